Context: an optimization exercise on an open-source flow, tuned for small area and a short achievable clock period. The choices shown serve that exercise and are no tape-out recipe. At most, simulation tests tie the RTL to the original design; equivalence was not proved. Runs are listed by start time; runs that overlapped did not see each other's results, and the first one shown may already differ from the original design. The series may have gaps, and a smaller design here may also do less where the tests do not look. No functional check of the RTL was part of runs 1 to 7 and 12 to 14. Power and IR drop assume default switching activity.

$ cat flow/design.v
package fpu_pkg;
	localparam int FLOAT_W  = 32;    
	localparam int EXP_W    = 8;
	localparam int FRAC_W   = 23;    
	localparam int EXP_BIAS = 127;
	localparam int EXP_MAX  = 255;   
	localparam logic [FLOAT_W-1:0] QNAN_CANON = 32'h7fc0_0001;
	typedef enum logic [1:0] {
		OP_ADD = 2'd0,
		OP_SUB = 2'd1,
		OP_MUL = 2'd2
	} fpu_op_e;
	typedef enum logic [1:0] {
		RM_NEAREST = 2'd0,   
		RM_ZERO    = 2'd1,
		RM_UP      = 2'd2,   
		RM_DOWN    = 2'd3    
	} round_mode_e;
endpackage
import fpu_pkg::*;
module operand_classify (
	input  logic [31:0] opa,
	input  logic [31:0] opb,
	input  logic        is_mul,
	input  logic        is_sub,
	output logic        spec_nan,
	output logic        spec_inf,
	output logic        spec_zero,
	output logic        spec_sign,
	output logic        spec_snan
);
	logic a_nan, a_snan, a_inf, a_zero, a_emax;
	logic b_nan, b_snan, b_inf, b_zero, b_emax;
	logic sb_eff;
	assign a_emax = &opa[30:23];
	assign b_emax = &opb[30:23];
	assign a_zero = (opa[30:23] == '0);
	assign b_zero = (opb[30:23] == '0);
	assign a_inf  = a_emax & (opa[22:0] == '0);
	assign a_nan  = a_emax & (opa[22:0] != '0);
	assign b_inf  = b_emax & (opb[22:0] == '0);
	assign b_nan  = b_emax & (opb[22:0] != '0);
	assign a_snan = a_nan & ~opa[22];
	assign b_snan = b_nan & ~opb[22];
	assign sb_eff = opb[31] ^ is_sub;
	assign spec_nan = a_nan | b_nan
		| (~is_mul & a_inf & b_inf & (opa[31] != sb_eff))
		| (is_mul & ((a_inf & b_zero) | (b_inf & a_zero)));
	assign spec_inf  = ~spec_nan & (a_inf | b_inf);
	assign spec_zero = ~spec_nan & ~spec_inf & is_mul & (a_zero | b_zero);
	assign spec_sign = spec_nan ? 1'b0 :
	                   is_mul   ? opa[31] ^ opb[31] :
	                   a_inf    ? opa[31] : sb_eff;
	assign spec_snan = a_snan | b_snan;
endmodule
import fpu_pkg::*;
module addsub_prenorm (
	input  logic [31:0] opa,
	input  logic [31:0] opb,
	input  logic        is_mul,
	input  logic        is_sub,
	input  logic [1:0]  rmode,
	output logic [27:0] row0,
	output logic [27:0] row1,
	output logic [7:0]  exp_big,
	output logic        sign_as,
	output logic        zero_sign
);
	logic        sa, sb_eff, eff_sub, a_big, az, bz, en;
	logic [7:0]  ea, eb, exp_diff;
	logic [23:0] ma, mb, m_big, m_small;
	logic [49:0] shifted;
	logic [26:0] small_al;
	assign sa      = opa[31];
	assign sb_eff  = opb[31] ^ is_sub;
	assign eff_sub = sa ^ sb_eff;
	assign ea      = opa[30:23];
	assign eb      = opb[30:23];
	assign az      = (ea == '0);
	assign bz      = (eb == '0);
	assign ma      = az ? 24'b0 : {1'b1, opa[22:0]};   
	assign mb      = bz ? 24'b0 : {1'b1, opb[22:0]};
	assign en      = ~is_mul;
	assign a_big    = ({ea, ma[22:0]} >= {eb, mb[22:0]});
	assign m_big    = a_big ? ma : mb;
	assign m_small  = a_big ? mb : ma;
	assign exp_diff = a_big ? ea - eb : eb - ea;
	assign shifted  = {m_small, 26'b0} >> exp_diff;
	assign small_al = (exp_diff > 8'd26) ? {26'b0, |m_small}
	                                     : {shifted[49:24], |shifted[23:0]};
	assign row0 = en ? {1'b0, m_big, 2'b00, eff_sub} : '0;
	assign row1 = en ? {eff_sub, small_al ^ {27{eff_sub}}} : '0;
	assign exp_big   = a_big ? ea : eb;
	assign sign_as   = a_big ? sa : sb_eff;
	assign zero_sign = eff_sub ? (rmode == RM_DOWN) : sa;   
endmodule
module mul_prenorm (
	input  logic [22:0] frac,
	input  logic        m,       
	output logic [11:0] x1,      
	output logic [11:0] x2,      
	output logic [11:0] neg      
);
	logic [24:-1] bb;
	assign bb = {1'b0, 1'b1, frac, 1'b0};   
	always_comb
	begin
		for (int j = 0; j < 12; j++)
		begin
			x1[j]  = m & (bb[2*j] ^ bb[2*j-1]);
			x2[j]  = m & ((bb[2*j+1] & ~bb[2*j] & ~bb[2*j-1]) | (~bb[2*j+1] & bb[2*j] & bb[2*j-1]));
			neg[j] = m & bb[2*j+1];
		end
	end
endmodule
module mantissa_arith (
	input  logic [23:0] a,
	input  logic [11:0] x1,
	input  logic [11:0] x2,
	input  logic [11:0] neg,
	input  logic        m,
	output logic [47:0] s0,
	output logic [47:0] s1
);
	wire p1 = ((x1[0] & a[0])) ^ neg[0];
	wire p2 = ((x1[0] & a[1]) | (x2[0] & a[0])) ^ neg[0];
	wire p3 = ((x1[0] & a[2]) | (x2[0] & a[1])) ^ neg[0];
	wire p4 = ((x1[0] & a[3]) | (x2[0] & a[2])) ^ neg[0];
	wire p5 = ((x1[0] & a[4]) | (x2[0] & a[3])) ^ neg[0];
	wire p6 = ((x1[0] & a[5]) | (x2[0] & a[4])) ^ neg[0];
	wire p7 = ((x1[0] & a[6]) | (x2[0] & a[5])) ^ neg[0];
	wire p8 = ((x1[0] & a[7]) | (x2[0] & a[6])) ^ neg[0];
	wire p9 = ((x1[0] & a[8]) | (x2[0] & a[7])) ^ neg[0];
	wire p10 = ((x1[0] & a[9]) | (x2[0] & a[8])) ^ neg[0];
	wire p11 = ((x1[0] & a[10]) | (x2[0] & a[9])) ^ neg[0];
	wire p12 = ((x1[0] & a[11]) | (x2[0] & a[10])) ^ neg[0];
	wire p13 = ((x1[0] & a[12]) | (x2[0] & a[11])) ^ neg[0];
	wire p14 = ((x1[0] & a[13]) | (x2[0] & a[12])) ^ neg[0];
	wire p15 = ((x1[0] & a[14]) | (x2[0] & a[13])) ^ neg[0];
	wire p16 = ((x1[0] & a[15]) | (x2[0] & a[14])) ^ neg[0];
	wire p17 = ((x1[0] & a[16]) | (x2[0] & a[15])) ^ neg[0];
	wire p18 = ((x1[0] & a[17]) | (x2[0] & a[16])) ^ neg[0];
	wire p19 = ((x1[0] & a[18]) | (x2[0] & a[17])) ^ neg[0];
	wire p20 = ((x1[0] & a[19]) | (x2[0] & a[18])) ^ neg[0];
	wire p21 = ((x1[0] & a[20]) | (x2[0] & a[19])) ^ neg[0];
	wire p22 = ((x1[0] & a[21]) | (x2[0] & a[20])) ^ neg[0];
	wire p23 = ((x1[0] & a[22]) | (x2[0] & a[21])) ^ neg[0];
	wire p24 = ((x1[0] & a[23]) | (x2[0] & a[22])) ^ neg[0];
	wire p25 = ((x2[0] & a[23])) ^ neg[0];
	wire e26 = m & ~neg[0];
	wire p27 = ((x1[1] & a[0])) ^ neg[1];
	wire p28 = ((x1[1] & a[1]) | (x2[1] & a[0])) ^ neg[1];
	wire p29 = ((x1[1] & a[2]) | (x2[1] & a[1])) ^ neg[1];
	wire p30 = ((x1[1] & a[3]) | (x2[1] & a[2])) ^ neg[1];
	wire p31 = ((x1[1] & a[4]) | (x2[1] & a[3])) ^ neg[1];
	wire p32 = ((x1[1] & a[5]) | (x2[1] & a[4])) ^ neg[1];
	wire p33 = ((x1[1] & a[6]) | (x2[1] & a[5])) ^ neg[1];
	wire p34 = ((x1[1] & a[7]) | (x2[1] & a[6])) ^ neg[1];
	wire p35 = ((x1[1] & a[8]) | (x2[1] & a[7])) ^ neg[1];
	wire p36 = ((x1[1] & a[9]) | (x2[1] & a[8])) ^ neg[1];
	wire p37 = ((x1[1] & a[10]) | (x2[1] & a[9])) ^ neg[1];
	wire p38 = ((x1[1] & a[11]) | (x2[1] & a[10])) ^ neg[1];
	wire p39 = ((x1[1] & a[12]) | (x2[1] & a[11])) ^ neg[1];
	wire p40 = ((x1[1] & a[13]) | (x2[1] & a[12])) ^ neg[1];
	wire p41 = ((x1[1] & a[14]) | (x2[1] & a[13])) ^ neg[1];
	wire p42 = ((x1[1] & a[15]) | (x2[1] & a[14])) ^ neg[1];
	wire p43 = ((x1[1] & a[16]) | (x2[1] & a[15])) ^ neg[1];
	wire p44 = ((x1[1] & a[17]) | (x2[1] & a[16])) ^ neg[1];
	wire p45 = ((x1[1] & a[18]) | (x2[1] & a[17])) ^ neg[1];
	wire p46 = ((x1[1] & a[19]) | (x2[1] & a[18])) ^ neg[1];
	wire p47 = ((x1[1] & a[20]) | (x2[1] & a[19])) ^ neg[1];
	wire p48 = ((x1[1] & a[21]) | (x2[1] & a[20])) ^ neg[1];
	wire p49 = ((x1[1] & a[22]) | (x2[1] & a[21])) ^ neg[1];
	wire p50 = ((x1[1] & a[23]) | (x2[1] & a[22])) ^ neg[1];
	wire p51 = ((x2[1] & a[23])) ^ neg[1];
	wire e52 = m & ~neg[1];
	wire p53 = ((x1[2] & a[0])) ^ neg[2];
	wire p54 = ((x1[2] & a[1]) | (x2[2] & a[0])) ^ neg[2];
	wire p55 = ((x1[2] & a[2]) | (x2[2] & a[1])) ^ neg[2];
	wire p56 = ((x1[2] & a[3]) | (x2[2] & a[2])) ^ neg[2];
	wire p57 = ((x1[2] & a[4]) | (x2[2] & a[3])) ^ neg[2];
	wire p58 = ((x1[2] & a[5]) | (x2[2] & a[4])) ^ neg[2];
	wire p59 = ((x1[2] & a[6]) | (x2[2] & a[5])) ^ neg[2];
	wire p60 = ((x1[2] & a[7]) | (x2[2] & a[6])) ^ neg[2];
	wire p61 = ((x1[2] & a[8]) | (x2[2] & a[7])) ^ neg[2];
	wire p62 = ((x1[2] & a[9]) | (x2[2] & a[8])) ^ neg[2];
	wire p63 = ((x1[2] & a[10]) | (x2[2] & a[9])) ^ neg[2];
	wire p64 = ((x1[2] & a[11]) | (x2[2] & a[10])) ^ neg[2];
	wire p65 = ((x1[2] & a[12]) | (x2[2] & a[11])) ^ neg[2];
	wire p66 = ((x1[2] & a[13]) | (x2[2] & a[12])) ^ neg[2];
	wire p67 = ((x1[2] & a[14]) | (x2[2] & a[13])) ^ neg[2];
	wire p68 = ((x1[2] & a[15]) | (x2[2] & a[14])) ^ neg[2];
	wire p69 = ((x1[2] & a[16]) | (x2[2] & a[15])) ^ neg[2];
	wire p70 = ((x1[2] & a[17]) | (x2[2] & a[16])) ^ neg[2];
	wire p71 = ((x1[2] & a[18]) | (x2[2] & a[17])) ^ neg[2];
	wire p72 = ((x1[2] & a[19]) | (x2[2] & a[18])) ^ neg[2];
	wire p73 = ((x1[2] & a[20]) | (x2[2] & a[19])) ^ neg[2];
	wire p74 = ((x1[2] & a[21]) | (x2[2] & a[20])) ^ neg[2];
	wire p75 = ((x1[2] & a[22]) | (x2[2] & a[21])) ^ neg[2];
	wire p76 = ((x1[2] & a[23]) | (x2[2] & a[22])) ^ neg[2];
	wire p77 = ((x2[2] & a[23])) ^ neg[2];
	wire e78 = m & ~neg[2];
	wire p79 = ((x1[3] & a[0])) ^ neg[3];
	wire p80 = ((x1[3] & a[1]) | (x2[3] & a[0])) ^ neg[3];
	wire p81 = ((x1[3] & a[2]) | (x2[3] & a[1])) ^ neg[3];
	wire p82 = ((x1[3] & a[3]) | (x2[3] & a[2])) ^ neg[3];
	wire p83 = ((x1[3] & a[4]) | (x2[3] & a[3])) ^ neg[3];
	wire p84 = ((x1[3] & a[5]) | (x2[3] & a[4])) ^ neg[3];
	wire p85 = ((x1[3] & a[6]) | (x2[3] & a[5])) ^ neg[3];
	wire p86 = ((x1[3] & a[7]) | (x2[3] & a[6])) ^ neg[3];
	wire p87 = ((x1[3] & a[8]) | (x2[3] & a[7])) ^ neg[3];
	wire p88 = ((x1[3] & a[9]) | (x2[3] & a[8])) ^ neg[3];
	wire p89 = ((x1[3] & a[10]) | (x2[3] & a[9])) ^ neg[3];
	wire p90 = ((x1[3] & a[11]) | (x2[3] & a[10])) ^ neg[3];
	wire p91 = ((x1[3] & a[12]) | (x2[3] & a[11])) ^ neg[3];
	wire p92 = ((x1[3] & a[13]) | (x2[3] & a[12])) ^ neg[3];
	wire p93 = ((x1[3] & a[14]) | (x2[3] & a[13])) ^ neg[3];
	wire p94 = ((x1[3] & a[15]) | (x2[3] & a[14])) ^ neg[3];
	wire p95 = ((x1[3] & a[16]) | (x2[3] & a[15])) ^ neg[3];
	wire p96 = ((x1[3] & a[17]) | (x2[3] & a[16])) ^ neg[3];
	wire p97 = ((x1[3] & a[18]) | (x2[3] & a[17])) ^ neg[3];
	wire p98 = ((x1[3] & a[19]) | (x2[3] & a[18])) ^ neg[3];
	wire p99 = ((x1[3] & a[20]) | (x2[3] & a[19])) ^ neg[3];
	wire p100 = ((x1[3] & a[21]) | (x2[3] & a[20])) ^ neg[3];
	wire p101 = ((x1[3] & a[22]) | (x2[3] & a[21])) ^ neg[3];
	wire p102 = ((x1[3] & a[23]) | (x2[3] & a[22])) ^ neg[3];
	wire p103 = ((x2[3] & a[23])) ^ neg[3];
	wire e104 = m & ~neg[3];
	wire p105 = ((x1[4] & a[0])) ^ neg[4];
	wire p106 = ((x1[4] & a[1]) | (x2[4] & a[0])) ^ neg[4];
	wire p107 = ((x1[4] & a[2]) | (x2[4] & a[1])) ^ neg[4];
	wire p108 = ((x1[4] & a[3]) | (x2[4] & a[2])) ^ neg[4];
	wire p109 = ((x1[4] & a[4]) | (x2[4] & a[3])) ^ neg[4];
	wire p110 = ((x1[4] & a[5]) | (x2[4] & a[4])) ^ neg[4];
	wire p111 = ((x1[4] & a[6]) | (x2[4] & a[5])) ^ neg[4];
	wire p112 = ((x1[4] & a[7]) | (x2[4] & a[6])) ^ neg[4];
	wire p113 = ((x1[4] & a[8]) | (x2[4] & a[7])) ^ neg[4];
	wire p114 = ((x1[4] & a[9]) | (x2[4] & a[8])) ^ neg[4];
	wire p115 = ((x1[4] & a[10]) | (x2[4] & a[9])) ^ neg[4];
	wire p116 = ((x1[4] & a[11]) | (x2[4] & a[10])) ^ neg[4];
	wire p117 = ((x1[4] & a[12]) | (x2[4] & a[11])) ^ neg[4];
	wire p118 = ((x1[4] & a[13]) | (x2[4] & a[12])) ^ neg[4];
	wire p119 = ((x1[4] & a[14]) | (x2[4] & a[13])) ^ neg[4];
	wire p120 = ((x1[4] & a[15]) | (x2[4] & a[14])) ^ neg[4];
	wire p121 = ((x1[4] & a[16]) | (x2[4] & a[15])) ^ neg[4];
	wire p122 = ((x1[4] & a[17]) | (x2[4] & a[16])) ^ neg[4];
	wire p123 = ((x1[4] & a[18]) | (x2[4] & a[17])) ^ neg[4];
	wire p124 = ((x1[4] & a[19]) | (x2[4] & a[18])) ^ neg[4];
	wire p125 = ((x1[4] & a[20]) | (x2[4] & a[19])) ^ neg[4];
	wire p126 = ((x1[4] & a[21]) | (x2[4] & a[20])) ^ neg[4];
	wire p127 = ((x1[4] & a[22]) | (x2[4] & a[21])) ^ neg[4];
	wire p128 = ((x1[4] & a[23]) | (x2[4] & a[22])) ^ neg[4];
	wire p129 = ((x2[4] & a[23])) ^ neg[4];
	wire e130 = m & ~neg[4];
	wire p131 = ((x1[5] & a[0])) ^ neg[5];
	wire p132 = ((x1[5] & a[1]) | (x2[5] & a[0])) ^ neg[5];
	wire p133 = ((x1[5] & a[2]) | (x2[5] & a[1])) ^ neg[5];
	wire p134 = ((x1[5] & a[3]) | (x2[5] & a[2])) ^ neg[5];
	wire p135 = ((x1[5] & a[4]) | (x2[5] & a[3])) ^ neg[5];
	wire p136 = ((x1[5] & a[5]) | (x2[5] & a[4])) ^ neg[5];
	wire p137 = ((x1[5] & a[6]) | (x2[5] & a[5])) ^ neg[5];
	wire p138 = ((x1[5] & a[7]) | (x2[5] & a[6])) ^ neg[5];
	wire p139 = ((x1[5] & a[8]) | (x2[5] & a[7])) ^ neg[5];
	wire p140 = ((x1[5] & a[9]) | (x2[5] & a[8])) ^ neg[5];
	wire p141 = ((x1[5] & a[10]) | (x2[5] & a[9])) ^ neg[5];
	wire p142 = ((x1[5] & a[11]) | (x2[5] & a[10])) ^ neg[5];
	wire p143 = ((x1[5] & a[12]) | (x2[5] & a[11])) ^ neg[5];
	wire p144 = ((x1[5] & a[13]) | (x2[5] & a[12])) ^ neg[5];
	wire p145 = ((x1[5] & a[14]) | (x2[5] & a[13])) ^ neg[5];
	wire p146 = ((x1[5] & a[15]) | (x2[5] & a[14])) ^ neg[5];
	wire p147 = ((x1[5] & a[16]) | (x2[5] & a[15])) ^ neg[5];
	wire p148 = ((x1[5] & a[17]) | (x2[5] & a[16])) ^ neg[5];
	wire p149 = ((x1[5] & a[18]) | (x2[5] & a[17])) ^ neg[5];
	wire p150 = ((x1[5] & a[19]) | (x2[5] & a[18])) ^ neg[5];
	wire p151 = ((x1[5] & a[20]) | (x2[5] & a[19])) ^ neg[5];
	wire p152 = ((x1[5] & a[21]) | (x2[5] & a[20])) ^ neg[5];
	wire p153 = ((x1[5] & a[22]) | (x2[5] & a[21])) ^ neg[5];
	wire p154 = ((x1[5] & a[23]) | (x2[5] & a[22])) ^ neg[5];
	wire p155 = ((x2[5] & a[23])) ^ neg[5];
	wire e156 = m & ~neg[5];
	wire p157 = ((x1[6] & a[0])) ^ neg[6];
	wire p158 = ((x1[6] & a[1]) | (x2[6] & a[0])) ^ neg[6];
	wire p159 = ((x1[6] & a[2]) | (x2[6] & a[1])) ^ neg[6];
	wire p160 = ((x1[6] & a[3]) | (x2[6] & a[2])) ^ neg[6];
	wire p161 = ((x1[6] & a[4]) | (x2[6] & a[3])) ^ neg[6];
	wire p162 = ((x1[6] & a[5]) | (x2[6] & a[4])) ^ neg[6];
	wire p163 = ((x1[6] & a[6]) | (x2[6] & a[5])) ^ neg[6];
	wire p164 = ((x1[6] & a[7]) | (x2[6] & a[6])) ^ neg[6];
	wire p165 = ((x1[6] & a[8]) | (x2[6] & a[7])) ^ neg[6];
	wire p166 = ((x1[6] & a[9]) | (x2[6] & a[8])) ^ neg[6];
	wire p167 = ((x1[6] & a[10]) | (x2[6] & a[9])) ^ neg[6];
	wire p168 = ((x1[6] & a[11]) | (x2[6] & a[10])) ^ neg[6];
	wire p169 = ((x1[6] & a[12]) | (x2[6] & a[11])) ^ neg[6];
	wire p170 = ((x1[6] & a[13]) | (x2[6] & a[12])) ^ neg[6];
	wire p171 = ((x1[6] & a[14]) | (x2[6] & a[13])) ^ neg[6];
	wire p172 = ((x1[6] & a[15]) | (x2[6] & a[14])) ^ neg[6];
	wire p173 = ((x1[6] & a[16]) | (x2[6] & a[15])) ^ neg[6];
	wire p174 = ((x1[6] & a[17]) | (x2[6] & a[16])) ^ neg[6];
	wire p175 = ((x1[6] & a[18]) | (x2[6] & a[17])) ^ neg[6];
	wire p176 = ((x1[6] & a[19]) | (x2[6] & a[18])) ^ neg[6];
	wire p177 = ((x1[6] & a[20]) | (x2[6] & a[19])) ^ neg[6];
	wire p178 = ((x1[6] & a[21]) | (x2[6] & a[20])) ^ neg[6];
	wire p179 = ((x1[6] & a[22]) | (x2[6] & a[21])) ^ neg[6];
	wire p180 = ((x1[6] & a[23]) | (x2[6] & a[22])) ^ neg[6];
	wire p181 = ((x2[6] & a[23])) ^ neg[6];
	wire e182 = m & ~neg[6];
	wire p183 = ((x1[7] & a[0])) ^ neg[7];
	wire p184 = ((x1[7] & a[1]) | (x2[7] & a[0])) ^ neg[7];
	wire p185 = ((x1[7] & a[2]) | (x2[7] & a[1])) ^ neg[7];
	wire p186 = ((x1[7] & a[3]) | (x2[7] & a[2])) ^ neg[7];
	wire p187 = ((x1[7] & a[4]) | (x2[7] & a[3])) ^ neg[7];
	wire p188 = ((x1[7] & a[5]) | (x2[7] & a[4])) ^ neg[7];
	wire p189 = ((x1[7] & a[6]) | (x2[7] & a[5])) ^ neg[7];
	wire p190 = ((x1[7] & a[7]) | (x2[7] & a[6])) ^ neg[7];
	wire p191 = ((x1[7] & a[8]) | (x2[7] & a[7])) ^ neg[7];
	wire p192 = ((x1[7] & a[9]) | (x2[7] & a[8])) ^ neg[7];
	wire p193 = ((x1[7] & a[10]) | (x2[7] & a[9])) ^ neg[7];
	wire p194 = ((x1[7] & a[11]) | (x2[7] & a[10])) ^ neg[7];
	wire p195 = ((x1[7] & a[12]) | (x2[7] & a[11])) ^ neg[7];
	wire p196 = ((x1[7] & a[13]) | (x2[7] & a[12])) ^ neg[7];
	wire p197 = ((x1[7] & a[14]) | (x2[7] & a[13])) ^ neg[7];
	wire p198 = ((x1[7] & a[15]) | (x2[7] & a[14])) ^ neg[7];
	wire p199 = ((x1[7] & a[16]) | (x2[7] & a[15])) ^ neg[7];
	wire p200 = ((x1[7] & a[17]) | (x2[7] & a[16])) ^ neg[7];
	wire p201 = ((x1[7] & a[18]) | (x2[7] & a[17])) ^ neg[7];
	wire p202 = ((x1[7] & a[19]) | (x2[7] & a[18])) ^ neg[7];
	wire p203 = ((x1[7] & a[20]) | (x2[7] & a[19])) ^ neg[7];
	wire p204 = ((x1[7] & a[21]) | (x2[7] & a[20])) ^ neg[7];
	wire p205 = ((x1[7] & a[22]) | (x2[7] & a[21])) ^ neg[7];
	wire p206 = ((x1[7] & a[23]) | (x2[7] & a[22])) ^ neg[7];
	wire p207 = ((x2[7] & a[23])) ^ neg[7];
	wire e208 = m & ~neg[7];
	wire p209 = ((x1[8] & a[0])) ^ neg[8];
	wire p210 = ((x1[8] & a[1]) | (x2[8] & a[0])) ^ neg[8];
	wire p211 = ((x1[8] & a[2]) | (x2[8] & a[1])) ^ neg[8];
	wire p212 = ((x1[8] & a[3]) | (x2[8] & a[2])) ^ neg[8];
	wire p213 = ((x1[8] & a[4]) | (x2[8] & a[3])) ^ neg[8];
	wire p214 = ((x1[8] & a[5]) | (x2[8] & a[4])) ^ neg[8];
	wire p215 = ((x1[8] & a[6]) | (x2[8] & a[5])) ^ neg[8];
	wire p216 = ((x1[8] & a[7]) | (x2[8] & a[6])) ^ neg[8];
	wire p217 = ((x1[8] & a[8]) | (x2[8] & a[7])) ^ neg[8];
	wire p218 = ((x1[8] & a[9]) | (x2[8] & a[8])) ^ neg[8];
	wire p219 = ((x1[8] & a[10]) | (x2[8] & a[9])) ^ neg[8];
	wire p220 = ((x1[8] & a[11]) | (x2[8] & a[10])) ^ neg[8];
	wire p221 = ((x1[8] & a[12]) | (x2[8] & a[11])) ^ neg[8];
	wire p222 = ((x1[8] & a[13]) | (x2[8] & a[12])) ^ neg[8];
	wire p223 = ((x1[8] & a[14]) | (x2[8] & a[13])) ^ neg[8];
	wire p224 = ((x1[8] & a[15]) | (x2[8] & a[14])) ^ neg[8];
	wire p225 = ((x1[8] & a[16]) | (x2[8] & a[15])) ^ neg[8];
	wire p226 = ((x1[8] & a[17]) | (x2[8] & a[16])) ^ neg[8];
	wire p227 = ((x1[8] & a[18]) | (x2[8] & a[17])) ^ neg[8];
	wire p228 = ((x1[8] & a[19]) | (x2[8] & a[18])) ^ neg[8];
	wire p229 = ((x1[8] & a[20]) | (x2[8] & a[19])) ^ neg[8];
	wire p230 = ((x1[8] & a[21]) | (x2[8] & a[20])) ^ neg[8];
	wire p231 = ((x1[8] & a[22]) | (x2[8] & a[21])) ^ neg[8];
	wire p232 = ((x1[8] & a[23]) | (x2[8] & a[22])) ^ neg[8];
	wire p233 = ((x2[8] & a[23])) ^ neg[8];
	wire e234 = m & ~neg[8];
	wire p235 = ((x1[9] & a[0])) ^ neg[9];
	wire p236 = ((x1[9] & a[1]) | (x2[9] & a[0])) ^ neg[9];
	wire p237 = ((x1[9] & a[2]) | (x2[9] & a[1])) ^ neg[9];
	wire p238 = ((x1[9] & a[3]) | (x2[9] & a[2])) ^ neg[9];
	wire p239 = ((x1[9] & a[4]) | (x2[9] & a[3])) ^ neg[9];
	wire p240 = ((x1[9] & a[5]) | (x2[9] & a[4])) ^ neg[9];
	wire p241 = ((x1[9] & a[6]) | (x2[9] & a[5])) ^ neg[9];
	wire p242 = ((x1[9] & a[7]) | (x2[9] & a[6])) ^ neg[9];
	wire p243 = ((x1[9] & a[8]) | (x2[9] & a[7])) ^ neg[9];
	wire p244 = ((x1[9] & a[9]) | (x2[9] & a[8])) ^ neg[9];
	wire p245 = ((x1[9] & a[10]) | (x2[9] & a[9])) ^ neg[9];
	wire p246 = ((x1[9] & a[11]) | (x2[9] & a[10])) ^ neg[9];
	wire p247 = ((x1[9] & a[12]) | (x2[9] & a[11])) ^ neg[9];
	wire p248 = ((x1[9] & a[13]) | (x2[9] & a[12])) ^ neg[9];
	wire p249 = ((x1[9] & a[14]) | (x2[9] & a[13])) ^ neg[9];
	wire p250 = ((x1[9] & a[15]) | (x2[9] & a[14])) ^ neg[9];
	wire p251 = ((x1[9] & a[16]) | (x2[9] & a[15])) ^ neg[9];
	wire p252 = ((x1[9] & a[17]) | (x2[9] & a[16])) ^ neg[9];
	wire p253 = ((x1[9] & a[18]) | (x2[9] & a[17])) ^ neg[9];
	wire p254 = ((x1[9] & a[19]) | (x2[9] & a[18])) ^ neg[9];
	wire p255 = ((x1[9] & a[20]) | (x2[9] & a[19])) ^ neg[9];
	wire p256 = ((x1[9] & a[21]) | (x2[9] & a[20])) ^ neg[9];
	wire p257 = ((x1[9] & a[22]) | (x2[9] & a[21])) ^ neg[9];
	wire p258 = ((x1[9] & a[23]) | (x2[9] & a[22])) ^ neg[9];
	wire p259 = ((x2[9] & a[23])) ^ neg[9];
	wire e260 = m & ~neg[9];
	wire p261 = ((x1[10] & a[0])) ^ neg[10];
	wire p262 = ((x1[10] & a[1]) | (x2[10] & a[0])) ^ neg[10];
	wire p263 = ((x1[10] & a[2]) | (x2[10] & a[1])) ^ neg[10];
	wire p264 = ((x1[10] & a[3]) | (x2[10] & a[2])) ^ neg[10];
	wire p265 = ((x1[10] & a[4]) | (x2[10] & a[3])) ^ neg[10];
	wire p266 = ((x1[10] & a[5]) | (x2[10] & a[4])) ^ neg[10];
	wire p267 = ((x1[10] & a[6]) | (x2[10] & a[5])) ^ neg[10];
	wire p268 = ((x1[10] & a[7]) | (x2[10] & a[6])) ^ neg[10];
	wire p269 = ((x1[10] & a[8]) | (x2[10] & a[7])) ^ neg[10];
	wire p270 = ((x1[10] & a[9]) | (x2[10] & a[8])) ^ neg[10];
	wire p271 = ((x1[10] & a[10]) | (x2[10] & a[9])) ^ neg[10];
	wire p272 = ((x1[10] & a[11]) | (x2[10] & a[10])) ^ neg[10];
	wire p273 = ((x1[10] & a[12]) | (x2[10] & a[11])) ^ neg[10];
	wire p274 = ((x1[10] & a[13]) | (x2[10] & a[12])) ^ neg[10];
	wire p275 = ((x1[10] & a[14]) | (x2[10] & a[13])) ^ neg[10];
	wire p276 = ((x1[10] & a[15]) | (x2[10] & a[14])) ^ neg[10];
	wire p277 = ((x1[10] & a[16]) | (x2[10] & a[15])) ^ neg[10];
	wire p278 = ((x1[10] & a[17]) | (x2[10] & a[16])) ^ neg[10];
	wire p279 = ((x1[10] & a[18]) | (x2[10] & a[17])) ^ neg[10];
	wire p280 = ((x1[10] & a[19]) | (x2[10] & a[18])) ^ neg[10];
	wire p281 = ((x1[10] & a[20]) | (x2[10] & a[19])) ^ neg[10];
	wire p282 = ((x1[10] & a[21]) | (x2[10] & a[20])) ^ neg[10];
	wire p283 = ((x1[10] & a[22]) | (x2[10] & a[21])) ^ neg[10];
	wire p284 = ((x1[10] & a[23]) | (x2[10] & a[22])) ^ neg[10];
	wire p285 = ((x2[10] & a[23])) ^ neg[10];
	wire e286 = m & ~neg[10];
	wire p287 = ((x1[11] & a[0])) ^ neg[11];
	wire p288 = ((x1[11] & a[1]) | (x2[11] & a[0])) ^ neg[11];
	wire p289 = ((x1[11] & a[2]) | (x2[11] & a[1])) ^ neg[11];
	wire p290 = ((x1[11] & a[3]) | (x2[11] & a[2])) ^ neg[11];
	wire p291 = ((x1[11] & a[4]) | (x2[11] & a[3])) ^ neg[11];
	wire p292 = ((x1[11] & a[5]) | (x2[11] & a[4])) ^ neg[11];
	wire p293 = ((x1[11] & a[6]) | (x2[11] & a[5])) ^ neg[11];
	wire p294 = ((x1[11] & a[7]) | (x2[11] & a[6])) ^ neg[11];
	wire p295 = ((x1[11] & a[8]) | (x2[11] & a[7])) ^ neg[11];
	wire p296 = ((x1[11] & a[9]) | (x2[11] & a[8])) ^ neg[11];
	wire p297 = ((x1[11] & a[10]) | (x2[11] & a[9])) ^ neg[11];
	wire p298 = ((x1[11] & a[11]) | (x2[11] & a[10])) ^ neg[11];
	wire p299 = ((x1[11] & a[12]) | (x2[11] & a[11])) ^ neg[11];
	wire p300 = ((x1[11] & a[13]) | (x2[11] & a[12])) ^ neg[11];
	wire p301 = ((x1[11] & a[14]) | (x2[11] & a[13])) ^ neg[11];
	wire p302 = ((x1[11] & a[15]) | (x2[11] & a[14])) ^ neg[11];
	wire p303 = ((x1[11] & a[16]) | (x2[11] & a[15])) ^ neg[11];
	wire p304 = ((x1[11] & a[17]) | (x2[11] & a[16])) ^ neg[11];
	wire p305 = ((x1[11] & a[18]) | (x2[11] & a[17])) ^ neg[11];
	wire p306 = ((x1[11] & a[19]) | (x2[11] & a[18])) ^ neg[11];
	wire p307 = ((x1[11] & a[20]) | (x2[11] & a[19])) ^ neg[11];
	wire p308 = ((x1[11] & a[21]) | (x2[11] & a[20])) ^ neg[11];
	wire p309 = ((x1[11] & a[22]) | (x2[11] & a[21])) ^ neg[11];
	wire p310 = ((x1[11] & a[23]) | (x2[11] & a[22])) ^ neg[11];
	wire p311 = ((x2[11] & a[23])) ^ neg[11];
	wire e312 = m & ~neg[11];
	wire r313 = m & a[0];
	wire r314 = m & a[1];
	wire r315 = m & a[2];
	wire r316 = m & a[3];
	wire r317 = m & a[4];
	wire r318 = m & a[5];
	wire r319 = m & a[6];
	wire r320 = m & a[7];
	wire r321 = m & a[8];
	wire r322 = m & a[9];
	wire r323 = m & a[10];
	wire r324 = m & a[11];
	wire r325 = m & a[12];
	wire r326 = m & a[13];
	wire r327 = m & a[14];
	wire r328 = m & a[15];
	wire r329 = m & a[16];
	wire r330 = m & a[17];
	wire r331 = m & a[18];
	wire r332 = m & a[19];
	wire r333 = m & a[20];
	wire r334 = m & a[21];
	wire r335 = m & a[22];
	wire r336 = m & a[23];
	wire s337 = neg[1] ^ p3;
	wire c338 = neg[1] & p3;
	wire s339 = p4 ^ p28;
	wire c340 = p4 & p28;
	wire s341 = neg[2] ^ p5 ^ p29;
	wire c342 = (neg[2] & p5) | (neg[2] & p29) | (p5 & p29);
	wire s343 = p53 ^ c340;
	wire c344 = p53 & c340;
	wire s345 = p6 ^ p30 ^ p54;
	wire c346 = (p6 & p30) | (p6 & p54) | (p30 & p54);
	wire s347 = c342 ^ c344;
	wire c348 = c342 & c344;
	wire s349 = neg[3] ^ p7 ^ p31;
	wire c350 = (neg[3] & p7) | (neg[3] & p31) | (p7 & p31);
	wire s351 = p55 ^ p79 ^ c346;
	wire c352 = (p55 & p79) | (p55 & c346) | (p79 & c346);
	wire s353 = s349 ^ c348;
	wire c354 = s349 & c348;
	wire s355 = p8 ^ p32 ^ p56;
	wire c356 = (p8 & p32) | (p8 & p56) | (p32 & p56);
	wire s357 = p80 ^ c350 ^ s355;
	wire c358 = (p80 & c350) | (p80 & s355) | (c350 & s355);
	wire s359 = c352 ^ c354;
	wire c360 = c352 & c354;
	wire s361 = neg[4] ^ p9 ^ p33;
	wire c362 = (neg[4] & p9) | (neg[4] & p33) | (p9 & p33);
	wire s363 = p57 ^ p81 ^ p105;
	wire c364 = (p57 & p81) | (p57 & p105) | (p81 & p105);
	wire s365 = c356 ^ s361 ^ s363;
	wire c366 = (c356 & s361) | (c356 & s363) | (s361 & s363);
	wire s367 = c358 ^ s365;
	wire c368 = c358 & s365;
	wire s369 = p10 ^ p34 ^ p58;
	wire c370 = (p10 & p34) | (p10 & p58) | (p34 & p58);
	wire s371 = p82 ^ p106 ^ c362;
	wire c372 = (p82 & p106) | (p82 & c362) | (p106 & c362);
	wire s373 = c364 ^ s369 ^ c366;
	wire c374 = (c364 & s369) | (c364 & c366) | (s369 & c366);
	wire s375 = s371 ^ c368;
	wire c376 = s371 & c368;
	wire s377 = neg[5] ^ p11 ^ p35;
	wire c378 = (neg[5] & p11) | (neg[5] & p35) | (p11 & p35);
	wire s379 = p59 ^ p83 ^ p107;
	wire c380 = (p59 & p83) | (p59 & p107) | (p83 & p107);
	wire s381 = p131 ^ c370 ^ s377;
	wire c382 = (p131 & c370) | (p131 & s377) | (c370 & s377);
	wire s383 = s379 ^ c372 ^ s381;
	wire c384 = (s379 & c372) | (s379 & s381) | (c372 & s381);
	wire s385 = c374 ^ c376;
	wire c386 = c374 & c376;
	wire s387 = p12 ^ p36 ^ p60;
	wire c388 = (p12 & p36) | (p12 & p60) | (p36 & p60);
	wire s389 = p84 ^ p108 ^ p132;
	wire c390 = (p84 & p108) | (p84 & p132) | (p108 & p132);
	wire s391 = c378 ^ c380 ^ s387;
	wire c392 = (c378 & c380) | (c378 & s387) | (c380 & s387);
	wire s393 = s389 ^ c382 ^ s391;
	wire c394 = (s389 & c382) | (s389 & s391) | (c382 & s391);
	wire s395 = c384 ^ s393;
	wire c396 = c384 & s393;
	wire s397 = neg[6] ^ p13 ^ p37;
	wire c398 = (neg[6] & p13) | (neg[6] & p37) | (p13 & p37);
	wire s399 = p61 ^ p85 ^ p109;
	wire c400 = (p61 & p85) | (p61 & p109) | (p85 & p109);
	wire s401 = p133 ^ p157 ^ c388;
	wire c402 = (p133 & p157) | (p133 & c388) | (p157 & c388);
	wire s403 = c390 ^ s397 ^ s399;
	wire c404 = (c390 & s397) | (c390 & s399) | (s397 & s399);
	wire s405 = c392 ^ s401 ^ s403;
	wire c406 = (c392 & s401) | (c392 & s403) | (s401 & s403);
	wire s407 = c394 ^ s405;
	wire c408 = c394 & s405;
	wire s409 = p14 ^ p38 ^ p62;
	wire c410 = (p14 & p38) | (p14 & p62) | (p38 & p62);
	wire s411 = p86 ^ p110 ^ p134;
	wire c412 = (p86 & p110) | (p86 & p134) | (p110 & p134);
	wire s413 = p158 ^ c398 ^ c400;
	wire c414 = (p158 & c398) | (p158 & c400) | (c398 & c400);
	wire s415 = s409 ^ s411 ^ c402;
	wire c416 = (s409 & s411) | (s409 & c402) | (s411 & c402);
	wire s417 = c404 ^ s413 ^ s415;
	wire c418 = (c404 & s413) | (c404 & s415) | (s413 & s415);
	wire s419 = c406 ^ c408;
	wire c420 = c406 & c408;
	wire s421 = neg[7] ^ p15 ^ p39;
	wire c422 = (neg[7] & p15) | (neg[7] & p39) | (p15 & p39);
	wire s423 = p63 ^ p87 ^ p111;
	wire c424 = (p63 & p87) | (p63 & p111) | (p87 & p111);
	wire s425 = p135 ^ p159 ^ p183;
	wire c426 = (p135 & p159) | (p135 & p183) | (p159 & p183);
	wire s427 = c410 ^ c412 ^ s421;
	wire c428 = (c410 & c412) | (c410 & s421) | (c412 & s421);
	wire s429 = s423 ^ s425 ^ c414;
	wire c430 = (s423 & s425) | (s423 & c414) | (s425 & c414);
	wire s431 = s427 ^ c416 ^ s429;
	wire c432 = (s427 & c416) | (s427 & s429) | (c416 & s429);
	wire s433 = c418 ^ s431;
	wire c434 = c418 & s431;
	wire s435 = p16 ^ p40 ^ p64;
	wire c436 = (p16 & p40) | (p16 & p64) | (p40 & p64);
	wire s437 = p88 ^ p112 ^ p136;
	wire c438 = (p88 & p112) | (p88 & p136) | (p112 & p136);
	wire s439 = p160 ^ p184 ^ c422;
	wire c440 = (p160 & p184) | (p160 & c422) | (p184 & c422);
	wire s441 = c424 ^ c426 ^ s435;
	wire c442 = (c424 & c426) | (c424 & s435) | (c426 & s435);
	wire s443 = s437 ^ c428 ^ s439;
	wire c444 = (s437 & c428) | (s437 & s439) | (c428 & s439);
	wire s445 = s441 ^ c430 ^ s443;
	wire c446 = (s441 & c430) | (s441 & s443) | (c430 & s443);
	wire s447 = c432 ^ s445;
	wire c448 = c432 & s445;
	wire s449 = neg[8] ^ p17 ^ p41;
	wire c450 = (neg[8] & p17) | (neg[8] & p41) | (p17 & p41);
	wire s451 = p65 ^ p89 ^ p113;
	wire c452 = (p65 & p89) | (p65 & p113) | (p89 & p113);
	wire s453 = p137 ^ p161 ^ p185;
	wire c454 = (p137 & p161) | (p137 & p185) | (p161 & p185);
	wire s455 = p209 ^ c436 ^ c438;
	wire c456 = (p209 & c436) | (p209 & c438) | (c436 & c438);
	wire s457 = s449 ^ s451 ^ s453;
	wire c458 = (s449 & s451) | (s449 & s453) | (s451 & s453);
	wire s459 = c440 ^ c442 ^ s455;
	wire c460 = (c440 & c442) | (c440 & s455) | (c442 & s455);
	wire s461 = s457 ^ c444 ^ s459;
	wire c462 = (s457 & c444) | (s457 & s459) | (c444 & s459);
	wire s463 = c446 ^ s461;
	wire c464 = c446 & s461;
	wire s465 = p18 ^ p42 ^ p66;
	wire c466 = (p18 & p42) | (p18 & p66) | (p42 & p66);
	wire s467 = p90 ^ p114 ^ p138;
	wire c468 = (p90 & p114) | (p90 & p138) | (p114 & p138);
	wire s469 = p162 ^ p186 ^ p210;
	wire c470 = (p162 & p186) | (p162 & p210) | (p186 & p210);
	wire s471 = c450 ^ c452 ^ c454;
	wire c472 = (c450 & c452) | (c450 & c454) | (c452 & c454);
	wire s473 = s465 ^ s467 ^ s469;
	wire c474 = (s465 & s467) | (s465 & s469) | (s467 & s469);
	wire s475 = c456 ^ c458 ^ s471;
	wire c476 = (c456 & c458) | (c456 & s471) | (c458 & s471);
	wire s477 = s473 ^ c460 ^ s475;
	wire c478 = (s473 & c460) | (s473 & s475) | (c460 & s475);
	wire s479 = c462 ^ s477;
	wire c480 = c462 & s477;
	wire s481 = neg[9] ^ p19 ^ p43;
	wire c482 = (neg[9] & p19) | (neg[9] & p43) | (p19 & p43);
	wire s483 = p67 ^ p91 ^ p115;
	wire c484 = (p67 & p91) | (p67 & p115) | (p91 & p115);
	wire s485 = p139 ^ p163 ^ p187;
	wire c486 = (p139 & p163) | (p139 & p187) | (p163 & p187);
	wire s487 = p211 ^ p235 ^ c466;
	wire c488 = (p211 & p235) | (p211 & c466) | (p235 & c466);
	wire s489 = c468 ^ c470 ^ s481;
	wire c490 = (c468 & c470) | (c468 & s481) | (c470 & s481);
	wire s491 = s483 ^ s485 ^ c472;
	wire c492 = (s483 & s485) | (s483 & c472) | (s485 & c472);
	wire s493 = c474 ^ s487 ^ s489;
	wire c494 = (c474 & s487) | (c474 & s489) | (s487 & s489);
	wire s495 = c476 ^ s491 ^ s493;
	wire c496 = (c476 & s491) | (c476 & s493) | (s491 & s493);
	wire s497 = c478 ^ s495;
	wire c498 = c478 & s495;
	wire s499 = p20 ^ p44 ^ p68;
	wire c500 = (p20 & p44) | (p20 & p68) | (p44 & p68);
	wire s501 = p92 ^ p116 ^ p140;
	wire c502 = (p92 & p116) | (p92 & p140) | (p116 & p140);
	wire s503 = p164 ^ p188 ^ p212;
	wire c504 = (p164 & p188) | (p164 & p212) | (p188 & p212);
	wire s505 = p236 ^ c482 ^ c484;
	wire c506 = (p236 & c482) | (p236 & c484) | (c482 & c484);
	wire s507 = c486 ^ s499 ^ s501;
	wire c508 = (c486 & s499) | (c486 & s501) | (s499 & s501);
	wire s509 = s503 ^ c488 ^ c490;
	wire c510 = (s503 & c488) | (s503 & c490) | (c488 & c490);
	wire s511 = s505 ^ s507 ^ c492;
	wire c512 = (s505 & s507) | (s505 & c492) | (s507 & c492);
	wire s513 = c494 ^ s509 ^ s511;
	wire c514 = (c494 & s509) | (c494 & s511) | (s509 & s511);
	wire s515 = c496 ^ c498;
	wire c516 = c496 & c498;
	wire s517 = neg[10] ^ p21 ^ p45;
	wire c518 = (neg[10] & p21) | (neg[10] & p45) | (p21 & p45);
	wire s519 = p69 ^ p93 ^ p117;
	wire c520 = (p69 & p93) | (p69 & p117) | (p93 & p117);
	wire s521 = p141 ^ p165 ^ p189;
	wire c522 = (p141 & p165) | (p141 & p189) | (p165 & p189);
	wire s523 = p213 ^ p237 ^ p261;
	wire c524 = (p213 & p237) | (p213 & p261) | (p237 & p261);
	wire s525 = c500 ^ c502 ^ c504;
	wire c526 = (c500 & c502) | (c500 & c504) | (c502 & c504);
	wire s527 = s517 ^ s519 ^ s521;
	wire c528 = (s517 & s519) | (s517 & s521) | (s519 & s521);
	wire s529 = s523 ^ c506 ^ c508;
	wire c530 = (s523 & c506) | (s523 & c508) | (c506 & c508);
	wire s531 = s525 ^ s527 ^ c510;
	wire c532 = (s525 & s527) | (s525 & c510) | (s527 & c510);
	wire s533 = s529 ^ c512 ^ s531;
	wire c534 = (s529 & c512) | (s529 & s531) | (c512 & s531);
	wire s535 = c514 ^ s533;
	wire c536 = c514 & s533;
	wire s537 = p22 ^ p46 ^ p70;
	wire c538 = (p22 & p46) | (p22 & p70) | (p46 & p70);
	wire s539 = p94 ^ p118 ^ p142;
	wire c540 = (p94 & p118) | (p94 & p142) | (p118 & p142);
	wire s541 = p166 ^ p190 ^ p214;
	wire c542 = (p166 & p190) | (p166 & p214) | (p190 & p214);
	wire s543 = p238 ^ p262 ^ c518;
	wire c544 = (p238 & p262) | (p238 & c518) | (p262 & c518);
	wire s545 = c520 ^ c522 ^ c524;
	wire c546 = (c520 & c522) | (c520 & c524) | (c522 & c524);
	wire s547 = s537 ^ s539 ^ s541;
	wire c548 = (s537 & s539) | (s537 & s541) | (s539 & s541);
	wire s549 = c526 ^ c528 ^ s543;
	wire c550 = (c526 & c528) | (c526 & s543) | (c528 & s543);
	wire s551 = s545 ^ s547 ^ c530;
	wire c552 = (s545 & s547) | (s545 & c530) | (s547 & c530);
	wire s553 = s549 ^ c532 ^ s551;
	wire c554 = (s549 & c532) | (s549 & s551) | (c532 & s551);
	wire s555 = c534 ^ s553;
	wire c556 = c534 & s553;
	wire s557 = neg[11] ^ p23 ^ p47;
	wire c558 = (neg[11] & p23) | (neg[11] & p47) | (p23 & p47);
	wire s559 = p71 ^ p95 ^ p119;
	wire c560 = (p71 & p95) | (p71 & p119) | (p95 & p119);
	wire s561 = p143 ^ p167 ^ p191;
	wire c562 = (p143 & p167) | (p143 & p191) | (p167 & p191);
	wire s563 = p215 ^ p239 ^ p263;
	wire c564 = (p215 & p239) | (p215 & p263) | (p239 & p263);
	wire s565 = p287 ^ c538 ^ c540;
	wire c566 = (p287 & c538) | (p287 & c540) | (c538 & c540);
	wire s567 = c542 ^ s557 ^ s559;
	wire c568 = (c542 & s557) | (c542 & s559) | (s557 & s559);
	wire s569 = s561 ^ s563 ^ c544;
	wire c570 = (s561 & s563) | (s561 & c544) | (s563 & c544);
	wire s571 = c546 ^ c548 ^ s565;
	wire c572 = (c546 & c548) | (c546 & s565) | (c548 & s565);
	wire s573 = s567 ^ c550 ^ s569;
	wire c574 = (s567 & c550) | (s567 & s569) | (c550 & s569);
	wire s575 = s571 ^ c552 ^ s573;
	wire c576 = (s571 & c552) | (s571 & s573) | (c552 & s573);
	wire s577 = c554 ^ s575;
	wire c578 = c554 & s575;
	wire s579 = p24 ^ p48 ^ p72;
	wire c580 = (p24 & p48) | (p24 & p72) | (p48 & p72);
	wire s581 = p96 ^ p120 ^ p144;
	wire c582 = (p96 & p120) | (p96 & p144) | (p120 & p144);
	wire s583 = p168 ^ p192 ^ p216;
	wire c584 = (p168 & p192) | (p168 & p216) | (p192 & p216);
	wire s585 = p240 ^ p264 ^ p288;
	wire c586 = (p240 & p264) | (p240 & p288) | (p264 & p288);
	wire s587 = c558 ^ c560 ^ c562;
	wire c588 = (c558 & c560) | (c558 & c562) | (c560 & c562);
	wire s589 = c564 ^ s579 ^ s581;
	wire c590 = (c564 & s579) | (c564 & s581) | (s579 & s581);
	wire s591 = s583 ^ s585 ^ c566;
	wire c592 = (s583 & s585) | (s583 & c566) | (s585 & c566);
	wire s593 = c568 ^ s587 ^ s589;
	wire c594 = (c568 & s587) | (c568 & s589) | (s587 & s589);
	wire s595 = c570 ^ c572 ^ s591;
	wire c596 = (c570 & c572) | (c570 & s591) | (c572 & s591);
	wire s597 = s593 ^ c574 ^ s595;
	wire c598 = (s593 & c574) | (s593 & s595) | (c574 & s595);
	wire s599 = c576 ^ s597;
	wire c600 = c576 & s597;
	wire s601 = r313 ^ p25 ^ p49;
	wire c602 = (r313 & p25) | (r313 & p49) | (p25 & p49);
	wire s603 = p73 ^ p97 ^ p121;
	wire c604 = (p73 & p97) | (p73 & p121) | (p97 & p121);
	wire s605 = p145 ^ p169 ^ p193;
	wire c606 = (p145 & p169) | (p145 & p193) | (p169 & p193);
	wire s607 = p217 ^ p241 ^ p265;
	wire c608 = (p217 & p241) | (p217 & p265) | (p241 & p265);
	wire s609 = p289 ^ c580 ^ c582;
	wire c610 = (p289 & c580) | (p289 & c582) | (c580 & c582);
	wire s611 = c584 ^ c586 ^ s601;
	wire c612 = (c584 & c586) | (c584 & s601) | (c586 & s601);
	wire s613 = s603 ^ s605 ^ s607;
	wire c614 = (s603 & s605) | (s603 & s607) | (s605 & s607);
	wire s615 = c588 ^ c590 ^ s609;
	wire c616 = (c588 & c590) | (c588 & s609) | (c590 & s609);
	wire s617 = s611 ^ s613 ^ c592;
	wire c618 = (s611 & s613) | (s611 & c592) | (s613 & c592);
	wire s619 = c594 ^ s615 ^ c596;
	wire c620 = (c594 & s615) | (c594 & c596) | (s615 & c596);
	wire s621 = s617 ^ c598 ^ s619;
	wire c622 = (s617 & c598) | (s617 & s619) | (c598 & s619);
	wire s623 = neg[0] ^ r314 ^ p50;
	wire c624 = (neg[0] & r314) | (neg[0] & p50) | (r314 & p50);
	wire s625 = p74 ^ p98 ^ p122;
	wire c626 = (p74 & p98) | (p74 & p122) | (p98 & p122);
	wire s627 = p146 ^ p170 ^ p194;
	wire c628 = (p146 & p170) | (p146 & p194) | (p170 & p194);
	wire s629 = p218 ^ p242 ^ p266;
	wire c630 = (p218 & p242) | (p218 & p266) | (p242 & p266);
	wire s631 = p290 ^ c602 ^ c604;
	wire c632 = (p290 & c602) | (p290 & c604) | (c602 & c604);
	wire s633 = c606 ^ c608 ^ s623;
	wire c634 = (c606 & c608) | (c606 & s623) | (c608 & s623);
	wire s635 = s625 ^ s627 ^ s629;
	wire c636 = (s625 & s627) | (s625 & s629) | (s627 & s629);
	wire s637 = c610 ^ c612 ^ c614;
	wire c638 = (c610 & c612) | (c610 & c614) | (c612 & c614);
	wire s639 = s631 ^ s633 ^ s635;
	wire c640 = (s631 & s633) | (s631 & s635) | (s633 & s635);
	wire s641 = c616 ^ s637 ^ s639;
	wire c642 = (c616 & s637) | (c616 & s639) | (s637 & s639);
	wire s643 = c618 ^ s641 ^ c620;
	wire c644 = (c618 & s641) | (c618 & c620) | (s641 & c620);
	wire s645 = neg[0] ^ r315 ^ p51;
	wire c646 = (neg[0] & r315) | (neg[0] & p51) | (r315 & p51);
	wire s647 = p75 ^ p99 ^ p123;
	wire c648 = (p75 & p99) | (p75 & p123) | (p99 & p123);
	wire s649 = p147 ^ p171 ^ p195;
	wire c650 = (p147 & p171) | (p147 & p195) | (p171 & p195);
	wire s651 = p219 ^ p243 ^ p267;
	wire c652 = (p219 & p243) | (p219 & p267) | (p243 & p267);
	wire s653 = p291 ^ c624 ^ c626;
	wire c654 = (p291 & c624) | (p291 & c626) | (c624 & c626);
	wire s655 = c628 ^ c630 ^ s645;
	wire c656 = (c628 & c630) | (c628 & s645) | (c630 & s645);
	wire s657 = s647 ^ s649 ^ s651;
	wire c658 = (s647 & s649) | (s647 & s651) | (s649 & s651);
	wire s659 = c632 ^ c634 ^ c636;
	wire c660 = (c632 & c634) | (c632 & c636) | (c634 & c636);
	wire s661 = s653 ^ s655 ^ s657;
	wire c662 = (s653 & s655) | (s653 & s657) | (s655 & s657);
	wire s663 = c638 ^ c640 ^ s659;
	wire c664 = (c638 & c640) | (c638 & s659) | (c640 & s659);
	wire s665 = s661 ^ c642 ^ s663;
	wire c666 = (s661 & c642) | (s661 & s663) | (c642 & s663);
	wire s667 = e26 ^ e52 ^ r316;
	wire c668 = (e26 & e52) | (e26 & r316) | (e52 & r316);
	wire s669 = p76 ^ p100 ^ p124;
	wire c670 = (p76 & p100) | (p76 & p124) | (p100 & p124);
	wire s671 = p148 ^ p172 ^ p196;
	wire c672 = (p148 & p172) | (p148 & p196) | (p172 & p196);
	wire s673 = p220 ^ p244 ^ p268;
	wire c674 = (p220 & p244) | (p220 & p268) | (p244 & p268);
	wire s675 = p292 ^ s667 ^ c646;
	wire c676 = (p292 & s667) | (p292 & c646) | (s667 & c646);
	wire s677 = c648 ^ c650 ^ c652;
	wire c678 = (c648 & c650) | (c648 & c652) | (c650 & c652);
	wire s679 = s669 ^ s671 ^ s673;
	wire c680 = (s669 & s671) | (s669 & s673) | (s671 & s673);
	wire s681 = c654 ^ c656 ^ c658;
	wire c682 = (c654 & c656) | (c654 & c658) | (c656 & c658);
	wire s683 = s675 ^ s677 ^ s679;
	wire c684 = (s675 & s677) | (s675 & s679) | (s677 & s679);
	wire s685 = c660 ^ c662 ^ s681;
	wire c686 = (c660 & c662) | (c660 & s681) | (c662 & s681);
	wire s687 = s683 ^ c664 ^ s685;
	wire c688 = (s683 & c664) | (s683 & s685) | (c664 & s685);
	wire s689 = m ^ r317 ^ p77;
	wire c690 = (m & r317) | (m & p77) | (r317 & p77);
	wire s691 = p101 ^ p125 ^ p149;
	wire c692 = (p101 & p125) | (p101 & p149) | (p125 & p149);
	wire s693 = p173 ^ p197 ^ p221;
	wire c694 = (p173 & p197) | (p173 & p221) | (p197 & p221);
	wire s695 = p245 ^ p269 ^ p293;
	wire c696 = (p245 & p269) | (p245 & p293) | (p269 & p293);
	wire s697 = c668 ^ c670 ^ c672;
	wire c698 = (c668 & c670) | (c668 & c672) | (c670 & c672);
	wire s699 = c674 ^ s689 ^ s691;
	wire c700 = (c674 & s689) | (c674 & s691) | (s689 & s691);
	wire s701 = s693 ^ s695 ^ c676;
	wire c702 = (s693 & s695) | (s693 & c676) | (s695 & c676);
	wire s703 = c678 ^ c680 ^ s697;
	wire c704 = (c678 & c680) | (c678 & s697) | (c680 & s697);
	wire s705 = s699 ^ c682 ^ s701;
	wire c706 = (s699 & c682) | (s699 & s701) | (c682 & s701);
	wire s707 = c684 ^ s703 ^ c686;
	wire c708 = (c684 & s703) | (c684 & c686) | (s703 & c686);
	wire s709 = s705 ^ c688;
	wire c710 = s705 & c688;
	wire s711 = e78 ^ r318 ^ p102;
	wire c712 = (e78 & r318) | (e78 & p102) | (r318 & p102);
	wire s713 = p126 ^ p150 ^ p174;
	wire c714 = (p126 & p150) | (p126 & p174) | (p150 & p174);
	wire s715 = p198 ^ p222 ^ p246;
	wire c716 = (p198 & p222) | (p198 & p246) | (p222 & p246);
	wire s717 = p270 ^ p294 ^ c690;
	wire c718 = (p270 & p294) | (p270 & c690) | (p294 & c690);
	wire s719 = c692 ^ c694 ^ c696;
	wire c720 = (c692 & c694) | (c692 & c696) | (c694 & c696);
	wire s721 = s711 ^ s713 ^ s715;
	wire c722 = (s711 & s713) | (s711 & s715) | (s713 & s715);
	wire s723 = c698 ^ c700 ^ s717;
	wire c724 = (c698 & c700) | (c698 & s717) | (c700 & s717);
	wire s725 = s719 ^ s721 ^ c702;
	wire c726 = (s719 & s721) | (s719 & c702) | (s721 & c702);
	wire s727 = c704 ^ s723 ^ c706;
	wire c728 = (c704 & s723) | (c704 & c706) | (s723 & c706);
	wire s729 = s725 ^ c708 ^ s727;
	wire c730 = (s725 & c708) | (s725 & s727) | (c708 & s727);
	wire s731 = m ^ r319 ^ p103;
	wire c732 = (m & r319) | (m & p103) | (r319 & p103);
	wire s733 = p127 ^ p151 ^ p175;
	wire c734 = (p127 & p151) | (p127 & p175) | (p151 & p175);
	wire s735 = p199 ^ p223 ^ p247;
	wire c736 = (p199 & p223) | (p199 & p247) | (p223 & p247);
	wire s737 = p271 ^ p295 ^ c712;
	wire c738 = (p271 & p295) | (p271 & c712) | (p295 & c712);
	wire s739 = c714 ^ c716 ^ s731;
	wire c740 = (c714 & c716) | (c714 & s731) | (c716 & s731);
	wire s741 = s733 ^ s735 ^ c718;
	wire c742 = (s733 & s735) | (s733 & c718) | (s735 & c718);
	wire s743 = c720 ^ c722 ^ s737;
	wire c744 = (c720 & c722) | (c720 & s737) | (c722 & s737);
	wire s745 = s739 ^ c724 ^ s741;
	wire c746 = (s739 & c724) | (s739 & s741) | (c724 & s741);
	wire s747 = s743 ^ c726 ^ s745;
	wire c748 = (s743 & c726) | (s743 & s745) | (c726 & s745);
	wire s749 = c728 ^ s747;
	wire c750 = c728 & s747;
	wire s751 = e104 ^ r320 ^ p128;
	wire c752 = (e104 & r320) | (e104 & p128) | (r320 & p128);
	wire s753 = p152 ^ p176 ^ p200;
	wire c754 = (p152 & p176) | (p152 & p200) | (p176 & p200);
	wire s755 = p224 ^ p248 ^ p272;
	wire c756 = (p224 & p248) | (p224 & p272) | (p248 & p272);
	wire s757 = p296 ^ c732 ^ c734;
	wire c758 = (p296 & c732) | (p296 & c734) | (c732 & c734);
	wire s759 = c736 ^ s751 ^ s753;
	wire c760 = (c736 & s751) | (c736 & s753) | (s751 & s753);
	wire s761 = s755 ^ c738 ^ c740;
	wire c762 = (s755 & c738) | (s755 & c740) | (c738 & c740);
	wire s763 = s757 ^ s759 ^ c742;
	wire c764 = (s757 & s759) | (s757 & c742) | (s759 & c742);
	wire s765 = c744 ^ s761 ^ c746;
	wire c766 = (c744 & s761) | (c744 & c746) | (s761 & c746);
	wire s767 = s763 ^ c748 ^ s765;
	wire c768 = (s763 & c748) | (s763 & s765) | (c748 & s765);
	wire s769 = m ^ r321 ^ p129;
	wire c770 = (m & r321) | (m & p129) | (r321 & p129);
	wire s771 = p153 ^ p177 ^ p201;
	wire c772 = (p153 & p177) | (p153 & p201) | (p177 & p201);
	wire s773 = p225 ^ p249 ^ p273;
	wire c774 = (p225 & p249) | (p225 & p273) | (p249 & p273);
	wire s775 = p297 ^ c752 ^ c754;
	wire c776 = (p297 & c752) | (p297 & c754) | (c752 & c754);
	wire s777 = c756 ^ s769 ^ s771;
	wire c778 = (c756 & s769) | (c756 & s771) | (s769 & s771);
	wire s779 = s773 ^ c758 ^ c760;
	wire c780 = (s773 & c758) | (s773 & c760) | (c758 & c760);
	wire s781 = s775 ^ s777 ^ c762;
	wire c782 = (s775 & s777) | (s775 & c762) | (s777 & c762);
	wire s783 = s779 ^ c764 ^ s781;
	wire c784 = (s779 & c764) | (s779 & s781) | (c764 & s781);
	wire s785 = c766 ^ s783;
	wire c786 = c766 & s783;
	wire s787 = e130 ^ r322 ^ p154;
	wire c788 = (e130 & r322) | (e130 & p154) | (r322 & p154);
	wire s789 = p178 ^ p202 ^ p226;
	wire c790 = (p178 & p202) | (p178 & p226) | (p202 & p226);
	wire s791 = p250 ^ p274 ^ p298;
	wire c792 = (p250 & p274) | (p250 & p298) | (p274 & p298);
	wire s793 = c770 ^ c772 ^ c774;
	wire c794 = (c770 & c772) | (c770 & c774) | (c772 & c774);
	wire s795 = s787 ^ s789 ^ s791;
	wire c796 = (s787 & s789) | (s787 & s791) | (s789 & s791);
	wire s797 = c776 ^ c778 ^ s793;
	wire c798 = (c776 & c778) | (c776 & s793) | (c778 & s793);
	wire s799 = s795 ^ c780 ^ s797;
	wire c800 = (s795 & c780) | (s795 & s797) | (c780 & s797);
	wire s801 = c782 ^ s799 ^ c784;
	wire c802 = (c782 & s799) | (c782 & c784) | (s799 & c784);
	wire s803 = m ^ r323 ^ p155;
	wire c804 = (m & r323) | (m & p155) | (r323 & p155);
	wire s805 = p179 ^ p203 ^ p227;
	wire c806 = (p179 & p203) | (p179 & p227) | (p203 & p227);
	wire s807 = p251 ^ p275 ^ p299;
	wire c808 = (p251 & p275) | (p251 & p299) | (p275 & p299);
	wire s809 = c788 ^ c790 ^ c792;
	wire c810 = (c788 & c790) | (c788 & c792) | (c790 & c792);
	wire s811 = s803 ^ s805 ^ s807;
	wire c812 = (s803 & s805) | (s803 & s807) | (s805 & s807);
	wire s813 = c794 ^ c796 ^ s809;
	wire c814 = (c794 & c796) | (c794 & s809) | (c796 & s809);
	wire s815 = s811 ^ c798 ^ s813;
	wire c816 = (s811 & c798) | (s811 & s813) | (c798 & s813);
	wire s817 = c800 ^ s815;
	wire c818 = c800 & s815;
	wire s819 = e156 ^ r324 ^ p180;
	wire c820 = (e156 & r324) | (e156 & p180) | (r324 & p180);
	wire s821 = p204 ^ p228 ^ p252;
	wire c822 = (p204 & p228) | (p204 & p252) | (p228 & p252);
	wire s823 = p276 ^ p300 ^ c804;
	wire c824 = (p276 & p300) | (p276 & c804) | (p300 & c804);
	wire s825 = c806 ^ c808 ^ s819;
	wire c826 = (c806 & c808) | (c806 & s819) | (c808 & s819);
	wire s827 = s821 ^ c810 ^ c812;
	wire c828 = (s821 & c810) | (s821 & c812) | (c810 & c812);
	wire s829 = s823 ^ s825 ^ c814;
	wire c830 = (s823 & s825) | (s823 & c814) | (s825 & c814);
	wire s831 = s827 ^ c816 ^ s829;
	wire c832 = (s827 & c816) | (s827 & s829) | (c816 & s829);
	wire s833 = m ^ r325 ^ p181;
	wire c834 = (m & r325) | (m & p181) | (r325 & p181);
	wire s835 = p205 ^ p229 ^ p253;
	wire c836 = (p205 & p229) | (p205 & p253) | (p229 & p253);
	wire s837 = p277 ^ p301 ^ c820;
	wire c838 = (p277 & p301) | (p277 & c820) | (p301 & c820);
	wire s839 = c822 ^ s833 ^ s835;
	wire c840 = (c822 & s833) | (c822 & s835) | (s833 & s835);
	wire s841 = c824 ^ c826 ^ s837;
	wire c842 = (c824 & c826) | (c824 & s837) | (c826 & s837);
	wire s843 = s839 ^ c828 ^ s841;
	wire c844 = (s839 & c828) | (s839 & s841) | (c828 & s841);
	wire s845 = c830 ^ s843;
	wire c846 = c830 & s843;
	wire s847 = e182 ^ r326 ^ p206;
	wire c848 = (e182 & r326) | (e182 & p206) | (r326 & p206);
	wire s849 = p230 ^ p254 ^ p278;
	wire c850 = (p230 & p254) | (p230 & p278) | (p254 & p278);
	wire s851 = p302 ^ c834 ^ c836;
	wire c852 = (p302 & c834) | (p302 & c836) | (c834 & c836);
	wire s853 = s847 ^ s849 ^ c838;
	wire c854 = (s847 & s849) | (s847 & c838) | (s849 & c838);
	wire s855 = c840 ^ s851 ^ c842;
	wire c856 = (c840 & s851) | (c840 & c842) | (s851 & c842);
	wire s857 = s853 ^ c844 ^ s855;
	wire c858 = (s853 & c844) | (s853 & s855) | (c844 & s855);
	wire s859 = m ^ r327 ^ p207;
	wire c860 = (m & r327) | (m & p207) | (r327 & p207);
	wire s861 = p231 ^ p255 ^ p279;
	wire c862 = (p231 & p255) | (p231 & p279) | (p255 & p279);
	wire s863 = p303 ^ c848 ^ c850;
	wire c864 = (p303 & c848) | (p303 & c850) | (c848 & c850);
	wire s865 = s859 ^ s861 ^ c852;
	wire c866 = (s859 & s861) | (s859 & c852) | (s861 & c852);
	wire s867 = s863 ^ c854 ^ s865;
	wire c868 = (s863 & c854) | (s863 & s865) | (c854 & s865);
	wire s869 = c856 ^ s867;
	wire c870 = c856 & s867;
	wire s871 = e208 ^ r328 ^ p232;
	wire c872 = (e208 & r328) | (e208 & p232) | (r328 & p232);
	wire s873 = p256 ^ p280 ^ p304;
	wire c874 = (p256 & p280) | (p256 & p304) | (p280 & p304);
	wire s875 = c860 ^ c862 ^ s871;
	wire c876 = (c860 & c862) | (c860 & s871) | (c862 & s871);
	wire s877 = s873 ^ c864 ^ s875;
	wire c878 = (s873 & c864) | (s873 & s875) | (c864 & s875);
	wire s879 = c866 ^ s877 ^ c868;
	wire c880 = (c866 & s877) | (c866 & c868) | (s877 & c868);
	wire s881 = m ^ r329 ^ p233;
	wire c882 = (m & r329) | (m & p233) | (r329 & p233);
	wire s883 = p257 ^ p281 ^ p305;
	wire c884 = (p257 & p281) | (p257 & p305) | (p281 & p305);
	wire s885 = c872 ^ c874 ^ s881;
	wire c886 = (c872 & c874) | (c872 & s881) | (c874 & s881);
	wire s887 = s883 ^ c876 ^ s885;
	wire c888 = (s883 & c876) | (s883 & s885) | (c876 & s885);
	wire s889 = c878 ^ s887;
	wire c890 = c878 & s887;
	wire s891 = e234 ^ r330 ^ p258;
	wire c892 = (e234 & r330) | (e234 & p258) | (r330 & p258);
	wire s893 = p282 ^ p306 ^ c882;
	wire c894 = (p282 & p306) | (p282 & c882) | (p306 & c882);
	wire s895 = c884 ^ s891 ^ c886;
	wire c896 = (c884 & s891) | (c884 & c886) | (s891 & c886);
	wire s897 = s893 ^ c888 ^ s895;
	wire c898 = (s893 & c888) | (s893 & s895) | (c888 & s895);
	wire s899 = m ^ r331 ^ p259;
	wire c900 = (m & r331) | (m & p259) | (r331 & p259);
	wire s901 = p283 ^ p307 ^ c892;
	wire c902 = (p283 & p307) | (p283 & c892) | (p307 & c892);
	wire s903 = s899 ^ c894 ^ s901;
	wire c904 = (s899 & c894) | (s899 & s901) | (c894 & s901);
	wire s905 = c896 ^ s903;
	wire c906 = c896 & s903;
	wire s907 = e260 ^ r332 ^ p284;
	wire c908 = (e260 & r332) | (e260 & p284) | (r332 & p284);
	wire s909 = p308 ^ c900 ^ s907;
	wire c910 = (p308 & c900) | (p308 & s907) | (c900 & s907);
	wire s911 = c902 ^ s909 ^ c904;
	wire c912 = (c902 & s909) | (c902 & c904) | (s909 & c904);
	wire s913 = m ^ r333 ^ p285;
	wire c914 = (m & r333) | (m & p285) | (r333 & p285);
	wire s915 = p309 ^ c908 ^ s913;
	wire c916 = (p309 & c908) | (p309 & s913) | (c908 & s913);
	wire s917 = c910 ^ s915;
	wire c918 = c910 & s915;
	wire s919 = e286 ^ r334 ^ p310;
	wire c920 = (e286 & r334) | (e286 & p310) | (r334 & p310);
	wire s921 = c914 ^ s919 ^ c916;
	wire c922 = (c914 & s919) | (c914 & c916) | (s919 & c916);
	wire s923 = m ^ r335 ^ p311;
	wire c924 = (m & r335) | (m & p311) | (r335 & p311);
	wire s925 = c920 ^ s923;
	wire c926 = c920 & s923;
	wire s927 = e312 ^ r336 ^ c924;
	wire c928 = (e312 & r336) | (e312 & c924) | (r336 & c924);
	assign s0 = {c926, c922, c918, c912, c906, c898, c890, c880, c870, c858, c846, c832, c818, c802, c786, c768, c750, c730, c710, s707, c666, c644, c622, c600, c578, c556, c536, c516, s513, c480, c464, c448, c434, c420, s417, c396, c386, s383, s373, c360, s357, s351, s345, s341, c338, p27, p2, p1};
	assign s1 = {s927, s925, s921, s917, s911, s905, s897, s889, s879, s869, s857, s845, s831, s817, s801, s785, s767, s749, s729, s709, s687, s665, s643, s621, s599, s577, s555, s535, s515, s497, s479, s463, s447, s433, s419, s407, s395, s385, s375, s367, s359, s353, s347, s343, s339, s337, 1'b0, neg[0]};
endmodule
import fpu_pkg::*;
module norm_count (
	input  logic [47:0] s0,
	input  logic [47:0] s1,
	output logic [27:0] x,
	output logic        low_sticky,
	output logic [4:0]  lz,
	output logic        is_zero
);
	logic [47:0] sum;
	assign sum        = s0 + s1;
	assign x          = sum[47:20];
	assign low_sticky = |sum[19:0];
	assign is_zero    = (x == '0);   
	always_comb
	begin
		lz = 5'd0;
		for (int i = 0; i < 28; i++)
		begin
			if (x[i])
				lz = 5'(27 - i);   
		end
	end
endmodule
module norm_round (
	input  logic [27:0]       x,
	input  logic              low_sticky,
	input  logic [4:0]        lz,
	input  logic signed [9:0] exp_in,
	input  logic              sign,
	input  logic [1:0]        rmode,
	output logic [22:0]       mant,
	output logic              round_up,
	output logic              carry,
	output logic              inexact,
	output logic signed [9:0] exp_n,
	output logic              to_inf
);
	logic [28:0] norm;
	logic        guard, sticky;
	assign norm   = {x, low_sticky} << lz;
	assign guard  = norm[4];
	assign sticky = |norm[3:0];
	assign mant   = norm[27:5];
	assign exp_n  = exp_in + 10'sd1 - $signed({5'b0, lz});
	always_comb
	begin
		case (rmode)
			RM_NEAREST: round_up = guard & (sticky | norm[5]);   
			RM_UP:      round_up = ~sign & (guard | sticky);
			RM_DOWN:    round_up = sign & (guard | sticky);
			default:    round_up = 1'b0;
		endcase
	end
	assign carry   = round_up & (&norm[27:5]);   
	assign inexact = guard | sticky;
	assign to_inf  = (rmode == RM_NEAREST)
		| ((rmode == RM_UP) & ~sign)
		| ((rmode == RM_DOWN) & sign);
endmodule
import fpu_pkg::*;
module result_select (
	input  logic [22:0]       mant,
	input  logic              round_up,
	input  logic              carry,
	input  logic              inexact,
	input  logic signed [9:0] exp_n,
	input  logic              sign,
	input  logic              is_zero,
	input  logic              zero_sign,
	input  logic              to_inf,
	input  logic              spec_nan,
	input  logic              spec_inf,
	input  logic              spec_zero,
	input  logic              spec_sign,
	input  logic              spec_snan,
	output logic [31:0]       out,
	output logic              inf,
	output logic              snan,
	output logic              qnan,
	output logic              ine,
	output logic              overflow,
	output logic              underflow,
	output logic              zero
);
	logic [22:0]       mant_rnd;
	logic signed [9:0] exp_f;
	logic              unf, ovf;
	assign mant_rnd = mant + 23'(round_up);   
	assign exp_f    = exp_n + $signed({9'b0, carry});
	assign unf      = (exp_f < 10'sd1);
	assign ovf      = (exp_f >= 10'sd255);
	always_comb
	begin
		out       = {sign, exp_f[7:0], mant_rnd};
		inf       = 1'b0;
		snan      = 1'b0;
		qnan      = 1'b0;
		ine       = inexact;
		overflow  = 1'b0;
		underflow = 1'b0;
		zero      = 1'b0;
		if (spec_nan)
		begin
			out  = QNAN_CANON;
			qnan = 1'b1;
			snan = spec_snan;
			ine  = 1'b0;
		end
		else if (spec_inf)
		begin
			out = {spec_sign, 8'hff, 23'b0};
			inf = 1'b1;
			ine = 1'b0;
		end
		else if (spec_zero)
		begin
			out  = {spec_sign, 31'b0};
			zero = 1'b1;
			ine  = 1'b0;
		end
		else if (is_zero)
		begin
			out  = {zero_sign, 31'b0};   
			zero = 1'b1;
			ine  = 1'b0;
		end
		else if (unf)
		begin
			out       = {sign, 31'b0};   
			underflow = 1'b1;
			ine       = 1'b1;
			zero      = 1'b1;
		end
		else if (ovf)
		begin
			out      = to_inf ? {sign, 8'hff, 23'b0} : {sign, 8'hfe, {23{1'b1}}};
			inf      = to_inf;
			overflow = 1'b1;
			ine      = 1'b1;
		end
	end
endmodule
import fpu_pkg::*;
module fpu_top (
	input  logic                        clk,
	input  logic                        arst_n,
	input  logic [fpu_pkg::FLOAT_W-1:0] opa,
	input  logic [fpu_pkg::FLOAT_W-1:0] opb,
	input  logic [1:0]                  fpu_op,    
	input  logic [1:0]                  rmode,     
	output logic [fpu_pkg::FLOAT_W-1:0] out,
	output logic                        inf,
	output logic                        snan,
	output logic                        qnan,
	output logic                        ine,
	output logic                        overflow,
	output logic                        underflow,
	output logic                        zero
);
	logic [31:0]       opa_r, opb_r;
	logic              mul_r, sub_r;
	logic [1:0]        rmode_r;
	logic [11:0]       bx1, bx2, bneg, bx1_r, bx2_r, bneg_r;
	logic [47:0]       pp0, pp1, rows0, rows1;
	logic [27:0]       as0, as1;
	logic [7:0]        exp_big;
	logic              sign_as, zsign_d;
	logic              nan_d, inf_d, zero_d, ssign_d, snan_d;
	logic [47:0]       s0_p, s1_p;
	logic signed [9:0] exp_p;
	logic              sign_p, zsign_p;
	logic [1:0]        rmode_p;
	logic [4:0]        spec_p;
	logic [27:0]       x_d, x_a;
	logic              ls_d, ls_a, isz_d, isz_a;
	logic [4:0]        lz_d, lz_a;
	logic signed [9:0] exp_a;
	logic              sign_a, zsign_a;
	logic [1:0]        rmode_a;
	logic [4:0]        spec_a;
	logic [22:0]       mant_d, mant_n;
	logic              rup_d, cy_d, ine_d, toinf_d;
	logic signed [9:0] expn_d, exp_n;
	logic              rup_n, cy_n, ine_n, toinf_n, sign_n, zsign_n, isz_n;
	logic [4:0]        spec_n;
	logic [31:0]       out_d;
	logic [6:0]        flags_d;
	mul_prenorm u_mul_pre (.frac(opb[22:0]), .m(fpu_op[1]), .x1(bx1), .x2(bx2), .neg(bneg));
	always_ff @(posedge clk)
	begin
		opa_r   <= opa;
		opb_r   <= opb;
		mul_r   <= fpu_op[1];   
		sub_r   <= fpu_op[0];
		rmode_r <= rmode;
		bx1_r   <= bx1;
		bx2_r   <= bx2;
		bneg_r  <= bneg;
	end
	operand_classify u_classify (
		.opa(opa_r), .opb(opb_r), .is_mul(mul_r), .is_sub(sub_r),
		.spec_nan(nan_d), .spec_inf(inf_d), .spec_zero(zero_d), .spec_sign(ssign_d), .spec_snan(snan_d)
	);
	mantissa_arith u_arith (
		.a({1'b1, opa_r[22:0]}), .x1(bx1_r), .x2(bx2_r), .neg(bneg_r), .m(mul_r),
		.s0(pp0), .s1(pp1)
	);
	addsub_prenorm u_addsub_pre (
		.opa(opa_r), .opb(opb_r), .is_mul(mul_r), .is_sub(sub_r), .rmode(rmode_r),
		.row0(as0), .row1(as1), .exp_big, .sign_as, .zero_sign(zsign_d)
	);
	assign rows0 = pp0 | {as0, 20'b0};
	assign rows1 = pp1 | {as1, 20'b0};
	always_ff @(posedge clk)
	begin
		s0_p    <= rows0;
		s1_p    <= rows1;
		exp_p   <= mul_r ? $signed({2'b00, opa_r[30:23]}) + $signed({2'b00, opb_r[30:23]}) - 10'sd127
		                 : $signed({2'b00, exp_big});
		sign_p  <= mul_r ? opa_r[31] ^ opb_r[31] : sign_as;
		zsign_p <= zsign_d;
		rmode_p <= rmode_r;
		spec_p  <= {nan_d, inf_d, zero_d, ssign_d, snan_d};
	end
	norm_count u_count (
		.s0(s0_p), .s1(s1_p), .x(x_d), .low_sticky(ls_d), .lz(lz_d), .is_zero(isz_d)
	);
	always_ff @(posedge clk)
	begin
		x_a     <= x_d;
		ls_a    <= ls_d;
		lz_a    <= lz_d;
		isz_a   <= isz_d;
		exp_a   <= exp_p;
		sign_a  <= sign_p;
		zsign_a <= zsign_p;
		rmode_a <= rmode_p;
		spec_a  <= spec_p;
	end
	norm_round u_round (
		.x(x_a), .low_sticky(ls_a), .lz(lz_a), .exp_in(exp_a), .sign(sign_a), .rmode(rmode_a),
		.mant(mant_d), .round_up(rup_d), .carry(cy_d), .inexact(ine_d), .exp_n(expn_d), .to_inf(toinf_d)
	);
	always_ff @(posedge clk)
	begin
		mant_n  <= mant_d;
		rup_n   <= rup_d;
		cy_n    <= cy_d;
		ine_n   <= ine_d;
		exp_n   <= expn_d;
		toinf_n <= toinf_d;
		sign_n  <= sign_a;
		zsign_n <= zsign_a;
		isz_n   <= isz_a;
		spec_n  <= spec_a;
	end
	result_select u_result (
		.mant(mant_n), .round_up(rup_n), .carry(cy_n), .inexact(ine_n), .exp_n, .sign(sign_n),
		.is_zero(isz_n), .zero_sign(zsign_n), .to_inf(toinf_n),
		.spec_nan(spec_n[4]), .spec_inf(spec_n[3]), .spec_zero(spec_n[2]), .spec_sign(spec_n[1]), .spec_snan(spec_n[0]),
		.out(out_d), .inf(flags_d[6]), .snan(flags_d[5]), .qnan(flags_d[4]), .ine(flags_d[3]),
		.overflow(flags_d[2]), .underflow(flags_d[1]), .zero(flags_d[0])
	);
	always_ff @(posedge clk)
	begin
		out <= out_d;
		{inf, snan, qnan, ine, overflow, underflow, zero} <= flags_d;
	end
endmodule
$ cat flow/run.sh
#!/bin/bash
# synth_recipe.tcl (not shown) runs the flow's synth.tcl, then flattens the netlist and writes it again
# the make line also repeats each setting of config.mk as NAME=value (left out here)
make -C /OpenROAD-flow-scripts/flow DESIGN_CONFIG=/design/flow/config.mk WORK_HOME=/design/flow/orfs CLKGATE_MAP_FILE= SYNTH_SCRIPT=/design/flow/synth_recipe.tcl finish
$ cat flow/config.mk
export PLATFORM = sky130hd
export DESIGN_NAME = fpu_top
export DESIGN_NICKNAME = fpu_top
export VERILOG_FILES = /design/flow/design.v
export SDC_FILE = /design/flow/constraint.sdc
export NUM_CORES = 4
export LEC_CHECK = 0
export CAP_MARGIN = 20
export CORE_MARGIN = 2
export CORE_UTILIZATION = 40
export SLEW_MARGIN = 20
$ cat flow/constraint.sdc
create_clock -name core_clock -period 8.5 [get_ports {clk}]
set_input_delay 1.7000 -clock core_clock [delete_from_list [all_inputs] [get_ports {clk}]]
set_output_delay 1.7000 -clock core_clock [all_outputs]
set_load 0.01 [all_outputs]
==> results of run 1 <==
placed cells by master (no fill, tap or decap), types with 22 or more instances in the layout:
master           count
xnor2_1            222
a211oi_1            27
nand2_1            241
clkdlybuf4s50_1    107
inv_1              325
a22oi_1            270
nand2b_1            24
a21oi_1            184
nand4_1             35
buf_4               80
nor4_1              22
nand3_1             50
and2_1              80
dfxtp_1            353
nor2_1             191
ha_1               150
and3_1              28
fa_1               257
clkbuf_16           43
o21bai_1            40
a31oi_1             26
mux2i_1             70
mux4_2              25
xor2_1             213
nor3_1              50
a21o_1              60
o21ai_0             98
path summary, 6_finish.rpt:
kind | to | cells past startpoint
setup reg to reg | s1_p[23]$_DFF_P_ | 18
hold reg to reg | zsign_a$_DFF_P_ | 0
hold / removal | zsign_a$_DFF_P_ | 0
setup / recovery | s1_p[23]$_DFF_P_ | 18
metal layers:
metal,share of wire,vias to the layer above,track usage
li1,-,12100,-
met1,0.41,12600,0.321
met2,0.45,1346,0.386
met3,0.096,252,0.0522
met4,0.042,0,0.0925
met5,0,-,0
layout make-up:
type / instances / area [µm²] / area share
sequential: 354 / 7090 / 0.204
tap: 1040 / 1300 / 0.0374
clock buffer: 57 / 1160 / 0.0333
inverter: 332 / 1250 / 0.0359
clock inverter: 18 / 254 / 0.00731
multi-input combinational: 2601 / 22000 / 0.634
timing repair buffer: 187 / 1670 / 0.0481
power by group:
part	internal (mW)	leakage, nW	switching [mW]	total, mW
Combinational	3.35	10.9	4.69	8.04
Clock	1.07	0.675	0.771	1.84
Sequential	2.25	2.97	0.268	2.52
cell families after synthesis:
family	synth area share
fa+ha+maj	0.224
compound gates	0.184
mux	0.0463
flops	0.226
simple gates	0.122
buf+inv	0.0744
xor+xnor	0.123
through the flow:
step	std cells	setup WS [ns]	cell area [µm²]
final	4589	1.84	34800
after global routing	4589	1.53	34800
after CTS	4589	1.97	34700
after detailed placement	4514	2.04	33300
after global placement	4514	2.06	33300
after floorplan	3561	3.12	31400
state kept, by name (all words and copies together), names as in the netlist, 11 cells and up:
signal  count
s0_p       48
s1_p       47
opa_r      32
opb_r      32
out        32
x_a        27
mant_n     23
bx1_r      12
bx2_r      12
bneg_r     11
==> impl_metrics.yaml, run 1 <==
clock_tree:
  clk_latency_ns: 0.61
  postCtsHoldBufs: 0
  cts_resized: 0
  post_cts_buffers: 0
  cts_tree: "built"
  cts-root-buf: "clkbuf_16"
  clkTransAtPathRegs_ns: 0.06
  htree_levels: 2
  cts_buffers: 43
  clock-sinks: 354
  clock_path_buffers: 3
finish:
  nFillCells: 7720
  drive_gt1_frac: 0.0648
  syn2layout_area_growth_pct: 10.6
  diodes: 0
  fin_util: 0.448
  final_net_count: 3997
global_routing:
  grt_max_degree: 69
  antenna_found_initial: 0
  track_usage: 0.242
  grt_pass1_vias: 25700
  grt_pass1_wl_um: 153000
  overflow: 0
yosys:
  yosysMostFrequentCell: "dfxtp_1"
  synth_top_area_frac: 0.226
  synth_ff_type: "dfxtp_1"
  synth_commonest_cells: "dfxtp_1 (354), inv_1 (325), a22oi_1 (270), fa_1 (257), nand2_1 (241)"
  syn_area_mm2: 0.0314
  yosysUniqueCellTypes: 84
  ys_ff_latch: 354
  syn_inst: 3561
  yosys-top-cells-area: "dfxtp_1 (23%), fa_1 (16%), a22oi_1 (6.5%)"
  syn_nets: 4039
  synthArstFlopShare: 0
  synth_seq_area_share: 0.226
  yosysWarnings: 5
  synth_area_per_cell_um2: 8.82
  synth_edf_count: 0
  yosys.area.top_type: "dfxtp_1"
setup_path:
  start_kind: "flip-flop"
  required_ns: 8.96
  rrSetupSlack_ns: 1.84
  worstReg2RegStart: "opb_r[28]$_DFF_P_"
  crit_buf_inv: 1
  crit_path_max_incr_delay_ns: 0.76
  crit_type: "flip-flop to flip-flop"
  crit_family: "simple AND/OR/NAND/NOR gates"
  crit_start: "opb_r[28]$_DFF_P_"
  crit_slowest_cell: "xnor2_2"
  arrival_ns: 7.12
  endpoint_kind: "flip-flop"
  worstPathMaxFanout: 38
  path_cells: "or4_1, or2_2, nand2_1, ha_1, a21o_1, a21oi_1, o211ai_1, o2111ai_1, buf_4, nand3_4, mux2i_1, xnor2_2, nand4_1, nor2_1, a31oi_1, o21ai_0, xor2_1, o21bai_1"
sta:
  finalSetupTns_ns: 0
  setup_violations: 0
  relSlewSlack: 0.377
  finalHoldViolCount: 0
  fin_skew_ns: 0.0372
  rsz0062_at_grt: "no"
  period_minus_slack_ns: 6.66
  worstMarginPinSlew_ns: 0.930
  min_period_over_period: 0.784
  drv_slew: 0
  fmax_mhz: 150
  holdWs_ns: 0.320
power_and_ir_drop:
  ir_drop_mv: 0.235
  leakagePower_nw: 14.5
  power_mw: 12.4
  p_per_area_mw_per_mm2: 357
floorplan:
  dieHeight_um: 284
  core-area_mm2: 0.0776
  rows: 102
  initial_core_util: 0.405
  die_x_um: 284
  die_area_mm2: 0.0808
  io_pins: 109
routing:
  drt_iter0_markers: 2657
  wl_per_cell_um: 21.7
  wl_um: 99600
  drt_first_pass_iters: 8
  postRouteAntennaNets: 0
  viasPerCell: 5.72
  vias: 26300
  drc: 0
flow_run:
  max-cap-violations: 0
min_path:
  worstHoldStart: "zsign_p$_DFF_P_"
  holdCritPathClass: "flip-flop to flip-flop"
placed_design:
  portBuffers: 107
  place.gp.congestion: 0.955
  dp_hpwl_um: 69600
status:
  status: "no timing/DRC/antenna violations"
==> run 2: changes to the inputs <==
--- a/flow/config.mk
+++ b/flow/config.mk
@@ -9,3 +9,4 @@
 export CORE_MARGIN = 2
 export CORE_UTILIZATION = 40
+export SETUP_SLACK_MARGIN = 5
 export SLEW_MARGIN = 20
==> run 2 against run 1 <==
Clock-buffer cell count decreased by 3; flip-flop and latch count unchanged; still clean on timing, DRC and antenna; largest power group unchanged; register-to-register slack improved by 1.3 ns.
==> impl_metrics.yaml, run 2 <==
clock_tree:
  htree_levels: 2
  clkTransAtPathRegs_ns: 0.08
  clock_path_buffers: 3
  cts-root-buf: "clkbuf_16"
  postCtsHoldBufs: 0
  cts_buffers: 42
  clock-sinks: 354
  clk_latency_ns: 0.65
  cts_tree: "built"
setup_path:
  crit_type: "flip-flop to flip-flop"
  rr_worst_depth: 20
  rrSetupSlack_ns: 3.18
  start_kind: "flip-flop"
  required_ns: 9.08
  crit_start: "opa_r[24]$_DFF_P_"
  worstReg2RegStart: "opa_r[24]$_DFF_P_"
  rr_endpoint: "s1_p[20]$_DFF_P_"
  crit_path_max_incr_delay_ns: 0.52
  crit_slowest_cell: "or4_1"
  worstPathMaxFanout: 5
  path_cells: "or4_4, or2_4, buf_12, buf_16, and2_4, ha_4, nor2b_1, o211ai_1, a21oi_4, buf_4, o2111a_1, o311ai_2, o31a_1, mux2_2, a21o_1, and4_1, o2111a_1, o221ai_2, or4_1, nand3_1"
  crit_end: "s1_p[20]$_DFF_P_"
  arrival_ns: 5.90
  cp_common_cell: "o2111a_1"
  endpoint_kind: "flip-flop"
floorplan:
  io_pins: 109
  initial_core_util: 0.405
  die_area_mm2: 0.0808
  rows: 102
  die_x_um: 284
  dieHeight_um: 284
  core-area_mm2: 0.0776
yosys:
  ys_ff_latch: 354
  synthArstFlopShare: 0
  synth_top_area_frac: 0.226
  syn_inst: 3561
  synth_seq_area_share: 0.226
  synth_ff_type: "dfxtp_1"
  yosysWarnings: 5
  yosys.area.top_type: "dfxtp_1"
  syn_area_mm2: 0.0314
  synth_edf_count: 0
  synth_commonest_cells: "dfxtp_1 (354), inv_1 (325), a22oi_1 (270), fa_1 (257), nand2_1 (241)"
  yosysUniqueCellTypes: 84
  synth_area_per_cell_um2: 8.82
  yosys-top-cells-area: "dfxtp_1 (23%), fa_1 (16%), a22oi_1 (6.5%)"
  yosysMostFrequentCell: "dfxtp_1"
  syn_nets: 4039
sta:
  worstMarginPinSlew_ns: 0.911
  setup_violations: 0
  finalSetupTns_ns: 0
  min_period_over_period: 0.626
  fin_skew_ns: 0.106
  relSlewSlack: 0.388
  fmax_mhz: 188
  holdWs_ns: 0.320
  period_minus_slack_ns: 5.32
  drv_slew: 0
  rsz0062_at_grt: "yes"
  finalHoldViolCount: 0
finish:
  design_area_mm2: 0.0399
  final_net_count: 4178
  reg_top3: "s0_p (48), s1_p (47)"
  syn2layout_area_growth_pct: 27.1
  fin_util: 0.515
  layout_commonest_cell: "dfxtp_1"
  largest_reg_flops: 48
  regMostFlops: "s0_p"
  drive_gt1_frac: 0.209
  nFillCells: 7103
  final_cell_mix: "dfxtp_1 (325), inv_1 (315), a22oi_1 (250), fa_1 (236), nand2_1 (223)"
power_and_ir_drop:
  p_per_area_mw_per_mm2: 342
  ir_drop_mv: 0.207
  leakagePower_nw: 16.4
min_path:
  worstHoldStart: "exp_p[6]$_DFF_P_"
  holdCritPathClass: "flip-flop to flip-flop"
routing:
  wl_per_cell_um: 23.5
  postRouteAntennaNets: 0
  viasPerCell: 5.81
  wl_um: 112000
  vias: 27700
  drt_iter0_markers: 3067
  drc: 0
  drt_first_pass_iters: 6
placed_design:
  dp_hpwl_um: 69700
  place.gp.congestion: 0.950
  portBuffers: 107
  placed_area_mm2: 0.0337
global_routing:
  track_usage: 0.267
  grt_pass1_vias: 27300
  grt_max_degree: 58
  grt_pass1_wl_um: 167000
  overflow: 0
  antenna_found_initial: 2
flow_run:
  max-cap-violations: 0
status:
  status: "no timing/DRC/antenna violations"
[run 2: cell counts after synthesis]
Identical to the previous run, type by type.
[run 2: final cells by class]
type / count / area, µm² / area share
Antenna cell: 2 / 5.00 / 0.000125
Multi-Input combinational cell: 2607 / 24400 / 0.611
Clock inverter: 21 / 260 / 0.00652
Tap cell: 1040 / 1300 / 0.0326
Clock buffer: 54 / 1150 / 0.0287
Inverter: 332 / 1260 / 0.0315
Sequential cell: 354 / 7170 / 0.179
Timing Repair Buffer: 363 / 4400 / 0.110
[run 2: where the power goes]
group,switching (mW),total [mW],internal (mW)
logic,5.20,9.31,4.11
clock network,0.790,1.82,1.03
registers,0.285,2.54,2.25
total,6.28,13.7,7.39
[run 2: how the worst min path moves through the flow]
| stage | endpoint | cells past startpoint |
|---|---|---|
| floorplan | exp_a[0]$_DFF_P_ | 0 |
| global placement | zsign_a$_DFF_P_ | 0 |
| detailed placement | exp_a[7]$_DFF_P_ | 0 |
| CTS | exp_a[6]$_DFF_P_ | 0 |
| global route | exp_a[6]$_DFF_P_ | 0 |
| finish | exp_a[6]$_DFF_P_ | 0 |
[run 2: layer usage]
metal  routed length [µm]  global-route usage
met1                43400               0.331
met2                48400               0.406
met3                12200              0.0780
met4                 8270               0.166
met5                    9                   0
[run 2: cells by family after synthesis]
group	after synthesis	synth area share
simple gates	791	0.122
xor+xnor	440	0.123
mux	112	0.0463
buf+inv	606	0.0744
fa+ha+maj	408	0.224
flops	354	0.226
compound gates	850	0.184
[run 2: per-stage QoR]
stage / worst slack [ns] / cells / power, mW
5_1_grt: 3.10 / 4771 / 14.7
2_1_floorplan: 3.62 / 3561 / 8.12
3_3_place_gp: 2.35 / 4512 / 10.4
3_5_place_dp: 2.34 / 4512 / 10.5
4_1_cts: 3.50 / 4716 / 13.1
6_report: 3.18 / 4773 / 13.7
[run 2: timing repair]
action,CTS,global route
setup buffers,102,49
gates cloned,27,6
pin swaps,118,105
endpoints found under the setup margin,81,88
resized for setup,449,195
[run 2: worst max-delay path: cells and delay by family, from the launching register on]
family | cells | cell delay, ns
AOI/OAI and AO/OA | 8 | 2.06
muxes | 1 | 0.18
buffers and inverters | 3 | 0.45
and+or+nand+nor | 7 | 1.97
adders and majority gates | 1 | 0.24
DFF | 1 | 0.36
==> run 3: changes to the inputs <==
--- a/flow/design.v
+++ b/flow/design.v
@@ -55,7 +55,26 @@
 endmodule
 import fpu_pkg::*;
+module addsub_compare (
+	input  logic [31:0] opa,
+	input  logic [31:0] opb,
+	output logic        a_big,      
+	output logic [4:0]  diff,       
+	output logic        diff_big    
+);
+	logic [7:0] ea, eb, dab, dba;
+	assign ea  = opa[30:23];
+	assign eb  = opb[30:23];
+	assign dab = ea - eb;
+	assign dba = eb - ea;
+	assign a_big    = (ea > eb) | ((ea == eb) & ((ea == '0) | (opa[22:0] >= opb[22:0])));
+	assign diff     = a_big ? dab[4:0] : dba[4:0];
+	assign diff_big = a_big ? (dab > 8'd26) : (dba > 8'd26);
+endmodule
 module addsub_prenorm (
 	input  logic [31:0] opa,
 	input  logic [31:0] opb,
+	input  logic        a_big,
+	input  logic [4:0]  diff,
+	input  logic        diff_big,
 	input  logic        is_mul,
 	input  logic        is_sub,
@@ -67,6 +86,6 @@
 	output logic        zero_sign
 );
-	logic        sa, sb_eff, eff_sub, a_big, az, bz, en;
-	logic [7:0]  ea, eb, exp_diff;
+	logic        sa, sb_eff, eff_sub, az, bz, en;
+	logic [7:0]  ea, eb;
 	logic [23:0] ma, mb, m_big, m_small;
 	logic [49:0] shifted;
@@ -82,11 +101,9 @@
 	assign mb      = bz ? 24'b0 : {1'b1, opb[22:0]};
 	assign en      = ~is_mul;
-	assign a_big    = ({ea, ma[22:0]} >= {eb, mb[22:0]});
 	assign m_big    = a_big ? ma : mb;
 	assign m_small  = a_big ? mb : ma;
-	assign exp_diff = a_big ? ea - eb : eb - ea;
-	assign shifted  = {m_small, 26'b0} >> exp_diff;
-	assign small_al = (exp_diff > 8'd26) ? {26'b0, |m_small}
-	                                     : {shifted[49:24], |shifted[23:0]};
+	assign shifted  = {m_small, 26'b0} >> diff;
+	assign small_al = diff_big ? {26'b0, |m_small}
+	                           : {shifted[49:24], |shifted[23:0]};
 	assign row0 = en ? {1'b0, m_big, 2'b00, eff_sub} : '0;
 	assign row1 = en ? {eff_sub, small_al ^ {27{eff_sub}}} : '0;
@@ -1218,4 +1235,6 @@
 	logic [1:0]        rmode_r;
 	logic [11:0]       bx1, bx2, bneg, bx1_r, bx2_r, bneg_r;
+	logic              abig, abig_r, dbig, dbig_r;
+	logic [4:0]        diff, diff_r;
 	logic [47:0]       pp0, pp1, rows0, rows1;
 	logic [27:0]       as0, as1;
@@ -1243,4 +1262,5 @@
 	logic [6:0]        flags_d;
 	mul_prenorm u_mul_pre (.frac(opb[22:0]), .m(fpu_op[1]), .x1(bx1), .x2(bx2), .neg(bneg));
+	addsub_compare u_compare (.opa, .opb, .a_big(abig), .diff, .diff_big(dbig));
 	always_ff @(posedge clk)
 	begin
@@ -1253,4 +1273,7 @@
 		bx2_r   <= bx2;
 		bneg_r  <= bneg;
+		abig_r  <= abig;
+		diff_r  <= diff;
+		dbig_r  <= dbig;
 	end
 	operand_classify u_classify (
@@ -1263,6 +1286,6 @@
 	);
 	addsub_prenorm u_addsub_pre (
-		.opa(opa_r), .opb(opb_r), .is_mul(mul_r), .is_sub(sub_r), .rmode(rmode_r),
-		.row0(as0), .row1(as1), .exp_big, .sign_as, .zero_sign(zsign_d)
+		.opa(opa_r), .opb(opb_r), .a_big(abig_r), .diff(diff_r), .diff_big(dbig_r),
+		.is_mul(mul_r), .is_sub(sub_r), .rmode(rmode_r), .row0(as0), .row1(as1), .exp_big, .sign_as, .zero_sign(zsign_d)
 	);
 	assign rows0 = pp0 | {as0, 20'b0};
--- a/flow/config.mk
+++ b/flow/config.mk
@@ -9,4 +9,3 @@
 export CORE_MARGIN = 2
 export CORE_UTILIZATION = 40
-export SETUP_SLACK_MARGIN = 5
 export SLEW_MARGIN = 20
==> run 3 against run 2 <==
Clock skew fell by 0.078 ns; clock-buffer cell count rose by 1; hold slack better by 0.0057 ns; still clean; largest cell class unchanged; global-route usage decreased by 2.2 points; largest power group unchanged; die area fell by 2.1%; core utilization down 6.6 points; worst setup slack gained 0.42 ns.
==> impl_metrics.yaml, run 3 <==
finish:
  final_cell_mix: "inv_1 (349), dfxtp_1 (341), a22oi_1 (284), fa_1 (257), xnor2_1 (227)"
  reg_top3: "s0_p (48), s1_p (47)"
  largest_reg_flops: 48
  nFillCells: 7469
  fin_util: 0.449
  diodes: 0
  regMostFlops: "s0_p"
  final_net_count: 3806
  syn2layout_area_growth_pct: 10.9
  layout_commonest_cell: "inv_1"
  drive_gt1_frac: 0.0726
setup_path:
  required_ns: 8.98
  rr_endpoint: "s1_p[29]$_DFF_P_"
  rrSetupSlack_ns: 3.82
  worstReg2RegStart: "bneg_r[3]$_DFF_P_"
  start_kind: "input pin"
  rr_worst_depth: 11
  arrival_ns: 5.38
  crit_type: "input pin to flip-flop"
  worstPathMaxFanout: 4
  endpoint_kind: "flip-flop"
  crit_start: "opb[8]"
  crit_end: "diff_r[4]$_DFF_P_"
routing:
  wl_per_cell_um: 22.2
  drt_iter0_markers: 2291
  viasPerCell: 5.69
  postRouteAntennaNets: 0
  wl_met1_um: 40800
  drc: 0
  wl_um: 97300
  top_layer: "met4"
  wl_met3_um: 10500
  drt_first_pass_iters: 6
  vias: 25000
  wl_met2_um: 41900
yosys:
  yosys.area.top_type: "dfxtp_1"
  syn_area_mm2: 0.0308
  synth_top_area_frac: 0.235
  synth_xor_area_frac: 0.124
  yosysUniqueCellTypes: 99
  ys_ff_latch: 361
  synth_edf_count: 0
  synth_commonest_cells: "dfxtp_1 (361), inv_1 (350), a22oi_1 (284), fa_1 (257), xnor2_1 (228)"
  synthSimpleGateAreaFrac: 0.103
  synth_comb_area_leader: "adder cells"
  synth_seq_area_share: 0.235
  yosys-top-cells-area: "dfxtp_1 (23%), fa_1 (17%), a22oi_1 (6.9%)"
  syn_inst: 3381
  syn_nets: 3859
  synthAdderAreaFrac: 0.229
  synth_area_per_cell_um2: 9.10
  yosysMostFrequentCell: "dfxtp_1"
  synth_ff_type: "dfxtp_1"
  synth_compound_area_frac: 0.185
  synthArstFlopShare: 0
  yosysWarnings: 5
  synth_mux_area_frac: 0.0492
power_and_ir_drop:
  leakagePower_nw: 14.4
  p_seq_frac: 0.212
  ir_drop_mv: 0.184
  p_comb_frac: 0.628
  p_per_area_mw_per_mm2: 361
  cell_internal_pwr_mw: 6.72
  power_switching_mw: 5.59
  switching_share: 0.454
  clockPowerShare: 0.160
sta:
  drv_slew: 0
  fmax_mhz: 204
  period_minus_slack_ns: 4.90
  setup_violations: 0
  relSlewSlack: 0.185
  rsz0062_at_grt: "no"
  min_period_over_period: 0.577
  fin_skew_ns: 0.0282
  worstMarginPinSlew_ns: 1.22
  finalSetupTns_ns: 0
  layout_setup_ws_ns: 3.60
  finalHoldViolCount: 0
floorplan:
  io_pins: 109
  die_area_mm2: 0.0791
  die_x_um: 281
  core-area_mm2: 0.0761
  dieHeight_um: 281
  initial_core_util: 0.404
  rows: 101
clock_tree:
  clkTransAtPathRegs_ns: 0.06
  postCtsHoldBufs: 0
  cts_resized: 0
  cts_buffers: 42
  post_cts_buffers: 0
  cts_tree: "built"
  clock-sinks: 361
  clock_path_buffers: 3
  cts-root-buf: "clkbuf_16"
  clk_latency_ns: 0.60
  htree_levels: 2
global_routing:
  grt_max_degree: 59
  grt_pass1_wl_um: 148000
  antenna_found_initial: 2
  grt_pass1_vias: 25100
  track_usage: 0.245
  overflow: 0
min_path:
  holdCritPathClass: "flip-flop to flip-flop"
  worstHoldStart: "rmode_p[1]$_DFF_P_"
placed_design:
  portBuffers: 107
  dpl_worst_slack_ns: 2.89
  place.gp.congestion: 0.897
  dp_hpwl_um: 65900
status:
  status: "no timing/DRC/antenna violations"
flow_run:
  max-cap-violations: 0
run 3: worst max-delay path: stages:
cell and delay, ns:
clkdlybuf4s50_1 0.56, inv_1 0.08, ha_1 0.29, a21o_1 0.18, a21o_1 0.17, a21oi_1 0.18, nor2_1 0.05, a2111oi_0 0.51
a21oi_1 0.20, o2111ai_1 0.32, a21oi_1 0.14, o21ai_0 0.60, mux2_2 0.40
run 3: metrics by stage:
step / cell area, µm² / power [mW] / std cells / hold WS [ns]
2_1_floorplan: 30800 / 8.04 / 3381 / 0.310
3_3_place_gp: 32600 / 10.2 / 4314 / 0.310
3_5_place_dp: 32600 / 10.2 / 4314 / 0.312
4_1_cts: 34100 / 12.2 / 4390 / 0.326
5_1_grt: 34100 / 13.4 / 4390 / 0.333
6_report: 34100 / 12.3 / 4390 / 0.326
run 3: worst min path at each step:
| stage | cells after the start | endpoint | slack (ns) |
|---|---|---|---|
| global route | 0 | exp_a[2]$_DFF_P_ | 0.33 |
| detailed placement | 0 | rmode_a[0]$_DFF_P_ | 0.31 |
| global placement | 0 | zsign_n$_DFF_P_ | 0.31 |
| floorplan | 0 | exp_a[0]$_DFF_P_ | 0.31 |
| CTS | 0 | spec_n[2]$_DFF_P_ | 0.33 |
| finish | 0 | rmode_a[1]$_DFF_P_ | 0.33 |
run 3: power groups by stage:
stage | sequential, mW | combinational (mW) | clock (mW)
global route | 2.65 | 8.64 | 2.08
CTS | 2.60 | 7.63 | 2.02
floorplan | 2.51 | 5.53 | 0
finish | 2.60 | 7.73 | 1.97
detailed placement | 2.63 | 7.57 | 0
global placement | 2.63 | 7.53 | 0
run 3: layer usage:
| metal | vias up | track usage |
|---|---|---|
| met2 | 1321 | 0.372 |
| met5 | - | 0 |
| met1 | 11900 | 0.331 |
| li1 | 11400 | - |
| met3 | 280 | 0.0626 |
| met4 | 0 | 0.0998 |
run 3: cell type report:
cell class	count	area (µm²)	area share
multi-input cells	2405	21200	0.622
repair buffers	162	1480	0.0435
clock buffers	55	1200	0.0352
clock inverters	21	342	0.0100
inverters	356	1340	0.0392
flip-flops and latches	361	7250	0.213
well taps	1030	1290	0.0378
run 3: logic make-up after synthesis:
group                      after synthesis
xor gates and xnor gates               434
muxes                                  106
adders and majority gates              408
buffers and inverters                  615
and+or+nand+nor                        643
AOI/OAI and AO/OA                      814
DFF                                    361
==> run 4: changes to the inputs <==
--- a/flow/config.mk
+++ b/flow/config.mk
@@ -9,3 +9,4 @@
 export CORE_MARGIN = 2
 export CORE_UTILIZATION = 40
+export SETUP_SLACK_MARGIN = 5
 export SLEW_MARGIN = 20
==> run 4 against run 3 <==
Clock-buffer cell count shrank 10; clock skew grew 0.0030 ns; critical path depth is the same; hold slack is essentially flat; fmax grew 22%; combinational power grew 27%; final area grew 19%; via count grew 11%; clock power shrank 6%; core utilization grew 8.5 points; critical path type is now flip-flop to flip-flop; critical endpoint is now s1_p[20]$_DFF_P_; largest power group unchanged.
==> impl_metrics.yaml, run 4 <==
routing:
  wl_um: 115000
  vias: 27700
  viasPerCell: 5.94
  drt_first_pass_iters: 6
  wl_per_cell_um: 24.7
  wl_met3_um: 15100
  wl_met2_um: 49600
  wl_met1_um: 43500
  drc: 0
  drt_iter0_markers: 2909
  top_layer: "met5"
  postRouteAntennaNets: 0
setup_path:
  crit_type: "flip-flop to flip-flop"
  start_kind: "flip-flop"
  rr_endpoint: "s1_p[20]$_DFF_P_"
  arrival_ns: 4.50
  endpoint_kind: "flip-flop"
  worstReg2RegStart: "opb_r[25]$_DFF_P_"
  rr_worst_depth: 13
  rrSetupSlack_ns: 4.50
  worstPathMaxFanout: 7
  required_ns: 9.00
floorplan:
  die_area_mm2: 0.0791
  initial_core_util: 0.404
  rows: 101
  core-area_mm2: 0.0761
  die_x_um: 281
  dieHeight_um: 281
  io_pins: 109
finish:
  nFillCells: 6637
  final_net_count: 4086
  final_cell_mix: "dfxtp_1 (304), inv_1 (285), xnor2_1 (196), nand2_1 (195), xor2_1 (190)"
  design_area_mm2: 0.0406
  drive_gt1_frac: 0.284
  largest_reg_flops: 48
  reg_top3: "s0_p (48), s1_p (47)"
  regMostFlops: "s0_p"
  syn2layout_area_growth_pct: 31.9
  layout_commonest_cell: "dfxtp_1"
yosys:
  yosysUniqueCellTypes: 99
  yosysWarnings: 5
  yosysMostFrequentCell: "dfxtp_1"
  synth_edf_count: 0
  synth_commonest_cells: "dfxtp_1 (361), inv_1 (350), a22oi_1 (284), fa_1 (257), xnor2_1 (228)"
  synth_area_per_cell_um2: 9.10
  synth_top_area_frac: 0.235
  syn_inst: 3381
  synth_seq_area_share: 0.235
  syn_area_mm2: 0.0308
  synth_ff_type: "dfxtp_1"
  synthArstFlopShare: 0
  ys_ff_latch: 361
  yosys.area.top_type: "dfxtp_1"
  yosys-top-cells-area: "dfxtp_1 (23%), fa_1 (17%), a22oi_1 (6.9%)"
  syn_nets: 3859
clock_tree:
  htree_levels: 2
  clock-sinks: 361
  cts_buffers: 40
  cts-root-buf: "clkbuf_16"
  clkTransAtPathRegs_ns: 0.06
  clk_latency_ns: 0.60
  clock_path_buffers: 3
  cts_tree: "built"
  postCtsHoldBufs: 0
power_and_ir_drop:
  p_comb_frac: 0.686
  clockPowerShare: 0.129
  cell_internal_pwr_mw: 7.79
  switching_share: 0.457
  p_seq_frac: 0.185
  p_per_area_mw_per_mm2: 354
  leakagePower_nw: 16.7
  ir_drop_mv: 0.222
  power_switching_mw: 6.55
flow_run:
  max-cap-violations: 0
global_routing:
  overflow: 0
  track_usage: 0.280
  antenna_found_initial: 4
  grt_pass1_vias: 27100
  grt_pass1_wl_um: 167000
  grt_max_degree: 59
sta:
  min_period_over_period: 0.471
  finalSetupTns_ns: 0
  worstMarginPinSlew_ns: 0.969
  period_minus_slack_ns: 4.00
  fin_skew_ns: 0.0312
  fmax_mhz: 250
  relSlewSlack: 0.353
  rsz0062_at_grt: "yes"
  layout_setup_ws_ns: 4.50
  drv_slew: 0
  finalHoldViolCount: 0
  setup_violations: 0
min_path:
  worstHoldStart: "spec_p[1]$_SDFF_PP0_"
  holdPathStages: 0
  holdCritPathClass: "flip-flop to flip-flop"
  hold_path_end: "spec_a[1]$_DFF_P_"
placed_design:
  placed_area_mm2: 0.0329
  place.gp.congestion: 0.930
  dp_hpwl_um: 63200
  portBuffers: 107
  dpl_worst_slack_ns: 3.45
status:
  status: "no timing/DRC/antenna violations"
run 4: cell counts after synthesis:
Identical to the previous run, type by type.
run 4: critical path, cell delays in order (launching register included):
cell and delay, ns:
dfxtp_2 0.34, or4_4 0.55, o21a_4 0.26, buf_12 0.15
a22o_1 0.18, mux4_2 0.51, o21bai_4 0.21, nor4_4 0.33
buf_4 0.16, nand4_1 0.12, a22o_1 0.25, o31a_1 0.29
xnor2_2 0.31, a21o_1 0.23
run 4: timing repair:
action                     4_1_cts  5_1_grt
setup endpoints to repair       85       97
resized for setup              532      250
setup buffers                  187       67
pin swaps                      195      153
cloned                          36        0
run 4: worst max-delay path by stage:
stage	startpoint	to	slack, ns	cells after the start
floorplan	opa[1]	diff_r[1]$_DFF_P_	4.67	12
global placement	opb[1]	diff_r[1]$_DFF_P_	3.49	14
detailed placement	opb[1]	diff_r[4]$_DFF_P_	3.45	14
CTS	opb_r[26]$_DFF_P_	s1_p[20]$_DFF_P_	4.64	13
global route	opa_r[23]$_DFF_P_	s1_p[20]$_DFF_P_	4.48	13
finish	opb_r[25]$_DFF_P_	s1_p[20]$_DFF_P_	4.50	13
run 4: layout make-up:
cell class | instances | area, µm² | share of cell area
repair buffers | 441 | 5540 | 0.137
well taps | 1030 | 1290 | 0.0318
flip-flops and latches | 361 | 7390 | 0.182
diodes | 1 | 2.50 | 0.0000617
inverters | 356 | 1380 | 0.0340
clock buffers | 45 | 1030 | 0.0254
clock inverters | 26 | 363 | 0.00895
multi-input cells | 2408 | 23600 | 0.581
run 4: cell families after synthesis:
logic type | count (synthesis) | share of synthesized area
adders and majority gates | 408 | 0.229
AOI/OAI and AO/OA | 814 | 0.185
muxes | 106 | 0.0492
and+or+nand+nor | 643 | 0.103
DFF | 361 | 0.235
buffers and inverters | 615 | 0.0756
xor gates and xnor gates | 434 | 0.124
run 4: power groups by stage:
stage / Combinational, mW / Sequential, mW / Clock (mW)
final: 9.84 / 2.66 / 1.85
after global routing: 10.7 / 2.71 / 1.96
after CTS: 8.78 / 2.64 / 1.89
after detailed placement: 7.67 / 2.69 / 0
after global placement: 7.65 / 2.68 / 0
after floorplan: 5.67 / 2.52 / 0
run 4: metal layers:
metal,vias up,global-route usage
li1,12000,-
met1,13300,0.349
met2,1876,0.420
met3,544,0.101
met4,4,0.157
met5,-,0
run 4: stage by stage:
stage / std cells / total power, mW / util / hold WS [ns]
after floorplan: 3381 / 8.19 / - / 0.310
after global placement: 4306 / 10.3 / 0.433 / 0.310
after detailed placement: 4306 / 10.4 / 0.433 / 0.312
after CTS: 4600 / 13.3 / 0.511 / 0.324
after global routing: 4667 / 15.4 / 0.533 / 0.325
final: 4668 / 14.3 / 0.533 / 0.326
==> run 5: changes to the inputs <==
--- a/flow/config.mk
+++ b/flow/config.mk
@@ -6,4 +6,5 @@
 export NUM_CORES = 4
 export LEC_CHECK = 0
+export ABC_AREA = 1
 export CAP_MARGIN = 20
 export CORE_MARGIN = 2
==> run 5 against run 4 <==
Via count decreased by 1.9%; cell count increased by 5.5%; largest cell class unchanged; clock-buffer cell count increased by 3; sequential power decreased by 3%; critical endpoint is now s1_p[33]$_DFF_P_; die area decreased by 2.7%; highest routed layer unchanged; worst setup slack got worse by 0.19 ns.
==> impl_metrics.yaml, run 5 <==
status:
  status: "no timing/DRC/antenna violations"
global_routing:
  grt_max_degree: 61
  grt_util_met3: 0.0676
  track_usage: 0.261
  overflow: 0
  grt_pass1_vias: 26600
  grtUsageMet1: 0.327
  grtUsageMet2: 0.409
  antenna_found_initial: 1
  grt_pass1_wl_um: 155000
  busiest_layer: "met2"
routing:
  drt_iter0_markers: 2753
  wl_per_cell_um: 21.0
  wl_um: 104000
  viasPerCell: 5.52
  vias: 27200
  drc: 0
  drt_first_pass_iters: 10
  postRouteAntennaNets: 0
power_and_ir_drop:
  clockPowerShare: 0.139
  ir_drop_mv: 0.289
  power_mw: 13.5
  cell_internal_pwr_mw: 7.20
  p_seq_frac: 0.192
  p_per_area_mw_per_mm2: 364
  leakagePower_nw: 17.0
  p_comb_frac: 0.670
  power_switching_mw: 6.32
  switching_share: 0.468
placed_design:
  dpl_worst_slack_ns: 3.20
  placed_area_mm2: 0.0322
  portBuffers: 107
  dp_hpwl_um: 68600
  place.gp.congestion: 0.948
setup_path:
  cp_common_cell: "fa_1"
  crit_path_max_incr_delay_ns: 0.86
  worstPathMaxFanout: 11
  crit_slowest_cell: "o21ai_0"
  start_kind: "flip-flop"
  arrival_ns: 4.67
  path_cells: "xor2_1, o21ai_0, fa_1, fa_1, inv_1, fa_1, fa_2, a311o_1"
  crit_family: "adder cells"
  required_ns: 8.98
  crit_type: "flip-flop to flip-flop"
  crit_buf_inv: 1
  endpoint_kind: "flip-flop"
sta:
  rsz0062_at_grt: "yes"
  setup_violations: 0
  finalHoldViolCount: 0
  fmax_mhz: 239
  fin_skew_ns: 0.0212
  period_minus_slack_ns: 4.19
  finalSetupTns_ns: 0
  relSlewSlack: 0.293
  min_period_over_period: 0.493
  drv_slew: 0
  layout_setup_ws_ns: 4.31
  worstMarginPinSlew_ns: 1.05
clock_tree:
  cts-root-buf: "clkbuf_16"
  cts_buffers: 42
  clock_path_buffers: 3
  postCtsHoldBufs: 0
  htree_levels: 2
  clk_latency_ns: 0.61
  cts_tree: "built"
  clock-sinks: 361
  clkTransAtPathRegs_ns: 0.07
finish:
  layout_commonest_cell: "nand2_1"
  design_area_mm2: 0.0372
  largest_reg_flops: 48
  final_net_count: 4399
  multi_input_area_mm2: 0.0216
  drive_gt1_frac: 0.200
  diodes: 0
  nFillCells: 6932
  final_cell_mix: "nand2_1 (581), inv_1 (502), xor2_1 (334), dfxtp_1 (309), nor2_1 (210)"
  register_area_mm2: 0.00738
  regMostFlops: "s0_p"
  syn2layout_area_growth_pct: 24.2
  reg_top3: "s0_p (48), s1_p (47)"
yosys:
  synth_edf_count: 0
  synth_top_area_frac: 0.242
  syn_inst: 3799
  syn_area_mm2: 0.0299
  synth_area_per_cell_um2: 7.88
  yosys.area.top_type: "dfxtp_1"
  yosysMostFrequentCell: "nand2_1"
  synth_commonest_cells: "nand2_1 (599), inv_1 (582), dfxtp_1 (361), xor2_1 (357), o22ai_1 (274)"
  yosysUniqueCellTypes: 64
  syn_nets: 4277
  ys_ff_latch: 361
  synth_seq_area_share: 0.242
  synthArstFlopShare: 0
  yosysWarnings: 5
  synth_ff_type: "dfxtp_1"
  yosys-top-cells-area: "dfxtp_1 (24%), fa_1 (17%), xor2_1 (10%)"
floorplan:
  dieHeight_um: 277
  core-area_mm2: 0.0742
  die_area_mm2: 0.0770
  rows: 100
  die_x_um: 277
  io_pins: 109
  initial_core_util: 0.403
flow_run:
  max-cap-violations: 0
min_path:
  holdCritPathClass: "flip-flop to flip-flop"
-- run 5: cell count changes after synthesis, sizes merged, moves of 31 or more --
cell	change
buf	-31
nand2	+420
o22ai	+260
xnor2	-196
nor2	+94
mux2i	-32
inv	+242
mux4	-34
and2	-43
xor2	+153
a21o	-87
a22oi	-283
o21ai	+119
-- run 5: what timing repair did --
| item | CTS | global route |
|---|---|---|
| hold endpoints to repair | 0 | 0 |
| gates cloned | 26 | 3 |
| setup buffers | 77 | 38 |
| pin swaps | 71 | 99 |
| endpoints found under the setup margin | 72 | 98 |
| resized for setup | 375 | 259 |
-- run 5: area by class of cell --
cell class,instances,share of cell area
Clock buffer,48,0.0297
Clock inverter,30,0.00916
Inverter,620,0.0730
Multi-Input combinational cell,2614,0.580
Sequential cell,361,0.198
Tap cell,969,0.0326
Timing Repair Buffer,256,0.0708
Timing Repair inverter,26,0.00603
-- run 5: layer usage --
layer / part of all wire / up-vias
li1: - / 12500
met1: 0.39 / 12700
met2: 0.43 / 1528
met3: 0.11 / 481
met4: 0.070 / 4
met5: 0.00040 / -
-- run 5: final timing paths --
| kind | to | start | cells past startpoint | slack, ns |
|---|---|---|---|---|
| worst max-delay path | s1_p[33]$_DFF_P_ | bneg_r[4]$_DFF_P_ | 8 | 4.31 |
| worst min-delay path | spec_a[1]$_DFF_P_ | spec_p[1]$_SDFF_PP0_ | 0 | 0.32 |
| worst max register to register | s1_p[33]$_DFF_P_ | bneg_r[4]$_DFF_P_ | 8 | 4.31 |
| worst min register to register | spec_a[1]$_DFF_P_ | spec_p[1]$_SDFF_PP0_ | 0 | 0.32 |
-- run 5: power groups by stage --
| stage | sequential [mW] | combinational, mW | clock (mW) |
|---|---|---|---|
| 4_1_cts | 2.56 | 8.42 | 1.91 |
| 3_5_place_dp | 2.59 | 7.82 | 0 |
| 2_1_floorplan | 2.52 | 5.52 | 0 |
| 3_3_place_gp | 2.58 | 7.77 | 0 |
| 5_1_grt | 2.64 | 10.1 | 1.97 |
| 6_report | 2.59 | 9.05 | 1.87 |
-- run 5: cells by family after synthesis --
group | Yosys count | synth area share
AOI/OAI and AO/OA | 771 | 0.153
xor gates and xnor gates | 391 | 0.115
adders and majority gates | 408 | 0.235
buffers and inverters | 824 | 0.104
DFF | 361 | 0.242
muxes | 28 | 0.00937
and+or+nand+nor | 1016 | 0.143
-- run 5: metrics by stage --
stage | util | instances | hold WS (ns)
floorplan | - | 3799 | 0.310
finish | 0.501 | 4924 | 0.324
detailed placement | 0.434 | 4702 | 0.312
CTS | 0.482 | 4883 | 0.325
global route | 0.501 | 4924 | 0.332
global placement | 0.434 | 4702 | 0.311
==> run 6: changes to the inputs <==
--- a/flow/design.v
+++ b/flow/design.v
@@ -63,11 +63,13 @@
 );
 	logic [7:0] ea, eb, dab, dba;
-	assign ea  = opa[30:23];
-	assign eb  = opb[30:23];
-	assign dab = ea - eb;
-	assign dba = eb - ea;
+	logic       ea_ge;
+	assign ea    = opa[30:23];
+	assign eb    = opb[30:23];
+	assign dab   = ea - eb;
+	assign dba   = eb - ea;
+	assign ea_ge = (ea >= eb);
 	assign a_big    = (ea > eb) | ((ea == eb) & ((ea == '0) | (opa[22:0] >= opb[22:0])));
-	assign diff     = a_big ? dab[4:0] : dba[4:0];
-	assign diff_big = a_big ? (dab > 8'd26) : (dba > 8'd26);
+	assign diff     = ea_ge ? dab[4:0] : dba[4:0];
+	assign diff_big = ea_ge ? (dab > 8'd26) : (dba > 8'd26);
 endmodule
 module addsub_prenorm (
@@ -75,4 +77,6 @@
 	input  logic [31:0] opb,
 	input  logic        a_big,
+	input  logic        a_norm,     
+	input  logic        b_norm,
 	input  logic [4:0]  diff,
 	input  logic        diff_big,
@@ -91,4 +95,6 @@
 	logic [49:0] shifted;
 	logic [26:0] small_al;
+	logic [23:0] lost;       
+	logic        sticky;
 	assign sa      = opa[31];
 	assign sb_eff  = opb[31] ^ is_sub;
@@ -96,6 +102,6 @@
 	assign ea      = opa[30:23];
 	assign eb      = opb[30:23];
-	assign az      = (ea == '0);
-	assign bz      = (eb == '0);
+	assign az      = ~a_norm;
+	assign bz      = ~b_norm;
 	assign ma      = az ? 24'b0 : {1'b1, opa[22:0]};   
 	assign mb      = bz ? 24'b0 : {1'b1, opb[22:0]};
@@ -104,6 +110,11 @@
 	assign m_small  = a_big ? mb : ma;
 	assign shifted  = {m_small, 26'b0} >> diff;
-	assign small_al = diff_big ? {26'b0, |m_small}
-	                           : {shifted[49:24], |shifted[23:0]};
+	always_comb
+	begin
+		for (int k = 0; k < 24; k++)
+			lost[k] = diff_big | (5'(k + 2) < diff);
+	end
+	assign sticky   = |(m_small & lost);
+	assign small_al = {diff_big ? 26'b0 : shifted[49:24], sticky};
 	assign row0 = en ? {1'b0, m_big, 2'b00, eff_sub} : '0;
 	assign row1 = en ? {eff_sub, small_al ^ {27{eff_sub}}} : '0;
@@ -1235,5 +1246,5 @@
 	logic [1:0]        rmode_r;
 	logic [11:0]       bx1, bx2, bneg, bx1_r, bx2_r, bneg_r;
-	logic              abig, abig_r, dbig, dbig_r;
+	logic              abig, abig_r, dbig, dbig_r, anorm_r, bnorm_r;
 	logic [4:0]        diff, diff_r;
 	logic [47:0]       pp0, pp1, rows0, rows1;
@@ -1274,4 +1285,6 @@
 		bneg_r  <= bneg;
 		abig_r  <= abig;
+		anorm_r <= |opa[30:23];
+		bnorm_r <= |opb[30:23];
 		diff_r  <= diff;
 		dbig_r  <= dbig;
@@ -1286,5 +1299,5 @@
 	);
 	addsub_prenorm u_addsub_pre (
-		.opa(opa_r), .opb(opb_r), .a_big(abig_r), .diff(diff_r), .diff_big(dbig_r),
+		.opa(opa_r), .opb(opb_r), .a_big(abig_r), .a_norm(anorm_r), .b_norm(bnorm_r), .diff(diff_r), .diff_big(dbig_r),
 		.is_mul(mul_r), .is_sub(sub_r), .rmode(rmode_r), .row0(as0), .row1(as1), .exp_big, .sign_as, .zero_sign(zsign_d)
 	);
--- a/flow/config.mk
+++ b/flow/config.mk
@@ -6,8 +6,6 @@
 export NUM_CORES = 4
 export LEC_CHECK = 0
-export ABC_AREA = 1
 export CAP_MARGIN = 20
 export CORE_MARGIN = 2
 export CORE_UTILIZATION = 40
-export SETUP_SLACK_MARGIN = 5
 export SLEW_MARGIN = 20
==> run 6 against run 5 <==
Worst setup slack got worse by 0.57 ns; global-route usage is 2.7 points lower; highest routed layer unchanged; largest cell class unchanged; non-clock buffer count is 77 lower; critical endpoint is now s1_p[29]$_DFF_P_; sequential share of layout area rose by 1.5 points; power fell by 5.9%; wire length is 11% lower; largest power group unchanged; combinational power fell by 9.1%.
==> impl_metrics.yaml, run 6 <==
routing:
  viasPerCell: 5.59
  drt_first_pass_iters: 5
  drc: 0
  drt_iter0_markers: 2221
  postRouteAntennaNets: 0
  vias: 24700
  wl_um: 92400
  wl_per_cell_um: 20.9
global_routing:
  overflow: 0
  track_usage: 0.234
  antenna_found_initial: 2
  busiest_layer: "met2"
  grt_util_met3: 0.0463
  grtUsageMet2: 0.379
  grt_pass1_vias: 24900
  grt_pass1_wl_um: 144000
  grtUsageMet1: 0.303
  grt_max_degree: 58
yosys:
  syn_area_mm2: 0.0307
  synth_area_per_cell_um2: 9.04
  syn_inst: 3394
  yosysUniqueCellTypes: 84
  yosysMostFrequentCell: "dfxtp_1"
  synth_edf_count: 0
  synth_ff_type: "dfxtp_1"
  synth_top_area_frac: 0.237
  yosys.area.top_type: "dfxtp_1"
  synth_seq_area_share: 0.237
  yosysWarnings: 6
  synthArstFlopShare: 0
  syn_nets: 3872
  ys_ff_latch: 363
  synth_commonest_cells: "dfxtp_1 (363), inv_1 (336), a22oi_1 (289), fa_1 (257), xnor2_1 (226)"
  yosys-top-cells-area: "dfxtp_1 (24%), fa_1 (17%), a22oi_1 (7.1%)"
setup_path:
  rr_endpoint: "s1_p[29]$_DFF_P_"
  endpoint_kind: "flip-flop"
  rrSetupSlack_ns: 3.74
  arrival_ns: 5.25
  rr_worst_depth: 12
  start_kind: "flip-flop"
  required_ns: 8.99
  worstPathMaxFanout: 57
  crit_start: "mul_r$_DFF_P_"
  crit_end: "s1_p[29]$_DFF_P_"
  worstReg2RegStart: "mul_r$_DFF_P_"
  crit_type: "flip-flop to flip-flop"
sta:
  worstMarginPinSlew_ns: 1.14
  fin_skew_ns: 0.0745
  fmax_mhz: 210
  rsz0062_at_grt: "no"
  finalHoldViolCount: 0
  min_period_over_period: 0.560
  relSlewSlack: 0.242
  drv_slew: 0
  period_minus_slack_ns: 4.76
  setup_violations: 0
  finalSetupTns_ns: 0
clock_tree:
  postCtsHoldBufs: 0
  cts_tree: "built"
  clk_latency_ns: 0.63
  clock_path_buffers: 3
  clkTransAtPathRegs_ns: 0.06
  clock-sinks: 363
  post_cts_buffers: 0
  cts_resized: 0
  cts-root-buf: "clkbuf_16"
  cts_buffers: 42
  htree_levels: 2
placed_design:
  placed_area_mm2: 0.0326
  place.gp.congestion: 0.926
  portBuffers: 107
  dp_hpwl_um: 63800
floorplan:
  die_x_um: 281
  initial_core_util: 0.404
  rows: 101
  dieHeight_um: 281
  io_pins: 109
  die_area_mm2: 0.0789
  core-area_mm2: 0.0759
status:
  status: "no timing/DRC/antenna violations"
finish:
  final_net_count: 3832
  nFillCells: 7436
  reg_top3: "s0_p (48), s1_p (47)"
  drive_gt1_frac: 0.0617
  multi_input_area_mm2: 0.0211
  largest_reg_flops: 48
  syn2layout_area_growth_pct: 11.0
  design_area_mm2: 0.0340
  regMostFlops: "s0_p"
  register_area_mm2: 0.00727
  layout_commonest_cell: "dfxtp_1"
  final_cell_mix: "dfxtp_1 (360), inv_1 (335), a22oi_1 (289), fa_1 (257), xnor2_1 (225)"
power_and_ir_drop:
  p_comb_frac: 0.647
  power_switching_mw: 5.89
  clockPowerShare: 0.150
  switching_share: 0.463
  p_per_area_mw_per_mm2: 374
  p_seq_frac: 0.203
  cell_internal_pwr_mw: 6.83
  ir_drop_mv: 0.243
  leakagePower_nw: 14.1
min_path:
  holdCritPathClass: "flip-flop to flip-flop"
flow_run:
  max-cap-violations: 0
==> run 6: worst min-delay path by stage <==
stage                     startpoint          endpoint  slack (ns)  cells past startpoint
floorplan           exp_p[0]$_DFF_P_  exp_a[0]$_DFF_P_        0.31                      0
global placement    exp_p[6]$_DFF_P_  exp_a[6]$_DFF_P_        0.31                      0
detailed placement  exp_p[1]$_DFF_P_  exp_a[1]$_DFF_P_        0.31                      0
CTS                 exp_p[1]$_DFF_P_  exp_a[1]$_DFF_P_        0.32                      0
global route        exp_p[1]$_DFF_P_  exp_a[1]$_DFF_P_        0.33                      0
finish              exp_p[2]$_DFF_P_  exp_a[2]$_DFF_P_        0.32                      0
==> run 6: final cells by class <==
type                            instances  share of cell area
Tap cell                             1030              0.0379
Inverter                              342              0.0377
Multi-Input combinational cell       2426               0.620
Timing Repair Buffer                  179              0.0473
Clock inverter                         22             0.00879
Antenna cell                            1           0.0000735
Sequential cell                       363               0.214
Clock buffer                           53              0.0342
==> run 6: cells by family (layout without fill, tap and decap cells) <==
| logic type | count (synthesis) | after routing | share of synthesized area |
|---|---|---|---|
| mux | 120 | 120 | 0.0471 |
| other cells | 0 | 1 | 0 |
| compound gates | 822 | 822 | 0.185 |
| simple gates | 639 | 639 | 0.101 |
| xor+xnor | 436 | 436 | 0.125 |
| buf+inv | 605 | 596 | 0.0749 |
| fa+ha+maj | 409 | 409 | 0.230 |
| flops | 363 | 363 | 0.237 |
==> run 6: stage by stage <==
stage	setup WS [ns]	hold WS (ns)	utilization	power (mW)	instances
4_1_cts	3.79	0.320	0.448	12.7	4415
3_5_place_dp	3.67	0.312	0.429	10.7	4340
2_1_floorplan	4.19	0.310	-	8.29	3394
5_1_grt	3.63	0.326	0.448	13.9	4415
3_3_place_gp	3.64	0.311	0.429	10.6	4340
6_report	3.74	0.318	0.448	12.7	4416
==> run 6: power by group through the flow <==
stage          combinational (mW)  clock [mW]  sequential, mW
5_1_grt                      9.23        2.02            2.63
6_report                     8.23        1.91            2.58
3_3_place_gp                 8.04           0            2.61
2_1_floorplan                5.77           0            2.52
3_5_place_dp                 8.10           0            2.62
4_1_cts                      8.15        1.95            2.58
==> run 6: routing by layer <==
metal,vias to the layer above,routed length [µm]
met2,1076,42000
li1,11500,-
met4,2,4000
met1,11800,38600
met5,-,18
met3,282,7730
==> run 6: critical path, stage by stage (launching register included) <==
cell     delay (ns)
dfxtp_4        0.52
inv_2          0.09
buf_4          0.68
nor2_1         0.17
fa_1           0.58
inv_1          0.05
fa_1           0.42
fa_1           0.47
fa_1           0.39
fa_1           0.50
inv_1          0.05
fa_1           0.53
a21o_1         0.19
==> run 7: changes to the inputs <==
==> flow/design.v (replaced) <==
package fpu_pkg;
	localparam int FLOAT_W  = 32;    
	localparam int EXP_W    = 8;
	localparam int FRAC_W   = 23;    
	localparam int EXP_BIAS = 127;
	localparam int EXP_MAX  = 255;   
	localparam int MUL_K = 10;
	localparam logic [FLOAT_W-1:0] QNAN_CANON = 32'h7fc0_0001;
	typedef enum logic [1:0] {
		OP_ADD = 2'd0,
		OP_SUB = 2'd1,
		OP_MUL = 2'd2
	} fpu_op_e;
	typedef enum logic [1:0] {
		RM_NEAREST = 2'd0,   
		RM_ZERO    = 2'd1,
		RM_UP      = 2'd2,   
		RM_DOWN    = 2'd3    
	} round_mode_e;
endpackage
import fpu_pkg::*;
module operand_classify (
	input  logic [31:0] opa,
	input  logic [31:0] opb,
	input  logic        is_mul,
	input  logic        is_sub,
	output logic        spec_nan,
	output logic        spec_inf,
	output logic        spec_zero,
	output logic        spec_sign,
	output logic        spec_snan
);
	logic a_nan, a_snan, a_inf, a_zero, a_emax;
	logic b_nan, b_snan, b_inf, b_zero, b_emax;
	logic sb_eff;
	assign a_emax = &opa[30:23];
	assign b_emax = &opb[30:23];
	assign a_zero = (opa[30:23] == '0);
	assign b_zero = (opb[30:23] == '0);
	assign a_inf  = a_emax & (opa[22:0] == '0);
	assign a_nan  = a_emax & (opa[22:0] != '0);
	assign b_inf  = b_emax & (opb[22:0] == '0);
	assign b_nan  = b_emax & (opb[22:0] != '0);
	assign a_snan = a_nan & ~opa[22];
	assign b_snan = b_nan & ~opb[22];
	assign sb_eff = opb[31] ^ is_sub;
	assign spec_nan = a_nan | b_nan
		| (~is_mul & a_inf & b_inf & (opa[31] != sb_eff))
		| (is_mul & ((a_inf & b_zero) | (b_inf & a_zero)));
	assign spec_inf  = ~spec_nan & (a_inf | b_inf);
	assign spec_zero = ~spec_nan & ~spec_inf & is_mul & (a_zero | b_zero);
	assign spec_sign = spec_nan ? 1'b0 :
	                   is_mul   ? opa[31] ^ opb[31] :
	                   a_inf    ? opa[31] : sb_eff;
	assign spec_snan = a_snan | b_snan;
endmodule
import fpu_pkg::*;
module addsub_compare (
	input  logic [31:0] opa,
	input  logic [31:0] opb,
	output logic        a_big,      
	output logic [7:0]  diff        
);
	logic [7:0] ea, eb, dab, dba;
	logic       ea_ge;
	assign ea    = opa[30:23];
	assign eb    = opb[30:23];
	assign dab   = ea - eb;
	assign dba   = eb - ea;
	assign ea_ge = (ea >= eb);
	assign a_big    = (ea > eb) | ((ea == eb) & ((ea == '0) | (opa[22:0] >= opb[22:0])));
	assign diff     = ea_ge ? dab : dba;
endmodule
module addsub_prenorm (
	input  logic [31:0] opa,
	input  logic [31:0] opb,
	input  logic        a_big,
	input  logic        a_norm,     
	input  logic        b_norm,
	input  logic [7:0]  diff,
	input  logic        is_mul,
	input  logic        is_sub,
	input  logic [1:0]  rmode,
	output logic [27:0] row0,
	output logic [27:0] row1,
	output logic [7:0]  exp_big,
	output logic        sign_as,
	output logic        zero_sign
);
	logic        sa, sb_eff, eff_sub, az, bz, en, diff_big;
	logic [7:0]  ea, eb;
	logic [23:0] ma, mb, m_big, m_small;
	logic [49:0] shifted;
	logic [26:0] small_al;
	logic [23:0] lost;       
	logic        sticky;
	assign sa      = opa[31];
	assign sb_eff  = opb[31] ^ is_sub;
	assign eff_sub = sa ^ sb_eff;
	assign ea      = opa[30:23];
	assign eb      = opb[30:23];
	assign az      = ~a_norm;
	assign bz      = ~b_norm;
	assign ma      = az ? 24'b0 : {1'b1, opa[22:0]};   
	assign mb      = bz ? 24'b0 : {1'b1, opb[22:0]};
	assign en      = ~is_mul;
	assign m_big    = a_big ? ma : mb;
	assign m_small  = a_big ? mb : ma;
	assign diff_big = (diff > 8'd26);
	assign shifted  = {m_small, 26'b0} >> diff[4:0];
	always_comb
	begin
		for (int k = 0; k < 24; k++)
			lost[k] = diff_big | (5'(k + 2) < diff[4:0]);
	end
	assign sticky   = |(m_small & lost);
	assign small_al = {diff_big ? 26'b0 : shifted[49:24], sticky};
	assign row0 = en ? {1'b0, m_big, 2'b00, eff_sub} : '0;
	assign row1 = en ? {eff_sub, small_al ^ {27{eff_sub}}} : '0;
	assign exp_big   = a_big ? ea : eb;
	assign sign_as   = a_big ? sa : sb_eff;
	assign zero_sign = eff_sub ? (rmode == RM_DOWN) : sa;   
endmodule
module mul_prenorm (
	input  logic [22:0] frac,
	input  logic        m,       
	output logic [11:0] x1,      
	output logic [11:0] x2,      
	output logic [11:0] neg      
);
	logic [24:-1] bb;
	assign bb = {1'b0, 1'b1, frac, 1'b0};   
	always_comb
	begin
		for (int j = 0; j < 12; j++)
		begin
			x1[j]  = m & (bb[2*j] ^ bb[2*j-1]);
			x2[j]  = m & ((bb[2*j+1] & ~bb[2*j] & ~bb[2*j-1]) | (~bb[2*j+1] & bb[2*j] & bb[2*j-1]));
			neg[j] = m & bb[2*j+1];
		end
	end
endmodule
module mantissa_arith (
	input  logic [23:0] a,
	input  logic [11:0] x1,
	input  logic [11:0] x2,
	input  logic [11:0] neg,
	input  logic        m,
	output logic [47:10] s0,
	output logic [47:10] s1,
	output logic [47:10] s2,
	output logic        lo_carry,
	output logic        lo_zero
);
	logic [9:0] l0, l1;
	logic [10:0]   lo_sum;
	wire p1 = ((x1[0] & a[0])) ^ neg[0];
	wire p2 = ((x1[0] & a[1]) | (x2[0] & a[0])) ^ neg[0];
	wire p3 = ((x1[0] & a[2]) | (x2[0] & a[1])) ^ neg[0];
	wire p4 = ((x1[0] & a[3]) | (x2[0] & a[2])) ^ neg[0];
	wire p5 = ((x1[0] & a[4]) | (x2[0] & a[3])) ^ neg[0];
	wire p6 = ((x1[0] & a[5]) | (x2[0] & a[4])) ^ neg[0];
	wire p7 = ((x1[0] & a[6]) | (x2[0] & a[5])) ^ neg[0];
	wire p8 = ((x1[0] & a[7]) | (x2[0] & a[6])) ^ neg[0];
	wire p9 = ((x1[0] & a[8]) | (x2[0] & a[7])) ^ neg[0];
	wire p10 = ((x1[0] & a[9]) | (x2[0] & a[8])) ^ neg[0];
	wire p11 = ((x1[0] & a[10]) | (x2[0] & a[9])) ^ neg[0];
	wire p12 = ((x1[0] & a[11]) | (x2[0] & a[10])) ^ neg[0];
	wire p13 = ((x1[0] & a[12]) | (x2[0] & a[11])) ^ neg[0];
	wire p14 = ((x1[0] & a[13]) | (x2[0] & a[12])) ^ neg[0];
	wire p15 = ((x1[0] & a[14]) | (x2[0] & a[13])) ^ neg[0];
	wire p16 = ((x1[0] & a[15]) | (x2[0] & a[14])) ^ neg[0];
	wire p17 = ((x1[0] & a[16]) | (x2[0] & a[15])) ^ neg[0];
	wire p18 = ((x1[0] & a[17]) | (x2[0] & a[16])) ^ neg[0];
	wire p19 = ((x1[0] & a[18]) | (x2[0] & a[17])) ^ neg[0];
	wire p20 = ((x1[0] & a[19]) | (x2[0] & a[18])) ^ neg[0];
	wire p21 = ((x1[0] & a[20]) | (x2[0] & a[19])) ^ neg[0];
	wire p22 = ((x1[0] & a[21]) | (x2[0] & a[20])) ^ neg[0];
	wire p23 = ((x1[0] & a[22]) | (x2[0] & a[21])) ^ neg[0];
	wire p24 = ((x1[0] & a[23]) | (x2[0] & a[22])) ^ neg[0];
	wire p25 = ((x2[0] & a[23])) ^ neg[0];
	wire e26 = m & ~neg[0];
	wire p27 = ((x1[1] & a[0])) ^ neg[1];
	wire p28 = ((x1[1] & a[1]) | (x2[1] & a[0])) ^ neg[1];
	wire p29 = ((x1[1] & a[2]) | (x2[1] & a[1])) ^ neg[1];
	wire p30 = ((x1[1] & a[3]) | (x2[1] & a[2])) ^ neg[1];
	wire p31 = ((x1[1] & a[4]) | (x2[1] & a[3])) ^ neg[1];
	wire p32 = ((x1[1] & a[5]) | (x2[1] & a[4])) ^ neg[1];
	wire p33 = ((x1[1] & a[6]) | (x2[1] & a[5])) ^ neg[1];
	wire p34 = ((x1[1] & a[7]) | (x2[1] & a[6])) ^ neg[1];
	wire p35 = ((x1[1] & a[8]) | (x2[1] & a[7])) ^ neg[1];
	wire p36 = ((x1[1] & a[9]) | (x2[1] & a[8])) ^ neg[1];
	wire p37 = ((x1[1] & a[10]) | (x2[1] & a[9])) ^ neg[1];
	wire p38 = ((x1[1] & a[11]) | (x2[1] & a[10])) ^ neg[1];
	wire p39 = ((x1[1] & a[12]) | (x2[1] & a[11])) ^ neg[1];
	wire p40 = ((x1[1] & a[13]) | (x2[1] & a[12])) ^ neg[1];
	wire p41 = ((x1[1] & a[14]) | (x2[1] & a[13])) ^ neg[1];
	wire p42 = ((x1[1] & a[15]) | (x2[1] & a[14])) ^ neg[1];
	wire p43 = ((x1[1] & a[16]) | (x2[1] & a[15])) ^ neg[1];
	wire p44 = ((x1[1] & a[17]) | (x2[1] & a[16])) ^ neg[1];
	wire p45 = ((x1[1] & a[18]) | (x2[1] & a[17])) ^ neg[1];
	wire p46 = ((x1[1] & a[19]) | (x2[1] & a[18])) ^ neg[1];
	wire p47 = ((x1[1] & a[20]) | (x2[1] & a[19])) ^ neg[1];
	wire p48 = ((x1[1] & a[21]) | (x2[1] & a[20])) ^ neg[1];
	wire p49 = ((x1[1] & a[22]) | (x2[1] & a[21])) ^ neg[1];
	wire p50 = ((x1[1] & a[23]) | (x2[1] & a[22])) ^ neg[1];
	wire p51 = ((x2[1] & a[23])) ^ neg[1];
	wire e52 = m & ~neg[1];
	wire p53 = ((x1[2] & a[0])) ^ neg[2];
	wire p54 = ((x1[2] & a[1]) | (x2[2] & a[0])) ^ neg[2];
	wire p55 = ((x1[2] & a[2]) | (x2[2] & a[1])) ^ neg[2];
	wire p56 = ((x1[2] & a[3]) | (x2[2] & a[2])) ^ neg[2];
	wire p57 = ((x1[2] & a[4]) | (x2[2] & a[3])) ^ neg[2];
	wire p58 = ((x1[2] & a[5]) | (x2[2] & a[4])) ^ neg[2];
	wire p59 = ((x1[2] & a[6]) | (x2[2] & a[5])) ^ neg[2];
	wire p60 = ((x1[2] & a[7]) | (x2[2] & a[6])) ^ neg[2];
	wire p61 = ((x1[2] & a[8]) | (x2[2] & a[7])) ^ neg[2];
	wire p62 = ((x1[2] & a[9]) | (x2[2] & a[8])) ^ neg[2];
	wire p63 = ((x1[2] & a[10]) | (x2[2] & a[9])) ^ neg[2];
	wire p64 = ((x1[2] & a[11]) | (x2[2] & a[10])) ^ neg[2];
	wire p65 = ((x1[2] & a[12]) | (x2[2] & a[11])) ^ neg[2];
	wire p66 = ((x1[2] & a[13]) | (x2[2] & a[12])) ^ neg[2];
	wire p67 = ((x1[2] & a[14]) | (x2[2] & a[13])) ^ neg[2];
	wire p68 = ((x1[2] & a[15]) | (x2[2] & a[14])) ^ neg[2];
	wire p69 = ((x1[2] & a[16]) | (x2[2] & a[15])) ^ neg[2];
	wire p70 = ((x1[2] & a[17]) | (x2[2] & a[16])) ^ neg[2];
	wire p71 = ((x1[2] & a[18]) | (x2[2] & a[17])) ^ neg[2];
	wire p72 = ((x1[2] & a[19]) | (x2[2] & a[18])) ^ neg[2];
	wire p73 = ((x1[2] & a[20]) | (x2[2] & a[19])) ^ neg[2];
	wire p74 = ((x1[2] & a[21]) | (x2[2] & a[20])) ^ neg[2];
	wire p75 = ((x1[2] & a[22]) | (x2[2] & a[21])) ^ neg[2];
	wire p76 = ((x1[2] & a[23]) | (x2[2] & a[22])) ^ neg[2];
	wire p77 = ((x2[2] & a[23])) ^ neg[2];
	wire e78 = m & ~neg[2];
	wire p79 = ((x1[3] & a[0])) ^ neg[3];
	wire p80 = ((x1[3] & a[1]) | (x2[3] & a[0])) ^ neg[3];
	wire p81 = ((x1[3] & a[2]) | (x2[3] & a[1])) ^ neg[3];
	wire p82 = ((x1[3] & a[3]) | (x2[3] & a[2])) ^ neg[3];
	wire p83 = ((x1[3] & a[4]) | (x2[3] & a[3])) ^ neg[3];
	wire p84 = ((x1[3] & a[5]) | (x2[3] & a[4])) ^ neg[3];
	wire p85 = ((x1[3] & a[6]) | (x2[3] & a[5])) ^ neg[3];
	wire p86 = ((x1[3] & a[7]) | (x2[3] & a[6])) ^ neg[3];
	wire p87 = ((x1[3] & a[8]) | (x2[3] & a[7])) ^ neg[3];
	wire p88 = ((x1[3] & a[9]) | (x2[3] & a[8])) ^ neg[3];
	wire p89 = ((x1[3] & a[10]) | (x2[3] & a[9])) ^ neg[3];
	wire p90 = ((x1[3] & a[11]) | (x2[3] & a[10])) ^ neg[3];
	wire p91 = ((x1[3] & a[12]) | (x2[3] & a[11])) ^ neg[3];
	wire p92 = ((x1[3] & a[13]) | (x2[3] & a[12])) ^ neg[3];
	wire p93 = ((x1[3] & a[14]) | (x2[3] & a[13])) ^ neg[3];
	wire p94 = ((x1[3] & a[15]) | (x2[3] & a[14])) ^ neg[3];
	wire p95 = ((x1[3] & a[16]) | (x2[3] & a[15])) ^ neg[3];
	wire p96 = ((x1[3] & a[17]) | (x2[3] & a[16])) ^ neg[3];
	wire p97 = ((x1[3] & a[18]) | (x2[3] & a[17])) ^ neg[3];
	wire p98 = ((x1[3] & a[19]) | (x2[3] & a[18])) ^ neg[3];
	wire p99 = ((x1[3] & a[20]) | (x2[3] & a[19])) ^ neg[3];
	wire p100 = ((x1[3] & a[21]) | (x2[3] & a[20])) ^ neg[3];
	wire p101 = ((x1[3] & a[22]) | (x2[3] & a[21])) ^ neg[3];
	wire p102 = ((x1[3] & a[23]) | (x2[3] & a[22])) ^ neg[3];
	wire p103 = ((x2[3] & a[23])) ^ neg[3];
	wire e104 = m & ~neg[3];
	wire p105 = ((x1[4] & a[0])) ^ neg[4];
	wire p106 = ((x1[4] & a[1]) | (x2[4] & a[0])) ^ neg[4];
	wire p107 = ((x1[4] & a[2]) | (x2[4] & a[1])) ^ neg[4];
	wire p108 = ((x1[4] & a[3]) | (x2[4] & a[2])) ^ neg[4];
	wire p109 = ((x1[4] & a[4]) | (x2[4] & a[3])) ^ neg[4];
	wire p110 = ((x1[4] & a[5]) | (x2[4] & a[4])) ^ neg[4];
	wire p111 = ((x1[4] & a[6]) | (x2[4] & a[5])) ^ neg[4];
	wire p112 = ((x1[4] & a[7]) | (x2[4] & a[6])) ^ neg[4];
	wire p113 = ((x1[4] & a[8]) | (x2[4] & a[7])) ^ neg[4];
	wire p114 = ((x1[4] & a[9]) | (x2[4] & a[8])) ^ neg[4];
	wire p115 = ((x1[4] & a[10]) | (x2[4] & a[9])) ^ neg[4];
	wire p116 = ((x1[4] & a[11]) | (x2[4] & a[10])) ^ neg[4];
	wire p117 = ((x1[4] & a[12]) | (x2[4] & a[11])) ^ neg[4];
	wire p118 = ((x1[4] & a[13]) | (x2[4] & a[12])) ^ neg[4];
	wire p119 = ((x1[4] & a[14]) | (x2[4] & a[13])) ^ neg[4];
	wire p120 = ((x1[4] & a[15]) | (x2[4] & a[14])) ^ neg[4];
	wire p121 = ((x1[4] & a[16]) | (x2[4] & a[15])) ^ neg[4];
	wire p122 = ((x1[4] & a[17]) | (x2[4] & a[16])) ^ neg[4];
	wire p123 = ((x1[4] & a[18]) | (x2[4] & a[17])) ^ neg[4];
	wire p124 = ((x1[4] & a[19]) | (x2[4] & a[18])) ^ neg[4];
	wire p125 = ((x1[4] & a[20]) | (x2[4] & a[19])) ^ neg[4];
	wire p126 = ((x1[4] & a[21]) | (x2[4] & a[20])) ^ neg[4];
	wire p127 = ((x1[4] & a[22]) | (x2[4] & a[21])) ^ neg[4];
	wire p128 = ((x1[4] & a[23]) | (x2[4] & a[22])) ^ neg[4];
	wire p129 = ((x2[4] & a[23])) ^ neg[4];
	wire e130 = m & ~neg[4];
	wire p131 = ((x1[5] & a[0])) ^ neg[5];
	wire p132 = ((x1[5] & a[1]) | (x2[5] & a[0])) ^ neg[5];
	wire p133 = ((x1[5] & a[2]) | (x2[5] & a[1])) ^ neg[5];
	wire p134 = ((x1[5] & a[3]) | (x2[5] & a[2])) ^ neg[5];
	wire p135 = ((x1[5] & a[4]) | (x2[5] & a[3])) ^ neg[5];
	wire p136 = ((x1[5] & a[5]) | (x2[5] & a[4])) ^ neg[5];
	wire p137 = ((x1[5] & a[6]) | (x2[5] & a[5])) ^ neg[5];
	wire p138 = ((x1[5] & a[7]) | (x2[5] & a[6])) ^ neg[5];
	wire p139 = ((x1[5] & a[8]) | (x2[5] & a[7])) ^ neg[5];
	wire p140 = ((x1[5] & a[9]) | (x2[5] & a[8])) ^ neg[5];
	wire p141 = ((x1[5] & a[10]) | (x2[5] & a[9])) ^ neg[5];
	wire p142 = ((x1[5] & a[11]) | (x2[5] & a[10])) ^ neg[5];
	wire p143 = ((x1[5] & a[12]) | (x2[5] & a[11])) ^ neg[5];
	wire p144 = ((x1[5] & a[13]) | (x2[5] & a[12])) ^ neg[5];
	wire p145 = ((x1[5] & a[14]) | (x2[5] & a[13])) ^ neg[5];
	wire p146 = ((x1[5] & a[15]) | (x2[5] & a[14])) ^ neg[5];
	wire p147 = ((x1[5] & a[16]) | (x2[5] & a[15])) ^ neg[5];
	wire p148 = ((x1[5] & a[17]) | (x2[5] & a[16])) ^ neg[5];
	wire p149 = ((x1[5] & a[18]) | (x2[5] & a[17])) ^ neg[5];
	wire p150 = ((x1[5] & a[19]) | (x2[5] & a[18])) ^ neg[5];
	wire p151 = ((x1[5] & a[20]) | (x2[5] & a[19])) ^ neg[5];
	wire p152 = ((x1[5] & a[21]) | (x2[5] & a[20])) ^ neg[5];
	wire p153 = ((x1[5] & a[22]) | (x2[5] & a[21])) ^ neg[5];
	wire p154 = ((x1[5] & a[23]) | (x2[5] & a[22])) ^ neg[5];
	wire p155 = ((x2[5] & a[23])) ^ neg[5];
	wire e156 = m & ~neg[5];
	wire p157 = ((x1[6] & a[0])) ^ neg[6];
	wire p158 = ((x1[6] & a[1]) | (x2[6] & a[0])) ^ neg[6];
	wire p159 = ((x1[6] & a[2]) | (x2[6] & a[1])) ^ neg[6];
	wire p160 = ((x1[6] & a[3]) | (x2[6] & a[2])) ^ neg[6];
	wire p161 = ((x1[6] & a[4]) | (x2[6] & a[3])) ^ neg[6];
	wire p162 = ((x1[6] & a[5]) | (x2[6] & a[4])) ^ neg[6];
	wire p163 = ((x1[6] & a[6]) | (x2[6] & a[5])) ^ neg[6];
	wire p164 = ((x1[6] & a[7]) | (x2[6] & a[6])) ^ neg[6];
	wire p165 = ((x1[6] & a[8]) | (x2[6] & a[7])) ^ neg[6];
	wire p166 = ((x1[6] & a[9]) | (x2[6] & a[8])) ^ neg[6];
	wire p167 = ((x1[6] & a[10]) | (x2[6] & a[9])) ^ neg[6];
	wire p168 = ((x1[6] & a[11]) | (x2[6] & a[10])) ^ neg[6];
	wire p169 = ((x1[6] & a[12]) | (x2[6] & a[11])) ^ neg[6];
	wire p170 = ((x1[6] & a[13]) | (x2[6] & a[12])) ^ neg[6];
	wire p171 = ((x1[6] & a[14]) | (x2[6] & a[13])) ^ neg[6];
	wire p172 = ((x1[6] & a[15]) | (x2[6] & a[14])) ^ neg[6];
	wire p173 = ((x1[6] & a[16]) | (x2[6] & a[15])) ^ neg[6];
	wire p174 = ((x1[6] & a[17]) | (x2[6] & a[16])) ^ neg[6];
	wire p175 = ((x1[6] & a[18]) | (x2[6] & a[17])) ^ neg[6];
	wire p176 = ((x1[6] & a[19]) | (x2[6] & a[18])) ^ neg[6];
	wire p177 = ((x1[6] & a[20]) | (x2[6] & a[19])) ^ neg[6];
	wire p178 = ((x1[6] & a[21]) | (x2[6] & a[20])) ^ neg[6];
	wire p179 = ((x1[6] & a[22]) | (x2[6] & a[21])) ^ neg[6];
	wire p180 = ((x1[6] & a[23]) | (x2[6] & a[22])) ^ neg[6];
	wire p181 = ((x2[6] & a[23])) ^ neg[6];
	wire e182 = m & ~neg[6];
	wire p183 = ((x1[7] & a[0])) ^ neg[7];
	wire p184 = ((x1[7] & a[1]) | (x2[7] & a[0])) ^ neg[7];
	wire p185 = ((x1[7] & a[2]) | (x2[7] & a[1])) ^ neg[7];
	wire p186 = ((x1[7] & a[3]) | (x2[7] & a[2])) ^ neg[7];
	wire p187 = ((x1[7] & a[4]) | (x2[7] & a[3])) ^ neg[7];
	wire p188 = ((x1[7] & a[5]) | (x2[7] & a[4])) ^ neg[7];
	wire p189 = ((x1[7] & a[6]) | (x2[7] & a[5])) ^ neg[7];
	wire p190 = ((x1[7] & a[7]) | (x2[7] & a[6])) ^ neg[7];
	wire p191 = ((x1[7] & a[8]) | (x2[7] & a[7])) ^ neg[7];
	wire p192 = ((x1[7] & a[9]) | (x2[7] & a[8])) ^ neg[7];
	wire p193 = ((x1[7] & a[10]) | (x2[7] & a[9])) ^ neg[7];
	wire p194 = ((x1[7] & a[11]) | (x2[7] & a[10])) ^ neg[7];
	wire p195 = ((x1[7] & a[12]) | (x2[7] & a[11])) ^ neg[7];
	wire p196 = ((x1[7] & a[13]) | (x2[7] & a[12])) ^ neg[7];
	wire p197 = ((x1[7] & a[14]) | (x2[7] & a[13])) ^ neg[7];
	wire p198 = ((x1[7] & a[15]) | (x2[7] & a[14])) ^ neg[7];
	wire p199 = ((x1[7] & a[16]) | (x2[7] & a[15])) ^ neg[7];
	wire p200 = ((x1[7] & a[17]) | (x2[7] & a[16])) ^ neg[7];
	wire p201 = ((x1[7] & a[18]) | (x2[7] & a[17])) ^ neg[7];
	wire p202 = ((x1[7] & a[19]) | (x2[7] & a[18])) ^ neg[7];
	wire p203 = ((x1[7] & a[20]) | (x2[7] & a[19])) ^ neg[7];
	wire p204 = ((x1[7] & a[21]) | (x2[7] & a[20])) ^ neg[7];
	wire p205 = ((x1[7] & a[22]) | (x2[7] & a[21])) ^ neg[7];
	wire p206 = ((x1[7] & a[23]) | (x2[7] & a[22])) ^ neg[7];
	wire p207 = ((x2[7] & a[23])) ^ neg[7];
	wire e208 = m & ~neg[7];
	wire p209 = ((x1[8] & a[0])) ^ neg[8];
	wire p210 = ((x1[8] & a[1]) | (x2[8] & a[0])) ^ neg[8];
	wire p211 = ((x1[8] & a[2]) | (x2[8] & a[1])) ^ neg[8];
	wire p212 = ((x1[8] & a[3]) | (x2[8] & a[2])) ^ neg[8];
	wire p213 = ((x1[8] & a[4]) | (x2[8] & a[3])) ^ neg[8];
	wire p214 = ((x1[8] & a[5]) | (x2[8] & a[4])) ^ neg[8];
	wire p215 = ((x1[8] & a[6]) | (x2[8] & a[5])) ^ neg[8];
	wire p216 = ((x1[8] & a[7]) | (x2[8] & a[6])) ^ neg[8];
	wire p217 = ((x1[8] & a[8]) | (x2[8] & a[7])) ^ neg[8];
	wire p218 = ((x1[8] & a[9]) | (x2[8] & a[8])) ^ neg[8];
	wire p219 = ((x1[8] & a[10]) | (x2[8] & a[9])) ^ neg[8];
	wire p220 = ((x1[8] & a[11]) | (x2[8] & a[10])) ^ neg[8];
	wire p221 = ((x1[8] & a[12]) | (x2[8] & a[11])) ^ neg[8];
	wire p222 = ((x1[8] & a[13]) | (x2[8] & a[12])) ^ neg[8];
	wire p223 = ((x1[8] & a[14]) | (x2[8] & a[13])) ^ neg[8];
	wire p224 = ((x1[8] & a[15]) | (x2[8] & a[14])) ^ neg[8];
	wire p225 = ((x1[8] & a[16]) | (x2[8] & a[15])) ^ neg[8];
	wire p226 = ((x1[8] & a[17]) | (x2[8] & a[16])) ^ neg[8];
	wire p227 = ((x1[8] & a[18]) | (x2[8] & a[17])) ^ neg[8];
	wire p228 = ((x1[8] & a[19]) | (x2[8] & a[18])) ^ neg[8];
	wire p229 = ((x1[8] & a[20]) | (x2[8] & a[19])) ^ neg[8];
	wire p230 = ((x1[8] & a[21]) | (x2[8] & a[20])) ^ neg[8];
	wire p231 = ((x1[8] & a[22]) | (x2[8] & a[21])) ^ neg[8];
	wire p232 = ((x1[8] & a[23]) | (x2[8] & a[22])) ^ neg[8];
	wire p233 = ((x2[8] & a[23])) ^ neg[8];
	wire e234 = m & ~neg[8];
	wire p235 = ((x1[9] & a[0])) ^ neg[9];
	wire p236 = ((x1[9] & a[1]) | (x2[9] & a[0])) ^ neg[9];
	wire p237 = ((x1[9] & a[2]) | (x2[9] & a[1])) ^ neg[9];
	wire p238 = ((x1[9] & a[3]) | (x2[9] & a[2])) ^ neg[9];
	wire p239 = ((x1[9] & a[4]) | (x2[9] & a[3])) ^ neg[9];
	wire p240 = ((x1[9] & a[5]) | (x2[9] & a[4])) ^ neg[9];
	wire p241 = ((x1[9] & a[6]) | (x2[9] & a[5])) ^ neg[9];
	wire p242 = ((x1[9] & a[7]) | (x2[9] & a[6])) ^ neg[9];
	wire p243 = ((x1[9] & a[8]) | (x2[9] & a[7])) ^ neg[9];
	wire p244 = ((x1[9] & a[9]) | (x2[9] & a[8])) ^ neg[9];
	wire p245 = ((x1[9] & a[10]) | (x2[9] & a[9])) ^ neg[9];
	wire p246 = ((x1[9] & a[11]) | (x2[9] & a[10])) ^ neg[9];
	wire p247 = ((x1[9] & a[12]) | (x2[9] & a[11])) ^ neg[9];
	wire p248 = ((x1[9] & a[13]) | (x2[9] & a[12])) ^ neg[9];
	wire p249 = ((x1[9] & a[14]) | (x2[9] & a[13])) ^ neg[9];
	wire p250 = ((x1[9] & a[15]) | (x2[9] & a[14])) ^ neg[9];
	wire p251 = ((x1[9] & a[16]) | (x2[9] & a[15])) ^ neg[9];
	wire p252 = ((x1[9] & a[17]) | (x2[9] & a[16])) ^ neg[9];
	wire p253 = ((x1[9] & a[18]) | (x2[9] & a[17])) ^ neg[9];
	wire p254 = ((x1[9] & a[19]) | (x2[9] & a[18])) ^ neg[9];
	wire p255 = ((x1[9] & a[20]) | (x2[9] & a[19])) ^ neg[9];
	wire p256 = ((x1[9] & a[21]) | (x2[9] & a[20])) ^ neg[9];
	wire p257 = ((x1[9] & a[22]) | (x2[9] & a[21])) ^ neg[9];
	wire p258 = ((x1[9] & a[23]) | (x2[9] & a[22])) ^ neg[9];
	wire p259 = ((x2[9] & a[23])) ^ neg[9];
	wire e260 = m & ~neg[9];
	wire p261 = ((x1[10] & a[0])) ^ neg[10];
	wire p262 = ((x1[10] & a[1]) | (x2[10] & a[0])) ^ neg[10];
	wire p263 = ((x1[10] & a[2]) | (x2[10] & a[1])) ^ neg[10];
	wire p264 = ((x1[10] & a[3]) | (x2[10] & a[2])) ^ neg[10];
	wire p265 = ((x1[10] & a[4]) | (x2[10] & a[3])) ^ neg[10];
	wire p266 = ((x1[10] & a[5]) | (x2[10] & a[4])) ^ neg[10];
	wire p267 = ((x1[10] & a[6]) | (x2[10] & a[5])) ^ neg[10];
	wire p268 = ((x1[10] & a[7]) | (x2[10] & a[6])) ^ neg[10];
	wire p269 = ((x1[10] & a[8]) | (x2[10] & a[7])) ^ neg[10];
	wire p270 = ((x1[10] & a[9]) | (x2[10] & a[8])) ^ neg[10];
	wire p271 = ((x1[10] & a[10]) | (x2[10] & a[9])) ^ neg[10];
	wire p272 = ((x1[10] & a[11]) | (x2[10] & a[10])) ^ neg[10];
	wire p273 = ((x1[10] & a[12]) | (x2[10] & a[11])) ^ neg[10];
	wire p274 = ((x1[10] & a[13]) | (x2[10] & a[12])) ^ neg[10];
	wire p275 = ((x1[10] & a[14]) | (x2[10] & a[13])) ^ neg[10];
	wire p276 = ((x1[10] & a[15]) | (x2[10] & a[14])) ^ neg[10];
	wire p277 = ((x1[10] & a[16]) | (x2[10] & a[15])) ^ neg[10];
	wire p278 = ((x1[10] & a[17]) | (x2[10] & a[16])) ^ neg[10];
	wire p279 = ((x1[10] & a[18]) | (x2[10] & a[17])) ^ neg[10];
	wire p280 = ((x1[10] & a[19]) | (x2[10] & a[18])) ^ neg[10];
	wire p281 = ((x1[10] & a[20]) | (x2[10] & a[19])) ^ neg[10];
	wire p282 = ((x1[10] & a[21]) | (x2[10] & a[20])) ^ neg[10];
	wire p283 = ((x1[10] & a[22]) | (x2[10] & a[21])) ^ neg[10];
	wire p284 = ((x1[10] & a[23]) | (x2[10] & a[22])) ^ neg[10];
	wire p285 = ((x2[10] & a[23])) ^ neg[10];
	wire e286 = m & ~neg[10];
	wire p287 = ((x1[11] & a[0])) ^ neg[11];
	wire p288 = ((x1[11] & a[1]) | (x2[11] & a[0])) ^ neg[11];
	wire p289 = ((x1[11] & a[2]) | (x2[11] & a[1])) ^ neg[11];
	wire p290 = ((x1[11] & a[3]) | (x2[11] & a[2])) ^ neg[11];
	wire p291 = ((x1[11] & a[4]) | (x2[11] & a[3])) ^ neg[11];
	wire p292 = ((x1[11] & a[5]) | (x2[11] & a[4])) ^ neg[11];
	wire p293 = ((x1[11] & a[6]) | (x2[11] & a[5])) ^ neg[11];
	wire p294 = ((x1[11] & a[7]) | (x2[11] & a[6])) ^ neg[11];
	wire p295 = ((x1[11] & a[8]) | (x2[11] & a[7])) ^ neg[11];
	wire p296 = ((x1[11] & a[9]) | (x2[11] & a[8])) ^ neg[11];
	wire p297 = ((x1[11] & a[10]) | (x2[11] & a[9])) ^ neg[11];
	wire p298 = ((x1[11] & a[11]) | (x2[11] & a[10])) ^ neg[11];
	wire p299 = ((x1[11] & a[12]) | (x2[11] & a[11])) ^ neg[11];
	wire p300 = ((x1[11] & a[13]) | (x2[11] & a[12])) ^ neg[11];
	wire p301 = ((x1[11] & a[14]) | (x2[11] & a[13])) ^ neg[11];
	wire p302 = ((x1[11] & a[15]) | (x2[11] & a[14])) ^ neg[11];
	wire p303 = ((x1[11] & a[16]) | (x2[11] & a[15])) ^ neg[11];
	wire p304 = ((x1[11] & a[17]) | (x2[11] & a[16])) ^ neg[11];
	wire p305 = ((x1[11] & a[18]) | (x2[11] & a[17])) ^ neg[11];
	wire p306 = ((x1[11] & a[19]) | (x2[11] & a[18])) ^ neg[11];
	wire p307 = ((x1[11] & a[20]) | (x2[11] & a[19])) ^ neg[11];
	wire p308 = ((x1[11] & a[21]) | (x2[11] & a[20])) ^ neg[11];
	wire p309 = ((x1[11] & a[22]) | (x2[11] & a[21])) ^ neg[11];
	wire p310 = ((x1[11] & a[23]) | (x2[11] & a[22])) ^ neg[11];
	wire p311 = ((x2[11] & a[23])) ^ neg[11];
	wire e312 = m & ~neg[11];
	wire r313 = m & a[0];
	wire r314 = m & a[1];
	wire r315 = m & a[2];
	wire r316 = m & a[3];
	wire r317 = m & a[4];
	wire r318 = m & a[5];
	wire r319 = m & a[6];
	wire r320 = m & a[7];
	wire r321 = m & a[8];
	wire r322 = m & a[9];
	wire r323 = m & a[10];
	wire r324 = m & a[11];
	wire r325 = m & a[12];
	wire r326 = m & a[13];
	wire r327 = m & a[14];
	wire r328 = m & a[15];
	wire r329 = m & a[16];
	wire r330 = m & a[17];
	wire r331 = m & a[18];
	wire r332 = m & a[19];
	wire r333 = m & a[20];
	wire r334 = m & a[21];
	wire r335 = m & a[22];
	wire r336 = m & a[23];
	wire s337 = neg[1] ^ p3;
	wire c338 = neg[1] & p3;
	wire s339 = p4 ^ p28;
	wire c340 = p4 & p28;
	wire s341 = neg[2] ^ p5 ^ p29;
	wire c342 = (neg[2] & p5) | (neg[2] & p29) | (p5 & p29);
	wire s343 = p53 ^ c340;
	wire c344 = p53 & c340;
	wire s345 = p6 ^ p30 ^ p54;
	wire c346 = (p6 & p30) | (p6 & p54) | (p30 & p54);
	wire s347 = c342 ^ c344;
	wire c348 = c342 & c344;
	wire s349 = neg[3] ^ p7 ^ p31;
	wire c350 = (neg[3] & p7) | (neg[3] & p31) | (p7 & p31);
	wire s351 = p55 ^ p79 ^ c346;
	wire c352 = (p55 & p79) | (p55 & c346) | (p79 & c346);
	wire s353 = s349 ^ c348;
	wire c354 = s349 & c348;
	wire s355 = p8 ^ p32 ^ p56;
	wire c356 = (p8 & p32) | (p8 & p56) | (p32 & p56);
	wire s357 = p80 ^ c350 ^ s355;
	wire c358 = (p80 & c350) | (p80 & s355) | (c350 & s355);
	wire s359 = c352 ^ c354;
	wire c360 = c352 & c354;
	wire s361 = neg[4] ^ p9 ^ p33;
	wire c362 = (neg[4] & p9) | (neg[4] & p33) | (p9 & p33);
	wire s363 = p57 ^ p81 ^ p105;
	wire c364 = (p57 & p81) | (p57 & p105) | (p81 & p105);
	wire s365 = c356 ^ s361 ^ s363;
	wire c366 = (c356 & s361) | (c356 & s363) | (s361 & s363);
	wire s367 = c358 ^ s365;
	wire c368 = c358 & s365;
	wire s369 = p10 ^ p34 ^ p58;
	wire c370 = (p10 & p34) | (p10 & p58) | (p34 & p58);
	wire s371 = p82 ^ p106 ^ c362;
	wire c372 = (p82 & p106) | (p82 & c362) | (p106 & c362);
	wire s373 = c364 ^ s369 ^ c366;
	wire c374 = (c364 & s369) | (c364 & c366) | (s369 & c366);
	wire s375 = s371 ^ c368;
	wire c376 = s371 & c368;
	wire s377 = neg[5] ^ p11 ^ p35;
	wire c378 = (neg[5] & p11) | (neg[5] & p35) | (p11 & p35);
	wire s379 = p59 ^ p83 ^ p107;
	wire c380 = (p59 & p83) | (p59 & p107) | (p83 & p107);
	wire s381 = p131 ^ c370 ^ s377;
	wire c382 = (p131 & c370) | (p131 & s377) | (c370 & s377);
	wire s383 = s379 ^ c372 ^ s381;
	wire c384 = (s379 & c372) | (s379 & s381) | (c372 & s381);
	wire s385 = p12 ^ p36 ^ p60;
	wire c386 = (p12 & p36) | (p12 & p60) | (p36 & p60);
	wire s387 = p84 ^ p108 ^ p132;
	wire c388 = (p84 & p108) | (p84 & p132) | (p108 & p132);
	wire s389 = c378 ^ c380 ^ s385;
	wire c390 = (c378 & c380) | (c378 & s385) | (c380 & s385);
	wire s391 = s387 ^ c382;
	wire c392 = s387 & c382;
	wire s393 = neg[6] ^ p13 ^ p37;
	wire c394 = (neg[6] & p13) | (neg[6] & p37) | (p13 & p37);
	wire s395 = p61 ^ p85 ^ p109;
	wire c396 = (p61 & p85) | (p61 & p109) | (p85 & p109);
	wire s397 = p133 ^ p157 ^ c386;
	wire c398 = (p133 & p157) | (p133 & c386) | (p157 & c386);
	wire s399 = c388 ^ s393 ^ s395;
	wire c400 = (c388 & s393) | (c388 & s395) | (s393 & s395);
	wire s401 = c390 ^ s397;
	wire c402 = c390 & s397;
	wire s403 = p14 ^ p38 ^ p62;
	wire c404 = (p14 & p38) | (p14 & p62) | (p38 & p62);
	wire s405 = p86 ^ p110 ^ p134;
	wire c406 = (p86 & p110) | (p86 & p134) | (p110 & p134);
	wire s407 = p158 ^ c394 ^ c396;
	wire c408 = (p158 & c394) | (p158 & c396) | (c394 & c396);
	wire s409 = s403 ^ s405 ^ c398;
	wire c410 = (s403 & s405) | (s403 & c398) | (s405 & c398);
	wire s411 = c400 ^ s407;
	wire c412 = c400 & s407;
	wire s413 = neg[7] ^ p15 ^ p39;
	wire c414 = (neg[7] & p15) | (neg[7] & p39) | (p15 & p39);
	wire s415 = p63 ^ p87 ^ p111;
	wire c416 = (p63 & p87) | (p63 & p111) | (p87 & p111);
	wire s417 = p135 ^ p159 ^ p183;
	wire c418 = (p135 & p159) | (p135 & p183) | (p159 & p183);
	wire s419 = c404 ^ c406 ^ s413;
	wire c420 = (c404 & c406) | (c404 & s413) | (c406 & s413);
	wire s421 = s415 ^ s417 ^ c408;
	wire c422 = (s415 & s417) | (s415 & c408) | (s417 & c408);
	wire s423 = s419 ^ c412;
	wire c424 = s419 & c412;
	wire s425 = p16 ^ p40 ^ p64;
	wire c426 = (p16 & p40) | (p16 & p64) | (p40 & p64);
	wire s427 = p88 ^ p112 ^ p136;
	wire c428 = (p88 & p112) | (p88 & p136) | (p112 & p136);
	wire s429 = p160 ^ p184 ^ c414;
	wire c430 = (p160 & p184) | (p160 & c414) | (p184 & c414);
	wire s431 = c416 ^ c418 ^ s425;
	wire c432 = (c416 & c418) | (c416 & s425) | (c418 & s425);
	wire s433 = s427 ^ c420 ^ s429;
	wire c434 = (s427 & c420) | (s427 & s429) | (c420 & s429);
	wire s435 = s431 ^ c422;
	wire c436 = s431 & c422;
	wire s437 = neg[8] ^ p17 ^ p41;
	wire c438 = (neg[8] & p17) | (neg[8] & p41) | (p17 & p41);
	wire s439 = p65 ^ p89 ^ p113;
	wire c440 = (p65 & p89) | (p65 & p113) | (p89 & p113);
	wire s441 = p137 ^ p161 ^ p185;
	wire c442 = (p137 & p161) | (p137 & p185) | (p161 & p185);
	wire s443 = p209 ^ c426 ^ c428;
	wire c444 = (p209 & c426) | (p209 & c428) | (c426 & c428);
	wire s445 = s437 ^ s439 ^ s441;
	wire c446 = (s437 & s439) | (s437 & s441) | (s439 & s441);
	wire s447 = c430 ^ c432 ^ s443;
	wire c448 = (c430 & c432) | (c430 & s443) | (c432 & s443);
	wire s449 = s445 ^ c434;
	wire c450 = s445 & c434;
	wire s451 = p18 ^ p42 ^ p66;
	wire c452 = (p18 & p42) | (p18 & p66) | (p42 & p66);
	wire s453 = p90 ^ p114 ^ p138;
	wire c454 = (p90 & p114) | (p90 & p138) | (p114 & p138);
	wire s455 = p162 ^ p186 ^ p210;
	wire c456 = (p162 & p186) | (p162 & p210) | (p186 & p210);
	wire s457 = c438 ^ c440 ^ c442;
	wire c458 = (c438 & c440) | (c438 & c442) | (c440 & c442);
	wire s459 = s451 ^ s453 ^ s455;
	wire c460 = (s451 & s453) | (s451 & s455) | (s453 & s455);
	wire s461 = c444 ^ c446 ^ s457;
	wire c462 = (c444 & c446) | (c444 & s457) | (c446 & s457);
	wire s463 = s459 ^ c448;
	wire c464 = s459 & c448;
	wire s465 = neg[9] ^ p19 ^ p43;
	wire c466 = (neg[9] & p19) | (neg[9] & p43) | (p19 & p43);
	wire s467 = p67 ^ p91 ^ p115;
	wire c468 = (p67 & p91) | (p67 & p115) | (p91 & p115);
	wire s469 = p139 ^ p163 ^ p187;
	wire c470 = (p139 & p163) | (p139 & p187) | (p163 & p187);
	wire s471 = p211 ^ p235 ^ c452;
	wire c472 = (p211 & p235) | (p211 & c452) | (p235 & c452);
	wire s473 = c454 ^ c456 ^ s465;
	wire c474 = (c454 & c456) | (c454 & s465) | (c456 & s465);
	wire s475 = s467 ^ s469 ^ c458;
	wire c476 = (s467 & s469) | (s467 & c458) | (s469 & c458);
	wire s477 = c460 ^ s471 ^ s473;
	wire c478 = (c460 & s471) | (c460 & s473) | (s471 & s473);
	wire s479 = c462 ^ s475;
	wire c480 = c462 & s475;
	wire s481 = p20 ^ p44 ^ p68;
	wire c482 = (p20 & p44) | (p20 & p68) | (p44 & p68);
	wire s483 = p92 ^ p116 ^ p140;
	wire c484 = (p92 & p116) | (p92 & p140) | (p116 & p140);
	wire s485 = p164 ^ p188 ^ p212;
	wire c486 = (p164 & p188) | (p164 & p212) | (p188 & p212);
	wire s487 = p236 ^ c466 ^ c468;
	wire c488 = (p236 & c466) | (p236 & c468) | (c466 & c468);
	wire s489 = c470 ^ s481 ^ s483;
	wire c490 = (c470 & s481) | (c470 & s483) | (s481 & s483);
	wire s491 = s485 ^ c472 ^ c474;
	wire c492 = (s485 & c472) | (s485 & c474) | (c472 & c474);
	wire s493 = s487 ^ s489 ^ c476;
	wire c494 = (s487 & s489) | (s487 & c476) | (s489 & c476);
	wire s495 = c478 ^ s491;
	wire c496 = c478 & s491;
	wire s497 = neg[10] ^ p21 ^ p45;
	wire c498 = (neg[10] & p21) | (neg[10] & p45) | (p21 & p45);
	wire s499 = p69 ^ p93 ^ p117;
	wire c500 = (p69 & p93) | (p69 & p117) | (p93 & p117);
	wire s501 = p141 ^ p165 ^ p189;
	wire c502 = (p141 & p165) | (p141 & p189) | (p165 & p189);
	wire s503 = p213 ^ p237 ^ p261;
	wire c504 = (p213 & p237) | (p213 & p261) | (p237 & p261);
	wire s505 = c482 ^ c484 ^ c486;
	wire c506 = (c482 & c484) | (c482 & c486) | (c484 & c486);
	wire s507 = s497 ^ s499 ^ s501;
	wire c508 = (s497 & s499) | (s497 & s501) | (s499 & s501);
	wire s509 = s503 ^ c488 ^ c490;
	wire c510 = (s503 & c488) | (s503 & c490) | (c488 & c490);
	wire s511 = s505 ^ s507 ^ c492;
	wire c512 = (s505 & s507) | (s505 & c492) | (s507 & c492);
	wire s513 = s509 ^ c496;
	wire c514 = s509 & c496;
	wire s515 = p22 ^ p46 ^ p70;
	wire c516 = (p22 & p46) | (p22 & p70) | (p46 & p70);
	wire s517 = p94 ^ p118 ^ p142;
	wire c518 = (p94 & p118) | (p94 & p142) | (p118 & p142);
	wire s519 = p166 ^ p190 ^ p214;
	wire c520 = (p166 & p190) | (p166 & p214) | (p190 & p214);
	wire s521 = p238 ^ p262 ^ c498;
	wire c522 = (p238 & p262) | (p238 & c498) | (p262 & c498);
	wire s523 = c500 ^ c502 ^ c504;
	wire c524 = (c500 & c502) | (c500 & c504) | (c502 & c504);
	wire s525 = s515 ^ s517 ^ s519;
	wire c526 = (s515 & s517) | (s515 & s519) | (s517 & s519);
	wire s527 = c506 ^ c508 ^ s521;
	wire c528 = (c506 & c508) | (c506 & s521) | (c508 & s521);
	wire s529 = s523 ^ s525 ^ c510;
	wire c530 = (s523 & s525) | (s523 & c510) | (s525 & c510);
	wire s531 = s527 ^ c512;
	wire c532 = s527 & c512;
	wire s533 = neg[11] ^ p23 ^ p47;
	wire c534 = (neg[11] & p23) | (neg[11] & p47) | (p23 & p47);
	wire s535 = p71 ^ p95 ^ p119;
	wire c536 = (p71 & p95) | (p71 & p119) | (p95 & p119);
	wire s537 = p143 ^ p167 ^ p191;
	wire c538 = (p143 & p167) | (p143 & p191) | (p167 & p191);
	wire s539 = p215 ^ p239 ^ p263;
	wire c540 = (p215 & p239) | (p215 & p263) | (p239 & p263);
	wire s541 = p287 ^ c516 ^ c518;
	wire c542 = (p287 & c516) | (p287 & c518) | (c516 & c518);
	wire s543 = c520 ^ s533 ^ s535;
	wire c544 = (c520 & s533) | (c520 & s535) | (s533 & s535);
	wire s545 = s537 ^ s539 ^ c522;
	wire c546 = (s537 & s539) | (s537 & c522) | (s539 & c522);
	wire s547 = c524 ^ c526 ^ s541;
	wire c548 = (c524 & c526) | (c524 & s541) | (c526 & s541);
	wire s549 = s543 ^ c528 ^ s545;
	wire c550 = (s543 & c528) | (s543 & s545) | (c528 & s545);
	wire s551 = s547 ^ c530;
	wire c552 = s547 & c530;
	wire s553 = p24 ^ p48 ^ p72;
	wire c554 = (p24 & p48) | (p24 & p72) | (p48 & p72);
	wire s555 = p96 ^ p120 ^ p144;
	wire c556 = (p96 & p120) | (p96 & p144) | (p120 & p144);
	wire s557 = p168 ^ p192 ^ p216;
	wire c558 = (p168 & p192) | (p168 & p216) | (p192 & p216);
	wire s559 = p240 ^ p264 ^ p288;
	wire c560 = (p240 & p264) | (p240 & p288) | (p264 & p288);
	wire s561 = c534 ^ c536 ^ c538;
	wire c562 = (c534 & c536) | (c534 & c538) | (c536 & c538);
	wire s563 = c540 ^ s553 ^ s555;
	wire c564 = (c540 & s553) | (c540 & s555) | (s553 & s555);
	wire s565 = s557 ^ s559 ^ c542;
	wire c566 = (s557 & s559) | (s557 & c542) | (s559 & c542);
	wire s567 = c544 ^ s561 ^ s563;
	wire c568 = (c544 & s561) | (c544 & s563) | (s561 & s563);
	wire s569 = c546 ^ c548 ^ s565;
	wire c570 = (c546 & c548) | (c546 & s565) | (c548 & s565);
	wire s571 = s567 ^ c550;
	wire c572 = s567 & c550;
	wire s573 = p25 ^ p49 ^ p73;
	wire c574 = (p25 & p49) | (p25 & p73) | (p49 & p73);
	wire s575 = p97 ^ p121 ^ p145;
	wire c576 = (p97 & p121) | (p97 & p145) | (p121 & p145);
	wire s577 = p169 ^ p193 ^ p217;
	wire c578 = (p169 & p193) | (p169 & p217) | (p193 & p217);
	wire s579 = p241 ^ p265 ^ p289;
	wire c580 = (p241 & p265) | (p241 & p289) | (p265 & p289);
	wire s581 = r313 ^ c554 ^ c556;
	wire c582 = (r313 & c554) | (r313 & c556) | (c554 & c556);
	wire s583 = c558 ^ c560 ^ s573;
	wire c584 = (c558 & c560) | (c558 & s573) | (c560 & s573);
	wire s585 = s575 ^ s577 ^ s579;
	wire c586 = (s575 & s577) | (s575 & s579) | (s577 & s579);
	wire s587 = c562 ^ c564 ^ s581;
	wire c588 = (c562 & c564) | (c562 & s581) | (c564 & s581);
	wire s589 = s583 ^ s585 ^ c566;
	wire c590 = (s583 & s585) | (s583 & c566) | (s585 & c566);
	wire s591 = c568 ^ s587 ^ c570;
	wire c592 = (c568 & s587) | (c568 & c570) | (s587 & c570);
	wire s593 = neg[0] ^ p50 ^ p74;
	wire c594 = (neg[0] & p50) | (neg[0] & p74) | (p50 & p74);
	wire s595 = p98 ^ p122 ^ p146;
	wire c596 = (p98 & p122) | (p98 & p146) | (p122 & p146);
	wire s597 = p170 ^ p194 ^ p218;
	wire c598 = (p170 & p194) | (p170 & p218) | (p194 & p218);
	wire s599 = p242 ^ p266 ^ p290;
	wire c600 = (p242 & p266) | (p242 & p290) | (p266 & p290);
	wire s601 = r314 ^ c574 ^ c576;
	wire c602 = (r314 & c574) | (r314 & c576) | (c574 & c576);
	wire s603 = c578 ^ c580 ^ s593;
	wire c604 = (c578 & c580) | (c578 & s593) | (c580 & s593);
	wire s605 = s595 ^ s597 ^ s599;
	wire c606 = (s595 & s597) | (s595 & s599) | (s597 & s599);
	wire s607 = c582 ^ c584 ^ c586;
	wire c608 = (c582 & c584) | (c582 & c586) | (c584 & c586);
	wire s609 = s601 ^ s603 ^ s605;
	wire c610 = (s601 & s603) | (s601 & s605) | (s603 & s605);
	wire s611 = c588 ^ s607 ^ s609;
	wire c612 = (c588 & s607) | (c588 & s609) | (s607 & s609);
	wire s613 = neg[0] ^ p51 ^ p75;
	wire c614 = (neg[0] & p51) | (neg[0] & p75) | (p51 & p75);
	wire s615 = p99 ^ p123 ^ p147;
	wire c616 = (p99 & p123) | (p99 & p147) | (p123 & p147);
	wire s617 = p171 ^ p195 ^ p219;
	wire c618 = (p171 & p195) | (p171 & p219) | (p195 & p219);
	wire s619 = p243 ^ p267 ^ p291;
	wire c620 = (p243 & p267) | (p243 & p291) | (p267 & p291);
	wire s621 = r315 ^ c594 ^ c596;
	wire c622 = (r315 & c594) | (r315 & c596) | (c594 & c596);
	wire s623 = c598 ^ c600 ^ s613;
	wire c624 = (c598 & c600) | (c598 & s613) | (c600 & s613);
	wire s625 = s615 ^ s617 ^ s619;
	wire c626 = (s615 & s617) | (s615 & s619) | (s617 & s619);
	wire s627 = c602 ^ c604 ^ c606;
	wire c628 = (c602 & c604) | (c602 & c606) | (c604 & c606);
	wire s629 = s621 ^ s623 ^ s625;
	wire c630 = (s621 & s623) | (s621 & s625) | (s623 & s625);
	wire s631 = c608 ^ c610 ^ s627;
	wire c632 = (c608 & c610) | (c608 & s627) | (c610 & s627);
	wire s633 = p76 ^ p100 ^ p124;
	wire c634 = (p76 & p100) | (p76 & p124) | (p100 & p124);
	wire s635 = p148 ^ p172 ^ p196;
	wire c636 = (p148 & p172) | (p148 & p196) | (p172 & p196);
	wire s637 = p220 ^ p244 ^ p268;
	wire c638 = (p220 & p244) | (p220 & p268) | (p244 & p268);
	wire s639 = p292 ^ e26 ^ e52;
	wire c640 = (p292 & e26) | (p292 & e52) | (e26 & e52);
	wire s641 = r316 ^ c614 ^ c616;
	wire c642 = (r316 & c614) | (r316 & c616) | (c614 & c616);
	wire s643 = c618 ^ c620 ^ s633;
	wire c644 = (c618 & c620) | (c618 & s633) | (c620 & s633);
	wire s645 = s635 ^ s637 ^ s639;
	wire c646 = (s635 & s637) | (s635 & s639) | (s637 & s639);
	wire s647 = c622 ^ c624 ^ c626;
	wire c648 = (c622 & c624) | (c622 & c626) | (c624 & c626);
	wire s649 = s641 ^ s643 ^ s645;
	wire c650 = (s641 & s643) | (s641 & s645) | (s643 & s645);
	wire s651 = c628 ^ c630 ^ s647;
	wire c652 = (c628 & c630) | (c628 & s647) | (c630 & s647);
	wire s653 = p77 ^ p101 ^ p125;
	wire c654 = (p77 & p101) | (p77 & p125) | (p101 & p125);
	wire s655 = p149 ^ p173 ^ p197;
	wire c656 = (p149 & p173) | (p149 & p197) | (p173 & p197);
	wire s657 = p221 ^ p245 ^ p269;
	wire c658 = (p221 & p245) | (p221 & p269) | (p245 & p269);
	wire s659 = p293 ^ m ^ r317;
	wire c660 = (p293 & m) | (p293 & r317) | (m & r317);
	wire s661 = c634 ^ c636 ^ c638;
	wire c662 = (c634 & c636) | (c634 & c638) | (c636 & c638);
	wire s663 = s653 ^ s655 ^ s657;
	wire c664 = (s653 & s655) | (s653 & s657) | (s655 & s657);
	wire s665 = c640 ^ s659 ^ c642;
	wire c666 = (c640 & s659) | (c640 & c642) | (s659 & c642);
	wire s667 = c644 ^ s661 ^ s663;
	wire c668 = (c644 & s661) | (c644 & s663) | (s661 & s663);
	wire s669 = c646 ^ c648 ^ s665;
	wire c670 = (c646 & c648) | (c646 & s665) | (c648 & s665);
	wire s671 = s667 ^ c650;
	wire c672 = s667 & c650;
	wire s673 = p102 ^ p126 ^ p150;
	wire c674 = (p102 & p126) | (p102 & p150) | (p126 & p150);
	wire s675 = p174 ^ p198 ^ p222;
	wire c676 = (p174 & p198) | (p174 & p222) | (p198 & p222);
	wire s677 = p246 ^ p270 ^ p294;
	wire c678 = (p246 & p270) | (p246 & p294) | (p270 & p294);
	wire s679 = e78 ^ r318 ^ c654;
	wire c680 = (e78 & r318) | (e78 & c654) | (r318 & c654);
	wire s681 = c656 ^ c658 ^ s673;
	wire c682 = (c656 & c658) | (c656 & s673) | (c658 & s673);
	wire s683 = s675 ^ s677 ^ c660;
	wire c684 = (s675 & s677) | (s675 & c660) | (s677 & c660);
	wire s685 = c662 ^ c664 ^ s679;
	wire c686 = (c662 & c664) | (c662 & s679) | (c664 & s679);
	wire s687 = s681 ^ s683 ^ c666;
	wire c688 = (s681 & s683) | (s681 & c666) | (s683 & c666);
	wire s689 = c668 ^ s685 ^ c670;
	wire c690 = (c668 & s685) | (c668 & c670) | (s685 & c670);
	wire s691 = p103 ^ p127 ^ p151;
	wire c692 = (p103 & p127) | (p103 & p151) | (p127 & p151);
	wire s693 = p175 ^ p199 ^ p223;
	wire c694 = (p175 & p199) | (p175 & p223) | (p199 & p223);
	wire s695 = p247 ^ p271 ^ p295;
	wire c696 = (p247 & p271) | (p247 & p295) | (p271 & p295);
	wire s697 = m ^ r319 ^ c674;
	wire c698 = (m & r319) | (m & c674) | (r319 & c674);
	wire s699 = c676 ^ c678 ^ s691;
	wire c700 = (c676 & c678) | (c676 & s691) | (c678 & s691);
	wire s701 = s693 ^ s695 ^ c680;
	wire c702 = (s693 & s695) | (s693 & c680) | (s695 & c680);
	wire s703 = c682 ^ s697 ^ c684;
	wire c704 = (c682 & s697) | (c682 & c684) | (s697 & c684);
	wire s705 = s699 ^ c686 ^ s701;
	wire c706 = (s699 & c686) | (s699 & s701) | (c686 & s701);
	wire s707 = s703 ^ c688;
	wire c708 = s703 & c688;
	wire s709 = p128 ^ p152 ^ p176;
	wire c710 = (p128 & p152) | (p128 & p176) | (p152 & p176);
	wire s711 = p200 ^ p224 ^ p248;
	wire c712 = (p200 & p224) | (p200 & p248) | (p224 & p248);
	wire s713 = p272 ^ p296 ^ e104;
	wire c714 = (p272 & p296) | (p272 & e104) | (p296 & e104);
	wire s715 = r320 ^ c692 ^ c694;
	wire c716 = (r320 & c692) | (r320 & c694) | (c692 & c694);
	wire s717 = c696 ^ s709 ^ s711;
	wire c718 = (c696 & s709) | (c696 & s711) | (s709 & s711);
	wire s719 = s713 ^ c698 ^ c700;
	wire c720 = (s713 & c698) | (s713 & c700) | (c698 & c700);
	wire s721 = s715 ^ s717 ^ c702;
	wire c722 = (s715 & s717) | (s715 & c702) | (s717 & c702);
	wire s723 = c704 ^ s719 ^ c706;
	wire c724 = (c704 & s719) | (c704 & c706) | (s719 & c706);
	wire s725 = p129 ^ p153 ^ p177;
	wire c726 = (p129 & p153) | (p129 & p177) | (p153 & p177);
	wire s727 = p201 ^ p225 ^ p249;
	wire c728 = (p201 & p225) | (p201 & p249) | (p225 & p249);
	wire s729 = p273 ^ p297 ^ m;
	wire c730 = (p273 & p297) | (p273 & m) | (p297 & m);
	wire s731 = r321 ^ c710 ^ c712;
	wire c732 = (r321 & c710) | (r321 & c712) | (c710 & c712);
	wire s733 = s725 ^ s727 ^ c714;
	wire c734 = (s725 & s727) | (s725 & c714) | (s727 & c714);
	wire s735 = s729 ^ c716 ^ c718;
	wire c736 = (s729 & c716) | (s729 & c718) | (c716 & c718);
	wire s737 = s731 ^ s733 ^ c720;
	wire c738 = (s731 & s733) | (s731 & c720) | (s733 & c720);
	wire s739 = s735 ^ c722;
	wire c740 = s735 & c722;
	wire s741 = p154 ^ p178 ^ p202;
	wire c742 = (p154 & p178) | (p154 & p202) | (p178 & p202);
	wire s743 = p226 ^ p250 ^ p274;
	wire c744 = (p226 & p250) | (p226 & p274) | (p250 & p274);
	wire s745 = p298 ^ e130 ^ r322;
	wire c746 = (p298 & e130) | (p298 & r322) | (e130 & r322);
	wire s747 = c726 ^ c728 ^ s741;
	wire c748 = (c726 & c728) | (c726 & s741) | (c728 & s741);
	wire s749 = s743 ^ c730 ^ s745;
	wire c750 = (s743 & c730) | (s743 & s745) | (c730 & s745);
	wire s751 = c732 ^ c734 ^ s747;
	wire c752 = (c732 & c734) | (c732 & s747) | (c734 & s747);
	wire s753 = s749 ^ c736 ^ s751;
	wire c754 = (s749 & c736) | (s749 & s751) | (c736 & s751);
	wire s755 = p155 ^ p179 ^ p203;
	wire c756 = (p155 & p179) | (p155 & p203) | (p179 & p203);
	wire s757 = p227 ^ p251 ^ p275;
	wire c758 = (p227 & p251) | (p227 & p275) | (p251 & p275);
	wire s759 = p299 ^ m ^ r323;
	wire c760 = (p299 & m) | (p299 & r323) | (m & r323);
	wire s761 = c742 ^ c744 ^ s755;
	wire c762 = (c742 & c744) | (c742 & s755) | (c744 & s755);
	wire s763 = s757 ^ c746 ^ s759;
	wire c764 = (s757 & c746) | (s757 & s759) | (c746 & s759);
	wire s765 = c748 ^ s761 ^ c750;
	wire c766 = (c748 & s761) | (c748 & c750) | (s761 & c750);
	wire s767 = s763 ^ c752;
	wire c768 = s763 & c752;
	wire s769 = p180 ^ p204 ^ p228;
	wire c770 = (p180 & p204) | (p180 & p228) | (p204 & p228);
	wire s771 = p252 ^ p276 ^ p300;
	wire c772 = (p252 & p276) | (p252 & p300) | (p276 & p300);
	wire s773 = e156 ^ r324 ^ c756;
	wire c774 = (e156 & r324) | (e156 & c756) | (r324 & c756);
	wire s775 = c758 ^ s769 ^ s771;
	wire c776 = (c758 & s769) | (c758 & s771) | (s769 & s771);
	wire s777 = c760 ^ c762 ^ s773;
	wire c778 = (c760 & c762) | (c760 & s773) | (c762 & s773);
	wire s779 = s775 ^ c764 ^ s777;
	wire c780 = (s775 & c764) | (s775 & s777) | (c764 & s777);
	wire s781 = p181 ^ p205 ^ p229;
	wire c782 = (p181 & p205) | (p181 & p229) | (p205 & p229);
	wire s783 = p253 ^ p277 ^ p301;
	wire c784 = (p253 & p277) | (p253 & p301) | (p277 & p301);
	wire s785 = m ^ r325 ^ c770;
	wire c786 = (m & r325) | (m & c770) | (r325 & c770);
	wire s787 = c772 ^ s781 ^ s783;
	wire c788 = (c772 & s781) | (c772 & s783) | (s781 & s783);
	wire s789 = c774 ^ c776 ^ s785;
	wire c790 = (c774 & c776) | (c774 & s785) | (c776 & s785);
	wire s791 = s787 ^ c778;
	wire c792 = s787 & c778;
	wire s793 = p206 ^ p230 ^ p254;
	wire c794 = (p206 & p230) | (p206 & p254) | (p230 & p254);
	wire s795 = p278 ^ p302 ^ e182;
	wire c796 = (p278 & p302) | (p278 & e182) | (p302 & e182);
	wire s797 = r326 ^ c782 ^ c784;
	wire c798 = (r326 & c782) | (r326 & c784) | (c782 & c784);
	wire s799 = s793 ^ s795 ^ c786;
	wire c800 = (s793 & s795) | (s793 & c786) | (s795 & c786);
	wire s801 = c788 ^ s797 ^ c790;
	wire c802 = (c788 & s797) | (c788 & c790) | (s797 & c790);
	wire s803 = p207 ^ p231 ^ p255;
	wire c804 = (p207 & p231) | (p207 & p255) | (p231 & p255);
	wire s805 = p279 ^ p303 ^ m;
	wire c806 = (p279 & p303) | (p279 & m) | (p303 & m);
	wire s807 = r327 ^ c794 ^ s803;
	wire c808 = (r327 & c794) | (r327 & s803) | (c794 & s803);
	wire s809 = c796 ^ s805 ^ c798;
	wire c810 = (c796 & s805) | (c796 & c798) | (s805 & c798);
	wire s811 = s807 ^ c800;
	wire c812 = s807 & c800;
	wire s813 = p232 ^ p256 ^ p280;
	wire c814 = (p232 & p256) | (p232 & p280) | (p256 & p280);
	wire s815 = p304 ^ e208 ^ r328;
	wire c816 = (p304 & e208) | (p304 & r328) | (e208 & r328);
	wire s817 = c804 ^ s813 ^ c806;
	wire c818 = (c804 & s813) | (c804 & c806) | (s813 & c806);
	wire s819 = s815 ^ c808 ^ s817;
	wire c820 = (s815 & c808) | (s815 & s817) | (c808 & s817);
	wire s821 = p233 ^ p257 ^ p281;
	wire c822 = (p233 & p257) | (p233 & p281) | (p257 & p281);
	wire s823 = p305 ^ m ^ r329;
	wire c824 = (p305 & m) | (p305 & r329) | (m & r329);
	wire s825 = c814 ^ s821 ^ c816;
	wire c826 = (c814 & s821) | (c814 & c816) | (s821 & c816);
	wire s827 = s823 ^ c818;
	wire c828 = s823 & c818;
	wire s829 = p258 ^ p282 ^ p306;
	wire c830 = (p258 & p282) | (p258 & p306) | (p282 & p306);
	wire s831 = e234 ^ r330 ^ c822;
	wire c832 = (e234 & r330) | (e234 & c822) | (r330 & c822);
	wire s833 = s829 ^ c824 ^ s831;
	wire c834 = (s829 & c824) | (s829 & s831) | (c824 & s831);
	wire s835 = p259 ^ p283 ^ p307;
	wire c836 = (p259 & p283) | (p259 & p307) | (p283 & p307);
	wire s837 = m ^ r331 ^ c830;
	wire c838 = (m & r331) | (m & c830) | (r331 & c830);
	wire s839 = s835 ^ c832;
	wire c840 = s835 & c832;
	wire s841 = p284 ^ p308 ^ e260;
	wire c842 = (p284 & p308) | (p284 & e260) | (p308 & e260);
	wire s843 = r332 ^ c836 ^ s841;
	wire c844 = (r332 & c836) | (r332 & s841) | (c836 & s841);
	wire s845 = p285 ^ p309 ^ m;
	wire c846 = (p285 & p309) | (p285 & m) | (p309 & m);
	wire s847 = r333 ^ c842;
	wire c848 = r333 & c842;
	wire s849 = p310 ^ e286 ^ r334;
	wire c850 = (p310 & e286) | (p310 & r334) | (e286 & r334);
	wire s851 = p311 ^ m;
	wire c852 = p311 & m;
	assign s0 = {e312, r335, c846, s845, c838, s837, c826, s825, c810, s809, s799, s789, c766, s765, c738, s737, s721, s705, s687, c652, s649, s629, c590, s589, s569, s549, s529, c494, c480, s477, s461, s447, c424, c410, c402, s399, s389, c374};
	assign s1 = {r336, c850, c848, c844, c840, c834, c828, c820, c812, c802, c792, c780, c768, c754, c740, c724, c708, c690, c672, s669, c632, c612, c592, c572, c552, c532, c514, s511, s493, c464, c450, c436, s433, s421, s409, c392, c384, c376};
	assign s2 = {c852, s851, s849, s847, s843, s839, s833, s827, s819, s811, s801, s791, s779, s767, s753, s739, s723, s707, s689, s671, s651, s631, s611, s591, s571, s551, s531, s513, s495, s479, s463, s449, s435, s423, s411, s401, s391, s383};
	assign l0 = {s373, c360, s357, s351, s345, s341, c338, p27, p2, p1};
	assign l1 = {s375, s367, s359, s353, s347, s343, s339, s337, 1'b0, neg[0]};
	assign lo_sum   = l0 + l1;
	assign lo_carry = lo_sum[10];
	assign lo_zero  = ((l0 ^ l1) == {(l0[8:0] | l1[8:0]), 1'b0});
endmodule
import fpu_pkg::*;
module norm_add (
	input  logic [47:fpu_pkg::MUL_K] s0,
	input  logic [47:fpu_pkg::MUL_K] s1,
	input  logic [47:fpu_pkg::MUL_K] s2,
	input  logic                     lo_carry,    
	input  logic                     lo_zero,     
	output logic [27:0]              x,
	output logic                     low_sticky
);
	localparam int N = 48 - MUL_K;
	logic [N-1:0] t0, t1;
	logic [N:0]   sum;   
	assign t0 = s0 ^ s1 ^ s2;
	assign t1 = {((s0[46:MUL_K] & s1[46:MUL_K]) | (s0[46:MUL_K] & s2[46:MUL_K]) | (s1[46:MUL_K] & s2[46:MUL_K])), 1'b0};
	assign sum        = {t0, 1'b1} + {t1, lo_carry};
	assign x          = sum[N:N-27];
	assign low_sticky = (|sum[N-28:1]) | ~lo_zero;
endmodule
module norm_shift (
	input  logic [27:0]       x,
	input  logic              low_sticky,
	input  logic signed [9:0] exp_in,   
	output logic [22:0]       mant,
	output logic              guard,
	output logic              sticky,
	output logic signed [9:0] exp_n,
	output logic              is_zero
);
	logic [4:0]  lz;
	logic [28:0] norm;
	always_comb
	begin
		lz = 5'd0;
		for (int i = 0; i < 28; i++)
		begin
			if (x[i])
				lz = 5'(27 - i);   
		end
	end
	assign is_zero = (x == '0);   
	assign norm    = {x, low_sticky} << lz;
	assign guard   = norm[4];
	assign sticky  = |norm[3:0];
	assign mant    = norm[27:5];
	assign exp_n   = exp_in - $signed({5'b0, lz});   
endmodule
import fpu_pkg::*;
module result_select (
	input  logic [22:0]       mant,
	input  logic              guard,
	input  logic              sticky,
	input  logic signed [9:0] exp_n,
	input  logic              sign,
	input  logic [1:0]        rmode,
	input  logic              is_zero,
	input  logic              zero_sign,
	input  logic              spec_nan,
	input  logic              spec_inf,
	input  logic              spec_zero,
	input  logic              spec_sign,
	input  logic              spec_snan,
	output logic [31:0]       out,
	output logic              inf,
	output logic              snan,
	output logic              qnan,
	output logic              ine,
	output logic              overflow,
	output logic              underflow,
	output logic              zero
);
	logic              round_up, carry, to_inf, unf, ovf;
	logic [22:0]       mant_rnd;
	logic signed [9:0] exp_f;
	always_comb
	begin
		case (rmode)
			RM_NEAREST: round_up = guard & (sticky | mant[0]);   
			RM_UP:      round_up = ~sign & (guard | sticky);
			RM_DOWN:    round_up = sign & (guard | sticky);
			default:    round_up = 1'b0;
		endcase
	end
	assign to_inf = (rmode == RM_NEAREST)
		| ((rmode == RM_UP) & ~sign)
		| ((rmode == RM_DOWN) & sign);
	assign carry    = round_up & (&mant);             
	assign mant_rnd = mant + 23'(round_up);           
	assign exp_f    = exp_n + $signed({9'b0, carry});
	assign unf      = (exp_f < 10'sd1);
	assign ovf      = (exp_f >= 10'sd255);
	always_comb
	begin
		out       = {sign, exp_f[7:0], mant_rnd};
		inf       = 1'b0;
		snan      = 1'b0;
		qnan      = 1'b0;
		ine       = guard | sticky;
		overflow  = 1'b0;
		underflow = 1'b0;
		zero      = 1'b0;
		if (spec_nan)
		begin
			out  = QNAN_CANON;
			qnan = 1'b1;
			snan = spec_snan;
			ine  = 1'b0;
		end
		else if (spec_inf)
		begin
			out = {spec_sign, 8'hff, 23'b0};
			inf = 1'b1;
			ine = 1'b0;
		end
		else if (spec_zero)
		begin
			out  = {spec_sign, 31'b0};
			zero = 1'b1;
			ine  = 1'b0;
		end
		else if (is_zero)
		begin
			out  = {zero_sign, 31'b0};   
			zero = 1'b1;
			ine  = 1'b0;
		end
		else if (unf)
		begin
			out       = {sign, 31'b0};   
			underflow = 1'b1;
			ine       = 1'b1;
			zero      = 1'b1;
		end
		else if (ovf)
		begin
			out      = to_inf ? {sign, 8'hff, 23'b0} : {sign, 8'hfe, {23{1'b1}}};
			inf      = to_inf;
			overflow = 1'b1;
			ine      = 1'b1;
		end
	end
endmodule
import fpu_pkg::*;
module fpu_top (
	input  logic                        clk,
	input  logic                        arst_n,
	input  logic [fpu_pkg::FLOAT_W-1:0] opa,
	input  logic [fpu_pkg::FLOAT_W-1:0] opb,
	input  logic [1:0]                  fpu_op,    
	input  logic [1:0]                  rmode,     
	output logic [fpu_pkg::FLOAT_W-1:0] out,
	output logic                        inf,
	output logic                        snan,
	output logic                        qnan,
	output logic                        ine,
	output logic                        overflow,
	output logic                        underflow,
	output logic                        zero
);
	logic [31:0]       opa_r, opb_r;
	logic              mul_r, sub_r;
	logic [1:0]        rmode_r;
	logic [11:0]       bx1, bx2, bneg, bx1_r, bx2_r, bneg_r;
	logic              abig, abig_r, anorm_r, bnorm_r;
	logic [7:0]        diff, diff_r;
	logic [47:MUL_K]   pp0, pp1, pp2, rows0, rows1;
	logic              lo_carry, lo_zero, lc_p, lzero_p;
	logic [27:0]       as0, as1;
	logic [7:0]        exp_big;
	logic              sign_as, zsign_d;
	logic              nan_d, inf_d, zero_d, ssign_d, snan_d;
	logic [47:MUL_K]   s0_p, s1_p, s2_p;
	logic signed [9:0] exp_p;
	logic              sign_p, zsign_p;
	logic [1:0]        rmode_p;
	logic [4:0]        spec_p;
	logic [27:0]       x_d, x_a;
	logic              ls_d, ls_a;
	logic signed [9:0] exp_a;
	logic              sign_a, zsign_a;
	logic [1:0]        rmode_a;
	logic [4:0]        spec_a;
	logic [22:0]       mant_d, mant_n;
	logic              guard_d, sticky_d, isz_d;
	logic signed [9:0] expn_d, exp_n;
	logic              guard_n, sticky_n, sign_n, zsign_n, isz_n;
	logic [1:0]        rmode_n;
	logic [4:0]        spec_n;
	logic [31:0]       out_d;
	logic [6:0]        flags_d;
	mul_prenorm u_mul_pre (.frac(opb[22:0]), .m(fpu_op[1]), .x1(bx1), .x2(bx2), .neg(bneg));
	addsub_compare u_compare (.opa, .opb, .a_big(abig), .diff);
	always_ff @(posedge clk)
	begin
		opa_r   <= opa;
		opb_r   <= opb;
		mul_r   <= fpu_op[1];   
		sub_r   <= fpu_op[0];
		rmode_r <= rmode;
		bx1_r   <= bx1;
		bx2_r   <= bx2;
		bneg_r  <= bneg;
		abig_r  <= abig;
		anorm_r <= |opa[30:23];
		bnorm_r <= |opb[30:23];
		diff_r  <= diff;
	end
	operand_classify u_classify (
		.opa(opa_r), .opb(opb_r), .is_mul(mul_r), .is_sub(sub_r),
		.spec_nan(nan_d), .spec_inf(inf_d), .spec_zero(zero_d), .spec_sign(ssign_d), .spec_snan(snan_d)
	);
	mantissa_arith u_arith (
		.a({1'b1, opa_r[22:0]}), .x1(bx1_r), .x2(bx2_r), .neg(bneg_r), .m(mul_r),
		.s0(pp0), .s1(pp1), .s2(pp2), .lo_carry, .lo_zero
	);
	addsub_prenorm u_addsub_pre (
		.opa(opa_r), .opb(opb_r), .a_big(abig_r), .a_norm(anorm_r), .b_norm(bnorm_r), .diff(diff_r),
		.is_mul(mul_r), .is_sub(sub_r), .rmode(rmode_r), .row0(as0), .row1(as1), .exp_big, .sign_as, .zero_sign(zsign_d)
	);
	assign rows0 = pp0 | {as0, (20 - MUL_K)'(0)};
	assign rows1 = pp1 | {as1, (20 - MUL_K)'(0)};
	always_ff @(posedge clk)
	begin
		s0_p    <= rows0;
		s1_p    <= rows1;
		s2_p    <= pp2;
		lc_p    <= lo_carry;
		lzero_p <= lo_zero;
		exp_p   <= mul_r ? $signed({2'b00, opa_r[30:23]}) + $signed({2'b00, opb_r[30:23]}) - 10'sd127
		                 : $signed({2'b00, exp_big});
		sign_p  <= mul_r ? opa_r[31] ^ opb_r[31] : sign_as;
		zsign_p <= zsign_d;
		rmode_p <= rmode_r;
		spec_p  <= {nan_d, inf_d, zero_d, ssign_d, snan_d};
	end
	norm_add u_add (
		.s0(s0_p), .s1(s1_p), .s2(s2_p), .lo_carry(lc_p), .lo_zero(lzero_p), .x(x_d), .low_sticky(ls_d)
	);
	always_ff @(posedge clk)
	begin
		x_a     <= x_d;
		ls_a    <= ls_d;
		exp_a   <= exp_p + 10'sd1;   
		sign_a  <= sign_p;
		zsign_a <= zsign_p;
		rmode_a <= rmode_p;
		spec_a  <= spec_p;
	end
	norm_shift u_shift (
		.x(x_a), .low_sticky(ls_a), .exp_in(exp_a),
		.mant(mant_d), .guard(guard_d), .sticky(sticky_d), .exp_n(expn_d), .is_zero(isz_d)
	);
	always_ff @(posedge clk)
	begin
		mant_n   <= mant_d;
		guard_n  <= guard_d;
		sticky_n <= sticky_d;
		exp_n    <= expn_d;
		sign_n   <= sign_a;
		zsign_n  <= zsign_a;
		rmode_n  <= rmode_a;
		isz_n    <= isz_d;
		spec_n   <= spec_a;
	end
	result_select u_result (
		.mant(mant_n), .guard(guard_n), .sticky(sticky_n), .exp_n, .sign(sign_n), .rmode(rmode_n),
		.is_zero(isz_n), .zero_sign(zsign_n),
		.spec_nan(spec_n[4]), .spec_inf(spec_n[3]), .spec_zero(spec_n[2]), .spec_sign(spec_n[1]), .spec_snan(spec_n[0]),
		.out(out_d), .inf(flags_d[6]), .snan(flags_d[5]), .qnan(flags_d[4]), .ine(flags_d[3]),
		.overflow(flags_d[2]), .underflow(flags_d[1]), .zero(flags_d[0])
	);
	always_ff @(posedge clk)
	begin
		out <= out_d;
		{inf, snan, qnan, ine, overflow, underflow, zero} <= flags_d;
	end
endmodule
--- a/flow/config.mk
+++ b/flow/config.mk
@@ -6,6 +6,8 @@
 export NUM_CORES = 4
 export LEC_CHECK = 0
+export ABC_AREA = 1
 export CAP_MARGIN = 20
 export CORE_MARGIN = 2
 export CORE_UTILIZATION = 40
+export SETUP_SLACK_MARGIN = 5
 export SLEW_MARGIN = 20
==> run 7 against run 6 <==
Clock power is essentially flat; final area grew 4.3%; sequential share of layout area grew 0.48 points; die area shrank 3.0%; clock skew shrank 0.031 ns; worst setup slack gained 1.2 ns; combinational power shrank 2.7%; largest cell class unchanged; largest power group unchanged.
==> impl_metrics.yaml, run 7 <==
routing:
  wl_per_cell_um: 21.2
  drc: 0
  wl_um: 101000
  vias: 26600
  drt_first_pass_iters: 6
  drt_iter0_markers: 2567
  viasPerCell: 5.59
  postRouteAntennaNets: 0
floorplan:
  initial_core_util: 0.406
  dieHeight_um: 277
  core-area_mm2: 0.0733
  rows: 99
  die_area_mm2: 0.0766
  io_pins: 109
  die_x_um: 277
setup_path:
  cp_common_cell: "fa_1"
  required_ns: 8.90
  crit_family: "adder cells"
  rr_worst_depth: 15
  crit_buf_inv: 6
  start_kind: "flip-flop"
  worstPathMaxFanout: 6
  crit_end: "s1_p[32]$_DFF_P_"
  cp.depth: 15
  crit_slowest_cell: "fa_2"
  worstReg2RegStart: "opa_r[22]$_DFF_P_"
  arrival_ns: 3.96
  crit_type: "flip-flop to flip-flop"
  rr_endpoint: "s1_p[32]$_DFF_P_"
  path_cells: "buf_12, clkinvlp_4, buf_4, o22ai_2, xor2_1, fa_1, fa_2, inv_1, fa_1, inv_1, fa_1, inv_2, fa_2, a21oi_1, o21ai_1"
  rrSetupSlack_ns: 4.94
  crit_path_max_incr_delay_ns: 0.54
  crit_start: "opa_r[22]$_DFF_P_"
  endpoint_kind: "flip-flop"
global_routing:
  grtUsageMet2: 0.399
  grt_max_degree: 55
  overflow: 0
  grt_util_met3: 0.0623
  antenna_found_initial: 1
  busiest_layer: "met2"
  grt_pass1_vias: 26400
  grtUsageMet1: 0.342
  track_usage: 0.259
  grt_pass1_wl_um: 155000
yosys:
  syn_area_mm2: 0.0297
  yosys.area.top_type: "dfxtp_1"
  syn_inst: 3649
  ys_ff_latch: 380
  yosysMostFrequentCell: "inv_1"
  synth_top_area_frac: 0.256
  synth_seq_area_share: 0.256
  yosysWarnings: 5
  synthArstFlopShare: 0
  synth_commonest_cells: "inv_1 (532), nand2_1 (498), dfxtp_1 (380), xor2_1 (346), o22ai_1 (315)"
  syn_nets: 4128
  synth_area_per_cell_um2: 8.15
  synth_edf_count: 0
  yosysUniqueCellTypes: 62
  yosys-top-cells-area: "dfxtp_1 (26%), fa_1 (17%), xor2_1 (10%)"
  synth_ff_type: "dfxtp_1"
min_path:
  holdCritPathClass: "flip-flop to flip-flop"
  holdPathStages: 0
  worstHoldStart: "spec_a[0]$_DFF_P_"
finish:
  final_net_count: 4253
  diodes: 0
  fin_util: 0.484
  nFillCells: 7087
  final_cell_mix: "inv_1 (503), nand2_1 (481), xor2_1 (340), dfxtp_1 (322), o22ai_1 (288)"
  drive_gt1_frac: 0.142
  syn2layout_area_growth_pct: 19.3
  reg_top3: "s1_p (38), s2_p (38), s0_p (37)"
  layout_commonest_cell: "inv_1"
flow_run:
  max-cap-violations: 0
sta:
  fin_skew_ns: 0.0436
  rsz0062_at_grt: "yes"
  finalSetupTns_ns: 0
  fmax_mhz: 281
  worstMarginPinSlew_ns: 1.02
  layout_setup_ws_ns: 4.94
  min_period_over_period: 0.419
  period_minus_slack_ns: 3.56
  setup_violations: 0
  relSlewSlack: 0.311
  drv_slew: 0
  finalHoldViolCount: 0
clock_tree:
  clk_latency_ns: 0.61
  clock-sinks: 380
  clkTransAtPathRegs_ns: 0.06
  htree_levels: 2
  cts-root-buf: "clkbuf_16"
  cts_buffers: 42
  clock_path_buffers: 3
  cts_tree: "built"
power_and_ir_drop:
  leakagePower_nw: 16.2
  p_per_area_mw_per_mm2: 360
  ir_drop_mv: 0.202
status:
  status: "no timing/DRC/antenna violations"
placed_design:
  dp_hpwl_um: 70500
  place.gp.congestion: 0.951
  portBuffers: 107
  dpl_worst_slack_ns: 3.85
[run 7: changes by cell type in the layout (fill, tap and decap cells not counted), moves of 37 or more]
cell	delta
xnor2_1	-188
mux2i_1	-83
a22oi_1	-288
dfxtp_1	-38
inv_1	+168
xor2_1	+131
o21bai_1	-37
nand2_1	+303
o21ai_0	+48
buf_4	+50
nand3_1	+122
and2_1	-46
o22ai_1	+280
[run 7: worst min path at each step]
stage                                     to  slack [ns]
after floorplan           rmode_a[0]$_DFF_P_        0.31
after global placement     spec_a[4]$_DFF_P_        0.31
after detailed placement  rmode_n[1]$_DFF_P_        0.31
after CTS                  spec_n[0]$_DFF_P_        0.31
after global routing       spec_n[0]$_DFF_P_        0.32
final                      spec_n[0]$_DFF_P_        0.31
[run 7: cell families after synthesis]
group | after synthesis | share of synthesized area
AOI/OAI and AO/OA | 743 | 0.149
muxes | 6 | 0.00202
adders and majority gates | 409 | 0.237
xor gates and xnor gates | 384 | 0.113
and+or+nand+nor | 956 | 0.144
DFF | 380 | 0.256
buffers and inverters | 771 | 0.0992
[run 7: final cells by class]
class / count / area, µm² / area share
clock buffer: 54 / 1160 / 0.0326
clock inverter: 24 / 332 / 0.00934
inverter: 566 / 2340 / 0.0660
multi-input combinational: 2500 / 20100 / 0.565
sequential: 380 / 7750 / 0.218
tap: 959 / 1200 / 0.0338
timing repair buffer: 269 / 2540 / 0.0715
timing repair inverter: 15 / 108 / 0.00303
[run 7: layer usage]
layer  share of wire  up-vias
met5         0.00012        -
met4           0.053        2
met3            0.10      329
met2            0.43     1427
met1            0.41    12600
li1                -    12300
[run 7: power breakdown]
group	leakage [nW]	switching, mW	internal, mW
combinational	12.3	4.69	3.31
sequential	3.21	0.412	2.45
clock	0.713	0.794	1.11
[run 7: repair_timing]
item                                    in CTS  in global routing
cloned                                      16                  3
setup buffers                               69                 47
endpoints found under the setup margin     115                109
pin swaps                                   11                 68
gates resized for setup                    202                238
hold buffers                                 0                  0
[run 7: metrics by stage]
| stage | std cells | hold slack [ns] | power [mW] | area [µm²] |
|---|---|---|---|---|
| floorplan | 3649 | 0.310 | 7.94 | 29800 |
| global placement | 4554 | 0.311 | 9.91 | 31600 |
| detailed placement | 4554 | 0.312 | 9.98 | 31600 |
| CTS | 4717 | 0.307 | 12.2 | 34300 |
| global route | 4767 | 0.315 | 13.9 | 35500 |
| finish | 4767 | 0.311 | 12.8 | 35500 |
==> run 8: changes to the inputs <==
--- a/flow/design.v
+++ b/flow/design.v
@@ -60,5 +60,6 @@
 	input  logic [31:0] opb,
 	output logic        a_big,      
-	output logic [7:0]  diff        
+	output logic [4:0]  diff,       
+	output logic        diff_big    
 );
 	logic [7:0] ea, eb, dab, dba;
@@ -70,5 +71,6 @@
 	assign ea_ge = (ea >= eb);
 	assign a_big    = (ea > eb) | ((ea == eb) & ((ea == '0) | (opa[22:0] >= opb[22:0])));
-	assign diff     = ea_ge ? dab : dba;
+	assign diff     = ea_ge ? dab[4:0] : dba[4:0];
+	assign diff_big = ea_ge ? (dab > 8'd26) : (dba > 8'd26);
 endmodule
 module addsub_prenorm (
@@ -78,5 +80,6 @@
 	input  logic        a_norm,     
 	input  logic        b_norm,
-	input  logic [7:0]  diff,
+	input  logic [4:0]  diff,
+	input  logic        diff_big,
 	input  logic        is_mul,
 	input  logic        is_sub,
@@ -88,5 +91,5 @@
 	output logic        zero_sign
 );
-	logic        sa, sb_eff, eff_sub, az, bz, en, diff_big;
+	logic        sa, sb_eff, eff_sub, az, bz, en;
 	logic [7:0]  ea, eb;
 	logic [23:0] ma, mb, m_big, m_small;
@@ -107,10 +110,9 @@
 	assign m_big    = a_big ? ma : mb;
 	assign m_small  = a_big ? mb : ma;
-	assign diff_big = (diff > 8'd26);
-	assign shifted  = {m_small, 26'b0} >> diff[4:0];
+	assign shifted  = {m_small, 26'b0} >> diff;
 	always_comb
 	begin
 		for (int k = 0; k < 24; k++)
-			lost[k] = diff_big | (5'(k + 2) < diff[4:0]);
+			lost[k] = diff_big | (5'(k + 2) < diff);
 	end
 	assign sticky   = |(m_small & lost);
@@ -727,14 +729,14 @@
 	wire s571 = s567 ^ c550;
 	wire c572 = s567 & c550;
-	wire s573 = p25 ^ p49 ^ p73;
-	wire c574 = (p25 & p49) | (p25 & p73) | (p49 & p73);
-	wire s575 = p97 ^ p121 ^ p145;
-	wire c576 = (p97 & p121) | (p97 & p145) | (p121 & p145);
-	wire s577 = p169 ^ p193 ^ p217;
-	wire c578 = (p169 & p193) | (p169 & p217) | (p193 & p217);
-	wire s579 = p241 ^ p265 ^ p289;
-	wire c580 = (p241 & p265) | (p241 & p289) | (p265 & p289);
-	wire s581 = r313 ^ c554 ^ c556;
-	wire c582 = (r313 & c554) | (r313 & c556) | (c554 & c556);
+	wire s573 = r313 ^ p25 ^ p49;
+	wire c574 = (r313 & p25) | (r313 & p49) | (p25 & p49);
+	wire s575 = p73 ^ p97 ^ p121;
+	wire c576 = (p73 & p97) | (p73 & p121) | (p97 & p121);
+	wire s577 = p145 ^ p169 ^ p193;
+	wire c578 = (p145 & p169) | (p145 & p193) | (p169 & p193);
+	wire s579 = p217 ^ p241 ^ p265;
+	wire c580 = (p217 & p241) | (p217 & p265) | (p241 & p265);
+	wire s581 = p289 ^ c554 ^ c556;
+	wire c582 = (p289 & c554) | (p289 & c556) | (c554 & c556);
 	wire s583 = c558 ^ c560 ^ s573;
 	wire c584 = (c558 & c560) | (c558 & s573) | (c560 & s573);
@@ -747,14 +749,14 @@
 	wire s591 = c568 ^ s587 ^ c570;
 	wire c592 = (c568 & s587) | (c568 & c570) | (s587 & c570);
-	wire s593 = neg[0] ^ p50 ^ p74;
-	wire c594 = (neg[0] & p50) | (neg[0] & p74) | (p50 & p74);
-	wire s595 = p98 ^ p122 ^ p146;
-	wire c596 = (p98 & p122) | (p98 & p146) | (p122 & p146);
-	wire s597 = p170 ^ p194 ^ p218;
-	wire c598 = (p170 & p194) | (p170 & p218) | (p194 & p218);
-	wire s599 = p242 ^ p266 ^ p290;
-	wire c600 = (p242 & p266) | (p242 & p290) | (p266 & p290);
-	wire s601 = r314 ^ c574 ^ c576;
-	wire c602 = (r314 & c574) | (r314 & c576) | (c574 & c576);
+	wire s593 = neg[0] ^ r314 ^ p50;
+	wire c594 = (neg[0] & r314) | (neg[0] & p50) | (r314 & p50);
+	wire s595 = p74 ^ p98 ^ p122;
+	wire c596 = (p74 & p98) | (p74 & p122) | (p98 & p122);
+	wire s597 = p146 ^ p170 ^ p194;
+	wire c598 = (p146 & p170) | (p146 & p194) | (p170 & p194);
+	wire s599 = p218 ^ p242 ^ p266;
+	wire c600 = (p218 & p242) | (p218 & p266) | (p242 & p266);
+	wire s601 = p290 ^ c574 ^ c576;
+	wire c602 = (p290 & c574) | (p290 & c576) | (c574 & c576);
 	wire s603 = c578 ^ c580 ^ s593;
 	wire c604 = (c578 & c580) | (c578 & s593) | (c580 & s593);
@@ -767,14 +769,14 @@
 	wire s611 = c588 ^ s607 ^ s609;
 	wire c612 = (c588 & s607) | (c588 & s609) | (s607 & s609);
-	wire s613 = neg[0] ^ p51 ^ p75;
-	wire c614 = (neg[0] & p51) | (neg[0] & p75) | (p51 & p75);
-	wire s615 = p99 ^ p123 ^ p147;
-	wire c616 = (p99 & p123) | (p99 & p147) | (p123 & p147);
-	wire s617 = p171 ^ p195 ^ p219;
-	wire c618 = (p171 & p195) | (p171 & p219) | (p195 & p219);
-	wire s619 = p243 ^ p267 ^ p291;
-	wire c620 = (p243 & p267) | (p243 & p291) | (p267 & p291);
-	wire s621 = r315 ^ c594 ^ c596;
-	wire c622 = (r315 & c594) | (r315 & c596) | (c594 & c596);
+	wire s613 = neg[0] ^ r315 ^ p51;
+	wire c614 = (neg[0] & r315) | (neg[0] & p51) | (r315 & p51);
+	wire s615 = p75 ^ p99 ^ p123;
+	wire c616 = (p75 & p99) | (p75 & p123) | (p99 & p123);
+	wire s617 = p147 ^ p171 ^ p195;
+	wire c618 = (p147 & p171) | (p147 & p195) | (p171 & p195);
+	wire s619 = p219 ^ p243 ^ p267;
+	wire c620 = (p219 & p243) | (p219 & p267) | (p243 & p267);
+	wire s621 = p291 ^ c594 ^ c596;
+	wire c622 = (p291 & c594) | (p291 & c596) | (c594 & c596);
 	wire s623 = c598 ^ c600 ^ s613;
 	wire c624 = (c598 & c600) | (c598 & s613) | (c600 & s613);
@@ -787,16 +789,16 @@
 	wire s631 = c608 ^ c610 ^ s627;
 	wire c632 = (c608 & c610) | (c608 & s627) | (c610 & s627);
-	wire s633 = p76 ^ p100 ^ p124;
-	wire c634 = (p76 & p100) | (p76 & p124) | (p100 & p124);
-	wire s635 = p148 ^ p172 ^ p196;
-	wire c636 = (p148 & p172) | (p148 & p196) | (p172 & p196);
-	wire s637 = p220 ^ p244 ^ p268;
-	wire c638 = (p220 & p244) | (p220 & p268) | (p244 & p268);
-	wire s639 = p292 ^ e26 ^ e52;
-	wire c640 = (p292 & e26) | (p292 & e52) | (e26 & e52);
-	wire s641 = r316 ^ c614 ^ c616;
-	wire c642 = (r316 & c614) | (r316 & c616) | (c614 & c616);
-	wire s643 = c618 ^ c620 ^ s633;
-	wire c644 = (c618 & c620) | (c618 & s633) | (c620 & s633);
+	wire s633 = e26 ^ e52 ^ r316;
+	wire c634 = (e26 & e52) | (e26 & r316) | (e52 & r316);
+	wire s635 = p76 ^ p100 ^ p124;
+	wire c636 = (p76 & p100) | (p76 & p124) | (p100 & p124);
+	wire s637 = p148 ^ p172 ^ p196;
+	wire c638 = (p148 & p172) | (p148 & p196) | (p172 & p196);
+	wire s639 = p220 ^ p244 ^ p268;
+	wire c640 = (p220 & p244) | (p220 & p268) | (p244 & p268);
+	wire s641 = p292 ^ s633 ^ c614;
+	wire c642 = (p292 & s633) | (p292 & c614) | (s633 & c614);
+	wire s643 = c616 ^ c618 ^ c620;
+	wire c644 = (c616 & c618) | (c616 & c620) | (c618 & c620);
 	wire s645 = s635 ^ s637 ^ s639;
 	wire c646 = (s635 & s637) | (s635 & s639) | (s637 & s639);
@@ -807,68 +809,68 @@
 	wire s651 = c628 ^ c630 ^ s647;
 	wire c652 = (c628 & c630) | (c628 & s647) | (c630 & s647);
-	wire s653 = p77 ^ p101 ^ p125;
-	wire c654 = (p77 & p101) | (p77 & p125) | (p101 & p125);
-	wire s655 = p149 ^ p173 ^ p197;
-	wire c656 = (p149 & p173) | (p149 & p197) | (p173 & p197);
-	wire s657 = p221 ^ p245 ^ p269;
-	wire c658 = (p221 & p245) | (p221 & p269) | (p245 & p269);
-	wire s659 = p293 ^ m ^ r317;
-	wire c660 = (p293 & m) | (p293 & r317) | (m & r317);
+	wire s653 = m ^ r317 ^ p77;
+	wire c654 = (m & r317) | (m & p77) | (r317 & p77);
+	wire s655 = p101 ^ p125 ^ p149;
+	wire c656 = (p101 & p125) | (p101 & p149) | (p125 & p149);
+	wire s657 = p173 ^ p197 ^ p221;
+	wire c658 = (p173 & p197) | (p173 & p221) | (p197 & p221);
+	wire s659 = p245 ^ p269 ^ p293;
+	wire c660 = (p245 & p269) | (p245 & p293) | (p269 & p293);
 	wire s661 = c634 ^ c636 ^ c638;
 	wire c662 = (c634 & c636) | (c634 & c638) | (c636 & c638);
-	wire s663 = s653 ^ s655 ^ s657;
-	wire c664 = (s653 & s655) | (s653 & s657) | (s655 & s657);
-	wire s665 = c640 ^ s659 ^ c642;
-	wire c666 = (c640 & s659) | (c640 & c642) | (s659 & c642);
-	wire s667 = c644 ^ s661 ^ s663;
-	wire c668 = (c644 & s661) | (c644 & s663) | (s661 & s663);
-	wire s669 = c646 ^ c648 ^ s665;
-	wire c670 = (c646 & c648) | (c646 & s665) | (c648 & s665);
-	wire s671 = s667 ^ c650;
-	wire c672 = s667 & c650;
-	wire s673 = p102 ^ p126 ^ p150;
-	wire c674 = (p102 & p126) | (p102 & p150) | (p126 & p150);
-	wire s675 = p174 ^ p198 ^ p222;
-	wire c676 = (p174 & p198) | (p174 & p222) | (p198 & p222);
-	wire s677 = p246 ^ p270 ^ p294;
-	wire c678 = (p246 & p270) | (p246 & p294) | (p270 & p294);
-	wire s679 = e78 ^ r318 ^ c654;
-	wire c680 = (e78 & r318) | (e78 & c654) | (r318 & c654);
-	wire s681 = c656 ^ c658 ^ s673;
-	wire c682 = (c656 & c658) | (c656 & s673) | (c658 & s673);
-	wire s683 = s675 ^ s677 ^ c660;
-	wire c684 = (s675 & s677) | (s675 & c660) | (s677 & c660);
+	wire s663 = c640 ^ s653 ^ s655;
+	wire c664 = (c640 & s653) | (c640 & s655) | (s653 & s655);
+	wire s665 = s657 ^ s659 ^ c642;
+	wire c666 = (s657 & s659) | (s657 & c642) | (s659 & c642);
+	wire s667 = c644 ^ c646 ^ s661;
+	wire c668 = (c644 & c646) | (c644 & s661) | (c646 & s661);
+	wire s669 = s663 ^ c648 ^ s665;
+	wire c670 = (s663 & c648) | (s663 & s665) | (c648 & s665);
+	wire s671 = c650 ^ s667;
+	wire c672 = c650 & s667;
+	wire s673 = e78 ^ r318 ^ p102;
+	wire c674 = (e78 & r318) | (e78 & p102) | (r318 & p102);
+	wire s675 = p126 ^ p150 ^ p174;
+	wire c676 = (p126 & p150) | (p126 & p174) | (p150 & p174);
+	wire s677 = p198 ^ p222 ^ p246;
+	wire c678 = (p198 & p222) | (p198 & p246) | (p222 & p246);
+	wire s679 = p270 ^ p294 ^ c654;
+	wire c680 = (p270 & p294) | (p270 & c654) | (p294 & c654);
+	wire s681 = c656 ^ c658 ^ c660;
+	wire c682 = (c656 & c658) | (c656 & c660) | (c658 & c660);
+	wire s683 = s673 ^ s675 ^ s677;
+	wire c684 = (s673 & s675) | (s673 & s677) | (s675 & s677);
 	wire s685 = c662 ^ c664 ^ s679;
 	wire c686 = (c662 & c664) | (c662 & s679) | (c664 & s679);
 	wire s687 = s681 ^ s683 ^ c666;
 	wire c688 = (s681 & s683) | (s681 & c666) | (s683 & c666);
-	wire s689 = c668 ^ s685 ^ c670;
-	wire c690 = (c668 & s685) | (c668 & c670) | (s685 & c670);
-	wire s691 = p103 ^ p127 ^ p151;
-	wire c692 = (p103 & p127) | (p103 & p151) | (p127 & p151);
-	wire s693 = p175 ^ p199 ^ p223;
-	wire c694 = (p175 & p199) | (p175 & p223) | (p199 & p223);
-	wire s695 = p247 ^ p271 ^ p295;
-	wire c696 = (p247 & p271) | (p247 & p295) | (p271 & p295);
-	wire s697 = m ^ r319 ^ c674;
-	wire c698 = (m & r319) | (m & c674) | (r319 & c674);
+	wire s689 = c668 ^ s685 ^ c672;
+	wire c690 = (c668 & s685) | (c668 & c672) | (s685 & c672);
+	wire s691 = m ^ r319 ^ p103;
+	wire c692 = (m & r319) | (m & p103) | (r319 & p103);
+	wire s693 = p127 ^ p151 ^ p175;
+	wire c694 = (p127 & p151) | (p127 & p175) | (p151 & p175);
+	wire s695 = p199 ^ p223 ^ p247;
+	wire c696 = (p199 & p223) | (p199 & p247) | (p223 & p247);
+	wire s697 = p271 ^ p295 ^ c674;
+	wire c698 = (p271 & p295) | (p271 & c674) | (p295 & c674);
 	wire s699 = c676 ^ c678 ^ s691;
 	wire c700 = (c676 & c678) | (c676 & s691) | (c678 & s691);
 	wire s701 = s693 ^ s695 ^ c680;
 	wire c702 = (s693 & s695) | (s693 & c680) | (s695 & c680);
-	wire s703 = c682 ^ s697 ^ c684;
-	wire c704 = (c682 & s697) | (c682 & c684) | (s697 & c684);
+	wire s703 = c682 ^ c684 ^ s697;
+	wire c704 = (c682 & c684) | (c682 & s697) | (c684 & s697);
 	wire s705 = s699 ^ c686 ^ s701;
 	wire c706 = (s699 & c686) | (s699 & s701) | (c686 & s701);
 	wire s707 = s703 ^ c688;
 	wire c708 = s703 & c688;
-	wire s709 = p128 ^ p152 ^ p176;
-	wire c710 = (p128 & p152) | (p128 & p176) | (p152 & p176);
-	wire s711 = p200 ^ p224 ^ p248;
-	wire c712 = (p200 & p224) | (p200 & p248) | (p224 & p248);
-	wire s713 = p272 ^ p296 ^ e104;
-	wire c714 = (p272 & p296) | (p272 & e104) | (p296 & e104);
-	wire s715 = r320 ^ c692 ^ c694;
-	wire c716 = (r320 & c692) | (r320 & c694) | (c692 & c694);
+	wire s709 = e104 ^ r320 ^ p128;
+	wire c710 = (e104 & r320) | (e104 & p128) | (r320 & p128);
+	wire s711 = p152 ^ p176 ^ p200;
+	wire c712 = (p152 & p176) | (p152 & p200) | (p176 & p200);
+	wire s713 = p224 ^ p248 ^ p272;
+	wire c714 = (p224 & p248) | (p224 & p272) | (p248 & p272);
+	wire s715 = p296 ^ c692 ^ c694;
+	wire c716 = (p296 & c692) | (p296 & c694) | (c692 & c694);
 	wire s717 = c696 ^ s709 ^ s711;
 	wire c718 = (c696 & s709) | (c696 & s711) | (s709 & s711);
@@ -879,14 +881,14 @@
 	wire s723 = c704 ^ s719 ^ c706;
 	wire c724 = (c704 & s719) | (c704 & c706) | (s719 & c706);
-	wire s725 = p129 ^ p153 ^ p177;
-	wire c726 = (p129 & p153) | (p129 & p177) | (p153 & p177);
-	wire s727 = p201 ^ p225 ^ p249;
-	wire c728 = (p201 & p225) | (p201 & p249) | (p225 & p249);
-	wire s729 = p273 ^ p297 ^ m;
-	wire c730 = (p273 & p297) | (p273 & m) | (p297 & m);
-	wire s731 = r321 ^ c710 ^ c712;
-	wire c732 = (r321 & c710) | (r321 & c712) | (c710 & c712);
-	wire s733 = s725 ^ s727 ^ c714;
-	wire c734 = (s725 & s727) | (s725 & c714) | (s727 & c714);
+	wire s725 = m ^ r321 ^ p129;
+	wire c726 = (m & r321) | (m & p129) | (r321 & p129);
+	wire s727 = p153 ^ p177 ^ p201;
+	wire c728 = (p153 & p177) | (p153 & p201) | (p177 & p201);
+	wire s729 = p225 ^ p249 ^ p273;
+	wire c730 = (p225 & p249) | (p225 & p273) | (p249 & p273);
+	wire s731 = p297 ^ c710 ^ c712;
+	wire c732 = (p297 & c710) | (p297 & c712) | (c710 & c712);
+	wire s733 = c714 ^ s725 ^ s727;
+	wire c734 = (c714 & s725) | (c714 & s727) | (s725 & s727);
 	wire s735 = s729 ^ c716 ^ c718;
 	wire c736 = (s729 & c716) | (s729 & c718) | (c716 & c718);
@@ -895,50 +897,50 @@
 	wire s739 = s735 ^ c722;
 	wire c740 = s735 & c722;
-	wire s741 = p154 ^ p178 ^ p202;
-	wire c742 = (p154 & p178) | (p154 & p202) | (p178 & p202);
-	wire s743 = p226 ^ p250 ^ p274;
-	wire c744 = (p226 & p250) | (p226 & p274) | (p250 & p274);
-	wire s745 = p298 ^ e130 ^ r322;
-	wire c746 = (p298 & e130) | (p298 & r322) | (e130 & r322);
-	wire s747 = c726 ^ c728 ^ s741;
-	wire c748 = (c726 & c728) | (c726 & s741) | (c728 & s741);
-	wire s749 = s743 ^ c730 ^ s745;
-	wire c750 = (s743 & c730) | (s743 & s745) | (c730 & s745);
+	wire s741 = e130 ^ r322 ^ p154;
+	wire c742 = (e130 & r322) | (e130 & p154) | (r322 & p154);
+	wire s743 = p178 ^ p202 ^ p226;
+	wire c744 = (p178 & p202) | (p178 & p226) | (p202 & p226);
+	wire s745 = p250 ^ p274 ^ p298;
+	wire c746 = (p250 & p274) | (p250 & p298) | (p274 & p298);
+	wire s747 = c726 ^ c728 ^ c730;
+	wire c748 = (c726 & c728) | (c726 & c730) | (c728 & c730);
+	wire s749 = s741 ^ s743 ^ s745;
+	wire c750 = (s741 & s743) | (s741 & s745) | (s743 & s745);
 	wire s751 = c732 ^ c734 ^ s747;
 	wire c752 = (c732 & c734) | (c732 & s747) | (c734 & s747);
 	wire s753 = s749 ^ c736 ^ s751;
 	wire c754 = (s749 & c736) | (s749 & s751) | (c736 & s751);
-	wire s755 = p155 ^ p179 ^ p203;
-	wire c756 = (p155 & p179) | (p155 & p203) | (p179 & p203);
-	wire s757 = p227 ^ p251 ^ p275;
-	wire c758 = (p227 & p251) | (p227 & p275) | (p251 & p275);
-	wire s759 = p299 ^ m ^ r323;
-	wire c760 = (p299 & m) | (p299 & r323) | (m & r323);
-	wire s761 = c742 ^ c744 ^ s755;
-	wire c762 = (c742 & c744) | (c742 & s755) | (c744 & s755);
-	wire s763 = s757 ^ c746 ^ s759;
-	wire c764 = (s757 & c746) | (s757 & s759) | (c746 & s759);
-	wire s765 = c748 ^ s761 ^ c750;
-	wire c766 = (c748 & s761) | (c748 & c750) | (s761 & c750);
+	wire s755 = m ^ r323 ^ p155;
+	wire c756 = (m & r323) | (m & p155) | (r323 & p155);
+	wire s757 = p179 ^ p203 ^ p227;
+	wire c758 = (p179 & p203) | (p179 & p227) | (p203 & p227);
+	wire s759 = p251 ^ p275 ^ p299;
+	wire c760 = (p251 & p275) | (p251 & p299) | (p275 & p299);
+	wire s761 = c742 ^ c744 ^ c746;
+	wire c762 = (c742 & c744) | (c742 & c746) | (c744 & c746);
+	wire s763 = s755 ^ s757 ^ s759;
+	wire c764 = (s755 & s757) | (s755 & s759) | (s757 & s759);
+	wire s765 = c748 ^ c750 ^ s761;
+	wire c766 = (c748 & c750) | (c748 & s761) | (c750 & s761);
 	wire s767 = s763 ^ c752;
 	wire c768 = s763 & c752;
-	wire s769 = p180 ^ p204 ^ p228;
-	wire c770 = (p180 & p204) | (p180 & p228) | (p204 & p228);
-	wire s771 = p252 ^ p276 ^ p300;
-	wire c772 = (p252 & p276) | (p252 & p300) | (p276 & p300);
-	wire s773 = e156 ^ r324 ^ c756;
-	wire c774 = (e156 & r324) | (e156 & c756) | (r324 & c756);
-	wire s775 = c758 ^ s769 ^ s771;
-	wire c776 = (c758 & s769) | (c758 & s771) | (s769 & s771);
-	wire s777 = c760 ^ c762 ^ s773;
-	wire c778 = (c760 & c762) | (c760 & s773) | (c762 & s773);
-	wire s779 = s775 ^ c764 ^ s777;
-	wire c780 = (s775 & c764) | (s775 & s777) | (c764 & s777);
-	wire s781 = p181 ^ p205 ^ p229;
-	wire c782 = (p181 & p205) | (p181 & p229) | (p205 & p229);
-	wire s783 = p253 ^ p277 ^ p301;
-	wire c784 = (p253 & p277) | (p253 & p301) | (p277 & p301);
-	wire s785 = m ^ r325 ^ c770;
-	wire c786 = (m & r325) | (m & c770) | (r325 & c770);
+	wire s769 = e156 ^ r324 ^ p180;
+	wire c770 = (e156 & r324) | (e156 & p180) | (r324 & p180);
+	wire s771 = p204 ^ p228 ^ p252;
+	wire c772 = (p204 & p228) | (p204 & p252) | (p228 & p252);
+	wire s773 = p276 ^ p300 ^ c756;
+	wire c774 = (p276 & p300) | (p276 & c756) | (p300 & c756);
+	wire s775 = c758 ^ c760 ^ s769;
+	wire c776 = (c758 & c760) | (c758 & s769) | (c760 & s769);
+	wire s777 = s771 ^ c762 ^ c764;
+	wire c778 = (s771 & c762) | (s771 & c764) | (c762 & c764);
+	wire s779 = s773 ^ s775 ^ c766;
+	wire c780 = (s773 & s775) | (s773 & c766) | (s775 & c766);
+	wire s781 = m ^ r325 ^ p181;
+	wire c782 = (m & r325) | (m & p181) | (r325 & p181);
+	wire s783 = p205 ^ p229 ^ p253;
+	wire c784 = (p205 & p229) | (p205 & p253) | (p229 & p253);
+	wire s785 = p277 ^ p301 ^ c770;
+	wire c786 = (p277 & p301) | (p277 & c770) | (p301 & c770);
 	wire s787 = c772 ^ s781 ^ s783;
 	wire c788 = (c772 & s781) | (c772 & s783) | (s781 & s783);
@@ -947,66 +949,66 @@
 	wire s791 = s787 ^ c778;
 	wire c792 = s787 & c778;
-	wire s793 = p206 ^ p230 ^ p254;
-	wire c794 = (p206 & p230) | (p206 & p254) | (p230 & p254);
-	wire s795 = p278 ^ p302 ^ e182;
-	wire c796 = (p278 & p302) | (p278 & e182) | (p302 & e182);
-	wire s797 = r326 ^ c782 ^ c784;
-	wire c798 = (r326 & c782) | (r326 & c784) | (c782 & c784);
+	wire s793 = e182 ^ r326 ^ p206;
+	wire c794 = (e182 & r326) | (e182 & p206) | (r326 & p206);
+	wire s795 = p230 ^ p254 ^ p278;
+	wire c796 = (p230 & p254) | (p230 & p278) | (p254 & p278);
+	wire s797 = p302 ^ c782 ^ c784;
+	wire c798 = (p302 & c782) | (p302 & c784) | (c782 & c784);
 	wire s799 = s793 ^ s795 ^ c786;
 	wire c800 = (s793 & s795) | (s793 & c786) | (s795 & c786);
 	wire s801 = c788 ^ s797 ^ c790;
 	wire c802 = (c788 & s797) | (c788 & c790) | (s797 & c790);
-	wire s803 = p207 ^ p231 ^ p255;
-	wire c804 = (p207 & p231) | (p207 & p255) | (p231 & p255);
-	wire s805 = p279 ^ p303 ^ m;
-	wire c806 = (p279 & p303) | (p279 & m) | (p303 & m);
-	wire s807 = r327 ^ c794 ^ s803;
-	wire c808 = (r327 & c794) | (r327 & s803) | (c794 & s803);
-	wire s809 = c796 ^ s805 ^ c798;
-	wire c810 = (c796 & s805) | (c796 & c798) | (s805 & c798);
+	wire s803 = m ^ r327 ^ p207;
+	wire c804 = (m & r327) | (m & p207) | (r327 & p207);
+	wire s805 = p231 ^ p255 ^ p279;
+	wire c806 = (p231 & p255) | (p231 & p279) | (p255 & p279);
+	wire s807 = p303 ^ c794 ^ c796;
+	wire c808 = (p303 & c794) | (p303 & c796) | (c794 & c796);
+	wire s809 = s803 ^ s805 ^ c798;
+	wire c810 = (s803 & s805) | (s803 & c798) | (s805 & c798);
 	wire s811 = s807 ^ c800;
 	wire c812 = s807 & c800;
-	wire s813 = p232 ^ p256 ^ p280;
-	wire c814 = (p232 & p256) | (p232 & p280) | (p256 & p280);
-	wire s815 = p304 ^ e208 ^ r328;
-	wire c816 = (p304 & e208) | (p304 & r328) | (e208 & r328);
-	wire s817 = c804 ^ s813 ^ c806;
-	wire c818 = (c804 & s813) | (c804 & c806) | (s813 & c806);
+	wire s813 = e208 ^ r328 ^ p232;
+	wire c814 = (e208 & r328) | (e208 & p232) | (r328 & p232);
+	wire s815 = p256 ^ p280 ^ p304;
+	wire c816 = (p256 & p280) | (p256 & p304) | (p280 & p304);
+	wire s817 = c804 ^ c806 ^ s813;
+	wire c818 = (c804 & c806) | (c804 & s813) | (c806 & s813);
 	wire s819 = s815 ^ c808 ^ s817;
 	wire c820 = (s815 & c808) | (s815 & s817) | (c808 & s817);
-	wire s821 = p233 ^ p257 ^ p281;
-	wire c822 = (p233 & p257) | (p233 & p281) | (p257 & p281);
-	wire s823 = p305 ^ m ^ r329;
-	wire c824 = (p305 & m) | (p305 & r329) | (m & r329);
-	wire s825 = c814 ^ s821 ^ c816;
-	wire c826 = (c814 & s821) | (c814 & c816) | (s821 & c816);
+	wire s821 = m ^ r329 ^ p233;
+	wire c822 = (m & r329) | (m & p233) | (r329 & p233);
+	wire s823 = p257 ^ p281 ^ p305;
+	wire c824 = (p257 & p281) | (p257 & p305) | (p281 & p305);
+	wire s825 = c814 ^ c816 ^ s821;
+	wire c826 = (c814 & c816) | (c814 & s821) | (c816 & s821);
 	wire s827 = s823 ^ c818;
 	wire c828 = s823 & c818;
-	wire s829 = p258 ^ p282 ^ p306;
-	wire c830 = (p258 & p282) | (p258 & p306) | (p282 & p306);
-	wire s831 = e234 ^ r330 ^ c822;
-	wire c832 = (e234 & r330) | (e234 & c822) | (r330 & c822);
-	wire s833 = s829 ^ c824 ^ s831;
-	wire c834 = (s829 & c824) | (s829 & s831) | (c824 & s831);
-	wire s835 = p259 ^ p283 ^ p307;
-	wire c836 = (p259 & p283) | (p259 & p307) | (p283 & p307);
-	wire s837 = m ^ r331 ^ c830;
-	wire c838 = (m & r331) | (m & c830) | (r331 & c830);
+	wire s829 = e234 ^ r330 ^ p258;
+	wire c830 = (e234 & r330) | (e234 & p258) | (r330 & p258);
+	wire s831 = p282 ^ p306 ^ c822;
+	wire c832 = (p282 & p306) | (p282 & c822) | (p306 & c822);
+	wire s833 = c824 ^ s829 ^ c826;
+	wire c834 = (c824 & s829) | (c824 & c826) | (s829 & c826);
+	wire s835 = m ^ r331 ^ p259;
+	wire c836 = (m & r331) | (m & p259) | (r331 & p259);
+	wire s837 = p283 ^ p307 ^ c830;
+	wire c838 = (p283 & p307) | (p283 & c830) | (p307 & c830);
 	wire s839 = s835 ^ c832;
 	wire c840 = s835 & c832;
-	wire s841 = p284 ^ p308 ^ e260;
-	wire c842 = (p284 & p308) | (p284 & e260) | (p308 & e260);
-	wire s843 = r332 ^ c836 ^ s841;
-	wire c844 = (r332 & c836) | (r332 & s841) | (c836 & s841);
-	wire s845 = p285 ^ p309 ^ m;
-	wire c846 = (p285 & p309) | (p285 & m) | (p309 & m);
-	wire s847 = r333 ^ c842;
-	wire c848 = r333 & c842;
-	wire s849 = p310 ^ e286 ^ r334;
-	wire c850 = (p310 & e286) | (p310 & r334) | (e286 & r334);
-	wire s851 = p311 ^ m;
-	wire c852 = p311 & m;
-	assign s0 = {e312, r335, c846, s845, c838, s837, c826, s825, c810, s809, s799, s789, c766, s765, c738, s737, s721, s705, s687, c652, s649, s629, c590, s589, s569, s549, s529, c494, c480, s477, s461, s447, c424, c410, c402, s399, s389, c374};
-	assign s1 = {r336, c850, c848, c844, c840, c834, c828, c820, c812, c802, c792, c780, c768, c754, c740, c724, c708, c690, c672, s669, c632, c612, c592, c572, c552, c532, c514, s511, s493, c464, c450, c436, s433, s421, s409, c392, c384, c376};
+	wire s841 = e260 ^ r332 ^ p284;
+	wire c842 = (e260 & r332) | (e260 & p284) | (r332 & p284);
+	wire s843 = p308 ^ c836 ^ s841;
+	wire c844 = (p308 & c836) | (p308 & s841) | (c836 & s841);
+	wire s845 = m ^ r333 ^ p285;
+	wire c846 = (m & r333) | (m & p285) | (r333 & p285);
+	wire s847 = p309 ^ c842;
+	wire c848 = p309 & c842;
+	wire s849 = e286 ^ r334 ^ p310;
+	wire c850 = (e286 & r334) | (e286 & p310) | (r334 & p310);
+	wire s851 = m ^ r335;
+	wire c852 = m & r335;
+	assign s0 = {e312, p311, c846, s845, c838, s837, s831, s825, c810, s809, s799, s789, s777, s765, c738, s737, s721, s705, c670, c652, s649, s629, c590, s589, s569, s549, s529, c494, c480, s477, s461, s447, c424, c410, c402, s399, s389, c374};
+	assign s1 = {r336, c850, c848, c844, c840, c834, c828, c820, c812, c802, c792, c780, c768, c754, c740, c724, c708, c690, s687, s669, c632, c612, c592, c572, c552, c532, c514, s511, s493, c464, c450, c436, s433, s421, s409, c392, c384, c376};
 	assign s2 = {c852, s851, s849, s847, s843, s839, s833, s827, s819, s811, s801, s791, s779, s767, s753, s739, s723, s707, s689, s671, s651, s631, s611, s591, s571, s551, s531, s513, s495, s479, s463, s449, s435, s423, s411, s401, s391, s383};
 	assign l0 = {s373, c360, s357, s351, s345, s341, c338, p27, p2, p1};
@@ -1038,5 +1040,5 @@
 	input  logic [27:0]       x,
 	input  logic              low_sticky,
-	input  logic signed [9:0] exp_in,   
+	input  logic signed [9:0] exp_in,
 	output logic [22:0]       mant,
 	output logic              guard,
@@ -1061,5 +1063,5 @@
 	assign sticky  = |norm[3:0];
 	assign mant    = norm[27:5];
-	assign exp_n   = exp_in - $signed({5'b0, lz});   
+	assign exp_n   = exp_in + 10'sd1 - $signed({5'b0, lz});
 endmodule
 import fpu_pkg::*;
@@ -1179,6 +1181,6 @@
 	logic [1:0]        rmode_r;
 	logic [11:0]       bx1, bx2, bneg, bx1_r, bx2_r, bneg_r;
-	logic              abig, abig_r, anorm_r, bnorm_r;
-	logic [7:0]        diff, diff_r;
+	logic              abig, abig_r, dbig, dbig_r, anorm_r, bnorm_r;
+	logic [4:0]        diff, diff_r;
 	logic [47:MUL_K]   pp0, pp1, pp2, rows0, rows1;
 	logic              lo_carry, lo_zero, lc_p, lzero_p;
@@ -1207,5 +1209,5 @@
 	logic [6:0]        flags_d;
 	mul_prenorm u_mul_pre (.frac(opb[22:0]), .m(fpu_op[1]), .x1(bx1), .x2(bx2), .neg(bneg));
-	addsub_compare u_compare (.opa, .opb, .a_big(abig), .diff);
+	addsub_compare u_compare (.opa, .opb, .a_big(abig), .diff, .diff_big(dbig));
 	always_ff @(posedge clk)
 	begin
@@ -1222,4 +1224,5 @@
 		bnorm_r <= |opb[30:23];
 		diff_r  <= diff;
+		dbig_r  <= dbig;
 	end
 	operand_classify u_classify (
@@ -1232,5 +1235,5 @@
 	);
 	addsub_prenorm u_addsub_pre (
-		.opa(opa_r), .opb(opb_r), .a_big(abig_r), .a_norm(anorm_r), .b_norm(bnorm_r), .diff(diff_r),
+		.opa(opa_r), .opb(opb_r), .a_big(abig_r), .a_norm(anorm_r), .b_norm(bnorm_r), .diff(diff_r), .diff_big(dbig_r),
 		.is_mul(mul_r), .is_sub(sub_r), .rmode(rmode_r), .row0(as0), .row1(as1), .exp_big, .sign_as, .zero_sign(zsign_d)
 	);
@@ -1258,5 +1261,5 @@
 		x_a     <= x_d;
 		ls_a    <= ls_d;
-		exp_a   <= exp_p + 10'sd1;   
+		exp_a   <= exp_p;
 		sign_a  <= sign_p;
 		zsign_a <= zsign_p;
--- a/flow/config.mk
+++ b/flow/config.mk
@@ -6,8 +6,7 @@
 export NUM_CORES = 4
 export LEC_CHECK = 0
-export ABC_AREA = 1
 export CAP_MARGIN = 20
 export CORE_MARGIN = 2
 export CORE_UTILIZATION = 40
-export SETUP_SLACK_MARGIN = 5
+export SETUP_SLACK_MARGIN = 4.5
 export SLEW_MARGIN = 20
==> run 8 against run 7 <==
Worst setup slack got worse by 0.35 ns; synthesized area rose by 2.4%; sequential share of layout area rose by 0.49 points; non-clock buffer count fell by 84; combinational power fell by 4.6%; clock skew fell by 0.022 ns; wire length fell by 8.8%; cell count fell by 10%; final area fell by 4.3%; hold slack improved by 0.013 ns; die area rose by 2.4%; critical path type unchanged; critical endpoint is now s1_p[30]$_DFF_P_; largest power group unchanged.
==> impl_metrics.yaml, run 8 <==
status:
  status: "no timing/DRC/antenna violations"
yosys:
  yosys.area.top_type: "dfxtp_1"
  ys_ff_latch: 378
  syn_nets: 3756
  syn_inst: 3271
  yosys-top-cells-area: "dfxtp_1 (25%), fa_1 (17%), a22oi_1 (7.4%)"
  synth_area_per_cell_um2: 9.31
  synth_edf_count: 0
  synth_commonest_cells: "dfxtp_1 (378), inv_1 (321), a22oi_1 (302), fa_1 (259), xnor2_1 (229)"
  yosysMostFrequentCell: "dfxtp_1"
  synth_top_area_frac: 0.248
  synthArstFlopShare: 0
  syn_area_mm2: 0.0305
  synth_ff_type: "dfxtp_1"
  yosysWarnings: 5
  synth_seq_area_share: 0.248
  yosysUniqueCellTypes: 93
clock_tree:
  clkTransAtPathRegs_ns: 0.06
  clock-sinks: 378
  cts-root-buf: "clkbuf_16"
  htree_levels: 2
  cts_tree: "built"
  clock_path_buffers: 3
  clk_latency_ns: 0.59
  cts_buffers: 43
  postCtsHoldBufs: 0
routing:
  postRouteAntennaNets: 0
  drt_first_pass_iters: 6
  drc: 0
  viasPerCell: 5.69
  drt_iter0_markers: 2278
  wl_um: 92100
  wl_per_cell_um: 21.6
  vias: 24300
finish:
  nFillCells: 7366
  drive_gt1_frac: 0.0787
  reg_top3: "s1_p (38), s2_p (38), s0_p (37)"
  final_cell_mix: "dfxtp_1 (368), inv_1 (316), a22oi_1 (302), fa_1 (258), xnor2_1 (228)"
  diodes: 0
  syn2layout_area_growth_pct: 11.5
  layout_commonest_cell: "dfxtp_1"
  final_net_count: 3741
power_and_ir_drop:
  p_seq_frac: 0.231
  power_switching_mw: 5.52
  p_comb_frac: 0.623
  cell_internal_pwr_mw: 6.74
  leakagePower_nw: 14.0
  p_per_area_mw_per_mm2: 361
  clockPowerShare: 0.146
  power_mw: 12.3
  switching_share: 0.450
  ir_drop_mv: 0.221
sta:
  finalHoldViolCount: 0
  period_minus_slack_ns: 3.91
  fmax_mhz: 256
  finalSetupTns_ns: 0
  rsz0062_at_grt: "yes"
  fin_skew_ns: 0.0213
  drv_slew: 0
  worstMarginPinSlew_ns: 1.18
  setup_violations: 0
  relSlewSlack: 0.210
  min_period_over_period: 0.460
setup_path:
  worstPathMaxFanout: 30
  endpoint_kind: "flip-flop"
  start_kind: "flip-flop"
  rr_worst_depth: 9
  arrival_ns: 4.38
  required_ns: 8.97
  crit_type: "flip-flop to flip-flop"
  rrSetupSlack_ns: 4.59
placed_design:
  portBuffers: 107
  place.gp.congestion: 0.936
  dp_hpwl_um: 62600
global_routing:
  grt_pass1_vias: 24500
  grt_pass1_wl_um: 143000
  track_usage: 0.234
  antenna_found_initial: 3
  grt_max_degree: 51
  overflow: 0
min_path:
  holdCritPathClass: "flip-flop to flip-flop"
  holdPathStages: 0
flow_run:
  max-cap-violations: 0
floorplan:
  die_x_um: 280
  initial_core_util: 0.402
  dieHeight_um: 280
  core-area_mm2: 0.0757
  io_pins: 109
  die_area_mm2: 0.0784
  rows: 101
[run 8: path summary, 6_finish.rpt]
path	start	endpoint
max	opa_r[12]$_DFF_P_	s1_p[30]$_DFF_P_
min	exp_p[3]$_DFF_P_	exp_a[3]$_DFF_P_
max reg2reg	opa_r[12]$_DFF_P_	s1_p[30]$_DFF_P_
min reg2reg	exp_p[3]$_DFF_P_	exp_a[3]$_DFF_P_
[run 8: metrics by stage]
stage	hold WS (ns)	setup slack, ns	util	std cells	instance area [µm²]
6_report	0.323	4.59	0.449	4267	34000
5_1_grt	0.330	4.46	0.449	4267	34000
4_1_cts	0.324	4.48	0.447	4259	33800
3_5_place_dp	0.312	3.52	0.427	4176	32300
3_3_place_gp	0.310	3.52	0.427	4176	32300
2_1_floorplan	0.310	4.51	-	3271	30500
[run 8: cells by family after synthesis]
kind of cell / after synthesis / synth area share
AO/OA/AOI/OAI: 810 / 0.189
buffers and inverters: 571 / 0.0722
AND/OR/NAND/NOR: 564 / 0.0911
XOR/XNOR: 429 / 0.123
adder cells (fa/ha/maj): 415 / 0.234
flip-flops: 378 / 0.248
multiplexers: 104 / 0.0414
[run 8: layout make-up]
type / count / area [µm²] / area share
Multi-Input combinational cell: 2322 / 20800 / 0.613
Sequential cell: 378 / 7580 / 0.223
Timing Repair Buffer: 185 / 1680 / 0.0493
Inverter: 325 / 1240 / 0.0366
Clock buffer: 61 / 1220 / 0.0360
Tap cell: 978 / 1220 / 0.0360
Clock inverter: 17 / 174 / 0.00512
Timing Repair inverter: 1 / 5.00 / 0.000147
[run 8: timing repair]
| action | 4_1_cts | 5_1_grt |
|---|---|---|
| setup buffers | 5 | 7 |
| endpoints found under the hold margin | 0 | 0 |
| pin swaps | 3 | 5 |
| gates cloned | 0 | 1 |
| setup endpoints to repair | 34 | 44 |
| resized for setup | 15 | 31 |
[run 8: power groups by stage]
stage | clock (mW) | combinational [mW] | sequential (mW)
after global routing | 1.92 | 8.53 | 2.91
after global placement | 0 | 7.48 | 2.86
after floorplan | 0 | 5.61 | 2.75
after CTS | 1.84 | 7.60 | 2.84
final | 1.79 | 7.64 | 2.84
after detailed placement | 0 | 7.54 | 2.87
[run 8: worst max-delay path, stage by stage, from the launching register on]
cell and delay [ns]:
dfxtp_2 0.95, a22oi_1 0.24, xor2_1 0.21, fa_1 0.42
fa_1 0.58, inv_1 0.09, fa_1 0.45, ha_1 0.23
fa_1 0.37, a21o_1 0.20
[run 8: metal layers]
metal  vias up  GRT usage  wire, µm
met5         -          0        13
met4         2     0.0926      3730
met3       240     0.0586      9170
met2      1177      0.370     40600
met1     11700      0.308     38600
li1      11200          -         -
==> run 9: changes to the inputs <==
--- a/flow/design.v
+++ b/flow/design.v
@@ -60,6 +60,5 @@
 	input  logic [31:0] opb,
 	output logic        a_big,      
-	output logic [4:0]  diff,       
-	output logic        diff_big    
+	output logic [7:0]  diff        
 );
 	logic [7:0] ea, eb, dab, dba;
@@ -71,6 +70,5 @@
 	assign ea_ge = (ea >= eb);
 	assign a_big    = (ea > eb) | ((ea == eb) & ((ea == '0) | (opa[22:0] >= opb[22:0])));
-	assign diff     = ea_ge ? dab[4:0] : dba[4:0];
-	assign diff_big = ea_ge ? (dab > 8'd26) : (dba > 8'd26);
+	assign diff     = ea_ge ? dab : dba;
 endmodule
 module addsub_prenorm (
@@ -80,6 +78,5 @@
 	input  logic        a_norm,     
 	input  logic        b_norm,
-	input  logic [4:0]  diff,
-	input  logic        diff_big,
+	input  logic [7:0]  diff,
 	input  logic        is_mul,
 	input  logic        is_sub,
@@ -91,5 +88,5 @@
 	output logic        zero_sign
 );
-	logic        sa, sb_eff, eff_sub, az, bz, en;
+	logic        sa, sb_eff, eff_sub, az, bz, en, diff_big;
 	logic [7:0]  ea, eb;
 	logic [23:0] ma, mb, m_big, m_small;
@@ -110,9 +107,10 @@
 	assign m_big    = a_big ? ma : mb;
 	assign m_small  = a_big ? mb : ma;
-	assign shifted  = {m_small, 26'b0} >> diff;
+	assign diff_big = (diff > 8'd26);
+	assign shifted  = {m_small, 26'b0} >> diff[4:0];
 	always_comb
 	begin
 		for (int k = 0; k < 24; k++)
-			lost[k] = diff_big | (5'(k + 2) < diff);
+			lost[k] = diff_big | (5'(k + 2) < diff[4:0]);
 	end
 	assign sticky   = |(m_small & lost);
@@ -729,14 +727,14 @@
 	wire s571 = s567 ^ c550;
 	wire c572 = s567 & c550;
-	wire s573 = r313 ^ p25 ^ p49;
-	wire c574 = (r313 & p25) | (r313 & p49) | (p25 & p49);
-	wire s575 = p73 ^ p97 ^ p121;
-	wire c576 = (p73 & p97) | (p73 & p121) | (p97 & p121);
-	wire s577 = p145 ^ p169 ^ p193;
-	wire c578 = (p145 & p169) | (p145 & p193) | (p169 & p193);
-	wire s579 = p217 ^ p241 ^ p265;
-	wire c580 = (p217 & p241) | (p217 & p265) | (p241 & p265);
-	wire s581 = p289 ^ c554 ^ c556;
-	wire c582 = (p289 & c554) | (p289 & c556) | (c554 & c556);
+	wire s573 = p25 ^ p49 ^ p73;
+	wire c574 = (p25 & p49) | (p25 & p73) | (p49 & p73);
+	wire s575 = p97 ^ p121 ^ p145;
+	wire c576 = (p97 & p121) | (p97 & p145) | (p121 & p145);
+	wire s577 = p169 ^ p193 ^ p217;
+	wire c578 = (p169 & p193) | (p169 & p217) | (p193 & p217);
+	wire s579 = p241 ^ p265 ^ p289;
+	wire c580 = (p241 & p265) | (p241 & p289) | (p265 & p289);
+	wire s581 = r313 ^ c554 ^ c556;
+	wire c582 = (r313 & c554) | (r313 & c556) | (c554 & c556);
 	wire s583 = c558 ^ c560 ^ s573;
 	wire c584 = (c558 & c560) | (c558 & s573) | (c560 & s573);
@@ -749,14 +747,14 @@
 	wire s591 = c568 ^ s587 ^ c570;
 	wire c592 = (c568 & s587) | (c568 & c570) | (s587 & c570);
-	wire s593 = neg[0] ^ r314 ^ p50;
-	wire c594 = (neg[0] & r314) | (neg[0] & p50) | (r314 & p50);
-	wire s595 = p74 ^ p98 ^ p122;
-	wire c596 = (p74 & p98) | (p74 & p122) | (p98 & p122);
-	wire s597 = p146 ^ p170 ^ p194;
-	wire c598 = (p146 & p170) | (p146 & p194) | (p170 & p194);
-	wire s599 = p218 ^ p242 ^ p266;
-	wire c600 = (p218 & p242) | (p218 & p266) | (p242 & p266);
-	wire s601 = p290 ^ c574 ^ c576;
-	wire c602 = (p290 & c574) | (p290 & c576) | (c574 & c576);
+	wire s593 = neg[0] ^ p50 ^ p74;
+	wire c594 = (neg[0] & p50) | (neg[0] & p74) | (p50 & p74);
+	wire s595 = p98 ^ p122 ^ p146;
+	wire c596 = (p98 & p122) | (p98 & p146) | (p122 & p146);
+	wire s597 = p170 ^ p194 ^ p218;
+	wire c598 = (p170 & p194) | (p170 & p218) | (p194 & p218);
+	wire s599 = p242 ^ p266 ^ p290;
+	wire c600 = (p242 & p266) | (p242 & p290) | (p266 & p290);
+	wire s601 = r314 ^ c574 ^ c576;
+	wire c602 = (r314 & c574) | (r314 & c576) | (c574 & c576);
 	wire s603 = c578 ^ c580 ^ s593;
 	wire c604 = (c578 & c580) | (c578 & s593) | (c580 & s593);
@@ -769,14 +767,14 @@
 	wire s611 = c588 ^ s607 ^ s609;
 	wire c612 = (c588 & s607) | (c588 & s609) | (s607 & s609);
-	wire s613 = neg[0] ^ r315 ^ p51;
-	wire c614 = (neg[0] & r315) | (neg[0] & p51) | (r315 & p51);
-	wire s615 = p75 ^ p99 ^ p123;
-	wire c616 = (p75 & p99) | (p75 & p123) | (p99 & p123);
-	wire s617 = p147 ^ p171 ^ p195;
-	wire c618 = (p147 & p171) | (p147 & p195) | (p171 & p195);
-	wire s619 = p219 ^ p243 ^ p267;
-	wire c620 = (p219 & p243) | (p219 & p267) | (p243 & p267);
-	wire s621 = p291 ^ c594 ^ c596;
-	wire c622 = (p291 & c594) | (p291 & c596) | (c594 & c596);
+	wire s613 = neg[0] ^ p51 ^ p75;
+	wire c614 = (neg[0] & p51) | (neg[0] & p75) | (p51 & p75);
+	wire s615 = p99 ^ p123 ^ p147;
+	wire c616 = (p99 & p123) | (p99 & p147) | (p123 & p147);
+	wire s617 = p171 ^ p195 ^ p219;
+	wire c618 = (p171 & p195) | (p171 & p219) | (p195 & p219);
+	wire s619 = p243 ^ p267 ^ p291;
+	wire c620 = (p243 & p267) | (p243 & p291) | (p267 & p291);
+	wire s621 = r315 ^ c594 ^ c596;
+	wire c622 = (r315 & c594) | (r315 & c596) | (c594 & c596);
 	wire s623 = c598 ^ c600 ^ s613;
 	wire c624 = (c598 & c600) | (c598 & s613) | (c600 & s613);
@@ -789,16 +787,16 @@
 	wire s631 = c608 ^ c610 ^ s627;
 	wire c632 = (c608 & c610) | (c608 & s627) | (c610 & s627);
-	wire s633 = e26 ^ e52 ^ r316;
-	wire c634 = (e26 & e52) | (e26 & r316) | (e52 & r316);
-	wire s635 = p76 ^ p100 ^ p124;
-	wire c636 = (p76 & p100) | (p76 & p124) | (p100 & p124);
-	wire s637 = p148 ^ p172 ^ p196;
-	wire c638 = (p148 & p172) | (p148 & p196) | (p172 & p196);
-	wire s639 = p220 ^ p244 ^ p268;
-	wire c640 = (p220 & p244) | (p220 & p268) | (p244 & p268);
-	wire s641 = p292 ^ s633 ^ c614;
-	wire c642 = (p292 & s633) | (p292 & c614) | (s633 & c614);
-	wire s643 = c616 ^ c618 ^ c620;
-	wire c644 = (c616 & c618) | (c616 & c620) | (c618 & c620);
+	wire s633 = p76 ^ p100 ^ p124;
+	wire c634 = (p76 & p100) | (p76 & p124) | (p100 & p124);
+	wire s635 = p148 ^ p172 ^ p196;
+	wire c636 = (p148 & p172) | (p148 & p196) | (p172 & p196);
+	wire s637 = p220 ^ p244 ^ p268;
+	wire c638 = (p220 & p244) | (p220 & p268) | (p244 & p268);
+	wire s639 = p292 ^ e26 ^ e52;
+	wire c640 = (p292 & e26) | (p292 & e52) | (e26 & e52);
+	wire s641 = r316 ^ c614 ^ c616;
+	wire c642 = (r316 & c614) | (r316 & c616) | (c614 & c616);
+	wire s643 = c618 ^ c620 ^ s633;
+	wire c644 = (c618 & c620) | (c618 & s633) | (c620 & s633);
 	wire s645 = s635 ^ s637 ^ s639;
 	wire c646 = (s635 & s637) | (s635 & s639) | (s637 & s639);
@@ -809,68 +807,68 @@
 	wire s651 = c628 ^ c630 ^ s647;
 	wire c652 = (c628 & c630) | (c628 & s647) | (c630 & s647);
-	wire s653 = m ^ r317 ^ p77;
-	wire c654 = (m & r317) | (m & p77) | (r317 & p77);
-	wire s655 = p101 ^ p125 ^ p149;
-	wire c656 = (p101 & p125) | (p101 & p149) | (p125 & p149);
-	wire s657 = p173 ^ p197 ^ p221;
-	wire c658 = (p173 & p197) | (p173 & p221) | (p197 & p221);
-	wire s659 = p245 ^ p269 ^ p293;
-	wire c660 = (p245 & p269) | (p245 & p293) | (p269 & p293);
+	wire s653 = p77 ^ p101 ^ p125;
+	wire c654 = (p77 & p101) | (p77 & p125) | (p101 & p125);
+	wire s655 = p149 ^ p173 ^ p197;
+	wire c656 = (p149 & p173) | (p149 & p197) | (p173 & p197);
+	wire s657 = p221 ^ p245 ^ p269;
+	wire c658 = (p221 & p245) | (p221 & p269) | (p245 & p269);
+	wire s659 = p293 ^ m ^ r317;
+	wire c660 = (p293 & m) | (p293 & r317) | (m & r317);
 	wire s661 = c634 ^ c636 ^ c638;
 	wire c662 = (c634 & c636) | (c634 & c638) | (c636 & c638);
-	wire s663 = c640 ^ s653 ^ s655;
-	wire c664 = (c640 & s653) | (c640 & s655) | (s653 & s655);
-	wire s665 = s657 ^ s659 ^ c642;
-	wire c666 = (s657 & s659) | (s657 & c642) | (s659 & c642);
-	wire s667 = c644 ^ c646 ^ s661;
-	wire c668 = (c644 & c646) | (c644 & s661) | (c646 & s661);
-	wire s669 = s663 ^ c648 ^ s665;
-	wire c670 = (s663 & c648) | (s663 & s665) | (c648 & s665);
-	wire s671 = c650 ^ s667;
-	wire c672 = c650 & s667;
-	wire s673 = e78 ^ r318 ^ p102;
-	wire c674 = (e78 & r318) | (e78 & p102) | (r318 & p102);
-	wire s675 = p126 ^ p150 ^ p174;
-	wire c676 = (p126 & p150) | (p126 & p174) | (p150 & p174);
-	wire s677 = p198 ^ p222 ^ p246;
-	wire c678 = (p198 & p222) | (p198 & p246) | (p222 & p246);
-	wire s679 = p270 ^ p294 ^ c654;
-	wire c680 = (p270 & p294) | (p270 & c654) | (p294 & c654);
-	wire s681 = c656 ^ c658 ^ c660;
-	wire c682 = (c656 & c658) | (c656 & c660) | (c658 & c660);
-	wire s683 = s673 ^ s675 ^ s677;
-	wire c684 = (s673 & s675) | (s673 & s677) | (s675 & s677);
+	wire s663 = s653 ^ s655 ^ s657;
+	wire c664 = (s653 & s655) | (s653 & s657) | (s655 & s657);
+	wire s665 = c640 ^ s659 ^ c642;
+	wire c666 = (c640 & s659) | (c640 & c642) | (s659 & c642);
+	wire s667 = c644 ^ s661 ^ s663;
+	wire c668 = (c644 & s661) | (c644 & s663) | (s661 & s663);
+	wire s669 = c646 ^ c648 ^ s665;
+	wire c670 = (c646 & c648) | (c646 & s665) | (c648 & s665);
+	wire s671 = s667 ^ c650;
+	wire c672 = s667 & c650;
+	wire s673 = p102 ^ p126 ^ p150;
+	wire c674 = (p102 & p126) | (p102 & p150) | (p126 & p150);
+	wire s675 = p174 ^ p198 ^ p222;
+	wire c676 = (p174 & p198) | (p174 & p222) | (p198 & p222);
+	wire s677 = p246 ^ p270 ^ p294;
+	wire c678 = (p246 & p270) | (p246 & p294) | (p270 & p294);
+	wire s679 = e78 ^ r318 ^ c654;
+	wire c680 = (e78 & r318) | (e78 & c654) | (r318 & c654);
+	wire s681 = c656 ^ c658 ^ s673;
+	wire c682 = (c656 & c658) | (c656 & s673) | (c658 & s673);
+	wire s683 = s675 ^ s677 ^ c660;
+	wire c684 = (s675 & s677) | (s675 & c660) | (s677 & c660);
 	wire s685 = c662 ^ c664 ^ s679;
 	wire c686 = (c662 & c664) | (c662 & s679) | (c664 & s679);
 	wire s687 = s681 ^ s683 ^ c666;
 	wire c688 = (s681 & s683) | (s681 & c666) | (s683 & c666);
-	wire s689 = c668 ^ s685 ^ c672;
-	wire c690 = (c668 & s685) | (c668 & c672) | (s685 & c672);
-	wire s691 = m ^ r319 ^ p103;
-	wire c692 = (m & r319) | (m & p103) | (r319 & p103);
-	wire s693 = p127 ^ p151 ^ p175;
-	wire c694 = (p127 & p151) | (p127 & p175) | (p151 & p175);
-	wire s695 = p199 ^ p223 ^ p247;
-	wire c696 = (p199 & p223) | (p199 & p247) | (p223 & p247);
-	wire s697 = p271 ^ p295 ^ c674;
-	wire c698 = (p271 & p295) | (p271 & c674) | (p295 & c674);
+	wire s689 = c668 ^ s685 ^ c670;
+	wire c690 = (c668 & s685) | (c668 & c670) | (s685 & c670);
+	wire s691 = p103 ^ p127 ^ p151;
+	wire c692 = (p103 & p127) | (p103 & p151) | (p127 & p151);
+	wire s693 = p175 ^ p199 ^ p223;
+	wire c694 = (p175 & p199) | (p175 & p223) | (p199 & p223);
+	wire s695 = p247 ^ p271 ^ p295;
+	wire c696 = (p247 & p271) | (p247 & p295) | (p271 & p295);
+	wire s697 = m ^ r319 ^ c674;
+	wire c698 = (m & r319) | (m & c674) | (r319 & c674);
 	wire s699 = c676 ^ c678 ^ s691;
 	wire c700 = (c676 & c678) | (c676 & s691) | (c678 & s691);
 	wire s701 = s693 ^ s695 ^ c680;
 	wire c702 = (s693 & s695) | (s693 & c680) | (s695 & c680);
-	wire s703 = c682 ^ c684 ^ s697;
-	wire c704 = (c682 & c684) | (c682 & s697) | (c684 & s697);
+	wire s703 = c682 ^ s697 ^ c684;
+	wire c704 = (c682 & s697) | (c682 & c684) | (s697 & c684);
 	wire s705 = s699 ^ c686 ^ s701;
 	wire c706 = (s699 & c686) | (s699 & s701) | (c686 & s701);
 	wire s707 = s703 ^ c688;
 	wire c708 = s703 & c688;
-	wire s709 = e104 ^ r320 ^ p128;
-	wire c710 = (e104 & r320) | (e104 & p128) | (r320 & p128);
-	wire s711 = p152 ^ p176 ^ p200;
-	wire c712 = (p152 & p176) | (p152 & p200) | (p176 & p200);
-	wire s713 = p224 ^ p248 ^ p272;
-	wire c714 = (p224 & p248) | (p224 & p272) | (p248 & p272);
-	wire s715 = p296 ^ c692 ^ c694;
-	wire c716 = (p296 & c692) | (p296 & c694) | (c692 & c694);
+	wire s709 = p128 ^ p152 ^ p176;
+	wire c710 = (p128 & p152) | (p128 & p176) | (p152 & p176);
+	wire s711 = p200 ^ p224 ^ p248;
+	wire c712 = (p200 & p224) | (p200 & p248) | (p224 & p248);
+	wire s713 = p272 ^ p296 ^ e104;
+	wire c714 = (p272 & p296) | (p272 & e104) | (p296 & e104);
+	wire s715 = r320 ^ c692 ^ c694;
+	wire c716 = (r320 & c692) | (r320 & c694) | (c692 & c694);
 	wire s717 = c696 ^ s709 ^ s711;
 	wire c718 = (c696 & s709) | (c696 & s711) | (s709 & s711);
@@ -881,14 +879,14 @@
 	wire s723 = c704 ^ s719 ^ c706;
 	wire c724 = (c704 & s719) | (c704 & c706) | (s719 & c706);
-	wire s725 = m ^ r321 ^ p129;
-	wire c726 = (m & r321) | (m & p129) | (r321 & p129);
-	wire s727 = p153 ^ p177 ^ p201;
-	wire c728 = (p153 & p177) | (p153 & p201) | (p177 & p201);
-	wire s729 = p225 ^ p249 ^ p273;
-	wire c730 = (p225 & p249) | (p225 & p273) | (p249 & p273);
-	wire s731 = p297 ^ c710 ^ c712;
-	wire c732 = (p297 & c710) | (p297 & c712) | (c710 & c712);
-	wire s733 = c714 ^ s725 ^ s727;
-	wire c734 = (c714 & s725) | (c714 & s727) | (s725 & s727);
+	wire s725 = p129 ^ p153 ^ p177;
+	wire c726 = (p129 & p153) | (p129 & p177) | (p153 & p177);
+	wire s727 = p201 ^ p225 ^ p249;
+	wire c728 = (p201 & p225) | (p201 & p249) | (p225 & p249);
+	wire s729 = p273 ^ p297 ^ m;
+	wire c730 = (p273 & p297) | (p273 & m) | (p297 & m);
+	wire s731 = r321 ^ c710 ^ c712;
+	wire c732 = (r321 & c710) | (r321 & c712) | (c710 & c712);
+	wire s733 = s725 ^ s727 ^ c714;
+	wire c734 = (s725 & s727) | (s725 & c714) | (s727 & c714);
 	wire s735 = s729 ^ c716 ^ c718;
 	wire c736 = (s729 & c716) | (s729 & c718) | (c716 & c718);
@@ -897,50 +895,50 @@
 	wire s739 = s735 ^ c722;
 	wire c740 = s735 & c722;
-	wire s741 = e130 ^ r322 ^ p154;
-	wire c742 = (e130 & r322) | (e130 & p154) | (r322 & p154);
-	wire s743 = p178 ^ p202 ^ p226;
-	wire c744 = (p178 & p202) | (p178 & p226) | (p202 & p226);
-	wire s745 = p250 ^ p274 ^ p298;
-	wire c746 = (p250 & p274) | (p250 & p298) | (p274 & p298);
-	wire s747 = c726 ^ c728 ^ c730;
-	wire c748 = (c726 & c728) | (c726 & c730) | (c728 & c730);
-	wire s749 = s741 ^ s743 ^ s745;
-	wire c750 = (s741 & s743) | (s741 & s745) | (s743 & s745);
+	wire s741 = p154 ^ p178 ^ p202;
+	wire c742 = (p154 & p178) | (p154 & p202) | (p178 & p202);
+	wire s743 = p226 ^ p250 ^ p274;
+	wire c744 = (p226 & p250) | (p226 & p274) | (p250 & p274);
+	wire s745 = p298 ^ e130 ^ r322;
+	wire c746 = (p298 & e130) | (p298 & r322) | (e130 & r322);
+	wire s747 = c726 ^ c728 ^ s741;
+	wire c748 = (c726 & c728) | (c726 & s741) | (c728 & s741);
+	wire s749 = s743 ^ c730 ^ s745;
+	wire c750 = (s743 & c730) | (s743 & s745) | (c730 & s745);
 	wire s751 = c732 ^ c734 ^ s747;
 	wire c752 = (c732 & c734) | (c732 & s747) | (c734 & s747);
 	wire s753 = s749 ^ c736 ^ s751;
 	wire c754 = (s749 & c736) | (s749 & s751) | (c736 & s751);
-	wire s755 = m ^ r323 ^ p155;
-	wire c756 = (m & r323) | (m & p155) | (r323 & p155);
-	wire s757 = p179 ^ p203 ^ p227;
-	wire c758 = (p179 & p203) | (p179 & p227) | (p203 & p227);
-	wire s759 = p251 ^ p275 ^ p299;
-	wire c760 = (p251 & p275) | (p251 & p299) | (p275 & p299);
-	wire s761 = c742 ^ c744 ^ c746;
-	wire c762 = (c742 & c744) | (c742 & c746) | (c744 & c746);
-	wire s763 = s755 ^ s757 ^ s759;
-	wire c764 = (s755 & s757) | (s755 & s759) | (s757 & s759);
-	wire s765 = c748 ^ c750 ^ s761;
-	wire c766 = (c748 & c750) | (c748 & s761) | (c750 & s761);
+	wire s755 = p155 ^ p179 ^ p203;
+	wire c756 = (p155 & p179) | (p155 & p203) | (p179 & p203);
+	wire s757 = p227 ^ p251 ^ p275;
+	wire c758 = (p227 & p251) | (p227 & p275) | (p251 & p275);
+	wire s759 = p299 ^ m ^ r323;
+	wire c760 = (p299 & m) | (p299 & r323) | (m & r323);
+	wire s761 = c742 ^ c744 ^ s755;
+	wire c762 = (c742 & c744) | (c742 & s755) | (c744 & s755);
+	wire s763 = s757 ^ c746 ^ s759;
+	wire c764 = (s757 & c746) | (s757 & s759) | (c746 & s759);
+	wire s765 = c748 ^ s761 ^ c750;
+	wire c766 = (c748 & s761) | (c748 & c750) | (s761 & c750);
 	wire s767 = s763 ^ c752;
 	wire c768 = s763 & c752;
-	wire s769 = e156 ^ r324 ^ p180;
-	wire c770 = (e156 & r324) | (e156 & p180) | (r324 & p180);
-	wire s771 = p204 ^ p228 ^ p252;
-	wire c772 = (p204 & p228) | (p204 & p252) | (p228 & p252);
-	wire s773 = p276 ^ p300 ^ c756;
-	wire c774 = (p276 & p300) | (p276 & c756) | (p300 & c756);
-	wire s775 = c758 ^ c760 ^ s769;
-	wire c776 = (c758 & c760) | (c758 & s769) | (c760 & s769);
-	wire s777 = s771 ^ c762 ^ c764;
-	wire c778 = (s771 & c762) | (s771 & c764) | (c762 & c764);
-	wire s779 = s773 ^ s775 ^ c766;
-	wire c780 = (s773 & s775) | (s773 & c766) | (s775 & c766);
-	wire s781 = m ^ r325 ^ p181;
-	wire c782 = (m & r325) | (m & p181) | (r325 & p181);
-	wire s783 = p205 ^ p229 ^ p253;
-	wire c784 = (p205 & p229) | (p205 & p253) | (p229 & p253);
-	wire s785 = p277 ^ p301 ^ c770;
-	wire c786 = (p277 & p301) | (p277 & c770) | (p301 & c770);
+	wire s769 = p180 ^ p204 ^ p228;
+	wire c770 = (p180 & p204) | (p180 & p228) | (p204 & p228);
+	wire s771 = p252 ^ p276 ^ p300;
+	wire c772 = (p252 & p276) | (p252 & p300) | (p276 & p300);
+	wire s773 = e156 ^ r324 ^ c756;
+	wire c774 = (e156 & r324) | (e156 & c756) | (r324 & c756);
+	wire s775 = c758 ^ s769 ^ s771;
+	wire c776 = (c758 & s769) | (c758 & s771) | (s769 & s771);
+	wire s777 = c760 ^ c762 ^ s773;
+	wire c778 = (c760 & c762) | (c760 & s773) | (c762 & s773);
+	wire s779 = s775 ^ c764 ^ s777;
+	wire c780 = (s775 & c764) | (s775 & s777) | (c764 & s777);
+	wire s781 = p181 ^ p205 ^ p229;
+	wire c782 = (p181 & p205) | (p181 & p229) | (p205 & p229);
+	wire s783 = p253 ^ p277 ^ p301;
+	wire c784 = (p253 & p277) | (p253 & p301) | (p277 & p301);
+	wire s785 = m ^ r325 ^ c770;
+	wire c786 = (m & r325) | (m & c770) | (r325 & c770);
 	wire s787 = c772 ^ s781 ^ s783;
 	wire c788 = (c772 & s781) | (c772 & s783) | (s781 & s783);
@@ -949,66 +947,66 @@
 	wire s791 = s787 ^ c778;
 	wire c792 = s787 & c778;
-	wire s793 = e182 ^ r326 ^ p206;
-	wire c794 = (e182 & r326) | (e182 & p206) | (r326 & p206);
-	wire s795 = p230 ^ p254 ^ p278;
-	wire c796 = (p230 & p254) | (p230 & p278) | (p254 & p278);
-	wire s797 = p302 ^ c782 ^ c784;
-	wire c798 = (p302 & c782) | (p302 & c784) | (c782 & c784);
+	wire s793 = p206 ^ p230 ^ p254;
+	wire c794 = (p206 & p230) | (p206 & p254) | (p230 & p254);
+	wire s795 = p278 ^ p302 ^ e182;
+	wire c796 = (p278 & p302) | (p278 & e182) | (p302 & e182);
+	wire s797 = r326 ^ c782 ^ c784;
+	wire c798 = (r326 & c782) | (r326 & c784) | (c782 & c784);
 	wire s799 = s793 ^ s795 ^ c786;
 	wire c800 = (s793 & s795) | (s793 & c786) | (s795 & c786);
 	wire s801 = c788 ^ s797 ^ c790;
 	wire c802 = (c788 & s797) | (c788 & c790) | (s797 & c790);
-	wire s803 = m ^ r327 ^ p207;
-	wire c804 = (m & r327) | (m & p207) | (r327 & p207);
-	wire s805 = p231 ^ p255 ^ p279;
-	wire c806 = (p231 & p255) | (p231 & p279) | (p255 & p279);
-	wire s807 = p303 ^ c794 ^ c796;
-	wire c808 = (p303 & c794) | (p303 & c796) | (c794 & c796);
-	wire s809 = s803 ^ s805 ^ c798;
-	wire c810 = (s803 & s805) | (s803 & c798) | (s805 & c798);
+	wire s803 = p207 ^ p231 ^ p255;
+	wire c804 = (p207 & p231) | (p207 & p255) | (p231 & p255);
+	wire s805 = p279 ^ p303 ^ m;
+	wire c806 = (p279 & p303) | (p279 & m) | (p303 & m);
+	wire s807 = r327 ^ c794 ^ s803;
+	wire c808 = (r327 & c794) | (r327 & s803) | (c794 & s803);
+	wire s809 = c796 ^ s805 ^ c798;
+	wire c810 = (c796 & s805) | (c796 & c798) | (s805 & c798);
 	wire s811 = s807 ^ c800;
 	wire c812 = s807 & c800;
-	wire s813 = e208 ^ r328 ^ p232;
-	wire c814 = (e208 & r328) | (e208 & p232) | (r328 & p232);
-	wire s815 = p256 ^ p280 ^ p304;
-	wire c816 = (p256 & p280) | (p256 & p304) | (p280 & p304);
-	wire s817 = c804 ^ c806 ^ s813;
-	wire c818 = (c804 & c806) | (c804 & s813) | (c806 & s813);
+	wire s813 = p232 ^ p256 ^ p280;
+	wire c814 = (p232 & p256) | (p232 & p280) | (p256 & p280);
+	wire s815 = p304 ^ e208 ^ r328;
+	wire c816 = (p304 & e208) | (p304 & r328) | (e208 & r328);
+	wire s817 = c804 ^ s813 ^ c806;
+	wire c818 = (c804 & s813) | (c804 & c806) | (s813 & c806);
 	wire s819 = s815 ^ c808 ^ s817;
 	wire c820 = (s815 & c808) | (s815 & s817) | (c808 & s817);
-	wire s821 = m ^ r329 ^ p233;
-	wire c822 = (m & r329) | (m & p233) | (r329 & p233);
-	wire s823 = p257 ^ p281 ^ p305;
-	wire c824 = (p257 & p281) | (p257 & p305) | (p281 & p305);
-	wire s825 = c814 ^ c816 ^ s821;
-	wire c826 = (c814 & c816) | (c814 & s821) | (c816 & s821);
+	wire s821 = p233 ^ p257 ^ p281;
+	wire c822 = (p233 & p257) | (p233 & p281) | (p257 & p281);
+	wire s823 = p305 ^ m ^ r329;
+	wire c824 = (p305 & m) | (p305 & r329) | (m & r329);
+	wire s825 = c814 ^ s821 ^ c816;
+	wire c826 = (c814 & s821) | (c814 & c816) | (s821 & c816);
 	wire s827 = s823 ^ c818;
 	wire c828 = s823 & c818;
-	wire s829 = e234 ^ r330 ^ p258;
-	wire c830 = (e234 & r330) | (e234 & p258) | (r330 & p258);
-	wire s831 = p282 ^ p306 ^ c822;
-	wire c832 = (p282 & p306) | (p282 & c822) | (p306 & c822);
-	wire s833 = c824 ^ s829 ^ c826;
-	wire c834 = (c824 & s829) | (c824 & c826) | (s829 & c826);
-	wire s835 = m ^ r331 ^ p259;
-	wire c836 = (m & r331) | (m & p259) | (r331 & p259);
-	wire s837 = p283 ^ p307 ^ c830;
-	wire c838 = (p283 & p307) | (p283 & c830) | (p307 & c830);
+	wire s829 = p258 ^ p282 ^ p306;
+	wire c830 = (p258 & p282) | (p258 & p306) | (p282 & p306);
+	wire s831 = e234 ^ r330 ^ c822;
+	wire c832 = (e234 & r330) | (e234 & c822) | (r330 & c822);
+	wire s833 = s829 ^ c824 ^ s831;
+	wire c834 = (s829 & c824) | (s829 & s831) | (c824 & s831);
+	wire s835 = p259 ^ p283 ^ p307;
+	wire c836 = (p259 & p283) | (p259 & p307) | (p283 & p307);
+	wire s837 = m ^ r331 ^ c830;
+	wire c838 = (m & r331) | (m & c830) | (r331 & c830);
 	wire s839 = s835 ^ c832;
 	wire c840 = s835 & c832;
-	wire s841 = e260 ^ r332 ^ p284;
-	wire c842 = (e260 & r332) | (e260 & p284) | (r332 & p284);
-	wire s843 = p308 ^ c836 ^ s841;
-	wire c844 = (p308 & c836) | (p308 & s841) | (c836 & s841);
-	wire s845 = m ^ r333 ^ p285;
-	wire c846 = (m & r333) | (m & p285) | (r333 & p285);
-	wire s847 = p309 ^ c842;
-	wire c848 = p309 & c842;
-	wire s849 = e286 ^ r334 ^ p310;
-	wire c850 = (e286 & r334) | (e286 & p310) | (r334 & p310);
-	wire s851 = m ^ r335;
-	wire c852 = m & r335;
-	assign s0 = {e312, p311, c846, s845, c838, s837, s831, s825, c810, s809, s799, s789, s777, s765, c738, s737, s721, s705, c670, c652, s649, s629, c590, s589, s569, s549, s529, c494, c480, s477, s461, s447, c424, c410, c402, s399, s389, c374};
-	assign s1 = {r336, c850, c848, c844, c840, c834, c828, c820, c812, c802, c792, c780, c768, c754, c740, c724, c708, c690, s687, s669, c632, c612, c592, c572, c552, c532, c514, s511, s493, c464, c450, c436, s433, s421, s409, c392, c384, c376};
+	wire s841 = p284 ^ p308 ^ e260;
+	wire c842 = (p284 & p308) | (p284 & e260) | (p308 & e260);
+	wire s843 = r332 ^ c836 ^ s841;
+	wire c844 = (r332 & c836) | (r332 & s841) | (c836 & s841);
+	wire s845 = p285 ^ p309 ^ m;
+	wire c846 = (p285 & p309) | (p285 & m) | (p309 & m);
+	wire s847 = r333 ^ c842;
+	wire c848 = r333 & c842;
+	wire s849 = p310 ^ e286 ^ r334;
+	wire c850 = (p310 & e286) | (p310 & r334) | (e286 & r334);
+	wire s851 = p311 ^ m;
+	wire c852 = p311 & m;
+	assign s0 = {e312, r335, c846, s845, c838, s837, c826, s825, c810, s809, s799, s789, c766, s765, c738, s737, s721, s705, s687, c652, s649, s629, c590, s589, s569, s549, s529, c494, c480, s477, s461, s447, c424, c410, c402, s399, s389, c374};
+	assign s1 = {r336, c850, c848, c844, c840, c834, c828, c820, c812, c802, c792, c780, c768, c754, c740, c724, c708, c690, c672, s669, c632, c612, c592, c572, c552, c532, c514, s511, s493, c464, c450, c436, s433, s421, s409, c392, c384, c376};
 	assign s2 = {c852, s851, s849, s847, s843, s839, s833, s827, s819, s811, s801, s791, s779, s767, s753, s739, s723, s707, s689, s671, s651, s631, s611, s591, s571, s551, s531, s513, s495, s479, s463, s449, s435, s423, s411, s401, s391, s383};
 	assign l0 = {s373, c360, s357, s351, s345, s341, c338, p27, p2, p1};
@@ -1040,12 +1038,10 @@
 	input  logic [27:0]       x,
 	input  logic              low_sticky,
-	input  logic signed [9:0] exp_in,
 	output logic [22:0]       mant,
 	output logic              guard,
 	output logic              sticky,
-	output logic signed [9:0] exp_n,
+	output logic [4:0]        lz,
 	output logic              is_zero
 );
-	logic [4:0]  lz;
 	logic [28:0] norm;
 	always_comb
@@ -1063,5 +1059,4 @@
 	assign sticky  = |norm[3:0];
 	assign mant    = norm[27:5];
-	assign exp_n   = exp_in + 10'sd1 - $signed({5'b0, lz});
 endmodule
 import fpu_pkg::*;
@@ -1070,5 +1065,6 @@
 	input  logic              guard,
 	input  logic              sticky,
-	input  logic signed [9:0] exp_n,
+	input  logic signed [9:0] exp_in,   
+	input  logic [4:0]        lz,
 	input  logic              sign,
 	input  logic [1:0]        rmode,
@@ -1091,5 +1087,6 @@
 	logic              round_up, carry, to_inf, unf, ovf;
 	logic [22:0]       mant_rnd;
-	logic signed [9:0] exp_f;
+	logic signed [9:0] exp_n, exp_n1, exp_f;
+	logic              unf0, unf1, ovf0, ovf1;
 	always_comb
 	begin
@@ -1106,7 +1103,13 @@
 	assign carry    = round_up & (&mant);             
 	assign mant_rnd = mant + 23'(round_up);           
-	assign exp_f    = exp_n + $signed({9'b0, carry});
-	assign unf      = (exp_f < 10'sd1);
-	assign ovf      = (exp_f >= 10'sd255);
+	assign exp_n    = exp_in - $signed({5'b0, lz});
+	assign exp_n1   = exp_in + 10'sd1 - $signed({5'b0, lz});
+	assign unf0     = (exp_n < 10'sd1);
+	assign unf1     = (exp_n1 < 10'sd1);
+	assign ovf0     = (exp_n >= 10'sd255);
+	assign ovf1     = (exp_n1 >= 10'sd255);
+	assign exp_f    = carry ? exp_n1 : exp_n;
+	assign unf      = carry ? unf1 : unf0;
+	assign ovf      = carry ? ovf1 : ovf0;
 	always_comb
 	begin
@@ -1181,6 +1184,6 @@
 	logic [1:0]        rmode_r;
 	logic [11:0]       bx1, bx2, bneg, bx1_r, bx2_r, bneg_r;
-	logic              abig, abig_r, dbig, dbig_r, anorm_r, bnorm_r;
-	logic [4:0]        diff, diff_r;
+	logic              abig, abig_r, anorm_r, bnorm_r;
+	logic [7:0]        diff, diff_r;
 	logic [47:MUL_K]   pp0, pp1, pp2, rows0, rows1;
 	logic              lo_carry, lo_zero, lc_p, lzero_p;
@@ -1202,5 +1205,6 @@
 	logic [22:0]       mant_d, mant_n;
 	logic              guard_d, sticky_d, isz_d;
-	logic signed [9:0] expn_d, exp_n;
+	logic [4:0]        lz_d, lz_n;
+	logic signed [9:0] exp_n;
 	logic              guard_n, sticky_n, sign_n, zsign_n, isz_n;
 	logic [1:0]        rmode_n;
@@ -1209,5 +1213,5 @@
 	logic [6:0]        flags_d;
 	mul_prenorm u_mul_pre (.frac(opb[22:0]), .m(fpu_op[1]), .x1(bx1), .x2(bx2), .neg(bneg));
-	addsub_compare u_compare (.opa, .opb, .a_big(abig), .diff, .diff_big(dbig));
+	addsub_compare u_compare (.opa, .opb, .a_big(abig), .diff);
 	always_ff @(posedge clk)
 	begin
@@ -1224,5 +1228,4 @@
 		bnorm_r <= |opb[30:23];
 		diff_r  <= diff;
-		dbig_r  <= dbig;
 	end
 	operand_classify u_classify (
@@ -1235,5 +1238,5 @@
 	);
 	addsub_prenorm u_addsub_pre (
-		.opa(opa_r), .opb(opb_r), .a_big(abig_r), .a_norm(anorm_r), .b_norm(bnorm_r), .diff(diff_r), .diff_big(dbig_r),
+		.opa(opa_r), .opb(opb_r), .a_big(abig_r), .a_norm(anorm_r), .b_norm(bnorm_r), .diff(diff_r),
 		.is_mul(mul_r), .is_sub(sub_r), .rmode(rmode_r), .row0(as0), .row1(as1), .exp_big, .sign_as, .zero_sign(zsign_d)
 	);
@@ -1261,5 +1264,5 @@
 		x_a     <= x_d;
 		ls_a    <= ls_d;
-		exp_a   <= exp_p;
+		exp_a   <= exp_p + 10'sd1;   
 		sign_a  <= sign_p;
 		zsign_a <= zsign_p;
@@ -1268,6 +1271,6 @@
 	end
 	norm_shift u_shift (
-		.x(x_a), .low_sticky(ls_a), .exp_in(exp_a),
-		.mant(mant_d), .guard(guard_d), .sticky(sticky_d), .exp_n(expn_d), .is_zero(isz_d)
+		.x(x_a), .low_sticky(ls_a),
+		.mant(mant_d), .guard(guard_d), .sticky(sticky_d), .lz(lz_d), .is_zero(isz_d)
 	);
 	always_ff @(posedge clk)
@@ -1276,5 +1279,6 @@
 		guard_n  <= guard_d;
 		sticky_n <= sticky_d;
-		exp_n    <= expn_d;
+		exp_n    <= exp_a;
+		lz_n     <= lz_d;
 		sign_n   <= sign_a;
 		zsign_n  <= zsign_a;
@@ -1284,5 +1288,5 @@
 	end
 	result_select u_result (
-		.mant(mant_n), .guard(guard_n), .sticky(sticky_n), .exp_n, .sign(sign_n), .rmode(rmode_n),
+		.mant(mant_n), .guard(guard_n), .sticky(sticky_n), .exp_in(exp_n), .lz(lz_n), .sign(sign_n), .rmode(rmode_n),
 		.is_zero(isz_n), .zero_sign(zsign_n),
 		.spec_nan(spec_n[4]), .spec_inf(spec_n[3]), .spec_zero(spec_n[2]), .spec_sign(spec_n[1]), .spec_snan(spec_n[0]),
--- a/flow/config.mk
+++ b/flow/config.mk
@@ -6,7 +6,9 @@
 export NUM_CORES = 4
 export LEC_CHECK = 0
+export ABC_AREA = 1
 export CAP_MARGIN = 20
 export CORE_MARGIN = 2
 export CORE_UTILIZATION = 40
-export SETUP_SLACK_MARGIN = 4.5
+export SETUP_SLACK_MARGIN = 5
 export SLEW_MARGIN = 20
+export TNS_END_PERCENT = 5
==> run 9 against run 8 <==
Still clean; clock-buffer cell count down 10; combinational power up 3.4%; hold slack worse by 0.0094 ns; worst setup slack better by 0.32 ns; clock skew up 0.022 ns; critical path depth up 4; largest cell class unchanged.
==> impl_metrics.yaml, run 9 <==
status:
  status: "no timing/DRC/antenna violations"
yosys:
  syn_area_mm2: 0.0304
  synth_edf_count: 0
  syn_nets: 4227
  synthArstFlopShare: 0
  syn_inst: 3733
  yosysWarnings: 5
  synthSimpleGateAreaFrac: 0.145
  synth_mux_area_frac: 0.00238
  synth_compound_area_frac: 0.148
  synth_ff_type: "dfxtp_1"
  synth_commonest_cells: "inv_1 (547), nand2_1 (485), dfxtp_1 (385), xor2_1 (347), o22ai_1 (319)"
  yosys.area.top_type: "dfxtp_1"
  synth_comb_area_leader: "adder cells"
  synth_top_area_frac: 0.253
  ys_ff_latch: 385
  synth_seq_area_share: 0.253
  synthAdderAreaFrac: 0.239
  yosysUniqueCellTypes: 70
  synth_xor_area_frac: 0.113
  yosysMostFrequentCell: "inv_1"
  synth_area_per_cell_um2: 8.15
  yosys-top-cells-area: "dfxtp_1 (25%), fa_1 (17%), xor2_1 (10%)"
clock_tree:
  htree_levels: 2
  clock_path_buffers: 3
  clock-sinks: 385
  cts-root-buf: "clkbuf_16"
  clkTransAtPathRegs_ns: 0.06
  postCtsHoldBufs: 0
  clk_latency_ns: 0.61
  cts_buffers: 42
  cts_tree: "built"
setup_path:
  crit_slowest_cell: "fa_1"
  start_kind: "flip-flop"
  worstPathMaxFanout: 24
  crit_path_max_incr_delay_ns: 0.49
  endpoint_kind: "flip-flop"
  arrival_ns: 4.01
  crit_type: "flip-flop to flip-flop"
  path_cells: "inv_1, buf_6, o22ai_1, xor2_1, fa_1, fa_1, fa_1, inv_1, fa_1, inv_1, fa_1, a21oi_1, o21ai_1"
  rr_worst_depth: 13
  required_ns: 8.92
  cp_common_cell: "fa_1"
floorplan:
  die_area_mm2: 0.0783
  die_x_um: 280
  rows: 101
  core-area_mm2: 0.0757
  io_pins: 109
  initial_core_util: 0.402
  dieHeight_um: 280
finish:
  final_cell_count_no_fill: 4822
  layout_commonest_cell: "inv_1"
  final_net_count: 4306
  nFillCells: 7342
  fin_util: 0.464
  final_cell_mix: "inv_1 (522), nand2_1 (478), xor2_1 (346), dfxtp_1 (345), o22ai_1 (313)"
  design_area_mm2: 0.0351
  reg_top3: "s1_p (38), s2_p (38), s0_p (37)"
  syn2layout_area_growth_pct: 15.3
  drive_gt1_frac: 0.106
power_and_ir_drop:
  p_per_area_mw_per_mm2: 359
  ir_drop_mv: 0.239
  leakagePower_nw: 16.1
  power_mw: 12.6
placed_design:
  placed_area_mm2: 0.0322
  place.gp.congestion: 0.955
  dp_hpwl_um: 71200
  portBuffers: 107
  dp_cells: 4655
  dpl_worst_slack_ns: 3.83
sta:
  min_period_over_period: 0.423
  relSlewSlack: 0.305
  worstMarginPinSlew_ns: 1.04
  drv_slew: 0
  period_minus_slack_ns: 3.59
  holdWs_ns: 0.314
  layout_setup_ws_ns: 4.91
  finalSetupTns_ns: 0
  rsz0062_at_grt: "yes"
  fmax_mhz: 278
  fin_skew_ns: 0.0436
  setup_violations: 0
  finalHoldViolCount: 0
routing:
  drt_first_pass_iters: 6
  wl_um: 101000
  vias: 26600
  drt_iter0_markers: 2686
  viasPerCell: 5.51
  wl_per_cell_um: 20.9
  postRouteAntennaNets: 0
  drc: 0
global_routing:
  grt_max_degree: 44
  overflow: 0
  antenna_found_initial: 4
  grt_pass1_wl_um: 152000
  grt_pass1_vias: 25700
  track_usage: 0.252
min_path:
  holdPathStages: 0
  holdCritPathClass: "flip-flop to flip-flop"
flow_run:
  max-cap-violations: 0
[run 9: changes by cell type in the layout (fill, tap and decap cells not counted), sizes merged, moves of 34 or more]
cell / delta
xor2: +147
o22ai: +310
nand3: +150
and2: -40
buf: +34
mux2i: -71
a21oi: +44
nand2: +364
o21bai: -38
a22oi: -302
clkinvlp: +41
xnor2: -184
o21ai: +72
inv: +235
[run 9: critical path: cells and delay by family (launching register included)]
family	cells	cell delay, ns
DFF	1	0.44
AOI/OAI and AO/OA	3	0.44
buffers and inverters	4	0.42
adders and majority gates	5	1.90
xor gates and xnor gates	1	0.20
[run 9: cell type report]
cell class	count	area, µm²	share of cell area
diodes	1	2.50	0.0000713
clock buffers	51	1110	0.0318
clock inverters	24	322	0.00916
inverters	584	2370	0.0674
multi-input cells	2562	20100	0.572
flip-flops and latches	385	7800	0.222
well taps	978	1220	0.0349
repair buffers	219	2070	0.0588
repair inverters	18	126	0.00360
[run 9: metal layers]
layer	up-vias	wire length, µm	GRT usage
met2	1415	42200	0.377
met4	6	5680	0.124
met3	331	10800	0.0675
met1	12400	41900	0.335
li1	12400	-	-
met5	-	32	0
[run 9: timing repair]
item,in CTS,in global routing
cloned,14,4
setup endpoints to repair,89,117
setup buffers,43,30
pin swaps,2,20
resized for setup,85,170
[run 9: worst paths after layout]
path                                         from                to  slack, ns
worst min-delay path             exp_a[1]$_DFF_P_  exp_n[1]$_DFF_P_       0.31
worst max-delay path            opa_r[21]$_DFF_P_  s1_p[30]$_DFF_P_       4.91
worst max register to register  opa_r[21]$_DFF_P_  s1_p[30]$_DFF_P_       4.91
worst min register to register   exp_a[1]$_DFF_P_  exp_n[1]$_DFF_P_       0.31
[run 9: logic make-up after synthesis]
group / Yosys count
simple gates: 976
compound gates: 763
mux: 7
flops: 385
buf+inv: 786
fa+ha+maj: 424
xor+xnor: 392
[run 9: power breakdown]
part           internal (mW)  switching, mW
clock network           1.06          0.798
registers               2.46          0.386
logic                   3.15           4.75
total                   6.67           5.93
==> run 10: changes to the inputs <==
==> flow/flow/run.sh (new file) <==
#!/bin/bash
set -euo pipefail
bash standard.sh SETUP_SLACK_MARGIN=5.5 finish > standard.log 2>&1
==> flow/standard.sh (new file) <==
#!/bin/bash
# synth_recipe.tcl (not shown) runs the flow's synth.tcl, then flattens the netlist and writes it again
# the make line also repeats each setting of config.mk as NAME=value (left out here)
make -C /OpenROAD-flow-scripts/flow DESIGN_CONFIG=/design/flow/config.mk WORK_HOME=/design/flow/orfs CLKGATE_MAP_FILE= SYNTH_SCRIPT=/design/flow/synth_recipe.tcl "${@:-finish}"
--- a/flow/config.mk
+++ b/flow/config.mk
@@ -10,5 +10,3 @@
 export CORE_MARGIN = 2
 export CORE_UTILIZATION = 40
-export SETUP_SLACK_MARGIN = 5
 export SLEW_MARGIN = 20
-export TNS_END_PERCENT = 5
removed: flow/run.sh
==> run 10 against run 9 <==
Cell count is 3.8% higher; clock skew is 0.020 ns lower; power is 25% higher; combinational power is 38% higher; critical path type unchanged; largest cell class unchanged.
==> impl_metrics.yaml, run 10 <==
yosys:
  yosysMostFrequentCell: "inv_1"
  yosys-top-cells-area: "dfxtp_1 (25%), fa_1 (17%), xor2_1 (10%)"
  synth_seq_area_share: 0.253
  synth_ff_type: "dfxtp_1"
  syn_inst: 3733
  yosys.area.top_type: "dfxtp_1"
  yosysWarnings: 5
  synth_commonest_cells: "inv_1 (547), nand2_1 (485), dfxtp_1 (385), xor2_1 (347), o22ai_1 (319)"
  syn_area_mm2: 0.0304
  synth_edf_count: 0
  ys_ff_latch: 385
  synthArstFlopShare: 0
  synth_area_per_cell_um2: 8.15
  syn_nets: 4227
  synth_top_area_frac: 0.253
  yosysUniqueCellTypes: 70
power_and_ir_drop:
  leakagePower_nw: 18.1
  p_per_area_mw_per_mm2: 384
  ir_drop_mv: 0.283
setup_path:
  crit_start: "bx1_r[10]$_DFF_P_"
  arrival_ns: 3.94
  endpoint_kind: "flip-flop"
  worstPathMaxFanout: 6
  rr_worst_depth: 11
  crit_type: "flip-flop to flip-flop"
  required_ns: 8.92
  worstReg2RegStart: "bx1_r[10]$_DFF_P_"
  start_kind: "flip-flop"
global_routing:
  grt_pass1_wl_um: 165000
  antenna_found_initial: 1
  busiest_layer: "met2"
  grtUsageMet2: 0.420
  grt_max_degree: 40
  grt_pass1_vias: 27500
  grtUsageMet1: 0.358
  track_usage: 0.276
  overflow: 0
  grt_util_met3: 0.0752
clock_tree:
  clock-sinks: 385
  postCtsHoldBufs: 0
  clock_path_buffers: 3
  clkTransAtPathRegs_ns: 0.06
  cts_tree: "built"
  cts-root-buf: "clkbuf_16"
  cts_buffers: 43
  htree_levels: 2
  clk_latency_ns: 0.60
routing:
  drt_iter0_markers: 2637
  postRouteAntennaNets: 0
  wl_um: 113000
  vias: 28500
  viasPerCell: 5.70
  drt_first_pass_iters: 8
  wl_per_cell_um: 22.6
  drc: 0
finish:
  drive_gt1_frac: 0.313
  nFillCells: 6636
  register_area_mm2: 0.00788
  syn2layout_area_growth_pct: 35.2
  final_net_count: 4487
  reg_top3: "s1_p (38), s2_p (38), s0_p (37)"
  diodes: 0
  multi_input_area_mm2: 0.0237
  final_cell_mix: "inv_1 (436), nand2_1 (405), dfxtp_1 (322), xor2_1 (299), o22ai_1 (224)"
  layout_commonest_cell: "inv_1"
sta:
  finalSetupTns_ns: 0
  holdWs_ns: 0.321
  rsz0062_at_grt: "yes"
  relSlewSlack: 0.116
  period_minus_slack_ns: 3.51
  drv_slew: 0
  setup_violations: 0
  fmax_mhz: 285
  fin_skew_ns: 0.0236
  min_period_over_period: 0.413
  worstMarginPinSlew_ns: 1.32
  finalHoldViolCount: 0
min_path:
  worstHoldStart: "rmode_a[1]$_DFF_P_"
  holdPathStages: 0
  holdCritPathClass: "flip-flop to flip-flop"
floorplan:
  dieHeight_um: 280
  io_pins: 109
  rows: 101
  die_x_um: 280
  die_area_mm2: 0.0783
  initial_core_util: 0.402
  core-area_mm2: 0.0757
placed_design:
  dp_hpwl_um: 72100
  place.gp.congestion: 0.943
  portBuffers: 107
flow_run:
  max-cap-violations: 0
status:
  status: "no timing/DRC/antenna violations"
==> run 10: cell counts after synthesis <==
No cell type changed its count.
==> run 10: path summary, 6_finish.rpt <==
path,endpoint,slack (ns)
setup / recovery,s1_p[26]$_DFF_P_,4.99
hold / removal,rmode_n[1]$_DFF_P_,0.32
setup reg to reg,s1_p[26]$_DFF_P_,4.99
hold reg to reg,rmode_n[1]$_DFF_P_,0.32
==> run 10: timing repair <==
item	4_1_cts	5_1_grt
endpoints found under the setup margin	201	150
gates resized for setup	778	515
pin swaps	195	241
gates cloned	31	8
setup buffers	161	77
==> run 10: report_power, final <==
group,total (mW),internal (mW),switching (mW)
registers,2.87,2.46,0.403
clock network,1.98,1.16,0.816
logic,10.9,4.80,6.13
total,15.8,8.43,7.35
==> run 10: logic make-up (layout without fill, tap and decap cells) <==
kind of cell | Yosys count | count (layout) | synth area share
and+or+nand+nor | 976 | 983 | 0.145
buffers and inverters | 786 | 1074 | 0.0999
AOI/OAI and AO/OA | 763 | 763 | 0.148
adders and majority gates | 424 | 424 | 0.239
xor gates and xnor gates | 392 | 392 | 0.113
DFF | 385 | 385 | 0.253
muxes | 7 | 7 | 0.00238
==> run 10: metrics by stage <==
stage	setup WS [ns]	util	area [µm²]	total power, mW	cells
after floorplan	4.76	-	31700	8.35	3733
after global placement	3.87	0.431	32600	10.4	4649
after detailed placement	3.86	0.431	32600	10.4	4649
after CTS	5.08	0.504	38200	13.9	4921
after global routing	4.90	0.544	41200	17.0	5006
final	4.99	0.544	41200	15.8	5006
==> run 10: routing by layer <==
metal  up-vias  share of wire
met2      1718           0.43
met3       485           0.11
met1     13500           0.39
met4         2          0.062
met5         -        0.00014
li1      12800              -
==> run 10: area by class of cell <==
| class | count | area share |
|---|---|---|
| tap | 978 | 0.0297 |
| multi-input combinational | 2569 | 0.576 |
| sequential | 385 | 0.192 |
| timing repair inverter | 25 | 0.00489 |
| clock inverter | 24 | 0.00866 |
| inverter | 584 | 0.0635 |
| clock buffer | 56 | 0.0281 |
| timing repair buffer | 385 | 0.0978 |
==> run 10: critical path: stages (launching register included) <==
cell and delay [ns]:
dfxtp_4 0.44, clkinvlp_4 0.21, buf_4 0.20, o22ai_4 0.14, xor2_2 0.10, fa_1 0.57
fa_2 0.47, fa_2 0.54, inv_2 0.05, fa_2 0.36, a21oi_2 0.15, o21ai_2 0.10
==> run 11: changes to the inputs <==
==> flow/run.sh (new file) <==
#!/bin/bash
# synth_recipe.tcl (not shown) runs the flow's synth.tcl, then flattens the netlist and writes it again
# the make line also repeats each setting of config.mk as NAME=value (left out here)
make -C /OpenROAD-flow-scripts/flow DESIGN_CONFIG=/design/flow/config.mk WORK_HOME=/design/flow/orfs CLKGATE_MAP_FILE= SYNTH_SCRIPT=/design/flow/synth_recipe.tcl finish
--- a/flow/config.mk
+++ b/flow/config.mk
@@ -10,3 +10,4 @@
 export CORE_MARGIN = 2
 export CORE_UTILIZATION = 40
+export SETUP_SLACK_MARGIN = 5
 export SLEW_MARGIN = 20
removed: flow/flow/run.sh
removed: flow/standard.sh
==> run 11 against run 10 <==
Still clean; first-iteration DRC count is 4.4% higher; cell count is 3.0% lower; clock skew is 0.017 ns higher; clock-buffer cell count is 4 lower; wire length is 9.7% lower; synthesized cell count stayed put; critical path type unchanged.
==> impl_metrics.yaml, run 11 <==
status:
  status: "no timing/DRC/antenna violations"
setup_path:
  required_ns: 8.94
  rr_worst_depth: 14
  arrival_ns: 3.90
  rr_endpoint: "s1_p[32]$_DFF_P_"
  crit_type: "flip-flop to flip-flop"
  worstReg2RegStart: "opa_r[21]$_DFF_P_"
  endpoint_kind: "flip-flop"
  rrSetupSlack_ns: 5.03
  worstPathMaxFanout: 12
  start_kind: "flip-flop"
global_routing:
  grt_max_degree: 54
  track_usage: 0.255
  grt_pass1_vias: 26000
  antenna_found_initial: 3
  grt_pass1_wl_um: 154000
  overflow: 0
clock_tree:
  clock-sinks: 385
  clkTransAtPathRegs_ns: 0.06
  htree_levels: 2
  cts_tree: "built"
  clk_latency_ns: 0.60
  postCtsHoldBufs: 0
  cts_buffers: 42
  clock_path_buffers: 3
  cts-root-buf: "clkbuf_16"
yosys:
  synthArstFlopShare: 0
  syn_area_mm2: 0.0304
  synth_top_area_frac: 0.253
  yosysWarnings: 5
  synth_area_per_cell_um2: 8.15
  syn_nets: 4227
  synth_commonest_cells: "inv_1 (547), nand2_1 (485), dfxtp_1 (385), xor2_1 (347), o22ai_1 (319)"
  ys_ff_latch: 385
  yosysMostFrequentCell: "inv_1"
  yosysUniqueCellTypes: 70
  synth_ff_type: "dfxtp_1"
  yosys-top-cells-area: "dfxtp_1 (25%), fa_1 (17%), xor2_1 (10%)"
  synth_seq_area_share: 0.253
  yosys.area.top_type: "dfxtp_1"
  synth_edf_count: 0
  syn_inst: 3733
sta:
  finalHoldViolCount: 0
  relSlewSlack: 0.315
  setup_violations: 0
  min_period_over_period: 0.408
  period_minus_slack_ns: 3.47
  drv_slew: 0
  fin_skew_ns: 0.0410
  finalSetupTns_ns: 0
  layout_setup_ws_ns: 5.03
  rsz0062_at_grt: "yes"
  worstMarginPinSlew_ns: 1.02
  fmax_mhz: 288
routing:
  wl_um: 102000
  drt_iter0_markers: 2754
  drc: 0
  wl_per_cell_um: 21.1
  postRouteAntennaNets: 0
  drt_first_pass_iters: 6
  vias: 27000
  viasPerCell: 5.56
min_path:
  holdPathStages: 0
  worstHoldStart: "spec_a[4]$_DFF_P_"
  hold_path_end: "spec_n[4]$_DFF_P_"
  holdCritPathClass: "flip-flop to flip-flop"
power_and_ir_drop:
  switching_share: 0.467
  p_comb_frac: 0.630
  cell_internal_pwr_mw: 6.88
  p_seq_frac: 0.219
  ir_drop_mv: 0.222
  leakagePower_nw: 16.4
  clockPowerShare: 0.151
  power_switching_mw: 6.02
  p_per_area_mw_per_mm2: 359
placed_design:
  place.gp.congestion: 0.948
  dpl_worst_slack_ns: 3.86
  portBuffers: 107
  dp_hpwl_um: 71200
finish:
  final_cell_mix: "inv_1 (516), nand2_1 (478), xor2_1 (340), dfxtp_1 (338), o22ai_1 (282)"
  layout_commonest_cell: "inv_1"
  fin_util: 0.474
  syn2layout_area_growth_pct: 18.0
  drive_gt1_frac: 0.137
  reg_top3: "s1_p (38), s2_p (38), s0_p (37)"
  final_net_count: 4336
floorplan:
  die_area_mm2: 0.0783
  core-area_mm2: 0.0757
  io_pins: 109
  die_x_um: 280
  dieHeight_um: 280
  rows: 101
  initial_core_util: 0.402
flow_run:
  max-cap-violations: 0
==> run 11: cell count changes in the layout (fill, tap and decap cells not counted), moves of 49 or more <==
cell | before | now
nand3_1 | 111 | 202
dlygate4sd2_1 | 57 | 5
nand2_1 | 405 | 478
clkdlybuf4s50_1 | 20 | 90
fa_1 | 158 | 245
buf_6 | 87 | 12
nand3_2 | 82 | 19
inv_1 | 436 | 516
o22ai_1 | 224 | 282
fa_2 | 104 | 17
nand2_2 | 71 | 22
inv_2 | 86 | 9
==> run 11: power by group through the flow <==
stage	logic [mW]	registers, mW	clock network [mW]
after floorplan	5.44	2.79	0
after global placement	7.39	2.85	0
after detailed placement	7.43	2.86	0
after CTS	7.54	2.83	1.99
after global routing	9.15	2.89	2.06
final	8.12	2.83	1.94
==> run 11: worst max-delay path by stage <==
| stage | slack [ns] | start | endpoint | depth (start not counted) |
|---|---|---|---|---|
| finish | 5.03 | opa_r[21]$_DFF_P_ | s1_p[32]$_DFF_P_ | 14 |
| global route | 4.86 | s2_p[11]$_DFF_P_ | x_a[26]$_DFF_P_ | 25 |
| CTS | 4.93 | opa_r[21]$_DFF_P_ | s1_p[30]$_DFF_P_ | 13 |
| detailed placement | 3.86 | opa[26] | diff_r[7]$_DFF_P_ | 13 |
| global placement | 3.87 | opa[26] | diff_r[7]$_DFF_P_ | 13 |
| floorplan | 4.76 | opa[23] | diff_r[7]$_DFF_P_ | 13 |
==> run 11: repair_timing <==
action / 4_1_cts / 5_1_grt
endpoints found under the setup margin: 93 / 80
resized for setup: 166 / 216
pin swaps: 3 / 54
setup buffers: 57 / 44
cloned: 18 / 4
==> run 11: final cells by class <==
class | instances | area (µm²)
sequential | 385 | 7830
timing repair inverter | 20 | 128
fill | 7274 | 39800
clock buffer | 52 | 1170
timing repair buffer | 246 | 2340
tap | 978 | 1220
inverter | 584 | 2410
multi-input combinational | 2563 | 20500
antenna | 1 | 2.50
clock inverter | 25 | 337
==> run 11: kinds of logic after synthesis <==
kind of cell / count (synthesis) / synth area share
simple gates: 976 / 0.145
fa+ha+maj: 424 / 0.239
xor+xnor: 392 / 0.113
mux: 7 / 0.00238
flops: 385 / 0.253
compound gates: 763 / 0.148
buf+inv: 786 / 0.0999
==> run 11: through the flow <==
| step | std cells | cell area [µm²] | hold WS [ns] | power, mW |
|---|---|---|---|---|
| 3_3_place_gp | 4653 | 32200 | 0.310 | 10.2 |
| 4_1_cts | 4805 | 34700 | 0.317 | 12.4 |
| 6_report | 4854 | 35900 | 0.320 | 12.9 |
| 5_1_grt | 4853 | 35900 | 0.313 | 14.1 |
| 3_5_place_dp | 4653 | 32200 | 0.312 | 10.3 |
| 2_1_floorplan | 3733 | 30500 | 0.310 | 8.23 |
==> run 11: routing by layer <==
metal | wire length [µm] | global-route usage
met5 | 12 | 0
met4 | 5540 | 0.113
met3 | 10600 | 0.0595
met2 | 43400 | 0.389
met1 | 42600 | 0.343
==> run 11: critical path: stages (launching register included) <==
cell and delay (ns):
dfxtp_4 0.41, clkinvlp_4 0.13, buf_12 0.17, o22ai_4 0.12
xor2_2 0.10, fa_1 0.41, fa_1 0.50, inv_1 0.06
fa_2 0.39, inv_1 0.11, fa_1 0.17, inv_1 0.05
fa_1 0.41, a21oi_1 0.12, o21ai_1 0.13
==> run 12: changes to the inputs <==
--- a/flow/design.v
+++ b/flow/design.v
@@ -5,5 +5,5 @@
 	localparam int EXP_BIAS = 127;
 	localparam int EXP_MAX  = 255;   
-	localparam int MUL_K = 10;
+	localparam int MUL_K = 8;
 	localparam logic [FLOAT_W-1:0] QNAN_CANON = 32'h7fc0_0001;
 	typedef enum logic [1:0] {
@@ -147,12 +147,13 @@
 	input  logic [11:0] neg,
 	input  logic        m,
-	output logic [47:10] s0,
-	output logic [47:10] s1,
-	output logic [47:10] s2,
+	output logic [47:8] s0,
+	output logic [47:8] s1,
+	output logic [47:8] s2,
+	output logic [47:8] s3,
 	output logic        lo_carry,
 	output logic        lo_zero
 );
-	logic [9:0] l0, l1;
-	logic [10:0]   lo_sum;
+	logic [7:0] l0, l1;
+	logic [8:0]   lo_sum;
 	wire p1 = ((x1[0] & a[0])) ^ neg[0];
 	wire p2 = ((x1[0] & a[1]) | (x2[0] & a[0])) ^ neg[0];
@@ -519,500 +520,421 @@
 	wire s363 = p57 ^ p81 ^ p105;
 	wire c364 = (p57 & p81) | (p57 & p105) | (p81 & p105);
-	wire s365 = c356 ^ s361 ^ s363;
-	wire c366 = (c356 & s361) | (c356 & s363) | (s361 & s363);
-	wire s367 = c358 ^ s365;
-	wire c368 = c358 & s365;
-	wire s369 = p10 ^ p34 ^ p58;
-	wire c370 = (p10 & p34) | (p10 & p58) | (p34 & p58);
-	wire s371 = p82 ^ p106 ^ c362;
-	wire c372 = (p82 & p106) | (p82 & c362) | (p106 & c362);
-	wire s373 = c364 ^ s369 ^ c366;
-	wire c374 = (c364 & s369) | (c364 & c366) | (s369 & c366);
-	wire s375 = s371 ^ c368;
-	wire c376 = s371 & c368;
-	wire s377 = neg[5] ^ p11 ^ p35;
-	wire c378 = (neg[5] & p11) | (neg[5] & p35) | (p11 & p35);
-	wire s379 = p59 ^ p83 ^ p107;
-	wire c380 = (p59 & p83) | (p59 & p107) | (p83 & p107);
-	wire s381 = p131 ^ c370 ^ s377;
-	wire c382 = (p131 & c370) | (p131 & s377) | (c370 & s377);
-	wire s383 = s379 ^ c372 ^ s381;
-	wire c384 = (s379 & c372) | (s379 & s381) | (c372 & s381);
-	wire s385 = p12 ^ p36 ^ p60;
-	wire c386 = (p12 & p36) | (p12 & p60) | (p36 & p60);
-	wire s387 = p84 ^ p108 ^ p132;
-	wire c388 = (p84 & p108) | (p84 & p132) | (p108 & p132);
-	wire s389 = c378 ^ c380 ^ s385;
-	wire c390 = (c378 & c380) | (c378 & s385) | (c380 & s385);
-	wire s391 = s387 ^ c382;
-	wire c392 = s387 & c382;
-	wire s393 = neg[6] ^ p13 ^ p37;
-	wire c394 = (neg[6] & p13) | (neg[6] & p37) | (p13 & p37);
-	wire s395 = p61 ^ p85 ^ p109;
-	wire c396 = (p61 & p85) | (p61 & p109) | (p85 & p109);
-	wire s397 = p133 ^ p157 ^ c386;
-	wire c398 = (p133 & p157) | (p133 & c386) | (p157 & c386);
-	wire s399 = c388 ^ s393 ^ s395;
-	wire c400 = (c388 & s393) | (c388 & s395) | (s393 & s395);
-	wire s401 = c390 ^ s397;
-	wire c402 = c390 & s397;
-	wire s403 = p14 ^ p38 ^ p62;
-	wire c404 = (p14 & p38) | (p14 & p62) | (p38 & p62);
-	wire s405 = p86 ^ p110 ^ p134;
-	wire c406 = (p86 & p110) | (p86 & p134) | (p110 & p134);
-	wire s407 = p158 ^ c394 ^ c396;
-	wire c408 = (p158 & c394) | (p158 & c396) | (c394 & c396);
-	wire s409 = s403 ^ s405 ^ c398;
-	wire c410 = (s403 & s405) | (s403 & c398) | (s405 & c398);
-	wire s411 = c400 ^ s407;
-	wire c412 = c400 & s407;
-	wire s413 = neg[7] ^ p15 ^ p39;
-	wire c414 = (neg[7] & p15) | (neg[7] & p39) | (p15 & p39);
-	wire s415 = p63 ^ p87 ^ p111;
-	wire c416 = (p63 & p87) | (p63 & p111) | (p87 & p111);
-	wire s417 = p135 ^ p159 ^ p183;
-	wire c418 = (p135 & p159) | (p135 & p183) | (p159 & p183);
-	wire s419 = c404 ^ c406 ^ s413;
-	wire c420 = (c404 & c406) | (c404 & s413) | (c406 & s413);
-	wire s421 = s415 ^ s417 ^ c408;
-	wire c422 = (s415 & s417) | (s415 & c408) | (s417 & c408);
-	wire s423 = s419 ^ c412;
-	wire c424 = s419 & c412;
-	wire s425 = p16 ^ p40 ^ p64;
-	wire c426 = (p16 & p40) | (p16 & p64) | (p40 & p64);
-	wire s427 = p88 ^ p112 ^ p136;
-	wire c428 = (p88 & p112) | (p88 & p136) | (p112 & p136);
-	wire s429 = p160 ^ p184 ^ c414;
-	wire c430 = (p160 & p184) | (p160 & c414) | (p184 & c414);
-	wire s431 = c416 ^ c418 ^ s425;
-	wire c432 = (c416 & c418) | (c416 & s425) | (c418 & s425);
-	wire s433 = s427 ^ c420 ^ s429;
-	wire c434 = (s427 & c420) | (s427 & s429) | (c420 & s429);
-	wire s435 = s431 ^ c422;
-	wire c436 = s431 & c422;
-	wire s437 = neg[8] ^ p17 ^ p41;
-	wire c438 = (neg[8] & p17) | (neg[8] & p41) | (p17 & p41);
-	wire s439 = p65 ^ p89 ^ p113;
-	wire c440 = (p65 & p89) | (p65 & p113) | (p89 & p113);
-	wire s441 = p137 ^ p161 ^ p185;
-	wire c442 = (p137 & p161) | (p137 & p185) | (p161 & p185);
-	wire s443 = p209 ^ c426 ^ c428;
-	wire c444 = (p209 & c426) | (p209 & c428) | (c426 & c428);
-	wire s445 = s437 ^ s439 ^ s441;
-	wire c446 = (s437 & s439) | (s437 & s441) | (s439 & s441);
-	wire s447 = c430 ^ c432 ^ s443;
-	wire c448 = (c430 & c432) | (c430 & s443) | (c432 & s443);
-	wire s449 = s445 ^ c434;
-	wire c450 = s445 & c434;
-	wire s451 = p18 ^ p42 ^ p66;
-	wire c452 = (p18 & p42) | (p18 & p66) | (p42 & p66);
-	wire s453 = p90 ^ p114 ^ p138;
-	wire c454 = (p90 & p114) | (p90 & p138) | (p114 & p138);
-	wire s455 = p162 ^ p186 ^ p210;
-	wire c456 = (p162 & p186) | (p162 & p210) | (p186 & p210);
-	wire s457 = c438 ^ c440 ^ c442;
-	wire c458 = (c438 & c440) | (c438 & c442) | (c440 & c442);
-	wire s459 = s451 ^ s453 ^ s455;
-	wire c460 = (s451 & s453) | (s451 & s455) | (s453 & s455);
-	wire s461 = c444 ^ c446 ^ s457;
-	wire c462 = (c444 & c446) | (c444 & s457) | (c446 & s457);
-	wire s463 = s459 ^ c448;
-	wire c464 = s459 & c448;
-	wire s465 = neg[9] ^ p19 ^ p43;
-	wire c466 = (neg[9] & p19) | (neg[9] & p43) | (p19 & p43);
-	wire s467 = p67 ^ p91 ^ p115;
-	wire c468 = (p67 & p91) | (p67 & p115) | (p91 & p115);
-	wire s469 = p139 ^ p163 ^ p187;
-	wire c470 = (p139 & p163) | (p139 & p187) | (p163 & p187);
-	wire s471 = p211 ^ p235 ^ c452;
-	wire c472 = (p211 & p235) | (p211 & c452) | (p235 & c452);
-	wire s473 = c454 ^ c456 ^ s465;
-	wire c474 = (c454 & c456) | (c454 & s465) | (c456 & s465);
-	wire s475 = s467 ^ s469 ^ c458;
-	wire c476 = (s467 & s469) | (s467 & c458) | (s469 & c458);
-	wire s477 = c460 ^ s471 ^ s473;
-	wire c478 = (c460 & s471) | (c460 & s473) | (s471 & s473);
-	wire s479 = c462 ^ s475;
-	wire c480 = c462 & s475;
-	wire s481 = p20 ^ p44 ^ p68;
-	wire c482 = (p20 & p44) | (p20 & p68) | (p44 & p68);
-	wire s483 = p92 ^ p116 ^ p140;
-	wire c484 = (p92 & p116) | (p92 & p140) | (p116 & p140);
-	wire s485 = p164 ^ p188 ^ p212;
-	wire c486 = (p164 & p188) | (p164 & p212) | (p188 & p212);
-	wire s487 = p236 ^ c466 ^ c468;
-	wire c488 = (p236 & c466) | (p236 & c468) | (c466 & c468);
-	wire s489 = c470 ^ s481 ^ s483;
-	wire c490 = (c470 & s481) | (c470 & s483) | (s481 & s483);
-	wire s491 = s485 ^ c472 ^ c474;
-	wire c492 = (s485 & c472) | (s485 & c474) | (c472 & c474);
-	wire s493 = s487 ^ s489 ^ c476;
-	wire c494 = (s487 & s489) | (s487 & c476) | (s489 & c476);
-	wire s495 = c478 ^ s491;
-	wire c496 = c478 & s491;
-	wire s497 = neg[10] ^ p21 ^ p45;
-	wire c498 = (neg[10] & p21) | (neg[10] & p45) | (p21 & p45);
-	wire s499 = p69 ^ p93 ^ p117;
-	wire c500 = (p69 & p93) | (p69 & p117) | (p93 & p117);
-	wire s501 = p141 ^ p165 ^ p189;
-	wire c502 = (p141 & p165) | (p141 & p189) | (p165 & p189);
-	wire s503 = p213 ^ p237 ^ p261;
-	wire c504 = (p213 & p237) | (p213 & p261) | (p237 & p261);
-	wire s505 = c482 ^ c484 ^ c486;
-	wire c506 = (c482 & c484) | (c482 & c486) | (c484 & c486);
-	wire s507 = s497 ^ s499 ^ s501;
-	wire c508 = (s497 & s499) | (s497 & s501) | (s499 & s501);
-	wire s509 = s503 ^ c488 ^ c490;
-	wire c510 = (s503 & c488) | (s503 & c490) | (c488 & c490);
-	wire s511 = s505 ^ s507 ^ c492;
-	wire c512 = (s505 & s507) | (s505 & c492) | (s507 & c492);
-	wire s513 = s509 ^ c496;
-	wire c514 = s509 & c496;
-	wire s515 = p22 ^ p46 ^ p70;
-	wire c516 = (p22 & p46) | (p22 & p70) | (p46 & p70);
-	wire s517 = p94 ^ p118 ^ p142;
-	wire c518 = (p94 & p118) | (p94 & p142) | (p118 & p142);
-	wire s519 = p166 ^ p190 ^ p214;
-	wire c520 = (p166 & p190) | (p166 & p214) | (p190 & p214);
-	wire s521 = p238 ^ p262 ^ c498;
-	wire c522 = (p238 & p262) | (p238 & c498) | (p262 & c498);
-	wire s523 = c500 ^ c502 ^ c504;
-	wire c524 = (c500 & c502) | (c500 & c504) | (c502 & c504);
-	wire s525 = s515 ^ s517 ^ s519;
-	wire c526 = (s515 & s517) | (s515 & s519) | (s517 & s519);
-	wire s527 = c506 ^ c508 ^ s521;
-	wire c528 = (c506 & c508) | (c506 & s521) | (c508 & s521);
-	wire s529 = s523 ^ s525 ^ c510;
-	wire c530 = (s523 & s525) | (s523 & c510) | (s525 & c510);
-	wire s531 = s527 ^ c512;
-	wire c532 = s527 & c512;
-	wire s533 = neg[11] ^ p23 ^ p47;
-	wire c534 = (neg[11] & p23) | (neg[11] & p47) | (p23 & p47);
-	wire s535 = p71 ^ p95 ^ p119;
-	wire c536 = (p71 & p95) | (p71 & p119) | (p95 & p119);
-	wire s537 = p143 ^ p167 ^ p191;
-	wire c538 = (p143 & p167) | (p143 & p191) | (p167 & p191);
-	wire s539 = p215 ^ p239 ^ p263;
-	wire c540 = (p215 & p239) | (p215 & p263) | (p239 & p263);
-	wire s541 = p287 ^ c516 ^ c518;
-	wire c542 = (p287 & c516) | (p287 & c518) | (c516 & c518);
-	wire s543 = c520 ^ s533 ^ s535;
-	wire c544 = (c520 & s533) | (c520 & s535) | (s533 & s535);
-	wire s545 = s537 ^ s539 ^ c522;
-	wire c546 = (s537 & s539) | (s537 & c522) | (s539 & c522);
-	wire s547 = c524 ^ c526 ^ s541;
-	wire c548 = (c524 & c526) | (c524 & s541) | (c526 & s541);
-	wire s549 = s543 ^ c528 ^ s545;
-	wire c550 = (s543 & c528) | (s543 & s545) | (c528 & s545);
-	wire s551 = s547 ^ c530;
-	wire c552 = s547 & c530;
-	wire s553 = p24 ^ p48 ^ p72;
-	wire c554 = (p24 & p48) | (p24 & p72) | (p48 & p72);
-	wire s555 = p96 ^ p120 ^ p144;
-	wire c556 = (p96 & p120) | (p96 & p144) | (p120 & p144);
-	wire s557 = p168 ^ p192 ^ p216;
-	wire c558 = (p168 & p192) | (p168 & p216) | (p192 & p216);
-	wire s559 = p240 ^ p264 ^ p288;
-	wire c560 = (p240 & p264) | (p240 & p288) | (p264 & p288);
-	wire s561 = c534 ^ c536 ^ c538;
-	wire c562 = (c534 & c536) | (c534 & c538) | (c536 & c538);
-	wire s563 = c540 ^ s553 ^ s555;
-	wire c564 = (c540 & s553) | (c540 & s555) | (s553 & s555);
-	wire s565 = s557 ^ s559 ^ c542;
-	wire c566 = (s557 & s559) | (s557 & c542) | (s559 & c542);
-	wire s567 = c544 ^ s561 ^ s563;
-	wire c568 = (c544 & s561) | (c544 & s563) | (s561 & s563);
-	wire s569 = c546 ^ c548 ^ s565;
-	wire c570 = (c546 & c548) | (c546 & s565) | (c548 & s565);
-	wire s571 = s567 ^ c550;
-	wire c572 = s567 & c550;
-	wire s573 = p25 ^ p49 ^ p73;
-	wire c574 = (p25 & p49) | (p25 & p73) | (p49 & p73);
-	wire s575 = p97 ^ p121 ^ p145;
-	wire c576 = (p97 & p121) | (p97 & p145) | (p121 & p145);
-	wire s577 = p169 ^ p193 ^ p217;
-	wire c578 = (p169 & p193) | (p169 & p217) | (p193 & p217);
-	wire s579 = p241 ^ p265 ^ p289;
-	wire c580 = (p241 & p265) | (p241 & p289) | (p265 & p289);
-	wire s581 = r313 ^ c554 ^ c556;
-	wire c582 = (r313 & c554) | (r313 & c556) | (c554 & c556);
-	wire s583 = c558 ^ c560 ^ s573;
-	wire c584 = (c558 & c560) | (c558 & s573) | (c560 & s573);
-	wire s585 = s575 ^ s577 ^ s579;
-	wire c586 = (s575 & s577) | (s575 & s579) | (s577 & s579);
-	wire s587 = c562 ^ c564 ^ s581;
-	wire c588 = (c562 & c564) | (c562 & s581) | (c564 & s581);
-	wire s589 = s583 ^ s585 ^ c566;
-	wire c590 = (s583 & s585) | (s583 & c566) | (s585 & c566);
-	wire s591 = c568 ^ s587 ^ c570;
-	wire c592 = (c568 & s587) | (c568 & c570) | (s587 & c570);
-	wire s593 = neg[0] ^ p50 ^ p74;
-	wire c594 = (neg[0] & p50) | (neg[0] & p74) | (p50 & p74);
-	wire s595 = p98 ^ p122 ^ p146;
-	wire c596 = (p98 & p122) | (p98 & p146) | (p122 & p146);
-	wire s597 = p170 ^ p194 ^ p218;
-	wire c598 = (p170 & p194) | (p170 & p218) | (p194 & p218);
-	wire s599 = p242 ^ p266 ^ p290;
-	wire c600 = (p242 & p266) | (p242 & p290) | (p266 & p290);
-	wire s601 = r314 ^ c574 ^ c576;
-	wire c602 = (r314 & c574) | (r314 & c576) | (c574 & c576);
-	wire s603 = c578 ^ c580 ^ s593;
-	wire c604 = (c578 & c580) | (c578 & s593) | (c580 & s593);
+	wire s365 = c356 ^ s361;
+	wire c366 = c356 & s361;
+	wire s367 = p10 ^ p34 ^ p58;
+	wire c368 = (p10 & p34) | (p10 & p58) | (p34 & p58);
+	wire s369 = p82 ^ p106 ^ c362;
+	wire c370 = (p82 & p106) | (p82 & c362) | (p106 & c362);
+	wire s371 = neg[5] ^ p11 ^ p35;
+	wire c372 = (neg[5] & p11) | (neg[5] & p35) | (p11 & p35);
+	wire s373 = p59 ^ p83 ^ p107;
+	wire c374 = (p59 & p83) | (p59 & p107) | (p83 & p107);
+	wire s375 = p131 ^ c368;
+	wire c376 = p131 & c368;
+	wire s377 = p12 ^ p36 ^ p60;
+	wire c378 = (p12 & p36) | (p12 & p60) | (p36 & p60);
+	wire s379 = p84 ^ p108 ^ p132;
+	wire c380 = (p84 & p108) | (p84 & p132) | (p108 & p132);
+	wire s381 = c372 ^ c374;
+	wire c382 = c372 & c374;
+	wire s383 = neg[6] ^ p13 ^ p37;
+	wire c384 = (neg[6] & p13) | (neg[6] & p37) | (p13 & p37);
+	wire s385 = p61 ^ p85 ^ p109;
+	wire c386 = (p61 & p85) | (p61 & p109) | (p85 & p109);
+	wire s387 = p133 ^ p157 ^ c378;
+	wire c388 = (p133 & p157) | (p133 & c378) | (p157 & c378);
+	wire s389 = c380 ^ s383;
+	wire c390 = c380 & s383;
+	wire s391 = p14 ^ p38 ^ p62;
+	wire c392 = (p14 & p38) | (p14 & p62) | (p38 & p62);
+	wire s393 = p86 ^ p110 ^ p134;
+	wire c394 = (p86 & p110) | (p86 & p134) | (p110 & p134);
+	wire s395 = p158 ^ c384 ^ c386;
+	wire c396 = (p158 & c384) | (p158 & c386) | (c384 & c386);
+	wire s397 = s391 ^ s393;
+	wire c398 = s391 & s393;
+	wire s399 = neg[7] ^ p15 ^ p39;
+	wire c400 = (neg[7] & p15) | (neg[7] & p39) | (p15 & p39);
+	wire s401 = p63 ^ p87 ^ p111;
+	wire c402 = (p63 & p87) | (p63 & p111) | (p87 & p111);
+	wire s403 = p135 ^ p159 ^ p183;
+	wire c404 = (p135 & p159) | (p135 & p183) | (p159 & p183);
+	wire s405 = c392 ^ c394 ^ s399;
+	wire c406 = (c392 & c394) | (c392 & s399) | (c394 & s399);
+	wire s407 = s401 ^ s403;
+	wire c408 = s401 & s403;
+	wire s409 = p16 ^ p40 ^ p64;
+	wire c410 = (p16 & p40) | (p16 & p64) | (p40 & p64);
+	wire s411 = p88 ^ p112 ^ p136;
+	wire c412 = (p88 & p112) | (p88 & p136) | (p112 & p136);
+	wire s413 = p160 ^ p184 ^ c400;
+	wire c414 = (p160 & p184) | (p160 & c400) | (p184 & c400);
+	wire s415 = c402 ^ c404 ^ s409;
+	wire c416 = (c402 & c404) | (c402 & s409) | (c404 & s409);
+	wire s417 = s411 ^ c408;
+	wire c418 = s411 & c408;
+	wire s419 = neg[8] ^ p17 ^ p41;
+	wire c420 = (neg[8] & p17) | (neg[8] & p41) | (p17 & p41);
+	wire s421 = p65 ^ p89 ^ p113;
+	wire c422 = (p65 & p89) | (p65 & p113) | (p89 & p113);
+	wire s423 = p137 ^ p161 ^ p185;
+	wire c424 = (p137 & p161) | (p137 & p185) | (p161 & p185);
+	wire s425 = p209 ^ c410 ^ c412;
+	wire c426 = (p209 & c410) | (p209 & c412) | (c410 & c412);
+	wire s427 = s419 ^ s421 ^ s423;
+	wire c428 = (s419 & s421) | (s419 & s423) | (s421 & s423);
+	wire s429 = c414 ^ c416;
+	wire c430 = c414 & c416;
+	wire s431 = p18 ^ p42 ^ p66;
+	wire c432 = (p18 & p42) | (p18 & p66) | (p42 & p66);
+	wire s433 = p90 ^ p114 ^ p138;
+	wire c434 = (p90 & p114) | (p90 & p138) | (p114 & p138);
+	wire s435 = p162 ^ p186 ^ p210;
+	wire c436 = (p162 & p186) | (p162 & p210) | (p186 & p210);
+	wire s437 = c420 ^ c422 ^ c424;
+	wire c438 = (c420 & c422) | (c420 & c424) | (c422 & c424);
+	wire s439 = s431 ^ s433 ^ s435;
+	wire c440 = (s431 & s433) | (s431 & s435) | (s433 & s435);
+	wire s441 = c426 ^ c428;
+	wire c442 = c426 & c428;
+	wire s443 = neg[9] ^ p19 ^ p43;
+	wire c444 = (neg[9] & p19) | (neg[9] & p43) | (p19 & p43);
+	wire s445 = p67 ^ p91 ^ p115;
+	wire c446 = (p67 & p91) | (p67 & p115) | (p91 & p115);
+	wire s447 = p139 ^ p163 ^ p187;
+	wire c448 = (p139 & p163) | (p139 & p187) | (p163 & p187);
+	wire s449 = p211 ^ p235 ^ c432;
+	wire c450 = (p211 & p235) | (p211 & c432) | (p235 & c432);
+	wire s451 = c434 ^ c436 ^ s443;
+	wire c452 = (c434 & c436) | (c434 & s443) | (c436 & s443);
+	wire s453 = s445 ^ s447 ^ c438;
+	wire c454 = (s445 & s447) | (s445 & c438) | (s447 & c438);
+	wire s455 = c440 ^ s449;
+	wire c456 = c440 & s449;
+	wire s457 = p20 ^ p44 ^ p68;
+	wire c458 = (p20 & p44) | (p20 & p68) | (p44 & p68);
+	wire s459 = p92 ^ p116 ^ p140;
+	wire c460 = (p92 & p116) | (p92 & p140) | (p116 & p140);
+	wire s461 = p164 ^ p188 ^ p212;
+	wire c462 = (p164 & p188) | (p164 & p212) | (p188 & p212);
+	wire s463 = p236 ^ c444 ^ c446;
+	wire c464 = (p236 & c444) | (p236 & c446) | (c444 & c446);
+	wire s465 = c448 ^ s457 ^ s459;
+	wire c466 = (c448 & s457) | (c448 & s459) | (s457 & s459);
+	wire s467 = s461 ^ c450 ^ c452;
+	wire c468 = (s461 & c450) | (s461 & c452) | (c450 & c452);
+	wire s469 = s463 ^ s465;
+	wire c470 = s463 & s465;
+	wire s471 = neg[10] ^ p21 ^ p45;
+	wire c472 = (neg[10] & p21) | (neg[10] & p45) | (p21 & p45);
+	wire s473 = p69 ^ p93 ^ p117;
+	wire c474 = (p69 & p93) | (p69 & p117) | (p93 & p117);
+	wire s475 = p141 ^ p165 ^ p189;
+	wire c476 = (p141 & p165) | (p141 & p189) | (p165 & p189);
+	wire s477 = p213 ^ p237 ^ p261;
+	wire c478 = (p213 & p237) | (p213 & p261) | (p237 & p261);
+	wire s479 = c458 ^ c460 ^ c462;
+	wire c480 = (c458 & c460) | (c458 & c462) | (c460 & c462);
+	wire s481 = s471 ^ s473 ^ s475;
+	wire c482 = (s471 & s473) | (s471 & s475) | (s473 & s475);
+	wire s483 = s477 ^ c464 ^ c466;
+	wire c484 = (s477 & c464) | (s477 & c466) | (c464 & c466);
+	wire s485 = s479 ^ s481;
+	wire c486 = s479 & s481;
+	wire s487 = p22 ^ p46 ^ p70;
+	wire c488 = (p22 & p46) | (p22 & p70) | (p46 & p70);
+	wire s489 = p94 ^ p118 ^ p142;
+	wire c490 = (p94 & p118) | (p94 & p142) | (p118 & p142);
+	wire s491 = p166 ^ p190 ^ p214;
+	wire c492 = (p166 & p190) | (p166 & p214) | (p190 & p214);
+	wire s493 = p238 ^ p262 ^ c472;
+	wire c494 = (p238 & p262) | (p238 & c472) | (p262 & c472);
+	wire s495 = c474 ^ c476 ^ c478;
+	wire c496 = (c474 & c476) | (c474 & c478) | (c476 & c478);
+	wire s497 = s487 ^ s489 ^ s491;
+	wire c498 = (s487 & s489) | (s487 & s491) | (s489 & s491);
+	wire s499 = c480 ^ c482 ^ s493;
+	wire c500 = (c480 & c482) | (c480 & s493) | (c482 & s493);
+	wire s501 = s495 ^ s497;
+	wire c502 = s495 & s497;
+	wire s503 = neg[11] ^ p23 ^ p47;
+	wire c504 = (neg[11] & p23) | (neg[11] & p47) | (p23 & p47);
+	wire s505 = p71 ^ p95 ^ p119;
+	wire c506 = (p71 & p95) | (p71 & p119) | (p95 & p119);
+	wire s507 = p143 ^ p167 ^ p191;
+	wire c508 = (p143 & p167) | (p143 & p191) | (p167 & p191);
+	wire s509 = p215 ^ p239 ^ p263;
+	wire c510 = (p215 & p239) | (p215 & p263) | (p239 & p263);
+	wire s511 = p287 ^ c488 ^ c490;
+	wire c512 = (p287 & c488) | (p287 & c490) | (c488 & c490);
+	wire s513 = c492 ^ s503 ^ s505;
+	wire c514 = (c492 & s503) | (c492 & s505) | (s503 & s505);
+	wire s515 = s507 ^ s509 ^ c494;
+	wire c516 = (s507 & s509) | (s507 & c494) | (s509 & c494);
+	wire s517 = c496 ^ c498 ^ s511;
+	wire c518 = (c496 & c498) | (c496 & s511) | (c498 & s511);
+	wire s519 = s513 ^ c502;
+	wire c520 = s513 & c502;
+	wire s521 = p24 ^ p48 ^ p72;
+	wire c522 = (p24 & p48) | (p24 & p72) | (p48 & p72);
+	wire s523 = p96 ^ p120 ^ p144;
+	wire c524 = (p96 & p120) | (p96 & p144) | (p120 & p144);
+	wire s525 = p168 ^ p192 ^ p216;
+	wire c526 = (p168 & p192) | (p168 & p216) | (p192 & p216);
+	wire s527 = p240 ^ p264 ^ p288;
+	wire c528 = (p240 & p264) | (p240 & p288) | (p264 & p288);
+	wire s529 = c504 ^ c506 ^ c508;
+	wire c530 = (c504 & c506) | (c504 & c508) | (c506 & c508);
+	wire s531 = c510 ^ s521 ^ s523;
+	wire c532 = (c510 & s521) | (c510 & s523) | (s521 & s523);
+	wire s533 = s525 ^ s527 ^ c512;
+	wire c534 = (s525 & s527) | (s525 & c512) | (s527 & c512);
+	wire s535 = c514 ^ s529 ^ s531;
+	wire c536 = (c514 & s529) | (c514 & s531) | (s529 & s531);
+	wire s537 = c516 ^ c518;
+	wire c538 = c516 & c518;
+	wire s539 = p25 ^ p49 ^ p73;
+	wire c540 = (p25 & p49) | (p25 & p73) | (p49 & p73);
+	wire s541 = p97 ^ p121 ^ p145;
+	wire c542 = (p97 & p121) | (p97 & p145) | (p121 & p145);
+	wire s543 = p169 ^ p193 ^ p217;
+	wire c544 = (p169 & p193) | (p169 & p217) | (p193 & p217);
+	wire s545 = p241 ^ p265 ^ p289;
+	wire c546 = (p241 & p265) | (p241 & p289) | (p265 & p289);
+	wire s547 = r313 ^ c522 ^ c524;
+	wire c548 = (r313 & c522) | (r313 & c524) | (c522 & c524);
+	wire s549 = c526 ^ c528 ^ s539;
+	wire c550 = (c526 & c528) | (c526 & s539) | (c528 & s539);
+	wire s551 = s541 ^ s543 ^ s545;
+	wire c552 = (s541 & s543) | (s541 & s545) | (s543 & s545);
+	wire s553 = c530 ^ c532 ^ s547;
+	wire c554 = (c530 & c532) | (c530 & s547) | (c532 & s547);
+	wire s555 = s549 ^ s551 ^ c534;
+	wire c556 = (s549 & s551) | (s549 & c534) | (s551 & c534);
+	wire s557 = neg[0] ^ p50 ^ p74;
+	wire c558 = (neg[0] & p50) | (neg[0] & p74) | (p50 & p74);
+	wire s559 = p98 ^ p122 ^ p146;
+	wire c560 = (p98 & p122) | (p98 & p146) | (p122 & p146);
+	wire s561 = p170 ^ p194 ^ p218;
+	wire c562 = (p170 & p194) | (p170 & p218) | (p194 & p218);
+	wire s563 = p242 ^ p266 ^ p290;
+	wire c564 = (p242 & p266) | (p242 & p290) | (p266 & p290);
+	wire s565 = r314 ^ c540 ^ c542;
+	wire c566 = (r314 & c540) | (r314 & c542) | (c540 & c542);
+	wire s567 = c544 ^ c546 ^ s557;
+	wire c568 = (c544 & c546) | (c544 & s557) | (c546 & s557);
+	wire s569 = s559 ^ s561 ^ s563;
+	wire c570 = (s559 & s561) | (s559 & s563) | (s561 & s563);
+	wire s571 = c548 ^ c550 ^ c552;
+	wire c572 = (c548 & c550) | (c548 & c552) | (c550 & c552);
+	wire s573 = s565 ^ s567 ^ s569;
+	wire c574 = (s565 & s567) | (s565 & s569) | (s567 & s569);
+	wire s575 = neg[0] ^ p51 ^ p75;
+	wire c576 = (neg[0] & p51) | (neg[0] & p75) | (p51 & p75);
+	wire s577 = p99 ^ p123 ^ p147;
+	wire c578 = (p99 & p123) | (p99 & p147) | (p123 & p147);
+	wire s579 = p171 ^ p195 ^ p219;
+	wire c580 = (p171 & p195) | (p171 & p219) | (p195 & p219);
+	wire s581 = p243 ^ p267 ^ p291;
+	wire c582 = (p243 & p267) | (p243 & p291) | (p267 & p291);
+	wire s583 = r315 ^ c558 ^ c560;
+	wire c584 = (r315 & c558) | (r315 & c560) | (c558 & c560);
+	wire s585 = c562 ^ c564 ^ s575;
+	wire c586 = (c562 & c564) | (c562 & s575) | (c564 & s575);
+	wire s587 = s577 ^ s579 ^ s581;
+	wire c588 = (s577 & s579) | (s577 & s581) | (s579 & s581);
+	wire s589 = c566 ^ c568 ^ c570;
+	wire c590 = (c566 & c568) | (c566 & c570) | (c568 & c570);
+	wire s591 = s583 ^ s585 ^ s587;
+	wire c592 = (s583 & s585) | (s583 & s587) | (s585 & s587);
+	wire s593 = p76 ^ p100 ^ p124;
+	wire c594 = (p76 & p100) | (p76 & p124) | (p100 & p124);
+	wire s595 = p148 ^ p172 ^ p196;
+	wire c596 = (p148 & p172) | (p148 & p196) | (p172 & p196);
+	wire s597 = p220 ^ p244 ^ p268;
+	wire c598 = (p220 & p244) | (p220 & p268) | (p244 & p268);
+	wire s599 = p292 ^ e26 ^ e52;
+	wire c600 = (p292 & e26) | (p292 & e52) | (e26 & e52);
+	wire s601 = r316 ^ c576 ^ c578;
+	wire c602 = (r316 & c576) | (r316 & c578) | (c576 & c578);
+	wire s603 = c580 ^ c582 ^ s593;
+	wire c604 = (c580 & c582) | (c580 & s593) | (c582 & s593);
 	wire s605 = s595 ^ s597 ^ s599;
 	wire c606 = (s595 & s597) | (s595 & s599) | (s597 & s599);
-	wire s607 = c582 ^ c584 ^ c586;
-	wire c608 = (c582 & c584) | (c582 & c586) | (c584 & c586);
+	wire s607 = c584 ^ c586 ^ c588;
+	wire c608 = (c584 & c586) | (c584 & c588) | (c586 & c588);
 	wire s609 = s601 ^ s603 ^ s605;
 	wire c610 = (s601 & s603) | (s601 & s605) | (s603 & s605);
-	wire s611 = c588 ^ s607 ^ s609;
-	wire c612 = (c588 & s607) | (c588 & s609) | (s607 & s609);
-	wire s613 = neg[0] ^ p51 ^ p75;
-	wire c614 = (neg[0] & p51) | (neg[0] & p75) | (p51 & p75);
-	wire s615 = p99 ^ p123 ^ p147;
-	wire c616 = (p99 & p123) | (p99 & p147) | (p123 & p147);
-	wire s617 = p171 ^ p195 ^ p219;
-	wire c618 = (p171 & p195) | (p171 & p219) | (p195 & p219);
-	wire s619 = p243 ^ p267 ^ p291;
-	wire c620 = (p243 & p267) | (p243 & p291) | (p267 & p291);
-	wire s621 = r315 ^ c594 ^ c596;
-	wire c622 = (r315 & c594) | (r315 & c596) | (c594 & c596);
-	wire s623 = c598 ^ c600 ^ s613;
-	wire c624 = (c598 & c600) | (c598 & s613) | (c600 & s613);
-	wire s625 = s615 ^ s617 ^ s619;
-	wire c626 = (s615 & s617) | (s615 & s619) | (s617 & s619);
-	wire s627 = c602 ^ c604 ^ c606;
-	wire c628 = (c602 & c604) | (c602 & c606) | (c604 & c606);
-	wire s629 = s621 ^ s623 ^ s625;
-	wire c630 = (s621 & s623) | (s621 & s625) | (s623 & s625);
-	wire s631 = c608 ^ c610 ^ s627;
-	wire c632 = (c608 & c610) | (c608 & s627) | (c610 & s627);
-	wire s633 = p76 ^ p100 ^ p124;
-	wire c634 = (p76 & p100) | (p76 & p124) | (p100 & p124);
-	wire s635 = p148 ^ p172 ^ p196;
-	wire c636 = (p148 & p172) | (p148 & p196) | (p172 & p196);
-	wire s637 = p220 ^ p244 ^ p268;
-	wire c638 = (p220 & p244) | (p220 & p268) | (p244 & p268);
-	wire s639 = p292 ^ e26 ^ e52;
-	wire c640 = (p292 & e26) | (p292 & e52) | (e26 & e52);
-	wire s641 = r316 ^ c614 ^ c616;
-	wire c642 = (r316 & c614) | (r316 & c616) | (c614 & c616);
-	wire s643 = c618 ^ c620 ^ s633;
-	wire c644 = (c618 & c620) | (c618 & s633) | (c620 & s633);
-	wire s645 = s635 ^ s637 ^ s639;
-	wire c646 = (s635 & s637) | (s635 & s639) | (s637 & s639);
-	wire s647 = c622 ^ c624 ^ c626;
-	wire c648 = (c622 & c624) | (c622 & c626) | (c624 & c626);
-	wire s649 = s641 ^ s643 ^ s645;
-	wire c650 = (s641 & s643) | (s641 & s645) | (s643 & s645);
-	wire s651 = c628 ^ c630 ^ s647;
-	wire c652 = (c628 & c630) | (c628 & s647) | (c630 & s647);
-	wire s653 = p77 ^ p101 ^ p125;
-	wire c654 = (p77 & p101) | (p77 & p125) | (p101 & p125);
-	wire s655 = p149 ^ p173 ^ p197;
-	wire c656 = (p149 & p173) | (p149 & p197) | (p173 & p197);
-	wire s657 = p221 ^ p245 ^ p269;
-	wire c658 = (p221 & p245) | (p221 & p269) | (p245 & p269);
-	wire s659 = p293 ^ m ^ r317;
-	wire c660 = (p293 & m) | (p293 & r317) | (m & r317);
-	wire s661 = c634 ^ c636 ^ c638;
-	wire c662 = (c634 & c636) | (c634 & c638) | (c636 & c638);
-	wire s663 = s653 ^ s655 ^ s657;
-	wire c664 = (s653 & s655) | (s653 & s657) | (s655 & s657);
-	wire s665 = c640 ^ s659 ^ c642;
-	wire c666 = (c640 & s659) | (c640 & c642) | (s659 & c642);
-	wire s667 = c644 ^ s661 ^ s663;
-	wire c668 = (c644 & s661) | (c644 & s663) | (s661 & s663);
-	wire s669 = c646 ^ c648 ^ s665;
-	wire c670 = (c646 & c648) | (c646 & s665) | (c648 & s665);
-	wire s671 = s667 ^ c650;
-	wire c672 = s667 & c650;
-	wire s673 = p102 ^ p126 ^ p150;
-	wire c674 = (p102 & p126) | (p102 & p150) | (p126 & p150);
-	wire s675 = p174 ^ p198 ^ p222;
-	wire c676 = (p174 & p198) | (p174 & p222) | (p198 & p222);
-	wire s677 = p246 ^ p270 ^ p294;
-	wire c678 = (p246 & p270) | (p246 & p294) | (p270 & p294);
-	wire s679 = e78 ^ r318 ^ c654;
-	wire c680 = (e78 & r318) | (e78 & c654) | (r318 & c654);
-	wire s681 = c656 ^ c658 ^ s673;
-	wire c682 = (c656 & c658) | (c656 & s673) | (c658 & s673);
-	wire s683 = s675 ^ s677 ^ c660;
-	wire c684 = (s675 & s677) | (s675 & c660) | (s677 & c660);
-	wire s685 = c662 ^ c664 ^ s679;
-	wire c686 = (c662 & c664) | (c662 & s679) | (c664 & s679);
-	wire s687 = s681 ^ s683 ^ c666;
-	wire c688 = (s681 & s683) | (s681 & c666) | (s683 & c666);
-	wire s689 = c668 ^ s685 ^ c670;
-	wire c690 = (c668 & s685) | (c668 & c670) | (s685 & c670);
-	wire s691 = p103 ^ p127 ^ p151;
-	wire c692 = (p103 & p127) | (p103 & p151) | (p127 & p151);
-	wire s693 = p175 ^ p199 ^ p223;
-	wire c694 = (p175 & p199) | (p175 & p223) | (p199 & p223);
-	wire s695 = p247 ^ p271 ^ p295;
-	wire c696 = (p247 & p271) | (p247 & p295) | (p271 & p295);
-	wire s697 = m ^ r319 ^ c674;
-	wire c698 = (m & r319) | (m & c674) | (r319 & c674);
-	wire s699 = c676 ^ c678 ^ s691;
-	wire c700 = (c676 & c678) | (c676 & s691) | (c678 & s691);
-	wire s701 = s693 ^ s695 ^ c680;
-	wire c702 = (s693 & s695) | (s693 & c680) | (s695 & c680);
-	wire s703 = c682 ^ s697 ^ c684;
-	wire c704 = (c682 & s697) | (c682 & c684) | (s697 & c684);
-	wire s705 = s699 ^ c686 ^ s701;
-	wire c706 = (s699 & c686) | (s699 & s701) | (c686 & s701);
-	wire s707 = s703 ^ c688;
-	wire c708 = s703 & c688;
-	wire s709 = p128 ^ p152 ^ p176;
-	wire c710 = (p128 & p152) | (p128 & p176) | (p152 & p176);
-	wire s711 = p200 ^ p224 ^ p248;
-	wire c712 = (p200 & p224) | (p200 & p248) | (p224 & p248);
-	wire s713 = p272 ^ p296 ^ e104;
-	wire c714 = (p272 & p296) | (p272 & e104) | (p296 & e104);
-	wire s715 = r320 ^ c692 ^ c694;
-	wire c716 = (r320 & c692) | (r320 & c694) | (c692 & c694);
-	wire s717 = c696 ^ s709 ^ s711;
-	wire c718 = (c696 & s709) | (c696 & s711) | (s709 & s711);
-	wire s719 = s713 ^ c698 ^ c700;
-	wire c720 = (s713 & c698) | (s713 & c700) | (c698 & c700);
-	wire s721 = s715 ^ s717 ^ c702;
-	wire c722 = (s715 & s717) | (s715 & c702) | (s717 & c702);
-	wire s723 = c704 ^ s719 ^ c706;
-	wire c724 = (c704 & s719) | (c704 & c706) | (s719 & c706);
-	wire s725 = p129 ^ p153 ^ p177;
-	wire c726 = (p129 & p153) | (p129 & p177) | (p153 & p177);
-	wire s727 = p201 ^ p225 ^ p249;
-	wire c728 = (p201 & p225) | (p201 & p249) | (p225 & p249);
-	wire s729 = p273 ^ p297 ^ m;
-	wire c730 = (p273 & p297) | (p273 & m) | (p297 & m);
-	wire s731 = r321 ^ c710 ^ c712;
-	wire c732 = (r321 & c710) | (r321 & c712) | (c710 & c712);
-	wire s733 = s725 ^ s727 ^ c714;
-	wire c734 = (s725 & s727) | (s725 & c714) | (s727 & c714);
-	wire s735 = s729 ^ c716 ^ c718;
-	wire c736 = (s729 & c716) | (s729 & c718) | (c716 & c718);
-	wire s737 = s731 ^ s733 ^ c720;
-	wire c738 = (s731 & s733) | (s731 & c720) | (s733 & c720);
-	wire s739 = s735 ^ c722;
-	wire c740 = s735 & c722;
-	wire s741 = p154 ^ p178 ^ p202;
-	wire c742 = (p154 & p178) | (p154 & p202) | (p178 & p202);
-	wire s743 = p226 ^ p250 ^ p274;
-	wire c744 = (p226 & p250) | (p226 & p274) | (p250 & p274);
-	wire s745 = p298 ^ e130 ^ r322;
-	wire c746 = (p298 & e130) | (p298 & r322) | (e130 & r322);
-	wire s747 = c726 ^ c728 ^ s741;
-	wire c748 = (c726 & c728) | (c726 & s741) | (c728 & s741);
-	wire s749 = s743 ^ c730 ^ s745;
-	wire c750 = (s743 & c730) | (s743 & s745) | (c730 & s745);
-	wire s751 = c732 ^ c734 ^ s747;
-	wire c752 = (c732 & c734) | (c732 & s747) | (c734 & s747);
-	wire s753 = s749 ^ c736 ^ s751;
-	wire c754 = (s749 & c736) | (s749 & s751) | (c736 & s751);
-	wire s755 = p155 ^ p179 ^ p203;
-	wire c756 = (p155 & p179) | (p155 & p203) | (p179 & p203);
-	wire s757 = p227 ^ p251 ^ p275;
-	wire c758 = (p227 & p251) | (p227 & p275) | (p251 & p275);
-	wire s759 = p299 ^ m ^ r323;
-	wire c760 = (p299 & m) | (p299 & r323) | (m & r323);
-	wire s761 = c742 ^ c744 ^ s755;
-	wire c762 = (c742 & c744) | (c742 & s755) | (c744 & s755);
-	wire s763 = s757 ^ c746 ^ s759;
-	wire c764 = (s757 & c746) | (s757 & s759) | (c746 & s759);
-	wire s765 = c748 ^ s761 ^ c750;
-	wire c766 = (c748 & s761) | (c748 & c750) | (s761 & c750);
-	wire s767 = s763 ^ c752;
-	wire c768 = s763 & c752;
-	wire s769 = p180 ^ p204 ^ p228;
-	wire c770 = (p180 & p204) | (p180 & p228) | (p204 & p228);
-	wire s771 = p252 ^ p276 ^ p300;
-	wire c772 = (p252 & p276) | (p252 & p300) | (p276 & p300);
-	wire s773 = e156 ^ r324 ^ c756;
-	wire c774 = (e156 & r324) | (e156 & c756) | (r324 & c756);
-	wire s775 = c758 ^ s769 ^ s771;
-	wire c776 = (c758 & s769) | (c758 & s771) | (s769 & s771);
-	wire s777 = c760 ^ c762 ^ s773;
-	wire c778 = (c760 & c762) | (c760 & s773) | (c762 & s773);
-	wire s779 = s775 ^ c764 ^ s777;
-	wire c780 = (s775 & c764) | (s775 & s777) | (c764 & s777);
-	wire s781 = p181 ^ p205 ^ p229;
-	wire c782 = (p181 & p205) | (p181 & p229) | (p205 & p229);
-	wire s783 = p253 ^ p277 ^ p301;
-	wire c784 = (p253 & p277) | (p253 & p301) | (p277 & p301);
-	wire s785 = m ^ r325 ^ c770;
-	wire c786 = (m & r325) | (m & c770) | (r325 & c770);
-	wire s787 = c772 ^ s781 ^ s783;
-	wire c788 = (c772 & s781) | (c772 & s783) | (s781 & s783);
-	wire s789 = c774 ^ c776 ^ s785;
-	wire c790 = (c774 & c776) | (c774 & s785) | (c776 & s785);
-	wire s791 = s787 ^ c778;
-	wire c792 = s787 & c778;
-	wire s793 = p206 ^ p230 ^ p254;
-	wire c794 = (p206 & p230) | (p206 & p254) | (p230 & p254);
-	wire s795 = p278 ^ p302 ^ e182;
-	wire c796 = (p278 & p302) | (p278 & e182) | (p302 & e182);
-	wire s797 = r326 ^ c782 ^ c784;
-	wire c798 = (r326 & c782) | (r326 & c784) | (c782 & c784);
-	wire s799 = s793 ^ s795 ^ c786;
-	wire c800 = (s793 & s795) | (s793 & c786) | (s795 & c786);
-	wire s801 = c788 ^ s797 ^ c790;
-	wire c802 = (c788 & s797) | (c788 & c790) | (s797 & c790);
-	wire s803 = p207 ^ p231 ^ p255;
-	wire c804 = (p207 & p231) | (p207 & p255) | (p231 & p255);
-	wire s805 = p279 ^ p303 ^ m;
-	wire c806 = (p279 & p303) | (p279 & m) | (p303 & m);
-	wire s807 = r327 ^ c794 ^ s803;
-	wire c808 = (r327 & c794) | (r327 & s803) | (c794 & s803);
-	wire s809 = c796 ^ s805 ^ c798;
-	wire c810 = (c796 & s805) | (c796 & c798) | (s805 & c798);
-	wire s811 = s807 ^ c800;
-	wire c812 = s807 & c800;
-	wire s813 = p232 ^ p256 ^ p280;
-	wire c814 = (p232 & p256) | (p232 & p280) | (p256 & p280);
-	wire s815 = p304 ^ e208 ^ r328;
-	wire c816 = (p304 & e208) | (p304 & r328) | (e208 & r328);
-	wire s817 = c804 ^ s813 ^ c806;
-	wire c818 = (c804 & s813) | (c804 & c806) | (s813 & c806);
-	wire s819 = s815 ^ c808 ^ s817;
-	wire c820 = (s815 & c808) | (s815 & s817) | (c808 & s817);
-	wire s821 = p233 ^ p257 ^ p281;
-	wire c822 = (p233 & p257) | (p233 & p281) | (p257 & p281);
-	wire s823 = p305 ^ m ^ r329;
-	wire c824 = (p305 & m) | (p305 & r329) | (m & r329);
-	wire s825 = c814 ^ s821 ^ c816;
-	wire c826 = (c814 & s821) | (c814 & c816) | (s821 & c816);
-	wire s827 = s823 ^ c818;
-	wire c828 = s823 & c818;
-	wire s829 = p258 ^ p282 ^ p306;
-	wire c830 = (p258 & p282) | (p258 & p306) | (p282 & p306);
-	wire s831 = e234 ^ r330 ^ c822;
-	wire c832 = (e234 & r330) | (e234 & c822) | (r330 & c822);
-	wire s833 = s829 ^ c824 ^ s831;
-	wire c834 = (s829 & c824) | (s829 & s831) | (c824 & s831);
-	wire s835 = p259 ^ p283 ^ p307;
-	wire c836 = (p259 & p283) | (p259 & p307) | (p283 & p307);
-	wire s837 = m ^ r331 ^ c830;
-	wire c838 = (m & r331) | (m & c830) | (r331 & c830);
-	wire s839 = s835 ^ c832;
-	wire c840 = s835 & c832;
-	wire s841 = p284 ^ p308 ^ e260;
-	wire c842 = (p284 & p308) | (p284 & e260) | (p308 & e260);
-	wire s843 = r332 ^ c836 ^ s841;
-	wire c844 = (r332 & c836) | (r332 & s841) | (c836 & s841);
-	wire s845 = p285 ^ p309 ^ m;
-	wire c846 = (p285 & p309) | (p285 & m) | (p309 & m);
-	wire s847 = r333 ^ c842;
-	wire c848 = r333 & c842;
-	wire s849 = p310 ^ e286 ^ r334;
-	wire c850 = (p310 & e286) | (p310 & r334) | (e286 & r334);
-	wire s851 = p311 ^ m;
-	wire c852 = p311 & m;
-	assign s0 = {e312, r335, c846, s845, c838, s837, c826, s825, c810, s809, s799, s789, c766, s765, c738, s737, s721, s705, s687, c652, s649, s629, c590, s589, s569, s549, s529, c494, c480, s477, s461, s447, c424, c410, c402, s399, s389, c374};
-	assign s1 = {r336, c850, c848, c844, c840, c834, c828, c820, c812, c802, c792, c780, c768, c754, c740, c724, c708, c690, c672, s669, c632, c612, c592, c572, c552, c532, c514, s511, s493, c464, c450, c436, s433, s421, s409, c392, c384, c376};
-	assign s2 = {c852, s851, s849, s847, s843, s839, s833, s827, s819, s811, s801, s791, s779, s767, s753, s739, s723, s707, s689, s671, s651, s631, s611, s591, s571, s551, s531, s513, s495, s479, s463, s449, s435, s423, s411, s401, s391, s383};
-	assign l0 = {s373, c360, s357, s351, s345, s341, c338, p27, p2, p1};
-	assign l1 = {s375, s367, s359, s353, s347, s343, s339, s337, 1'b0, neg[0]};
+	wire s611 = p77 ^ p101 ^ p125;
+	wire c612 = (p77 & p101) | (p77 & p125) | (p101 & p125);
+	wire s613 = p149 ^ p173 ^ p197;
+	wire c614 = (p149 & p173) | (p149 & p197) | (p173 & p197);
+	wire s615 = p221 ^ p245 ^ p269;
+	wire c616 = (p221 & p245) | (p221 & p269) | (p245 & p269);
+	wire s617 = p293 ^ m ^ r317;
+	wire c618 = (p293 & m) | (p293 & r317) | (m & r317);
+	wire s619 = c594 ^ c596 ^ c598;
+	wire c620 = (c594 & c596) | (c594 & c598) | (c596 & c598);
+	wire s621 = s611 ^ s613 ^ s615;
+	wire c622 = (s611 & s613) | (s611 & s615) | (s613 & s615);
+	wire s623 = c600 ^ s617 ^ c602;
+	wire c624 = (c600 & s617) | (c600 & c602) | (s617 & c602);
+	wire s625 = c604 ^ s619 ^ s621;
+	wire c626 = (c604 & s619) | (c604 & s621) | (s619 & s621);
+	wire s627 = c606 ^ c608;
+	wire c628 = c606 & c608;
+	wire s629 = p102 ^ p126 ^ p150;
+	wire c630 = (p102 & p126) | (p102 & p150) | (p126 & p150);
+	wire s631 = p174 ^ p198 ^ p222;
+	wire c632 = (p174 & p198) | (p174 & p222) | (p198 & p222);
+	wire s633 = p246 ^ p270 ^ p294;
+	wire c634 = (p246 & p270) | (p246 & p294) | (p270 & p294);
+	wire s635 = e78 ^ r318 ^ c612;
+	wire c636 = (e78 & r318) | (e78 & c612) | (r318 & c612);
+	wire s637 = c614 ^ c616 ^ s629;
+	wire c638 = (c614 & c616) | (c614 & s629) | (c616 & s629);
+	wire s639 = s631 ^ s633 ^ c618;
+	wire c640 = (s631 & s633) | (s631 & c618) | (s633 & c618);
+	wire s641 = c620 ^ c622 ^ s635;
+	wire c642 = (c620 & c622) | (c620 & s635) | (c622 & s635);
+	wire s643 = s637 ^ s639 ^ c624;
+	wire c644 = (s637 & s639) | (s637 & c624) | (s639 & c624);
+	wire s645 = p103 ^ p127 ^ p151;
+	wire c646 = (p103 & p127) | (p103 & p151) | (p127 & p151);
+	wire s647 = p175 ^ p199 ^ p223;
+	wire c648 = (p175 & p199) | (p175 & p223) | (p199 & p223);
+	wire s649 = p247 ^ p271 ^ p295;
+	wire c650 = (p247 & p271) | (p247 & p295) | (p271 & p295);
+	wire s651 = m ^ r319 ^ c630;
+	wire c652 = (m & r319) | (m & c630) | (r319 & c630);
+	wire s653 = c632 ^ c634 ^ s645;
+	wire c654 = (c632 & c634) | (c632 & s645) | (c634 & s645);
+	wire s655 = s647 ^ s649 ^ c636;
+	wire c656 = (s647 & s649) | (s647 & c636) | (s649 & c636);
+	wire s657 = c638 ^ s651 ^ c640;
+	wire c658 = (c638 & s651) | (c638 & c640) | (s651 & c640);
+	wire s659 = s653 ^ c642;
+	wire c660 = s653 & c642;
+	wire s661 = p128 ^ p152 ^ p176;
+	wire c662 = (p128 & p152) | (p128 & p176) | (p152 & p176);
+	wire s663 = p200 ^ p224 ^ p248;
+	wire c664 = (p200 & p224) | (p200 & p248) | (p224 & p248);
+	wire s665 = p272 ^ p296 ^ e104;
+	wire c666 = (p272 & p296) | (p272 & e104) | (p296 & e104);
+	wire s667 = r320 ^ c646 ^ c648;
+	wire c668 = (r320 & c646) | (r320 & c648) | (c646 & c648);
+	wire s669 = c650 ^ s661 ^ s663;
+	wire c670 = (c650 & s661) | (c650 & s663) | (s661 & s663);
+	wire s671 = s665 ^ c652 ^ c654;
+	wire c672 = (s665 & c652) | (s665 & c654) | (c652 & c654);
+	wire s673 = s667 ^ s669 ^ c656;
+	wire c674 = (s667 & s669) | (s667 & c656) | (s669 & c656);
+	wire s675 = p129 ^ p153 ^ p177;
+	wire c676 = (p129 & p153) | (p129 & p177) | (p153 & p177);
+	wire s677 = p201 ^ p225 ^ p249;
+	wire c678 = (p201 & p225) | (p201 & p249) | (p225 & p249);
+	wire s679 = p273 ^ p297 ^ m;
+	wire c680 = (p273 & p297) | (p273 & m) | (p297 & m);
+	wire s681 = r321 ^ c662 ^ c664;
+	wire c682 = (r321 & c662) | (r321 & c664) | (c662 & c664);
+	wire s683 = s675 ^ s677 ^ c666;
+	wire c684 = (s675 & s677) | (s675 & c666) | (s677 & c666);
+	wire s685 = s679 ^ c668 ^ c670;
+	wire c686 = (s679 & c668) | (s679 & c670) | (c668 & c670);
+	wire s687 = s681 ^ s683;
+	wire c688 = s681 & s683;
+	wire s689 = p154 ^ p178 ^ p202;
+	wire c690 = (p154 & p178) | (p154 & p202) | (p178 & p202);
+	wire s691 = p226 ^ p250 ^ p274;
+	wire c692 = (p226 & p250) | (p226 & p274) | (p250 & p274);
+	wire s693 = p298 ^ e130 ^ r322;
+	wire c694 = (p298 & e130) | (p298 & r322) | (e130 & r322);
+	wire s695 = c676 ^ c678 ^ s689;
+	wire c696 = (c676 & c678) | (c676 & s689) | (c678 & s689);
+	wire s697 = s691 ^ c680 ^ s693;
+	wire c698 = (s691 & c680) | (s691 & s693) | (c680 & s693);
+	wire s699 = c682 ^ c684 ^ s695;
+	wire c700 = (c682 & c684) | (c682 & s695) | (c684 & s695);
+	wire s701 = p155 ^ p179 ^ p203;
+	wire c702 = (p155 & p179) | (p155 & p203) | (p179 & p203);
+	wire s703 = p227 ^ p251 ^ p275;
+	wire c704 = (p227 & p251) | (p227 & p275) | (p251 & p275);
+	wire s705 = p299 ^ m ^ r323;
+	wire c706 = (p299 & m) | (p299 & r323) | (m & r323);
+	wire s707 = c690 ^ c692 ^ s701;
+	wire c708 = (c690 & c692) | (c690 & s701) | (c692 & s701);
+	wire s709 = s703 ^ c694 ^ s705;
+	wire c710 = (s703 & c694) | (s703 & s705) | (c694 & s705);
+	wire s711 = c696 ^ s707;
+	wire c712 = c696 & s707;
+	wire s713 = p180 ^ p204 ^ p228;
+	wire c714 = (p180 & p204) | (p180 & p228) | (p204 & p228);
+	wire s715 = p252 ^ p276 ^ p300;
+	wire c716 = (p252 & p276) | (p252 & p300) | (p276 & p300);
+	wire s717 = e156 ^ r324 ^ c702;
+	wire c718 = (e156 & r324) | (e156 & c702) | (r324 & c702);
+	wire s719 = c704 ^ s713 ^ s715;
+	wire c720 = (c704 & s713) | (c704 & s715) | (s713 & s715);
+	wire s721 = c706 ^ c708 ^ s717;
+	wire c722 = (c706 & c708) | (c706 & s717) | (c708 & s717);
+	wire s723 = p181 ^ p205 ^ p229;
+	wire c724 = (p181 & p205) | (p181 & p229) | (p205 & p229);
+	wire s725 = p253 ^ p277 ^ p301;
+	wire c726 = (p253 & p277) | (p253 & p301) | (p277 & p301);
+	wire s727 = m ^ r325 ^ c714;
+	wire c728 = (m & r325) | (m & c714) | (r325 & c714);
+	wire s729 = c716 ^ s723 ^ s725;
+	wire c730 = (c716 & s723) | (c716 & s725) | (s723 & s725);
+	wire s731 = c718 ^ c720;
+	wire c732 = c718 & c720;
+	wire s733 = p206 ^ p230 ^ p254;
+	wire c734 = (p206 & p230) | (p206 & p254) | (p230 & p254);
+	wire s735 = p278 ^ p302 ^ e182;
+	wire c736 = (p278 & p302) | (p278 & e182) | (p302 & e182);
+	wire s737 = r326 ^ c724 ^ c726;
+	wire c738 = (r326 & c724) | (r326 & c726) | (c724 & c726);
+	wire s739 = s733 ^ s735 ^ c728;
+	wire c740 = (s733 & s735) | (s733 & c728) | (s735 & c728);
+	wire s741 = p207 ^ p231 ^ p255;
+	wire c742 = (p207 & p231) | (p207 & p255) | (p231 & p255);
+	wire s743 = p279 ^ p303 ^ m;
+	wire c744 = (p279 & p303) | (p279 & m) | (p303 & m);
+	wire s745 = r327 ^ c734 ^ s741;
+	wire c746 = (r327 & c734) | (r327 & s741) | (c734 & s741);
+	wire s747 = c736 ^ s743;
+	wire c748 = c736 & s743;
+	wire s749 = p232 ^ p256 ^ p280;
+	wire c750 = (p232 & p256) | (p232 & p280) | (p256 & p280);
+	wire s751 = p304 ^ e208 ^ r328;
+	wire c752 = (p304 & e208) | (p304 & r328) | (e208 & r328);
+	wire s753 = c742 ^ s749 ^ c744;
+	wire c754 = (c742 & s749) | (c742 & c744) | (s749 & c744);
+	wire s755 = p233 ^ p257 ^ p281;
+	wire c756 = (p233 & p257) | (p233 & p281) | (p257 & p281);
+	wire s757 = p305 ^ m ^ r329;
+	wire c758 = (p305 & m) | (p305 & r329) | (m & r329);
+	wire s759 = c750 ^ s755;
+	wire c760 = c750 & s755;
+	wire s761 = p258 ^ p282 ^ p306;
+	wire c762 = (p258 & p282) | (p258 & p306) | (p282 & p306);
+	wire s763 = e234 ^ r330 ^ c756;
+	wire c764 = (e234 & r330) | (e234 & c756) | (r330 & c756);
+	wire s765 = p259 ^ p283 ^ p307;
+	wire c766 = (p259 & p283) | (p259 & p307) | (p283 & p307);
+	wire s767 = m ^ r331;
+	wire c768 = m & r331;
+	wire s769 = p284 ^ p308 ^ e260;
+	wire c770 = (p284 & p308) | (p284 & e260) | (p308 & e260);
+	wire s771 = p285 ^ p309;
+	wire c772 = p285 & p309;
+	assign s0 = {e312, m, e286, m, r332, c762, s761, c752, s751, c738, c730, s727, s719, c698, s697, c672, c658, s655, c626, s623, c590, c572, c554, c536, s533, c500, c486, c470, c456, s451, s437, s425, c406, c398, c390, s385, s377, s371, c364, s363};
+	assign s1 = {r336, p311, p310, r333, c768, s765, c758, s757, c748, s745, s737, s729, c710, s709, c688, s685, s671, s657, s641, s625, c592, c574, s571, s553, c520, s515, c484, c468, c454, c442, s439, c418, s413, c396, c388, c382, s379, s373, s367, c358};
+	assign s2 = {1'b0, r335, r334, c770, c766, c764, c760, c754, c746, c740, c732, c722, c712, c700, c686, c674, c660, c644, c628, c610, s607, s589, c556, c538, s535, s517, s499, s483, s467, s453, c430, s427, s415, s405, s395, s387, c376, c370, c366, c360};
+	assign s3 = {1'b0, 1'b0, c772, s771, s769, s767, s763, s759, s753, s747, s739, s731, s721, s711, s699, s687, s673, s659, s643, s627, s609, s591, s573, s555, s537, s519, s501, s485, s469, s455, s441, s429, s417, s407, s397, s389, s381, s375, s369, s365};
+	assign l0 = {s357, s351, s345, s341, c338, p27, p2, p1};
+	assign l1 = {s359, s353, s347, s343, s339, s337, 1'b0, neg[0]};
 	assign lo_sum   = l0 + l1;
-	assign lo_carry = lo_sum[10];
-	assign lo_zero  = ((l0 ^ l1) == {(l0[8:0] | l1[8:0]), 1'b0});
+	assign lo_carry = lo_sum[8];
+	assign lo_zero  = ((l0 ^ l1) == {(l0[6:0] | l1[6:0]), 1'b0});
 endmodule
 import fpu_pkg::*;
@@ -1021,4 +943,5 @@
 	input  logic [47:fpu_pkg::MUL_K] s1,
 	input  logic [47:fpu_pkg::MUL_K] s2,
+	input  logic [47:fpu_pkg::MUL_K] s3,
 	input  logic                     lo_carry,    
 	input  logic                     lo_zero,     
@@ -1027,8 +950,10 @@
 );
 	localparam int N = 48 - MUL_K;
-	logic [N-1:0] t0, t1;
+	logic [N-1:0] u0, u1, t0, t1;
 	logic [N:0]   sum;   
-	assign t0 = s0 ^ s1 ^ s2;
-	assign t1 = {((s0[46:MUL_K] & s1[46:MUL_K]) | (s0[46:MUL_K] & s2[46:MUL_K]) | (s1[46:MUL_K] & s2[46:MUL_K])), 1'b0};
+	assign u0 = s0 ^ s1 ^ s2;
+	assign u1 = {((s0[46:MUL_K] & s1[46:MUL_K]) | (s0[46:MUL_K] & s2[46:MUL_K]) | (s1[46:MUL_K] & s2[46:MUL_K])), 1'b0};
+	assign t0 = u0 ^ u1 ^ s3;
+	assign t1 = {((u0[N-2:0] & u1[N-2:0]) | (u0[N-2:0] & s3[46:MUL_K]) | (u1[N-2:0] & s3[46:MUL_K])), 1'b0};
 	assign sum        = {t0, 1'b1} + {t1, lo_carry};
 	assign x          = sum[N:N-27];
@@ -1186,5 +1111,5 @@
 	logic              abig, abig_r, anorm_r, bnorm_r;
 	logic [7:0]        diff, diff_r;
-	logic [47:MUL_K]   pp0, pp1, pp2, rows0, rows1;
+	logic [47:MUL_K]   pp0, pp1, pp2, pp3, rows0, rows1;
 	logic              lo_carry, lo_zero, lc_p, lzero_p;
 	logic [27:0]       as0, as1;
@@ -1192,5 +1117,5 @@
 	logic              sign_as, zsign_d;
 	logic              nan_d, inf_d, zero_d, ssign_d, snan_d;
-	logic [47:MUL_K]   s0_p, s1_p, s2_p;
+	logic [47:MUL_K]   s0_p, s1_p, s2_p, s3_p;
 	logic signed [9:0] exp_p;
 	logic              sign_p, zsign_p;
@@ -1235,5 +1160,5 @@
 	mantissa_arith u_arith (
 		.a({1'b1, opa_r[22:0]}), .x1(bx1_r), .x2(bx2_r), .neg(bneg_r), .m(mul_r),
-		.s0(pp0), .s1(pp1), .s2(pp2), .lo_carry, .lo_zero
+		.s0(pp0), .s1(pp1), .s2(pp2), .s3(pp3), .lo_carry, .lo_zero
 	);
 	addsub_prenorm u_addsub_pre (
@@ -1248,4 +1173,5 @@
 		s1_p    <= rows1;
 		s2_p    <= pp2;
+		s3_p    <= pp3;
 		lc_p    <= lo_carry;
 		lzero_p <= lo_zero;
@@ -1258,5 +1184,5 @@
 	end
 	norm_add u_add (
-		.s0(s0_p), .s1(s1_p), .s2(s2_p), .lo_carry(lc_p), .lo_zero(lzero_p), .x(x_d), .low_sticky(ls_d)
+		.s0(s0_p), .s1(s1_p), .s2(s2_p), .s3(s3_p), .lo_carry(lc_p), .lo_zero(lzero_p), .x(x_d), .low_sticky(ls_d)
 	);
 	always_ff @(posedge clk)
==> run 12 against run 11 <==
Highest routed layer is now met4; core utilization grew 0.39 points; power grew 28%; wire length grew 0.23%; still clean; non-clock buffer count grew 20.
==> impl_metrics.yaml, run 12 <==
status:
  status: "no timing/DRC/antenna violations"
clock_tree:
  clock-sinks: 428
  postCtsHoldBufs: 0
  htree_levels: 2
  cts-root-buf: "clkbuf_16"
  cts_tree: "built"
  cts_buffers: 47
  clkTransAtPathRegs_ns: 0.06
  clk_latency_ns: 0.63
  clock_path_buffers: 3
placed_design:
  dp_hpwl_um: 71400
  portBuffers: 107
  dp_cells: 4668
  place.gp.congestion: 0.959
sta:
  period_minus_slack_ns: 3.93
  min_period_over_period: 0.462
  rsz0062_at_grt: "yes"
  setup_violations: 0
  finalSetupTns_ns: 0
  relSlewSlack: 0.210
  holdWs_ns: 0.324
  fin_skew_ns: 0.0560
  worstMarginPinSlew_ns: 1.17
  finalHoldViolCount: 0
  drv_slew: 0
  fmax_mhz: 254
finish:
  regMostFlops: "s1_p"
  multi_input_area_mm2: 0.0203
  diodes: 0
  nFillCells: 7315
  layout_commonest_cell: "nand2_1"
  largest_reg_flops: 40
  reg_top3: "s1_p (40), s0_p (39), s2_p (39)"
  final_net_count: 4317
  final_cell_count_no_fill: 4892
  drive_gt1_frac: 0.115
  syn2layout_area_growth_pct: 17.9
  register_area_mm2: 0.00859
  final_cell_mix: "nand2_1 (482), inv_1 (445), dfxtp_1 (411), xor2_1 (341), o22ai_1 (309)"
floorplan:
  die_x_um: 282
  rows: 101
  io_pins: 109
  core-area_mm2: 0.0762
  dieHeight_um: 282
  die_area_mm2: 0.0795
  initial_core_util: 0.406
global_routing:
  track_usage: 0.252
  overflow: 0
  grt_pass1_wl_um: 154000
  grt_pass1_vias: 26400
  grt_max_degree: 51
  antenna_found_initial: 0
yosys:
  syn_nets: 4184
  synth_area_per_cell_um2: 8.38
  synth_edf_count: 0
  yosysUniqueCellTypes: 61
  yosys.area.top_type: "dfxtp_1"
  syn_inst: 3690
  synth_seq_area_share: 0.277
  synthArstFlopShare: 0
  syn_area_mm2: 0.0309
  yosysMostFrequentCell: "nand2_1"
  synth_ff_type: "dfxtp_1"
  synth_commonest_cells: "nand2_1 (494), inv_1 (477), dfxtp_1 (428), xor2_1 (341), o22ai_1 (315)"
  yosys-top-cells-area: "dfxtp_1 (28%), fa_1 (17%), xor2_1 (9.7%)"
  ys_ff_latch: 428
  yosysWarnings: 5
  synth_top_area_frac: 0.277
power_and_ir_drop:
  p_per_area_mw_per_mm2: 452
  leakagePower_nw: 16.6
  power_mw: 16.5
  ir_drop_mv: 0.359
setup_path:
  crit_type: "flip-flop to flip-flop"
  required_ns: 9.00
  rr_endpoint: "x_a[24]$_DFF_P_"
  start_kind: "flip-flop"
  worstReg2RegStart: "s0_p[10]$_DFF_P_"
  rrSetupSlack_ns: 4.57
  arrival_ns: 4.43
  worstPathMaxFanout: 3
  endpoint_kind: "flip-flop"
  rr_worst_depth: 22
flow_run:
  max-cap-violations: 0
min_path:
  holdCritPathClass: "flip-flop to flip-flop"
  worstHoldStart: "spec_p[4]$_DFF_P_"
  hold_path_end: "spec_a[4]$_DFF_P_"
  holdPathStages: 0
routing:
  viasPerCell: 5.50
  drc: 0
  drt_iter0_markers: 2890
  vias: 26900
  drt_first_pass_iters: 6
  wl_um: 102000
  wl_per_cell_um: 20.9
  postRouteAntennaNets: 0
==> run 12: changes by cell type in the layout (fill, tap and decap cells not counted), moves of 16 or more <==
cell     change
dfxtp_1     +73
inv_1       -71
buf_4       +31
o22ai_2     -28
o22ai_1     +27
dfxtp_4     -23
fa_1        +18
fa_2        -16
==> run 12: what timing repair did <==
action | 4_1_cts | 5_1_grt
setup endpoints to repair | 94 | 124
pin swaps | 32 | 44
setup buffers | 65 | 51
resized for setup | 93 | 134
gates cloned | 12 | 8
==> run 12: worst max-delay path by stage <==
stage                                 start           endpoint  slack [ns]
after floorplan                     opa[28]  diff_r[7]$_DFF_P_        4.94
after global placement    diff_r[1]$_DFF_P_   s1_p[20]$_DFF_P_        3.88
after detailed placement            opa[28]  diff_r[7]$_DFF_P_        3.93
after CTS                  s0_p[10]$_DFF_P_    x_a[23]$_DFF_P_        4.52
after global routing       s0_p[10]$_DFF_P_       ls_a$_DFF_P_        4.43
final                      s0_p[10]$_DFF_P_    x_a[24]$_DFF_P_        4.57
==> run 12: routing by layer <==
layer / wire length, µm / part of all wire / global-route usage
met2: 43500 / 0.42 / 0.380
met4: 5920 / 0.058 / 0.124
met1: 42800 / 0.42 / 0.336
met5: 0 / 0 / 0
met3: 10300 / 0.10 / 0.0631
==> run 12: power breakdown <==
part	switching, mW	total [mW]	internal, mW
logic	6.19	11.1	4.92
registers	0.410	3.13	2.72
clock network	0.869	2.21	1.34
total	7.47	16.5	8.99
==> run 12: logic make-up after synthesis <==
logic type	share of synthesized area
compound gates	0.152
xor+xnor	0.109
fa+ha+maj	0.236
buf+inv	0.0881
flops	0.277
mux	0.00324
simple gates	0.134
==> run 12: through the flow <==
| stage | setup WS [ns] | area [µm²] | utilization |
|---|---|---|---|
| after global placement | 3.88 | 32800 | 0.431 |
| after detailed placement | 3.93 | 32800 | 0.431 |
| final | 4.57 | 36400 | 0.478 |
| after global routing | 4.43 | 36400 | 0.478 |
| after floorplan | 4.94 | 31000 | - |
| after CTS | 4.52 | 35500 | 0.466 |
==> run 12: cell type report <==
type,instances,share of cell area
Timing Repair Buffer,266,0.0655
Multi-Input combinational cell,2551,0.556
Tap cell,1030,0.0354
Inverter,509,0.0563
Timing Repair inverter,20,0.00347
Clock buffer,63,0.0358
Clock inverter,25,0.0117
Sequential cell,428,0.236
==> run 12: worst max-delay path, stage by stage, from the launching register on <==
cell and delay (ns):
dfxtp_2 0.32, fa_1 0.58, fa_1 0.47, ha_4 0.26
buf_4 0.13, buf_6 0.11, a21oi_4 0.15, o21ai_2 0.09
nand3_2 0.11, nand2_4 0.08, nand2_4 0.08, nand2_4 0.05
a21boi_4 0.20, inv_2 0.07, nand2_2 0.08, nand2_4 0.06
a21oi_4 0.17, o21bai_4 0.09, a21oi_4 0.20, o21bai_4 0.10
a21boi_2 0.18, o21ai_1 0.09, xor2_1 0.15
==> run 13: changes to the inputs <==
--- a/flow/config.mk
+++ b/flow/config.mk
@@ -6,5 +6,4 @@
 export NUM_CORES = 4
 export LEC_CHECK = 0
-export ABC_AREA = 1
 export CAP_MARGIN = 20
 export CORE_MARGIN = 2
==> run 13 against run 12 <==
Still clean on timing, DRC and antenna; clock skew down 0.028 ns; wire length down 4.1%; first-iteration DRC count down 22%; critical endpoint is now x_a[25]$_DFF_P_; largest cell class unchanged.
==> impl_metrics.yaml, run 13 <==
finish:
  largest_reg_flops: 40
  layout_commonest_cell: "dfxtp_1"
  drive_gt1_frac: 0.123
  design_area_mm2: 0.0366
  final_net_count: 3865
  regMostFlops: "s1_p"
  final_cell_count_no_fill: 4459
  reg_top3: "s1_p (40), s0_p (39), s2_p (39)"
  final_cell_mix: "dfxtp_1 (408), a22oi_1 (291), fa_1 (259), inv_1 (242), xnor2_1 (228)"
  syn2layout_area_growth_pct: 15.8
  nFillCells: 7513
clock_tree:
  htree_levels: 2
  clock_path_buffers: 3
  clkTransAtPathRegs_ns: 0.06
  clk_latency_ns: 0.63
  cts_buffers: 50
  cts_tree: "built"
  cts-root-buf: "clkbuf_16"
  clock-sinks: 428
yosys:
  syn_nets: 3834
  yosys-top-cells-area: "dfxtp_1 (27%), fa_1 (17%), a22oi_1 (6.9%)"
  yosysMostFrequentCell: "dfxtp_1"
  syn_area_mm2: 0.0316
  yosysWarnings: 5
  synth_area_per_cell_um2: 9.47
  ys_ff_latch: 428
  yosys.area.top_type: "dfxtp_1"
  yosysUniqueCellTypes: 99
  synth_seq_area_share: 0.271
  synthArstFlopShare: 0
  synth_ff_type: "dfxtp_1"
  synth_commonest_cells: "dfxtp_1 (428), a22oi_1 (291), fa_1 (264), inv_1 (251), xnor2_1 (232)"
  syn_inst: 3340
  synth_top_area_frac: 0.271
  synth_edf_count: 0
floorplan:
  initial_core_util: 0.402
  die_x_um: 285
  io_pins: 109
  die_area_mm2: 0.0813
  dieHeight_um: 285
  rows: 103
  core-area_mm2: 0.0786
setup_path:
  rr_endpoint: "x_a[25]$_DFF_P_"
  rrSetupSlack_ns: 4.75
  required_ns: 9.02
  arrival_ns: 4.27
  path_cells: "fa_1, fa_1, ha_4, nand3_1, nor4_2, a211oi_2, o21bai_2, a221o_2, o41ai_4, o21ai_2, buf_4, buf_4, nor4_2, a311o_2"
  crit_slowest_cell: "fa_1"
  crit_buf_inv: 2
  crit_path_max_incr_delay_ns: 0.60
  crit_end: "x_a[25]$_DFF_P_"
  cp.depth: 14
  endpoint_kind: "flip-flop"
  crit_start: "s0_p[28]$_DFF_P_"
  worstPathMaxFanout: 5
  worstReg2RegStart: "s0_p[28]$_DFF_P_"
  crit_family: "adder cells"
  crit_type: "flip-flop to flip-flop"
  rr_worst_depth: 14
  start_kind: "flip-flop"
routing:
  drt_first_pass_iters: 7
  drt_iter0_markers: 2266
  postRouteAntennaNets: 0
  viasPerCell: 5.70
  wl_per_cell_um: 22.0
  vias: 25400
  wl_um: 98200
  drc: 0
sta:
  finalSetupTns_ns: 0
  relSlewSlack: 0.344
  min_period_over_period: 0.442
  rsz0062_at_grt: "yes"
  finalHoldViolCount: 0
  drv_slew: 0
  fmax_mhz: 266
  worstMarginPinSlew_ns: 0.981
  fin_skew_ns: 0.0278
  layout_setup_ws_ns: 4.75
  period_minus_slack_ns: 3.75
  setup_violations: 0
global_routing:
  grt_pass1_vias: 25500
  antenna_found_initial: 1
  overflow: 0
  track_usage: 0.238
  grt_pass1_wl_um: 151000
  grt_max_degree: 47
placed_design:
  dp_cells: 4320
  portBuffers: 107
  dpl_worst_slack_ns: 3.27
  dp_hpwl_um: 65000
  place.gp.congestion: 0.918
  placed_area_mm2: 0.0336
power_and_ir_drop:
  ir_drop_mv: 0.321
  power_mw: 16.4
  p_per_area_mw_per_mm2: 448
  leakagePower_nw: 14.9
min_path:
  holdCritPathClass: "flip-flop to flip-flop"
status:
  status: "no timing/DRC/antenna violations"
flow_run:
  max-cap-violations: 0
## run 13: cell count changes after synthesis, moves of 25 or more
| cell | previous run | this run |
|---|---|---|
| xor2_1 | 341 | 190 |
| and2_1 | 1 | 51 |
| a21oi_1 | 177 | 152 |
| nand3_1 | 192 | 62 |
| o22ai_1 | 315 | 6 |
| xnor2_1 | 45 | 232 |
| inv_1 | 477 | 251 |
| a22o_1 | 1 | 26 |
| mux2i_1 | 10 | 67 |
| a22oi_1 | 2 | 291 |
| nand2_1 | 494 | 166 |
## run 13: metal layers
layer  GRT usage  up-vias  share of wire
li1            -    11600              -
met1       0.320    12200           0.42
met2       0.374     1287           0.45
met3      0.0462      298          0.089
met4       0.103        0          0.047
met5           0        -              0
## run 13: kinds of logic (layout without fill, tap and decap cells)
kind of cell | after synthesis | count (layout) | synth area share
AO/OA/AOI/OAI | 814 | 816 | 0.178
XOR/XNOR | 422 | 422 | 0.117
adder cells (fa/ha/maj) | 424 | 424 | 0.230
buffers and inverters | 498 | 564 | 0.0618
flip-flops | 428 | 428 | 0.271
multiplexers | 107 | 107 | 0.0422
other | 0 | 1 | 0
AND/OR/NAND/NOR | 647 | 647 | 0.0997
## run 13: timing repair
item	in CTS	in global routing
pin swaps	46	34
hold buffers	0	0
resized for setup	134	99
endpoints found under the setup margin	76	73
setup buffers	25	19
cloned	4	1
## run 13: layout make-up
cell class / count / area, µm² / share of cell area
multi-input cells: 2416 / 22000 / 0.601
flip-flops and latches: 428 / 8600 / 0.235
repair buffers: 218 / 1920 / 0.0524
clock buffers: 62 / 1360 / 0.0370
well taps: 1050 / 1310 / 0.0359
inverters: 257 / 987 / 0.0270
clock inverters: 27 / 414 / 0.0113
diodes: 1 / 2.50 / 0.0000684
## run 13: report_power, final
| part | switching, mW | internal (mW) |
|---|---|---|
| clock | 0.906 | 1.36 |
| combinational | 5.97 | 4.99 |
| sequential | 0.465 | 2.72 |
## run 13: how the worst min path moves through the flow
| stage | slack, ns | cells past startpoint | endpoint | start |
|---|---|---|---|---|
| after floorplan | 0.31 | 0 | exp_n[0]$_DFF_P_ | exp_a[0]$_DFF_P_ |
| after global placement | 0.31 | 0 | spec_n[4]$_DFF_P_ | spec_a[4]$_DFF_P_ |
| after detailed placement | 0.31 | 0 | exp_n[7]$_DFF_P_ | exp_a[7]$_DFF_P_ |
| after CTS | 0.32 | 0 | sign_a$_DFF_P_ | sign_p$_DFF_P_ |
| after global routing | 0.33 | 0 | exp_n[2]$_DFF_P_ | exp_a[2]$_DFF_P_ |
| final | 0.32 | 0 | sign_a$_DFF_P_ | sign_p$_DFF_P_ |
## run 13: stage by stage
| step | utilization | hold WS (ns) |
|---|---|---|
| finish | 0.466 | 0.321 |
| detailed placement | 0.428 | 0.312 |
| global placement | 0.428 | 0.310 |
| floorplan | - | 0.310 |
| global route | 0.466 | 0.330 |
| CTS | 0.460 | 0.324 |
==> run 14: changes to the inputs <==
==> flow/flow/run.sh (new file) <==
#!/bin/bash
set -euo pipefail
bash standard.sh SETUP_SLACK_MARGIN=5.7 finish > standard.log 2>&1
==> flow/standard.sh (new file) <==
#!/bin/bash
# synth_recipe.tcl (not shown) runs the flow's synth.tcl, then flattens the netlist and writes it again
# the make line also repeats each setting of config.mk as NAME=value (left out here)
make -C /OpenROAD-flow-scripts/flow DESIGN_CONFIG=/design/flow/config.mk WORK_HOME=/design/flow/orfs CLKGATE_MAP_FILE= SYNTH_SCRIPT=/design/flow/synth_recipe.tcl "${@:-finish}"
--- a/flow/config.mk
+++ b/flow/config.mk
@@ -9,4 +9,3 @@
 export CORE_MARGIN = 2
 export CORE_UTILIZATION = 40
-export SETUP_SLACK_MARGIN = 5
 export SLEW_MARGIN = 20
removed: flow/run.sh
==> run 14 against run 13 <==
Still clean; cell count increased by 5.5%; combinational power is 14% higher; flip-flop and latch count is the same; sequential share of layout area is 2.6 points lower; synthesized area unchanged; core utilization is 7.0 points higher; worst setup slack better by 0.056 ns; critical path type unchanged.
==> impl_metrics.yaml, run 14 <==
yosys:
  yosysUniqueCellTypes: 99
  synth_area_per_cell_um2: 9.47
  synth_top_area_frac: 0.271
  synth_commonest_cells: "dfxtp_1 (428), a22oi_1 (291), fa_1 (264), inv_1 (251), xnor2_1 (232)"
  synthArstFlopShare: 0
  synth_edf_count: 0
  syn_inst: 3340
  yosysWarnings: 5
  syn_nets: 3834
  yosys-top-cells-area: "dfxtp_1 (27%), fa_1 (17%), a22oi_1 (6.9%)"
  yosysMostFrequentCell: "dfxtp_1"
  syn_area_mm2: 0.0316
  synth_ff_type: "dfxtp_1"
  ys_ff_latch: 428
  synth_seq_area_share: 0.271
  yosys.area.top_type: "dfxtp_1"
global_routing:
  overflow: 0
  grt_pass1_vias: 27500
  grt_pass1_wl_um: 172000
  track_usage: 0.277
  grt_max_degree: 69
  antenna_found_initial: 3
clock_tree:
  clkTransAtPathRegs_ns: 0.06
  clock-sinks: 428
  cts_tree: "built"
  cts-root-buf: "clkbuf_16"
  htree_levels: 2
  clk_latency_ns: 0.64
  postCtsHoldBufs: 0
  clock_path_buffers: 3
  cts_buffers: 48
power_and_ir_drop:
  p_comb_frac: 0.700
  leakagePower_nw: 17.1
  power_switching_mw: 8.06
  p_seq_frac: 0.182
  switching_share: 0.451
  clockPowerShare: 0.118
  p_per_area_mw_per_mm2: 425
  power_mw: 17.9
  ir_drop_mv: 0.402
  cell_internal_pwr_mw: 9.81
routing:
  postRouteAntennaNets: 0
  drt_first_pass_iters: 9
  top_layer: "met5"
  drc: 0
  drt_iter0_markers: 2984
  wl_met2_um: 50500
  wl_um: 117000
  wl_per_cell_um: 24.8
  vias: 27800
  wl_met3_um: 14600
  wl_met1_um: 44300
  viasPerCell: 5.91
sta:
  period_minus_slack_ns: 3.70
  drv_slew: 0
  worstMarginPinSlew_ns: 1.08
  relSlewSlack: 0.279
  holdWs_ns: 0.324
  min_period_over_period: 0.435
  finalHoldViolCount: 0
  fmax_mhz: 270
  finalSetupTns_ns: 0
  setup_violations: 0
  fin_skew_ns: 0.0632
  rsz0062_at_grt: "yes"
setup_path:
  required_ns: 9.03
  worstReg2RegStart: "s0_p[9]$_DFF_P_"
  crit_type: "flip-flop to flip-flop"
  rrSetupSlack_ns: 4.80
  crit_start: "s0_p[9]$_DFF_P_"
  endpoint_kind: "flip-flop"
  start_kind: "flip-flop"
  rr_endpoint: "x_a[25]$_DFF_P_"
  arrival_ns: 4.22
  worstPathMaxFanout: 4
  rr_worst_depth: 12
min_path:
  holdCritPathClass: "flip-flop to flip-flop"
  hold_path_end: "exp_n[0]$_DFF_P_"
  worstHoldStart: "exp_a[0]$_DFF_P_"
  holdPathStages: 0
finish:
  drive_gt1_frac: 0.298
  final_net_count: 4108
  regMostFlops: "s1_p"
  layout_commonest_cell: "dfxtp_1"
  reg_top3: "s1_p (40), s0_p (39), s2_p (39)"
  largest_reg_flops: 40
  final_cell_mix: "dfxtp_1 (353), fa_1 (225), inv_1 (220), xnor2_1 (202), a22oi_1 (200)"
  design_area_mm2: 0.0421
  nFillCells: 6832
  syn2layout_area_growth_pct: 33.1
placed_design:
  place.gp.congestion: 0.906
  dp_hpwl_um: 65000
  placed_area_mm2: 0.0339
  portBuffers: 107
floorplan:
  die_x_um: 285
  dieHeight_um: 285
  core-area_mm2: 0.0786
  rows: 103
  die_area_mm2: 0.0813
  io_pins: 109
  initial_core_util: 0.402
status:
  status: "no timing/DRC/antenna violations"
flow_run:
  max-cap-violations: 0
[run 14: changes by cell type in the layout (fill, tap and decap cells not counted), sizes merged, moves of 7 or more]
cell	change
clkinvlp	+7
bufbuf	+28
clkdlybuf4s15	+7
clkdlybuf4s50	-62
buf	+257
[run 14: worst max-delay path by stage]
stage	endpoint	depth (start not counted)	slack (ns)
floorplan	diff_r[7]$_DFF_P_	12	4.65
global placement	diff_r[7]$_DFF_P_	11	3.51
detailed placement	diff_r[7]$_DFF_P_	11	3.58
CTS	x_a[27]$_DFF_P_	12	4.80
global route	x_a[27]$_DFF_P_	12	4.69
finish	x_a[25]$_DFF_P_	12	4.80
[run 14: final cells by class]
type | instances | area (µm²) | area share
clock buffers | 61 | 1290 | 0.0307
repair buffers | 452 | 5480 | 0.130
inverters | 257 | 1040 | 0.0248
diodes | 5 | 12.5 | 0.000297
well taps | 1050 | 1310 | 0.0312
multi-input cells | 2422 | 23800 | 0.566
flip-flops and latches | 428 | 8780 | 0.209
clock inverters | 25 | 325 | 0.00773
repair inverters | 5 | 37.5 | 0.000892
[run 14: timing repair]
action	in CTS	in global routing
pin swaps	165	175
endpoints found under the setup margin	205	157
gates cloned	51	4
setup buffers	179	62
gates resized for setup	831	336
hold endpoints to repair	0	0
[run 14: per-stage QoR]
step,cells,setup WS (ns),utilization
final,4705,4.80,0.535
after detailed placement,4318,3.58,0.432
after CTS,4634,4.80,0.514
after global placement,4318,3.51,0.432
after global routing,4700,4.69,0.535
after floorplan,3340,4.65,-
[run 14: cells by family after synthesis]
group | count (synthesis) | share of synthesized area
flip-flops | 428 | 0.271
AO/OA/AOI/OAI | 814 | 0.178
XOR/XNOR | 422 | 0.117
buffers and inverters | 498 | 0.0618
adder cells (fa/ha/maj) | 424 | 0.230
AND/OR/NAND/NOR | 647 | 0.0997
multiplexers | 107 | 0.0422
[run 14: layer usage]
layer | GRT usage | up-vias
li1 | - | 12100
met1 | 0.348 | 13400
met2 | 0.428 | 1778
met3 | 0.0876 | 538
met4 | 0.140 | 4
met5 | 0 | -
[run 14: worst max-delay path, cell delays in order (launching register included)]
cell	delay, ns
dfxtp_2	0.32
fa_1	0.50
fa_1	0.59
ha_4	0.22
a211oi_4	0.27
o21ai_2	0.11
a31oi_4	0.26
o21ai_4	0.11
o211a_4	0.30
o41ai_4	0.34
o21ai_2	0.10
buf_4	0.16
a311o_2	0.32
[run 14: power groups by stage]
stage	sequential, mW	combinational [mW]	clock [mW]
final	3.25	12.5	2.11
after global placement	3.24	9.71	0
after global routing	3.32	13.5	2.23
after floorplan	3.10	7.52	0
after CTS	3.22	11.5	2.15
after detailed placement	3.25	9.75	0
==> run 15: changes to the inputs <==
==> flow/design.v: back to that of run 9 <==
==> flow/run.sh (new file) <==
#!/bin/bash
# synth_recipe.tcl (not shown) runs the flow's synth.tcl, then flattens the netlist and writes it again
# the make line also repeats each setting of config.mk as NAME=value (left out here)
make -C /OpenROAD-flow-scripts/flow DESIGN_CONFIG=/design/flow/config.mk WORK_HOME=/design/flow/orfs CLKGATE_MAP_FILE= SYNTH_SCRIPT=/design/flow/synth_recipe.tcl finish
--- a/flow/config.mk
+++ b/flow/config.mk
@@ -6,6 +6,9 @@
 export NUM_CORES = 4
 export LEC_CHECK = 0
+export ABC_AREA = 1
 export CAP_MARGIN = 20
 export CORE_MARGIN = 2
-export CORE_UTILIZATION = 40
+export CORE_UTILIZATION = 60
+export PLACE_DENSITY = 0.75
+export SETUP_SLACK_MARGIN = 5
 export SLEW_MARGIN = 20
removed: flow/flow/run.sh
removed: flow/standard.sh
==> run 15 against run 14 <==
Clock power down 11%; die area down 35%; hold slack worse by 0.0013 ns; largest power group unchanged; cell count down 2.4%; synthesized cell count up 12%; global-route usage up 10 points; combinational power down 32%; largest cell class unchanged; synthesized area down 3.8%; still clean on timing, DRC and antenna; worst setup slack better by 0.12 ns; clock-buffer cell count down 10; first-iteration DRC count up 41%; highest routed layer unchanged; fmax up 3.3%.
==> impl_metrics.yaml, run 15 <==
yosys:
  ys_ff_latch: 385
  yosys-top-cells-area: "dfxtp_1 (25%), fa_1 (17%), xor2_1 (10%)"
  synth_ff_type: "dfxtp_1"
  yosysWarnings: 5
  synth_commonest_cells: "inv_1 (547), nand2_1 (485), dfxtp_1 (385), xor2_1 (347), o22ai_1 (319)"
  synth_edf_count: 0
  syn_nets: 4227
  yosysUniqueCellTypes: 70
  synth_area_per_cell_um2: 8.15
  synthArstFlopShare: 0
  syn_inst: 3733
  synth_top_area_frac: 0.253
  syn_area_mm2: 0.0304
  synth_seq_area_share: 0.253
  yosys.area.top_type: "dfxtp_1"
  yosysMostFrequentCell: "inv_1"
floorplan:
  core-area_mm2: 0.0501
  dieHeight_um: 229
  initial_core_util: 0.608
  rows: 82
  io_pins: 109
  die_area_mm2: 0.0525
  die_x_um: 229
finish:
  syn2layout_area_growth_pct: 17.7
  design_area_mm2: 0.0358
  drive_gt1_frac: 0.147
  final_cell_count_no_fill: 4590
  layout_commonest_cell: "inv_1"
  nFillCells: 3856
  final_net_count: 4384
  reg_top3: "s1_p (38), s2_p (38), s0_p (37)"
  final_cell_mix: "inv_1 (514), nand2_1 (475), xor2_1 (340), dfxtp_1 (330), o22ai_1 (289)"
sta:
  finalSetupTns_ns: 0
  min_period_over_period: 0.421
  finalHoldViolCount: 0
  period_minus_slack_ns: 3.58
  setup_violations: 0
  layout_setup_ws_ns: 4.92
  fmax_mhz: 279
  relSlewSlack: 0.237
  rsz0062_at_grt: "yes"
  fin_skew_ns: 0.0111
  drv_slew: 0
  worstMarginPinSlew_ns: 1.13
global_routing:
  grt_max_degree: 55
  grt_util_met3: 0.151
  track_usage: 0.377
  grt_pass1_vias: 27400
  antenna_found_initial: 2
  grtUsageMet1: 0.483
  grt_pass1_wl_um: 154000
  busiest_layer: "met2"
  grtUsageMet2: 0.547
  overflow: 0
power_and_ir_drop:
  p_per_area_mw_per_mm2: 369
  cell_internal_pwr_mw: 6.93
  power_switching_mw: 6.29
  p_seq_frac: 0.217
  clockPowerShare: 0.142
  switching_share: 0.476
  p_comb_frac: 0.640
  leakagePower_nw: 16.5
  ir_drop_mv: 0.294
setup_path:
  endpoint_kind: "flip-flop"
  start_kind: "flip-flop"
  required_ns: 8.91
  worstPathMaxFanout: 25
  crit_type: "flip-flop to flip-flop"
  arrival_ns: 3.99
clock_tree:
  clk_latency_ns: 0.61
  cts_buffers: 43
  cts-root-buf: "clkbuf_16"
  htree_levels: 2
  clock_path_buffers: 3
  clkTransAtPathRegs_ns: 0.06
  cts_tree: "built"
  postCtsHoldBufs: 0
  clock-sinks: 385
placed_design:
  placed_area_mm2: 0.0318
  dp_cells: 4338
  portBuffers: 107
  dpl_worst_slack_ns: 3.86
  dp_hpwl_um: 66900
  place.gp.congestion: 0.995
routing:
  viasPerCell: 6.30
  drc: 0
  drt_iter0_markers: 4215
  postRouteAntennaNets: 0
  wl_per_cell_um: 22.9
  vias: 28900
  drt_first_pass_iters: 12
  wl_um: 105000
min_path:
  holdCritPathClass: "flip-flop to flip-flop"
status:
  status: "no timing/DRC/antenna violations"
flow_run:
  max-cap-violations: 0
==> run 15: cell count changes in the layout (fill, tap and decap cells not counted), sizes merged, moves of 42 or more <==
cell / change
a22oi: -292
and2: -53
buf: -189
clkdlybuf4s50: +69
dfxtp: -43
inv: +299
mux2i: -64
nand2: +343
nand3: +159
o21ai: +42
o22ai: +313
xnor2: -187
xor2: +157
==> run 15: cell families (layout without fill, tap and decap cells) <==
family / Yosys count / in the layout / share of synthesized area
other cells: 0 / 2 / 0
flops: 385 / 385 / 0.253
xor+xnor: 392 / 392 / 0.113
mux: 7 / 7 / 0.00238
simple gates: 976 / 978 / 0.145
compound gates: 763 / 763 / 0.148
buf+inv: 786 / 967 / 0.0999
fa+ha+maj: 424 / 424 / 0.239
==> run 15: critical path: stages, from the launching register on <==
cell and delay [ns]:
dfxtp_2 0.46, inv_6 0.16, o22ai_1 0.32, xor2_1 0.29, fa_1 0.48, fa_1 0.45, inv_1 0.08, fa_1 0.15
inv_1 0.06, fa_1 0.66, o311ai_1 0.24
==> run 15: layout make-up <==
cell class	count	area (µm²)	area share
antenna	2	5.00	0.000140
clock buffer	51	1150	0.0320
timing repair inverter	27	194	0.00541
timing repair buffer	285	2640	0.0737
sequential	385	7850	0.219
inverter	584	2440	0.0680
multi-input combinational	2564	20500	0.571
clock inverter	20	264	0.00737
tap	672	841	0.0235
==> run 15: worst paths after layout <==
path | start | endpoint | slack [ns] | cells past startpoint
max | opa_r[20]$_DFF_P_ | s1_p[28]$_DFF_P_ | 4.92 | 10
max reg2reg | opa_r[20]$_DFF_P_ | s1_p[28]$_DFF_P_ | 4.92 | 10
min reg2reg | exp_a[9]$_DFF_P_ | exp_n[9]$_DFF_P_ | 0.32 | 0
min | exp_a[9]$_DFF_P_ | exp_n[9]$_DFF_P_ | 0.32 | 0
==> run 15: through the flow <==
step	power, mW	utilization	hold slack, ns
global placement	10.1	0.635	0.311
finish	13.2	0.716	0.323
floorplan	8.23	-	0.310
global route	14.2	0.716	0.319
CTS	12.3	0.685	0.321
detailed placement	10.3	0.635	0.312
==> run 15: power by group through the flow <==
stage               clock (mW)  sequential, mW  combinational [mW]
floorplan                    0            2.79                5.44
global placement             0            2.87                7.26
detailed placement           0            2.89                7.38
CTS                       1.89            2.87                7.53
global route              1.97            2.94                9.30
finish                    1.88            2.87                8.46
==> run 15: what timing repair did <==
| action | CTS | global route |
|---|---|---|
| setup endpoints to repair | 97 | 95 |
| setup buffers | 61 | 89 |
| resized for setup | 177 | 228 |
| gates cloned | 25 | 4 |
| pin swaps | 5 | 50 |
==> run 15: per-layer routing <==
metal  wire length [µm]  part of all wire
met5                161            0.0015
met4               7180             0.068
met3              15400              0.15
met2              43100              0.41
met1              39400              0.37
==> run 16: changes to the inputs <==
==> flow/flow/run.sh (new file) <==
#!/bin/bash
# The standard layout with config.mk's settings, but plain buffers (not the
# delay cells buffer_ports picks by default) on the input and output ports.
set -euo pipefail
bash standard.sh "BUFFER_PORTS_ARGS=-buffer_cell sky130_fd_sc_hd__buf_1" finish > standard.log 2>&1
==> flow/standard.sh (new file) <==
#!/bin/bash
# synth_recipe.tcl (not shown) runs the flow's synth.tcl, then flattens the netlist and writes it again
# the make line also repeats each setting of config.mk as NAME=value (left out here)
make -C /OpenROAD-flow-scripts/flow DESIGN_CONFIG=/design/flow/config.mk WORK_HOME=/design/flow/orfs CLKGATE_MAP_FILE= SYNTH_SCRIPT=/design/flow/synth_recipe.tcl "${@:-finish}"
--- a/flow/config.mk
+++ b/flow/config.mk
@@ -9,6 +9,5 @@
 export CAP_MARGIN = 20
 export CORE_MARGIN = 2
-export CORE_UTILIZATION = 60
-export PLACE_DENSITY = 0.75
+export CORE_UTILIZATION = 40
 export SETUP_SLACK_MARGIN = 5
 export SLEW_MARGIN = 20
removed: flow/run.sh
==> run 16 against run 15 <==
Still clean on timing, DRC and antenna; sequential power about the same; critical path depth increased by 1; register-to-register slack improved by 0.08 ns; combinational power decreased by 5.2%; global-route usage decreased by 13 points; synthesized cell count unchanged; cell count increased by 6.1%; final area decreased by 1.5%; core utilization decreased by 25 points; critical endpoint is now s1_p[32]$_DFF_P_.
==> impl_metrics.yaml, run 16 <==
clock_tree:
  postCtsHoldBufs: 0
  clkTransAtPathRegs_ns: 0.08
  cts_buffers: 42
  clk_latency_ns: 0.60
  cts-root-buf: "clkbuf_16"
  cts_tree: "built"
  clock_path_buffers: 3
  htree_levels: 2
  clock-sinks: 385
floorplan:
  die_x_um: 280
  rows: 101
  core-area_mm2: 0.0757
  initial_core_util: 0.402
  io_pins: 109
  dieHeight_um: 280
  die_area_mm2: 0.0783
routing:
  wl_per_cell_um: 20.8
  postRouteAntennaNets: 0
  wl_um: 101000
  drc: 0
  drt_first_pass_iters: 6
  viasPerCell: 5.57
  drt_iter0_markers: 2605
  vias: 27100
sta:
  layout_setup_ws_ns: 5.00
  fmax_mhz: 286
  finalHoldViolCount: 0
  worstMarginPinSlew_ns: 1.07
  rsz0062_at_grt: "yes"
  finalSetupTns_ns: 0
  drv_slew: 0
  setup_violations: 0
  fin_skew_ns: 0.0316
  min_period_over_period: 0.411
  period_minus_slack_ns: 3.50
  relSlewSlack: 0.287
yosys:
  synth_area_per_cell_um2: 8.15
  yosys-top-cells-area: "dfxtp_1 (25%), fa_1 (17%), xor2_1 (10%)"
  yosysMostFrequentCell: "inv_1"
  yosysWarnings: 5
  syn_nets: 4227
  synth_seq_area_share: 0.253
  synth_commonest_cells: "inv_1 (547), nand2_1 (485), dfxtp_1 (385), xor2_1 (347), o22ai_1 (319)"
  synth_edf_count: 0
  yosysUniqueCellTypes: 70
  synth_top_area_frac: 0.253
  yosys.area.top_type: "dfxtp_1"
  ys_ff_latch: 385
  syn_inst: 3733
  syn_area_mm2: 0.0304
  synthArstFlopShare: 0
  synth_ff_type: "dfxtp_1"
finish:
  layout_commonest_cell: "inv_1"
  reg_top3: "s1_p (38), s2_p (38), s0_p (37)"
  syn2layout_area_growth_pct: 16.0
  drive_gt1_frac: 0.135
  final_cell_mix: "inv_1 (516), nand2_1 (478), dfxtp_1 (340), xor2_1 (339), o22ai_1 (294)"
  nFillCells: 7328
  final_cell_count_no_fill: 4870
  final_net_count: 4352
setup_path:
  crit_type: "flip-flop to flip-flop"
  arrival_ns: 3.92
  start_kind: "flip-flop"
  required_ns: 8.92
  rr_worst_depth: 11
  worstPathMaxFanout: 5
  endpoint_kind: "flip-flop"
placed_design:
  place.gp.congestion: 0.962
  dp_hpwl_um: 70900
  dpl_worst_slack_ns: 4.18
  dp_cells: 4653
  portBuffers: 107
global_routing:
  track_usage: 0.251
  antenna_found_initial: 4
  overflow: 0
  grt_max_degree: 52
  grt_pass1_wl_um: 152000
  grt_pass1_vias: 25900
power_and_ir_drop:
  p_per_area_mw_per_mm2: 364
  power_switching_mw: 6.06
  cell_internal_pwr_mw: 6.78
  p_seq_frac: 0.221
  switching_share: 0.472
  power_mw: 12.8
  p_comb_frac: 0.624
  clockPowerShare: 0.155
  leakagePower_nw: 16.1
  ir_drop_mv: 0.227
flow_run:
  max-cap-violations: 0
min_path:
  holdCritPathClass: "flip-flop to flip-flop"
  holdPathStages: 0
status:
  status: "no timing/DRC/antenna violations"
==> run 16: cell types whose count changed in the layout (fill, tap and decap cells not counted), moves of 6 or more <==
cell	delta
clkdlybuf4s50_1	-89
clkinvlp_4	-9
dfxtp_1	+10
dlygate4sd2_1	-7
buf_4	-32
buf_6	+6
ha_1	+6
ha_4	-7
dlymetal6s2s_1	-6
buf_1	+99
==> run 16: cells by family after synthesis <==
kind of cell / count (synthesis) / synth area share
buffers and inverters: 786 / 0.0999
flip-flops: 385 / 0.253
adder cells (fa/ha/maj): 424 / 0.239
AO/OA/AOI/OAI: 763 / 0.148
XOR/XNOR: 392 / 0.113
multiplexers: 7 / 0.00238
AND/OR/NAND/NOR: 976 / 0.145
==> run 16: metal layers <==
| layer | share of wire | vias to the layer above | routed length [µm] | GRT usage |
|---|---|---|---|---|
| li1 | - | 12500 | - | - |
| met1 | 0.41 | 12700 | 41900 | 0.339 |
| met2 | 0.43 | 1542 | 43500 | 0.384 |
| met3 | 0.11 | 350 | 10800 | 0.0584 |
| met4 | 0.051 | 4 | 5190 | 0.109 |
| met5 | 0.00027 | - | 27 | 0 |
==> run 16: final timing paths <==
kind | to | startpoint | slack (ns)
worst min-delay path | spec_a[4]$_DFF_P_ | spec_p[4]$_DFF_P_ | 0.32
worst max-delay path | s1_p[32]$_DFF_P_ | bx1_r[7]$_DFF_P_ | 5.00
worst max register to register | s1_p[32]$_DFF_P_ | bx1_r[7]$_DFF_P_ | 5.00
worst min register to register | spec_a[4]$_DFF_P_ | spec_p[4]$_DFF_P_ | 0.32
==> run 16: power groups by stage <==
stage	clock (mW)	combinational, mW	sequential [mW]
3_3_place_gp	0	7.26	2.86
2_1_floorplan	0	5.44	2.79
4_1_cts	2.03	7.45	2.84
3_5_place_dp	0	7.32	2.87
6_report	1.99	8.02	2.84
5_1_grt	2.10	8.99	2.91
==> run 16: layout make-up <==
class                      count  area, µm²  share of cell area
timing repair buffer         262       1900              0.0538
sequential                   385       7820               0.222
inverter                     584       2410              0.0682
antenna                        1       2.50           0.0000709
multi-input combinational   2562      20300               0.574
clock inverter                26        397              0.0112
timing repair inverter        21        140             0.00397
clock buffer                  51       1140              0.0324
tap                          978       1220              0.0347
==> run 16: per-stage QoR <==
step                      hold WS (ns)  area [µm²]   util
final                            0.319       35300  0.466
after global routing             0.330       35300  0.466
after CTS                        0.314       34100  0.450
after detailed placement         0.312       31600  0.417
after global placement           0.310       31600  0.417
after floorplan                  0.310       30500      -
==> run 16: worst max-delay path, stage by stage (launching register included) <==
cell	delay, ns
dfxtp_4	0.44
buf_4	0.19
clkinvlp_4	0.24
o22ai_1	0.26
xor2_1	0.21
fa_1	0.48
fa_1	0.59
fa_2	0.20
inv_2	0.04
fa_1	0.40
a21oi_1	0.13
o21ai_1	0.14
==> run 16: what timing repair did <==
action | 4_1_cts | 5_1_grt
setup buffers | 52 | 64
resized for setup | 158 | 183
gates cloned | 17 | 6
pin swaps | 3 | 50
endpoints found under the hold margin | 0 | 0
endpoints found under the setup margin | 87 | 81

port drivers added, routing unchanged:
In the flow no input, the clock included, has a driving cell. The finished layouts below were timed again as built, in two steps.
Step 1 (the two cells are an assumption about what drives the block):
set clk [get_ports {clk}]
set_driving_cell -lib_cell sky130_fd_sc_hd__clkbuf_16 $clk
set_driving_cell -lib_cell sky130_fd_sc_hd__buf_2 [delete_from_list [all_inputs] $clk]
Step 2 times the ports against the registers' clock, not the clock port: input delays grow and output delays shrink by t, the midpoint of the rising clock arrivals with the driver on.
a / b / c = ideal ports / drivers / drivers and shift; a / b = the first two.
run	t (ns)	slack for setup (ns)	worst setup path at the end
run 1	0.661	1.839 / 1.839 / 1.839	register to register
run 2	0.667	3.178 / 3.178 / 3.178	register to register
run 3	0.651	3.599 / 3.642 / 2.991	input to register
run 4	0.655	4.498 / 4.498 / 4.213	input to register
run 5	0.653	4.311 / 4.311 / 4.311	register to register
run 6	0.657	3.741 / 3.741 / 3.664	input to register
run 7	0.653	4.941 / 4.941 / 4.495	input to register
run 8	0.645	4.588 / 4.588 / 4.059	input to register
run 9	0.659	4.906 / 4.906 / 4.316	input to register
run 10	0.655	4.986 / 4.986 / 4.587	input to register
run 11	0.648	5.032 / 5.032 / 4.495	input to register
run 12	0.668	4.571 / 4.571 / 4.456	input to register
run 13	0.678	4.746 / 4.746 / 4.403	input to register
run 14	0.674	4.802 / 4.802 / 4.395	input to register
run 15	0.669	4.920 / 4.920 / 4.493	input to register
run 16	0.641	5.003 / 5.003 / 4.491	input to register
After both steps setup and hold are still met in every run listed. For run 3, which loses most, drivers alone change the setup slack by +0.043 ns; drivers and shift together by -0.608 ns.
